Background: an optimization exercise with open tools, aiming at small area, a short achievable clock period and few clock cycles per item. Do not read the settings as production practice.
At most, simulation tests tie the RTL to the original design; equivalence was not proved.
Runs are listed by start time; runs that overlapped did not see each other's results, and the first one shown may already differ from the original design.
Some runs may be left out. An edit can pass the tests and still lose a function that they never use.
Only the layout flow was run in runs 7, 8, 15 and 18; the RTL was not checked for function there.
No activity file was given, so power comes from the tool's default toggle rates.

$ cat design/flow/design.v
package booth_acc_pkg;
    localparam int PP_W    = 34;
    localparam int PROD_W  = 64;
    localparam int N_PP    = 17;
    localparam int GROUP   = 4;
    localparam int N_STEPS = 5;
endpackage
module csa_6to2
(
    input  logic [booth_acc_pkg::PROD_W-1:0] a,
    input  logic [booth_acc_pkg::PROD_W-1:0] b,
    input  logic [booth_acc_pkg::PROD_W-1:0] c,
    input  logic [booth_acc_pkg::PROD_W-1:0] d,
    input  logic [booth_acc_pkg::PROD_W-1:0] e,
    input  logic [booth_acc_pkg::PROD_W-1:0] f,
    output logic [booth_acc_pkg::PROD_W-1:0] sum,
    output logic [booth_acc_pkg::PROD_W-1:0] carry
);
    logic [booth_acc_pkg::PROD_W-1:0] s1, c1, s2, c2, s3, c3;
    always_comb begin
        s1    = a ^ b ^ c;
        c1    = ((a & b) | (a & c) | (b & c)) << 1;
        s2    = d ^ e ^ f;
        c2    = ((d & e) | (d & f) | (e & f)) << 1;
        s3    = s1 ^ c1 ^ s2;
        c3    = ((s1 & c1) | (s1 & s2) | (c1 & s2)) << 1;
        sum   = s3 ^ c3 ^ c2;
        carry = ((s3 & c3) | (s3 & c2) | (c3 & c2)) << 1;
    end
endmodule
module booth_pp_accumulator
(
    input  logic                            Clk,
    input  logic                            Reset,
    input  logic                            In_Valid,
    output logic                            In_Ready,
    input  logic [booth_acc_pkg::PP_W-1:0]  PP0,
    input  logic [booth_acc_pkg::PP_W-1:0]  PP1,
    input  logic [booth_acc_pkg::PP_W-1:0]  PP2,
    input  logic [booth_acc_pkg::PP_W-1:0]  PP3,
    input  logic [booth_acc_pkg::PP_W-1:0]  PP4,
    input  logic [booth_acc_pkg::PP_W-1:0]  PP5,
    input  logic [booth_acc_pkg::PP_W-1:0]  PP6,
    input  logic [booth_acc_pkg::PP_W-1:0]  PP7,
    input  logic [booth_acc_pkg::PP_W-1:0]  PP8,
    input  logic [booth_acc_pkg::PP_W-1:0]  PP9,
    input  logic [booth_acc_pkg::PP_W-1:0]  PP10,
    input  logic [booth_acc_pkg::PP_W-1:0]  PP11,
    input  logic [booth_acc_pkg::PP_W-1:0]  PP12,
    input  logic [booth_acc_pkg::PP_W-1:0]  PP13,
    input  logic [booth_acc_pkg::PP_W-1:0]  PP14,
    input  logic [booth_acc_pkg::PP_W-1:0]  PP15,
    input  logic [31:0]                     PP16,
    input  logic [15:0]                     Error_Correction,
    output logic                            Out_Valid,
    input  logic                            Out_Ready,
    output logic [booth_acc_pkg::PROD_W-1:0] Product,
    output logic                            Busy
);
    localparam int PP_W    = booth_acc_pkg::PP_W;
    localparam int PROD_W  = booth_acc_pkg::PROD_W;
    localparam int N_STEPS = booth_acc_pkg::N_STEPS;
    localparam logic [2:0] IDLE = 3'd0, COMPRESS = 3'd1, ADD = 3'd2, ADD_LO = 3'd3, ADD_HI = 3'd4, DONE = 3'd5;
    localparam logic [2:0] FIRST_ADD = ADD;
    logic [2:0]        state;
    logic [2:0]        step;
    logic [PROD_W-1:0] s, c, csa_s, csa_c;
    logic [PROD_W-1:0] op0, op1, op2, op3;
    logic [16*PP_W-1:0] pp_in, pp_q;
    logic [31:0]       pp16_q;
    logic [15:0]       ec_q;
    logic [PROD_W-1:0] corr;
    logic [PP_W-1:0]   row0, row1, row2, row3;
    assign pp_in    = {PP15, PP14, PP13, PP12, PP11, PP10, PP9, PP8,
                       PP7, PP6, PP5, PP4, PP3, PP2, PP1, PP0};
    assign In_Ready = state == IDLE && !Reset;
    assign Busy     = state != IDLE;
    genvar gi;
    generate
        for (gi = 0; gi < PROD_W/2; gi = gi + 1) begin : g_corr
            if (gi < 16) begin : g_bit
                assign corr[2*gi]   = ec_q[gi];
                assign corr[2*gi+1] = 1'b0;
            end else begin : g_zero
                assign corr[2*gi+1:2*gi] = 2'b00;
            end
        end
    endgenerate
    assign row0 = pp_q[{step[1:0], 2'd0}*PP_W +: PP_W];
    assign row1 = pp_q[{step[1:0], 2'd1}*PP_W +: PP_W];
    assign row2 = pp_q[{step[1:0], 2'd2}*PP_W +: PP_W];
    assign row3 = pp_q[{step[1:0], 2'd3}*PP_W +: PP_W];
    always_comb begin
        op0 = {{(PROD_W-PP_W){row0[PP_W-1]}}, row0} << {step[1:0], 2'd0, 1'b0};
        op1 = {{(PROD_W-PP_W){row1[PP_W-1]}}, row1} << {step[1:0], 2'd1, 1'b0};
        op2 = {{(PROD_W-PP_W){row2[PP_W-1]}}, row2} << {step[1:0], 2'd2, 1'b0};
        op3 = {{(PROD_W-PP_W){row3[PP_W-1]}}, row3} << {step[1:0], 2'd3, 1'b0};
        if (step == 3'(N_STEPS - 1)) begin
            op0 = {pp16_q, 32'b0};
            op1 = corr;
            op2 = '0;
            op3 = '0;
        end
    end
    csa_6to2 u_csa (
        .a(s), .b(c), .c(op0), .d(op1), .e(op2), .f(op3),
        .sum(csa_s), .carry(csa_c)
    );
    always_ff @(posedge Clk) begin
        if (Reset) begin
            state     <= IDLE;
            step      <= '0;
            s         <= '0;
            c         <= '0;
            Out_Valid <= 1'b0;
            Product   <= '0;
        end else begin
            case (state)
                IDLE: if (In_Valid) begin
                    pp_q   <= pp_in;
                    pp16_q <= PP16;
                    ec_q   <= Error_Correction;
                    s      <= '0;
                    c      <= '0;
                    step   <= '0;
                    state  <= COMPRESS;
                end
                COMPRESS: begin
                    s     <= csa_s;
                    c     <= csa_c;
                    step  <= step + 3'd1;
                    state <= step == 3'(N_STEPS - 1) ? FIRST_ADD : COMPRESS;
                end
                ADD: begin
                    Product   <= s + c;
                    Out_Valid <= 1'b1;
                    state     <= DONE;
                end
                DONE: if (Out_Ready) begin
                    Out_Valid <= 1'b0;
                    state     <= IDLE;
                end
                default: state <= IDLE;
            endcase
        end
    end
endmodule
$ cat design/flow/run.sh
#!/bin/bash
# synth_recipe.tcl (not shown) runs the flow's synth.tcl, then flattens the netlist and writes it again
# the make line also repeats each setting of config.mk as NAME=value (left out here)
make -C /OpenROAD-flow-scripts/flow DESIGN_CONFIG=/design/flow/config.mk WORK_HOME=/design/flow/orfs CLKGATE_MAP_FILE= SYNTH_SCRIPT=/design/flow/synth_recipe.tcl finish
$ cat design/flow/config.mk
export PLATFORM = sky130hd
export DESIGN_NAME = booth_pp_accumulator
export DESIGN_NICKNAME = booth_pp_accumulator
export VERILOG_FILES = /design/flow/design.v
export SDC_FILE = /design/flow/constraint.sdc
export NUM_CORES = 4
export LEC_CHECK = 0
export CAP_MARGIN = 20
export CORE_MARGIN = 2
export CORE_UTILIZATION = 40
export SLEW_MARGIN = 20
$ cat design/flow/constraint.sdc
create_clock -name core_clock -period 5.0 [get_ports {Clk}]
set_input_delay 1.0000 -clock core_clock [delete_from_list [all_inputs] [get_ports {Clk}]]
set_output_delay 1.0000 -clock core_clock [all_outputs]
set_load 0.01 [all_outputs]
==> metrics.md, run 1 <==
| Metric | Value |
|---|---|
| Slew Viols, Final | 0 |
| Setup Buffers After CTS | 0 |
| Core Footprint | 98300 µm² |
| CP max FO | 44 |
| Synthesized Nets | 4030 |
| GRT overflow | 0 |
| Clock latency (worst-skew pair) | roughly 0.67 ns |
| Multi-input combinational cell area | 16100 µm² |
| DRT iter0 DRCs | 2346 |
| H-tree Lvls | 3 |
| Worst Hold End | Product[37] |
| Initial Util | 40.3% |
| #FFs+latches synth | between 700 and 800 |
| IO Pins | 663 |
| Max-Cap Viols | 0 |
| Post-Layout Cell Count | 5115 |
| CTS buffer count | 91 |
| Initial antenna violation count | 22 |
| Routed Antenna Nets | 0 |
| EDFF count, synth | between 500 and 600 |
| Residual DRC count | 0 |
| # setup viols final | 0 |
| Share of the synthesized area in the top cell type | 44.9% |
| Synth Cell Area | 39600 µm² |
| Area growth, synth to finish | 27.9% |
| Cts hold-fix bufs | 0 |
| Placement Setup Slack | ~0.8 ns |
| Gr usage total | between 20% and 30% |
| Clock Skews | 0.0255 ns |
| RR Startpoint | step[1] |
| Cells after Synth | 3122 |
| Synthesis Warnings | 2 |
| WL final | 133000 µm |
| Max Fclk | around 230 MHz |
| Fill cells | ~8600 |
| Pleak | 0.0192 µW |
| Critical R2R Capture | s[44] |
| Hold_ws | 0.446 ns |
| Rel. slew slack | 32.4% |
| Pwr per Cell Area | approximately 430 nW/µm² |
| Reg-to-reg slack, setup | approximately 0.74 ns |
| Vias | about 27000 |
| Die ar. | about 100000 µm² |
| Reg area | 21700 µm² |
| Worst Min Path Start | Product[37] |
| Sequential share of the synthesized area | 54.8% |
| Placer Congestion | 0.910 |
| Leading area contributor after synthesis | edfxtp_1 |
| Worst r2r path cells | 9 |
| Final WS setup | 0.735 ns |
| Largest net degree at the start of global routing | 128 |
| Outcome | finished clean |
| WL per Instance | 26.0 µm |
| Hold path cells | 2 |
| Die width | ~320 µm |
| CP Class | register to register |
| Floorplan row count | between 100 and 150 |
| Dpl hpwl | 102000 µm |
| Placed cells | 4937 |
| Post-synth top flop | edfxtp_1 |
| Vias in the first global route | 28200 |
| Ys async rst share | 0% |
| Max Root-Sink Buffers | 3 |
| Dominant cells by area after synthesis | edfxtp_1, fa_1, dfxtp_1, mux4_2, nand2_1 |
| Syn Area/Cell | 12.7 µm² |
| Cts repair resizes | 0 |
| Worst Hold Class | register to register |
| Core Util, Final | 51.5% |
| First-pass GRT wire length | 192000 µm |
| Fin crit period | 4.26 ns |
| Final hold vios | 0 |
| CP Data Required Time | 5.52 ns |
| Die height | between 300 and 400 µm |
| Port buffer count | 662 |
| Via density | 5.34 |
| DR pass1 iterations | 6 |
| # nets final | around 4700 |
| CP endpoint kind | register |
| Setup_tns | 0 ns |
| Crit path DAT | 4.79 ns |
| # clock sinks | between 700 and 800 |
| Root Driver | clkbuf_16 |
| CTS clock-pin slew for the worst setup and hold paths | 0.06 ns |
| Library cells used by synthesis | 79 |
| Slew @ Worst Pin | 1.01 ns |
| Final Cycle Share | 85.3% |
| CTS tree | built |
| Peak VDD IR | 242 µV |
| Fraction of layout cells with a size suffix above 1 | 7.34% |
| Startpoint Class | register |
| RSZ-0062 raised after global routing | no |
==> per-layer routing <==
| layer | up-vias | track usage [%] | routed length [µm] |
|---|---|---|---|
| met2 | 1021 | 44.4 | 66000 |
| met4 | 10 | 9.34 | 4730 |
| met1 | 13700 | 33.1 | 53300 |
| met5 | - | 0 | 65 |
| met3 | 191 | 5.03 | 8630 |
| li1 | 12400 | - | - |
==> cell usage in the layout (no fill, tap or decap), types with 29 or more instances in the layout <==
master,count
a21oi_1,175
xnor2_1,35
inv_1,287
nor2_1,204
a21o_1,82
nand2b_1,29
o21ai_0,81
mux4_2,64
o211ai_1,29
nand2_1,306
fa_1,238
mux2i_1,80
edfxtp_1,592
a22oi_1,123
buf_4,36
ha_1,74
clkbuf_16,94
clkdlybuf4s50_1,661
o211a_1,37
dfxtp_1,195
==> Yosys cell counts (22+ instances only) <==
master     count
a21o_1        82
a21oi_1      176
a22oi_1      123
buf_1         25
clkbuf_1     128
dfxtp_1      197
edfxtp_1     592
fa_1         238
ha_1          74
inv_1        289
mux2i_1       80
mux4_2        64
nand2_1      307
nand2b_1      29
nand4_1       25
nor2_1       210
o2111ai_1     22
o211a_1       37
o211ai_1      29
o21ai_0       81
xnor2_1       35
xor2_1        23
==> kinds of logic after synthesis <==
logic type / Yosys count / share of synthesized area (%)
buf+inv: 472 / 4.73
xor+xnor: 58 / 1.28
mux: 144 / 5.66
simple gates: 675 / 7.38
compound gates: 672 / 11.7
fa+ha+maj: 312 / 14.4
flops: 789 / 54.8
==> how the worst max path moves through the flow <==
stage | from | endpoint | slack, ns | depth (start not counted)
final | step[1] | s[44] | 0.74 | 9
after global routing | step[1] | s[44] | 0.59 | 9
after CTS | step[1] | s[44] | 0.76 | 9
after detailed placement | step[1] | s[44] | 0.78 | 9
after global placement | step[1] | s[44] | 0.79 | 9
after floorplan | Reset | ec_q[0] | -0.84 | 3
==> area by class of cell <==
type / count / share of cell area [%]
Antenna cell: 13 / 0.0642
Clock buffer: 124 / 4.95
Clock inverter: 41 / 0.875
Inverter: 289 / 2.16
Multi-Input combinational cell: 1861 / 31.7
Sequential cell: 789 / 42.9
Tap cell: 1287 / 3.18
Timing Repair Buffer: 711 / 14.1
==> state kept, by name (all words and copies together) (netlist names) <==
register / count
pp_q: 544
ec_q: 16
step: 3
pp16_q: 32
state: 3
c: 62
Product: 64
s: 64
Out_Valid: 1
==> report_power, final <==
| part | switching [µW] | internal, µW |
|---|---|---|
| Clock | 2750 | 3920 |
| Combinational | 3850 | 2970 |
| Sequential | 508 | 7590 |
| Total | 7110 | 14500 |
==> critical path, cell delays in order (launching register included) <==
cell	delay, ns
dfxtp_4	0.42
buf_4	0.62
mux4_2	0.75
a221oi_1	0.51
fa_1	0.52
fa_1	0.51
inv_1	0.06
fa_1	0.43
a22oi_1	0.17
nor2_1	0.05
==> through the flow <==
| step | total power (µW) | area, µm² |
|---|---|---|
| floorplan | 12700 | 39600 |
| global placement | 14900 | 47700 |
| detailed placement | 15000 | 47700 |
| CTS | 21700 | 50600 |
| global route | 22900 | 50600 |
| finish | 21600 | 50600 |
Testbench counts, summed over its fixed seeds: cycles 19,200, items 2,400.
==> inputs of run 2 (changes only) <==
==> design/flow/design.v (replaced) <==
package booth_acc_pkg;
    localparam int PP_W    = 34;
    localparam int PROD_W  = 64;
    localparam int N_PP    = 17;
    localparam int GROUP   = 4;
    localparam int N_STEPS = 5;
endpackage
module booth_csa_tree
(
    input  logic [16*booth_acc_pkg::PP_W-1:0] pp,
    input  logic [31:0]                       pp16,
    input  logic [15:0]                       ec,
    output logic [booth_acc_pkg::PROD_W-1:0]  x,
    output logic [booth_acc_pkg::PROD_W-1:0]  y
);
    wire w1, w2, w3, w4, w5, w6, w7, w8, w9, w10, w11, w12, w13, w14, w15, w16, w17, w18, w19, w20, w21, w22, w23, w24, w25, w26, w27, w28, w29, w30, w31, w32, w33, w34, w35, w36, w37, w38, w39, w40, w41, w42, w43, w44, w45, w46, w47, w48, w49, w50, w51, w52, w53, w54, w55, w56, w57, w58, w59, w60, w61, w62, w63, w64, w65, w66, w67, w68, w69, w70, w71, w72, w73, w74, w75, w76, w77, w78, w79, w80, w81, w82, w83, w84, w85, w86, w87, w88, w89, w90, w91, w92, w93, w94, w95, w96, w97, w98, w99, w100, w101, w102, w103, w104, w105, w106, w107, w108, w109, w110, w111, w112, w113, w114, w115, w116, w117, w118, w119, w120, w121, w122, w123, w124, w125, w126, w127, w128, w129, w130, w131, w132, w133, w134, w135, w136, w137, w138, w139, w140, w141, w142, w143, w144, w145, w146, w147, w148, w149, w150, w151, w152, w153, w154, w155, w156, w157, w158, w159, w160, w161, w162, w163, w164, w165, w166, w167, w168, w169, w170, w171, w172, w173, w174, w175, w176, w177, w178, w179, w180, w181, w182, w183, w184, w185, w186, w187, w188, w189, w190, w191, w192, w193, w194, w195, w196, w197, w198, w199, w200, w201, w202, w203, w204, w205, w206, w207, w208, w209, w210, w211, w212, w213, w214, w215, w216, w217, w218, w219, w220, w221, w222, w223, w224, w225, w226, w227, w228, w229, w230, w231, w232, w233, w234, w235, w236, w237, w238, w239, w240, w241, w242, w243, w244, w245, w246, w247, w248, w249, w250, w251, w252, w253, w254, w255, w256, w257, w258, w259, w260, w261, w262, w263, w264, w265, w266, w267, w268, w269, w270, w271, w272, w273, w274, w275, w276, w277, w278, w279, w280, w281, w282, w283, w284, w285, w286, w287, w288, w289, w290, w291, w292, w293, w294, w295, w296, w297, w298, w299, w300, w301, w302, w303, w304, w305, w306, w307, w308, w309, w310, w311, w312, w313, w314, w315, w316, w317, w318, w319, w320, w321, w322, w323, w324, w325, w326, w327, w328, w329, w330, w331, w332, w333, w334, w335, w336, w337, w338, w339, w340, w341, w342, w343, w344, w345, w346, w347, w348, w349, w350, w351, w352, w353, w354, w355, w356, w357, w358, w359, w360, w361, w362, w363, w364, w365, w366, w367, w368, w369, w370, w371, w372, w373, w374, w375, w376, w377, w378, w379, w380, w381, w382, w383, w384, w385, w386, w387, w388, w389, w390, w391, w392, w393, w394, w395, w396, w397, w398, w399, w400, w401, w402, w403, w404, w405, w406, w407, w408, w409, w410, w411, w412, w413, w414, w415, w416, w417, w418, w419, w420, w421, w422, w423, w424, w425, w426, w427, w428, w429, w430, w431, w432, w433, w434, w435, w436, w437, w438, w439, w440, w441, w442, w443, w444, w445, w446, w447, w448, w449, w450, w451, w452, w453, w454, w455, w456, w457, w458, w459, w460, w461, w462, w463, w464, w465, w466, w467, w468, w469, w470, w471, w472, w473, w474, w475, w476, w477, w478, w479, w480, w481, w482, w483, w484, w485, w486, w487, w488, w489, w490, w491, w492, w493, w494, w495, w496, w497, w498, w499, w500, w501, w502, w503, w504, w505, w506, w507, w508, w509, w510, w511, w512, w513, w514, w515, w516, w517, w518, w519, w520, w521, w522, w523, w524, w525, w526, w527, w528, w529, w530, w531, w532, w533, w534, w535, w536, w537, w538, w539, w540, w541, w542, w543, w544, w545, w546, w547, w548, w549, w550, w551, w552, w553, w554, w555, w556, w557, w558, w559, w560, w561, w562, w563, w564, w565, w566, w567, w568, w569, w570, w571, w572, w573, w574, w575, w576, w577, w578, w579, w580, w581, w582, w583, w584, w585, w586, w587, w588, w589, w590, w591, w592, w593, w594, w595, w596, w597, w598, w599, w600, w601, w602, w603, w604, w605, w606, w607, w608, w609, w610, w611, w612, w613, w614, w615, w616, w617, w618, w619, w620, w621, w622, w623, w624, w625, w626, w627, w628, w629, w630, w631, w632, w633, w634, w635, w636, w637, w638, w639, w640, w641, w642, w643, w644, w645, w646, w647, w648, w649, w650, w651, w652, w653, w654, w655, w656, w657, w658, w659, w660, w661, w662, w663, w664, w665, w666, w667, w668, w669, w670, w671, w672, w673, w674, w675, w676, w677, w678, w679, w680, w681, w682, w683, w684, w685, w686, w687, w688, w689, w690, w691, w692, w693, w694, w695, w696, w697, w698, w699, w700, w701, w702, w703, w704, w705, w706, w707, w708, w709, w710, w711, w712, w713, w714, w715, w716, w717, w718, w719, w720, w721, w722, w723, w724, w725, w726, w727, w728, w729, w730, w731, w732, w733, w734, w735, w736, w737, w738, w739, w740, w741, w742, w743, w744, w745, w746, w747, w748, w749, w750, w751, w752, w753, w754, w755, w756, w757, w758, w759, w760, w761, w762, w763, w764, w765, w766, w767, w768, w769, w770, w771, w772, w773, w774, w775, w776, w777, w778, w779, w780, w781, w782, w783, w784, w785, w786, w787, w788, w789, w790, w791, w792, w793, w794, w795, w796, w797, w798, w799, w800, w801, w802, w803, w804, w805, w806, w807, w808, w809, w810, w811, w812, w813, w814, w815, w816, w817, w818, w819, w820, w821, w822, w823, w824, w825, w826, w827, w828, w829, w830, w831, w832, w833, w834, w835, w836, w837, w838, w839, w840, w841, w842, w843, w844, w845, w846, w847, w848, w849, w850, w851, w852, w853, w854, w855, w856, w857, w858, w859, w860, w861, w862, w863, w864, w865, w866, w867, w868, w869, w870, w871, w872, w873, w874, w875, w876, w877, w878, w879, w880, w881, w882, w883, w884, w885, w886, w887, w888, w889, w890, w891, w892, w893, w894, w895, w896, w897, w898, w899, w900, w901, w902, w903, w904, w905, w906, w907, w908, w909, w910, w911, w912, w913, w914, w915, w916, w917, w918, w919, w920, w921, w922, w923, w924, w925, w926, w927, w928, w929, w930, w931, w932, w933, w934, w935, w936, w937, w938, w939, w940, w941, w942, w943, w944, w945, w946, w947, w948, w949, w950, w951, w952, w953, w954, w955, w956, w957, w958, w959, w960, w961, w962, w963, w964, w965, w966, w967, w968, w969, w970, w971, w972, w973, w974, w975, w976, w977, w978, w979, w980, w981, w982, w983, w984, w985, w986, w987, w988, w989, w990, w991, w992, w993, w994, w995, w996, w997, w998, w999, w1000, w1001, w1002, w1003, w1004, w1005, w1006, w1007, w1008, w1009, w1010, w1011, w1012, w1013, w1014, w1015, w1016, w1017, w1018, w1019, w1020, w1021, w1022, w1023, w1024, w1025, w1026, w1027, w1028, w1029, w1030, w1031, w1032, w1033, w1034, w1035, w1036, w1037, w1038, w1039, w1040, w1041, w1042, w1043, w1044, w1045, w1046, w1047, w1048, w1049, w1050, w1051, w1052;
    assign w1 = ec[1] ^ pp[2] ^ pp[34];
    assign w2 = (ec[1] & pp[2]) | (ec[1] & pp[34]) | (pp[2] & pp[34]);
    assign w3 = pp[35] ^ pp[3] ^ w2;
    assign w4 = (pp[35] & pp[3]) | (pp[35] & w2) | (pp[3] & w2);
    assign w5 = ec[2] ^ pp[36] ^ pp[4];
    assign w6 = (ec[2] & pp[36]) | (ec[2] & pp[4]) | (pp[36] & pp[4]);
    assign w7 = pp[68] ^ w5 ^ w4;
    assign w8 = (pp[68] & w5) | (pp[68] & w4) | (w5 & w4);
    assign w9 = pp[37] ^ pp[5] ^ pp[69];
    assign w10 = (pp[37] & pp[5]) | (pp[37] & pp[69]) | (pp[5] & pp[69]);
    assign w11 = w6 ^ w9 ^ w8;
    assign w12 = (w6 & w9) | (w6 & w8) | (w9 & w8);
    assign w13 = ec[3] ^ pp[102] ^ pp[38];
    assign w14 = (ec[3] & pp[102]) | (ec[3] & pp[38]) | (pp[102] & pp[38]);
    assign w15 = pp[6] ^ pp[70] ^ w10;
    assign w16 = (pp[6] & pp[70]) | (pp[6] & w10) | (pp[70] & w10);
    assign w17 = w13 ^ w15 ^ w12;
    assign w18 = (w13 & w15) | (w13 & w12) | (w15 & w12);
    assign w19 = pp[103] ^ pp[39] ^ pp[71];
    assign w20 = (pp[103] & pp[39]) | (pp[103] & pp[71]) | (pp[39] & pp[71]);
    assign w21 = pp[7] ^ w14 ^ w19;
    assign w22 = (pp[7] & w14) | (pp[7] & w19) | (w14 & w19);
    assign w23 = w16 ^ w21 ^ w18;
    assign w24 = (w16 & w21) | (w16 & w18) | (w21 & w18);
    assign w25 = ec[4] ^ pp[104] ^ pp[136];
    assign w26 = (ec[4] & pp[104]) | (ec[4] & pp[136]) | (pp[104] & pp[136]);
    assign w27 = pp[40] ^ pp[72] ^ pp[8];
    assign w28 = (pp[40] & pp[72]) | (pp[40] & pp[8]) | (pp[72] & pp[8]);
    assign w29 = w20 ^ w25 ^ w27;
    assign w30 = (w20 & w25) | (w20 & w27) | (w25 & w27);
    assign w31 = w22 ^ w29 ^ w24;
    assign w32 = (w22 & w29) | (w22 & w24) | (w29 & w24);
    assign w33 = pp[105] ^ pp[137] ^ pp[41];
    assign w34 = (pp[105] & pp[137]) | (pp[105] & pp[41]) | (pp[137] & pp[41]);
    assign w35 = pp[73] ^ pp[9] ^ w26;
    assign w36 = (pp[73] & pp[9]) | (pp[73] & w26) | (pp[9] & w26);
    assign w37 = w28 ^ w33 ^ w35;
    assign w38 = (w28 & w33) | (w28 & w35) | (w33 & w35);
    assign w39 = w30 ^ w37;
    assign w40 = w30 & w37;
    assign w41 = ec[5] ^ pp[106] ^ pp[10];
    assign w42 = (ec[5] & pp[106]) | (ec[5] & pp[10]) | (pp[106] & pp[10]);
    assign w43 = pp[138] ^ pp[170] ^ pp[42];
    assign w44 = (pp[138] & pp[170]) | (pp[138] & pp[42]) | (pp[170] & pp[42]);
    assign w45 = pp[74] ^ w34 ^ w41;
    assign w46 = (pp[74] & w34) | (pp[74] & w41) | (w34 & w41);
    assign w47 = w43 ^ w36 ^ w45;
    assign w48 = (w43 & w36) | (w43 & w45) | (w36 & w45);
    assign w49 = w38 ^ w47 ^ w40;
    assign w50 = (w38 & w47) | (w38 & w40) | (w47 & w40);
    assign w51 = pp[107] ^ pp[11] ^ pp[139];
    assign w52 = (pp[107] & pp[11]) | (pp[107] & pp[139]) | (pp[11] & pp[139]);
    assign w53 = pp[171] ^ pp[43] ^ pp[75];
    assign w54 = (pp[171] & pp[43]) | (pp[171] & pp[75]) | (pp[43] & pp[75]);
    assign w55 = w42 ^ w44 ^ w51;
    assign w56 = (w42 & w44) | (w42 & w51) | (w44 & w51);
    assign w57 = w53 ^ w46 ^ w55;
    assign w58 = (w53 & w46) | (w53 & w55) | (w46 & w55);
    assign w59 = w48 ^ w57 ^ w50;
    assign w60 = (w48 & w57) | (w48 & w50) | (w57 & w50);
    assign w61 = ec[6] ^ pp[108] ^ pp[12];
    assign w62 = (ec[6] & pp[108]) | (ec[6] & pp[12]) | (pp[108] & pp[12]);
    assign w63 = pp[140] ^ pp[172] ^ pp[204];
    assign w64 = (pp[140] & pp[172]) | (pp[140] & pp[204]) | (pp[172] & pp[204]);
    assign w65 = pp[44] ^ pp[76] ^ w52;
    assign w66 = (pp[44] & pp[76]) | (pp[44] & w52) | (pp[76] & w52);
    assign w67 = w54 ^ w61 ^ w63;
    assign w68 = (w54 & w61) | (w54 & w63) | (w61 & w63);
    assign w69 = w65 ^ w56 ^ w67;
    assign w70 = (w65 & w56) | (w65 & w67) | (w56 & w67);
    assign w71 = w58 ^ w69 ^ w60;
    assign w72 = (w58 & w69) | (w58 & w60) | (w69 & w60);
    assign w73 = pp[109] ^ pp[13] ^ pp[141];
    assign w74 = (pp[109] & pp[13]) | (pp[109] & pp[141]) | (pp[13] & pp[141]);
    assign w75 = pp[173] ^ pp[205] ^ pp[45];
    assign w76 = (pp[173] & pp[205]) | (pp[173] & pp[45]) | (pp[205] & pp[45]);
    assign w77 = pp[77] ^ w62 ^ w64;
    assign w78 = (pp[77] & w62) | (pp[77] & w64) | (w62 & w64);
    assign w79 = w73 ^ w75 ^ w66;
    assign w80 = (w73 & w75) | (w73 & w66) | (w75 & w66);
    assign w81 = w68 ^ w77 ^ w79;
    assign w82 = (w68 & w77) | (w68 & w79) | (w77 & w79);
    assign w83 = w70 ^ w81;
    assign w84 = w70 & w81;
    assign w85 = ec[7] ^ pp[110] ^ pp[142];
    assign w86 = (ec[7] & pp[110]) | (ec[7] & pp[142]) | (pp[110] & pp[142]);
    assign w87 = pp[14] ^ pp[174] ^ pp[206];
    assign w88 = (pp[14] & pp[174]) | (pp[14] & pp[206]) | (pp[174] & pp[206]);
    assign w89 = pp[238] ^ pp[46] ^ pp[78];
    assign w90 = (pp[238] & pp[46]) | (pp[238] & pp[78]) | (pp[46] & pp[78]);
    assign w91 = w74 ^ w76 ^ w85;
    assign w92 = (w74 & w76) | (w74 & w85) | (w76 & w85);
    assign w93 = w87 ^ w89 ^ w78;
    assign w94 = (w87 & w89) | (w87 & w78) | (w89 & w78);
    assign w95 = w91 ^ w80 ^ w93;
    assign w96 = (w91 & w80) | (w91 & w93) | (w80 & w93);
    assign w97 = w82 ^ w95 ^ w84;
    assign w98 = (w82 & w95) | (w82 & w84) | (w95 & w84);
    assign w99 = pp[111] ^ pp[143] ^ pp[15];
    assign w100 = (pp[111] & pp[143]) | (pp[111] & pp[15]) | (pp[143] & pp[15]);
    assign w101 = pp[175] ^ pp[207] ^ pp[239];
    assign w102 = (pp[175] & pp[207]) | (pp[175] & pp[239]) | (pp[207] & pp[239]);
    assign w103 = pp[47] ^ pp[79] ^ w101;
    assign w104 = (pp[47] & pp[79]) | (pp[47] & w101) | (pp[79] & w101);
    assign w105 = w86 ^ w88 ^ w90;
    assign w106 = (w86 & w88) | (w86 & w90) | (w88 & w90);
    assign w107 = w99 ^ w103 ^ w105;
    assign w108 = (w99 & w103) | (w99 & w105) | (w103 & w105);
    assign w109 = w92 ^ w107 ^ w94;
    assign w110 = (w92 & w107) | (w92 & w94) | (w107 & w94);
    assign w111 = w96 ^ w109 ^ w98;
    assign w112 = (w96 & w109) | (w96 & w98) | (w109 & w98);
    assign w113 = ec[8] ^ pp[112] ^ pp[144];
    assign w114 = (ec[8] & pp[112]) | (ec[8] & pp[144]) | (pp[112] & pp[144]);
    assign w115 = pp[16] ^ pp[176] ^ pp[208];
    assign w116 = (pp[16] & pp[176]) | (pp[16] & pp[208]) | (pp[176] & pp[208]);
    assign w117 = pp[240] ^ pp[272] ^ pp[48];
    assign w118 = (pp[240] & pp[272]) | (pp[240] & pp[48]) | (pp[272] & pp[48]);
    assign w119 = pp[80] ^ w100 ^ w102;
    assign w120 = (pp[80] & w100) | (pp[80] & w102) | (w100 & w102);
    assign w121 = w113 ^ w115 ^ w117;
    assign w122 = (w113 & w115) | (w113 & w117) | (w115 & w117);
    assign w123 = w104 ^ w106 ^ w119;
    assign w124 = (w104 & w106) | (w104 & w119) | (w106 & w119);
    assign w125 = w121 ^ w108 ^ w123;
    assign w126 = (w121 & w108) | (w121 & w123) | (w108 & w123);
    assign w127 = w110 ^ w125;
    assign w128 = w110 & w125;
    assign w129 = pp[113] ^ pp[145] ^ pp[177];
    assign w130 = (pp[113] & pp[145]) | (pp[113] & pp[177]) | (pp[145] & pp[177]);
    assign w131 = pp[17] ^ pp[209] ^ pp[241];
    assign w132 = (pp[17] & pp[209]) | (pp[17] & pp[241]) | (pp[209] & pp[241]);
    assign w133 = pp[273] ^ pp[49] ^ pp[81];
    assign w134 = (pp[273] & pp[49]) | (pp[273] & pp[81]) | (pp[49] & pp[81]);
    assign w135 = w114 ^ w116 ^ w118;
    assign w136 = (w114 & w116) | (w114 & w118) | (w116 & w118);
    assign w137 = w129 ^ w131 ^ w133;
    assign w138 = (w129 & w131) | (w129 & w133) | (w131 & w133);
    assign w139 = w120 ^ w122 ^ w135;
    assign w140 = (w120 & w122) | (w120 & w135) | (w122 & w135);
    assign w141 = w137 ^ w124 ^ w139;
    assign w142 = (w137 & w124) | (w137 & w139) | (w124 & w139);
    assign w143 = w126 ^ w141 ^ w128;
    assign w144 = (w126 & w141) | (w126 & w128) | (w141 & w128);
    assign w145 = ec[9] ^ pp[114] ^ pp[146];
    assign w146 = (ec[9] & pp[114]) | (ec[9] & pp[146]) | (pp[114] & pp[146]);
    assign w147 = pp[178] ^ pp[18] ^ pp[210];
    assign w148 = (pp[178] & pp[18]) | (pp[178] & pp[210]) | (pp[18] & pp[210]);
    assign w149 = pp[242] ^ pp[274] ^ pp[306];
    assign w150 = (pp[242] & pp[274]) | (pp[242] & pp[306]) | (pp[274] & pp[306]);
    assign w151 = pp[50] ^ pp[82] ^ w130;
    assign w152 = (pp[50] & pp[82]) | (pp[50] & w130) | (pp[82] & w130);
    assign w153 = w132 ^ w134 ^ w145;
    assign w154 = (w132 & w134) | (w132 & w145) | (w134 & w145);
    assign w155 = w147 ^ w149 ^ w151;
    assign w156 = (w147 & w149) | (w147 & w151) | (w149 & w151);
    assign w157 = w136 ^ w138 ^ w153;
    assign w158 = (w136 & w138) | (w136 & w153) | (w138 & w153);
    assign w159 = w155 ^ w140 ^ w157;
    assign w160 = (w155 & w140) | (w155 & w157) | (w140 & w157);
    assign w161 = w142 ^ w159 ^ w144;
    assign w162 = (w142 & w159) | (w142 & w144) | (w159 & w144);
    assign w163 = pp[115] ^ pp[147] ^ pp[179];
    assign w164 = (pp[115] & pp[147]) | (pp[115] & pp[179]) | (pp[147] & pp[179]);
    assign w165 = pp[19] ^ pp[211] ^ pp[243];
    assign w166 = (pp[19] & pp[211]) | (pp[19] & pp[243]) | (pp[211] & pp[243]);
    assign w167 = pp[275] ^ pp[307] ^ pp[51];
    assign w168 = (pp[275] & pp[307]) | (pp[275] & pp[51]) | (pp[307] & pp[51]);
    assign w169 = pp[83] ^ w146 ^ w148;
    assign w170 = (pp[83] & w146) | (pp[83] & w148) | (w146 & w148);
    assign w171 = w150 ^ w163 ^ w165;
    assign w172 = (w150 & w163) | (w150 & w165) | (w163 & w165);
    assign w173 = w167 ^ w152 ^ w154;
    assign w174 = (w167 & w152) | (w167 & w154) | (w152 & w154);
    assign w175 = w169 ^ w171 ^ w156;
    assign w176 = (w169 & w171) | (w169 & w156) | (w171 & w156);
    assign w177 = w173 ^ w158 ^ w175;
    assign w178 = (w173 & w158) | (w173 & w175) | (w158 & w175);
    assign w179 = w160 ^ w177;
    assign w180 = w160 & w177;
    assign w181 = ec[10] ^ pp[116] ^ pp[148];
    assign w182 = (ec[10] & pp[116]) | (ec[10] & pp[148]) | (pp[116] & pp[148]);
    assign w183 = pp[180] ^ pp[20] ^ pp[212];
    assign w184 = (pp[180] & pp[20]) | (pp[180] & pp[212]) | (pp[20] & pp[212]);
    assign w185 = pp[244] ^ pp[276] ^ pp[308];
    assign w186 = (pp[244] & pp[276]) | (pp[244] & pp[308]) | (pp[276] & pp[308]);
    assign w187 = pp[340] ^ pp[52] ^ pp[84];
    assign w188 = (pp[340] & pp[52]) | (pp[340] & pp[84]) | (pp[52] & pp[84]);
    assign w189 = w164 ^ w166 ^ w168;
    assign w190 = (w164 & w166) | (w164 & w168) | (w166 & w168);
    assign w191 = w181 ^ w183 ^ w185;
    assign w192 = (w181 & w183) | (w181 & w185) | (w183 & w185);
    assign w193 = w187 ^ w170 ^ w172;
    assign w194 = (w187 & w170) | (w187 & w172) | (w170 & w172);
    assign w195 = w189 ^ w191 ^ w174;
    assign w196 = (w189 & w191) | (w189 & w174) | (w191 & w174);
    assign w197 = w193 ^ w176 ^ w195;
    assign w198 = (w193 & w176) | (w193 & w195) | (w176 & w195);
    assign w199 = w178 ^ w197 ^ w180;
    assign w200 = (w178 & w197) | (w178 & w180) | (w197 & w180);
    assign w201 = pp[117] ^ pp[149] ^ pp[181];
    assign w202 = (pp[117] & pp[149]) | (pp[117] & pp[181]) | (pp[149] & pp[181]);
    assign w203 = pp[213] ^ pp[21] ^ pp[245];
    assign w204 = (pp[213] & pp[21]) | (pp[213] & pp[245]) | (pp[21] & pp[245]);
    assign w205 = pp[277] ^ pp[309] ^ pp[341];
    assign w206 = (pp[277] & pp[309]) | (pp[277] & pp[341]) | (pp[309] & pp[341]);
    assign w207 = pp[53] ^ pp[85] ^ w182;
    assign w208 = (pp[53] & pp[85]) | (pp[53] & w182) | (pp[85] & w182);
    assign w209 = w184 ^ w186 ^ w188;
    assign w210 = (w184 & w186) | (w184 & w188) | (w186 & w188);
    assign w211 = w201 ^ w203 ^ w205;
    assign w212 = (w201 & w203) | (w201 & w205) | (w203 & w205);
    assign w213 = w207 ^ w190 ^ w192;
    assign w214 = (w207 & w190) | (w207 & w192) | (w190 & w192);
    assign w215 = w209 ^ w211 ^ w194;
    assign w216 = (w209 & w211) | (w209 & w194) | (w211 & w194);
    assign w217 = w213 ^ w196 ^ w215;
    assign w218 = (w213 & w196) | (w213 & w215) | (w196 & w215);
    assign w219 = w198 ^ w217;
    assign w220 = w198 & w217;
    assign w221 = ec[11] ^ pp[118] ^ pp[150];
    assign w222 = (ec[11] & pp[118]) | (ec[11] & pp[150]) | (pp[118] & pp[150]);
    assign w223 = pp[182] ^ pp[214] ^ pp[22];
    assign w224 = (pp[182] & pp[214]) | (pp[182] & pp[22]) | (pp[214] & pp[22]);
    assign w225 = pp[246] ^ pp[278] ^ pp[310];
    assign w226 = (pp[246] & pp[278]) | (pp[246] & pp[310]) | (pp[278] & pp[310]);
    assign w227 = pp[342] ^ pp[374] ^ pp[54];
    assign w228 = (pp[342] & pp[374]) | (pp[342] & pp[54]) | (pp[374] & pp[54]);
    assign w229 = pp[86] ^ w202 ^ w204;
    assign w230 = (pp[86] & w202) | (pp[86] & w204) | (w202 & w204);
    assign w231 = w206 ^ w221 ^ w223;
    assign w232 = (w206 & w221) | (w206 & w223) | (w221 & w223);
    assign w233 = w225 ^ w227 ^ w208;
    assign w234 = (w225 & w227) | (w225 & w208) | (w227 & w208);
    assign w235 = w210 ^ w212 ^ w229;
    assign w236 = (w210 & w212) | (w210 & w229) | (w212 & w229);
    assign w237 = w231 ^ w233 ^ w214;
    assign w238 = (w231 & w233) | (w231 & w214) | (w233 & w214);
    assign w239 = w235 ^ w216 ^ w237;
    assign w240 = (w235 & w216) | (w235 & w237) | (w216 & w237);
    assign w241 = w218 ^ w239 ^ w220;
    assign w242 = (w218 & w239) | (w218 & w220) | (w239 & w220);
    assign w243 = pp[119] ^ pp[151] ^ pp[183];
    assign w244 = (pp[119] & pp[151]) | (pp[119] & pp[183]) | (pp[151] & pp[183]);
    assign w245 = pp[215] ^ pp[23] ^ pp[247];
    assign w246 = (pp[215] & pp[23]) | (pp[215] & pp[247]) | (pp[23] & pp[247]);
    assign w247 = pp[279] ^ pp[311] ^ pp[343];
    assign w248 = (pp[279] & pp[311]) | (pp[279] & pp[343]) | (pp[311] & pp[343]);
    assign w249 = pp[375] ^ pp[55] ^ pp[87];
    assign w250 = (pp[375] & pp[55]) | (pp[375] & pp[87]) | (pp[55] & pp[87]);
    assign w251 = w222 ^ w224 ^ w226;
    assign w252 = (w222 & w224) | (w222 & w226) | (w224 & w226);
    assign w253 = w228 ^ w243 ^ w245;
    assign w254 = (w228 & w243) | (w228 & w245) | (w243 & w245);
    assign w255 = w247 ^ w249 ^ w230;
    assign w256 = (w247 & w249) | (w247 & w230) | (w249 & w230);
    assign w257 = w232 ^ w251 ^ w253;
    assign w258 = (w232 & w251) | (w232 & w253) | (w251 & w253);
    assign w259 = w234 ^ w255 ^ w236;
    assign w260 = (w234 & w255) | (w234 & w236) | (w255 & w236);
    assign w261 = w257 ^ w238 ^ w259;
    assign w262 = (w257 & w238) | (w257 & w259) | (w238 & w259);
    assign w263 = w240 ^ w261;
    assign w264 = w240 & w261;
    assign w265 = ec[12] ^ pp[120] ^ pp[152];
    assign w266 = (ec[12] & pp[120]) | (ec[12] & pp[152]) | (pp[120] & pp[152]);
    assign w267 = pp[184] ^ pp[216] ^ pp[248];
    assign w268 = (pp[184] & pp[216]) | (pp[184] & pp[248]) | (pp[216] & pp[248]);
    assign w269 = pp[24] ^ pp[280] ^ pp[312];
    assign w270 = (pp[24] & pp[280]) | (pp[24] & pp[312]) | (pp[280] & pp[312]);
    assign w271 = pp[344] ^ pp[376] ^ pp[408];
    assign w272 = (pp[344] & pp[376]) | (pp[344] & pp[408]) | (pp[376] & pp[408]);
    assign w273 = pp[56] ^ pp[88] ^ w244;
    assign w274 = (pp[56] & pp[88]) | (pp[56] & w244) | (pp[88] & w244);
    assign w275 = w246 ^ w248 ^ w250;
    assign w276 = (w246 & w248) | (w246 & w250) | (w248 & w250);
    assign w277 = w265 ^ w267 ^ w269;
    assign w278 = (w265 & w267) | (w265 & w269) | (w267 & w269);
    assign w279 = w271 ^ w273 ^ w252;
    assign w280 = (w271 & w273) | (w271 & w252) | (w273 & w252);
    assign w281 = w254 ^ w275 ^ w277;
    assign w282 = (w254 & w275) | (w254 & w277) | (w275 & w277);
    assign w283 = w256 ^ w279 ^ w258;
    assign w284 = (w256 & w279) | (w256 & w258) | (w279 & w258);
    assign w285 = w281 ^ w260 ^ w283;
    assign w286 = (w281 & w260) | (w281 & w283) | (w260 & w283);
    assign w287 = w262 ^ w285 ^ w264;
    assign w288 = (w262 & w285) | (w262 & w264) | (w285 & w264);
    assign w289 = pp[121] ^ pp[153] ^ pp[185];
    assign w290 = (pp[121] & pp[153]) | (pp[121] & pp[185]) | (pp[153] & pp[185]);
    assign w291 = pp[217] ^ pp[249] ^ pp[25];
    assign w292 = (pp[217] & pp[249]) | (pp[217] & pp[25]) | (pp[249] & pp[25]);
    assign w293 = pp[281] ^ pp[313] ^ pp[345];
    assign w294 = (pp[281] & pp[313]) | (pp[281] & pp[345]) | (pp[313] & pp[345]);
    assign w295 = pp[377] ^ pp[409] ^ pp[57];
    assign w296 = (pp[377] & pp[409]) | (pp[377] & pp[57]) | (pp[409] & pp[57]);
    assign w297 = pp[89] ^ w266 ^ w268;
    assign w298 = (pp[89] & w266) | (pp[89] & w268) | (w266 & w268);
    assign w299 = w270 ^ w272 ^ w289;
    assign w300 = (w270 & w272) | (w270 & w289) | (w272 & w289);
    assign w301 = w291 ^ w293 ^ w295;
    assign w302 = (w291 & w293) | (w291 & w295) | (w293 & w295);
    assign w303 = w274 ^ w276 ^ w278;
    assign w304 = (w274 & w276) | (w274 & w278) | (w276 & w278);
    assign w305 = w297 ^ w299 ^ w301;
    assign w306 = (w297 & w299) | (w297 & w301) | (w299 & w301);
    assign w307 = w280 ^ w282 ^ w303;
    assign w308 = (w280 & w282) | (w280 & w303) | (w282 & w303);
    assign w309 = w305 ^ w284 ^ w307;
    assign w310 = (w305 & w284) | (w305 & w307) | (w284 & w307);
    assign w311 = w286 ^ w309;
    assign w312 = w286 & w309;
    assign w313 = ec[13] ^ pp[122] ^ pp[154];
    assign w314 = (ec[13] & pp[122]) | (ec[13] & pp[154]) | (pp[122] & pp[154]);
    assign w315 = pp[186] ^ pp[218] ^ pp[250];
    assign w316 = (pp[186] & pp[218]) | (pp[186] & pp[250]) | (pp[218] & pp[250]);
    assign w317 = pp[26] ^ pp[282] ^ pp[314];
    assign w318 = (pp[26] & pp[282]) | (pp[26] & pp[314]) | (pp[282] & pp[314]);
    assign w319 = pp[346] ^ pp[378] ^ pp[410];
    assign w320 = (pp[346] & pp[378]) | (pp[346] & pp[410]) | (pp[378] & pp[410]);
    assign w321 = pp[442] ^ pp[58] ^ pp[90];
    assign w322 = (pp[442] & pp[58]) | (pp[442] & pp[90]) | (pp[58] & pp[90]);
    assign w323 = w290 ^ w292 ^ w294;
    assign w324 = (w290 & w292) | (w290 & w294) | (w292 & w294);
    assign w325 = w296 ^ w313 ^ w315;
    assign w326 = (w296 & w313) | (w296 & w315) | (w313 & w315);
    assign w327 = w317 ^ w319 ^ w321;
    assign w328 = (w317 & w319) | (w317 & w321) | (w319 & w321);
    assign w329 = w298 ^ w300 ^ w302;
    assign w330 = (w298 & w300) | (w298 & w302) | (w300 & w302);
    assign w331 = w323 ^ w325 ^ w327;
    assign w332 = (w323 & w325) | (w323 & w327) | (w325 & w327);
    assign w333 = w304 ^ w306 ^ w329;
    assign w334 = (w304 & w306) | (w304 & w329) | (w306 & w329);
    assign w335 = w331 ^ w308 ^ w333;
    assign w336 = (w331 & w308) | (w331 & w333) | (w308 & w333);
    assign w337 = w310 ^ w335 ^ w312;
    assign w338 = (w310 & w335) | (w310 & w312) | (w335 & w312);
    assign w339 = pp[123] ^ pp[155] ^ pp[187];
    assign w340 = (pp[123] & pp[155]) | (pp[123] & pp[187]) | (pp[155] & pp[187]);
    assign w341 = pp[219] ^ pp[251] ^ pp[27];
    assign w342 = (pp[219] & pp[251]) | (pp[219] & pp[27]) | (pp[251] & pp[27]);
    assign w343 = pp[283] ^ pp[315] ^ pp[347];
    assign w344 = (pp[283] & pp[315]) | (pp[283] & pp[347]) | (pp[315] & pp[347]);
    assign w345 = pp[379] ^ pp[411] ^ pp[443];
    assign w346 = (pp[379] & pp[411]) | (pp[379] & pp[443]) | (pp[411] & pp[443]);
    assign w347 = pp[59] ^ pp[91] ^ w314;
    assign w348 = (pp[59] & pp[91]) | (pp[59] & w314) | (pp[91] & w314);
    assign w349 = w316 ^ w318 ^ w320;
    assign w350 = (w316 & w318) | (w316 & w320) | (w318 & w320);
    assign w351 = w322 ^ w339 ^ w341;
    assign w352 = (w322 & w339) | (w322 & w341) | (w339 & w341);
    assign w353 = w343 ^ w345 ^ w347;
    assign w354 = (w343 & w345) | (w343 & w347) | (w345 & w347);
    assign w355 = w324 ^ w326 ^ w328;
    assign w356 = (w324 & w326) | (w324 & w328) | (w326 & w328);
    assign w357 = w349 ^ w351 ^ w353;
    assign w358 = (w349 & w351) | (w349 & w353) | (w351 & w353);
    assign w359 = w330 ^ w332 ^ w355;
    assign w360 = (w330 & w332) | (w330 & w355) | (w332 & w355);
    assign w361 = w357 ^ w334 ^ w359;
    assign w362 = (w357 & w334) | (w357 & w359) | (w334 & w359);
    assign w363 = w336 ^ w361;
    assign w364 = w336 & w361;
    assign w365 = ec[14] ^ pp[124] ^ pp[156];
    assign w366 = (ec[14] & pp[124]) | (ec[14] & pp[156]) | (pp[124] & pp[156]);
    assign w367 = pp[188] ^ pp[220] ^ pp[252];
    assign w368 = (pp[188] & pp[220]) | (pp[188] & pp[252]) | (pp[220] & pp[252]);
    assign w369 = pp[284] ^ pp[28] ^ pp[316];
    assign w370 = (pp[284] & pp[28]) | (pp[284] & pp[316]) | (pp[28] & pp[316]);
    assign w371 = pp[348] ^ pp[380] ^ pp[412];
    assign w372 = (pp[348] & pp[380]) | (pp[348] & pp[412]) | (pp[380] & pp[412]);
    assign w373 = pp[444] ^ pp[476] ^ pp[60];
    assign w374 = (pp[444] & pp[476]) | (pp[444] & pp[60]) | (pp[476] & pp[60]);
    assign w375 = pp[92] ^ w340 ^ w342;
    assign w376 = (pp[92] & w340) | (pp[92] & w342) | (w340 & w342);
    assign w377 = w344 ^ w346 ^ w365;
    assign w378 = (w344 & w346) | (w344 & w365) | (w346 & w365);
    assign w379 = w367 ^ w369 ^ w371;
    assign w380 = (w367 & w369) | (w367 & w371) | (w369 & w371);
    assign w381 = w373 ^ w348 ^ w350;
    assign w382 = (w373 & w348) | (w373 & w350) | (w348 & w350);
    assign w383 = w352 ^ w375 ^ w377;
    assign w384 = (w352 & w375) | (w352 & w377) | (w375 & w377);
    assign w385 = w379 ^ w354 ^ w381;
    assign w386 = (w379 & w354) | (w379 & w381) | (w354 & w381);
    assign w387 = w356 ^ w383 ^ w358;
    assign w388 = (w356 & w383) | (w356 & w358) | (w383 & w358);
    assign w389 = w385 ^ w360 ^ w387;
    assign w390 = (w385 & w360) | (w385 & w387) | (w360 & w387);
    assign w391 = w362 ^ w389 ^ w364;
    assign w392 = (w362 & w389) | (w362 & w364) | (w389 & w364);
    assign w393 = pp[125] ^ pp[157] ^ pp[189];
    assign w394 = (pp[125] & pp[157]) | (pp[125] & pp[189]) | (pp[157] & pp[189]);
    assign w395 = pp[221] ^ pp[253] ^ pp[285];
    assign w396 = (pp[221] & pp[253]) | (pp[221] & pp[285]) | (pp[253] & pp[285]);
    assign w397 = pp[29] ^ pp[317] ^ pp[349];
    assign w398 = (pp[29] & pp[317]) | (pp[29] & pp[349]) | (pp[317] & pp[349]);
    assign w399 = pp[381] ^ pp[413] ^ pp[445];
    assign w400 = (pp[381] & pp[413]) | (pp[381] & pp[445]) | (pp[413] & pp[445]);
    assign w401 = pp[477] ^ pp[61] ^ pp[93];
    assign w402 = (pp[477] & pp[61]) | (pp[477] & pp[93]) | (pp[61] & pp[93]);
    assign w403 = w366 ^ w368 ^ w370;
    assign w404 = (w366 & w368) | (w366 & w370) | (w368 & w370);
    assign w405 = w372 ^ w374 ^ w393;
    assign w406 = (w372 & w374) | (w372 & w393) | (w374 & w393);
    assign w407 = w395 ^ w397 ^ w399;
    assign w408 = (w395 & w397) | (w395 & w399) | (w397 & w399);
    assign w409 = w401 ^ w376 ^ w378;
    assign w410 = (w401 & w376) | (w401 & w378) | (w376 & w378);
    assign w411 = w380 ^ w403 ^ w405;
    assign w412 = (w380 & w403) | (w380 & w405) | (w403 & w405);
    assign w413 = w407 ^ w382 ^ w384;
    assign w414 = (w407 & w382) | (w407 & w384) | (w382 & w384);
    assign w415 = w409 ^ w411 ^ w386;
    assign w416 = (w409 & w411) | (w409 & w386) | (w411 & w386);
    assign w417 = w413 ^ w388 ^ w415;
    assign w418 = (w413 & w388) | (w413 & w415) | (w388 & w415);
    assign w419 = w390 ^ w417;
    assign w420 = w390 & w417;
    assign w421 = ec[15] ^ pp[126] ^ pp[158];
    assign w422 = (ec[15] & pp[126]) | (ec[15] & pp[158]) | (pp[126] & pp[158]);
    assign w423 = pp[190] ^ pp[222] ^ pp[254];
    assign w424 = (pp[190] & pp[222]) | (pp[190] & pp[254]) | (pp[222] & pp[254]);
    assign w425 = pp[286] ^ pp[30] ^ pp[318];
    assign w426 = (pp[286] & pp[30]) | (pp[286] & pp[318]) | (pp[30] & pp[318]);
    assign w427 = pp[350] ^ pp[382] ^ pp[414];
    assign w428 = (pp[350] & pp[382]) | (pp[350] & pp[414]) | (pp[382] & pp[414]);
    assign w429 = pp[446] ^ pp[478] ^ pp[510];
    assign w430 = (pp[446] & pp[478]) | (pp[446] & pp[510]) | (pp[478] & pp[510]);
    assign w431 = pp[62] ^ pp[94] ^ w394;
    assign w432 = (pp[62] & pp[94]) | (pp[62] & w394) | (pp[94] & w394);
    assign w433 = w396 ^ w398 ^ w400;
    assign w434 = (w396 & w398) | (w396 & w400) | (w398 & w400);
    assign w435 = w402 ^ w421 ^ w423;
    assign w436 = (w402 & w421) | (w402 & w423) | (w421 & w423);
    assign w437 = w425 ^ w427 ^ w429;
    assign w438 = (w425 & w427) | (w425 & w429) | (w427 & w429);
    assign w439 = w431 ^ w404 ^ w406;
    assign w440 = (w431 & w404) | (w431 & w406) | (w404 & w406);
    assign w441 = w408 ^ w433 ^ w435;
    assign w442 = (w408 & w433) | (w408 & w435) | (w433 & w435);
    assign w443 = w437 ^ w410 ^ w412;
    assign w444 = (w437 & w410) | (w437 & w412) | (w410 & w412);
    assign w445 = w439 ^ w441 ^ w414;
    assign w446 = (w439 & w441) | (w439 & w414) | (w441 & w414);
    assign w447 = w443 ^ w416 ^ w445;
    assign w448 = (w443 & w416) | (w443 & w445) | (w416 & w445);
    assign w449 = w418 ^ w447;
    assign w450 = w418 & w447;
    assign w451 = pp[127] ^ pp[159] ^ pp[191];
    assign w452 = (pp[127] & pp[159]) | (pp[127] & pp[191]) | (pp[159] & pp[191]);
    assign w453 = pp[223] ^ pp[255] ^ pp[287];
    assign w454 = (pp[223] & pp[255]) | (pp[223] & pp[287]) | (pp[255] & pp[287]);
    assign w455 = pp[319] ^ pp[31] ^ pp[351];
    assign w456 = (pp[319] & pp[31]) | (pp[319] & pp[351]) | (pp[31] & pp[351]);
    assign w457 = pp[383] ^ pp[415] ^ pp[447];
    assign w458 = (pp[383] & pp[415]) | (pp[383] & pp[447]) | (pp[415] & pp[447]);
    assign w459 = pp[479] ^ pp[511] ^ pp[63];
    assign w460 = (pp[479] & pp[511]) | (pp[479] & pp[63]) | (pp[511] & pp[63]);
    assign w461 = pp[95] ^ w422 ^ w424;
    assign w462 = (pp[95] & w422) | (pp[95] & w424) | (w422 & w424);
    assign w463 = w426 ^ w428 ^ w430;
    assign w464 = (w426 & w428) | (w426 & w430) | (w428 & w430);
    assign w465 = w451 ^ w453 ^ w455;
    assign w466 = (w451 & w453) | (w451 & w455) | (w453 & w455);
    assign w467 = w457 ^ w459 ^ w432;
    assign w468 = (w457 & w459) | (w457 & w432) | (w459 & w432);
    assign w469 = w434 ^ w436 ^ w438;
    assign w470 = (w434 & w436) | (w434 & w438) | (w436 & w438);
    assign w471 = w461 ^ w463 ^ w465;
    assign w472 = (w461 & w463) | (w461 & w465) | (w463 & w465);
    assign w473 = w467 ^ w440 ^ w442;
    assign w474 = (w467 & w440) | (w467 & w442) | (w440 & w442);
    assign w475 = w469 ^ w471 ^ w444;
    assign w476 = (w469 & w471) | (w469 & w444) | (w471 & w444);
    assign w477 = w473 ^ w446 ^ w475;
    assign w478 = (w473 & w446) | (w473 & w475) | (w446 & w475);
    assign w479 = w448 ^ w477;
    assign w480 = w448 & w477;
    assign w481 = pp16[0] ^ pp[128] ^ pp[160];
    assign w482 = (pp16[0] & pp[128]) | (pp16[0] & pp[160]) | (pp[128] & pp[160]);
    assign w483 = pp[192] ^ pp[224] ^ pp[256];
    assign w484 = (pp[192] & pp[224]) | (pp[192] & pp[256]) | (pp[224] & pp[256]);
    assign w485 = pp[288] ^ pp[320] ^ pp[32];
    assign w486 = (pp[288] & pp[320]) | (pp[288] & pp[32]) | (pp[320] & pp[32]);
    assign w487 = pp[352] ^ pp[384] ^ pp[416];
    assign w488 = (pp[352] & pp[384]) | (pp[352] & pp[416]) | (pp[384] & pp[416]);
    assign w489 = pp[448] ^ pp[480] ^ pp[512];
    assign w490 = (pp[448] & pp[480]) | (pp[448] & pp[512]) | (pp[480] & pp[512]);
    assign w491 = pp[64] ^ pp[96] ^ w452;
    assign w492 = (pp[64] & pp[96]) | (pp[64] & w452) | (pp[96] & w452);
    assign w493 = w454 ^ w456 ^ w458;
    assign w494 = (w454 & w456) | (w454 & w458) | (w456 & w458);
    assign w495 = w460 ^ w481 ^ w483;
    assign w496 = (w460 & w481) | (w460 & w483) | (w481 & w483);
    assign w497 = w485 ^ w487 ^ w489;
    assign w498 = (w485 & w487) | (w485 & w489) | (w487 & w489);
    assign w499 = w491 ^ w462 ^ w464;
    assign w500 = (w491 & w462) | (w491 & w464) | (w462 & w464);
    assign w501 = w466 ^ w493 ^ w495;
    assign w502 = (w466 & w493) | (w466 & w495) | (w493 & w495);
    assign w503 = w497 ^ w468 ^ w470;
    assign w504 = (w497 & w468) | (w497 & w470) | (w468 & w470);
    assign w505 = w472 ^ w499 ^ w501;
    assign w506 = (w472 & w499) | (w472 & w501) | (w499 & w501);
    assign w507 = w503 ^ w474 ^ w505;
    assign w508 = (w503 & w474) | (w503 & w505) | (w474 & w505);
    assign w509 = w476 ^ w507 ^ w478;
    assign w510 = (w476 & w507) | (w476 & w478) | (w507 & w478);
    assign w511 = ~(pp16[1] ^ pp[129]);
    assign w512 = pp16[1] | pp[129];
    assign w513 = pp[161] ^ pp[193] ^ pp[225];
    assign w514 = (pp[161] & pp[193]) | (pp[161] & pp[225]) | (pp[193] & pp[225]);
    assign w515 = pp[257] ^ pp[289] ^ pp[321];
    assign w516 = (pp[257] & pp[289]) | (pp[257] & pp[321]) | (pp[289] & pp[321]);
    assign w517 = pp[353] ^ pp[385] ^ pp[417];
    assign w518 = (pp[353] & pp[385]) | (pp[353] & pp[417]) | (pp[385] & pp[417]);
    assign w519 = pp[449] ^ pp[481] ^ pp[513];
    assign w520 = (pp[449] & pp[481]) | (pp[449] & pp[513]) | (pp[481] & pp[513]);
    assign w521 = pp[65] ^ pp[97] ^ ~pp[33];
    assign w522 = (pp[65] & pp[97]) | (pp[65] & ~pp[33]) | (pp[97] & ~pp[33]);
    assign w523 = w511 ^ w482 ^ w484;
    assign w524 = (w511 & w482) | (w511 & w484) | (w482 & w484);
    assign w525 = w486 ^ w488 ^ w490;
    assign w526 = (w486 & w488) | (w486 & w490) | (w488 & w490);
    assign w527 = w513 ^ w515 ^ w517;
    assign w528 = (w513 & w515) | (w513 & w517) | (w515 & w517);
    assign w529 = w519 ^ w521 ^ w492;
    assign w530 = (w519 & w521) | (w519 & w492) | (w521 & w492);
    assign w531 = w494 ^ w496 ^ w498;
    assign w532 = (w494 & w496) | (w494 & w498) | (w496 & w498);
    assign w533 = w523 ^ w525 ^ w527;
    assign w534 = (w523 & w525) | (w523 & w527) | (w525 & w527);
    assign w535 = w529 ^ w500 ^ w502;
    assign w536 = (w529 & w500) | (w529 & w502) | (w500 & w502);
    assign w537 = w531 ^ w533 ^ w504;
    assign w538 = (w531 & w533) | (w531 & w504) | (w533 & w504);
    assign w539 = w506 ^ w535 ^ w537;
    assign w540 = (w506 & w535) | (w506 & w537) | (w535 & w537);
    assign w541 = w508 ^ w539;
    assign w542 = w508 & w539;
    assign w543 = ~(pp16[2] ^ pp[130]);
    assign w544 = pp16[2] | pp[130];
    assign w545 = pp[162] ^ pp[194] ^ pp[226];
    assign w546 = (pp[162] & pp[194]) | (pp[162] & pp[226]) | (pp[194] & pp[226]);
    assign w547 = pp[258] ^ pp[290] ^ pp[322];
    assign w548 = (pp[258] & pp[290]) | (pp[258] & pp[322]) | (pp[290] & pp[322]);
    assign w549 = pp[354] ^ pp[386] ^ pp[418];
    assign w550 = (pp[354] & pp[386]) | (pp[354] & pp[418]) | (pp[386] & pp[418]);
    assign w551 = pp[450] ^ pp[482] ^ pp[514];
    assign w552 = (pp[450] & pp[482]) | (pp[450] & pp[514]) | (pp[482] & pp[514]);
    assign w553 = pp[66] ^ pp[98] ^ w512;
    assign w554 = (pp[66] & pp[98]) | (pp[66] & w512) | (pp[98] & w512);
    assign w555 = w543 ^ w514 ^ w516;
    assign w556 = (w543 & w514) | (w543 & w516) | (w514 & w516);
    assign w557 = w518 ^ w520 ^ w522;
    assign w558 = (w518 & w520) | (w518 & w522) | (w520 & w522);
    assign w559 = w545 ^ w547 ^ w549;
    assign w560 = (w545 & w547) | (w545 & w549) | (w547 & w549);
    assign w561 = w551 ^ w553 ^ w524;
    assign w562 = (w551 & w553) | (w551 & w524) | (w553 & w524);
    assign w563 = w526 ^ w528 ^ w555;
    assign w564 = (w526 & w528) | (w526 & w555) | (w528 & w555);
    assign w565 = w557 ^ w559 ^ w530;
    assign w566 = (w557 & w559) | (w557 & w530) | (w559 & w530);
    assign w567 = w561 ^ w532 ^ w534;
    assign w568 = (w561 & w532) | (w561 & w534) | (w532 & w534);
    assign w569 = w563 ^ w565 ^ w536;
    assign w570 = (w563 & w565) | (w563 & w536) | (w565 & w536);
    assign w571 = w567 ^ w538 ^ w569;
    assign w572 = (w567 & w538) | (w567 & w569) | (w538 & w569);
    assign w573 = w540 ^ w571;
    assign w574 = w540 & w571;
    assign w575 = pp16[3] ^ pp[131] ^ pp[163];
    assign w576 = (pp16[3] & pp[131]) | (pp16[3] & pp[163]) | (pp[131] & pp[163]);
    assign w577 = pp[195] ^ pp[227] ^ pp[259];
    assign w578 = (pp[195] & pp[227]) | (pp[195] & pp[259]) | (pp[227] & pp[259]);
    assign w579 = pp[291] ^ pp[323] ^ pp[355];
    assign w580 = (pp[291] & pp[323]) | (pp[291] & pp[355]) | (pp[323] & pp[355]);
    assign w581 = pp[387] ^ pp[419] ^ pp[451];
    assign w582 = (pp[387] & pp[419]) | (pp[387] & pp[451]) | (pp[419] & pp[451]);
    assign w583 = pp[483] ^ pp[515] ^ pp[99];
    assign w584 = (pp[483] & pp[515]) | (pp[483] & pp[99]) | (pp[515] & pp[99]);
    assign w585 = ~pp[67] ^ w544 ^ w546;
    assign w586 = (~pp[67] & w544) | (~pp[67] & w546) | (w544 & w546);
    assign w587 = w548 ^ w550 ^ w552;
    assign w588 = (w548 & w550) | (w548 & w552) | (w550 & w552);
    assign w589 = w575 ^ w577 ^ w579;
    assign w590 = (w575 & w577) | (w575 & w579) | (w577 & w579);
    assign w591 = w581 ^ w583 ^ w554;
    assign w592 = (w581 & w583) | (w581 & w554) | (w583 & w554);
    assign w593 = w585 ^ w556 ^ w558;
    assign w594 = (w585 & w556) | (w585 & w558) | (w556 & w558);
    assign w595 = w560 ^ w587 ^ w589;
    assign w596 = (w560 & w587) | (w560 & w589) | (w587 & w589);
    assign w597 = w591 ^ w562 ^ w564;
    assign w598 = (w591 & w562) | (w591 & w564) | (w562 & w564);
    assign w599 = w593 ^ w595 ^ w566;
    assign w600 = (w593 & w595) | (w593 & w566) | (w595 & w566);
    assign w601 = w597 ^ w568 ^ w599;
    assign w602 = (w597 & w568) | (w597 & w599) | (w568 & w599);
    assign w603 = w570 ^ w601 ^ w572;
    assign w604 = (w570 & w601) | (w570 & w572) | (w601 & w572);
    assign w605 = ~(pp16[4] ^ pp[100]);
    assign w606 = pp16[4] | pp[100];
    assign w607 = pp[132] ^ pp[164] ^ pp[196];
    assign w608 = (pp[132] & pp[164]) | (pp[132] & pp[196]) | (pp[164] & pp[196]);
    assign w609 = pp[228] ^ pp[260] ^ pp[292];
    assign w610 = (pp[228] & pp[260]) | (pp[228] & pp[292]) | (pp[260] & pp[292]);
    assign w611 = pp[324] ^ pp[356] ^ pp[388];
    assign w612 = (pp[324] & pp[356]) | (pp[324] & pp[388]) | (pp[356] & pp[388]);
    assign w613 = pp[420] ^ pp[452] ^ pp[484];
    assign w614 = (pp[420] & pp[452]) | (pp[420] & pp[484]) | (pp[452] & pp[484]);
    assign w615 = pp[516] ^ w605 ^ w576;
    assign w616 = (pp[516] & w605) | (pp[516] & w576) | (w605 & w576);
    assign w617 = w578 ^ w580 ^ w582;
    assign w618 = (w578 & w580) | (w578 & w582) | (w580 & w582);
    assign w619 = w584 ^ w607 ^ w609;
    assign w620 = (w584 & w607) | (w584 & w609) | (w607 & w609);
    assign w621 = w611 ^ w613 ^ w586;
    assign w622 = (w611 & w613) | (w611 & w586) | (w613 & w586);
    assign w623 = w615 ^ w588 ^ w590;
    assign w624 = (w615 & w588) | (w615 & w590) | (w588 & w590);
    assign w625 = w617 ^ w619 ^ w592;
    assign w626 = (w617 & w619) | (w617 & w592) | (w619 & w592);
    assign w627 = w621 ^ w594 ^ w596;
    assign w628 = (w621 & w594) | (w621 & w596) | (w594 & w596);
    assign w629 = w623 ^ w625 ^ w598;
    assign w630 = (w623 & w625) | (w623 & w598) | (w625 & w598);
    assign w631 = w627 ^ w600 ^ w629;
    assign w632 = (w627 & w600) | (w627 & w629) | (w600 & w629);
    assign w633 = w602 ^ w631;
    assign w634 = w602 & w631;
    assign w635 = pp16[5] ^ pp[133] ^ pp[165];
    assign w636 = (pp16[5] & pp[133]) | (pp16[5] & pp[165]) | (pp[133] & pp[165]);
    assign w637 = pp[197] ^ pp[229] ^ pp[261];
    assign w638 = (pp[197] & pp[229]) | (pp[197] & pp[261]) | (pp[229] & pp[261]);
    assign w639 = pp[293] ^ pp[325] ^ pp[357];
    assign w640 = (pp[293] & pp[325]) | (pp[293] & pp[357]) | (pp[325] & pp[357]);
    assign w641 = pp[389] ^ pp[421] ^ pp[453];
    assign w642 = (pp[389] & pp[421]) | (pp[389] & pp[453]) | (pp[421] & pp[453]);
    assign w643 = pp[485] ^ pp[517] ^ ~pp[101];
    assign w644 = (pp[485] & pp[517]) | (pp[485] & ~pp[101]) | (pp[517] & ~pp[101]);
    assign w645 = w606 ^ w608 ^ w610;
    assign w646 = (w606 & w608) | (w606 & w610) | (w608 & w610);
    assign w647 = w612 ^ w614 ^ w635;
    assign w648 = (w612 & w614) | (w612 & w635) | (w614 & w635);
    assign w649 = w637 ^ w639 ^ w641;
    assign w650 = (w637 & w639) | (w637 & w641) | (w639 & w641);
    assign w651 = w643 ^ w616 ^ w618;
    assign w652 = (w643 & w616) | (w643 & w618) | (w616 & w618);
    assign w653 = w620 ^ w645 ^ w647;
    assign w654 = (w620 & w645) | (w620 & w647) | (w645 & w647);
    assign w655 = w649 ^ w622 ^ w651;
    assign w656 = (w649 & w622) | (w649 & w651) | (w622 & w651);
    assign w657 = w624 ^ w653 ^ w626;
    assign w658 = (w624 & w653) | (w624 & w626) | (w653 & w626);
    assign w659 = w655 ^ w628 ^ w657;
    assign w660 = (w655 & w628) | (w655 & w657) | (w628 & w657);
    assign w661 = w630 ^ w659 ^ w632;
    assign w662 = (w630 & w659) | (w630 & w632) | (w659 & w632);
    assign w663 = ~(pp16[6] ^ pp[134]);
    assign w664 = pp16[6] | pp[134];
    assign w665 = pp[166] ^ pp[198] ^ pp[230];
    assign w666 = (pp[166] & pp[198]) | (pp[166] & pp[230]) | (pp[198] & pp[230]);
    assign w667 = pp[262] ^ pp[294] ^ pp[326];
    assign w668 = (pp[262] & pp[294]) | (pp[262] & pp[326]) | (pp[294] & pp[326]);
    assign w669 = pp[358] ^ pp[390] ^ pp[422];
    assign w670 = (pp[358] & pp[390]) | (pp[358] & pp[422]) | (pp[390] & pp[422]);
    assign w671 = pp[454] ^ pp[486] ^ pp[518];
    assign w672 = (pp[454] & pp[486]) | (pp[454] & pp[518]) | (pp[486] & pp[518]);
    assign w673 = w663 ^ w636 ^ w638;
    assign w674 = (w663 & w636) | (w663 & w638) | (w636 & w638);
    assign w675 = w640 ^ w642 ^ w644;
    assign w676 = (w640 & w642) | (w640 & w644) | (w642 & w644);
    assign w677 = w665 ^ w667 ^ w669;
    assign w678 = (w665 & w667) | (w665 & w669) | (w667 & w669);
    assign w679 = w671 ^ w646 ^ w648;
    assign w680 = (w671 & w646) | (w671 & w648) | (w646 & w648);
    assign w681 = w650 ^ w673 ^ w675;
    assign w682 = (w650 & w673) | (w650 & w675) | (w673 & w675);
    assign w683 = w677 ^ w652 ^ w654;
    assign w684 = (w677 & w652) | (w677 & w654) | (w652 & w654);
    assign w685 = w679 ^ w681 ^ w656;
    assign w686 = (w679 & w681) | (w679 & w656) | (w681 & w656);
    assign w687 = w683 ^ w658 ^ w685;
    assign w688 = (w683 & w658) | (w683 & w685) | (w658 & w685);
    assign w689 = w660 ^ w687;
    assign w690 = w660 & w687;
    assign w691 = pp16[7] ^ pp[167] ^ pp[199];
    assign w692 = (pp16[7] & pp[167]) | (pp16[7] & pp[199]) | (pp[167] & pp[199]);
    assign w693 = pp[231] ^ pp[263] ^ pp[295];
    assign w694 = (pp[231] & pp[263]) | (pp[231] & pp[295]) | (pp[263] & pp[295]);
    assign w695 = pp[327] ^ pp[359] ^ pp[391];
    assign w696 = (pp[327] & pp[359]) | (pp[327] & pp[391]) | (pp[359] & pp[391]);
    assign w697 = pp[423] ^ pp[455] ^ pp[487];
    assign w698 = (pp[423] & pp[455]) | (pp[423] & pp[487]) | (pp[455] & pp[487]);
    assign w699 = pp[519] ^ ~pp[135] ^ w664;
    assign w700 = (pp[519] & ~pp[135]) | (pp[519] & w664) | (~pp[135] & w664);
    assign w701 = w666 ^ w668 ^ w670;
    assign w702 = (w666 & w668) | (w666 & w670) | (w668 & w670);
    assign w703 = w672 ^ w691 ^ w693;
    assign w704 = (w672 & w691) | (w672 & w693) | (w691 & w693);
    assign w705 = w695 ^ w697 ^ w699;
    assign w706 = (w695 & w697) | (w695 & w699) | (w697 & w699);
    assign w707 = w674 ^ w676 ^ w678;
    assign w708 = (w674 & w676) | (w674 & w678) | (w676 & w678);
    assign w709 = w701 ^ w703 ^ w705;
    assign w710 = (w701 & w703) | (w701 & w705) | (w703 & w705);
    assign w711 = w680 ^ w682 ^ w707;
    assign w712 = (w680 & w682) | (w680 & w707) | (w682 & w707);
    assign w713 = w709 ^ w684 ^ w711;
    assign w714 = (w709 & w684) | (w709 & w711) | (w684 & w711);
    assign w715 = w686 ^ w713 ^ w688;
    assign w716 = (w686 & w713) | (w686 & w688) | (w713 & w688);
    assign w717 = ~(pp16[8] ^ pp[168]);
    assign w718 = pp16[8] | pp[168];
    assign w719 = pp[200] ^ pp[232] ^ pp[264];
    assign w720 = (pp[200] & pp[232]) | (pp[200] & pp[264]) | (pp[232] & pp[264]);
    assign w721 = pp[296] ^ pp[328] ^ pp[360];
    assign w722 = (pp[296] & pp[328]) | (pp[296] & pp[360]) | (pp[328] & pp[360]);
    assign w723 = pp[392] ^ pp[424] ^ pp[456];
    assign w724 = (pp[392] & pp[424]) | (pp[392] & pp[456]) | (pp[424] & pp[456]);
    assign w725 = pp[488] ^ pp[520] ^ w717;
    assign w726 = (pp[488] & pp[520]) | (pp[488] & w717) | (pp[520] & w717);
    assign w727 = w692 ^ w694 ^ w696;
    assign w728 = (w692 & w694) | (w692 & w696) | (w694 & w696);
    assign w729 = w698 ^ w719 ^ w721;
    assign w730 = (w698 & w719) | (w698 & w721) | (w719 & w721);
    assign w731 = w723 ^ w700 ^ w725;
    assign w732 = (w723 & w700) | (w723 & w725) | (w700 & w725);
    assign w733 = w702 ^ w704 ^ w727;
    assign w734 = (w702 & w704) | (w702 & w727) | (w704 & w727);
    assign w735 = w729 ^ w706 ^ w731;
    assign w736 = (w729 & w706) | (w729 & w731) | (w706 & w731);
    assign w737 = w708 ^ w733 ^ w710;
    assign w738 = (w708 & w733) | (w708 & w710) | (w733 & w710);
    assign w739 = w735 ^ w712 ^ w737;
    assign w740 = (w735 & w712) | (w735 & w737) | (w712 & w737);
    assign w741 = w714 ^ w739;
    assign w742 = w714 & w739;
    assign w743 = pp16[9] ^ pp[201] ^ pp[233];
    assign w744 = (pp16[9] & pp[201]) | (pp16[9] & pp[233]) | (pp[201] & pp[233]);
    assign w745 = pp[265] ^ pp[297] ^ pp[329];
    assign w746 = (pp[265] & pp[297]) | (pp[265] & pp[329]) | (pp[297] & pp[329]);
    assign w747 = pp[361] ^ pp[393] ^ pp[425];
    assign w748 = (pp[361] & pp[393]) | (pp[361] & pp[425]) | (pp[393] & pp[425]);
    assign w749 = pp[457] ^ pp[489] ^ pp[521];
    assign w750 = (pp[457] & pp[489]) | (pp[457] & pp[521]) | (pp[489] & pp[521]);
    assign w751 = ~pp[169] ^ w718 ^ w720;
    assign w752 = (~pp[169] & w718) | (~pp[169] & w720) | (w718 & w720);
    assign w753 = w722 ^ w724 ^ w743;
    assign w754 = (w722 & w724) | (w722 & w743) | (w724 & w743);
    assign w755 = w745 ^ w747 ^ w749;
    assign w756 = (w745 & w747) | (w745 & w749) | (w747 & w749);
    assign w757 = w726 ^ w751 ^ w728;
    assign w758 = (w726 & w751) | (w726 & w728) | (w751 & w728);
    assign w759 = w730 ^ w753 ^ w755;
    assign w760 = (w730 & w753) | (w730 & w755) | (w753 & w755);
    assign w761 = w732 ^ w757 ^ w734;
    assign w762 = (w732 & w757) | (w732 & w734) | (w757 & w734);
    assign w763 = w759 ^ w736 ^ w761;
    assign w764 = (w759 & w736) | (w759 & w761) | (w736 & w761);
    assign w765 = w738 ^ w763 ^ w740;
    assign w766 = (w738 & w763) | (w738 & w740) | (w763 & w740);
    assign w767 = ~(pp16[10] ^ pp[202]);
    assign w768 = pp16[10] | pp[202];
    assign w769 = pp[234] ^ pp[266] ^ pp[298];
    assign w770 = (pp[234] & pp[266]) | (pp[234] & pp[298]) | (pp[266] & pp[298]);
    assign w771 = pp[330] ^ pp[362] ^ pp[394];
    assign w772 = (pp[330] & pp[362]) | (pp[330] & pp[394]) | (pp[362] & pp[394]);
    assign w773 = pp[426] ^ pp[458] ^ pp[490];
    assign w774 = (pp[426] & pp[458]) | (pp[426] & pp[490]) | (pp[458] & pp[490]);
    assign w775 = pp[522] ^ w767 ^ w744;
    assign w776 = (pp[522] & w767) | (pp[522] & w744) | (w767 & w744);
    assign w777 = w746 ^ w748 ^ w750;
    assign w778 = (w746 & w748) | (w746 & w750) | (w748 & w750);
    assign w779 = w769 ^ w771 ^ w773;
    assign w780 = (w769 & w771) | (w769 & w773) | (w771 & w773);
    assign w781 = w752 ^ w775 ^ w754;
    assign w782 = (w752 & w775) | (w752 & w754) | (w775 & w754);
    assign w783 = w756 ^ w777 ^ w779;
    assign w784 = (w756 & w777) | (w756 & w779) | (w777 & w779);
    assign w785 = w758 ^ w781 ^ w760;
    assign w786 = (w758 & w781) | (w758 & w760) | (w781 & w760);
    assign w787 = w783 ^ w762 ^ w785;
    assign w788 = (w783 & w762) | (w783 & w785) | (w762 & w785);
    assign w789 = w764 ^ w787;
    assign w790 = w764 & w787;
    assign w791 = pp16[11] ^ pp[235] ^ pp[267];
    assign w792 = (pp16[11] & pp[235]) | (pp16[11] & pp[267]) | (pp[235] & pp[267]);
    assign w793 = pp[299] ^ pp[331] ^ pp[363];
    assign w794 = (pp[299] & pp[331]) | (pp[299] & pp[363]) | (pp[331] & pp[363]);
    assign w795 = pp[395] ^ pp[427] ^ pp[459];
    assign w796 = (pp[395] & pp[427]) | (pp[395] & pp[459]) | (pp[427] & pp[459]);
    assign w797 = pp[491] ^ pp[523] ^ ~pp[203];
    assign w798 = (pp[491] & pp[523]) | (pp[491] & ~pp[203]) | (pp[523] & ~pp[203]);
    assign w799 = w768 ^ w770 ^ w772;
    assign w800 = (w768 & w770) | (w768 & w772) | (w770 & w772);
    assign w801 = w774 ^ w791 ^ w793;
    assign w802 = (w774 & w791) | (w774 & w793) | (w791 & w793);
    assign w803 = w795 ^ w797 ^ w776;
    assign w804 = (w795 & w797) | (w795 & w776) | (w797 & w776);
    assign w805 = w778 ^ w780 ^ w799;
    assign w806 = (w778 & w780) | (w778 & w799) | (w780 & w799);
    assign w807 = w801 ^ w803 ^ w782;
    assign w808 = (w801 & w803) | (w801 & w782) | (w803 & w782);
    assign w809 = w784 ^ w805 ^ w807;
    assign w810 = (w784 & w805) | (w784 & w807) | (w805 & w807);
    assign w811 = w786 ^ w809 ^ w788;
    assign w812 = (w786 & w809) | (w786 & w788) | (w809 & w788);
    assign w813 = ~(pp16[12] ^ pp[236]);
    assign w814 = pp16[12] | pp[236];
    assign w815 = pp[268] ^ pp[300] ^ pp[332];
    assign w816 = (pp[268] & pp[300]) | (pp[268] & pp[332]) | (pp[300] & pp[332]);
    assign w817 = pp[364] ^ pp[396] ^ pp[428];
    assign w818 = (pp[364] & pp[396]) | (pp[364] & pp[428]) | (pp[396] & pp[428]);
    assign w819 = pp[460] ^ pp[492] ^ pp[524];
    assign w820 = (pp[460] & pp[492]) | (pp[460] & pp[524]) | (pp[492] & pp[524]);
    assign w821 = w813 ^ w792 ^ w794;
    assign w822 = (w813 & w792) | (w813 & w794) | (w792 & w794);
    assign w823 = w796 ^ w798 ^ w815;
    assign w824 = (w796 & w798) | (w796 & w815) | (w798 & w815);
    assign w825 = w817 ^ w819 ^ w800;
    assign w826 = (w817 & w819) | (w817 & w800) | (w819 & w800);
    assign w827 = w802 ^ w821 ^ w823;
    assign w828 = (w802 & w821) | (w802 & w823) | (w821 & w823);
    assign w829 = w804 ^ w825 ^ w806;
    assign w830 = (w804 & w825) | (w804 & w806) | (w825 & w806);
    assign w831 = w827 ^ w808 ^ w829;
    assign w832 = (w827 & w808) | (w827 & w829) | (w808 & w829);
    assign w833 = w810 ^ w831;
    assign w834 = w810 & w831;
    assign w835 = pp16[13] ^ pp[269] ^ pp[301];
    assign w836 = (pp16[13] & pp[269]) | (pp16[13] & pp[301]) | (pp[269] & pp[301]);
    assign w837 = pp[333] ^ pp[365] ^ pp[397];
    assign w838 = (pp[333] & pp[365]) | (pp[333] & pp[397]) | (pp[365] & pp[397]);
    assign w839 = pp[429] ^ pp[461] ^ pp[493];
    assign w840 = (pp[429] & pp[461]) | (pp[429] & pp[493]) | (pp[461] & pp[493]);
    assign w841 = pp[525] ^ ~pp[237] ^ w814;
    assign w842 = (pp[525] & ~pp[237]) | (pp[525] & w814) | (~pp[237] & w814);
    assign w843 = w816 ^ w818 ^ w820;
    assign w844 = (w816 & w818) | (w816 & w820) | (w818 & w820);
    assign w845 = w835 ^ w837 ^ w839;
    assign w846 = (w835 & w837) | (w835 & w839) | (w837 & w839);
    assign w847 = w841 ^ w822 ^ w824;
    assign w848 = (w841 & w822) | (w841 & w824) | (w822 & w824);
    assign w849 = w843 ^ w845 ^ w826;
    assign w850 = (w843 & w845) | (w843 & w826) | (w845 & w826);
    assign w851 = w828 ^ w847 ^ w849;
    assign w852 = (w828 & w847) | (w828 & w849) | (w847 & w849);
    assign w853 = w830 ^ w851 ^ w832;
    assign w854 = (w830 & w851) | (w830 & w832) | (w851 & w832);
    assign w855 = ~(pp16[14] ^ pp[270]);
    assign w856 = pp16[14] | pp[270];
    assign w857 = pp[302] ^ pp[334] ^ pp[366];
    assign w858 = (pp[302] & pp[334]) | (pp[302] & pp[366]) | (pp[334] & pp[366]);
    assign w859 = pp[398] ^ pp[430] ^ pp[462];
    assign w860 = (pp[398] & pp[430]) | (pp[398] & pp[462]) | (pp[430] & pp[462]);
    assign w861 = pp[494] ^ pp[526] ^ w855;
    assign w862 = (pp[494] & pp[526]) | (pp[494] & w855) | (pp[526] & w855);
    assign w863 = w836 ^ w838 ^ w840;
    assign w864 = (w836 & w838) | (w836 & w840) | (w838 & w840);
    assign w865 = w857 ^ w859 ^ w842;
    assign w866 = (w857 & w859) | (w857 & w842) | (w859 & w842);
    assign w867 = w861 ^ w844 ^ w846;
    assign w868 = (w861 & w844) | (w861 & w846) | (w844 & w846);
    assign w869 = w863 ^ w865 ^ w848;
    assign w870 = (w863 & w865) | (w863 & w848) | (w865 & w848);
    assign w871 = w867 ^ w850 ^ w869;
    assign w872 = (w867 & w850) | (w867 & w869) | (w850 & w869);
    assign w873 = w852 ^ w871 ^ w854;
    assign w874 = (w852 & w871) | (w852 & w854) | (w871 & w854);
    assign w875 = pp16[15] ^ pp[303] ^ pp[335];
    assign w876 = (pp16[15] & pp[303]) | (pp16[15] & pp[335]) | (pp[303] & pp[335]);
    assign w877 = pp[367] ^ pp[399] ^ pp[431];
    assign w878 = (pp[367] & pp[399]) | (pp[367] & pp[431]) | (pp[399] & pp[431]);
    assign w879 = pp[463] ^ pp[495] ^ pp[527];
    assign w880 = (pp[463] & pp[495]) | (pp[463] & pp[527]) | (pp[495] & pp[527]);
    assign w881 = ~pp[271] ^ w856 ^ w858;
    assign w882 = (~pp[271] & w856) | (~pp[271] & w858) | (w856 & w858);
    assign w883 = w860 ^ w875 ^ w877;
    assign w884 = (w860 & w875) | (w860 & w877) | (w875 & w877);
    assign w885 = w879 ^ w862 ^ w881;
    assign w886 = (w879 & w862) | (w879 & w881) | (w862 & w881);
    assign w887 = w864 ^ w883 ^ w866;
    assign w888 = (w864 & w883) | (w864 & w866) | (w883 & w866);
    assign w889 = w885 ^ w868 ^ w887;
    assign w890 = (w885 & w868) | (w885 & w887) | (w868 & w887);
    assign w891 = w870 ^ w889 ^ w872;
    assign w892 = (w870 & w889) | (w870 & w872) | (w889 & w872);
    assign w893 = ~(pp16[16] ^ pp[304]);
    assign w894 = pp16[16] | pp[304];
    assign w895 = pp[336] ^ pp[368] ^ pp[400];
    assign w896 = (pp[336] & pp[368]) | (pp[336] & pp[400]) | (pp[368] & pp[400]);
    assign w897 = pp[432] ^ pp[464] ^ pp[496];
    assign w898 = (pp[432] & pp[464]) | (pp[432] & pp[496]) | (pp[464] & pp[496]);
    assign w899 = pp[528] ^ w893 ^ w876;
    assign w900 = (pp[528] & w893) | (pp[528] & w876) | (w893 & w876);
    assign w901 = w878 ^ w880 ^ w895;
    assign w902 = (w878 & w880) | (w878 & w895) | (w880 & w895);
    assign w903 = w897 ^ w882 ^ w899;
    assign w904 = (w897 & w882) | (w897 & w899) | (w882 & w899);
    assign w905 = w884 ^ w901 ^ w886;
    assign w906 = (w884 & w901) | (w884 & w886) | (w901 & w886);
    assign w907 = w903 ^ w888 ^ w905;
    assign w908 = (w903 & w888) | (w903 & w905) | (w888 & w905);
    assign w909 = w890 ^ w907 ^ w892;
    assign w910 = (w890 & w907) | (w890 & w892) | (w907 & w892);
    assign w911 = pp16[17] ^ pp[337] ^ pp[369];
    assign w912 = (pp16[17] & pp[337]) | (pp16[17] & pp[369]) | (pp[337] & pp[369]);
    assign w913 = pp[401] ^ pp[433] ^ pp[465];
    assign w914 = (pp[401] & pp[433]) | (pp[401] & pp[465]) | (pp[433] & pp[465]);
    assign w915 = pp[497] ^ pp[529] ^ ~pp[305];
    assign w916 = (pp[497] & pp[529]) | (pp[497] & ~pp[305]) | (pp[529] & ~pp[305]);
    assign w917 = w894 ^ w896 ^ w898;
    assign w918 = (w894 & w896) | (w894 & w898) | (w896 & w898);
    assign w919 = w911 ^ w913 ^ w915;
    assign w920 = (w911 & w913) | (w911 & w915) | (w913 & w915);
    assign w921 = w900 ^ w902 ^ w917;
    assign w922 = (w900 & w902) | (w900 & w917) | (w902 & w917);
    assign w923 = w919 ^ w904 ^ w921;
    assign w924 = (w919 & w904) | (w919 & w921) | (w904 & w921);
    assign w925 = w906 ^ w923 ^ w908;
    assign w926 = (w906 & w923) | (w906 & w908) | (w923 & w908);
    assign w927 = ~(pp16[18] ^ pp[338]);
    assign w928 = pp16[18] | pp[338];
    assign w929 = pp[370] ^ pp[402] ^ pp[434];
    assign w930 = (pp[370] & pp[402]) | (pp[370] & pp[434]) | (pp[402] & pp[434]);
    assign w931 = pp[466] ^ pp[498] ^ pp[530];
    assign w932 = (pp[466] & pp[498]) | (pp[466] & pp[530]) | (pp[498] & pp[530]);
    assign w933 = w927 ^ w912 ^ w914;
    assign w934 = (w927 & w912) | (w927 & w914) | (w912 & w914);
    assign w935 = w916 ^ w929 ^ w931;
    assign w936 = (w916 & w929) | (w916 & w931) | (w929 & w931);
    assign w937 = w918 ^ w920 ^ w933;
    assign w938 = (w918 & w920) | (w918 & w933) | (w920 & w933);
    assign w939 = w935 ^ w922 ^ w937;
    assign w940 = (w935 & w922) | (w935 & w937) | (w922 & w937);
    assign w941 = w924 ^ w939 ^ w926;
    assign w942 = (w924 & w939) | (w924 & w926) | (w939 & w926);
    assign w943 = pp16[19] ^ pp[371] ^ pp[403];
    assign w944 = (pp16[19] & pp[371]) | (pp16[19] & pp[403]) | (pp[371] & pp[403]);
    assign w945 = pp[435] ^ pp[467] ^ pp[499];
    assign w946 = (pp[435] & pp[467]) | (pp[435] & pp[499]) | (pp[467] & pp[499]);
    assign w947 = pp[531] ^ ~pp[339] ^ w928;
    assign w948 = (pp[531] & ~pp[339]) | (pp[531] & w928) | (~pp[339] & w928);
    assign w949 = w930 ^ w932 ^ w943;
    assign w950 = (w930 & w932) | (w930 & w943) | (w932 & w943);
    assign w951 = w945 ^ w947 ^ w934;
    assign w952 = (w945 & w947) | (w945 & w934) | (w947 & w934);
    assign w953 = w936 ^ w949 ^ w951;
    assign w954 = (w936 & w949) | (w936 & w951) | (w949 & w951);
    assign w955 = w938 ^ w953 ^ w940;
    assign w956 = (w938 & w953) | (w938 & w940) | (w953 & w940);
    assign w957 = ~(pp16[20] ^ pp[372]);
    assign w958 = pp16[20] | pp[372];
    assign w959 = pp[404] ^ pp[436] ^ pp[468];
    assign w960 = (pp[404] & pp[436]) | (pp[404] & pp[468]) | (pp[436] & pp[468]);
    assign w961 = pp[500] ^ pp[532] ^ w957;
    assign w962 = (pp[500] & pp[532]) | (pp[500] & w957) | (pp[532] & w957);
    assign w963 = w944 ^ w946 ^ w959;
    assign w964 = (w944 & w946) | (w944 & w959) | (w946 & w959);
    assign w965 = w948 ^ w961 ^ w950;
    assign w966 = (w948 & w961) | (w948 & w950) | (w961 & w950);
    assign w967 = w963 ^ w952 ^ w965;
    assign w968 = (w963 & w952) | (w963 & w965) | (w952 & w965);
    assign w969 = w954 ^ w967 ^ w956;
    assign w970 = (w954 & w967) | (w954 & w956) | (w967 & w956);
    assign w971 = pp16[21] ^ pp[405] ^ pp[437];
    assign w972 = (pp16[21] & pp[405]) | (pp16[21] & pp[437]) | (pp[405] & pp[437]);
    assign w973 = pp[469] ^ pp[501] ^ pp[533];
    assign w974 = (pp[469] & pp[501]) | (pp[469] & pp[533]) | (pp[501] & pp[533]);
    assign w975 = ~pp[373] ^ w958 ^ w960;
    assign w976 = (~pp[373] & w958) | (~pp[373] & w960) | (w958 & w960);
    assign w977 = w971 ^ w973 ^ w962;
    assign w978 = (w971 & w973) | (w971 & w962) | (w973 & w962);
    assign w979 = w975 ^ w964 ^ w977;
    assign w980 = (w975 & w964) | (w975 & w977) | (w964 & w977);
    assign w981 = w966 ^ w979 ^ w968;
    assign w982 = (w966 & w979) | (w966 & w968) | (w979 & w968);
    assign w983 = ~(pp16[22] ^ pp[406]);
    assign w984 = pp16[22] | pp[406];
    assign w985 = pp[438] ^ pp[470] ^ pp[502];
    assign w986 = (pp[438] & pp[470]) | (pp[438] & pp[502]) | (pp[470] & pp[502]);
    assign w987 = pp[534] ^ w983 ^ w972;
    assign w988 = (pp[534] & w983) | (pp[534] & w972) | (w983 & w972);
    assign w989 = w974 ^ w985 ^ w976;
    assign w990 = (w974 & w985) | (w974 & w976) | (w985 & w976);
    assign w991 = w987 ^ w978 ^ w989;
    assign w992 = (w987 & w978) | (w987 & w989) | (w978 & w989);
    assign w993 = w980 ^ w991 ^ w982;
    assign w994 = (w980 & w991) | (w980 & w982) | (w991 & w982);
    assign w995 = pp16[23] ^ pp[439] ^ pp[471];
    assign w996 = (pp16[23] & pp[439]) | (pp16[23] & pp[471]) | (pp[439] & pp[471]);
    assign w997 = pp[503] ^ pp[535] ^ ~pp[407];
    assign w998 = (pp[503] & pp[535]) | (pp[503] & ~pp[407]) | (pp[535] & ~pp[407]);
    assign w999 = w984 ^ w986 ^ w995;
    assign w1000 = (w984 & w986) | (w984 & w995) | (w986 & w995);
    assign w1001 = w997 ^ w988 ^ w999;
    assign w1002 = (w997 & w988) | (w997 & w999) | (w988 & w999);
    assign w1003 = w990 ^ w1001 ^ w992;
    assign w1004 = (w990 & w1001) | (w990 & w992) | (w1001 & w992);
    assign w1005 = ~(pp16[24] ^ pp[440]);
    assign w1006 = pp16[24] | pp[440];
    assign w1007 = pp[472] ^ pp[504] ^ pp[536];
    assign w1008 = (pp[472] & pp[504]) | (pp[472] & pp[536]) | (pp[504] & pp[536]);
    assign w1009 = w1005 ^ w1007 ^ w996;
    assign w1010 = (w1005 & w1007) | (w1005 & w996) | (w1007 & w996);
    assign w1011 = w998 ^ w1000 ^ w1009;
    assign w1012 = (w998 & w1000) | (w998 & w1009) | (w1000 & w1009);
    assign w1013 = w1002 ^ w1011 ^ w1004;
    assign w1014 = (w1002 & w1011) | (w1002 & w1004) | (w1011 & w1004);
    assign w1015 = pp16[25] ^ pp[473] ^ pp[505];
    assign w1016 = (pp16[25] & pp[473]) | (pp16[25] & pp[505]) | (pp[473] & pp[505]);
    assign w1017 = pp[537] ^ ~pp[441] ^ w1006;
    assign w1018 = (pp[537] & ~pp[441]) | (pp[537] & w1006) | (~pp[441] & w1006);
    assign w1019 = w1008 ^ w1015 ^ w1017;
    assign w1020 = (w1008 & w1015) | (w1008 & w1017) | (w1015 & w1017);
    assign w1021 = w1010 ^ w1019 ^ w1012;
    assign w1022 = (w1010 & w1019) | (w1010 & w1012) | (w1019 & w1012);
    assign w1023 = ~(pp16[26] ^ pp[474]);
    assign w1024 = pp16[26] | pp[474];
    assign w1025 = pp[506] ^ pp[538] ^ w1023;
    assign w1026 = (pp[506] & pp[538]) | (pp[506] & w1023) | (pp[538] & w1023);
    assign w1027 = w1016 ^ w1018 ^ w1025;
    assign w1028 = (w1016 & w1018) | (w1016 & w1025) | (w1018 & w1025);
    assign w1029 = w1020 ^ w1027 ^ w1022;
    assign w1030 = (w1020 & w1027) | (w1020 & w1022) | (w1027 & w1022);
    assign w1031 = pp16[27] ^ pp[507] ^ pp[539];
    assign w1032 = (pp16[27] & pp[507]) | (pp16[27] & pp[539]) | (pp[507] & pp[539]);
    assign w1033 = ~pp[475] ^ w1024 ^ w1031;
    assign w1034 = (~pp[475] & w1024) | (~pp[475] & w1031) | (w1024 & w1031);
    assign w1035 = w1026 ^ w1033 ^ w1028;
    assign w1036 = (w1026 & w1033) | (w1026 & w1028) | (w1033 & w1028);
    assign w1037 = ~(pp16[28] ^ pp[508]);
    assign w1038 = pp16[28] | pp[508];
    assign w1039 = pp[540] ^ w1037 ^ w1032;
    assign w1040 = (pp[540] & w1037) | (pp[540] & w1032) | (w1037 & w1032);
    assign w1041 = w1034 ^ w1039 ^ w1036;
    assign w1042 = (w1034 & w1039) | (w1034 & w1036) | (w1039 & w1036);
    assign w1043 = pp16[29] ^ pp[541] ^ ~pp[509];
    assign w1044 = (pp16[29] & pp[541]) | (pp16[29] & ~pp[509]) | (pp[541] & ~pp[509]);
    assign w1045 = w1038 ^ w1043 ^ w1040;
    assign w1046 = (w1038 & w1043) | (w1038 & w1040) | (w1043 & w1040);
    assign w1047 = ~(pp16[30] ^ pp[542]);
    assign w1048 = pp16[30] | pp[542];
    assign w1049 = w1047 ^ w1044 ^ w1046;
    assign w1050 = (w1047 & w1044) | (w1047 & w1046) | (w1044 & w1046);
    assign w1051 = pp16[31] ^ ~pp[543] ^ w1048;
    assign w1052 = (pp16[31] & ~pp[543]) | (pp16[31] & w1048) | (~pp[543] & w1048);
    assign x = {w1051, w1049, w1045, w1041, w1035, w1029, w1021, w1013, w1003, w993, w981, w969, w955, w941, w925, w909, w891, w873, w834, w833, w790, w789, w742, w741, w690, w689, w634, w633, w574, w542, w541, w480, w450, w420, w419, w391, w363, w337, w311, w287, w263, w241, w219, w199, w179, w161, w143, w127, w111, w97, w83, w71, w59, w49, w39, w31, w23, w17, w11, w7, w3, w1, pp[1], ec[0]};
    assign y = {w1050, 1'b0, w1042, 1'b0, w1030, 1'b0, w1014, 1'b0, w994, 1'b0, w970, 1'b0, w942, 1'b0, w910, 1'b0, w874, 1'b0, w853, w812, w811, w766, w765, w716, w715, w662, w661, w604, w603, w573, w510, w509, w479, w449, w392, 1'b0, w338, 1'b0, w288, 1'b0, w242, 1'b0, w200, 1'b0, w162, 1'b0, 1'b0, w112, 1'b0, 1'b0, w72, 1'b0, 1'b0, 1'b0, w32, 1'b0, 1'b0, 1'b0, 1'b0, 1'b0, 1'b0, 1'b0, 1'b0, pp[0]};
endmodule
module booth_pp_accumulator
(
    input  logic                            Clk,
    input  logic                            Reset,
    input  logic                            In_Valid,
    output logic                            In_Ready,
    input  logic [booth_acc_pkg::PP_W-1:0]  PP0,
    input  logic [booth_acc_pkg::PP_W-1:0]  PP1,
    input  logic [booth_acc_pkg::PP_W-1:0]  PP2,
    input  logic [booth_acc_pkg::PP_W-1:0]  PP3,
    input  logic [booth_acc_pkg::PP_W-1:0]  PP4,
    input  logic [booth_acc_pkg::PP_W-1:0]  PP5,
    input  logic [booth_acc_pkg::PP_W-1:0]  PP6,
    input  logic [booth_acc_pkg::PP_W-1:0]  PP7,
    input  logic [booth_acc_pkg::PP_W-1:0]  PP8,
    input  logic [booth_acc_pkg::PP_W-1:0]  PP9,
    input  logic [booth_acc_pkg::PP_W-1:0]  PP10,
    input  logic [booth_acc_pkg::PP_W-1:0]  PP11,
    input  logic [booth_acc_pkg::PP_W-1:0]  PP12,
    input  logic [booth_acc_pkg::PP_W-1:0]  PP13,
    input  logic [booth_acc_pkg::PP_W-1:0]  PP14,
    input  logic [booth_acc_pkg::PP_W-1:0]  PP15,
    input  logic [31:0]                     PP16,
    input  logic [15:0]                     Error_Correction,
    output logic                            Out_Valid,
    input  logic                            Out_Ready,
    output logic [booth_acc_pkg::PROD_W-1:0] Product,
    output logic                            Busy
);
    localparam int PP_W   = booth_acc_pkg::PP_W;
    localparam int PROD_W = booth_acc_pkg::PROD_W;
    localparam logic [PROD_W-1:0] X_MASK  = 64'b1111111111111111111111111111111111111111111111111111111111111111;
    localparam logic [PROD_W-1:0] Y_MASK  = 64'b1010101010101010101111111111111111101010101010010010001000000001;
    localparam logic [PROD_W-1:0] X_CONST = 64'b0000000000000000000000000000000000000000000000000000000000000000;
    localparam logic [PROD_W-1:0] Y_CONST = 64'b0000000000000000000000000000000000000000000000000000000000000000;
    logic               busy;
    logic [16*PP_W-1:0] pp_in;
    logic [PROD_W-1:0]  x, y, x_r, y_r, x_q, y_q;
    assign pp_in = {PP15, PP14, PP13, PP12, PP11, PP10, PP9, PP8,
                    PP7, PP6, PP5, PP4, PP3, PP2, PP1, PP0};
    booth_csa_tree u_tree (
        .pp(pp_in), .pp16(PP16), .ec(Error_Correction), .x(x), .y(y)
    );
    assign In_Ready  = !busy && !Reset;
    assign Busy      = busy;
    assign Out_Valid = busy;
    assign Product   = x_q + y_q;
    always_ff @(posedge Clk) begin
        if (Reset)
            busy <= 1'b0;
        else if (!busy)
            busy <= In_Valid;
        else if (Out_Ready)
            busy <= 1'b0;
    end
    always_ff @(posedge Clk) begin
        if (!busy) begin
            x_r <= x;
            y_r <= y;
        end
    end
    assign x_q = (x_r & X_MASK) | X_CONST;
    assign y_q = (y_r & Y_MASK) | Y_CONST;
endmodule
==> run 2 against run 1 <==
Combinational power grew 57%. Still clean on timing, DRC and antenna. Global-route usage is 2.4 points lower. Final area decreased by 48%.
==> metrics.md, run 2 <==
| Metric | Value |
|---|---|
| Final hold vios | 0 (unchanged) |
| CP Data Required Time | 4.00 ns (was 5.52 ns) |
| Placer Congestion | 0.884 (was 0.910) |
| Core Footprint | 46600 µm² (was 98300 µm²) |
| Hold_ws | 1.08 ns (was 0.446 ns) |
| WL final | 56200 µm (was 133000 µm) |
| Cells after Synth | 1780 (was 3122) |
| Commonest non-fill, non-tap cell in the layout | inv_1 (was clkdlybuf4s50_1) |
| Slew Viols, Final | 0 (unchanged) |
| DR pass1 iterations | 5 (was 6) |
| Max-Cap Viols | 0 (unchanged) |
| CP Cell Sequence | ha_1 -> ha_1 -> nand3_1 -> o31ai_4 -> nand4_1 -> a31oi_4 -> o21ai_4 -> o31ai_4 -> a41oi_1 -> xnor2_1 -> clkdlybuf4s50_1 (was buf_4 -> mux4_2 -> a221oi_1 -> fa_1 -> fa_1 -> inv_1 -> fa_1 -> a22oi_1 -> nor2_1) |
| Outcome | finished clean (unchanged) |
| Area growth, synth to finish | 40.7% (was 27.9%) |
| Residual DRC count | 0 (unchanged) |
| Gr usage total | 23.7% (was 26.1%) |
| Final Cycle Share | 95.5% (was 85.3%) |
| # setup viols final | 0 (unchanged) |
| Syn Area/Cell | 10.6 µm² (was 12.7 µm²) |
| Via density | 4.42 (was 5.34) |
| EDFF count, synth | 99 (was 592) |
| Fill cells | 4087 (was 8592) |
| Clock Skews | 0.00288 ns (was 0.0255 ns) |
| CP Class | register to output pin (was register to register) |
| Reg with most FFs | x_r (was pp_q) |
| First-pass GRT wire length | 88000 µm (was 192000 µm) |
| Die width | 221 µm (was 319 µm) |
| CP endpoint kind | output pin (was register) |
| #FFs+latches synth | 100 (was 789) |
| Dominant cells by area after synthesis | fa_1, edfxtp_1, inv_1, ha_1, xnor2_1 (was edfxtp_1, fa_1, dfxtp_1, mux4_2, nand2_1) |
| # nets final | 3602 (was 4651) |
| Slew @ Worst Pin | 0.839 ns (was 1.01 ns) |
| Crit-path max cell delay | 0.61 ns (was 0.75 ns) |
| Port buffer count | 662 (unchanged) |
| CP max FO | 4 (was 44) |
| Clock latency (worst-skew pair) | 0.35 ns (was 0.67 ns) |
| Initial Util | 40.5% (was 40.3%) |
| Crit path DAT | 3.77 ns (was 4.79 ns) |
| CTS clock-pin slew for the worst setup and hold paths | 0.07 ns (was 0.06 ns) |
| GRT overflow | 0 (unchanged) |
| Pwr per Cell Area | 515 nW/µm² (was 426 nW/µm²) |
| Largest net degree at the start of global routing | 65 (was 128) |
| Setup Buffers After CTS | 0 (unchanged) |
| Top flop regs | x_r: 64 flops, y_r: 35 flops, busy: 1 flops (was pp_q: 544 flops, Product: 64 flops, s: 64 flops) |
| Worst Hold Class | register to register (unchanged) |
| Post-synth top flop | edfxtp_1 (unchanged) |
| Ys async rst share | 0% (unchanged) |
| Vias | 13500 (was 27300) |
| Startpoint Class | register (unchanged) |
| Fraction of layout cells with a size suffix above 1 | 1.55% (was 7.34%) |
| Core Util, Final | 56.9% (was 51.5%) |
| Floorplan row count | 79 (was 115) |
| Root Driver | clkbuf_16 (unchanged) |
| Max FFs per register | 64 (was 544) |
| Share of the synthesized area in the top cell type | 52.2% (was 44.9%) |
| Dpl hpwl | 53400 µm (was 102000 µm) |
| CP max stage cell | clkdlybuf4s50_1 (was mux4_2) |
| Leading area contributor after synthesis | fa_1 (was edfxtp_1) |
| Synthesized Nets | 2936 (was 4030) |
| Die height | 221 µm (was 319 µm) |
| # clock sinks | 100 (was 789) |
| IO Pins | 663 (unchanged) |
| Max Root-Sink Buffers | 2 (was 3) |
| Placement Setup Slack | -0.0410 ns (was 0.784 ns) |
| Synth Cell Area | 18800 µm² (was 39600 µm²) |
| Most frequent cells in the layout | inv_1, clkdlybuf4s50_1, fa_1, edfxtp_1, ha_1 (was clkdlybuf4s50_1, edfxtp_1, nand2_1, inv_1, fa_1) |
| Synth cell count leaders | inv_1, fa_1, edfxtp_1 (was edfxtp_1, nand2_1, inv_1) |
| DRT iter0 DRCs | 477 (was 2346) |
| CTS buffer count | 9 (was 91) |
| Sequential share of the synthesized area | 15.9% (was 54.8%) |
| Cts repair resizes | 0 (unchanged) |
| Library cells used by synthesis | 58 (was 79) |
| Max Fclk | 209 MHz (was 234 MHz) |
| CTS tree | built (unchanged) |
| WL per Instance | 18.3 µm (was 26.0 µm) |
| Die ar. | 48800 µm² (was 102000 µm²) |
| RSZ-0062 raised after global routing | no (unchanged) |
| Rel. slew slack | 44.1% (was 32.4%) |
| Initial antenna violation count | 6 (was 22) |
| Routed Antenna Nets | 0 (unchanged) |
| Cts hold-fix bufs | 0 (unchanged) |
| Pleak | 0.0127 µW (was 0.0192 µW) |
| Fin crit period | 4.77 ns (was 4.26 ns) |
| Vias in the first global route | 15900 (was 28200) |
| Peak VDD IR | 409 µV (was 242 µV) |
| Synthesis Warnings | 1 (was 2) |
| Final WS setup | 0.226 ns (was 0.735 ns) |
| H-tree Lvls | 3 (unchanged) |
| Top-count cell post-synth | inv_1 (was edfxtp_1) |
-- run 2: cell count changes after synthesis, sizes merged, moves of 71 or more --
cell,delta
nand2,-260
clkbuf,-125
a21oi,-147
dfxtp,-196
edfxtp,-493
nor2,-175
a22oi,-123
mux2i,-79
a21o,-71
fa,+253
inv,+472
-- run 2: critical path: cells and delay by family, from the launching register on --
kind	cells	cell delay (ns)
buffers and inverters	1	0.61
AND/OR/NAND/NOR	2	0.42
XOR/XNOR	1	0.21
flip-flops	1	0.34
AO/OA/AOI/OAI	5	1.35
adder cells (fa/ha/maj)	2	0.49
-- run 2: kinds of logic (layout without fill, tap and decap cells) --
kind of cell             after synthesis  after routing  synth area share [%]
other                                  0              3                     0
buffers and inverters                772           1443                  15.4
multiplexers                           1              1                0.0532
adder cells (fa/ha/maj)              560            560                  56.8
flip-flops                           100            100                  15.9
XOR/XNOR                              63             63                  2.93
AND/OR/NAND/NOR                      155            155                  4.07
AO/OA/AOI/OAI                        129            129                  4.84
-- run 2: final timing paths --
kind,start,endpoint,slack [ns],depth (start not counted)
max,y_r[0],Product[62],0.23,11
min,busy,y_r[40],1.08,1
max reg2reg,busy,x_r[58],3.02,2
min reg2reg,busy,y_r[40],1.08,1
-- run 2: stage by stage --
stage                     area [µm²]  total power, µW  cells  TNS (ns)
after detailed placement       26200            13200   3042   -0.0549
after floorplan                18800             8500   1780         0
after global placement         26200            13100   3042   -0.0216
after CTS                      26500            14000   3058         0
after global routing           26500            15300   3060         0
final                          26500            13600   3061         0
-- run 2: area by class of cell --
type / instances / area (µm²) / area share, %
multi-input cells: 908 / 12900 / 48.9
repair buffers: 666 / 6660 / 25.1
flip-flops and latches: 100 / 2990 / 11.3
inverters: 761 / 2860 / 10.8
well taps: 607 / 759 / 2.87
clock buffers: 9 / 225 / 0.850
clock inverters: 7 / 42.5 / 0.161
diodes: 3 / 7.51 / 0.0283
-- run 2: per-layer routing --
metal | routed length, µm | GRT usage [%] | vias up | share of wire (%)
met2 | 30300 | 44.5 | 406 | 54
met1 | 21500 | 27.6 | 6723 | 38
met5 | 22 | 0 | - | 0.039
met3 | 3270 | 4.62 | 43 | 5.8
li1 | - | - | 6351 | -
met4 | 1130 | 5.41 | 4 | 2.0
-- run 2: where the power goes --
| group | switching [µW] | total, µW | leakage, µW | internal (µW) |
|---|---|---|---|---|
| clock | 317 | 652 | 0.000132 | 335 |
| sequential | 269 | 2240 | 0.00103 | 1970 |
| combinational | 5810 | 10700 | 0.0115 | 4930 |
| total | 6400 | 13600 | 0.0127 | 7240 |
Testbench counts for the RTL of run 2, summed over its fixed seeds: cycles 4,800, items 2,400.
==> run 3: too many edits to list; what changed since run 2 <==
design/flow/design.v: 1135 -> 1783 lines; modules unchanged: 0
  booth_csa_tree: edited, 1064 -> 1143 lines, shown in part
  booth_cpa: new, 541 lines, not shown
  booth_fa: new, 4 lines
  booth_xnor: new, 3 lines
  booth_maj: new, 3 lines
  booth_xor2: new, 3 lines
  booth_nand2: new, 3 lines
  booth_nor2: new, 3 lines
  booth_inv: new, 3 lines
  booth_aoi21: new, 3 lines
  booth_oai21: new, 3 lines
  booth_pp_accumulator: edited, 64 -> 64 lines
==> module booth_csa_tree as of run 3, first 23 of 1143 lines <==
module booth_csa_tree
(
    input  logic [16*booth_acc_pkg::PP_W-1:0] pp,
    input  logic [31:0]                       pp16,
    input  logic [15:0]                       ec,
    output logic [booth_acc_pkg::PROD_W-1:0]  x,
    output logic [booth_acc_pkg::PROD_W-1:0]  y
);
    wire w1, w2, w3, w4, w5, w6, w7, w8, w9, w10, w11, w12, w13, w14, w15, w16;
    wire w17, w18, w19, w20, w21, w22, w23, w24, w25, w26, w27, w28, w29, w30, w31, w32;
    wire w33, w34, w35, w36, w37, w38, w39, w40, w41, w42, w43, w44, w45, w46, w47, w48;
    wire w49, w50, w51, w52, w53, w54, w55, w56, w57, w58, w59, w60, w61, w62, w63, w64;
    wire w65, w66, w67, w68, w69, w70, w71, w72, w73, w74, w75, w76, w77, w78, w79, w80;
    wire w81, w82, w83, w84, w85, w86, w87, w88, w89, w90, w91, w92, w93, w94, w95, w96;
    wire w97, w98, w99, w100, w101, w102, w103, w104, w105, w106, w107, w108, w109, w110, w111, w112;
    wire w113, w114, w115, w116, w117, w118, w119, w120, w121, w122, w123, w124, w125, w126, w127, w128;
    wire w129, w130, w131, w132, w133, w134, w135, w136, w137, w138, w139, w140, w141, w142, w143, w144;
    wire w145, w146, w147, w148, w149, w150, w151, w152, w153, w154, w155, w156, w157, w158, w159, w160;
    wire w161, w162, w163, w164, w165, w166, w167, w168, w169, w170, w171, w172, w173, w174, w175, w176;
    wire w177, w178, w179, w180, w181, w182, w183, w184, w185, w186, w187, w188, w189, w190, w191, w192;
    wire w193, w194, w195, w196, w197, w198, w199, w200, w201, w202, w203, w204, w205, w206, w207, w208;
    wire w209, w210, w211, w212, w213, w214, w215, w216, w217, w218, w219, w220, w221, w222, w223, w224;
    wire w225, w226, w227, w228, w229, w230, w231, w232, w233, w234, w235, w236, w237, w238, w239, w240;
==> module booth_fa as of run 3 <==
module booth_fa (input logic a, input logic b, input logic c, output logic s, output logic co);
    assign s  = a ^ b ^ c;
    assign co = (a & b) | (a & c) | (b & c);
endmodule
==> module booth_xnor as of run 3 <==
module booth_xnor (input logic a, input logic b, output logic y);
    assign y = ~(a ^ b);
endmodule
==> module booth_maj as of run 3 <==
module booth_maj (input logic a, input logic b, input logic c, output logic y);
    assign y = (a & b) | (a & c) | (b & c);
endmodule
==> module booth_xor2 as of run 3 <==
module booth_xor2 (input logic a, input logic b, output logic y);
    assign y = a ^ b;
endmodule
==> module booth_nand2 as of run 3 <==
module booth_nand2 (input logic a, input logic b, output logic y);
    assign y = ~(a & b);
endmodule
==> module booth_nor2 as of run 3 <==
module booth_nor2 (input logic a, input logic b, output logic y);
    assign y = ~(a | b);
endmodule
==> module booth_inv as of run 3 <==
module booth_inv (input logic a, output logic y);
    assign y = ~a;
endmodule
==> module booth_aoi21 as of run 3 <==
module booth_aoi21 (input logic a1, input logic a2, input logic b1, output logic y);
    assign y = ~((a1 & a2) | b1);
endmodule
==> module booth_oai21 as of run 3 <==
module booth_oai21 (input logic a1, input logic a2, input logic b1, output logic y);
    assign y = ~((a1 | a2) & b1);
endmodule
==> module booth_pp_accumulator, changes in run 3 <==
@@ -30,7 +30,7 @@
     localparam int PP_W   = booth_acc_pkg::PP_W;
     localparam int PROD_W = booth_acc_pkg::PROD_W;
     localparam logic [PROD_W-1:0] X_MASK  = 64'b1111111111111111111111111111111111111111111111111111111111111111;
-    localparam logic [PROD_W-1:0] Y_MASK  = 64'b1010101010101010101111111111111111101010101010010010001000000001;
+    localparam logic [PROD_W-1:0] Y_MASK  = 64'b0100010101010101101011101011010101010010101010010010001100000000;
     localparam logic [PROD_W-1:0] X_CONST = 64'b0000000000000000000000000000000000000000000000000000000000000000;
     localparam logic [PROD_W-1:0] Y_CONST = 64'b0000000000000000000000000000000000000000000000000000000000000000;
     logic               busy;
@@ -44,7 +44,7 @@
     assign In_Ready  = !busy && !Reset;
     assign Busy      = busy;
     assign Out_Valid = busy;
-    assign Product   = x_q + y_q;
+    booth_cpa u_cpa (.x(x_q), .y(y_q), .s(Product));
     always_ff @(posedge Clk) begin
         if (Reset)
             busy <= 1'b0;
removed: design/flow/run.sh
==> design/flow/flow/run.sh (new file) <==
#!/bin/bash
# Own layout flow: the standard ORFS flow, with the I/O port buffers that global
# placement inserts (one per input and output port, as in the standard flow) made from
# sky130_fd_sc_hd__buf_1 instead of the delay-cell buffer buffer_ports picks by default.
# Every tool's output goes to the ORFS logs under orfs/logs and to flow_run.log here.
set -euo pipefail
export BUFFER_PORTS_ARGS="-buffer_cell sky130_fd_sc_hd__buf_1"
bash standard.sh finish > flow_run.log 2>&1
==> design/flow/standard.sh (new file) <==
#!/bin/bash
# synth_recipe.tcl (not shown) runs the flow's synth.tcl, then flattens the netlist and writes it again
# the make line also repeats each setting of config.mk as NAME=value (left out here)
make -C /OpenROAD-flow-scripts/flow DESIGN_CONFIG=/design/flow/config.mk WORK_HOME=/design/flow/orfs CLKGATE_MAP_FILE= SYNTH_SCRIPT=/design/flow/synth_recipe.tcl "${@:-finish}"
--- a/design/flow/config.mk
+++ b/design/flow/config.mk
@@ -9,3 +9,5 @@
 export CORE_MARGIN = 2
 export CORE_UTILIZATION = 40
 export SLEW_MARGIN = 20
+export SYNTH_HIERARCHICAL = 1
+export SYNTH_MINIMUM_KEEP_SIZE = 0
==> run 3 against run 2 <==
Wire length decreased by 5.8%. Final area decreased by 18%. Setup slack improved by 0.77 ns. Fmax grew 19%. Clock skew grew 0.0053 ns. Count of clock-buffer cells in the layout is 1 higher. Critical path depth is 2 higher. Sequential power up 3%. First-iteration DRC count decreased by 17%. Critical endpoint is now Product[33].
==> metrics.md, run 3 <==
| Metric | Value |
|---|---|
| DP Area | 21400 µm² (was 26200 µm²) |
| Final Cell Area | 21700 µm² (was 26500 µm²) |
| Synthesis Warnings | 7 (was 1) |
| Fraction of layout cells with a size suffix above 1 | 12.7% (was 1.55%) |
| Clock latency (worst-skew pair) | 0.35 ns (about the same) |
| CP Data Required Time | 4.00 ns (about the same) |
| Core Util, Final | 45.5% (was 56.9%) |
| Setup_tns | 0 ns (unchanged) |
| Die ar. | 50100 µm² (was 48800 µm²) |
| Synth Cell Area | 19300 µm² (was 18800 µm²) |
| Switch share | 47.5% (was 46.9%) |
| CP max stage cell | o21ai_1 (was clkdlybuf4s50_1) |
| Root Driver | clkbuf_16 (unchanged) |
| Power, Total | 14200 µW (was 13600 µW) |
| Max FFs per register | 64 (unchanged) |
| Setup Buffers After CTS | 0 (unchanged) |
| Floorplan row count | 80 (was 79) |
| Area growth, synth to finish | 12.6% (was 40.7%) |
| WL per Instance | 18.0 µm (was 18.3 µm) |
| # clock sinks | 92 (was 100) |
| Initial Util | 40.4% (was 40.5%) |
| Crit path DAT | 3.00 ns (was 3.77 ns) |
| RSZ-0062 raised after global routing | no (unchanged) |
| H-tree Lvls | 3 (unchanged) |
| NetSw | 6750 µW (was 6400 µW) |
| Pwr per Cell Area | 654 nW/µm² (was 515 nW/µm²) |
| Worst Hold Class | register to register (unchanged) |
| DR pass1 iterations | 5 (unchanged) |
| CP Class | register to output pin (unchanged) |
| Reg with most FFs | x_r (unchanged) |
| CP max FO | 5 (was 4) |
| CTS clock-pin slew for the worst setup and hold paths | 0.07 ns (about the same) |
| Comb pwr share | 78.8% (about the same) |
| CTS buffer count | 9 (unchanged) |
| Gr usage total | 21.3% (was 23.7%) |
| Crit-path max cell delay | 0.39 ns (was 0.61 ns) |
| Most frequent cells in the layout | buf_1, xnor2_1, fa_1, maj3_2, inv_1 (was inv_1, clkdlybuf4s50_1, fa_1, edfxtp_1, ha_1) |
| Power Internal | 7470 µW (was 7240 µW) |
| CP endpoint kind | output pin (unchanged) |
| Synthesized Nets | 2712 (was 2936) |
| DRT iter0 DRCs | 394 (was 477) |
| Vias in the first global route | 15400 (was 15900) |
| Routed Antenna Nets | 0 (unchanged) |
| IO Pins | 663 (unchanged) |
| Placer Congestion | 0.898 (was 0.884) |
| Syn Area/Cell | 10.8 µm² (was 10.6 µm²) |
| Cts repair resizes | 0 (unchanged) |
| Fin crit period | 4.00 ns (was 4.77 ns) |
| Vias | 13800 (was 13500) |
| Clock Skews | 0.00820 ns (was 0.00288 ns) |
| Final hold vios | 0 (unchanged) |
| Slew Viols, Final | 0 (unchanged) |
| Commonest non-fill, non-tap cell in the layout | buf_1 (was inv_1) |
| Outcome | finished clean (unchanged) |
| Die height | 224 µm (was 221 µm) |
| GRT overflow | 0 (unchanged) |
| CP Cell Sequence | nand2_1 -> o21ai_1 -> buf_4 -> inv_1 -> nor2_1 -> inv_1 -> o21ai_1 -> inv_1 -> o21ai_1 -> inv_1 -> o21ai_1 -> xor2_1 -> buf_1 (was ha_1 -> ha_1 -> nand3_1 -> o31ai_4 -> nand4_1 -> a31oi_4 -> o21ai_4 -> o31ai_4 -> a41oi_1 -> xnor2_1 -> clkdlybuf4s50_1) |
| Initial antenna violation count | 10 (was 6) |
| Cts hold-fix bufs | 0 (unchanged) |
| Max Fclk | 250 MHz (was 209 MHz) |
| Worst r2r path cells | 2 (unchanged) |
| Clock Power Share | 5.0% (was 4.8%) |
| Final Cycle Share | 80.0% (was 95.5%) |
| Slew @ Worst Pin | 0.649 ns (was 0.839 ns) |
| Cells after Synth | 1790 (was 1780) |
| Seq pwr share | 16.3% (was 16.4%) |
| Die width | 224 µm (was 221 µm) |
| WL final | 52900 µm (was 56200 µm) |
| First-pass GRT wire length | 81300 µm (was 88000 µm) |
| # nets final | 3232 (was 3602) |
| Max-Cap Viols | 0 (unchanged) |
| Hold_ws | 0.622 ns (was 1.08 ns) |
| Top flop regs | x_r: 64 flops, y_r: 27 flops, busy: 1 flops (was x_r: 64 flops, y_r: 35 flops, busy: 1 flops) |
| CTS tree | built (unchanged) |
| Residual DRC count | 0 (unchanged) |
| Via density | 4.69 (was 4.42) |
| Peak VDD IR | 373 µV (was 409 µV) |
| # setup viols final | 0 (unchanged) |
| Max Root-Sink Buffers | 2 (unchanged) |
| Dpl hpwl | 49500 µm (was 53400 µm) |
| Pleak | 0.00755 µW (was 0.0127 µW) |
| Hold path cells | 2 (was 1) |
| Largest net degree at the start of global routing | 48 (was 65) |
| Port buffer count | 662 (unchanged) |
| Rel. slew slack | 56.8% (was 44.1%) |
| Core Footprint | 47700 µm² (was 46600 µm²) |
| Startpoint Class | register (unchanged) |
-- run 3: cell count changes in the layout (fill, tap and decap cells not counted), sizes merged, moves of 22 or more --
cell | previous run | this run
a21oi | 31 | 53
a31oi | 23 | 0
buf | 4 | 665
clkdlybuf4s50 | 661 | 0
fa | 491 | 275
inv | 762 | 160
maj3 | 0 | 224
nand2 | 47 | 95
nand3 | 22 | 0
nor2 | 36 | 92
o21ai | 22 | 61
xnor2 | 44 | 477
xor2 | 19 | 53
-- run 3: per-layer routing --
metal  wire, µm  GRT usage, %
met5         13             0
met4       1930          7.89
met3       2350          3.03
met2      28800          41.6
met1      19900          23.1
-- run 3: final timing paths --
kind | startpoint | endpoint | slack, ns
worst max register to register | busy | x_r[47] | 3.03
worst max-delay path | x_r[8] | Product[33] | 1.0
worst min register to register | busy | busy | 0.62
worst min-delay path | busy | busy | 0.62
-- run 3: area by class of cell --
cell class | instances | area (µm²)
fillers | 4622 | 26000
multi-input cells | 1382 | 14800
flip-flops and latches | 92 | 2750
repair buffers | 665 | 2510
well taps | 615 | 769
inverters | 160 | 603
clock buffers | 10 | 229
clock inverters | 6 | 65.1
diodes | 9 | 22.5
-- run 3: power groups by stage --
stage          combinational [µW]  clock, µW  sequential, µW
2_1_floorplan               12100          0            2260
3_3_place_gp                11300          0            2330
3_5_place_dp                11500          0            2330
4_1_cts                     11500        739            2320
5_1_grt                     12600        763            2370
6_report                    11200        704            2310
-- run 3: metrics by stage --
step,setup slack [ns],std cells
2_1_floorplan,0.762,1790
3_3_place_gp,0.697,2914
3_5_place_dp,0.641,2914
4_1_cts,0.905,2930
5_1_grt,0.694,2938
6_report,0.998,2939
-- run 3: worst max-delay path, delay by kind of cell, from the launching register on --
family          cells  cell delay [ns]
flops               1             0.38
xor+xnor            1             0.15
compound gates      4             1.07
buf+inv             6             0.82
simple gates        2             0.23
Testbench counts for the RTL of run 3, summed over its fixed seeds: cycles 4,800, items 2,400.
==> inputs of run 4 (changes only) <==
--- a/design/flow/config.mk
+++ b/design/flow/config.mk
@@ -8,6 +8,7 @@
 export CAP_MARGIN = 20
 export CORE_MARGIN = 2
 export CORE_UTILIZATION = 40
+export SETUP_SLACK_MARGIN = 1.3
 export SLEW_MARGIN = 20
 export SYNTH_HIERARCHICAL = 1
 export SYNTH_MINIMUM_KEEP_SIZE = 0
==> run 4 against run 3 <==
Setup slack better by 0.25 ns. Final cell count rose by 1.1%. Combinational power up 12%. Power increased by 9.3%. Utilization is 3.6 points higher. Register-to-register slack better by 0.03 ns. Die area unchanged. Largest cell class unchanged. Wire length is 0.14% lower. First-iteration DRC count down 11%. Fmax increased by 6.7%. Sequential share of layout area is 0.92 points lower. Sequential cell count stayed put.
==> metrics.md, run 4 <==
| Metric | Value |
|---|---|
| Initial Util | 40.4% (unchanged) |
| Startpoint Class | input pin (was register) |
| Pwr per Cell Area | 663 nW/µm² (was 654 nW/µm²) |
| Max Root-Sink Buffers | 2 (unchanged) |
| Synthesized Nets | 2712 (unchanged) |
| DRT iter0 DRCs | 349 (was 394) |
| First-pass GRT wire length | 81100 µm (was 81300 µm) |
| Reg with most FFs | x_r (unchanged) |
| Clock latency (worst-skew pair) | 0.37 ns (was 0.35 ns) |
| RSZ-0062 raised after global routing | yes (was no) |
| GRT overflow | 0 (unchanged) |
| Max FFs per register | 64 (unchanged) |
| CP Class | input pin to register (was register to output pin) |
| Rel. slew slack | 57.6% (was 56.8%) |
| Commonest non-fill, non-tap cell in the layout | buf_1 (unchanged) |
| Placement Setup Slack | 0.713 ns (was 0.641 ns) |
| Dpl hpwl | 48600 µm (was 49500 µm) |
| H-tree Lvls | 3 (unchanged) |
| Outcome | finished clean (unchanged) |
| Vias | 13800 (about the same) |
| Slew Viols, Final | 0 (unchanged) |
| WL per Instance | 17.8 µm (was 18.0 µm) |
| CP endpoint kind | register (was output pin) |
| Hold_ws | 0.609 ns (was 0.622 ns) |
| Die height | 224 µm (unchanged) |
| Placer Congestion | 0.915 (was 0.898) |
| DR pass1 iterations | 4 (was 5) |
| Max Fclk | 267 MHz (was 250 MHz) |
| Cells after Synth | 1790 (unchanged) |
| Fraction of layout cells with a size suffix above 1 | 26.7% (was 12.7%) |
| Peak VDD IR | 463 µV (was 373 µV) |
| Residual DRC count | 0 (unchanged) |
| CTS clock-pin slew for the worst setup and hold paths | 0.08 ns (was 0.07 ns) |
| Synthesis Warnings | 7 (unchanged) |
| WL final | 52900 µm (about the same) |
| Final hold vios | 0 (unchanged) |
| Largest net degree at the start of global routing | 48 (unchanged) |
| Floorplan row count | 80 (unchanged) |
| Area growth, synth to finish | 21.4% (was 12.6%) |
| Gr usage total | 21.2% (was 21.3%) |
| Clock Skews | 0.00437 ns (was 0.00820 ns) |
| Root Driver | clkbuf_16 (unchanged) |
| Slew @ Worst Pin | 0.636 ns (was 0.649 ns) |
| Fin crit period | 3.75 ns (was 4.00 ns) |
| CTS buffer count | 9 (unchanged) |
| Reg-to-reg slack, setup | 3.06 ns (was 3.03 ns) |
| Final WS setup | 1.25 ns (was 0.998 ns) |
| # clock sinks | 92 (unchanged) |
| Port buffer count | 662 (unchanged) |
| Setup_tns | 0 ns (unchanged) |
| Cts hold-fix bufs | 0 (unchanged) |
| CP max FO | 1 (was 5) |
| Most frequent cells in the layout | buf_1, xnor2_1, maj3_2, fa_1, inv_1 (was buf_1, xnor2_1, fa_1, maj3_2, inv_1) |
| Synth Cell Area | 19300 µm² (unchanged) |
| IO Pins | 663 (unchanged) |
| Vias in the first global route | 15300 (was 15400) |
| Worst Hold Class | register to register (unchanged) |
| CTS tree | built (unchanged) |
| # setup viols final | 0 (unchanged) |
| Die width | 224 µm (unchanged) |
| Pleak | 0.00817 µW (was 0.00755 µW) |
| Initial antenna violation count | 4 (was 10) |
| Crit path DAT | 3.88 ns (was 3.00 ns) |
| Die ar. | 50100 µm² (unchanged) |
| Via density | 4.64 (was 4.69) |
| # nets final | 3269 (was 3232) |
| Core Footprint | 47700 µm² (unchanged) |
| Top flop regs | x_r: 64 flops, y_r: 27 flops, busy: 1 flops (unchanged) |
| Max-Cap Viols | 0 (unchanged) |
| Final Cycle Share | 75.0% (was 80.0%) |
| CP Data Required Time | 5.13 ns (was 4.00 ns) |
| Routed Antenna Nets | 0 (unchanged) |
| Syn Area/Cell | 10.8 µm² (unchanged) |
| Fill cells | 4565 (was 4622) |
[run 4: cell types whose count changed in the layout (fill, tap and decap cells not counted), moves of 24 or more]
cell	change
buf_6	+24
buf_1	-52
xnor2_2	+54
xnor2_1	-59
buf_4	+40
ha_1	-26
fa_2	+117
fa_1	-117
[run 4: critical path, cell delays in order]
cell and delay [ns]:
buf_1 0.09, fa_1 0.53, fa_2 0.38, fa_2 0.34
fa_1 0.45, fa_1 0.53, ha_4 0.13, fa_2 0.41
[run 4: metal layers]
layer | wire (µm) | GRT usage, % | vias up
met2 | 29100 | 41.0 | 356
met5 | 0 | 0 | -
li1 | - | - | 6716
met4 | 1020 | 5.23 | 0
met3 | 2120 | 2.87 | 40
met1 | 20600 | 24.4 | 6686
[run 4: area by class of cell]
class                   count  area, µm²  share of cell area [%]
diodes                      4       10.0                  0.0427
clock buffers               9        225                   0.961
clock inverters             7       56.3                   0.240
inverters                 160        657                    2.80
multi-input cells        1382      16000                    68.1
flip-flops and latches     92       2750                    11.7
well taps                 615        769                    3.28
repair buffers            702       3020                    12.9
[run 4: timing repair]
action / 4_1_cts / 5_1_grt
setup buffers: 5 / 33
setup endpoints to repair: 43 / 55
pin swaps: 23 / 105
resized for setup: 36 / 186
[run 4: metrics by stage]
stage               std cells  power [µW]  utilization, %  instance area, µm²
floorplan                1790       15500               -               20100
global placement         2913       14100            46.1               22000
detailed placement       2913       14400            46.1               22000
CTS                      2934       15300            47.0               22400
global route             2971       17200            49.1               23400
finish                   2971       15500            49.1               23400
[run 4: final timing paths]
check,startpoint,end,cells past startpoint
worst max-delay path,PP4[11],x_r[22],8
worst min-delay path,busy,busy,2
worst max register to register,busy,x_r[50],2
worst min register to register,busy,busy,2
[run 4: report_power, final]
part,leakage (µW),internal [µW],switching (µW)
combinational,0.00709,6000,6530
clock,0.000138,346,353
sequential,0.000942,1980,338
==> inputs of run 5 (changes only) <==
--- a/design/flow/config.mk
+++ b/design/flow/config.mk
@@ -8,7 +8,7 @@
 export CAP_MARGIN = 20
 export CORE_MARGIN = 2
 export CORE_UTILIZATION = 40
-export SETUP_SLACK_MARGIN = 1.3
+export SETUP_SLACK_MARGIN = 1.6
 export SLEW_MARGIN = 20
 export SYNTH_HIERARCHICAL = 1
 export SYNTH_MINIMUM_KEEP_SIZE = 0
==> run 5 against run 4 <==
Power is 18% higher. Final cell count is 2.0% higher. Worst hold slack worse by 0.0048 ns. Still clean. Largest cell class unchanged. Register-to-register slack better by 0.02 ns. Critical endpoint unchanged.
==> metrics.md, run 5 <==
| Metric | Value |
|---|---|
| Outcome | finished clean (unchanged) |
| Gr usage total | 21.9% (was 21.2%) |
| Fin crit period | 3.79 ns (was 3.75 ns) |
| CP endpoint kind | register (unchanged) |
| WL final | 55200 µm (was 52900 µm) |
| H-tree Lvls | 3 (unchanged) |
| Final WS setup | 1.21 ns (was 1.25 ns) |
| Port buffer count | 662 (unchanged) |
| Initial Util | 40.4% (unchanged) |
| Syn Area/Cell | 10.8 µm² (unchanged) |
| # clock sinks | 92 (unchanged) |
| Crit path DAT | 3.90 ns (was 3.88 ns) |
| Area growth, synth to finish | 33.4% (was 21.4%) |
| Synthesized Nets | 2712 (unchanged) |
| Worst Hold Class | register to register (unchanged) |
| Max FFs per register | 64 (unchanged) |
| IO Pins | 663 (unchanged) |
| CTS tree | built (unchanged) |
| Max-Cap Viols | 0 (unchanged) |
| Top flop regs | x_r: 64 flops, y_r: 27 flops, busy: 1 flops (unchanged) |
| Rel. slew slack | 54.5% (was 57.6%) |
| CP top delay family | adder cells (unchanged) |
| Final Cycle Share | 75.8% (was 75.0%) |
| RSZ-0062 raised after global routing | yes (unchanged) |
| Cells after Synth | 1790 (unchanged) |
| Peak VDD IR | 579 µV (was 463 µV) |
| WL per Instance | 18.2 µm (was 17.8 µm) |
| Clock latency (worst-skew pair) | 0.37 ns (about the same) |
| Commonest non-fill, non-tap cell in the layout | buf_1 (unchanged) |
| Clock Skews | 0.0184 ns (was 0.00437 ns) |
| Dpl hpwl | 49300 µm (was 48600 µm) |
| Hold_ws | 0.604 ns (was 0.609 ns) |
| CTS buffer count | 9 (unchanged) |
| GRT overflow | 0 (unchanged) |
| Power, Total | 18300 µW (was 15500 µW) |
| DRT iter0 DRCs | 342 (was 349) |
| Vias | 14200 (was 13800) |
| Max Root-Sink Buffers | 2 (unchanged) |
| CTS clock-pin slew for the worst setup and hold paths | 0.08 ns (about the same) |
| Placer Congestion | 0.955 (was 0.915) |
| Die width | 224 µm (unchanged) |
| CP Data Required Time | 5.11 ns (was 5.13 ns) |
| Most frequent cells in the layout | buf_1, xnor2_1, maj3_2, fa_1, fa_2 (was buf_1, xnor2_1, maj3_2, fa_1, inv_1) |
| Multi-input combinational cell area | 17400 µm² (was 16000 µm²) |
| Reg area | 2750 µm² (unchanged) |
| CP max stage cell | fa_1 (unchanged) |
| Setup_tns | 0 ns (unchanged) |
| # setup viols final | 0 (unchanged) |
| Fraction of layout cells with a size suffix above 1 | 40.0% (was 26.7%) |
| CP max FO | 1 (unchanged) |
| Synth Cell Area | 19300 µm² (unchanged) |
| Initial antenna violation count | 3 (was 4) |
| Core Footprint | 47700 µm² (unchanged) |
| Slew @ Worst Pin | 0.683 ns (was 0.636 ns) |
| Fill cells | 4241 (was 4565) |
| Pwr per Cell Area | 712 nW/µm² (was 663 nW/µm²) |
| Die ar. | 50100 µm² (unchanged) |
| DP Area | 22200 µm² (was 22000 µm²) |
| Final Cell Area | 25800 µm² (was 23400 µm²) |
| Worst Path Buf+Inv | 1 (unchanged) |
| # nets final | 3328 (was 3269) |
| Largest net degree at the start of global routing | 50 (was 48) |
| Reg with most FFs | x_r (unchanged) |
| Final hold vios | 0 (unchanged) |
| Synthesis Warnings | 7 (unchanged) |
| Pleak | 0.00921 µW (was 0.00817 µW) |
| Residual DRC count | 0 (unchanged) |
| Slew Viols, Final | 0 (unchanged) |
| CP Class | input pin to register (unchanged) |
| Vias in the first global route | 15900 (was 15300) |
| Root Driver | clkbuf_16 (unchanged) |
| Via density | 4.70 (was 4.64) |
| Startpoint Class | input pin (unchanged) |
| Max Fclk | 264 MHz (was 267 MHz) |
| First-pass GRT wire length | 83200 µm (was 81100 µm) |
| Placement Setup Slack | 0.665 ns (was 0.713 ns) |
| Crit-path max cell delay | 0.54 ns (was 0.53 ns) |
| DR pass1 iterations | 4 (unchanged) |
| CP Cell Sequence | buf_6 -> fa_1 -> fa_2 -> fa_2 -> fa_1 -> fa_1 -> ha_4 -> fa_2 (was buf_1 -> fa_1 -> fa_2 -> fa_2 -> fa_1 -> fa_1 -> ha_4 -> fa_2) |
| Routed Antenna Nets | 0 (unchanged) |
| Die height | 224 µm (unchanged) |
| Floorplan row count | 80 (unchanged) |
run 5: changes by cell type in the layout (fill, tap and decap cells not counted), moves of 34 or more:
cell and delta:
buf_1 -63, buf_4 +48, buf_6 +48, nand2_1 -34, nor2_1 -51, nor2_4 +34, o21ai_1 -37, xnor2_1 -49
xnor2_2 +40
run 5: repair_timing:
action,CTS,global route
pin swaps,138,181
hold buffers,0,0
endpoints found under the hold margin,0,0
setup endpoints to repair,107,107
gates resized for setup,272,370
setup buffers,51,44
run 5: worst min-delay path, cell delays in order (launching register included):
cell      delay [ns]
dfxtp_1         0.38
nor2_1          0.13
a211oi_1        0.05
run 5: power by group:
| group | leakage (µW) | internal (µW) | switching (µW) | total, µW |
|---|---|---|---|---|
| Sequential | 0.000942 | 1980 | 359 | 2340 |
| Clock | 0.000162 | 485 | 312 | 797 |
| Combinational | 0.00811 | 7590 | 7610 | 15200 |
| Total | 0.00921 | 10100 | 8280 | 18300 |
run 5: path summary, 6_finish.rpt:
path	startpoint	endpoint	slack (ns)	cells after the start
hold / removal	busy	busy	0.60	2
setup / recovery	PP5[9]	x_r[22]	1.21	8
setup reg to reg	busy	x_r[32]	3.08	2
hold reg to reg	busy	busy	0.60	2
run 5: layout make-up:
cell class | count | area share [%]
clock inverter | 6 | 0.398
inverter | 160 | 2.62
antenna | 3 | 0.0291
tap | 615 | 2.99
clock buffer | 10 | 0.889
sequential | 92 | 10.7
timing repair buffer | 761 | 14.9
multi-input combinational | 1382 | 67.5
run 5: metrics by stage:
step	std cells	utilization, %
2_1_floorplan	1790	-
3_3_place_gp	2915	46.4
3_5_place_dp	2915	46.4
4_1_cts	2982	50.0
5_1_grt	3029	54.0
6_report	3029	54.0
run 5: layer usage:
metal  share of wire, %  global-route usage (%)  up-vias
li1                   -                       -     6824
met1                 37                    24.3     6936
met2                 54                    41.7      397
met3                5.1                    4.05       67
met4                3.2                    7.53        2
met5             0.0091                       0        -
==> inputs of run 6 (changes only) <==
--- a/design/flow/config.mk
+++ b/design/flow/config.mk
@@ -8,7 +8,7 @@
 export CAP_MARGIN = 20
 export CORE_MARGIN = 2
 export CORE_UTILIZATION = 40
-export SETUP_SLACK_MARGIN = 1.6
+export SETUP_SLACK_MARGIN = 1.0
 export SLEW_MARGIN = 20
 export SYNTH_HIERARCHICAL = 1
 export SYNTH_MINIMUM_KEEP_SIZE = 0
==> run 6 against run 5 <==
Largest power group unchanged. Final cell count shrank 3.0%. Synthesized cell count unchanged. Synthesized area did not move. Via count is 4.4% lower. Setup slack lost 0.11 ns. Power is 21% lower. Final area decreased by 14%. Fmax is 2.9% lower. Wire length fell by 4.8%.
==> metrics.md, run 6 <==
| Metric | Value |
|---|---|
| Outcome | finished clean (unchanged) |
| Core Footprint | 47700 µm² (unchanged) |
| # clock sinks | 92 (unchanged) |
| DRT iter0 DRCs | 377 (was 342) |
| Vias in the first global route | 15100 (was 15900) |
| Max Root-Sink Buffers | 2 (unchanged) |
| Startpoint Class | input pin (unchanged) |
| Comb pwr share | 79.3% (was 82.9%) |
| Top flop regs | x_r: 64 flops, y_r: 27 flops, busy: 1 flops (unchanged) |
| Clock Skews | 0.0122 ns (was 0.0184 ns) |
| IO Pins | 663 (unchanged) |
| GRT overflow | 0 (unchanged) |
| Most frequent cells in the layout | buf_1, xnor2_1, maj3_2, fa_1, inv_1 (was buf_1, xnor2_1, maj3_2, fa_1, fa_2) |
| Port buffer count | 662 (unchanged) |
| Largest net degree at the start of global routing | 49 (was 50) |
| Die ar. | 50100 µm² (unchanged) |
| Pleak | 0.00750 µW (was 0.00921 µW) |
| CP top delay family | adder cells (unchanged) |
| Placer Congestion | 0.889 (was 0.955) |
| Fraction of layout cells with a size suffix above 1 | 16.9% (was 40.0%) |
| Seq pwr share | 15.9% (was 12.8%) |
| DR pass1 iterations | 6 (was 4) |
| Slew Viols, Final | 0 (unchanged) |
| Max Fclk | 256 MHz (was 264 MHz) |
| CTS buffer count | 9 (unchanged) |
| Rel. slew slack | 54.6% (was 54.5%) |
| Hold path cells | 2 (unchanged) |
| WL per Instance | 17.9 µm (was 18.2 µm) |
| # setup viols final | 0 (unchanged) |
| Fin crit period | 3.90 ns (was 3.79 ns) |
| Clock latency (worst-skew pair) | 0.37 ns (about the same) |
| Crit-path max cell delay | 0.50 ns (was 0.54 ns) |
| Area growth, synth to finish | 14.3% (was 33.4%) |
| Via density | 4.63 (was 4.70) |
| RR Startpoint | busy (unchanged) |
| WL final | 52500 µm (was 55200 µm) |
| Cells after Synth | 1790 (unchanged) |
| Routed Antenna Nets | 0 (unchanged) |
| Reg with most FFs | x_r (unchanged) |
| Clock Power Share | 4.8% (was 4.3%) |
| Die width | 224 µm (unchanged) |
| CTS tree | built (unchanged) |
| Gr usage total | 21.3% (was 21.9%) |
| NetSw | 6880 µW (was 8280 µW) |
| Critical path depth | 11 (was 8) |
| Worst Hold Class | register to register (unchanged) |
| Worst Min Path Start | busy (unchanged) |
| CP Cell Sequence | buf_1 -> inv_12 -> ha_4 -> inv_2 -> fa_2 -> maj3_2 -> maj3_2 -> fa_1 -> maj3_2 -> maj3_2 -> ha_4 (was buf_6 -> fa_1 -> fa_2 -> fa_2 -> fa_1 -> fa_1 -> ha_4 -> fa_2) |
| Worst r2r path cells | 2 (unchanged) |
| Vias | 13600 (was 14200) |
| Max-Cap Viols | 0 (unchanged) |
| Critical Path Start | PP7[30] (was PP5[9]) |
| Slew @ Worst Pin | 0.681 ns (was 0.683 ns) |
| Core Util, Final | 46.2% (was 54.0%) |
| Synthesized Nets | 2712 (unchanged) |
| Hold_ws | 0.615 ns (was 0.604 ns) |
| Peak VDD IR | 452 µV (was 579 µV) |
| Final Cycle Share | 78.0% (was 75.8%) |
| Final Cell Area | 22100 µm² (was 25800 µm²) |
| Floorplan row count | 80 (unchanged) |
| Dpl hpwl | 49200 µm (was 49300 µm) |
| H-tree Lvls | 3 (unchanged) |
| CP dominant cell by count | maj3_2 |
| Worst Path Buf+Inv | 3 (was 1) |
| Pwr per Cell Area | 658 nW/µm² (was 712 nW/µm²) |
| RSZ-0062 raised after global routing | no (was yes) |
| CP Data Required Time | 5.13 ns (was 5.11 ns) |
| Crit path DAT | 4.04 ns (was 3.90 ns) |
| Max FFs per register | 64 (unchanged) |
| CP endpoint kind | register (unchanged) |
| # nets final | 3233 (was 3328) |
| Final hold vios | 0 (unchanged) |
| Synthesis Warnings | 7 (unchanged) |
| First-pass GRT wire length | 80900 µm (was 83200 µm) |
| Setup_tns | 0 ns (unchanged) |
| DP Area | 21700 µm² (was 22200 µm²) |
| Synth Cell Area | 19300 µm² (unchanged) |
| CP Class | input pin to register (unchanged) |
| Residual DRC count | 0 (unchanged) |
| Die height | 224 µm (unchanged) |
| CP max FO | 2 (was 1) |
| Commonest non-fill, non-tap cell in the layout | buf_1 (unchanged) |
| Root Driver | clkbuf_16 (unchanged) |
| CP max stage cell | fa_1 (unchanged) |
| Power Internal | 7640 µW (was 10100 µW) |
| Initial antenna violation count | 8 (was 3) |
| Initial Util | 40.4% (unchanged) |
| CTS clock-pin slew for the worst setup and hold paths | 0.08 ns (about the same) |
| Switch share | 47.4% (was 45.2%) |
| Syn Area/Cell | 10.8 µm² (unchanged) |
==> run 6: layer usage <==
metal  vias to the layer above  wire length [µm]  part of all wire (%)  GRT usage, %
met5                         -                 5                0.0095             0
met4                         2              1200                   2.3          6.06
met3                        50              2680                   5.1          3.42
met2                       385             28800                    55          41.7
met1                      6514             19800                    38          23.5
li1                       6643                 -                     -             -
==> run 6: layout make-up <==
type,count,area [µm²]
clock inverter,7,65.1
sequential,92,2750
antenna,8,20.0
inverter,160,638
multi-input combinational,1382,15100
clock buffer,9,225
fill,4635,25700
tap,615,769
timing repair buffer,666,2510
==> run 6: path summary, 6_finish.rpt <==
kind              endpoint  slack [ns]
setup reg to reg   y_r[47]        3.05
hold / removal        busy        0.61
hold reg to reg       busy        0.61
setup / recovery   x_r[49]        1.10
==> run 6: through the flow <==
step,total power (µW),cells,setup slack (ns)
2_1_floorplan,14700,1790,0.898
3_3_place_gp,13900,2915,0.734
3_5_place_dp,14100,2915,0.684
4_1_cts,14900,2931,1.06
5_1_grt,16100,2939,1.01
6_report,14500,2939,1.10
==> run 6: worst reg2reg max path, stage by stage (launching register included) <==
cell,delay (ns)
dfxtp_1,0.39
inv_4,0.46
buf_4,0.70
==> run 6: timing repair <==
action / in CTS / in global routing
setup endpoints to repair: 3 / 6
setup buffers: 0 / 0
hold buffers: 0 / 0
resized for setup: 2 / 4
==> run 6: power by group through the flow <==
stage	sequential, µW	clock (µW)	combinational, µW
after global placement	2320	0	11600
after global routing	2370	756	13000
after detailed placement	2320	0	11800
after floorplan	2260	0	12400
after CTS	2310	733	11900
final	2300	701	11500
## Run 7: large edit since run 6, in outline
design/flow/design.v: 1783 -> 1686 lines; modules unchanged: 10
  booth_csa_tree: edited, 1143 -> 1108 lines, not shown
  booth_cpa: edited, 541 -> 472 lines, shown in part
  booth_ha: new, 4 lines
  booth_or2: new, 3 lines
==> module booth_cpa as of run 7, first 22 of 472 lines <==
module booth_cpa
(
    input  logic [booth_acc_pkg::PROD_W-1:0] x,
    input  logic [booth_acc_pkg::PROD_W-1:0] y,
    output logic [booth_acc_pkg::PROD_W-1:0] s
);
    wire a1, a2, a4, a5, a6, a7, a8, a9, a10, a11, a12, a13, a14, a15, a16, a17;
    wire a18, a19, a20, a21, a22, a23, a24, a25, a26, a27, a28, a29, a30, a31, a32, a33;
    wire a34, a35, a36, a37, a38, a39, a40, a41, a42, a43, a44, a45, a46, a47, a48, a49;
    wire a50, a51, a52, a53, a54, a55, a56, a57, a58, a59, a60, a61, a62, a63, a64, a65;
    wire a66, a67, a68, a69, a70, a71, a72, a73, a74, a75, a76, a77, a78, a79, a80, a81;
    wire a91, a93, a94, a95, a96, a97, a98, a99, a100, a101, a102, a103, a104, a105, a106, a107;
    wire a108, a109, a110, a111, a112, a113, a114, a115, a116, a117, a118, a119, a120, a121, a122, a123;
    wire a124, a125, a126, a127, a128, a129, a130, a131, a132, a133, a134, a135, a136, a137, a138, a139;
    wire a140, a141, a142, a143, a144, a145, a146, a147, a148, a149, a150, a151, a152, a153, a154, a155;
    wire a156, a157, a158, a159, a166, a168, a169, a170, a171, a172, a173, a174, a175, a176, a177, a178;
    wire a179, a180, a181, a182, a183, a184, a185, a186, a187, a188, a189, a190, a191, a192, a193, a194;
    wire a195, a196, a197, a198, a199, a200, a201, a202, a203, a204, a205, a206, a207, a208, a209, a210;
    wire a211, a212, a213, a214, a215, a216, a217, a218, a219, a220, a221, a222, a223, a227, a228, a230;
    wire a232, a233, a234, a235, a236, a237, a238, a239, a240, a241, a242, a243, a244, a245, a246, a247;
    wire a248, a249, a250, a251, a252, a253, a254, a255, a256, a257, a258, a259, a260, a261, a262, a263;
    wire a264, a265, a266, a267, a268, a269, a270, a271, a272, a273, a274, a275, a276, a277, a278, a279;
==> module booth_ha as of run 7 <==
module booth_ha (input logic a, input logic b, output logic s, output logic co);
    assign s  = a ^ b;
    assign co = a & b;
endmodule
==> module booth_or2 as of run 7 <==
module booth_or2 (input logic a, input logic b, output logic y);
    assign y = a | b;
endmodule
==> design/flow/flow/run.sh (replaced) <==
#!/bin/bash
# Own layout flow: the standard ORFS flow (standard.sh: its synthesis, floorplan,
# placement, CTS and routing), with two changes:
#  - the I/O port buffers that global placement inserts (one per input and output port,
#    as in the standard flow) are sky130_fd_sc_hd__buf_1 instead of the delay-cell buffer
#    buffer_ports picks by default;
#  - before floorplanning, gates that synthesis sized up are put back at their smallest
#    drive strength (flow/pre_floorplan.tcl); repair then sizes up what timing needs.
# Every tool's output goes to the ORFS logs under orfs/logs and to flow_run.log here.
set -euo pipefail
here=$(cd "$(dirname "$0")" && pwd)
export BUFFER_PORTS_ARGS="-buffer_cell sky130_fd_sc_hd__buf_1"
export PRE_FLOORPLAN_TCL="$here/pre_floorplan.tcl"
bash standard.sh finish > flow_run.log 2>&1
==> design/flow/flow/pre_floorplan.tcl (new file) <==
# Before floorplanning: put the one-cell modules' gates that synthesis sized up back at
# their smallest drive strength (same function); later repair sizes up what timing needs.
set db [ord::get_db]
set swaps {
  sky130_fd_sc_hd__maj3_2  sky130_fd_sc_hd__maj3_1
  sky130_fd_sc_hd__a21oi_2 sky130_fd_sc_hd__a21oi_1
}
set n 0
foreach inst [[ord::get_db_block] getInsts] {
  set name [[$inst getMaster] getName]
  if { [dict exists $swaps $name] } {
    $inst swapMaster [$db findMaster [dict get $swaps $name]]
    incr n
  }
}
puts "pre_floorplan: resized $n cells to the smallest drive strength"
--- a/design/flow/config.mk
+++ b/design/flow/config.mk
@@ -8,6 +8,7 @@
 export CAP_MARGIN = 20
 export CORE_MARGIN = 2
 export CORE_UTILIZATION = 40
+export CTS_BUF_LIST = sky130_fd_sc_hd__clkbuf_4 sky130_fd_sc_hd__clkbuf_8
 export SETUP_SLACK_MARGIN = 1.0
 export SLEW_MARGIN = 20
 export SYNTH_HIERARCHICAL = 1
==> run 7 against run 6 <==
Largest power group unchanged. Die area shrank 3.9%. Synthesized area fell by 4.0%. Final area down 4.0%. Still clean. Highest routed layer is now met4. Critical endpoint is now x_r[41]. Critical path depth decreased by 3. Combinational power about the same. Synthesized cell count down 4.0%.
==> metrics.md, run 7 <==
| Metric | Value |
|---|---|
| Core Footprint | 45600 µm² (was 47700 µm²) |
| DRT iter0 DRCs | 408 (was 377) |
| Top flop regs | x_r: 64 flops, y_r: 27 flops, busy: 1 flops (unchanged) |
| Peak VDD IR | 387 µV (was 452 µV) |
| Max Fclk | 255 MHz (was 256 MHz) |
| Final hold vios | 0 (unchanged) |
| Die width | 219 µm (was 224 µm) |
| Rel. slew slack | 51.9% (was 54.6%) |
| Gr usage total | 21.3% (about the same) |
| Final Cycle Share | 78.5% (was 78.0%) |
| Via density | 4.71 (was 4.63) |
| WL final | 51500 µm (was 52500 µm) |
| Startpoint Class | input pin (unchanged) |
| Residual DRC count | 0 (unchanged) |
| Clock Skews | 0.0148 ns (was 0.0122 ns) |
| Commonest non-fill, non-tap cell in the layout | buf_1 (unchanged) |
| Synthesized Nets | 2624 (was 2712) |
| Synthesis Warnings | 7 (unchanged) |
| GRT overflow | 0 (unchanged) |
| CTS clock-pin slew for the worst setup and hold paths | 0.11 ns (was 0.08 ns) |
| RSZ-0062 raised after global routing | yes (was no) |
| Placement Setup Slack | 0.658 ns (was 0.684 ns) |
| IO Pins | 663 (unchanged) |
| Dpl hpwl | 48100 µm (was 49200 µm) |
| Final WS setup | 1.07 ns (was 1.10 ns) |
| # clock sinks | 92 (unchanged) |
| Pleak | 0.00676 µW (was 0.00750 µW) |
| Die height | 219 µm (was 224 µm) |
| Vias in the first global route | 14800 (was 15100) |
| Cts repair resizes | 4 (was 2) |
| CTS tree | built (unchanged) |
| Worst Hold Class | register to register (unchanged) |
| CP Data Required Time | 5.15 ns (was 5.13 ns) |
| Die ar. | 48100 µm² (was 50100 µm²) |
| Syn Area/Cell | 10.8 µm² (about the same) |
| CTS buffer count | 9 (unchanged) |
| First-pass GRT wire length | 78200 µm (was 80900 µm) |
| Cells after Synth | 1718 (was 1790) |
| CP max FO | 2 (unchanged) |
| Reg with most FFs | x_r (unchanged) |
| Initial antenna violation count | 3 (was 8) |
| Pwr per Cell Area | 657 nW/µm² (was 658 nW/µm²) |
| Setup Buffers After CTS | 0 (unchanged) |
| # setup viols final | 0 (unchanged) |
| Synth Cell Area | 18500 µm² (was 19300 µm²) |
| Fraction of layout cells with a size suffix above 1 | 7.99% (was 16.9%) |
| Initial Util | 40.7% (was 40.4%) |
| Core Util, Final | 46.5% (was 46.2%) |
| Cts hold-fix bufs | 0 (unchanged) |
| Area growth, synth to finish | 14.3% (about the same) |
| Floorplan row count | 78 (was 80) |
| Fin crit period | 3.93 ns (was 3.90 ns) |
| Largest net degree at the start of global routing | 52 (was 49) |
| Port buffer count | 662 (unchanged) |
| WL per Instance | 18.1 µm (was 17.9 µm) |
| # nets final | 3143 (was 3233) |
| Max-Cap Viols | 0 (unchanged) |
| Vias | 13400 (was 13600) |
| CP endpoint kind | register (unchanged) |
| H-tree Lvls | 3 (unchanged) |
| Slew @ Worst Pin | 0.722 ns (was 0.681 ns) |
| Setup_tns | 0 ns (unchanged) |
| CP Class | input pin to register (unchanged) |
| Root Driver | clkbuf_8 (was clkbuf_16) |
| Most frequent cells in the layout | buf_1, xnor2_1, fa_1, maj3_1, nor2_1 (was buf_1, xnor2_1, maj3_2, fa_1, inv_1) |
| Crit path DAT | 4.07 ns (was 4.04 ns) |
| Routed Antenna Nets | 0 (unchanged) |
| Max Root-Sink Buffers | 2 (unchanged) |
| Clock latency (worst-skew pair) | 0.39 ns (was 0.37 ns) |
| Placer Congestion | 0.887 (was 0.889) |
| Slew Viols, Final | 0 (unchanged) |
| Max FFs per register | 64 (unchanged) |
| Outcome | finished clean (unchanged) |
| DR pass1 iterations | 5 (was 6) |
[run 7: cell types whose count changed in the layout (fill, tap and decap cells not counted), moves of 12 or more]
| cell | delta |
|---|---|
| a21oi_1 | +52 |
| a21oi_2 | -52 |
| ha_1 | -14 |
| inv_1 | -82 |
| maj3_1 | +148 |
| maj3_2 | -148 |
| nand2_1 | -20 |
| nor2_1 | +20 |
| or2_1 | +16 |
| xor2_1 | +12 |
[run 7: worst paths after layout]
path | startpoint | endpoint | slack (ns) | cells after the start
max | PP4[30] | x_r[41] | 1.07 | 8
min | busy | busy | 0.62 | 2
max reg2reg | busy | y_r[16] | 3.03 | 2
min reg2reg | busy | busy | 0.62 | 2
[run 7: final cells by class]
| type | instances | area (µm²) |
|---|---|---|
| multi-input combinational | 1398 | 14700 |
| clock inverter | 6 | 47.5 |
| sequential | 92 | 2750 |
| inverter | 72 | 273 |
| clock buffer | 9 | 124 |
| fill | 4430 | 24400 |
| antenna | 3 | 7.51 |
| timing repair buffer | 664 | 2500 |
| tap | 600 | 751 |
[run 7: layer usage]
layer  vias up  wire length [µm]  global-route usage (%)
li1       6465                 -                       -
met5         -                 0                       0
met2       387             28500                    41.9
met4         0               701                    4.12
met3        33              2480                    2.95
met1      6503             19800                    24.3
[run 7: where the power goes]
| part | switching [µW] | leakage [µW] | internal (µW) |
|---|---|---|---|
| registers | 298 | 0.000942 | 1980 |
| clock network | 307 | 0.0000865 | 184 |
| logic | 6060 | 0.00573 | 5090 |
[run 7: metrics by stage]
step	hold WS [ns]	total power (µW)	cell area [µm²]	instances
2_1_floorplan	0.560	14400	18900	1718
3_3_place_gp	0.594	13500	21000	2826
3_5_place_dp	0.606	13700	21000	2826
4_1_cts	0.622	14300	21200	2841
5_1_grt	0.681	15400	21200	2844
6_report	0.617	13900	21200	2844
[run 7: critical path, stage by stage]
cell and delay [ns]:
buf_1 0.10, or2_1 0.32, fa_1 0.53, fa_1 0.44
fa_2 0.35, fa_1 0.54, fa_2 0.48, maj3_2 0.31
==> inputs of run 8 (changes only) <==
--- a/design/flow/config.mk
+++ b/design/flow/config.mk
@@ -7,7 +7,7 @@
 export LEC_CHECK = 0
 export CAP_MARGIN = 20
 export CORE_MARGIN = 2
-export CORE_UTILIZATION = 40
+export CORE_UTILIZATION = 60
 export CTS_BUF_LIST = sky130_fd_sc_hd__clkbuf_4 sky130_fd_sc_hd__clkbuf_8
 export SETUP_SLACK_MARGIN = 1.0
 export SLEW_MARGIN = 20
==> run 8 against run 7 <==
The flow now stops in 3_2_place_iop. Synthesized cell count unchanged. Synthesized area unchanged.
==> metrics.md, run 8 <==
| Metric | Value |
|---|---|
| Floorplan row count | 64 (was 78) |
| Die height | 180 µm (was 219 µm) |
| Cells after Synth | 1718 (unchanged) |
| Stopped at | 3_2_place_iop |
| Error | [ERROR PPL-0024] Number of IO pins (663) exceeds maximum number of available positions (644). Increase the die perimeter from 719.16um to 901.68um. |
| Die width | 180 µm (was 219 µm) |
| Synthesis Warnings | 7 (unchanged) |
| Initial Util | 60.8% (was 40.7%) |
| Synth Cell Area | 18500 µm² (unchanged) |
| Synthesized Nets | 2624 (unchanged) |
| Syn Area/Cell | 10.8 µm² (unchanged) |
| Outcome | did not finish (was finished clean) |
--- run 9: outline of the changes from run 8 ---
design/flow/design.v: 1686 -> 1291 lines; modules unchanged: 11
  booth_csa_tree: edited, 1108 -> 704 lines, shown in part
  booth_cpa: edited, 472 -> 481 lines, not shown
  booth_pp_accumulator: edited, 64 -> 64 lines
==> module booth_csa_tree as of run 9, first 23 of 704 lines <==
module booth_csa_tree
(
    input  logic [16*booth_acc_pkg::PP_W-1:0] pp,
    input  logic [31:0]                       pp16,
    input  logic [15:0]                       ec,
    output logic [booth_acc_pkg::PROD_W-1:0]  x,
    output logic [booth_acc_pkg::PROD_W-1:0]  y
);
    wire w1, w2, w3, w4, w5, w6, w7, w8, w9, w10, w11, w12, w13, w14, w15, w16;
    wire w17, w18, w19, w20, w21, w22, w23, w24, w25, w26, w27, w28, w29, w30, w31, w32;
    wire w33, w34, w35, w36, w37, w38, w39, w40, w41, w42, w43, w44, w45, w46, w47, w48;
    wire w49, w50, w51, w52, w53, w54, w55, w56, w57, w58, w59, w60, w61, w62, w63, w64;
    wire w65, w66, w67, w68, w69, w70, w71, w72, w73, w74, w75, w76, w77, w78, w79, w80;
    wire w81, w82, w83, w84, w85, w86, w87, w88, w89, w90, w91, w92, w93, w94, w95, w96;
    wire w97, w98, w99, w100, w101, w102, w103, w104, w105, w106, w107, w108, w109, w110, w111, w112;
    wire w113, w114, w115, w116, w117, w118, w119, w120, w121, w122, w123, w124, w125, w126, w127, w128;
    wire w129, w130, w131, w132, w133, w134, w135, w136, w137, w138, w139, w140, w141, w142, w143, w144;
    wire w145, w146, w147, w148, w149, w150, w151, w152, w153, w154, w155, w156, w157, w158, w159, w160;
    wire w161, w162, w163, w164, w165, w166, w167, w168, w169, w170, w171, w172, w173, w174, w175, w176;
    wire w177, w178, w179, w180, w181, w182, w183, w184, w185, w186, w187, w188, w189, w190, w191, w192;
    wire w193, w194, w195, w196, w197, w198, w199, w200, w201, w202, w203, w204, w205, w206, w207, w208;
    wire w209, w210, w211, w212, w213, w214, w215, w216, w217, w218, w219, w220, w221, w222, w223, w224;
    wire w225, w226, w227, w228, w229, w230, w231, w232, w233, w234, w235, w236, w237, w238, w239, w240;
==> module booth_pp_accumulator, changes in run 9 <==
@@ -30,7 +30,7 @@
     localparam int PP_W   = booth_acc_pkg::PP_W;
     localparam int PROD_W = booth_acc_pkg::PROD_W;
     localparam logic [PROD_W-1:0] X_MASK  = 64'b1111111111111111111111111111111111111111111111111111111111111111;
-    localparam logic [PROD_W-1:0] Y_MASK  = 64'b0100010101010101101011101011010101010010101010010010001100000000;
+    localparam logic [PROD_W-1:0] Y_MASK  = 64'b1100101010001010101110011111111111101011010100100100010100000000;
     localparam logic [PROD_W-1:0] X_CONST = 64'b0000000000000000000000000000000000000000000000000000000000000000;
     localparam logic [PROD_W-1:0] Y_CONST = 64'b0000000000000000000000000000000000000000000000000000000000000000;
     logic               busy;
--- a/design/flow/config.mk
+++ b/design/flow/config.mk
@@ -7,7 +7,7 @@
 export LEC_CHECK = 0
 export CAP_MARGIN = 20
 export CORE_MARGIN = 2
-export CORE_UTILIZATION = 60
+export CORE_UTILIZATION = 40
 export CTS_BUF_LIST = sky130_fd_sc_hd__clkbuf_4 sky130_fd_sc_hd__clkbuf_8
 export SETUP_SLACK_MARGIN = 1.0
 export SLEW_MARGIN = 20
==> run 9 against run 8 <==
Now clean on timing, DRC and antenna. Synthesized cell count shrank 22%. Synthesized area shrank 6.7%.
==> metrics.md, run 9 <==
| Metric | Value |
|---|---|
| DR pass1 iterations | 5 |
| Pleak | 0.00693 µW |
| Synthesis Warnings | 7 (unchanged) |
| Post-Layout Cell Count | 2448 |
| Max Root-Sink Buffers | 2 |
| Rel. slew slack | ~54% |
| Final Cell Area | just over 20000 µm² |
| Peak VDD IR | about 310 µV |
| Floorplan row count | 76 (was 64) |
| Most frequent cells in the layout | buf_1, fa_1, fa_2, nor2_1, edfxtp_1 |
| Initial antenna violation count | 0 |
| Vias in the first global route | 13000 |
| Residual DRC count | 0 |
| # nets final | 2963 |
| CTS buffer count | 9 |
| Syn Area/Cell | 12.9 µm² (was 10.8 µm²) |
| Hold_ws | 0.607 ns |
| Dpl hpwl | 43200 µm |
| Reg with most FFs | x_r |
| Fraction of layout cells with a size suffix above 1 | between 10 and 15% |
| DP Area | ~20000 µm² |
| Placer Congestion | 0.944 |
| Largest net degree at the start of global routing | 54 |
| Setup_tns | 0 ns |
| Final Cycle Share | 79.6% |
| Max Fclk | roughly 250 MHz |
| Root Driver | clkbuf_8 |
| Reg-to-reg slack, setup | 3.03 ns |
| Startpoint Class | input pin |
| Slew @ Worst Pin | 0.697 ns |
| CTS tree | built |
| # clock sinks | 97 |
| Top flop regs | x_r: 64 flops, y_r: 32 flops, busy: 1 flops |
| Port buffer count | 662 |
| N_diodes | 0 |
| GRT overflow | 0 |
| CP max FO | 1 |
| Fill cells | 3982 |
| Cts hold-fix bufs | 0 |
| WL final | 45200 µm |
| Vias | approximately 11000 |
| Area growth, synth to finish | 17.2% |
| IO Pins | 663 |
| Slew Viols, Final | 0 |
| # setup viols final | 0 |
| Final WS setup | 1.02 ns |
| Reg area | 2900 µm² |
| Clock latency (worst-skew pair) | 0.38 ns |
| RSZ-0062 raised after global routing | yes |
| Placed cells | 2432 |
| Die ar. | 45000 µm² |
| Clock Skews | 0.0164 ns |
| CP Data Required Time | approximately 5.1 ns |
| Cells after Synth | 1345 (was 1718) |
| First-pass GRT wire length | 68600 µm |
| Pwr per Cell Area | 618 nW/µm² |
| Die height | 212 µm (was 180 µm) |
| Synthesized Nets | 2450 (was 2624) |
| Worst Hold Class | register to register |
| Multi-input combinational cell area | 13700 µm² |
| Gr usage total | 20.5% |
| Routed Antenna Nets | 0 |
| CTS clock-pin slew for the worst setup and hold paths | 0.11 ns |
| Placement Setup Slack | between 0.5 and 0.6 ns |
| Crit path DAT | 4.11 ns |
| Final hold vios | 0 |
| Max-Cap Viols | 0 |
| Setup Buffers After CTS | 0 |
| Outcome | finished clean (was did not finish) |
| Synth Cell Area | 17300 µm² (was 18500 µm²) |
| Die width | 212 µm (was 180 µm) |
| CP endpoint kind | register |
| DRT iter0 DRCs | 298 |
| Via density | 4.53 |
| H-tree Lvls | 3 |
| WL per Instance | approximately 18 µm |
| Initial Util | 40.4% (was 60.8%) |
| Commonest non-fill, non-tap cell in the layout | buf_1 |
| CP Class | input pin to register |
| Core Footprint | 42900 µm² |
| Max FFs per register | 64 |
| Fin crit period | 3.98 ns |
run 9: layout make-up:
class	instances	area share, %
timing repair buffer	663	12.4
clock buffer	11	0.685
inverter	69	1.29
multi-input combinational	1018	67.5
sequential	97	14.3
clock inverter	5	0.197
tap	585	3.61
run 9: worst paths after layout:
kind / startpoint / cells after the start / end
max: PP1[29] / 8 / y_r[35]
min: busy / 2 / busy
max reg2reg: busy / 2 / x_r[59]
min reg2reg: busy / 2 / busy
run 9: where the power goes:
part | total (µW) | internal (µW) | switching, µW
registers | 2340 | 2020 | 319
logic | 9700 | 4340 | 5360
clock network | 494 | 197 | 296
total | 12500 | 6560 | 5980
run 9: per-stage QoR:
step                      power [µW]  utilization (%)
final                          12500             47.3
after floorplan                13300                -
after global routing           14300             47.3
after global placement         12100             46.6
after detailed placement       12300             46.6
after CTS                      13000             47.0
run 9: per-layer routing:
metal / vias up / GRT usage, % / wire (µm)
li1: 5137 / - / -
met1: 5538 / 24.1 / 17300
met2: 379 / 39.6 / 24900
met3: 32 / 2.73 / 2350
met4: 0 / 3.89 / 692
met5: - / 0 / 0
run 9: critical path, stage by stage:
cell	delay (ns)
buf_1	0.22
fa_2	0.50
fa_2	0.41
fa_2	0.42
fa_2	0.35
fa_1	0.46
fa_2	0.36
fa_2	0.40
run 9: what timing repair did:
action,CTS,global route
resized for setup,8,41
pin swaps,0,22
setup endpoints to repair,15,21
hold endpoints to repair,0,0
Testbench counts for the RTL of run 9, summed over its fixed seeds: cycles 4,800, items 2,400.
==> inputs of run 10 (changes only) <==
--- a/design/flow/config.mk
+++ b/design/flow/config.mk
@@ -9,7 +9,7 @@
 export CORE_MARGIN = 2
 export CORE_UTILIZATION = 40
 export CTS_BUF_LIST = sky130_fd_sc_hd__clkbuf_4 sky130_fd_sc_hd__clkbuf_8
-export SETUP_SLACK_MARGIN = 1.0
+export SETUP_SLACK_MARGIN = 0.8
 export SLEW_MARGIN = 20
 export SYNTH_HIERARCHICAL = 1
 export SYNTH_MINIMUM_KEEP_SIZE = 0
==> run 10 against run 9 <==
Still clean. Via count increased by 0.99%. Synthesized area did not move. Count of clock-buffer cells in the layout unchanged. Combinational power down 3.6%. First-iteration DRC count is 4.0% higher. Sequential share of layout area up 0.21 points. Sequential power is essentially flat. Final cell count grew 0.29%. Worst hold slack better by 0.0034 ns. Global-route usage increased by 0.20 points. Utilization decreased by 0.68 points. Critical endpoint is now x_r[23]. Largest power group unchanged. Highest routed layer unchanged.
==> metrics.md, run 10 <==
| Metric | Value |
|---|---|
| Outcome | finished clean (unchanged) |
| Reg with most FFs | x_r (unchanged) |
| DRT iter0 DRCs | 310 (was 298) |
| Syn Area/Cell | 12.9 µm² (unchanged) |
| Commonest non-fill, non-tap cell in the layout | buf_1 (unchanged) |
| Final hold vios | 0 (unchanged) |
| # clock sinks | 97 (unchanged) |
| # setup viols final | 0 (unchanged) |
| CTS buffer count | 9 (unchanged) |
| Multi-input combinational cell area | 13400 µm² (was 13700 µm²) |
| Synthesized Nets | 2450 (unchanged) |
| Die height | 212 µm (unchanged) |
| Max FFs per register | 64 (unchanged) |
| # nets final | 2963 (unchanged) |
| Area growth, synth to finish | 15.5% (was 17.2%) |
| Placer Congestion | 0.920 (was 0.944) |
| First-pass GRT wire length | 69400 µm (was 68600 µm) |
| Floorplan row count | 76 (unchanged) |
| RSZ-0062 raised after global routing | yes (unchanged) |
| CTS tree | built (unchanged) |
| Slew @ Worst Pin | 0.685 ns (was 0.697 ns) |
| Slew Viols, Final | 0 (unchanged) |
| Power Internal | 6420 µW (was 6560 µW) |
| Core Footprint | 42900 µm² (unchanged) |
| Synth Cell Area | 17300 µm² (unchanged) |
| Worst Hold Class | register to register (unchanged) |
| Clock Skews | 0.0211 ns (was 0.0164 ns) |
| Peak VDD IR | 350 µV (was 315 µV) |
| Synthesis Warnings | 7 (unchanged) |
| Crit path DAT | 4.18 ns (was 4.11 ns) |
| Root Driver | clkbuf_8 (unchanged) |
| Setup_tns | 0 ns (unchanged) |
| WL per Instance | 18.6 µm (was 18.5 µm) |
| Final Cycle Share | 81.0% (was 79.6%) |
| Rel. slew slack | 54.3% (was 53.5%) |
| Fin crit period | 4.05 ns (was 3.98 ns) |
| Vias in the first global route | 13100 (was 13000) |
| Clock latency (worst-skew pair) | 0.38 ns (about the same) |
| Residual DRC count | 0 (unchanged) |
| Fraction of layout cells with a size suffix above 1 | 8.86% (was 14.8%) |
| Switch share | 47.8% (was 47.7%) |
| WL final | 45700 µm (was 45200 µm) |
| Pwr per Cell Area | 615 nW/µm² (was 618 nW/µm²) |
| Routed Antenna Nets | 0 (unchanged) |
| Startpoint Class | input pin (unchanged) |
| Most frequent cells in the layout | buf_1, fa_1, fa_2, nor2_1, edfxtp_1 (unchanged) |
| Max Fclk | 247 MHz (was 251 MHz) |
| Comb pwr share | 76.0% (was 77.4%) |
| CP endpoint kind | register (unchanged) |
| IO Pins | 663 (unchanged) |
| GRT overflow | 0 (unchanged) |
| Initial antenna violation count | 6 (was 0) |
| Fill cells | 3960 (was 3982) |
| NetSw | 5880 µW (was 5980 µW) |
| Vias | 11200 (was 11100) |
| Reg area | 2900 µm² (unchanged) |
| Max-Cap Viols | 0 (unchanged) |
| CP max FO | 1 (unchanged) |
| Pleak | 0.00697 µW (was 0.00693 µW) |
| Gr usage total | 20.7% (was 20.5%) |
| CP Data Required Time | 5.13 ns (about the same) |
| Port buffer count | 662 (unchanged) |
| Clock Power Share | 5.0% (was 3.9%) |
| Top flop regs | x_r: 64 flops, y_r: 32 flops, busy: 1 flops (unchanged) |
| Initial Util | 40.4% (unchanged) |
| DR pass1 iterations | 4 (was 5) |
| Placed cells | 2432 (unchanged) |
| Max Root-Sink Buffers | 2 (unchanged) |
| Dpl hpwl | 43400 µm (was 43200 µm) |
| Die width | 212 µm (unchanged) |
| CP Class | input pin to register (unchanged) |
| Via density | 4.56 (was 4.53) |
| Cts hold-fix bufs | 0 (unchanged) |
| Seq pwr share | 19.0% (was 18.7%) |
| CTS clock-pin slew for the worst setup and hold paths | 0.12 ns (was 0.11 ns) |
| Largest net degree at the start of global routing | 51 (was 54) |
| Post-Layout Cell Count | 2455 (was 2448) |
| H-tree Lvls | 3 (unchanged) |
| Die ar. | 45000 µm² (unchanged) |
| Cells after Synth | 1345 (unchanged) |
==> run 10: power by group through the flow <==
stage	sequential, µW	clock, µW	combinational (µW)
2_1_floorplan	2290	0	10300
3_3_place_gp	2350	0	9430
3_5_place_dp	2360	0	9610
4_1_cts	2340	649	9750
5_1_grt	2400	672	10900
6_report	2340	621	9350
==> run 10: cell type report <==
class / count / area share (%)
diodes: 7 / 0.0876
repair buffers: 663 / 12.5
clock inverters: 5 / 0.432
clock buffers: 11 / 0.757
multi-input cells: 1018 / 66.8
inverters: 69 / 1.31
flip-flops and latches: 97 / 14.5
well taps: 585 / 3.66
==> run 10: stage by stage <==
stage               worst slack [ns]  area [µm²]  power [µW]  hold WS (ns)  util (%)
detailed placement             0.544       19700       12000         0.588      46.0
floorplan                      0.683       17700       12600         0.560         -
global placement               0.607       19700       11800         0.572      46.0
CTS                            0.778       20000       12700         0.609      46.6
global route                   0.766       20000       14000         0.636      46.6
finish                         0.951       20000       12300         0.611      46.6
==> run 10: worst max-delay path, stage by stage <==
cell and delay (ns):
buf_1 0.09, fa_1 0.58, fa_2 0.40, fa_2 0.34, fa_1 0.50, fa_1 0.43, ha_2 0.19, fa_1 0.36
ha_2 0.28
==> run 10: final timing paths <==
check	start	end	slack (ns)	cells past startpoint
hold reg to reg	busy	busy	0.61	2
hold / removal	busy	busy	0.61	2
setup / recovery	PP5[9]	x_r[23]	0.95	9
setup reg to reg	busy	x_r[57]	2.98	2
==> run 10: repair_timing <==
item | CTS | global route
setup endpoints to repair | 6 | 8
resized for setup | 4 | 3
setup buffers | 0 | 0
==> run 10: metal layers <==
| layer | wire length [µm] | vias up | track usage, % |
|---|---|---|---|
| li1 | - | 5148 | - |
| met5 | 0 | - | 0 |
| met3 | 2040 | 28 | 2.22 |
| met4 | 665 | 0 | 4.66 |
| met2 | 25500 | 367 | 39.7 |
| met1 | 17500 | 5653 | 24.7 |
==> run 11: too many edits to list; what changed since run 10 <==
design/flow/design.v: 1291 -> 1244 lines; modules unchanged: 11
  booth_csa_tree: edited, 704 -> 644 lines, shown in part
  booth_cpa: edited, 481 -> 494 lines, not shown
  booth_pp_accumulator: edited, 64 -> 64 lines
==> module booth_csa_tree as of run 11, first 23 of 644 lines <==
module booth_csa_tree
(
    input  logic [16*booth_acc_pkg::PP_W-1:0] pp,
    input  logic [31:0]                       pp16,
    input  logic [15:0]                       ec,
    output logic [booth_acc_pkg::PROD_W-1:0]  x,
    output logic [booth_acc_pkg::PROD_W-1:0]  y
);
    wire w1, w2, w3, w4, w5, w6, w7, w8, w9, w10, w11, w12, w13, w14, w15, w16;
    wire w17, w18, w19, w20, w21, w22, w23, w24, w25, w26, w27, w28, w29, w30, w31, w32;
    wire w33, w34, w35, w36, w37, w38, w39, w40, w41, w42, w43, w44, w45, w46, w47, w48;
    wire w49, w50, w51, w52, w53, w54, w55, w56, w57, w58, w59, w60, w61, w62, w63, w64;
    wire w65, w66, w67, w68, w69, w70, w71, w72, w73, w74, w75, w76, w77, w78, w79, w80;
    wire w81, w82, w83, w84, w85, w86, w87, w88, w89, w90, w91, w92, w93, w94, w95, w96;
    wire w97, w98, w99, w100, w101, w102, w103, w104, w105, w106, w107, w108, w109, w110, w111, w112;
    wire w113, w114, w115, w116, w117, w118, w119, w120, w121, w122, w123, w124, w125, w126, w127, w128;
    wire w129, w130, w131, w132, w133, w134, w135, w136, w137, w138, w139, w140, w141, w142, w143, w144;
    wire w145, w146, w147, w148, w149, w150, w151, w152, w153, w154, w155, w156, w157, w158, w159, w160;
    wire w161, w162, w163, w164, w165, w166, w167, w168, w169, w170, w171, w172, w173, w174, w175, w176;
    wire w177, w178, w179, w180, w181, w182, w183, w184, w185, w186, w187, w188, w189, w190, w191, w192;
    wire w193, w194, w195, w196, w197, w198, w199, w200, w201, w202, w203, w204, w205, w206, w207, w208;
    wire w209, w210, w211, w212, w213, w214, w215, w216, w217, w218, w219, w220, w221, w222, w223, w224;
    wire w225, w226, w227, w228, w229, w230, w231, w232, w233, w234, w235, w236, w237, w238, w239, w240;
==> module booth_pp_accumulator, changes in run 11 <==
@@ -30,7 +30,7 @@
     localparam int PP_W   = booth_acc_pkg::PP_W;
     localparam int PROD_W = booth_acc_pkg::PROD_W;
     localparam logic [PROD_W-1:0] X_MASK  = 64'b1111111111111111111111111111111111111111111111111111111111111111;
-    localparam logic [PROD_W-1:0] Y_MASK  = 64'b1100101010001010101110011111111111101011010100100100010100000000;
+    localparam logic [PROD_W-1:0] Y_MASK  = 64'b0100010101011011101111111111111111111110101010010010001100000000;
     localparam logic [PROD_W-1:0] X_CONST = 64'b0000000000000000000000000000000000000000000000000000000000000000;
     localparam logic [PROD_W-1:0] Y_CONST = 64'b0000000000000000000000000000000000000000000000000000000000000000;
     logic               busy;
--- a/design/flow/config.mk
+++ b/design/flow/config.mk
@@ -9,7 +9,8 @@
 export CORE_MARGIN = 2
 export CORE_UTILIZATION = 40
 export CTS_BUF_LIST = sky130_fd_sc_hd__clkbuf_4 sky130_fd_sc_hd__clkbuf_8
-export SETUP_SLACK_MARGIN = 0.8
+export PLACE_DENSITY = 0.8
+export SETUP_SLACK_MARGIN = 0.9
 export SLEW_MARGIN = 20
 export SYNTH_HIERARCHICAL = 1
 export SYNTH_MINIMUM_KEEP_SIZE = 0
==> run 11 against run 10 <==
Global-route usage rose by 2.1 points. Critical path type unchanged. Synthesized cell count fell by 2.7%. Final cell count fell by 1.7%. Utilization fell by 0.42 points.
==> metrics.md, run 11 <==
| Metric | Value |
|---|---|
| Hold_ws | 0.602 ns (was 0.611 ns) |
| CP Class | input pin to register (unchanged) |
| Slew Viols, Final | 0 (unchanged) |
| Initial antenna violation count | 7 (was 6) |
| Fill cells | 3851 (was 3960) |
| CTS clock-pin slew for the worst setup and hold paths | 0.10 ns (was 0.12 ns) |
| Max Root-Sink Buffers | 2 (unchanged) |
| Clock latency (worst-skew pair) | 0.40 ns (was 0.38 ns) |
| Port buffer count | 662 (unchanged) |
| Max FFs per register | 64 (unchanged) |
| H-tree Lvls | 3 (unchanged) |
| Setup_tns | 0 ns (unchanged) |
| Core Footprint | 42900 µm² (unchanged) |
| Final Cycle Share | 81.1% (was 81.0%) |
| Reg area | 3050 µm² (was 2900 µm²) |
| Most frequent cells in the layout | buf_1, fa_1, nor2_1, edfxtp_1, fa_2 (was buf_1, fa_1, fa_2, nor2_1, edfxtp_1) |
| Placed cells | 2392 (was 2432) |
| CTS tree | built (unchanged) |
| CP top delay family | adder cells (unchanged) |
| Final hold vios | 0 (unchanged) |
| Die ar. | 44900 µm² (was 45000 µm²) |
| Slew @ Worst Pin | 0.693 ns (was 0.685 ns) |
| WL per Instance | 20.8 µm (was 18.6 µm) |
| Startpoint Class | input pin (unchanged) |
| Synthesis Warnings | 7 (unchanged) |
| Pleak | 0.00701 µW (was 0.00697 µW) |
| Cells after Synth | 1309 (was 1345) |
| Crit path DAT | 4.19 ns (was 4.18 ns) |
| # nets final | 2946 (was 2963) |
| Clock Skews | 0.0151 ns (was 0.0211 ns) |
| Dpl hpwl | 47100 µm (was 43400 µm) |
| First-pass GRT wire length | 74100 µm (was 69400 µm) |
| Routed Antenna Nets | 0 (unchanged) |
| Commonest non-fill, non-tap cell in the layout | buf_1 (unchanged) |
| # setup viols final | 0 (unchanged) |
| CP Cell Sequence | buf_1 -> fa_1 -> fa_1 -> fa_1 -> fa_1 -> fa_1 -> ha_4 -> fa_2 (was buf_1 -> fa_1 -> fa_2 -> fa_2 -> fa_1 -> fa_1 -> ha_2 -> fa_1 -> ha_2) |
| GRT overflow | 0 (unchanged) |
| Setup Buffers After CTS | 0 (unchanged) |
| Die width | 212 µm (about the same) |
| Vias in the first global route | 13400 (was 13100) |
| Largest net degree at the start of global routing | 53 (was 51) |
| Crit-path max cell delay | 0.56 ns (was 0.58 ns) |
| Root Driver | clkbuf_8 (unchanged) |
| Multi-input combinational cell area | 13100 µm² (was 13400 µm²) |
| Die height | 212 µm (about the same) |
| Vias | 11300 (was 11200) |
| Initial Util | 40.3% (was 40.4%) |
| Reg with most FFs | x_r (unchanged) |
| CP endpoint kind | register (unchanged) |
| Top flop regs | x_r: 64 flops, y_r: 37 flops, busy: 1 flops (was x_r: 64 flops, y_r: 32 flops, busy: 1 flops) |
| # clock sinks | 102 (was 97) |
| Gr usage total | 22.8% (was 20.7%) |
| Rel. slew slack | 53.8% (was 54.3%) |
| Worst Path Buf+Inv | 1 (unchanged) |
| CP dominant cell by count | fa_1 (unchanged) |
| DR pass1 iterations | 5 (was 4) |
| Fraction of layout cells with a size suffix above 1 | 7.52% (was 8.86%) |
| RSZ-0062 raised after global routing | no (was yes) |
| CP Data Required Time | 5.14 ns (was 5.13 ns) |
| Synth Cell Area | 17300 µm² (about the same) |
| Synthesized Nets | 2437 (was 2450) |
| Residual DRC count | 0 (unchanged) |
| Placer Congestion | 0.951 (was 0.920) |
| Fin crit period | 4.05 ns (about the same) |
| Worst Hold Class | register to register (unchanged) |
| Pwr per Cell Area | 626 nW/µm² (was 615 nW/µm²) |
| WL final | 50300 µm (was 45700 µm) |
| Peak VDD IR | 320 µV (was 350 µV) |
| Area growth, synth to finish | 14.7% (was 15.5%) |
| Syn Area/Cell | 13.2 µm² (was 12.9 µm²) |
| Max Fclk | 247 MHz (about the same) |
| DRT iter0 DRCs | 345 (was 310) |
| IO Pins | 663 (unchanged) |
| Post-Layout Cell Count | 2414 (was 2455) |
| Floorplan row count | 76 (unchanged) |
| Max-Cap Viols | 0 (unchanged) |
| Via density | 4.67 (was 4.56) |
| Outcome | finished clean (unchanged) |
| CP max stage cell | fa_1 (unchanged) |
| CP max FO | 1 (unchanged) |
| CTS buffer count | 9 (unchanged) |
## run 11: final timing paths
check                           startpoint       to  slack [ns]  cells after the start
worst max register to register        busy  y_r[43]        3.04                      2
worst max-delay path               PP2[17]  y_r[25]        0.95                      8
worst min register to register        busy     busy        0.60                      2
worst min-delay path                  busy     busy        0.60                      2
## run 11: power breakdown
| part | internal [µW] | total, µW | switching [µW] |
|---|---|---|---|
| Combinational | 3980 | 9510 | 5540 |
| Sequential | 2040 | 2390 | 350 |
| Clock | 194 | 498 | 304 |
| Total | 6210 | 12400 | 6190 |
## run 11: cell type report
class | count | area share [%]
antenna | 6 | 0.0758
clock buffer | 11 | 0.701
clock inverter | 5 | 0.177
inverter | 59 | 1.13
multi-input combinational | 982 | 66.2
sequential | 102 | 15.4
tap | 585 | 3.69
timing repair buffer | 664 | 12.6
## run 11: tightest hold or removal path, delay by kind of cell, from the launching register on
kind            cells  cell delay [ns]
simple gates        1             0.13
compound gates      1             0.05
flops               1             0.38
## run 11: repair_timing
item / CTS / global route
setup endpoints to repair: 3 / 10
resized for setup: 2 / 9
pin swaps: 0 / 0
hold buffers: 0 / 0
## run 11: layer usage
layer | vias to the layer above | routed length, µm | GRT usage (%) | share of wire, %
li1 | 5022 | - | - | -
met1 | 5772 | 18600 | 25.7 | 37
met2 | 420 | 27800 | 44.0 | 55
met3 | 63 | 2140 | 2.85 | 4.3
met4 | 0 | 1740 | 7.46 | 3.5
met5 | - | 0 | 0 | 0
## run 11: per-stage QoR
step | setup slack [ns] | area, µm² | power (µW) | utilization (%)
2_1_floorplan | 0.739 | 17600 | 12400 | -
3_3_place_gp | 0.646 | 19600 | 11700 | 45.7
3_5_place_dp | 0.594 | 19600 | 12000 | 45.7
4_1_cts | 0.939 | 19800 | 12700 | 46.1
5_1_grt | 0.910 | 19800 | 13800 | 46.2
6_report | 0.946 | 19800 | 12400 | 46.2
Testbench counts for the RTL of run 11, summed over its fixed seeds: cycles 4,800, items 2,400.
==> inputs of run 12 (changes only) <==
--- a/design/flow/config.mk
+++ b/design/flow/config.mk
@@ -9,7 +9,6 @@
 export CORE_MARGIN = 2
 export CORE_UTILIZATION = 40
 export CTS_BUF_LIST = sky130_fd_sc_hd__clkbuf_4 sky130_fd_sc_hd__clkbuf_8
-export PLACE_DENSITY = 0.8
 export SETUP_SLACK_MARGIN = 0.9
 export SLEW_MARGIN = 20
 export SYNTH_HIERARCHICAL = 1
==> run 12 against run 11 <==
Non-clock buffer count fell by 1. Critical endpoint unchanged. Fmax rose by 1.5%. Sequential cell count did not move. Clock skew fell by 0.0028 ns. Register-to-register slack got worse by 0.06 ns. Power fell by 1.8%. Sequential share of layout area barely moved. Sequential power barely moved. Synthesized cell count did not move.
==> metrics.md, run 12 <==
| Metric | Value |
|---|---|
| RSZ-0062 raised after global routing | yes (was no) |
| Root Driver | clkbuf_8 (unchanged) |
| CTS buffer count | 9 (unchanged) |
| CP max FO | 1 (unchanged) |
| Synthesized Nets | 2437 (unchanged) |
| Max Fclk | 250 MHz (was 247 MHz) |
| CTS clock-pin slew for the worst setup and hold paths | 0.11 ns (was 0.10 ns) |
| Reg area | 3050 µm² (unchanged) |
| DRT iter0 DRCs | 345 (unchanged) |
| Startpoint Class | input pin (unchanged) |
| Placed cells | 2391 (was 2392) |
| Most frequent cells in the layout | buf_1, fa_1, nor2_1, edfxtp_1, fa_2 (unchanged) |
| Pleak | 0.00700 µW (was 0.00701 µW) |
| # setup viols final | 0 (unchanged) |
| Placer Congestion | 0.945 (was 0.951) |
| H-tree Lvls | 3 (unchanged) |
| Met2 Routed Length | 24800 µm (was 27800 µm) |
| Gr usage total | 20.6% (was 22.8%) |
| Commonest non-fill, non-tap cell in the layout | buf_1 (unchanged) |
| Max FFs per register | 64 (unchanged) |
| Dpl hpwl | 43200 µm (was 47100 µm) |
| Port buffer count | 662 (unchanged) |
| Residual DRC count | 0 (unchanged) |
| Max Root-Sink Buffers | 2 (unchanged) |
| Rel. slew slack | 50.8% (was 53.8%) |
| Outcome | finished clean (unchanged) |
| Clock latency (worst-skew pair) | 0.39 ns (was 0.40 ns) |
| Clock Skews | 0.0123 ns (was 0.0151 ns) |
| Core Footprint | 42900 µm² (unchanged) |
| Routed Antenna Nets | 0 (unchanged) |
| GRT overflow | 0 (unchanged) |
| Top flop regs | x_r: 64 flops, y_r: 37 flops, busy: 1 flops (unchanged) |
| Met1 wire length | 17200 µm (was 18600 µm) |
| Synthesis Warnings | 7 (unchanged) |
| Vias | 11000 (was 11300) |
| Met3 WL | 2250 µm (was 2140 µm) |
| Initial antenna violation count | 4 (was 7) |
| DR pass1 iterations | 5 (unchanged) |
| Area growth, synth to finish | 14.6% (was 14.7%) |
| Worst Hold Class | register to register (unchanged) |
| Die width | 212 µm (unchanged) |
| Max-Cap Viols | 0 (unchanged) |
| Final hold vios | 0 (unchanged) |
| Slew @ Worst Pin | 0.739 ns (was 0.693 ns) |
| CP Class | input pin to register (unchanged) |
| Largest net degree at the start of global routing | 59 (was 53) |
| Multi-input combinational cell area | 13100 µm² (about the same) |
| Synth Cell Area | 17300 µm² (unchanged) |
| DP Area | 19600 µm² (about the same) |
| IO Pins | 663 (unchanged) |
| Via density | 4.55 (was 4.67) |
| Vias in the first global route | 12800 (was 13400) |
| Post-Layout Cell Count | 2410 (was 2414) |
| WL final | 45100 µm (was 50300 µm) |
| WL per Instance | 18.7 µm (was 20.8 µm) |
| First-pass GRT wire length | 68200 µm (was 74100 µm) |
| CP Data Required Time | 5.13 ns (was 5.14 ns) |
| Cells after Synth | 1309 (unchanged) |
| Slew Viols, Final | 0 (unchanged) |
| Syn Area/Cell | 13.2 µm² (unchanged) |
| Final Cell Area | 19800 µm² (about the same) |
| Pwr per Cell Area | 615 nW/µm² (was 626 nW/µm²) |
| Die ar. | 44900 µm² (unchanged) |
| Floorplan row count | 76 (unchanged) |
| CP endpoint kind | register (unchanged) |
| Peak VDD IR | 303 µV (was 320 µV) |
| Fraction of layout cells with a size suffix above 1 | 7.41% (was 7.52%) |
| Initial Util | 40.3% (unchanged) |
| Cts hold-fix bufs | 0 (unchanged) |
| Fin crit period | 3.99 ns (was 4.05 ns) |
| Fill cells | 3975 (was 3851) |
| Crit path DAT | 4.13 ns (was 4.19 ns) |
| Final Cycle Share | 79.9% (was 81.1%) |
| Setup_tns | 0 ns (unchanged) |
| Reg with most FFs | x_r (unchanged) |
| Power, Total | 12200 µW (was 12400 µW) |
| # clock sinks | 102 (unchanged) |
| # nets final | 2945 (was 2946) |
| Die height | 212 µm (unchanged) |
| Top sig layer | met5 (was met4) |
| CTS tree | built (unchanged) |
==> run 12: cell types whose count changed in the layout (fill, tap and decap cells not counted), moves of 2 or more <==
cell     previous run  this run
a21oi_2             5         3
o21ai_2             5         7
o21ai_1            68        66
diode_2             6         3
a21oi_1            50        52
==> run 12: cell type report <==
| cell class | instances | area share [%] |
|---|---|---|
| Multi-Input combinational cell | 982 | 66.2 |
| Sequential cell | 102 | 15.4 |
| Timing Repair Buffer | 663 | 12.6 |
| Tap cell | 585 | 3.70 |
| Inverter | 59 | 1.13 |
| Clock buffer | 10 | 0.664 |
| Clock inverter | 6 | 0.234 |
| Antenna cell | 3 | 0.0379 |
==> run 12: power breakdown <==
part | switching (µW) | internal [µW] | leakage (µW)
logic | 5380 | 3910 | 0.00586
clock network | 311 | 190 | 0.0000863
registers | 343 | 2040 | 0.00105
total | 6030 | 6150 | 0.00700
==> run 12: through the flow <==
stage,setup WS (ns),hold slack (ns),utilization [%]
finish,1.01,0.662,46.2
global route,0.873,0.684,46.2
CTS,0.864,0.655,46.1
detailed placement,0.577,0.637,45.6
global placement,0.609,0.603,45.6
floorplan,0.739,0.560,-
==> run 12: critical path, cell delays in order <==
cell   delay (ns)
buf_1        0.13
fa_1         0.46
fa_1         0.43
fa_1         0.52
fa_1         0.45
fa_1         0.57
ha_4         0.14
fa_2         0.42
==> run 12: final timing paths <==
path           start  cells past startpoint      end  slack (ns)
max reg2reg     busy                      2  x_r[17]        2.98
min reg2reg     busy                      2     busy        0.66
min             busy                      2     busy        0.66
max          PP0[21]                      8  y_r[25]        1.01
==> run 12: what timing repair did <==
action,4_1_cts,5_1_grt
setup endpoints to repair,8,8
gates resized for setup,5,5
setup buffers,0,0
==> run 12: per-layer routing <==
metal	global-route usage (%)	up-vias
li1	-	5023
met1	24.3	5523
met2	39.5	388
met3	2.88	31
met4	4.37	2
met5	0	-
==> inputs of run 13 (changes only) <==
--- a/design/flow/config.mk
+++ b/design/flow/config.mk
@@ -9,7 +9,7 @@
 export CORE_MARGIN = 2
 export CORE_UTILIZATION = 40
 export CTS_BUF_LIST = sky130_fd_sc_hd__clkbuf_4 sky130_fd_sc_hd__clkbuf_8
-export SETUP_SLACK_MARGIN = 0.9
+export SETUP_SLACK_MARGIN = 1.1
 export SLEW_MARGIN = 20
 export SYNTH_HIERARCHICAL = 1
 export SYNTH_MINIMUM_KEEP_SIZE = 0
==> run 13 against run 12 <==
Still clean. Non-clock buffer count did not move. Combinational power rose by 6.2%. Synthesized cell count unchanged. Largest power group unchanged. Highest routed layer is now met4.
==> metrics.md, run 13 <==
| Metric | Value |
|---|---|
| # nets final | 2945 (unchanged) |
| CTS clock-pin slew for the worst setup and hold paths | 0.11 ns (about the same) |
| DR pass1 iterations | 4 (was 5) |
| Via density | 4.58 (was 4.55) |
| Core Util, Final | 47.2% (was 46.2%) |
| Die height | 212 µm (unchanged) |
| Cells after Synth | 1309 (unchanged) |
| Hold_ws | 0.608 ns (was 0.662 ns) |
| Final Cycle Share | 79.4% (was 79.9%) |
| Synthesis Warnings | 7 (unchanged) |
| Setup Buffers After CTS | 0 (unchanged) |
| Gr usage total | 21.0% (was 20.6%) |
| Residual DRC count | 0 (unchanged) |
| Initial antenna violation count | 3 (was 4) |
| Fin crit period | 3.97 ns (was 3.99 ns) |
| Reg-to-reg slack, setup | 2.96 ns (was 2.98 ns) |
| Commonest non-fill, non-tap cell in the layout | buf_1 (unchanged) |
| Crit-path max cell delay | 0.54 ns (was 0.57 ns) |
| GRT overflow | 0 (unchanged) |
| RSZ-0062 raised after global routing | yes (unchanged) |
| First-pass GRT wire length | 69700 µm (was 68200 µm) |
| Core Footprint | 42900 µm² (unchanged) |
| Pleak | 0.00698 µW (was 0.00700 µW) |
| Final hold vios | 0 (unchanged) |
| Floorplan row count | 76 (unchanged) |
| CP max stage cell | fa_1 (unchanged) |
| Initial Util | 40.3% (unchanged) |
| WL per Instance | 19.1 µm (was 18.7 µm) |
| Die width | 212 µm (unchanged) |
| Synthesized Nets | 2437 (unchanged) |
| Worst r2r path cells | 2 (unchanged) |
| Dpl hpwl | 43800 µm (was 43200 µm) |
| Worst Hold Class | register to register (unchanged) |
| CP max FO | 1 (unchanged) |
| Cts hold-fix bufs | 0 (unchanged) |
| Largest net degree at the start of global routing | 54 (was 59) |
| WL final | 46100 µm (was 45100 µm) |
| Timing endpoint of the critical path | y_r[37] (was y_r[25]) |
| Rel. slew slack | 51.7% (was 50.8%) |
| RR Startpoint | busy (unchanged) |
| DRT iter0 DRCs | 336 (was 345) |
| Reg with most FFs | x_r (unchanged) |
| CP dominant cell by count | fa_1 (unchanged) |
| # setup viols final | 0 (unchanged) |
| Pwr per Cell Area | 635 nW/µm² (was 615 nW/µm²) |
| Slew Viols, Final | 0 (unchanged) |
| # clock sinks | 102 (unchanged) |
| Worst Min Path Start | busy (unchanged) |
| Synth Cell Area | 17300 µm² (unchanged) |
| Crit path DAT | 4.10 ns (was 4.13 ns) |
| Syn Area/Cell | 13.2 µm² (unchanged) |
| Startpoint Class | input pin (unchanged) |
| Power, Total | 12900 µW (was 12200 µW) |
| Fraction of layout cells with a size suffix above 1 | 13.2% (was 7.41%) |
| CP Class | input pin to register (unchanged) |
| Slew @ Worst Pin | 0.724 ns (was 0.739 ns) |
| CTS tree | built (unchanged) |
| CP endpoint kind | register (unchanged) |
| Max-Cap Viols | 0 (unchanged) |
| Placer Congestion | 0.940 (was 0.945) |
| Vias | 11000 (about the same) |
| CP Cell Sequence | buf_1 -> inv_2 -> fa_1 -> fa_1 -> fa_1 -> fa_1 -> fa_1 -> fa_2 (was buf_1 -> fa_1 -> fa_1 -> fa_1 -> fa_1 -> fa_1 -> ha_4 -> fa_2) |
| Area growth, synth to finish | 17.2% (was 14.6%) |
| H-tree Lvls | 3 (unchanged) |
| Routed Antenna Nets | 0 (unchanged) |
| Vias in the first global route | 12800 (about the same) |
| Port buffer count | 662 (unchanged) |
| Clock Skews | 0.0190 ns (was 0.0123 ns) |
| Outcome | finished clean (unchanged) |
| Peak VDD IR | 272 µV (was 303 µV) |
| Die ar. | 44900 µm² (unchanged) |
| CTS buffer count | 9 (unchanged) |
| Top flop regs | x_r: 64 flops, y_r: 37 flops, busy: 1 flops (unchanged) |
| Critical Path Start | PP2[33] (was PP0[21]) |
| Max Fclk | 252 MHz (was 250 MHz) |
| Max Root-Sink Buffers | 2 (unchanged) |
| CP Data Required Time | 5.13 ns (about the same) |
| Clock latency (worst-skew pair) | 0.38 ns (was 0.39 ns) |
| Root Driver | clkbuf_8 (unchanged) |
| Critical R2R Capture | x_r[59] (was x_r[17]) |
| Most frequent cells in the layout | buf_1, fa_1, fa_2, nor2_1, edfxtp_1 (was buf_1, fa_1, nor2_1, edfxtp_1, fa_2) |
| Max FFs per register | 64 (unchanged) |
| Setup_tns | 0 ns (unchanged) |
| IO Pins | 663 (unchanged) |
## run 13: cell count changes in the layout (fill, tap and decap cells not counted), moves of 3 or more
cell	previous run	this run
o21ai_4	0	4
ha_1	37	19
o21ai_2	7	4
buf_1	662	656
a21oi_2	3	11
ha_4	5	15
ha_2	1	9
fa_2	99	170
a21oi_1	52	44
fa_1	390	319
clkbuf_2	0	3
## run 13: layout make-up
type	count	area [µm²]
Fill cell	3937	22600
Sequential cell	102	3050
Tap cell	585	732
Clock inverter	5	83.8
Multi-Input combinational cell	982	13500
Antenna cell	2	5.00
Inverter	59	226
Timing Repair Buffer	663	2510
Clock buffer	11	145
## run 13: critical path: cells and delay by family
| kind | cells | cell delay [ns] |
|---|---|---|
| adders and majority gates | 6 | 2.94 |
| buffers and inverters | 2 | 0.15 |
## run 13: what timing repair did
item / CTS / global route
resized for setup: 12 / 27
pin swaps: 3 / 6
endpoints found under the setup margin: 20 / 30
hold endpoints to repair: 0 / 0
## run 13: power breakdown
group	leakage (µW)	switching [µW]	internal (µW)
Sequential	0.00105	342	2040
Combinational	0.00582	5610	4260
Clock	0.000109	313	303
Total	0.00698	6260	6610
## run 13: worst min-delay path by stage
stage,cells past startpoint,end,slack [ns]
after detailed placement,2,busy,0.59
after CTS,2,busy,0.60
after floorplan,1,busy,0.56
after global routing,2,busy,0.63
after global placement,2,busy,0.58
final,2,busy,0.61
## run 13: metal layers
metal	part of all wire, %	vias to the layer above	GRT usage, %
li1	-	5016	-
met1	38	5565	25.2
met2	55	401	40.1
met3	4.4	43	2.39
met4	2.4	0	5.15
met5	0	-	0
## run 13: stage by stage
step / std cells / worst slack (ns) / instance area (µm²)
floorplan: 1309 / 0.739 / 18000
global placement: 2391 / 0.635 / 19900
detailed placement: 2391 / 0.615 / 19900
CTS: 2407 / 1.04 / 20200
global route: 2409 / 0.974 / 20300
finish: 2409 / 1.03 / 20300
==> inputs of run 14 (changes only) <==
--- a/design/flow/config.mk
+++ b/design/flow/config.mk
@@ -9,7 +9,7 @@
 export CORE_MARGIN = 2
 export CORE_UTILIZATION = 40
 export CTS_BUF_LIST = sky130_fd_sc_hd__clkbuf_4 sky130_fd_sc_hd__clkbuf_8
-export SETUP_SLACK_MARGIN = 1.1
+export SETUP_SLACK_MARGIN = 0.7
 export SLEW_MARGIN = 20
 export SYNTH_HIERARCHICAL = 1
 export SYNTH_MINIMUM_KEEP_SIZE = 0
==> run 14 against run 13 <==
Power is 9.4% lower. Worst hold slack better by 0.048 ns. Critical path type unchanged. Clock skew is 0.0035 ns lower. Final area is 3.5% lower. Largest power group unchanged. Critical endpoint is now y_r[48]. Count of clock-buffer cells in the layout stayed put. Combinational power is 12% lower. Critical path depth stayed put.
==> metrics.md, run 14 <==
| Metric | Value |
|---|---|
| Outcome | finished clean (unchanged) |
| IO Pins | 663 (unchanged) |
| WL per Instance | 18.5 µm (was 19.1 µm) |
| Fin crit period | 4.04 ns (was 3.97 ns) |
| CP endpoint kind | register (unchanged) |
| Floorplan row count | 76 (unchanged) |
| Via density | 4.57 (was 4.58) |
| CP max FO | 1 (unchanged) |
| Final Cell Area | 19500 µm² (was 20300 µm²) |
| Most frequent cells in the layout | buf_1, fa_1, nor2_1, edfxtp_1, nand2_1 (was buf_1, fa_1, fa_2, nor2_1, edfxtp_1) |
| Cells after Synth | 1309 (unchanged) |
| Seq pwr share | 20.4% (was 18.5%) |
| CP Data Required Time | 5.12 ns (was 5.13 ns) |
| Port buffer count | 662 (unchanged) |
| Peak VDD IR | 236 µV (was 272 µV) |
| RSZ-0062 raised after global routing | no (was yes) |
| Clock Power Share | 4.9% (was 4.8%) |
| H-tree Lvls | 3 (unchanged) |
| Rel. slew slack | 52.7% (was 51.7%) |
| # nets final | 2946 (was 2945) |
| Max Fclk | 247 MHz (was 252 MHz) |
| Synth Cell Area | 17300 µm² (unchanged) |
| CTS clock-pin slew for the worst setup and hold paths | 0.11 ns (about the same) |
| CTS buffer count | 9 (unchanged) |
| Dpl hpwl | 42400 µm (was 43800 µm) |
| Vias in the first global route | 13000 (was 12800) |
| Clock Skews | 0.0156 ns (was 0.0190 ns) |
| Die ar. | 44900 µm² (unchanged) |
| Worst Hold Class | register to register (unchanged) |
| Vias | 11000 (about the same) |
| CTS tree | built (unchanged) |
| Pwr per Cell Area | 597 nW/µm² (was 635 nW/µm²) |
| Core Footprint | 42900 µm² (unchanged) |
| Syn Area/Cell | 13.2 µm² (unchanged) |
| Setup_tns | 0 ns (unchanged) |
| DR pass1 iterations | 7 (was 4) |
| Synthesis Warnings | 7 (unchanged) |
| # setup viols final | 0 (unchanged) |
| # clock sinks | 102 (unchanged) |
| Die height | 212 µm (unchanged) |
| Max Root-Sink Buffers | 2 (unchanged) |
| Setup Buffers After CTS | 0 (unchanged) |
| CP Class | input pin to register (unchanged) |
| Fraction of layout cells with a size suffix above 1 | 2.19% (was 13.2%) |
| Top flop regs | x_r: 64 flops, y_r: 37 flops, busy: 1 flops (unchanged) |
| Slew @ Worst Pin | 0.710 ns (was 0.724 ns) |
| Residual DRC count | 0 (unchanged) |
| Routed Antenna Nets | 0 (unchanged) |
| Die width | 212 µm (unchanged) |
| Largest net degree at the start of global routing | 53 (was 54) |
| Clock latency (worst-skew pair) | 0.38 ns (about the same) |
| Power Internal | 5890 µW (was 6610 µW) |
| Slew Viols, Final | 0 (unchanged) |
| Placer Congestion | 0.954 (was 0.940) |
| Gr usage total | 20.3% (was 21.0%) |
| Crit path DAT | 4.17 ns (was 4.10 ns) |
| NetSw | 5770 µW (was 6260 µW) |
| Final hold vios | 0 (unchanged) |
| Synthesized Nets | 2437 (unchanged) |
| Commonest non-fill, non-tap cell in the layout | buf_1 (unchanged) |
| First-pass GRT wire length | 68100 µm (was 69700 µm) |
| Final Cycle Share | 80.8% (was 79.4%) |
| Initial Util | 40.3% (unchanged) |
| GRT overflow | 0 (unchanged) |
| DP Area | 19300 µm² (was 19900 µm²) |
| Initial antenna violation count | 5 (was 3) |
| Area growth, synth to finish | 13.1% (was 17.2%) |
| Reg with most FFs | x_r (unchanged) |
| WL final | 44600 µm (was 46100 µm) |
| Comb pwr share | 74.7% (was 76.7%) |
| Max-Cap Viols | 0 (unchanged) |
| Power, Total | 11700 µW (was 12900 µW) |
| Pleak | 0.00709 µW (was 0.00698 µW) |
| Fill cells | 3995 (was 3937) |
| Switch share | 49.5% (was 48.7%) |
| Startpoint Class | input pin (unchanged) |
| Root Driver | clkbuf_8 (unchanged) |
| Max FFs per register | 64 (unchanged) |
| DRT iter0 DRCs | 294 (was 336) |
run 14: path summary, 6_finish.rpt:
check	startpoint	to	slack, ns	cells past startpoint
setup / recovery	PP8[28]	y_r[48]	0.96	8
hold / removal	busy	busy	0.66	2
setup reg to reg	busy	x_r[52]	2.94	2
hold reg to reg	busy	busy	0.66	2
run 14: worst max-delay path, stage by stage:
cell and delay [ns]:
buf_1 0.09, fa_1 0.54, fa_1 0.44, fa_1 0.41
fa_1 0.46, fa_1 0.40, fa_1 0.39, fa_1 0.42
run 14: final cells by class:
class                      instances  area, µm²  share of cell area, %
multi-input combinational        982      12800                   65.6
timing repair buffer             664       2500                   12.8
antenna                            5       12.5                 0.0640
clock inverter                     5       60.1                  0.307
inverter                          59        224                   1.15
tap                              585        732                   3.74
sequential                       102       3050                   15.6
clock buffer                      11        145                  0.742
run 14: repair_timing:
action                                  in CTS  in global routing
hold buffers                                 0                  0
pin swaps                                    0                  0
resized for setup                            4                  2
gates cloned                                 0                  0
endpoints found under the setup margin       7                  8
run 14: per-stage QoR:
step                setup WS, ns  instances  hold WS, ns  utilization, %
floorplan                  0.675       1309        0.560               -
global placement           0.602       2392        0.623            45.0
detailed placement         0.554       2392        0.640            45.0
CTS                        0.685       2408        0.656            45.5
global route               0.710       2411        0.707            45.6
finish                     0.958       2413        0.656            45.6
run 14: power groups by stage:
stage / registers (µW) / logic [µW] / clock network, µW
finish: 2380 / 8710 / 569
global route: 2450 / 10100 / 626
CTS: 2390 / 9120 / 597
detailed placement: 2410 / 9010 / 0
global placement: 2390 / 8860 / 0
floorplan: 2340 / 9520 / 0
run 14: per-layer routing:
layer,vias up,global-route usage [%],share of wire [%]
met5,-,0,0
met2,389,38.3,54
li1,5015,-,-
met4,0,4.88,2.0
met1,5581,24.4,39
met3,37,2.67,4.8
==> inputs of run 15 (changes only) <==
--- a/design/flow/design.v
+++ b/design/flow/design.v
@@ -665,25 +665,22 @@
     wire a124, a125, a126, a127, a128, a129, a130, a131, a132, a133, a134, a135, a136, a137, a138, a139;
     wire a140, a141, a142, a143, a144, a145, a146, a147, a148, a149, a150, a151, a152, a153, a154, a155;
     wire a156, a157, a158, a159, a160, a161, a162, a163, a164, a165, a166, a167, a168, a169, a170, a171;
-    wire a172, a173, a174, a175, a176, a177, a178, a179, a180, a181, a182, a189, a191, a192, a193, a194;
-    wire a195, a196, a197, a198, a199, a200, a201, a202, a203, a204, a205, a206, a207, a208, a209, a210;
-    wire a211, a212, a213, a214, a215, a216, a217, a218, a219, a220, a221, a222, a223, a224, a225, a226;
-    wire a227, a228, a229, a230, a231, a232, a233, a234, a235, a236, a237, a238, a239, a240, a241, a242;
-    wire a243, a244, a245, a249, a250, a252, a254, a255, a256, a257, a258, a259, a260, a261, a262, a263;
-    wire a264, a265, a266, a267, a268, a269, a270, a271, a272, a273, a274, a275, a276, a277, a278, a279;
-    wire a280, a281, a282, a283, a284, a285, a286, a287, a288, a289, a290, a291, a292, a293, a294, a295;
-    wire a296, a297, a298, a299, a300, a304, a306, a307, a309, a311, a313, a314, a315, a316, a317, a318;
-    wire a319, a320, a321, a322, a323, a324, a325, a326, a327, a328, a329, a330, a331, a332, a333, a334;
-    wire a335, a336, a337, a338, a339, a340, a341, a342, a343, a344, a345, a346, a347, a348, a349, a350;
-    wire a353, a354, a355, a356, a357, a358, a359, a361, a363, a365, a367, a368, a369, a370, a371, a372;
-    wire a373, a374, a375, a376, a377, a378, a379, a380, a381, a382, a383, a384, a385, a386, a387, a388;
-    wire a391, a392, a393, a394, a395, a396, a397, a398, a399, a400, a401, a402, a403, a404, a405, a407;
-    wire a408, a409, a410, a411, a412, a413, a414, a415, a416, a417, a418, a419, a420, a421, a422, a423;
-    wire a424, a425, a426, a427, a428, a429, a430, a431, a432, a433, a434, a435, a436, a437, a438, a439;
-    wire a440, a441, a442, a443, a444, a445, a446, a447, a448, a449, a450, a451, a452, a453, a454, a455;
-    wire a456, a457, a458, a459, a460, a461, a462, a463, a464, a465, a466, a467, a468, a469, a470, a471;
-    wire a472, a473, a474, a475, a476, a477, a478, a479, a480, a481, a482, a483, a484, a485, a486, a487;
-    wire a488, a489, a490, a491, a492, a493, a494, a495, a496;
+    wire a172, a173, a174, a175, a176, a177, a178, a179, a180, a181, a182, a187, a189, a190, a191, a192;
+    wire a193, a194, a195, a196, a197, a198, a199, a200, a201, a202, a203, a204, a205, a206, a207, a208;
+    wire a209, a210, a211, a212, a213, a214, a215, a216, a217, a218, a219, a221, a223, a224, a225, a226;
+    wire a227, a228, a229, a230, a231, a232, a236, a237, a238, a239, a242, a243, a247, a248, a249, a250;
+    wire a251, a252, a253, a254, a255, a256, a257, a258, a259, a260, a261, a262, a263, a264, a265, a266;
+    wire a267, a268, a269, a270, a271, a272, a273, a274, a275, a276, a277, a278, a279, a280, a281, a282;
+    wire a283, a284, a285, a286, a287, a288, a289, a290, a291, a292, a293, a294, a295, a296, a297, a298;
+    wire a299, a300, a301, a302, a303, a304, a305, a306, a307, a308, a309, a310, a311, a312, a313, a314;
+    wire a315, a316, a317, a318, a319, a320, a321, a322, a323, a324, a325, a326, a327, a328, a329, a330;
+    wire a331, a332, a333, a334, a335, a336, a337, a338, a339, a340, a341, a342, a343, a344, a345, a346;
+    wire a347, a348, a349, a350, a351, a352, a353, a354, a355, a356, a357, a358, a359, a360, a361, a362;
+    wire a363, a364, a365, a366, a367, a368, a369, a370, a371, a372, a373, a374, a375, a376, a377, a378;
+    wire a379, a380, a381, a382, a383, a384, a385, a386, a387, a388, a389, a390, a391, a392, a393, a394;
+    wire a395, a396, a397, a398, a399, a400, a401, a402, a403, a404, a405, a406, a407, a408, a409, a410;
+    wire a411, a412, a413, a414, a415, a416, a417, a418, a419, a420, a421, a422, a423, a424, a425, a426;
+    wire a427, a428, a429, a430, a431, a432, a433, a434, a435, a436, a437, a438, a439;
     booth_xor2 u_a1 (.a(x[8]), .b(y[8]), .y(a1));
     booth_nand2 u_a2 (.a(x[8]), .b(y[8]), .y(a2));
     booth_xor2 u_a4 (.a(x[9]), .b(y[9]), .y(a4));
@@ -855,293 +852,249 @@
     booth_inv u_a180 (.a(x[61]), .y(a180));
     booth_inv u_a181 (.a(x[60]), .y(a181));
     booth_nor2 u_a182 (.a(a180), .b(a181), .y(a182));
-    booth_nand2 u_a189 (.a(a125), .b(a121), .y(a189));
-    booth_nand2 u_a191 (.a(a127), .b(a125), .y(a191));
-    booth_inv u_a192 (.a(a8), .y(a192));
-    booth_nand2 u_a193 (.a(a130), .b(a192), .y(a193));
-    booth_nand2 u_a194 (.a(a130), .b(a127), .y(a194));
-    booth_nand2 u_a195 (.a(a133), .b(a130), .y(a195));
-    booth_inv u_a196 (.a(a14), .y(a196));
-    booth_aoi21 u_a197 (.a1(a135), .a2(a132), .b1(a196), .y(a197));
-    booth_nand2 u_a198 (.a(a135), .b(a133), .y(a198));
-    booth_inv u_a199 (.a(a17), .y(a199));
-    booth_aoi21 u_a200 (.a1(a137), .a2(a196), .b1(a199), .y(a200));
-    booth_nand2 u_a201 (.a(a137), .b(a135), .y(a201));
-    booth_inv u_a202 (.a(a20), .y(a202));
-    booth_aoi21 u_a203 (.a1(a139), .a2(a199), .b1(a202), .y(a203));
-    booth_nand2 u_a204 (.a(a139), .b(a137), .y(a204));
-    booth_inv u_a205 (.a(a23), .y(a205));
-    booth_aoi21 u_a206 (.a1(a141), .a2(a202), .b1(a205), .y(a206));
-    booth_nand2 u_a207 (.a(a141), .b(a139), .y(a207));
-    booth_aoi21 u_a208 (.a1(a143), .a2(a205), .b1(a142), .y(a208));
-    booth_nand2 u_a209 (.a(a143), .b(a141), .y(a209));
-    booth_aoi21 u_a210 (.a1(a145), .a2(a142), .b1(a144), .y(a210));
-    booth_nand2 u_a211 (.a(a145), .b(a143), .y(a211));
-    booth_aoi21 u_a212 (.a1(a147), .a2(a144), .b1(a146), .y(a212));
-    booth_nand2 u_a213 (.a(a147), .b(a145), .y(a213));
-    booth_aoi21 u_a214 (.a1(a149), .a2(a146), .b1(a148), .y(a214));
-    booth_nand2 u_a215 (.a(a149), .b(a147), .y(a215));
-    booth_aoi21 u_a216 (.a1(a151), .a2(a148), .b1(a150), .y(a216));
-    booth_nand2 u_a217 (.a(a151), .b(a149), .y(a217));
-    booth_aoi21 u_a218 (.a1(a153), .a2(a150), .b1(a152), .y(a218));
-    booth_nand2 u_a219 (.a(a153), .b(a151), .y(a219));
-    booth_aoi21 u_a220 (.a1(a155), .a2(a152), .b1(a154), .y(a220));
-    booth_nand2 u_a221 (.a(a155), .b(a153), .y(a221));
-    booth_aoi21 u_a222 (.a1(a157), .a2(a154), .b1(a156), .y(a222));
-    booth_nand2 u_a223 (.a(a157), .b(a155), .y(a223));
-    booth_aoi21 u_a224 (.a1(a159), .a2(a156), .b1(a158), .y(a224));
-    booth_nand2 u_a225 (.a(a159), .b(a157), .y(a225));
-    booth_aoi21 u_a226 (.a1(a161), .a2(a158), .b1(a160), .y(a226));
-    booth_nand2 u_a227 (.a(a161), .b(a159), .y(a227));
-    booth_inv u_a228 (.a(a86), .y(a228));
-    booth_aoi21 u_a229 (.a1(a163), .a2(a160), .b1(a228), .y(a229));
-    booth_nand2 u_a230 (.a(a163), .b(a161), .y(a230));
-    booth_aoi21 u_a231 (.a1(a165), .a2(a228), .b1(a164), .y(a231));
-    booth_nand2 u_a232 (.a(a165), .b(a163), .y(a232));
-    booth_inv u_a233 (.a(a95), .y(a233));
-    booth_aoi21 u_a234 (.a1(a167), .a2(a164), .b1(a233), .y(a234));
-    booth_nand2 u_a235 (.a(a167), .b(a165), .y(a235));
-    booth_aoi21 u_a236 (.a1(a170), .a2(a233), .b1(a169), .y(a236));
-    booth_nand2 u_a237 (.a(a170), .b(a167), .y(a237));
-    booth_aoi21 u_a238 (.a1(a173), .a2(a169), .b1(a172), .y(a238));
-    booth_nand2 u_a239 (.a(a173), .b(a170), .y(a239));
-    booth_aoi21 u_a240 (.a1(a176), .a2(a172), .b1(a175), .y(a240));
-    booth_nand2 u_a241 (.a(a176), .b(a173), .y(a241));
-    booth_aoi21 u_a242 (.a1(a179), .a2(a175), .b1(a178), .y(a242));
-    booth_nand2 u_a243 (.a(a179), .b(a176), .y(a243));
-    booth_nand2 u_a244 (.a(a182), .b(a178), .y(a244));
-    booth_nand2 u_a245 (.a(a182), .b(a179), .y(a245));
-    booth_inv u_a249 (.a(a121), .y(a249));
-    booth_oai21 u_a250 (.a1(a191), .a2(a249), .b1(a8), .y(a250));
-    booth_oai21 u_a252 (.a1(a194), .a2(a189), .b1(a193), .y(a252));
-    booth_inv u_a254 (.a(a132), .y(a254));
-    booth_oai21 u_a255 (.a1(a195), .a2(a8), .b1(a254), .y(a255));
-    booth_nor2 u_a256 (.a(a195), .b(a191), .y(a256));
-    booth_oai21 u_a257 (.a1(a198), .a2(a193), .b1(a197), .y(a257));
-    booth_nor2 u_a258 (.a(a198), .b(a194), .y(a258));
-    booth_oai21 u_a259 (.a1(a201), .a2(a254), .b1(a200), .y(a259));
-    booth_nor2 u_a260 (.a(a201), .b(a195), .y(a260));
-    booth_oai21 u_a261 (.a1(a204), .a2(a197), .b1(a203), .y(a261));
-    booth_nor2 u_a262 (.a(a204), .b(a198), .y(a262));
-    booth_oai21 u_a263 (.a1(a207), .a2(a200), .b1(a206), .y(a263));
-    booth_nor2 u_a264 (.a(a207), .b(a201), .y(a264));
-    booth_oai21 u_a265 (.a1(a209), .a2(a203), .b1(a208), .y(a265));
-    booth_nor2 u_a266 (.a(a209), .b(a204), .y(a266));
-    booth_oai21 u_a267 (.a1(a211), .a2(a206), .b1(a210), .y(a267));
-    booth_nor2 u_a268 (.a(a211), .b(a207), .y(a268));
-    booth_oai21 u_a269 (.a1(a213), .a2(a208), .b1(a212), .y(a269));
-    booth_nor2 u_a270 (.a(a213), .b(a209), .y(a270));
-    booth_oai21 u_a271 (.a1(a215), .a2(a210), .b1(a214), .y(a271));
-    booth_nor2 u_a272 (.a(a215), .b(a211), .y(a272));
-    booth_oai21 u_a273 (.a1(a217), .a2(a212), .b1(a216), .y(a273));
-    booth_nor2 u_a274 (.a(a217), .b(a213), .y(a274));
-    booth_oai21 u_a275 (.a1(a219), .a2(a214), .b1(a218), .y(a275));
-    booth_nor2 u_a276 (.a(a219), .b(a215), .y(a276));
-    booth_oai21 u_a277 (.a1(a221), .a2(a216), .b1(a220), .y(a277));
-    booth_nor2 u_a278 (.a(a221), .b(a217), .y(a278));
-    booth_oai21 u_a279 (.a1(a223), .a2(a218), .b1(a222), .y(a279));
-    booth_nor2 u_a280 (.a(a223), .b(a219), .y(a280));
-    booth_oai21 u_a281 (.a1(a225), .a2(a220), .b1(a224), .y(a281));
-    booth_nor2 u_a282 (.a(a225), .b(a221), .y(a282));
-    booth_oai21 u_a283 (.a1(a227), .a2(a222), .b1(a226), .y(a283));
-    booth_nor2 u_a284 (.a(a227), .b(a223), .y(a284));
-    booth_oai21 u_a285 (.a1(a230), .a2(a224), .b1(a229), .y(a285));
-    booth_nor2 u_a286 (.a(a230), .b(a225), .y(a286));
-    booth_oai21 u_a287 (.a1(a232), .a2(a226), .b1(a231), .y(a287));
-    booth_nor2 u_a288 (.a(a232), .b(a227), .y(a288));
-    booth_oai21 u_a289 (.a1(a235), .a2(a229), .b1(a234), .y(a289));
-    booth_nor2 u_a290 (.a(a235), .b(a230), .y(a290));
-    booth_oai21 u_a291 (.a1(a237), .a2(a231), .b1(a236), .y(a291));
-    booth_nor2 u_a292 (.a(a237), .b(a232), .y(a292));
-    booth_oai21 u_a293 (.a1(a239), .a2(a234), .b1(a238), .y(a293));
-    booth_nor2 u_a294 (.a(a239), .b(a235), .y(a294));
-    booth_oai21 u_a295 (.a1(a241), .a2(a236), .b1(a240), .y(a295));
-    booth_nor2 u_a296 (.a(a241), .b(a237), .y(a296));
-    booth_oai21 u_a297 (.a1(a243), .a2(a238), .b1(a242), .y(a297));
-    booth_nor2 u_a298 (.a(a243), .b(a239), .y(a298));
-    booth_oai21 u_a299 (.a1(a245), .a2(a240), .b1(a244), .y(a299));
-    booth_nor2 u_a300 (.a(a245), .b(a241), .y(a300));
-    booth_aoi21 u_a304 (.a1(a256), .a2(a121), .b1(a255), .y(a304));
-    booth_inv u_a306 (.a(a189), .y(a306));
-    booth_aoi21 u_a307 (.a1(a258), .a2(a306), .b1(a257), .y(a307));
-    booth_aoi21 u_a309 (.a1(a260), .a2(a250), .b1(a259), .y(a309));
-    booth_aoi21 u_a311 (.a1(a262), .a2(a252), .b1(a261), .y(a311));
-    booth_aoi21 u_a313 (.a1(a264), .a2(a255), .b1(a263), .y(a313));
-    booth_nand2 u_a314 (.a(a264), .b(a256), .y(a314));
-    booth_aoi21 u_a315 (.a1(a266), .a2(a257), .b1(a265), .y(a315));
-    booth_nand2 u_a316 (.a(a266), .b(a258), .y(a316));
-    booth_aoi21 u_a317 (.a1(a268), .a2(a259), .b1(a267), .y(a317));
-    booth_nand2 u_a318 (.a(a268), .b(a260), .y(a318));
-    booth_aoi21 u_a319 (.a1(a270), .a2(a261), .b1(a269), .y(a319));
-    booth_nand2 u_a320 (.a(a270), .b(a262), .y(a320));
-    booth_aoi21 u_a321 (.a1(a272), .a2(a263), .b1(a271), .y(a321));
-    booth_nand2 u_a322 (.a(a272), .b(a264), .y(a322));
-    booth_aoi21 u_a323 (.a1(a274), .a2(a265), .b1(a273), .y(a323));
-    booth_nand2 u_a324 (.a(a274), .b(a266), .y(a324));
-    booth_aoi21 u_a325 (.a1(a276), .a2(a267), .b1(a275), .y(a325));
-    booth_nand2 u_a326 (.a(a276), .b(a268), .y(a326));
-    booth_aoi21 u_a327 (.a1(a278), .a2(a269), .b1(a277), .y(a327));
-    booth_nand2 u_a328 (.a(a278), .b(a270), .y(a328));
-    booth_aoi21 u_a329 (.a1(a280), .a2(a271), .b1(a279), .y(a329));
-    booth_nand2 u_a330 (.a(a280), .b(a272), .y(a330));
-    booth_aoi21 u_a331 (.a1(a282), .a2(a273), .b1(a281), .y(a331));
-    booth_nand2 u_a332 (.a(a282), .b(a274), .y(a332));
-    booth_aoi21 u_a333 (.a1(a284), .a2(a275), .b1(a283), .y(a333));
-    booth_nand2 u_a334 (.a(a284), .b(a276), .y(a334));
-    booth_aoi21 u_a335 (.a1(a286), .a2(a277), .b1(a285), .y(a335));
-    booth_nand2 u_a336 (.a(a286), .b(a278), .y(a336));
-    booth_aoi21 u_a337 (.a1(a288), .a2(a279), .b1(a287), .y(a337));
-    booth_nand2 u_a338 (.a(a288), .b(a280), .y(a338));
-    booth_aoi21 u_a339 (.a1(a290), .a2(a281), .b1(a289), .y(a339));
-    booth_nand2 u_a340 (.a(a290), .b(a282), .y(a340));
-    booth_aoi21 u_a341 (.a1(a292), .a2(a283), .b1(a291), .y(a341));
-    booth_nand2 u_a342 (.a(a292), .b(a284), .y(a342));
-    booth_aoi21 u_a343 (.a1(a294), .a2(a285), .b1(a293), .y(a343));
-    booth_nand2 u_a344 (.a(a294), .b(a286), .y(a344));
-    booth_aoi21 u_a345 (.a1(a296), .a2(a287), .b1(a295), .y(a345));
-    booth_nand2 u_a346 (.a(a296), .b(a288), .y(a346));
-    booth_aoi21 u_a347 (.a1(a298), .a2(a289), .b1(a297), .y(a347));
-    booth_nand2 u_a348 (.a(a298), .b(a290), .y(a348));
-    booth_aoi21 u_a349 (.a1(a300), .a2(a291), .b1(a299), .y(a349));
-    booth_nand2 u_a350 (.a(a300), .b(a292), .y(a350));
-    booth_oai21 u_a353 (.a1(a314), .a2(a249), .b1(a313), .y(a353));
-    booth_oai21 u_a354 (.a1(a316), .a2(a189), .b1(a315), .y(a354));
-    booth_inv u_a355 (.a(a250), .y(a355));
-    booth_oai21 u_a356 (.a1(a318), .a2(a355), .b1(a317), .y(a356));
-    booth_inv u_a357 (.a(a252), .y(a357));
-    booth_oai21 u_a358 (.a1(a320), .a2(a357), .b1(a319), .y(a358));
-    booth_oai21 u_a359 (.a1(a322), .a2(a304), .b1(a321), .y(a359));
-    booth_oai21 u_a361 (.a1(a324), .a2(a307), .b1(a323), .y(a361));
-    booth_oai21 u_a363 (.a1(a326), .a2(a309), .b1(a325), .y(a363));
-    booth_oai21 u_a365 (.a1(a328), .a2(a311), .b1(a327), .y(a365));
-    booth_oai21 u_a367 (.a1(a330), .a2(a313), .b1(a329), .y(a367));
-    booth_nor2 u_a368 (.a(a330), .b(a314), .y(a368));
-    booth_oai21 u_a369 (.a1(a332), .a2(a315), .b1(a331), .y(a369));
-    booth_nor2 u_a370 (.a(a332), .b(a316), .y(a370));
-    booth_oai21 u_a371 (.a1(a334), .a2(a317), .b1(a333), .y(a371));
-    booth_nor2 u_a372 (.a(a334), .b(a318), .y(a372));
-    booth_oai21 u_a373 (.a1(a336), .a2(a319), .b1(a335), .y(a373));
-    booth_nor2 u_a374 (.a(a336), .b(a320), .y(a374));
-    booth_oai21 u_a375 (.a1(a338), .a2(a321), .b1(a337), .y(a375));
-    booth_nor2 u_a376 (.a(a338), .b(a322), .y(a376));
-    booth_oai21 u_a377 (.a1(a340), .a2(a323), .b1(a339), .y(a377));
-    booth_nor2 u_a378 (.a(a340), .b(a324), .y(a378));
-    booth_oai21 u_a379 (.a1(a342), .a2(a325), .b1(a341), .y(a379));
-    booth_nor2 u_a380 (.a(a342), .b(a326), .y(a380));
-    booth_oai21 u_a381 (.a1(a344), .a2(a327), .b1(a343), .y(a381));
-    booth_nor2 u_a382 (.a(a344), .b(a328), .y(a382));
-    booth_oai21 u_a383 (.a1(a346), .a2(a329), .b1(a345), .y(a383));
-    booth_nor2 u_a384 (.a(a346), .b(a330), .y(a384));
-    booth_oai21 u_a385 (.a1(a348), .a2(a331), .b1(a347), .y(a385));
-    booth_nor2 u_a386 (.a(a348), .b(a332), .y(a386));
-    booth_oai21 u_a387 (.a1(a350), .a2(a333), .b1(a349), .y(a387));
-    booth_nor2 u_a388 (.a(a350), .b(a334), .y(a388));
-    booth_aoi21 u_a391 (.a1(a368), .a2(a121), .b1(a367), .y(a391));
-    booth_aoi21 u_a392 (.a1(a370), .a2(a306), .b1(a369), .y(a392));
-    booth_aoi21 u_a393 (.a1(a372), .a2(a250), .b1(a371), .y(a393));
-    booth_aoi21 u_a394 (.a1(a374), .a2(a252), .b1(a373), .y(a394));
-    booth_inv u_a395 (.a(a304), .y(a395));
-    booth_aoi21 u_a396 (.a1(a376), .a2(a395), .b1(a375), .y(a396));
-    booth_inv u_a397 (.a(a307), .y(a397));
-    booth_aoi21 u_a398 (.a1(a378), .a2(a397), .b1(a377), .y(a398));
-    booth_inv u_a399 (.a(a309), .y(a399));
-    booth_aoi21 u_a400 (.a1(a380), .a2(a399), .b1(a379), .y(a400));
-    booth_inv u_a401 (.a(a311), .y(a401));
-    booth_aoi21 u_a402 (.a1(a382), .a2(a401), .b1(a381), .y(a402));
-    booth_aoi21 u_a403 (.a1(a384), .a2(a353), .b1(a383), .y(a403));
-    booth_aoi21 u_a404 (.a1(a386), .a2(a354), .b1(a385), .y(a404));
-    booth_aoi21 u_a405 (.a1(a388), .a2(a356), .b1(a387), .y(a405));
-    booth_nor2 u_a407 (.a(a124), .b(a249), .y(a407));
-    booth_nor2 u_a408 (.a(a126), .b(a189), .y(a408));
-    booth_nor2 u_a409 (.a(a129), .b(a355), .y(a409));
-    booth_oai21 u_a410 (.a1(a12), .a2(a357), .b1(a11), .y(a410));
-    booth_nor2 u_a411 (.a(a134), .b(a304), .y(a411));
-    booth_nor2 u_a412 (.a(a136), .b(a307), .y(a412));
-    booth_nor2 u_a413 (.a(a138), .b(a309), .y(a413));
-    booth_nor2 u_a414 (.a(a140), .b(a311), .y(a414));
-    booth_inv u_a415 (.a(a353), .y(a415));
-    booth_oai21 u_a416 (.a1(a27), .a2(a415), .b1(a26), .y(a416));
-    booth_inv u_a417 (.a(a354), .y(a417));
-    booth_oai21 u_a418 (.a1(a33), .a2(a417), .b1(a32), .y(a418));
-    booth_inv u_a419 (.a(a356), .y(a419));
-    booth_oai21 u_a420 (.a1(a39), .a2(a419), .b1(a38), .y(a420));
-    booth_inv u_a421 (.a(a358), .y(a421));
-    booth_oai21 u_a422 (.a1(a45), .a2(a421), .b1(a44), .y(a422));
-    booth_inv u_a423 (.a(a359), .y(a423));
-    booth_oai21 u_a424 (.a1(a51), .a2(a423), .b1(a50), .y(a424));
-    booth_inv u_a425 (.a(a361), .y(a425));
-    booth_oai21 u_a426 (.a1(a57), .a2(a425), .b1(a56), .y(a426));
-    booth_inv u_a427 (.a(a363), .y(a427));
-    booth_oai21 u_a428 (.a1(a63), .a2(a427), .b1(a62), .y(a428));
-    booth_inv u_a429 (.a(a365), .y(a429));
-    booth_oai21 u_a430 (.a1(a69), .a2(a429), .b1(a68), .y(a430));
-    booth_oai21 u_a431 (.a1(a75), .a2(a391), .b1(a74), .y(a431));
-    booth_oai21 u_a432 (.a1(a81), .a2(a392), .b1(a80), .y(a432));
-    booth_nor2 u_a433 (.a(a162), .b(a393), .y(a433));
-    booth_oai21 u_a434 (.a1(a90), .a2(a394), .b1(a89), .y(a434));
-    booth_nor2 u_a435 (.a(a166), .b(a396), .y(a435));
-    booth_oai21 u_a436 (.a1(a99), .a2(a398), .b1(a98), .y(a436));
-    booth_oai21 u_a437 (.a1(a102), .a2(a400), .b1(a101), .y(a437));
-    booth_oai21 u_a438 (.a1(a105), .a2(a402), .b1(a104), .y(a438));
-    booth_oai21 u_a439 (.a1(a108), .a2(a403), .b1(a107), .y(a439));
-    booth_nor2 u_a440 (.a(a181), .b(a404), .y(a440));
-    booth_oai21 u_a441 (.a1(a111), .a2(a405), .b1(a110), .y(a441));
-    booth_xnor u_a442 (.a(a4), .b(a2), .y(a442));
-    booth_xor2 u_a443 (.a(x[10]), .b(a121), .y(a443));
-    booth_xor2 u_a444 (.a(x[11]), .b(a407), .y(a444));
-    booth_xnor u_a445 (.a(x[12]), .b(a189), .y(a445));
-    booth_xor2 u_a446 (.a(a7), .b(a408), .y(a446));
-    booth_xor2 u_a447 (.a(x[14]), .b(a250), .y(a447));
-    booth_xor2 u_a448 (.a(x[15]), .b(a409), .y(a448));
-    booth_xor2 u_a449 (.a(a10), .b(a252), .y(a449));
-    booth_xor2 u_a450 (.a(x[17]), .b(a410), .y(a450));
-    booth_xnor u_a451 (.a(x[18]), .b(a304), .y(a451));
-    booth_xor2 u_a452 (.a(a13), .b(a411), .y(a452));
-    booth_xnor u_a453 (.a(x[20]), .b(a307), .y(a453));
-    booth_xor2 u_a454 (.a(a16), .b(a412), .y(a454));
-    booth_xnor u_a455 (.a(x[22]), .b(a309), .y(a455));
-    booth_xor2 u_a456 (.a(a19), .b(a413), .y(a456));
-    booth_xnor u_a457 (.a(x[24]), .b(a311), .y(a457));
-    booth_xor2 u_a458 (.a(a22), .b(a414), .y(a458));
-    booth_xor2 u_a459 (.a(a25), .b(a353), .y(a459));
-    booth_xor2 u_a460 (.a(a28), .b(a416), .y(a460));
-    booth_xor2 u_a461 (.a(a31), .b(a354), .y(a461));
-    booth_xor2 u_a462 (.a(a34), .b(a418), .y(a462));
-    booth_xor2 u_a463 (.a(a37), .b(a356), .y(a463));
-    booth_xor2 u_a464 (.a(a40), .b(a420), .y(a464));
-    booth_xor2 u_a465 (.a(a43), .b(a358), .y(a465));
-    booth_xor2 u_a466 (.a(a46), .b(a422), .y(a466));
-    booth_xor2 u_a467 (.a(a49), .b(a359), .y(a467));
-    booth_xor2 u_a468 (.a(a52), .b(a424), .y(a468));
-    booth_xor2 u_a469 (.a(a55), .b(a361), .y(a469));
-    booth_xor2 u_a470 (.a(a58), .b(a426), .y(a470));
-    booth_xor2 u_a471 (.a(a61), .b(a363), .y(a471));
-    booth_xor2 u_a472 (.a(a64), .b(a428), .y(a472));
-    booth_xor2 u_a473 (.a(a67), .b(a365), .y(a473));
-    booth_xor2 u_a474 (.a(a70), .b(a430), .y(a474));
-    booth_xnor u_a475 (.a(a73), .b(a391), .y(a475));
-    booth_xor2 u_a476 (.a(a76), .b(a431), .y(a476));
-    booth_xnor u_a477 (.a(a79), .b(a392), .y(a477));
-    booth_xor2 u_a478 (.a(a82), .b(a432), .y(a478));
-    booth_xnor u_a479 (.a(x[46]), .b(a393), .y(a479));
-    booth_xor2 u_a480 (.a(a85), .b(a433), .y(a480));
-    booth_xnor u_a481 (.a(a88), .b(a394), .y(a481));
-    booth_xor2 u_a482 (.a(a91), .b(a434), .y(a482));
-    booth_xnor u_a483 (.a(x[50]), .b(a396), .y(a483));
-    booth_xor2 u_a484 (.a(a94), .b(a435), .y(a484));
-    booth_xnor u_a485 (.a(a97), .b(a398), .y(a485));
-    booth_xor2 u_a486 (.a(x[53]), .b(a436), .y(a486));
-    booth_xnor u_a487 (.a(a100), .b(a400), .y(a487));
-    booth_xor2 u_a488 (.a(x[55]), .b(a437), .y(a488));
-    booth_xnor u_a489 (.a(a103), .b(a402), .y(a489));
-    booth_xor2 u_a490 (.a(x[57]), .b(a438), .y(a490));
-    booth_xnor u_a491 (.a(a106), .b(a403), .y(a491));
-    booth_xor2 u_a492 (.a(x[59]), .b(a439), .y(a492));
-    booth_xnor u_a493 (.a(x[60]), .b(a404), .y(a493));
-    booth_xor2 u_a494 (.a(x[61]), .b(a440), .y(a494));
-    booth_xnor u_a495 (.a(a109), .b(a405), .y(a495));
-    booth_xor2 u_a496 (.a(x[63]), .b(a441), .y(a496));
-    assign s = {a496, a495, a494, a493, a492, a491, a490, a489, a488, a487, a486, a485, a484, a483, a482, a481, a480, a479, a478, a477, a476, a475, a474, a473, a472, a471, a470, a469, a468, a467, a466, a465, a464, a463, a462, a461, a460, a459, a458, a457, a456, a455, a454, a453, a452, a451, a450, a449, a448, a447, a446, a445, a444, a443, a442, a1, x[7], x[6], x[5], x[4], x[3], x[2], x[1], x[0]};
+    booth_nand2 u_a187 (.a(a125), .b(a121), .y(a187));
+    booth_inv u_a189 (.a(a8), .y(a189));
+    booth_nand2 u_a190 (.a(a130), .b(a189), .y(a190));
+    booth_nand2 u_a191 (.a(a130), .b(a127), .y(a191));
+    booth_inv u_a192 (.a(a14), .y(a192));
+    booth_aoi21 u_a193 (.a1(a135), .a2(a132), .b1(a192), .y(a193));
+    booth_nand2 u_a194 (.a(a135), .b(a133), .y(a194));
+    booth_inv u_a195 (.a(a17), .y(a195));
+    booth_inv u_a196 (.a(a20), .y(a196));
+    booth_aoi21 u_a197 (.a1(a139), .a2(a195), .b1(a196), .y(a197));
+    booth_nand2 u_a198 (.a(a139), .b(a137), .y(a198));
+    booth_inv u_a199 (.a(a23), .y(a199));
+    booth_aoi21 u_a200 (.a1(a143), .a2(a199), .b1(a142), .y(a200));
+    booth_nand2 u_a201 (.a(a143), .b(a141), .y(a201));
+    booth_aoi21 u_a202 (.a1(a147), .a2(a144), .b1(a146), .y(a202));
+    booth_nand2 u_a203 (.a(a147), .b(a145), .y(a203));
+    booth_aoi21 u_a204 (.a1(a151), .a2(a148), .b1(a150), .y(a204));
+    booth_nand2 u_a205 (.a(a151), .b(a149), .y(a205));
+    booth_aoi21 u_a206 (.a1(a155), .a2(a152), .b1(a154), .y(a206));
+    booth_nand2 u_a207 (.a(a155), .b(a153), .y(a207));
+    booth_aoi21 u_a208 (.a1(a159), .a2(a156), .b1(a158), .y(a208));
+    booth_nand2 u_a209 (.a(a159), .b(a157), .y(a209));
+    booth_inv u_a210 (.a(a86), .y(a210));
+    booth_aoi21 u_a211 (.a1(a163), .a2(a160), .b1(a210), .y(a211));
+    booth_nand2 u_a212 (.a(a163), .b(a161), .y(a212));
+    booth_inv u_a213 (.a(a95), .y(a213));
+    booth_aoi21 u_a214 (.a1(a167), .a2(a164), .b1(a213), .y(a214));
+    booth_nand2 u_a215 (.a(a167), .b(a165), .y(a215));
+    booth_aoi21 u_a216 (.a1(a173), .a2(a169), .b1(a172), .y(a216));
+    booth_nand2 u_a217 (.a(a173), .b(a170), .y(a217));
+    booth_aoi21 u_a218 (.a1(a179), .a2(a175), .b1(a178), .y(a218));
+    booth_nand2 u_a219 (.a(a179), .b(a176), .y(a219));
+    booth_oai21 u_a221 (.a1(a191), .a2(a187), .b1(a190), .y(a221));
+    booth_oai21 u_a223 (.a1(a198), .a2(a193), .b1(a197), .y(a223));
+    booth_nor2 u_a224 (.a(a198), .b(a194), .y(a224));
+    booth_oai21 u_a225 (.a1(a203), .a2(a200), .b1(a202), .y(a225));
+    booth_nor2 u_a226 (.a(a203), .b(a201), .y(a226));
+    booth_oai21 u_a227 (.a1(a207), .a2(a204), .b1(a206), .y(a227));
+    booth_nor2 u_a228 (.a(a207), .b(a205), .y(a228));
+    booth_oai21 u_a229 (.a1(a212), .a2(a208), .b1(a211), .y(a229));
+    booth_nor2 u_a230 (.a(a212), .b(a209), .y(a230));
+    booth_oai21 u_a231 (.a1(a217), .a2(a214), .b1(a216), .y(a231));
+    booth_nor2 u_a232 (.a(a217), .b(a215), .y(a232));
+    booth_aoi21 u_a236 (.a1(a226), .a2(a223), .b1(a225), .y(a236));
+    booth_nand2 u_a237 (.a(a226), .b(a224), .y(a237));
+    booth_aoi21 u_a238 (.a1(a230), .a2(a227), .b1(a229), .y(a238));
+    booth_nand2 u_a239 (.a(a230), .b(a228), .y(a239));
+    booth_inv u_a242 (.a(a221), .y(a242));
+    booth_oai21 u_a243 (.a1(a237), .a2(a242), .b1(a236), .y(a243));
+    booth_inv u_a247 (.a(a239), .y(a247));
+    booth_inv u_a248 (.a(a238), .y(a248));
+    booth_aoi21 u_a249 (.a1(a247), .a2(a243), .b1(a248), .y(a249));
+    booth_inv u_a250 (.a(a224), .y(a250));
+    booth_inv u_a251 (.a(a223), .y(a251));
+    booth_oai21 u_a252 (.a1(a250), .a2(a242), .b1(a251), .y(a252));
+    booth_inv u_a253 (.a(a228), .y(a253));
+    booth_inv u_a254 (.a(a243), .y(a254));
+    booth_inv u_a255 (.a(a227), .y(a255));
+    booth_oai21 u_a256 (.a1(a253), .a2(a254), .b1(a255), .y(a256));
+    booth_inv u_a257 (.a(a232), .y(a257));
+    booth_inv u_a258 (.a(a231), .y(a258));
+    booth_oai21 u_a259 (.a1(a257), .a2(a249), .b1(a258), .y(a259));
+    booth_inv u_a260 (.a(a194), .y(a260));
+    booth_inv u_a261 (.a(a193), .y(a261));
+    booth_aoi21 u_a262 (.a1(a260), .a2(a221), .b1(a261), .y(a262));
+    booth_inv u_a263 (.a(a201), .y(a263));
+    booth_inv u_a264 (.a(a200), .y(a264));
+    booth_aoi21 u_a265 (.a1(a263), .a2(a252), .b1(a264), .y(a265));
+    booth_inv u_a266 (.a(a205), .y(a266));
+    booth_inv u_a267 (.a(a204), .y(a267));
+    booth_aoi21 u_a268 (.a1(a266), .a2(a243), .b1(a267), .y(a268));
+    booth_inv u_a269 (.a(a209), .y(a269));
+    booth_inv u_a270 (.a(a208), .y(a270));
+    booth_aoi21 u_a271 (.a1(a269), .a2(a256), .b1(a270), .y(a271));
+    booth_inv u_a272 (.a(a215), .y(a272));
+    booth_inv u_a273 (.a(a249), .y(a273));
+    booth_inv u_a274 (.a(a214), .y(a274));
+    booth_aoi21 u_a275 (.a1(a272), .a2(a273), .b1(a274), .y(a275));
+    booth_inv u_a276 (.a(a219), .y(a276));
+    booth_inv u_a277 (.a(a218), .y(a277));
+    booth_aoi21 u_a278 (.a1(a276), .a2(a259), .b1(a277), .y(a278));
+    booth_inv u_a279 (.a(a127), .y(a279));
+    booth_oai21 u_a280 (.a1(a279), .a2(a187), .b1(a8), .y(a280));
+    booth_inv u_a281 (.a(a133), .y(a281));
+    booth_inv u_a282 (.a(a132), .y(a282));
+    booth_oai21 u_a283 (.a1(a281), .a2(a242), .b1(a282), .y(a283));
+    booth_inv u_a284 (.a(a137), .y(a284));
+    booth_oai21 u_a285 (.a1(a284), .a2(a262), .b1(a17), .y(a285));
+    booth_inv u_a286 (.a(a141), .y(a286));
+    booth_inv u_a287 (.a(a252), .y(a287));
+    booth_oai21 u_a288 (.a1(a286), .a2(a287), .b1(a23), .y(a288));
+    booth_inv u_a289 (.a(a145), .y(a289));
+    booth_inv u_a290 (.a(a144), .y(a290));
+    booth_oai21 u_a291 (.a1(a289), .a2(a265), .b1(a290), .y(a291));
+    booth_inv u_a292 (.a(a149), .y(a292));
+    booth_inv u_a293 (.a(a148), .y(a293));
+    booth_oai21 u_a294 (.a1(a292), .a2(a254), .b1(a293), .y(a294));
+    booth_inv u_a295 (.a(a153), .y(a295));
+    booth_inv u_a296 (.a(a152), .y(a296));
+    booth_oai21 u_a297 (.a1(a295), .a2(a268), .b1(a296), .y(a297));
+    booth_inv u_a298 (.a(a157), .y(a298));
+    booth_inv u_a299 (.a(a256), .y(a299));
+    booth_inv u_a300 (.a(a156), .y(a300));
+    booth_oai21 u_a301 (.a1(a298), .a2(a299), .b1(a300), .y(a301));
+    booth_inv u_a302 (.a(a161), .y(a302));
+    booth_inv u_a303 (.a(a160), .y(a303));
+    booth_oai21 u_a304 (.a1(a302), .a2(a271), .b1(a303), .y(a304));
+    booth_inv u_a305 (.a(a165), .y(a305));
+    booth_inv u_a306 (.a(a164), .y(a306));
+    booth_oai21 u_a307 (.a1(a305), .a2(a249), .b1(a306), .y(a307));
+    booth_inv u_a308 (.a(a170), .y(a308));
+    booth_inv u_a309 (.a(a169), .y(a309));
+    booth_oai21 u_a310 (.a1(a308), .a2(a275), .b1(a309), .y(a310));
+    booth_inv u_a311 (.a(a176), .y(a311));
+    booth_inv u_a312 (.a(a259), .y(a312));
+    booth_inv u_a313 (.a(a175), .y(a313));
+    booth_oai21 u_a314 (.a1(a311), .a2(a312), .b1(a313), .y(a314));
+    booth_inv u_a315 (.a(a182), .y(a315));
+    booth_nor2 u_a316 (.a(a315), .b(a278), .y(a316));
+    booth_nand2 u_a317 (.a(x[10]), .b(a121), .y(a317));
+    booth_inv u_a318 (.a(a187), .y(a318));
+    booth_nand2 u_a319 (.a(x[12]), .b(a318), .y(a319));
+    booth_nand2 u_a320 (.a(x[14]), .b(a280), .y(a320));
+    booth_inv u_a321 (.a(a12), .y(a321));
+    booth_inv u_a322 (.a(a11), .y(a322));
+    booth_aoi21 u_a323 (.a1(a321), .a2(a221), .b1(a322), .y(a323));
+    booth_nand2 u_a324 (.a(x[18]), .b(a283), .y(a324));
+    booth_inv u_a325 (.a(a262), .y(a325));
+    booth_nand2 u_a326 (.a(x[20]), .b(a325), .y(a326));
+    booth_nand2 u_a327 (.a(x[22]), .b(a285), .y(a327));
+    booth_nand2 u_a328 (.a(x[24]), .b(a252), .y(a328));
+    booth_inv u_a329 (.a(a27), .y(a329));
+    booth_inv u_a330 (.a(a26), .y(a330));
+    booth_aoi21 u_a331 (.a1(a329), .a2(a288), .b1(a330), .y(a331));
+    booth_inv u_a332 (.a(a33), .y(a332));
+    booth_inv u_a333 (.a(a265), .y(a333));
+    booth_inv u_a334 (.a(a32), .y(a334));
+    booth_aoi21 u_a335 (.a1(a332), .a2(a333), .b1(a334), .y(a335));
+    booth_inv u_a336 (.a(a39), .y(a336));
+    booth_inv u_a337 (.a(a38), .y(a337));
+    booth_aoi21 u_a338 (.a1(a336), .a2(a291), .b1(a337), .y(a338));
+    booth_inv u_a339 (.a(a45), .y(a339));
+    booth_inv u_a340 (.a(a44), .y(a340));
+    booth_aoi21 u_a341 (.a1(a339), .a2(a243), .b1(a340), .y(a341));
+    booth_inv u_a342 (.a(a51), .y(a342));
+    booth_inv u_a343 (.a(a50), .y(a343));
+    booth_aoi21 u_a344 (.a1(a342), .a2(a294), .b1(a343), .y(a344));
+    booth_inv u_a345 (.a(a57), .y(a345));
+    booth_inv u_a346 (.a(a268), .y(a346));
+    booth_inv u_a347 (.a(a56), .y(a347));
+    booth_aoi21 u_a348 (.a1(a345), .a2(a346), .b1(a347), .y(a348));
+    booth_inv u_a349 (.a(a63), .y(a349));
+    booth_inv u_a350 (.a(a62), .y(a350));
+    booth_aoi21 u_a351 (.a1(a349), .a2(a297), .b1(a350), .y(a351));
+    booth_inv u_a352 (.a(a69), .y(a352));
+    booth_inv u_a353 (.a(a68), .y(a353));
+    booth_aoi21 u_a354 (.a1(a352), .a2(a256), .b1(a353), .y(a354));
+    booth_inv u_a355 (.a(a75), .y(a355));
+    booth_inv u_a356 (.a(a74), .y(a356));
+    booth_aoi21 u_a357 (.a1(a355), .a2(a301), .b1(a356), .y(a357));
+    booth_inv u_a358 (.a(a81), .y(a358));
+    booth_inv u_a359 (.a(a271), .y(a359));
+    booth_inv u_a360 (.a(a80), .y(a360));
+    booth_aoi21 u_a361 (.a1(a358), .a2(a359), .b1(a360), .y(a361));
+    booth_nand2 u_a362 (.a(x[46]), .b(a304), .y(a362));
+    booth_inv u_a363 (.a(a90), .y(a363));
+    booth_inv u_a364 (.a(a89), .y(a364));
+    booth_aoi21 u_a365 (.a1(a363), .a2(a273), .b1(a364), .y(a365));
+    booth_nand2 u_a366 (.a(x[50]), .b(a307), .y(a366));
+    booth_inv u_a367 (.a(a99), .y(a367));
+    booth_inv u_a368 (.a(a275), .y(a368));
+    booth_inv u_a369 (.a(a98), .y(a369));
+    booth_aoi21 u_a370 (.a1(a367), .a2(a368), .b1(a369), .y(a370));
+    booth_inv u_a371 (.a(a102), .y(a371));
+    booth_inv u_a372 (.a(a101), .y(a372));
+    booth_aoi21 u_a373 (.a1(a371), .a2(a310), .b1(a372), .y(a373));
+    booth_inv u_a374 (.a(a105), .y(a374));
+    booth_inv u_a375 (.a(a104), .y(a375));
+    booth_aoi21 u_a376 (.a1(a374), .a2(a259), .b1(a375), .y(a376));
+    booth_inv u_a377 (.a(a108), .y(a377));
+    booth_inv u_a378 (.a(a107), .y(a378));
+    booth_aoi21 u_a379 (.a1(a377), .a2(a314), .b1(a378), .y(a379));
+    booth_inv u_a380 (.a(a278), .y(a380));
+    booth_nand2 u_a381 (.a(x[60]), .b(a380), .y(a381));
+    booth_inv u_a382 (.a(a111), .y(a382));
+    booth_inv u_a383 (.a(a110), .y(a383));
+    booth_aoi21 u_a384 (.a1(a382), .a2(a316), .b1(a383), .y(a384));
+    booth_xnor u_a385 (.a(a4), .b(a2), .y(a385));
+    booth_xor2 u_a386 (.a(x[10]), .b(a121), .y(a386));
+    booth_xnor u_a387 (.a(x[11]), .b(a317), .y(a387));
+    booth_xnor u_a388 (.a(x[12]), .b(a187), .y(a388));
+    booth_xnor u_a389 (.a(a7), .b(a319), .y(a389));
+    booth_xor2 u_a390 (.a(x[14]), .b(a280), .y(a390));
+    booth_xnor u_a391 (.a(x[15]), .b(a320), .y(a391));
+    booth_xor2 u_a392 (.a(a10), .b(a221), .y(a392));
+    booth_xnor u_a393 (.a(x[17]), .b(a323), .y(a393));
+    booth_xor2 u_a394 (.a(x[18]), .b(a283), .y(a394));
+    booth_xnor u_a395 (.a(a13), .b(a324), .y(a395));
+    booth_xnor u_a396 (.a(x[20]), .b(a262), .y(a396));
+    booth_xnor u_a397 (.a(a16), .b(a326), .y(a397));
+    booth_xor2 u_a398 (.a(x[22]), .b(a285), .y(a398));
+    booth_xnor u_a399 (.a(a19), .b(a327), .y(a399));
+    booth_xor2 u_a400 (.a(x[24]), .b(a252), .y(a400));
+    booth_xnor u_a401 (.a(a22), .b(a328), .y(a401));
+    booth_xor2 u_a402 (.a(a25), .b(a288), .y(a402));
+    booth_xnor u_a403 (.a(a28), .b(a331), .y(a403));
+    booth_xnor u_a404 (.a(a31), .b(a265), .y(a404));
+    booth_xnor u_a405 (.a(a34), .b(a335), .y(a405));
+    booth_xor2 u_a406 (.a(a37), .b(a291), .y(a406));
+    booth_xnor u_a407 (.a(a40), .b(a338), .y(a407));
+    booth_xor2 u_a408 (.a(a43), .b(a243), .y(a408));
+    booth_xnor u_a409 (.a(a46), .b(a341), .y(a409));
+    booth_xor2 u_a410 (.a(a49), .b(a294), .y(a410));
+    booth_xnor u_a411 (.a(a52), .b(a344), .y(a411));
+    booth_xnor u_a412 (.a(a55), .b(a268), .y(a412));
+    booth_xnor u_a413 (.a(a58), .b(a348), .y(a413));
+    booth_xor2 u_a414 (.a(a61), .b(a297), .y(a414));
+    booth_xnor u_a415 (.a(a64), .b(a351), .y(a415));
+    booth_xor2 u_a416 (.a(a67), .b(a256), .y(a416));
+    booth_xnor u_a417 (.a(a70), .b(a354), .y(a417));
+    booth_xor2 u_a418 (.a(a73), .b(a301), .y(a418));
+    booth_xnor u_a419 (.a(a76), .b(a357), .y(a419));
+    booth_xnor u_a420 (.a(a79), .b(a271), .y(a420));
+    booth_xnor u_a421 (.a(a82), .b(a361), .y(a421));
+    booth_xor2 u_a422 (.a(x[46]), .b(a304), .y(a422));
+    booth_xnor u_a423 (.a(a85), .b(a362), .y(a423));
+    booth_xnor u_a424 (.a(a88), .b(a249), .y(a424));
+    booth_xnor u_a425 (.a(a91), .b(a365), .y(a425));
+    booth_xor2 u_a426 (.a(x[50]), .b(a307), .y(a426));
+    booth_xnor u_a427 (.a(a94), .b(a366), .y(a427));
+    booth_xnor u_a428 (.a(a97), .b(a275), .y(a428));
+    booth_xnor u_a429 (.a(x[53]), .b(a370), .y(a429));
+    booth_xor2 u_a430 (.a(a100), .b(a310), .y(a430));
+    booth_xnor u_a431 (.a(x[55]), .b(a373), .y(a431));
+    booth_xor2 u_a432 (.a(a103), .b(a259), .y(a432));
+    booth_xnor u_a433 (.a(x[57]), .b(a376), .y(a433));
+    booth_xor2 u_a434 (.a(a106), .b(a314), .y(a434));
+    booth_xnor u_a435 (.a(x[59]), .b(a379), .y(a435));
+    booth_xnor u_a436 (.a(x[60]), .b(a278), .y(a436));
+    booth_xnor u_a437 (.a(x[61]), .b(a381), .y(a437));
+    booth_xor2 u_a438 (.a(a109), .b(a316), .y(a438));
+    booth_xnor u_a439 (.a(x[63]), .b(a384), .y(a439));
+    assign s = {a439, a438, a437, a436, a435, a434, a433, a432, a431, a430, a429, a428, a427, a426, a425, a424, a423, a422, a421, a420, a419, a418, a417, a416, a415, a414, a413, a412, a411, a410, a409, a408, a407, a406, a405, a404, a403, a402, a401, a400, a399, a398, a397, a396, a395, a394, a393, a392, a391, a390, a389, a388, a387, a386, a385, a1, x[7], x[6], x[5], x[4], x[3], x[2], x[1], x[0]};
 endmodule
 module booth_fa (input logic a, input logic b, input logic c, output logic s, output logic co);
     assign s  = a ^ b ^ c;
--- a/design/flow/config.mk
+++ b/design/flow/config.mk
@@ -9,7 +9,7 @@
 export CORE_MARGIN = 2
 export CORE_UTILIZATION = 40
 export CTS_BUF_LIST = sky130_fd_sc_hd__clkbuf_4 sky130_fd_sc_hd__clkbuf_8
-export SETUP_SLACK_MARGIN = 0.7
+export SETUP_SLACK_MARGIN = 0.9
 export SLEW_MARGIN = 20
 export SYNTH_HIERARCHICAL = 1
 export SYNTH_MINIMUM_KEEP_SIZE = 0
==> run 15 against run 14 <==
Synthesized cell count shrank 3.4%. Utilization rose by 1.4 points. Fmax rose by 0.10%. Clock power is 14% higher. Final cell count shrank 3.1%. Sequential power is essentially flat. Critical path type unchanged. Largest power group unchanged.
==> metrics.md, run 15 <==
| Metric | Value |
|---|---|
| Worst Min Path Start | busy (unchanged) |
| Power Internal | 6320 µW (was 5890 µW) |
| Largest net degree at the start of global routing | 56 (was 53) |
| CP Cell Sequence | buf_1 -> fa_1 -> fa_1 -> fa_1 -> fa_1 -> fa_1 -> ha_4 -> fa_2 (was buf_1 -> fa_1 -> fa_1 -> fa_1 -> fa_1 -> fa_1 -> fa_1 -> fa_1) |
| Port buffer count | 662 (unchanged) |
| CP endpoint kind | register (unchanged) |
| IO Pins | 663 (unchanged) |
| DR pass1 iterations | 6 (was 7) |
| Pleak | 0.00733 µW (was 0.00709 µW) |
| Fraction of layout cells with a size suffix above 1 | 9.03% (was 2.19%) |
| CP Data Required Time | 5.14 ns (was 5.12 ns) |
| Synth Cell Area | 17000 µm² (was 17300 µm²) |
| Gr usage total | 21.1% (was 20.3%) |
| Dpl hpwl | 43700 µm (was 42400 µm) |
| CP max FO | 1 (unchanged) |
| Initial Util | 40.5% (was 40.3%) |
| Met3 WL | 3110 µm (was 2140 µm) |
| Max Fclk | 248 MHz (was 247 MHz) |
| Peak VDD IR | 304 µV (was 236 µV) |
| Clock latency (worst-skew pair) | 0.40 ns (was 0.38 ns) |
| First-pass GRT wire length | 67300 µm (was 68100 µm) |
| Synthesis Warnings | 7 (unchanged) |
| Final hold vios | 0 (unchanged) |
| NetSw | 5750 µW (was 5770 µW) |
| Met2 Routed Length | 24000 µm (was 24200 µm) |
| Max-Cap Viols | 0 (unchanged) |
| Residual DRC count | 0 (unchanged) |
| CP top delay family | adder cells (unchanged) |
| Most frequent cells in the layout | buf_1, fa_1, inv_1, edfxtp_1, fa_2 (was buf_1, fa_1, nor2_1, edfxtp_1, nand2_1) |
| Max Root-Sink Buffers | 2 (unchanged) |
| Hold path cells | 2 (unchanged) |
| Vias in the first global route | 12400 (was 13000) |
| Root Driver | clkbuf_8 (unchanged) |
| Final WS setup | 0.963 ns (was 0.958 ns) |
| Seq pwr share | 19.7% (was 20.4%) |
| Rel. slew slack | 52.9% (was 52.7%) |
| # nets final | 2906 (was 2946) |
| Clock Skews | 0.0118 ns (was 0.0156 ns) |
| Pwr per Cell Area | 611 nW/µm² (was 597 nW/µm²) |
| Fin crit period | 4.04 ns (about the same) |
| Core Util, Final | 47.0% (was 45.6%) |
| Commonest non-fill, non-tap cell in the layout | buf_1 (unchanged) |
| Worst Path Buf+Inv | 1 (unchanged) |
| Hold_ws | 0.749 ns (was 0.656 ns) |
| Crit path DAT | 4.18 ns (was 4.17 ns) |
| Reg with most FFs | x_r (unchanged) |
| Initial antenna violation count | 15 (was 5) |
| Die ar. | 44300 µm² (was 44900 µm²) |
| Area growth, synth to finish | 15.9% (was 13.1%) |
| Placer Congestion | 0.952 (was 0.954) |
| # setup viols final | 0 (unchanged) |
| Met1 wire length | 17500 µm (was 17300 µm) |
| Startpoint Class | input pin (unchanged) |
| RSZ-0062 raised after global routing | yes (was no) |
| Max FFs per register | 64 (unchanged) |
| Comb pwr share | 74.9% (was 74.7%) |
| CP dominant cell by count | fa_1 (unchanged) |
| Slew @ Worst Pin | 0.706 ns (was 0.710 ns) |
| Synthesized Nets | 2393 (was 2437) |
| Syn Area/Cell | 13.5 µm² (was 13.2 µm²) |
| Worst r2r path cells | 2 (unchanged) |
| CTS clock-pin slew for the worst setup and hold paths | 0.10 ns (was 0.11 ns) |
| Post-Layout Cell Count | 2339 (was 2413) |
| Worst Hold Class | register to register (unchanged) |
| Cells after Synth | 1265 (was 1309) |
| Die height | 210 µm (was 212 µm) |
| Top flop regs | x_r: 64 flops, y_r: 37 flops, busy: 1 flops (unchanged) |
| Top sig layer | met5 (was met4) |
| DRT iter0 DRCs | 376 (was 294) |
| WL per Instance | 19.5 µm (was 18.5 µm) |
| Routed Antenna Nets | 0 (unchanged) |
| Reg-to-reg slack, setup | 2.93 ns (was 2.94 ns) |
| RR Startpoint | busy (unchanged) |
| Worst Hold End | busy (unchanged) |
| CP max stage cell | fa_1 (unchanged) |
| Crit-path max cell delay | 0.57 ns (was 0.54 ns) |
| Slew Viols, Final | 0 (unchanged) |
| Placement Setup Slack | 0.518 ns (was 0.554 ns) |
| Outcome | finished clean (unchanged) |
| Setup_tns | 0 ns (unchanged) |
| # clock sinks | 102 (unchanged) |
| Via density | 4.49 (was 4.57) |
| Placed cells | 2302 (was 2392) |
| Switch share | 47.6% (was 49.5%) |
| Die width | 210 µm (was 212 µm) |
| WL final | 45700 µm (was 44600 µm) |
| Floorplan row count | 75 (was 76) |
| Vias | 10500 (was 11000) |
| Clock Power Share | 5.4% (was 4.9%) |
| H-tree Lvls | 3 (unchanged) |
| GRT overflow | 0 (unchanged) |
| CTS tree | built (unchanged) |
| Core Footprint | 42000 µm² (was 42900 µm²) |
| Cts hold-fix bufs | 0 (unchanged) |
| CTS buffer count | 9 (unchanged) |
| Final Cycle Share | 80.7% (was 80.8%) |
| Critical R2R Capture | y_r[42] (was x_r[52]) |
| CP Class | input pin to register (unchanged) |
==> run 15: power groups by stage <==
stage	Combinational (µW)	Sequential [µW]	Clock, µW
finish	9040	2380	647
detailed placement	9110	2400	0
CTS	9220	2380	681
floorplan	9820	2350	0
global placement	8890	2390	0
global route	10500	2440	704
==> run 15: what timing repair did <==
item | in CTS | in global routing
setup endpoints to repair | 32 | 20
gates resized for setup | 11 | 24
setup buffers | 1 | 3
pin swaps | 3 | 8
gates cloned | 0 | 0
==> run 15: worst max path at each step <==
stage,from,end,slack [ns],cells after the start
2_1_floorplan,PP0[29],y_r[32],0.74,8
3_3_place_gp,PP6[9],y_r[25],0.54,8
3_5_place_dp,PP0[22],y_r[25],0.52,8
4_1_cts,y_r[23],Product[63],0.85,14
5_1_grt,x_r[29],Product[63],0.87,14
6_report,PP0[21],y_r[25],0.96,8
==> run 15: routing by layer <==
metal,vias to the layer above,global-route usage [%]
met3,43,5.41
met1,5302,24.7
met2,384,37.8
met4,4,6.46
li1,4771,-
met5,-,1.45
==> run 15: per-stage QoR <==
| step | instance area (µm²) | power, µW |
|---|---|---|
| floorplan | 17400 | 12200 |
| CTS | 19600 | 12300 |
| global placement | 19300 | 11300 |
| finish | 19800 | 12100 |
| detailed placement | 19300 | 11500 |
| global route | 19700 | 13600 |
==> run 15: layout make-up <==
| class | instances | area, µm² |
|---|---|---|
| inverter | 131 | 494 |
| clock inverter | 6 | 116 |
| sequential | 102 | 3050 |
| tap | 539 | 674 |
| antenna | 17 | 42.5 |
| timing repair buffer | 668 | 2550 |
| clock buffer | 10 | 131 |
| multi-input combinational | 866 | 12700 |
| fill | 3858 | 22300 |
==> run 15: worst register-to-register path: stages (launching register included) <==
cell and delay (ns):
dfxtp_1 0.44, inv_4 0.49, buf_4 0.72
--- run 16: outline of the changes from run 15 ---
design/flow/design.v: 1197 -> 1238 lines; modules unchanged: 11
  booth_csa_tree: edited, 644 -> 642 lines, not shown
  booth_cpa: edited, 447 -> 490 lines, shown in part
  booth_pp_accumulator: edited, 64 -> 64 lines
==> module booth_cpa as of run 16, first 22 of 490 lines <==
module booth_cpa
(
    input  logic [booth_acc_pkg::PROD_W-1:0] x,
    input  logic [booth_acc_pkg::PROD_W-1:0] y,
    output logic [booth_acc_pkg::PROD_W-1:0] s
);
    wire a1, a2, a4, a5, a6, a7, a8, a9, a10, a11, a12, a13, a14, a15, a16, a17;
    wire a18, a19, a20, a21, a22, a23, a24, a25, a26, a27, a28, a29, a30, a31, a32, a33;
    wire a34, a35, a36, a37, a38, a39, a40, a41, a42, a43, a44, a45, a46, a47, a48, a49;
    wire a50, a51, a52, a53, a54, a55, a56, a57, a58, a59, a60, a61, a62, a63, a64, a65;
    wire a66, a67, a68, a69, a70, a71, a72, a73, a74, a75, a76, a77, a78, a79, a80, a81;
    wire a82, a83, a84, a85, a86, a87, a88, a89, a90, a91, a92, a93, a94, a95, a96, a97;
    wire a98, a99, a100, a101, a102, a103, a104, a105, a106, a118, a120, a121, a122, a123, a124, a125;
    wire a126, a127, a128, a129, a130, a131, a132, a133, a134, a135, a136, a137, a138, a139, a140, a141;
    wire a142, a143, a144, a145, a146, a147, a148, a149, a150, a151, a152, a153, a154, a155, a156, a157;
    wire a158, a159, a160, a161, a162, a163, a164, a165, a166, a167, a168, a169, a170, a171, a172, a173;
    wire a174, a175, a176, a177, a178, a184, a186, a187, a188, a189, a190, a191, a192, a193, a194, a195;
    wire a196, a197, a198, a199, a200, a201, a202, a203, a204, a205, a206, a207, a208, a209, a210, a211;
    wire a212, a213, a214, a215, a216, a217, a218, a219, a220, a221, a222, a223, a224, a225, a226, a227;
    wire a228, a229, a230, a231, a232, a233, a234, a235, a236, a237, a238, a239, a240, a241, a245, a246;
    wire a248, a250, a251, a252, a253, a254, a255, a256, a257, a258, a259, a260, a261, a262, a263, a264;
    wire a265, a266, a267, a268, a269, a270, a271, a272, a273, a274, a275, a276, a277, a278, a279, a280;
==> module booth_pp_accumulator, changes in run 16 <==
@@ -30,7 +30,7 @@
     localparam int PP_W   = booth_acc_pkg::PP_W;
     localparam int PROD_W = booth_acc_pkg::PROD_W;
     localparam logic [PROD_W-1:0] X_MASK  = 64'b1111111111111111111111111111111111111111111111111111111111111111;
-    localparam logic [PROD_W-1:0] Y_MASK  = 64'b0100010101011011101111111111111111111110101010010010001100000000;
+    localparam logic [PROD_W-1:0] Y_MASK  = 64'b1100100101001110111011111111111111111010101010010010001100000000;
     localparam logic [PROD_W-1:0] X_CONST = 64'b0000000000000000000000000000000000000000000000000000000000000000;
     localparam logic [PROD_W-1:0] Y_CONST = 64'b0000000000000000000000000000000000000000000000000000000000000000;
     logic               busy;
--- a/design/flow/config.mk
+++ b/design/flow/config.mk
@@ -9,7 +9,7 @@
 export CORE_MARGIN = 2
 export CORE_UTILIZATION = 40
 export CTS_BUF_LIST = sky130_fd_sc_hd__clkbuf_4 sky130_fd_sc_hd__clkbuf_8
-export SETUP_SLACK_MARGIN = 0.9
+export SETUP_SLACK_MARGIN = 0.8
 export SLEW_MARGIN = 20
 export SYNTH_HIERARCHICAL = 1
 export SYNTH_MINIMUM_KEEP_SIZE = 0
==> run 16 against run 15 <==
Still clean. Register-to-register slack improved by 0.05 ns. Fmax rose by 1.2%. Setup slack improved by 0.047 ns. Die area rose by 0.93%. Non-clock buffer count fell by 5. Critical path depth did not move. Count of clock-buffer cells in the layout rose by 2. Via count rose by 4.3%. Sequential power barely moved. Critical path type unchanged. Highest routed layer is now met4.
==> metrics.md, run 16 <==
| Metric | Value |
|---|---|
| WL final | 43900 µm (was 45700 µm) |
| DRT iter0 DRCs | 416 (was 376) |
| Worst Hold Class | register to register (unchanged) |
| Final Cycle Share | 79.8% (was 80.7%) |
| Synthesis Warnings | 7 (unchanged) |
| # nets final | 2936 (was 2906) |
| CP endpoint kind | register (unchanged) |
| Die width | 211 µm (was 210 µm) |
| NetSw | 5720 µW (was 5750 µW) |
| Max FFs per register | 64 (unchanged) |
| Die height | 211 µm (was 210 µm) |
| Max-Cap Viols | 0 (unchanged) |
| Gr usage total | 20.3% (was 21.1%) |
| DR pass1 iterations | 7 (was 6) |
| Slew @ Worst Pin | 0.726 ns (was 0.706 ns) |
| Initial antenna violation count | 4 (was 15) |
| Largest net degree at the start of global routing | 52 (was 56) |
| RSZ-0062 raised after global routing | no (was yes) |
| CP top delay family | adder cells (unchanged) |
| GRT overflow | 0 (unchanged) |
| Setup Buffers After CTS | 0 (was 1) |
| Vias | 11000 (was 10500) |
| Clock latency (worst-skew pair) | 0.38 ns (was 0.40 ns) |
| Residual DRC count | 0 (unchanged) |
| Comb pwr share | 75.1% (was 74.9%) |
| Switch share | 49.2% (was 47.6%) |
| Worst Path Buf+Inv | 1 (unchanged) |
| Fraction of layout cells with a size suffix above 1 | 5.07% (was 9.03%) |
| Commonest non-fill, non-tap cell in the layout | buf_1 (unchanged) |
| Power Internal | 5910 µW (was 6320 µW) |
| Power, Total | 11600 µW (was 12100 µW) |
| Multi-input combinational cell area | 12900 µm² (was 12700 µm²) |
| Pleak | 0.00702 µW (was 0.00733 µW) |
| Peak VDD IR | 285 µV (was 304 µV) |
| Max Fclk | 251 MHz (was 248 MHz) |
| CP Cell Sequence | buf_1 -> fa_1 -> fa_2 -> fa_2 -> fa_1 -> fa_1 -> ha_1 -> fa_1 (was buf_1 -> fa_1 -> fa_1 -> fa_1 -> fa_1 -> fa_1 -> ha_4 -> fa_2) |
| Core Footprint | 42200 µm² (was 42000 µm²) |
| CP Data Required Time | 5.14 ns (about the same) |
| Crit-path max cell delay | 0.60 ns (was 0.57 ns) |
| Pwr per Cell Area | 596 nW/µm² (was 611 nW/µm²) |
| CP dominant cell by count | fa_1 (unchanged) |
| Rel. slew slack | 51.6% (was 52.9%) |
| First-pass GRT wire length | 67900 µm (was 67300 µm) |
| Synth Cell Area | 17200 µm² (was 17000 µm²) |
| Final hold vios | 0 (unchanged) |
| Core Util, Final | 46.3% (was 47.0%) |
| Final WS setup | 1.01 ns (was 0.963 ns) |
| Port buffer count | 662 (unchanged) |
| Startpoint Class | input pin (unchanged) |
| Top flop regs | x_r: 64 flops, y_r: 36 flops, busy: 1 flops (was x_r: 64 flops, y_r: 37 flops, busy: 1 flops) |
| CP Class | input pin to register (unchanged) |
| Post-Layout Cell Count | 2358 (was 2339) |
| # clock sinks | 101 (was 102) |
| CP max stage cell | fa_1 (unchanged) |
| Most frequent cells in the layout | buf_1, fa_1, nor2_1, edfxtp_1, nand2_1 (was buf_1, fa_1, inv_1, edfxtp_1, fa_2) |
| Clock Skews | 0.0228 ns (was 0.0118 ns) |
| CTS clock-pin slew for the worst setup and hold paths | 0.12 ns (was 0.10 ns) |
| Fin crit period | 3.99 ns (was 4.04 ns) |
| Slew Viols, Final | 0 (unchanged) |
| CTS tree | built (unchanged) |
| Area growth, synth to finish | 13.5% (was 15.9%) |
| Cells after Synth | 1301 (was 1265) |
| Reg with most FFs | x_r (unchanged) |
| Synthesized Nets | 2427 (was 2393) |
| Routed Antenna Nets | 0 (unchanged) |
| WL per Instance | 18.6 µm (was 19.5 µm) |
| Dpl hpwl | 41500 µm (was 43700 µm) |
| Placement Setup Slack | 0.598 ns (was 0.518 ns) |
| Floorplan row count | 75 (unchanged) |
| Cts hold-fix bufs | 0 (unchanged) |
| Via density | 4.65 (was 4.49) |
| Setup_tns | 0 ns (unchanged) |
| CP max FO | 1 (unchanged) |
| H-tree Lvls | 3 (unchanged) |
| Max Root-Sink Buffers | 2 (unchanged) |
| Placed cells | 2338 (was 2302) |
| Seq pwr share | 20.4% (was 19.7%) |
| CTS buffer count | 9 (unchanged) |
| Reg area | 3020 µm² (was 3050 µm²) |
| Crit path DAT | 4.13 ns (was 4.18 ns) |
| Fill cells | 3889 (was 3858) |
| Die ar. | 44700 µm² (was 44300 µm²) |
| IO Pins | 663 (unchanged) |
| Initial Util | 40.7% (was 40.5%) |
| Root Driver | clkbuf_8 (unchanged) |
| # setup viols final | 0 (unchanged) |
| Clock Power Share | 4.5% (was 5.4%) |
| Placer Congestion | 0.988 (was 0.952) |
| Syn Area/Cell | 13.2 µm² (was 13.5 µm²) |
| Vias in the first global route | 13100 (was 12400) |
| Outcome | finished clean (unchanged) |
## run 16: per-stage QoR
step           cell area, µm²  hold slack, ns
2_1_floorplan           17400           0.560
3_3_place_gp            19300           0.567
3_5_place_dp            19300           0.586
4_1_cts                 19500           0.603
5_1_grt                 19500           0.630
6_report                19500           0.597
## run 16: area by class of cell
cell class	count	share of cell area (%)
clock buffers	12	0.781
multi-input cells	971	66.1
well taps	539	3.45
clock inverters	4	0.173
flip-flops and latches	101	15.5
diodes	4	0.0512
repair buffers	663	12.8
inverters	64	1.24
## run 16: path summary, 6_finish.rpt
check	from	end	slack, ns	cells past startpoint
worst min register to register	busy	busy	0.60	2
worst min-delay path	busy	busy	0.60	2
worst max-delay path	PP6[13]	y_r[27]	1.01	8
worst max register to register	busy	x_r[13]	2.98	2
## run 16: timing repair
action,in CTS,in global routing
setup endpoints to repair,7,5
resized for setup,4,3
pin swaps,0,0
## run 16: worst register-to-register path, cell delays in order, from the launching register on
cell     delay, ns
dfxtp_1       0.39
inv_4         0.53
buf_4         0.68
## run 16: layer usage
layer  wire length, µm  track usage (%)  share of wire, %
met5                 0                0                 0
met2             23400             37.8                53
met3              2420             3.00               5.5
met1             16700             24.0                38
met4              1320             6.27               3.0
## run 16: power by group through the flow
stage | Clock [µW] | Combinational [µW] | Sequential (µW)
floorplan | 0 | 9640 | 2320
global placement | 0 | 8860 | 2390
detailed placement | 0 | 9020 | 2400
CTS | 561 | 9110 | 2380
global route | 587 | 10200 | 2440
finish | 525 | 8740 | 2370
Testbench counts for the RTL of run 16, summed over its fixed seeds: cycles 4,800, items 2,400.
==> inputs of run 17 (changes only) <==
--- a/design/flow/config.mk
+++ b/design/flow/config.mk
@@ -9,6 +9,7 @@
 export CORE_MARGIN = 2
 export CORE_UTILIZATION = 40
 export CTS_BUF_LIST = sky130_fd_sc_hd__clkbuf_4 sky130_fd_sc_hd__clkbuf_8
+export GPL_ROUTABILITY_DRIVEN = 0
 export SETUP_SLACK_MARGIN = 0.8
 export SLEW_MARGIN = 20
 export SYNTH_HIERARCHICAL = 1
==> run 17 against run 16 <==
Final cell count about the same. Clock skew decreased by 0.0025 ns. Non-clock buffer count unchanged. Global-route usage decreased by 0.24 points.
==> metrics.md, run 17 <==
| Metric | Value |
|---|---|
| Synthesized Nets | 2427 (unchanged) |
| Slew @ Worst Pin | 0.722 ns (was 0.726 ns) |
| IO Pins | 663 (unchanged) |
| Largest net degree at the start of global routing | 52 (unchanged) |
| H-tree Lvls | 3 (unchanged) |
| WL final | 43900 µm (about the same) |
| Synth Cell Area | 17200 µm² (unchanged) |
| Max FFs per register | 64 (unchanged) |
| GRT overflow | 0 (unchanged) |
| CP Data Required Time | 4.00 ns (was 5.14 ns) |
| CTS tree | built (unchanged) |
| Cells after Synth | 1301 (unchanged) |
| Max-Cap Viols | 0 (unchanged) |
| Floorplan row count | 75 (unchanged) |
| Final hold vios | 0 (unchanged) |
| Final Cycle Share | 80.0% (was 79.8%) |
| CTS clock-pin slew for the worst setup and hold paths | 0.12 ns (about the same) |
| Vias | 11000 (about the same) |
| DRT iter0 DRCs | 383 (was 416) |
| Setup Buffers After CTS | 0 (unchanged) |
| Max Fclk | 250 MHz (was 251 MHz) |
| Die ar. | 44700 µm² (unchanged) |
| # setup viols final | 0 (unchanged) |
| Initial antenna violation count | 1 (was 4) |
| Worst Hold Class | register to register (unchanged) |
| Commonest non-fill, non-tap cell in the layout | buf_1 (unchanged) |
| Synthesis Warnings | 7 (unchanged) |
| Fill cells | 3965 (was 3889) |
| Crit path DAT | 3.00 ns (was 4.13 ns) |
| Via density | 4.65 (about the same) |
| Placement Setup Slack | 0.621 ns (was 0.598 ns) |
| # nets final | 2936 (unchanged) |
| Port buffer count | 662 (unchanged) |
| Root Driver | clkbuf_8 (unchanged) |
| Syn Area/Cell | 13.2 µm² (unchanged) |
| Die width | 211 µm (unchanged) |
| Slew Viols, Final | 0 (unchanged) |
| Startpoint Class | register (was input pin) |
| Area growth, synth to finish | 13.5% (about the same) |
| Pleak | 0.00702 µW (about the same) |
| Final WS setup | 1.00 ns (was 1.01 ns) |
| Most frequent cells in the layout | buf_1, fa_1, nor2_1, edfxtp_1, nand2_1 (unchanged) |
| First-pass GRT wire length | 67100 µm (was 67900 µm) |
| Die height | 211 µm (unchanged) |
| Clock Skews | 0.0203 ns (was 0.0228 ns) |
| Outcome | finished clean (unchanged) |
| DR pass1 iterations | 4 (was 7) |
| Routed Antenna Nets | 0 (unchanged) |
| Peak VDD IR | 305 µV (was 285 µV) |
| Dpl hpwl | 41600 µm (was 41500 µm) |
| Initial Util | 40.7% (unchanged) |
| Pwr per Cell Area | 595 nW/µm² (was 596 nW/µm²) |
| Fraction of layout cells with a size suffix above 1 | 5.01% (was 5.07%) |
| Residual DRC count | 0 (unchanged) |
| Rel. slew slack | 51.9% (was 51.6%) |
| CP max FO | 5 (was 1) |
| CP endpoint kind | output pin (was register) |
| Max Root-Sink Buffers | 2 (unchanged) |
| CTS buffer count | 9 (unchanged) |
| WL per Instance | 18.6 µm (about the same) |
| Fin crit period | 4.00 ns (was 3.99 ns) |
| Setup_tns | 0 ns (unchanged) |
| Power, Total | 11600 µW (about the same) |
| Reg with most FFs | x_r (unchanged) |
| Clock latency (worst-skew pair) | 0.39 ns (was 0.38 ns) |
| Core Footprint | 42200 µm² (unchanged) |
| Top flop regs | x_r: 64 flops, y_r: 36 flops, busy: 1 flops (unchanged) |
| Vias in the first global route | 13100 (about the same) |
| Gr usage total | 20.0% (was 20.3%) |
| RSZ-0062 raised after global routing | no (unchanged) |
| # clock sinks | 101 (unchanged) |
| CP Class | register to output pin (was input pin to register) |
-- run 17: cell types whose count changed in the layout (fill, tap and decap cells not counted) --
cell / delta
clkinvlp_4: +1
clkbuf_4: -1
clkbuf_8: +1
diode_2: -2
inv_6: -1
a21oi_1: +1
a21oi_2: -1
-- run 17: critical path, cell delays in order (launching register included) --
cell,delay (ns)
edfxtp_1,0.44
nor2_1,0.13
o21ai_2,0.12
nand2_1,0.23
o21ai_2,0.15
a21oi_1,0.55
inv_1,0.11
a21oi_1,0.38
o21ai_1,0.15
xor2_1,0.17
buf_1,0.19
-- run 17: final timing paths --
kind | endpoint | start | slack (ns) | depth (start not counted)
worst max-delay path | Product[57] | x_r[9] | 1.00 | 10
worst min-delay path | busy | busy | 0.60 | 2
worst max register to register | x_r[13] | busy | 2.99 | 2
worst min register to register | busy | busy | 0.60 | 2
-- run 17: per-stage QoR --
step,util [%],hold slack [ns],instance area (µm²),instances
after detailed placement,45.7,0.587,19300,2338
after global placement,45.7,0.566,19300,2338
after CTS,46.2,0.604,19500,2354
after global routing,46.3,0.627,19500,2355
final,46.3,0.599,19500,2356
after floorplan,-,0.560,17400,1301
-- run 17: per-layer routing --
layer / part of all wire [%] / vias to the layer above / global-route usage (%)
met1: 38 / 5540 / 23.7
met4: 1.6 / 0 / 3.91
met5: 0 / - / 0
met2: 55 / 398 / 38.0
li1: - / 4977 / -
met3: 6.2 / 38 / 3.50
-- run 17: where the power goes --
part / total, µW / leakage (µW) / switching, µW / internal, µW
logic: 8720 / 0.00589 / 5060 / 3660
registers: 2370 / 0.00104 / 335 / 2030
clock network: 531 / 0.0000922 / 315 / 216
-- run 17: repair_timing --
action                                 CTS  global route
endpoints found under the hold margin    0             0
gates resized for setup                  6             0
hold buffers                             0             0
setup endpoints to repair                7             0
-- run 17: final cells by class --
type	count	area [µm²]	area share, %
clock inverters	4	32.5	0.167
multi-input cells	971	12900	66.1
well taps	539	674	3.45
diodes	2	5.00	0.0256
flip-flops and latches	101	3020	15.5
repair buffers	663	2490	12.8
inverters	64	243	1.24
clock buffers	12	159	0.813
==> inputs of run 18 (changes only) <==
--- a/design/flow/design.v
+++ b/design/flow/design.v
@@ -659,29 +659,29 @@
     wire a50, a51, a52, a53, a54, a55, a56, a57, a58, a59, a60, a61, a62, a63, a64, a65;
     wire a66, a67, a68, a69, a70, a71, a72, a73, a74, a75, a76, a77, a78, a79, a80, a81;
     wire a82, a83, a84, a85, a86, a87, a88, a89, a90, a91, a92, a93, a94, a95, a96, a97;
-    wire a98, a99, a100, a101, a102, a103, a104, a105, a106, a118, a120, a121, a122, a123, a124, a125;
-    wire a126, a127, a128, a129, a130, a131, a132, a133, a134, a135, a136, a137, a138, a139, a140, a141;
-    wire a142, a143, a144, a145, a146, a147, a148, a149, a150, a151, a152, a153, a154, a155, a156, a157;
-    wire a158, a159, a160, a161, a162, a163, a164, a165, a166, a167, a168, a169, a170, a171, a172, a173;
-    wire a174, a175, a176, a177, a178, a184, a186, a187, a188, a189, a190, a191, a192, a193, a194, a195;
-    wire a196, a197, a198, a199, a200, a201, a202, a203, a204, a205, a206, a207, a208, a209, a210, a211;
-    wire a212, a213, a214, a215, a216, a217, a218, a219, a220, a221, a222, a223, a224, a225, a226, a227;
-    wire a228, a229, a230, a231, a232, a233, a234, a235, a236, a237, a238, a239, a240, a241, a245, a246;
-    wire a248, a250, a251, a252, a253, a254, a255, a256, a257, a258, a259, a260, a261, a262, a263, a264;
-    wire a265, a266, a267, a268, a269, a270, a271, a272, a273, a274, a275, a276, a277, a278, a279, a280;
-    wire a281, a282, a283, a284, a285, a286, a287, a288, a289, a290, a291, a292, a293, a294, a295, a296;
-    wire a297, a301, a303, a304, a306, a308, a310, a311, a312, a313, a314, a315, a316, a317, a318, a319;
-    wire a320, a321, a322, a323, a324, a325, a326, a327, a328, a329, a330, a331, a332, a333, a334, a335;
-    wire a336, a337, a338, a339, a340, a341, a342, a343, a344, a345, a346, a347, a350, a351, a352, a353;
-    wire a354, a355, a356, a358, a360, a362, a364, a365, a366, a367, a368, a369, a370, a371, a372, a373;
-    wire a374, a375, a376, a377, a378, a379, a380, a381, a382, a383, a384, a385, a388, a389, a390, a391;
-    wire a392, a393, a394, a395, a396, a397, a398, a399, a400, a401, a402, a404, a405, a406, a407, a408;
-    wire a409, a410, a411, a412, a413, a414, a415, a416, a417, a418, a419, a420, a421, a422, a423, a424;
-    wire a425, a426, a427, a428, a429, a430, a431, a432, a433, a434, a435, a436, a437, a438, a439, a440;
-    wire a441, a442, a443, a444, a445, a446, a447, a448, a449, a450, a451, a452, a453, a454, a455, a456;
-    wire a457, a458, a459, a460, a461, a462, a463, a464, a465, a466, a467, a468, a469, a470, a471, a472;
-    wire a473, a474, a475, a476, a477, a478, a479, a480, a481, a482, a483, a484, a485, a486, a487, a488;
-    wire a489, a490, a491, a492, a493;
+    wire a98, a99, a100, a101, a102, a103, a104, a105, a106, a112, a114, a115, a116, a117, a118, a119;
+    wire a120, a121, a122, a123, a124, a125, a126, a127, a128, a129, a130, a131, a132, a133, a134, a135;
+    wire a136, a137, a138, a139, a140, a141, a142, a143, a144, a145, a146, a147, a148, a149, a150, a151;
+    wire a152, a153, a154, a155, a156, a157, a158, a159, a160, a161, a162, a163, a164, a171, a172, a174;
+    wire a175, a176, a177, a178, a179, a180, a181, a182, a183, a184, a185, a186, a187, a188, a189, a190;
+    wire a191, a192, a193, a194, a195, a196, a197, a198, a199, a200, a201, a202, a203, a204, a205, a206;
+    wire a207, a208, a209, a210, a211, a212, a213, a214, a215, a216, a217, a218, a219, a220, a221, a222;
+    wire a223, a224, a225, a226, a227, a228, a229, a230, a231, a237, a238, a240, a241, a243, a244, a245;
+    wire a246, a247, a248, a249, a250, a251, a252, a253, a254, a255, a256, a257, a258, a259, a260, a261;
+    wire a262, a263, a264, a265, a266, a267, a268, a269, a270, a271, a272, a273, a274, a275, a276, a277;
+    wire a278, a279, a280, a281, a282, a283, a284, a285, a286, a287, a288, a289, a290, a291, a295, a297;
+    wire a298, a300, a302, a304, a305, a306, a307, a308, a309, a310, a311, a312, a313, a314, a315, a316;
+    wire a317, a318, a319, a320, a321, a322, a323, a324, a325, a326, a327, a328, a329, a330, a331, a332;
+    wire a333, a334, a335, a336, a337, a338, a339, a340, a341, a344, a345, a346, a347, a348, a349, a350;
+    wire a352, a354, a356, a358, a359, a360, a361, a362, a363, a364, a365, a366, a367, a368, a369, a370;
+    wire a371, a372, a373, a374, a375, a376, a377, a378, a379, a382, a383, a384, a385, a386, a387, a388;
+    wire a389, a390, a391, a392, a393, a394, a395, a396, a398, a399, a400, a401, a402, a403, a404, a405;
+    wire a406, a407, a408, a409, a410, a411, a412, a413, a414, a415, a416, a417, a418, a419, a420, a421;
+    wire a422, a423, a424, a425, a426, a427, a428, a429, a430, a431, a432, a433, a434, a435, a436, a437;
+    wire a438, a439, a440, a441, a442, a443, a444, a445, a446, a447, a448, a449, a450, a451, a452, a453;
+    wire a454, a455, a456, a457, a458, a459, a460, a461, a462, a463, a464, a465, a466, a467, a468, a469;
+    wire a470, a471, a472, a473, a474, a475, a476, a477, a478, a479, a480, a481, a482, a483, a484, a485;
+    wire a486, a487, a488, a489, a490, a491, a492, a493, a494, a495, a496, a497;
     booth_xor2 u_a1 (.a(x[8]), .b(y[8]), .y(a1));
     booth_nand2 u_a2 (.a(x[8]), .b(y[8]), .y(a2));
     booth_xor2 u_a4 (.a(x[9]), .b(y[9]), .y(a4));
@@ -787,227 +787,230 @@
     booth_nand2 u_a104 (.a(x[62]), .b(y[62]), .y(a104));
     booth_nor2 u_a105 (.a(x[62]), .b(y[62]), .y(a105));
     booth_xor2 u_a106 (.a(x[63]), .b(y[63]), .y(a106));
-    booth_oai21 u_a118 (.a1(a6), .a2(a2), .b1(a5), .y(a118));
-    booth_inv u_a120 (.a(x[11]), .y(a120));
-    booth_inv u_a121 (.a(x[10]), .y(a121));
-    booth_nor2 u_a122 (.a(a120), .b(a121), .y(a122));
-    booth_inv u_a123 (.a(x[12]), .y(a123));
-    booth_nor2 u_a124 (.a(a9), .b(a123), .y(a124));
-    booth_inv u_a125 (.a(x[15]), .y(a125));
-    booth_inv u_a126 (.a(x[14]), .y(a126));
-    booth_nor2 u_a127 (.a(a125), .b(a126), .y(a127));
-    booth_inv u_a128 (.a(x[17]), .y(a128));
-    booth_nor2 u_a129 (.a(a128), .b(a11), .y(a129));
-    booth_nor2 u_a130 (.a(a128), .b(a12), .y(a130));
-    booth_inv u_a131 (.a(x[18]), .y(a131));
-    booth_nor2 u_a132 (.a(a15), .b(a131), .y(a132));
-    booth_inv u_a133 (.a(x[20]), .y(a133));
-    booth_nor2 u_a134 (.a(a18), .b(a133), .y(a134));
-    booth_inv u_a135 (.a(x[22]), .y(a135));
-    booth_nor2 u_a136 (.a(a21), .b(a135), .y(a136));
-    booth_inv u_a137 (.a(x[24]), .y(a137));
-    booth_nor2 u_a138 (.a(a24), .b(a137), .y(a138));
-    booth_inv u_a139 (.a(x[26]), .y(a139));
-    booth_nor2 u_a140 (.a(a27), .b(a139), .y(a140));
-    booth_oai21 u_a141 (.a1(a33), .a2(a29), .b1(a32), .y(a141));
-    booth_nor2 u_a142 (.a(a33), .b(a30), .y(a142));
-    booth_oai21 u_a143 (.a1(a39), .a2(a35), .b1(a38), .y(a143));
-    booth_nor2 u_a144 (.a(a39), .b(a36), .y(a144));
-    booth_oai21 u_a145 (.a1(a45), .a2(a41), .b1(a44), .y(a145));
-    booth_nor2 u_a146 (.a(a45), .b(a42), .y(a146));
-    booth_oai21 u_a147 (.a1(a51), .a2(a47), .b1(a50), .y(a147));
-    booth_nor2 u_a148 (.a(a51), .b(a48), .y(a148));
-    booth_oai21 u_a149 (.a1(a57), .a2(a53), .b1(a56), .y(a149));
-    booth_nor2 u_a150 (.a(a57), .b(a54), .y(a150));
-    booth_oai21 u_a151 (.a1(a63), .a2(a59), .b1(a62), .y(a151));
-    booth_nor2 u_a152 (.a(a63), .b(a60), .y(a152));
-    booth_oai21 u_a153 (.a1(a69), .a2(a65), .b1(a68), .y(a153));
-    booth_nor2 u_a154 (.a(a69), .b(a66), .y(a154));
-    booth_oai21 u_a155 (.a1(a75), .a2(a71), .b1(a74), .y(a155));
-    booth_nor2 u_a156 (.a(a75), .b(a72), .y(a156));
-    booth_inv u_a157 (.a(x[44]), .y(a157));
-    booth_nor2 u_a158 (.a(a78), .b(a157), .y(a158));
-    booth_oai21 u_a159 (.a1(a84), .a2(a80), .b1(a83), .y(a159));
-    booth_nor2 u_a160 (.a(a84), .b(a81), .y(a160));
-    booth_inv u_a161 (.a(x[48]), .y(a161));
-    booth_nor2 u_a162 (.a(a87), .b(a161), .y(a162));
-    booth_oai21 u_a163 (.a1(a93), .a2(a89), .b1(a92), .y(a163));
-    booth_nor2 u_a164 (.a(a93), .b(a90), .y(a164));
-    booth_inv u_a165 (.a(x[53]), .y(a165));
-    booth_inv u_a166 (.a(x[52]), .y(a166));
-    booth_nor2 u_a167 (.a(a165), .b(a166), .y(a167));
-    booth_inv u_a168 (.a(x[55]), .y(a168));
-    booth_nor2 u_a169 (.a(a168), .b(a95), .y(a169));
-    booth_nor2 u_a170 (.a(a168), .b(a96), .y(a170));
-    booth_inv u_a171 (.a(x[57]), .y(a171));
-    booth_nor2 u_a172 (.a(a171), .b(a98), .y(a172));
-    booth_nor2 u_a173 (.a(a171), .b(a99), .y(a173));
-    booth_inv u_a174 (.a(x[58]), .y(a174));
-    booth_nor2 u_a175 (.a(a102), .b(a174), .y(a175));
-    booth_inv u_a176 (.a(x[61]), .y(a176));
-    booth_inv u_a177 (.a(x[60]), .y(a177));
-    booth_nor2 u_a178 (.a(a176), .b(a177), .y(a178));
-    booth_nand2 u_a184 (.a(a122), .b(a118), .y(a184));
-    booth_nand2 u_a186 (.a(a124), .b(a122), .y(a186));
-    booth_inv u_a187 (.a(a8), .y(a187));
-    booth_nand2 u_a188 (.a(a127), .b(a187), .y(a188));
-    booth_nand2 u_a189 (.a(a127), .b(a124), .y(a189));
-    booth_nand2 u_a190 (.a(a130), .b(a127), .y(a190));
-    booth_inv u_a191 (.a(a14), .y(a191));
-    booth_aoi21 u_a192 (.a1(a132), .a2(a129), .b1(a191), .y(a192));
-    booth_nand2 u_a193 (.a(a132), .b(a130), .y(a193));
-    booth_inv u_a194 (.a(a17), .y(a194));
-    booth_aoi21 u_a195 (.a1(a134), .a2(a191), .b1(a194), .y(a195));
-    booth_nand2 u_a196 (.a(a134), .b(a132), .y(a196));
-    booth_inv u_a197 (.a(a20), .y(a197));
-    booth_aoi21 u_a198 (.a1(a136), .a2(a194), .b1(a197), .y(a198));
+    booth_oai21 u_a112 (.a1(a6), .a2(a2), .b1(a5), .y(a112));
+    booth_nand2 u_a114 (.a(x[11]), .b(x[10]), .y(a114));
+    booth_inv u_a115 (.a(x[12]), .y(a115));
+    booth_nor2 u_a116 (.a(a9), .b(a115), .y(a116));
+    booth_nand2 u_a117 (.a(x[15]), .b(x[14]), .y(a117));
+    booth_inv u_a118 (.a(x[17]), .y(a118));
+    booth_nor2 u_a119 (.a(a118), .b(a11), .y(a119));
+    booth_nor2 u_a120 (.a(a118), .b(a12), .y(a120));
+    booth_inv u_a121 (.a(x[18]), .y(a121));
+    booth_nor2 u_a122 (.a(a15), .b(a121), .y(a122));
+    booth_inv u_a123 (.a(x[20]), .y(a123));
+    booth_nor2 u_a124 (.a(a18), .b(a123), .y(a124));
+    booth_inv u_a125 (.a(x[22]), .y(a125));
+    booth_nor2 u_a126 (.a(a21), .b(a125), .y(a126));
+    booth_inv u_a127 (.a(x[24]), .y(a127));
+    booth_nor2 u_a128 (.a(a24), .b(a127), .y(a128));
+    booth_inv u_a129 (.a(x[26]), .y(a129));
+    booth_nor2 u_a130 (.a(a27), .b(a129), .y(a130));
+    booth_oai21 u_a131 (.a1(a33), .a2(a29), .b1(a32), .y(a131));
+    booth_nor2 u_a132 (.a(a33), .b(a30), .y(a132));
+    booth_oai21 u_a133 (.a1(a39), .a2(a35), .b1(a38), .y(a133));
+    booth_nor2 u_a134 (.a(a39), .b(a36), .y(a134));
+    booth_oai21 u_a135 (.a1(a45), .a2(a41), .b1(a44), .y(a135));
+    booth_nor2 u_a136 (.a(a45), .b(a42), .y(a136));
+    booth_oai21 u_a137 (.a1(a51), .a2(a47), .b1(a50), .y(a137));
+    booth_nor2 u_a138 (.a(a51), .b(a48), .y(a138));
+    booth_oai21 u_a139 (.a1(a57), .a2(a53), .b1(a56), .y(a139));
+    booth_nor2 u_a140 (.a(a57), .b(a54), .y(a140));
+    booth_oai21 u_a141 (.a1(a63), .a2(a59), .b1(a62), .y(a141));
+    booth_nor2 u_a142 (.a(a63), .b(a60), .y(a142));
+    booth_oai21 u_a143 (.a1(a69), .a2(a65), .b1(a68), .y(a143));
+    booth_nor2 u_a144 (.a(a69), .b(a66), .y(a144));
+    booth_oai21 u_a145 (.a1(a75), .a2(a71), .b1(a74), .y(a145));
+    booth_nor2 u_a146 (.a(a75), .b(a72), .y(a146));
+    booth_inv u_a147 (.a(x[44]), .y(a147));
+    booth_nor2 u_a148 (.a(a78), .b(a147), .y(a148));
+    booth_oai21 u_a149 (.a1(a84), .a2(a80), .b1(a83), .y(a149));
+    booth_nor2 u_a150 (.a(a84), .b(a81), .y(a150));
+    booth_inv u_a151 (.a(x[48]), .y(a151));
+    booth_nor2 u_a152 (.a(a87), .b(a151), .y(a152));
+    booth_oai21 u_a153 (.a1(a93), .a2(a89), .b1(a92), .y(a153));
+    booth_nor2 u_a154 (.a(a93), .b(a90), .y(a154));
+    booth_nand2 u_a155 (.a(x[53]), .b(x[52]), .y(a155));
+    booth_inv u_a156 (.a(x[55]), .y(a156));
+    booth_nor2 u_a157 (.a(a156), .b(a95), .y(a157));
+    booth_nor2 u_a158 (.a(a156), .b(a96), .y(a158));
+    booth_inv u_a159 (.a(x[57]), .y(a159));
+    booth_nor2 u_a160 (.a(a159), .b(a98), .y(a160));
+    booth_nor2 u_a161 (.a(a159), .b(a99), .y(a161));
+    booth_inv u_a162 (.a(x[58]), .y(a162));
+    booth_nor2 u_a163 (.a(a102), .b(a162), .y(a163));
+    booth_nand2 u_a164 (.a(x[61]), .b(x[60]), .y(a164));
+    booth_inv u_a171 (.a(a114), .y(a171));
+    booth_nand2 u_a172 (.a(a171), .b(a112), .y(a172));
+    booth_nand2 u_a174 (.a(a116), .b(a171), .y(a174));
+    booth_nor2 u_a175 (.a(a117), .b(a8), .y(a175));
+    booth_inv u_a176 (.a(a117), .y(a176));
+    booth_nand2 u_a177 (.a(a176), .b(a116), .y(a177));
+    booth_nand2 u_a178 (.a(a120), .b(a176), .y(a178));
+    booth_inv u_a179 (.a(a14), .y(a179));
+    booth_aoi21 u_a180 (.a1(a122), .a2(a119), .b1(a179), .y(a180));
+    booth_nand2 u_a181 (.a(a122), .b(a120), .y(a181));
+    booth_inv u_a182 (.a(a17), .y(a182));
+    booth_aoi21 u_a183 (.a1(a124), .a2(a179), .b1(a182), .y(a183));
+    booth_nand2 u_a184 (.a(a124), .b(a122), .y(a184));
+    booth_inv u_a185 (.a(a20), .y(a185));
+    booth_aoi21 u_a186 (.a1(a126), .a2(a182), .b1(a185), .y(a186));
+    booth_nand2 u_a187 (.a(a126), .b(a124), .y(a187));
+    booth_inv u_a188 (.a(a23), .y(a188));
+    booth_aoi21 u_a189 (.a1(a128), .a2(a185), .b1(a188), .y(a189));
+    booth_nand2 u_a190 (.a(a128), .b(a126), .y(a190));
+    booth_inv u_a191 (.a(a26), .y(a191));
+    booth_aoi21 u_a192 (.a1(a130), .a2(a188), .b1(a191), .y(a192));
+    booth_nand2 u_a193 (.a(a130), .b(a128), .y(a193));
+    booth_aoi21 u_a194 (.a1(a132), .a2(a191), .b1(a131), .y(a194));
+    booth_nand2 u_a195 (.a(a132), .b(a130), .y(a195));
+    booth_aoi21 u_a196 (.a1(a134), .a2(a131), .b1(a133), .y(a196));
+    booth_nand2 u_a197 (.a(a134), .b(a132), .y(a197));
+    booth_aoi21 u_a198 (.a1(a136), .a2(a133), .b1(a135), .y(a198));
     booth_nand2 u_a199 (.a(a136), .b(a134), .y(a199));
-    booth_inv u_a200 (.a(a23), .y(a200));
-    booth_aoi21 u_a201 (.a1(a138), .a2(a197), .b1(a200), .y(a201));
-    booth_nand2 u_a202 (.a(a138), .b(a136), .y(a202));
-    booth_inv u_a203 (.a(a26), .y(a203));
-    booth_aoi21 u_a204 (.a1(a140), .a2(a200), .b1(a203), .y(a204));
-    booth_nand2 u_a205 (.a(a140), .b(a138), .y(a205));
-    booth_aoi21 u_a206 (.a1(a142), .a2(a203), .b1(a141), .y(a206));
-    booth_nand2 u_a207 (.a(a142), .b(a140), .y(a207));
-    booth_aoi21 u_a208 (.a1(a144), .a2(a141), .b1(a143), .y(a208));
-    booth_nand2 u_a209 (.a(a144), .b(a142), .y(a209));
-    booth_aoi21 u_a210 (.a1(a146), .a2(a143), .b1(a145), .y(a210));
-    booth_nand2 u_a211 (.a(a146), .b(a144), .y(a211));
-    booth_aoi21 u_a212 (.a1(a148), .a2(a145), .b1(a147), .y(a212));
-    booth_nand2 u_a213 (.a(a148), .b(a146), .y(a213));
-    booth_aoi21 u_a214 (.a1(a150), .a2(a147), .b1(a149), .y(a214));
-    booth_nand2 u_a215 (.a(a150), .b(a148), .y(a215));
-    booth_aoi21 u_a216 (.a1(a152), .a2(a149), .b1(a151), .y(a216));
+    booth_aoi21 u_a200 (.a1(a138), .a2(a135), .b1(a137), .y(a200));
+    booth_nand2 u_a201 (.a(a138), .b(a136), .y(a201));
+    booth_aoi21 u_a202 (.a1(a140), .a2(a137), .b1(a139), .y(a202));
+    booth_nand2 u_a203 (.a(a140), .b(a138), .y(a203));
+    booth_aoi21 u_a204 (.a1(a142), .a2(a139), .b1(a141), .y(a204));
+    booth_nand2 u_a205 (.a(a142), .b(a140), .y(a205));
+    booth_aoi21 u_a206 (.a1(a144), .a2(a141), .b1(a143), .y(a206));
+    booth_nand2 u_a207 (.a(a144), .b(a142), .y(a207));
+    booth_aoi21 u_a208 (.a1(a146), .a2(a143), .b1(a145), .y(a208));
+    booth_nand2 u_a209 (.a(a146), .b(a144), .y(a209));
+    booth_inv u_a210 (.a(a77), .y(a210));
+    booth_aoi21 u_a211 (.a1(a148), .a2(a145), .b1(a210), .y(a211));
+    booth_nand2 u_a212 (.a(a148), .b(a146), .y(a212));
+    booth_aoi21 u_a213 (.a1(a150), .a2(a210), .b1(a149), .y(a213));
+    booth_nand2 u_a214 (.a(a150), .b(a148), .y(a214));
+    booth_inv u_a215 (.a(a86), .y(a215));
+    booth_aoi21 u_a216 (.a1(a152), .a2(a149), .b1(a215), .y(a216));
     booth_nand2 u_a217 (.a(a152), .b(a150), .y(a217));
-    booth_aoi21 u_a218 (.a1(a154), .a2(a151), .b1(a153), .y(a218));
+    booth_aoi21 u_a218 (.a1(a154), .a2(a215), .b1(a153), .y(a218));
     booth_nand2 u_a219 (.a(a154), .b(a152), .y(a219));
-    booth_aoi21 u_a220 (.a1(a156), .a2(a153), .b1(a155), .y(a220));
-    booth_nand2 u_a221 (.a(a156), .b(a154), .y(a221));
-    booth_inv u_a222 (.a(a77), .y(a222));
-    booth_aoi21 u_a223 (.a1(a158), .a2(a155), .b1(a222), .y(a223));
-    booth_nand2 u_a224 (.a(a158), .b(a156), .y(a224));
-    booth_aoi21 u_a225 (.a1(a160), .a2(a222), .b1(a159), .y(a225));
-    booth_nand2 u_a226 (.a(a160), .b(a158), .y(a226));
-    booth_inv u_a227 (.a(a86), .y(a227));
-    booth_aoi21 u_a228 (.a1(a162), .a2(a159), .b1(a227), .y(a228));
-    booth_nand2 u_a229 (.a(a162), .b(a160), .y(a229));
-    booth_aoi21 u_a230 (.a1(a164), .a2(a227), .b1(a163), .y(a230));
-    booth_nand2 u_a231 (.a(a164), .b(a162), .y(a231));
-    booth_nand2 u_a232 (.a(a167), .b(a163), .y(a232));
-    booth_nand2 u_a233 (.a(a167), .b(a164), .y(a233));
-    booth_nand2 u_a234 (.a(a170), .b(a167), .y(a234));
-    booth_aoi21 u_a235 (.a1(a173), .a2(a169), .b1(a172), .y(a235));
-    booth_nand2 u_a236 (.a(a173), .b(a170), .y(a236));
-    booth_inv u_a237 (.a(a101), .y(a237));
-    booth_aoi21 u_a238 (.a1(a175), .a2(a172), .b1(a237), .y(a238));
-    booth_nand2 u_a239 (.a(a175), .b(a173), .y(a239));
-    booth_nand2 u_a240 (.a(a178), .b(a237), .y(a240));
-    booth_nand2 u_a241 (.a(a178), .b(a175), .y(a241));
-    booth_inv u_a245 (.a(a118), .y(a245));
-    booth_oai21 u_a246 (.a1(a186), .a2(a245), .b1(a8), .y(a246));
-    booth_oai21 u_a248 (.a1(a189), .a2(a184), .b1(a188), .y(a248));
-    booth_inv u_a250 (.a(a129), .y(a250));
-    booth_oai21 u_a251 (.a1(a190), .a2(a8), .b1(a250), .y(a251));
-    booth_nor2 u_a252 (.a(a190), .b(a186), .y(a252));
-    booth_oai21 u_a253 (.a1(a193), .a2(a188), .b1(a192), .y(a253));
-    booth_nor2 u_a254 (.a(a193), .b(a189), .y(a254));
-    booth_oai21 u_a255 (.a1(a196), .a2(a250), .b1(a195), .y(a255));
-    booth_nor2 u_a256 (.a(a196), .b(a190), .y(a256));
-    booth_oai21 u_a257 (.a1(a199), .a2(a192), .b1(a198), .y(a257));
-    booth_nor2 u_a258 (.a(a199), .b(a193), .y(a258));
-    booth_oai21 u_a259 (.a1(a202), .a2(a195), .b1(a201), .y(a259));
-    booth_nor2 u_a260 (.a(a202), .b(a196), .y(a260));
-    booth_oai21 u_a261 (.a1(a205), .a2(a198), .b1(a204), .y(a261));
-    booth_nor2 u_a262 (.a(a205), .b(a199), .y(a262));
-    booth_oai21 u_a263 (.a1(a207), .a2(a201), .b1(a206), .y(a263));
-    booth_nor2 u_a264 (.a(a207), .b(a202), .y(a264));
-    booth_oai21 u_a265 (.a1(a209), .a2(a204), .b1(a208), .y(a265));
-    booth_nor2 u_a266 (.a(a209), .b(a205), .y(a266));
-    booth_oai21 u_a267 (.a1(a211), .a2(a206), .b1(a210), .y(a267));
-    booth_nor2 u_a268 (.a(a211), .b(a207), .y(a268));
-    booth_oai21 u_a269 (.a1(a213), .a2(a208), .b1(a212), .y(a269));
-    booth_nor2 u_a270 (.a(a213), .b(a209), .y(a270));
-    booth_oai21 u_a271 (.a1(a215), .a2(a210), .b1(a214), .y(a271));
-    booth_nor2 u_a272 (.a(a215), .b(a211), .y(a272));
-    booth_oai21 u_a273 (.a1(a217), .a2(a212), .b1(a216), .y(a273));
-    booth_nor2 u_a274 (.a(a217), .b(a213), .y(a274));
-    booth_oai21 u_a275 (.a1(a219), .a2(a214), .b1(a218), .y(a275));
-    booth_nor2 u_a276 (.a(a219), .b(a215), .y(a276));
-    booth_oai21 u_a277 (.a1(a221), .a2(a216), .b1(a220), .y(a277));
-    booth_nor2 u_a278 (.a(a221), .b(a217), .y(a278));
-    booth_oai21 u_a279 (.a1(a224), .a2(a218), .b1(a223), .y(a279));
-    booth_nor2 u_a280 (.a(a224), .b(a219), .y(a280));
-    booth_oai21 u_a281 (.a1(a226), .a2(a220), .b1(a225), .y(a281));
-    booth_nor2 u_a282 (.a(a226), .b(a221), .y(a282));
-    booth_oai21 u_a283 (.a1(a229), .a2(a223), .b1(a228), .y(a283));
-    booth_nor2 u_a284 (.a(a229), .b(a224), .y(a284));
-    booth_oai21 u_a285 (.a1(a231), .a2(a225), .b1(a230), .y(a285));
-    booth_nor2 u_a286 (.a(a231), .b(a226), .y(a286));
-    booth_oai21 u_a287 (.a1(a233), .a2(a228), .b1(a232), .y(a287));
-    booth_nor2 u_a288 (.a(a233), .b(a229), .y(a288));
-    booth_inv u_a289 (.a(a169), .y(a289));
-    booth_oai21 u_a290 (.a1(a234), .a2(a230), .b1(a289), .y(a290));
-    booth_nor2 u_a291 (.a(a234), .b(a231), .y(a291));
-    booth_oai21 u_a292 (.a1(a236), .a2(a232), .b1(a235), .y(a292));
-    booth_nor2 u_a293 (.a(a236), .b(a233), .y(a293));
-    booth_oai21 u_a294 (.a1(a239), .a2(a289), .b1(a238), .y(a294));
-    booth_nor2 u_a295 (.a(a239), .b(a234), .y(a295));
-    booth_oai21 u_a296 (.a1(a241), .a2(a235), .b1(a240), .y(a296));
-    booth_nor2 u_a297 (.a(a241), .b(a236), .y(a297));
-    booth_aoi21 u_a301 (.a1(a252), .a2(a118), .b1(a251), .y(a301));
-    booth_inv u_a303 (.a(a184), .y(a303));
-    booth_aoi21 u_a304 (.a1(a254), .a2(a303), .b1(a253), .y(a304));
-    booth_aoi21 u_a306 (.a1(a256), .a2(a246), .b1(a255), .y(a306));
-    booth_aoi21 u_a308 (.a1(a258), .a2(a248), .b1(a257), .y(a308));
-    booth_aoi21 u_a310 (.a1(a260), .a2(a251), .b1(a259), .y(a310));
-    booth_nand2 u_a311 (.a(a260), .b(a252), .y(a311));
-    booth_aoi21 u_a312 (.a1(a262), .a2(a253), .b1(a261), .y(a312));
-    booth_nand2 u_a313 (.a(a262), .b(a254), .y(a313));
-    booth_aoi21 u_a314 (.a1(a264), .a2(a255), .b1(a263), .y(a314));
-    booth_nand2 u_a315 (.a(a264), .b(a256), .y(a315));
-    booth_aoi21 u_a316 (.a1(a266), .a2(a257), .b1(a265), .y(a316));
-    booth_nand2 u_a317 (.a(a266), .b(a258), .y(a317));
-    booth_aoi21 u_a318 (.a1(a268), .a2(a259), .b1(a267), .y(a318));
-    booth_nand2 u_a319 (.a(a268), .b(a260), .y(a319));
-    booth_aoi21 u_a320 (.a1(a270), .a2(a261), .b1(a269), .y(a320));
-    booth_nand2 u_a321 (.a(a270), .b(a262), .y(a321));
-    booth_aoi21 u_a322 (.a1(a272), .a2(a263), .b1(a271), .y(a322));
-    booth_nand2 u_a323 (.a(a272), .b(a264), .y(a323));
-    booth_aoi21 u_a324 (.a1(a274), .a2(a265), .b1(a273), .y(a324));
-    booth_nand2 u_a325 (.a(a274), .b(a266), .y(a325));
-    booth_aoi21 u_a326 (.a1(a276), .a2(a267), .b1(a275), .y(a326));
-    booth_nand2 u_a327 (.a(a276), .b(a268), .y(a327));
-    booth_aoi21 u_a328 (.a1(a278), .a2(a269), .b1(a277), .y(a328));
-    booth_nand2 u_a329 (.a(a278), .b(a270), .y(a329));
-    booth_aoi21 u_a330 (.a1(a280), .a2(a271), .b1(a279), .y(a330));
-    booth_nand2 u_a331 (.a(a280), .b(a272), .y(a331));
-    booth_aoi21 u_a332 (.a1(a282), .a2(a273), .b1(a281), .y(a332));
-    booth_nand2 u_a333 (.a(a282), .b(a274), .y(a333));
-    booth_aoi21 u_a334 (.a1(a284), .a2(a275), .b1(a283), .y(a334));
-    booth_nand2 u_a335 (.a(a284), .b(a276), .y(a335));
-    booth_aoi21 u_a336 (.a1(a286), .a2(a277), .b1(a285), .y(a336));
-    booth_nand2 u_a337 (.a(a286), .b(a278), .y(a337));
-    booth_aoi21 u_a338 (.a1(a288), .a2(a279), .b1(a287), .y(a338));
-    booth_nand2 u_a339 (.a(a288), .b(a280), .y(a339));
-    booth_aoi21 u_a340 (.a1(a291), .a2(a281), .b1(a290), .y(a340));
-    booth_nand2 u_a341 (.a(a291), .b(a282), .y(a341));
-    booth_aoi21 u_a342 (.a1(a293), .a2(a283), .b1(a292), .y(a342));
-    booth_nand2 u_a343 (.a(a293), .b(a284), .y(a343));
-    booth_aoi21 u_a344 (.a1(a295), .a2(a285), .b1(a294), .y(a344));
-    booth_nand2 u_a345 (.a(a295), .b(a286), .y(a345));
-    booth_aoi21 u_a346 (.a1(a297), .a2(a287), .b1(a296), .y(a346));
-    booth_nand2 u_a347 (.a(a297), .b(a288), .y(a347));
-    booth_oai21 u_a350 (.a1(a311), .a2(a245), .b1(a310), .y(a350));
-    booth_oai21 u_a351 (.a1(a313), .a2(a184), .b1(a312), .y(a351));
-    booth_inv u_a352 (.a(a246), .y(a352));
-    booth_oai21 u_a353 (.a1(a315), .a2(a352), .b1(a314), .y(a353));
-    booth_inv u_a354 (.a(a248), .y(a354));
-    booth_oai21 u_a355 (.a1(a317), .a2(a354), .b1(a316), .y(a355));
-    booth_oai21 u_a356 (.a1(a319), .a2(a301), .b1(a318), .y(a356));
+    booth_inv u_a220 (.a(a155), .y(a220));
+    booth_nand2 u_a221 (.a(a220), .b(a153), .y(a221));
+    booth_nand2 u_a222 (.a(a220), .b(a154), .y(a222));
+    booth_nand2 u_a223 (.a(a158), .b(a220), .y(a223));
+    booth_aoi21 u_a224 (.a1(a161), .a2(a157), .b1(a160), .y(a224));
+    booth_nand2 u_a225 (.a(a161), .b(a158), .y(a225));
+    booth_inv u_a226 (.a(a101), .y(a226));
+    booth_aoi21 u_a227 (.a1(a163), .a2(a160), .b1(a226), .y(a227));
+    booth_nand2 u_a228 (.a(a163), .b(a161), .y(a228));
+    booth_nor2 u_a229 (.a(a164), .b(a101), .y(a229));
+    booth_inv u_a230 (.a(a164), .y(a230));
+    booth_nand2 u_a231 (.a(a230), .b(a163), .y(a231));
+    booth_inv u_a237 (.a(a112), .y(a237));
+    booth_oai21 u_a238 (.a1(a174), .a2(a237), .b1(a8), .y(a238));
+    booth_inv u_a240 (.a(a175), .y(a240));
+    booth_oai21 u_a241 (.a1(a177), .a2(a172), .b1(a240), .y(a241));
+    booth_inv u_a243 (.a(a119), .y(a243));
+    booth_oai21 u_a244 (.a1(a178), .a2(a8), .b1(a243), .y(a244));
+    booth_nor2 u_a245 (.a(a178), .b(a174), .y(a245));
+    booth_oai21 u_a246 (.a1(a181), .a2(a240), .b1(a180), .y(a246));
+    booth_nor2 u_a247 (.a(a181), .b(a177), .y(a247));
+    booth_oai21 u_a248 (.a1(a184), .a2(a243), .b1(a183), .y(a248));
+    booth_nor2 u_a249 (.a(a184), .b(a178), .y(a249));
+    booth_oai21 u_a250 (.a1(a187), .a2(a180), .b1(a186), .y(a250));
+    booth_nor2 u_a251 (.a(a187), .b(a181), .y(a251));
+    booth_oai21 u_a252 (.a1(a190), .a2(a183), .b1(a189), .y(a252));
+    booth_nor2 u_a253 (.a(a190), .b(a184), .y(a253));
+    booth_oai21 u_a254 (.a1(a193), .a2(a186), .b1(a192), .y(a254));
+    booth_nor2 u_a255 (.a(a193), .b(a187), .y(a255));
+    booth_oai21 u_a256 (.a1(a195), .a2(a189), .b1(a194), .y(a256));
+    booth_nor2 u_a257 (.a(a195), .b(a190), .y(a257));
+    booth_oai21 u_a258 (.a1(a197), .a2(a192), .b1(a196), .y(a258));
+    booth_nor2 u_a259 (.a(a197), .b(a193), .y(a259));
+    booth_oai21 u_a260 (.a1(a199), .a2(a194), .b1(a198), .y(a260));
+    booth_nor2 u_a261 (.a(a199), .b(a195), .y(a261));
+    booth_oai21 u_a262 (.a1(a201), .a2(a196), .b1(a200), .y(a262));
+    booth_nor2 u_a263 (.a(a201), .b(a197), .y(a263));
+    booth_oai21 u_a264 (.a1(a203), .a2(a198), .b1(a202), .y(a264));
+    booth_nor2 u_a265 (.a(a203), .b(a199), .y(a265));
+    booth_oai21 u_a266 (.a1(a205), .a2(a200), .b1(a204), .y(a266));
+    booth_nor2 u_a267 (.a(a205), .b(a201), .y(a267));
+    booth_oai21 u_a268 (.a1(a207), .a2(a202), .b1(a206), .y(a268));
+    booth_nor2 u_a269 (.a(a207), .b(a203), .y(a269));
+    booth_oai21 u_a270 (.a1(a209), .a2(a204), .b1(a208), .y(a270));
+    booth_nor2 u_a271 (.a(a209), .b(a205), .y(a271));
+    booth_oai21 u_a272 (.a1(a212), .a2(a206), .b1(a211), .y(a272));
+    booth_nor2 u_a273 (.a(a212), .b(a207), .y(a273));
+    booth_oai21 u_a274 (.a1(a214), .a2(a208), .b1(a213), .y(a274));
+    booth_nor2 u_a275 (.a(a214), .b(a209), .y(a275));
+    booth_oai21 u_a276 (.a1(a217), .a2(a211), .b1(a216), .y(a276));
+    booth_nor2 u_a277 (.a(a217), .b(a212), .y(a277));
+    booth_oai21 u_a278 (.a1(a219), .a2(a213), .b1(a218), .y(a278));
+    booth_nor2 u_a279 (.a(a219), .b(a214), .y(a279));
+    booth_oai21 u_a280 (.a1(a222), .a2(a216), .b1(a221), .y(a280));
+    booth_nor2 u_a281 (.a(a222), .b(a217), .y(a281));
+    booth_inv u_a282 (.a(a157), .y(a282));
+    booth_oai21 u_a283 (.a1(a223), .a2(a218), .b1(a282), .y(a283));
+    booth_nor2 u_a284 (.a(a223), .b(a219), .y(a284));
+    booth_oai21 u_a285 (.a1(a225), .a2(a221), .b1(a224), .y(a285));
+    booth_nor2 u_a286 (.a(a225), .b(a222), .y(a286));
+    booth_oai21 u_a287 (.a1(a228), .a2(a282), .b1(a227), .y(a287));
+    booth_nor2 u_a288 (.a(a228), .b(a223), .y(a288));
+    booth_inv u_a289 (.a(a229), .y(a289));
+    booth_oai21 u_a290 (.a1(a231), .a2(a224), .b1(a289), .y(a290));
+    booth_nor2 u_a291 (.a(a231), .b(a225), .y(a291));
+    booth_aoi21 u_a295 (.a1(a245), .a2(a112), .b1(a244), .y(a295));
+    booth_inv u_a297 (.a(a172), .y(a297));
+    booth_aoi21 u_a298 (.a1(a247), .a2(a297), .b1(a246), .y(a298));
+    booth_aoi21 u_a300 (.a1(a249), .a2(a238), .b1(a248), .y(a300));
+    booth_aoi21 u_a302 (.a1(a251), .a2(a241), .b1(a250), .y(a302));
+    booth_aoi21 u_a304 (.a1(a253), .a2(a244), .b1(a252), .y(a304));
+    booth_nand2 u_a305 (.a(a253), .b(a245), .y(a305));
+    booth_aoi21 u_a306 (.a1(a255), .a2(a246), .b1(a254), .y(a306));
+    booth_nand2 u_a307 (.a(a255), .b(a247), .y(a307));
+    booth_aoi21 u_a308 (.a1(a257), .a2(a248), .b1(a256), .y(a308));
+    booth_nand2 u_a309 (.a(a257), .b(a249), .y(a309));
+    booth_aoi21 u_a310 (.a1(a259), .a2(a250), .b1(a258), .y(a310));
+    booth_nand2 u_a311 (.a(a259), .b(a251), .y(a311));
+    booth_aoi21 u_a312 (.a1(a261), .a2(a252), .b1(a260), .y(a312));
+    booth_nand2 u_a313 (.a(a261), .b(a253), .y(a313));
+    booth_aoi21 u_a314 (.a1(a263), .a2(a254), .b1(a262), .y(a314));
+    booth_nand2 u_a315 (.a(a263), .b(a255), .y(a315));
+    booth_aoi21 u_a316 (.a1(a265), .a2(a256), .b1(a264), .y(a316));
+    booth_nand2 u_a317 (.a(a265), .b(a257), .y(a317));
+    booth_aoi21 u_a318 (.a1(a267), .a2(a258), .b1(a266), .y(a318));
+    booth_nand2 u_a319 (.a(a267), .b(a259), .y(a319));
+    booth_aoi21 u_a320 (.a1(a269), .a2(a260), .b1(a268), .y(a320));
+    booth_nand2 u_a321 (.a(a269), .b(a261), .y(a321));
+    booth_aoi21 u_a322 (.a1(a271), .a2(a262), .b1(a270), .y(a322));
+    booth_nand2 u_a323 (.a(a271), .b(a263), .y(a323));
+    booth_aoi21 u_a324 (.a1(a273), .a2(a264), .b1(a272), .y(a324));
+    booth_nand2 u_a325 (.a(a273), .b(a265), .y(a325));
+    booth_aoi21 u_a326 (.a1(a275), .a2(a266), .b1(a274), .y(a326));
+    booth_nand2 u_a327 (.a(a275), .b(a267), .y(a327));
+    booth_aoi21 u_a328 (.a1(a277), .a2(a268), .b1(a276), .y(a328));
+    booth_nand2 u_a329 (.a(a277), .b(a269), .y(a329));
+    booth_aoi21 u_a330 (.a1(a279), .a2(a270), .b1(a278), .y(a330));
+    booth_nand2 u_a331 (.a(a279), .b(a271), .y(a331));
+    booth_aoi21 u_a332 (.a1(a281), .a2(a272), .b1(a280), .y(a332));
+    booth_nand2 u_a333 (.a(a281), .b(a273), .y(a333));
+    booth_aoi21 u_a334 (.a1(a284), .a2(a274), .b1(a283), .y(a334));
+    booth_nand2 u_a335 (.a(a284), .b(a275), .y(a335));
+    booth_aoi21 u_a336 (.a1(a286), .a2(a276), .b1(a285), .y(a336));
+    booth_nand2 u_a337 (.a(a286), .b(a277), .y(a337));
+    booth_aoi21 u_a338 (.a1(a288), .a2(a278), .b1(a287), .y(a338));
+    booth_nand2 u_a339 (.a(a288), .b(a279), .y(a339));
+    booth_aoi21 u_a340 (.a1(a291), .a2(a280), .b1(a290), .y(a340));
+    booth_nand2 u_a341 (.a(a291), .b(a281), .y(a341));
+    booth_oai21 u_a344 (.a1(a305), .a2(a237), .b1(a304), .y(a344));
+    booth_oai21 u_a345 (.a1(a307), .a2(a172), .b1(a306), .y(a345));
+    booth_inv u_a346 (.a(a238), .y(a346));
+    booth_oai21 u_a347 (.a1(a309), .a2(a346), .b1(a308), .y(a347));
+    booth_inv u_a348 (.a(a241), .y(a348));
+    booth_oai21 u_a349 (.a1(a311), .a2(a348), .b1(a310), .y(a349));
+    booth_oai21 u_a350 (.a1(a313), .a2(a295), .b1(a312), .y(a350));
+    booth_oai21 u_a352 (.a1(a315), .a2(a298), .b1(a314), .y(a352));
+    booth_oai21 u_a354 (.a1(a317), .a2(a300), .b1(a316), .y(a354));
+    booth_oai21 u_a356 (.a1(a319), .a2(a302), .b1(a318), .y(a356));
     booth_oai21 u_a358 (.a1(a321), .a2(a304), .b1(a320), .y(a358));
+    booth_nor2 u_a359 (.a(a321), .b(a305), .y(a359));
     booth_oai21 u_a360 (.a1(a323), .a2(a306), .b1(a322), .y(a360));
+    booth_nor2 u_a361 (.a(a323), .b(a307), .y(a361));
     booth_oai21 u_a362 (.a1(a325), .a2(a308), .b1(a324), .y(a362));
+    booth_nor2 u_a363 (.a(a325), .b(a309), .y(a363));
     booth_oai21 u_a364 (.a1(a327), .a2(a310), .b1(a326), .y(a364));
     booth_nor2 u_a365 (.a(a327), .b(a311), .y(a365));
     booth_oai21 u_a366 (.a1(a329), .a2(a312), .b1(a328), .y(a366));
@@ -1024,118 +1027,122 @@
     booth_nor2 u_a377 (.a(a339), .b(a323), .y(a377));
     booth_oai21 u_a378 (.a1(a341), .a2(a324), .b1(a340), .y(a378));
     booth_nor2 u_a379 (.a(a341), .b(a325), .y(a379));
-    booth_oai21 u_a380 (.a1(a343), .a2(a326), .b1(a342), .y(a380));
-    booth_nor2 u_a381 (.a(a343), .b(a327), .y(a381));
-    booth_oai21 u_a382 (.a1(a345), .a2(a328), .b1(a344), .y(a382));
-    booth_nor2 u_a383 (.a(a345), .b(a329), .y(a383));
-    booth_oai21 u_a384 (.a1(a347), .a2(a330), .b1(a346), .y(a384));
-    booth_nor2 u_a385 (.a(a347), .b(a331), .y(a385));
-    booth_aoi21 u_a388 (.a1(a365), .a2(a118), .b1(a364), .y(a388));
-    booth_aoi21 u_a389 (.a1(a367), .a2(a303), .b1(a366), .y(a389));
-    booth_aoi21 u_a390 (.a1(a369), .a2(a246), .b1(a368), .y(a390));
-    booth_aoi21 u_a391 (.a1(a371), .a2(a248), .b1(a370), .y(a391));
-    booth_inv u_a392 (.a(a301), .y(a392));
+    booth_aoi21 u_a382 (.a1(a359), .a2(a112), .b1(a358), .y(a382));
+    booth_aoi21 u_a383 (.a1(a361), .a2(a297), .b1(a360), .y(a383));
+    booth_aoi21 u_a384 (.a1(a363), .a2(a238), .b1(a362), .y(a384));
+    booth_aoi21 u_a385 (.a1(a365), .a2(a241), .b1(a364), .y(a385));
+    booth_inv u_a386 (.a(a295), .y(a386));
+    booth_aoi21 u_a387 (.a1(a367), .a2(a386), .b1(a366), .y(a387));
+    booth_inv u_a388 (.a(a298), .y(a388));
+    booth_aoi21 u_a389 (.a1(a369), .a2(a388), .b1(a368), .y(a389));
+    booth_inv u_a390 (.a(a300), .y(a390));
+    booth_aoi21 u_a391 (.a1(a371), .a2(a390), .b1(a370), .y(a391));
+    booth_inv u_a392 (.a(a302), .y(a392));
     booth_aoi21 u_a393 (.a1(a373), .a2(a392), .b1(a372), .y(a393));
-    booth_inv u_a394 (.a(a304), .y(a394));
-    booth_aoi21 u_a395 (.a1(a375), .a2(a394), .b1(a374), .y(a395));
-    booth_inv u_a396 (.a(a306), .y(a396));
-    booth_aoi21 u_a397 (.a1(a377), .a2(a396), .b1(a376), .y(a397));
-    booth_inv u_a398 (.a(a308), .y(a398));
-    booth_aoi21 u_a399 (.a1(a379), .a2(a398), .b1(a378), .y(a399));
-    booth_aoi21 u_a400 (.a1(a381), .a2(a350), .b1(a380), .y(a400));
-    booth_aoi21 u_a401 (.a1(a383), .a2(a351), .b1(a382), .y(a401));
-    booth_aoi21 u_a402 (.a1(a385), .a2(a353), .b1(a384), .y(a402));
-    booth_nor2 u_a404 (.a(a121), .b(a245), .y(a404));
-    booth_nor2 u_a405 (.a(a123), .b(a184), .y(a405));
-    booth_nor2 u_a406 (.a(a126), .b(a352), .y(a406));
-    booth_oai21 u_a407 (.a1(a12), .a2(a354), .b1(a11), .y(a407));
-    booth_nor2 u_a408 (.a(a131), .b(a301), .y(a408));
-    booth_nor2 u_a409 (.a(a133), .b(a304), .y(a409));
-    booth_nor2 u_a410 (.a(a135), .b(a306), .y(a410));
-    booth_nor2 u_a411 (.a(a137), .b(a308), .y(a411));
-    booth_inv u_a412 (.a(a350), .y(a412));
-    booth_nor2 u_a413 (.a(a139), .b(a412), .y(a413));
-    booth_inv u_a414 (.a(a351), .y(a414));
-    booth_oai21 u_a415 (.a1(a30), .a2(a414), .b1(a29), .y(a415));
-    booth_inv u_a416 (.a(a353), .y(a416));
-    booth_oai21 u_a417 (.a1(a36), .a2(a416), .b1(a35), .y(a417));
-    booth_inv u_a418 (.a(a355), .y(a418));
-    booth_oai21 u_a419 (.a1(a42), .a2(a418), .b1(a41), .y(a419));
-    booth_inv u_a420 (.a(a356), .y(a420));
-    booth_oai21 u_a421 (.a1(a48), .a2(a420), .b1(a47), .y(a421));
-    booth_inv u_a422 (.a(a358), .y(a422));
-    booth_oai21 u_a423 (.a1(a54), .a2(a422), .b1(a53), .y(a423));
-    booth_inv u_a424 (.a(a360), .y(a424));
-    booth_oai21 u_a425 (.a1(a60), .a2(a424), .b1(a59), .y(a425));
-    booth_inv u_a426 (.a(a362), .y(a426));
-    booth_oai21 u_a427 (.a1(a66), .a2(a426), .b1(a65), .y(a427));
-    booth_oai21 u_a428 (.a1(a72), .a2(a388), .b1(a71), .y(a428));
-    booth_nor2 u_a429 (.a(a157), .b(a389), .y(a429));
-    booth_oai21 u_a430 (.a1(a81), .a2(a390), .b1(a80), .y(a430));
-    booth_nor2 u_a431 (.a(a161), .b(a391), .y(a431));
-    booth_oai21 u_a432 (.a1(a90), .a2(a393), .b1(a89), .y(a432));
-    booth_nor2 u_a433 (.a(a166), .b(a395), .y(a433));
-    booth_oai21 u_a434 (.a1(a96), .a2(a397), .b1(a95), .y(a434));
-    booth_oai21 u_a435 (.a1(a99), .a2(a399), .b1(a98), .y(a435));
-    booth_nor2 u_a436 (.a(a174), .b(a400), .y(a436));
-    booth_nor2 u_a437 (.a(a177), .b(a401), .y(a437));
-    booth_oai21 u_a438 (.a1(a105), .a2(a402), .b1(a104), .y(a438));
-    booth_xnor u_a439 (.a(a4), .b(a2), .y(a439));
-    booth_xor2 u_a440 (.a(x[10]), .b(a118), .y(a440));
-    booth_xor2 u_a441 (.a(x[11]), .b(a404), .y(a441));
-    booth_xnor u_a442 (.a(x[12]), .b(a184), .y(a442));
-    booth_xor2 u_a443 (.a(a7), .b(a405), .y(a443));
-    booth_xor2 u_a444 (.a(x[14]), .b(a246), .y(a444));
-    booth_xor2 u_a445 (.a(x[15]), .b(a406), .y(a445));
-    booth_xor2 u_a446 (.a(a10), .b(a248), .y(a446));
-    booth_xor2 u_a447 (.a(x[17]), .b(a407), .y(a447));
-    booth_xnor u_a448 (.a(x[18]), .b(a301), .y(a448));
-    booth_xor2 u_a449 (.a(a13), .b(a408), .y(a449));
-    booth_xnor u_a450 (.a(x[20]), .b(a304), .y(a450));
-    booth_xor2 u_a451 (.a(a16), .b(a409), .y(a451));
-    booth_xnor u_a452 (.a(x[22]), .b(a306), .y(a452));
-    booth_xor2 u_a453 (.a(a19), .b(a410), .y(a453));
-    booth_xnor u_a454 (.a(x[24]), .b(a308), .y(a454));
-    booth_xor2 u_a455 (.a(a22), .b(a411), .y(a455));
-    booth_xor2 u_a456 (.a(x[26]), .b(a350), .y(a456));
-    booth_xor2 u_a457 (.a(a25), .b(a413), .y(a457));
-    booth_xor2 u_a458 (.a(a28), .b(a351), .y(a458));
-    booth_xor2 u_a459 (.a(a31), .b(a415), .y(a459));
-    booth_xor2 u_a460 (.a(a34), .b(a353), .y(a460));
-    booth_xor2 u_a461 (.a(a37), .b(a417), .y(a461));
-    booth_xor2 u_a462 (.a(a40), .b(a355), .y(a462));
-    booth_xor2 u_a463 (.a(a43), .b(a419), .y(a463));
-    booth_xor2 u_a464 (.a(a46), .b(a356), .y(a464));
-    booth_xor2 u_a465 (.a(a49), .b(a421), .y(a465));
-    booth_xor2 u_a466 (.a(a52), .b(a358), .y(a466));
-    booth_xor2 u_a467 (.a(a55), .b(a423), .y(a467));
-    booth_xor2 u_a468 (.a(a58), .b(a360), .y(a468));
-    booth_xor2 u_a469 (.a(a61), .b(a425), .y(a469));
-    booth_xor2 u_a470 (.a(a64), .b(a362), .y(a470));
-    booth_xor2 u_a471 (.a(a67), .b(a427), .y(a471));
-    booth_xnor u_a472 (.a(a70), .b(a388), .y(a472));
-    booth_xor2 u_a473 (.a(a73), .b(a428), .y(a473));
-    booth_xnor u_a474 (.a(x[44]), .b(a389), .y(a474));
-    booth_xor2 u_a475 (.a(a76), .b(a429), .y(a475));
-    booth_xnor u_a476 (.a(a79), .b(a390), .y(a476));
-    booth_xor2 u_a477 (.a(a82), .b(a430), .y(a477));
-    booth_xnor u_a478 (.a(x[48]), .b(a391), .y(a478));
-    booth_xor2 u_a479 (.a(a85), .b(a431), .y(a479));
-    booth_xnor u_a480 (.a(a88), .b(a393), .y(a480));
-    booth_xor2 u_a481 (.a(a91), .b(a432), .y(a481));
-    booth_xnor u_a482 (.a(x[52]), .b(a395), .y(a482));
-    booth_xor2 u_a483 (.a(x[53]), .b(a433), .y(a483));
-    booth_xnor u_a484 (.a(a94), .b(a397), .y(a484));
-    booth_xor2 u_a485 (.a(x[55]), .b(a434), .y(a485));
-    booth_xnor u_a486 (.a(a97), .b(a399), .y(a486));
-    booth_xor2 u_a487 (.a(x[57]), .b(a435), .y(a487));
-    booth_xnor u_a488 (.a(x[58]), .b(a400), .y(a488));
-    booth_xor2 u_a489 (.a(a100), .b(a436), .y(a489));
-    booth_xnor u_a490 (.a(x[60]), .b(a401), .y(a490));
-    booth_xor2 u_a491 (.a(x[61]), .b(a437), .y(a491));
-    booth_xnor u_a492 (.a(a103), .b(a402), .y(a492));
-    booth_xor2 u_a493 (.a(a106), .b(a438), .y(a493));
-    assign s = {a493, a492, a491, a490, a489, a488, a487, a486, a485, a484, a483, a482, a481, a480, a479, a478, a477, a476, a475, a474, a473, a472, a471, a470, a469, a468, a467, a466, a465, a464, a463, a462, a461, a460, a459, a458, a457, a456, a455, a454, a453, a452, a451, a450, a449, a448, a447, a446, a445, a444, a443, a442, a441, a440, a439, a1, x[7], x[6], x[5], x[4], x[3], x[2], x[1], x[0]};
+    booth_aoi21 u_a394 (.a1(a375), .a2(a344), .b1(a374), .y(a394));
+    booth_aoi21 u_a395 (.a1(a377), .a2(a345), .b1(a376), .y(a395));
+    booth_aoi21 u_a396 (.a1(a379), .a2(a347), .b1(a378), .y(a396));
+    booth_nand2 u_a398 (.a(x[10]), .b(a112), .y(a398));
+    booth_nor2 u_a399 (.a(a115), .b(a172), .y(a399));
+    booth_nand2 u_a400 (.a(x[14]), .b(a238), .y(a400));
+    booth_inv u_a401 (.a(a12), .y(a401));
+    booth_inv u_a402 (.a(a11), .y(a402));
+    booth_aoi21 u_a403 (.a1(a401), .a2(a241), .b1(a402), .y(a403));
+    booth_nor2 u_a404 (.a(a121), .b(a295), .y(a404));
+    booth_nor2 u_a405 (.a(a123), .b(a298), .y(a405));
+    booth_nor2 u_a406 (.a(a125), .b(a300), .y(a406));
+    booth_nor2 u_a407 (.a(a127), .b(a302), .y(a407));
+    booth_nand2 u_a408 (.a(x[26]), .b(a344), .y(a408));
+    booth_inv u_a409 (.a(a30), .y(a409));
+    booth_inv u_a410 (.a(a29), .y(a410));
+    booth_aoi21 u_a411 (.a1(a409), .a2(a345), .b1(a410), .y(a411));
+    booth_inv u_a412 (.a(a36), .y(a412));
+    booth_inv u_a413 (.a(a35), .y(a413));
+    booth_aoi21 u_a414 (.a1(a412), .a2(a347), .b1(a413), .y(a414));
+    booth_inv u_a415 (.a(a42), .y(a415));
+    booth_inv u_a416 (.a(a41), .y(a416));
+    booth_aoi21 u_a417 (.a1(a415), .a2(a349), .b1(a416), .y(a417));
+    booth_inv u_a418 (.a(a48), .y(a418));
+    booth_inv u_a419 (.a(a47), .y(a419));
+    booth_aoi21 u_a420 (.a1(a418), .a2(a350), .b1(a419), .y(a420));
+    booth_inv u_a421 (.a(a54), .y(a421));
+    booth_inv u_a422 (.a(a53), .y(a422));
+    booth_aoi21 u_a423 (.a1(a421), .a2(a352), .b1(a422), .y(a423));
+    booth_inv u_a424 (.a(a60), .y(a424));
+    booth_inv u_a425 (.a(a59), .y(a425));
+    booth_aoi21 u_a426 (.a1(a424), .a2(a354), .b1(a425), .y(a426));
+    booth_inv u_a427 (.a(a66), .y(a427));
+    booth_inv u_a428 (.a(a65), .y(a428));
+    booth_aoi21 u_a429 (.a1(a427), .a2(a356), .b1(a428), .y(a429));
+    booth_oai21 u_a430 (.a1(a72), .a2(a382), .b1(a71), .y(a430));
+    booth_nor2 u_a431 (.a(a147), .b(a383), .y(a431));
+    booth_oai21 u_a432 (.a1(a81), .a2(a384), .b1(a80), .y(a432));
+    booth_nor2 u_a433 (.a(a151), .b(a385), .y(a433));
+    booth_oai21 u_a434 (.a1(a90), .a2(a387), .b1(a89), .y(a434));
+    booth_inv u_a435 (.a(x[52]), .y(a435));
+    booth_nor2 u_a436 (.a(a435), .b(a389), .y(a436));
+    booth_oai21 u_a437 (.a1(a96), .a2(a391), .b1(a95), .y(a437));
+    booth_oai21 u_a438 (.a1(a99), .a2(a393), .b1(a98), .y(a438));
+    booth_nor2 u_a439 (.a(a162), .b(a394), .y(a439));
+    booth_inv u_a440 (.a(x[60]), .y(a440));
+    booth_nor2 u_a441 (.a(a440), .b(a395), .y(a441));
+    booth_oai21 u_a442 (.a1(a105), .a2(a396), .b1(a104), .y(a442));
+    booth_xnor u_a443 (.a(a4), .b(a2), .y(a443));
+    booth_xor2 u_a444 (.a(x[10]), .b(a112), .y(a444));
+    booth_xnor u_a445 (.a(x[11]), .b(a398), .y(a445));
+    booth_xnor u_a446 (.a(x[12]), .b(a172), .y(a446));
+    booth_xor2 u_a447 (.a(a7), .b(a399), .y(a447));
+    booth_xor2 u_a448 (.a(x[14]), .b(a238), .y(a448));
+    booth_xnor u_a449 (.a(x[15]), .b(a400), .y(a449));
+    booth_xor2 u_a450 (.a(a10), .b(a241), .y(a450));
+    booth_xnor u_a451 (.a(x[17]), .b(a403), .y(a451));
+    booth_xnor u_a452 (.a(x[18]), .b(a295), .y(a452));
+    booth_xor2 u_a453 (.a(a13), .b(a404), .y(a453));
+    booth_xnor u_a454 (.a(x[20]), .b(a298), .y(a454));
+    booth_xor2 u_a455 (.a(a16), .b(a405), .y(a455));
+    booth_xnor u_a456 (.a(x[22]), .b(a300), .y(a456));
+    booth_xor2 u_a457 (.a(a19), .b(a406), .y(a457));
+    booth_xnor u_a458 (.a(x[24]), .b(a302), .y(a458));
+    booth_xor2 u_a459 (.a(a22), .b(a407), .y(a459));
+    booth_xor2 u_a460 (.a(x[26]), .b(a344), .y(a460));
+    booth_xnor u_a461 (.a(a25), .b(a408), .y(a461));
+    booth_xor2 u_a462 (.a(a28), .b(a345), .y(a462));
+    booth_xnor u_a463 (.a(a31), .b(a411), .y(a463));
+    booth_xor2 u_a464 (.a(a34), .b(a347), .y(a464));
+    booth_xnor u_a465 (.a(a37), .b(a414), .y(a465));
+    booth_xor2 u_a466 (.a(a40), .b(a349), .y(a466));
+    booth_xnor u_a467 (.a(a43), .b(a417), .y(a467));
+    booth_xor2 u_a468 (.a(a46), .b(a350), .y(a468));
+    booth_xnor u_a469 (.a(a49), .b(a420), .y(a469));
+    booth_xor2 u_a470 (.a(a52), .b(a352), .y(a470));
+    booth_xnor u_a471 (.a(a55), .b(a423), .y(a471));
+    booth_xor2 u_a472 (.a(a58), .b(a354), .y(a472));
+    booth_xnor u_a473 (.a(a61), .b(a426), .y(a473));
+    booth_xor2 u_a474 (.a(a64), .b(a356), .y(a474));
+    booth_xnor u_a475 (.a(a67), .b(a429), .y(a475));
+    booth_xnor u_a476 (.a(a70), .b(a382), .y(a476));
+    booth_xor2 u_a477 (.a(a73), .b(a430), .y(a477));
+    booth_xnor u_a478 (.a(x[44]), .b(a383), .y(a478));
+    booth_xor2 u_a479 (.a(a76), .b(a431), .y(a479));
+    booth_xnor u_a480 (.a(a79), .b(a384), .y(a480));
+    booth_xor2 u_a481 (.a(a82), .b(a432), .y(a481));
+    booth_xnor u_a482 (.a(x[48]), .b(a385), .y(a482));
+    booth_xor2 u_a483 (.a(a85), .b(a433), .y(a483));
+    booth_xnor u_a484 (.a(a88), .b(a387), .y(a484));
+    booth_xor2 u_a485 (.a(a91), .b(a434), .y(a485));
+    booth_xnor u_a486 (.a(x[52]), .b(a389), .y(a486));
+    booth_xor2 u_a487 (.a(x[53]), .b(a436), .y(a487));
+    booth_xnor u_a488 (.a(a94), .b(a391), .y(a488));
+    booth_xor2 u_a489 (.a(x[55]), .b(a437), .y(a489));
+    booth_xnor u_a490 (.a(a97), .b(a393), .y(a490));
+    booth_xor2 u_a491 (.a(x[57]), .b(a438), .y(a491));
+    booth_xnor u_a492 (.a(x[58]), .b(a394), .y(a492));
+    booth_xor2 u_a493 (.a(a100), .b(a439), .y(a493));
+    booth_xnor u_a494 (.a(x[60]), .b(a395), .y(a494));
+    booth_xor2 u_a495 (.a(x[61]), .b(a441), .y(a495));
+    booth_xnor u_a496 (.a(a103), .b(a396), .y(a496));
+    booth_xor2 u_a497 (.a(a106), .b(a442), .y(a497));
+    assign s = {a497, a496, a495, a494, a493, a492, a491, a490, a489, a488, a487, a486, a485, a484, a483, a482, a481, a480, a479, a478, a477, a476, a475, a474, a473, a472, a471, a470, a469, a468, a467, a466, a465, a464, a463, a462, a461, a460, a459, a458, a457, a456, a455, a454, a453, a452, a451, a450, a449, a448, a447, a446, a445, a444, a443, a1, x[7], x[6], x[5], x[4], x[3], x[2], x[1], x[0]};
 endmodule
 module booth_fa (input logic a, input logic b, input logic c, output logic s, output logic co);
     assign s  = a ^ b ^ c;
--- a/design/flow/config.mk
+++ b/design/flow/config.mk
@@ -9,7 +9,6 @@
 export CORE_MARGIN = 2
 export CORE_UTILIZATION = 40
 export CTS_BUF_LIST = sky130_fd_sc_hd__clkbuf_4 sky130_fd_sc_hd__clkbuf_8
-export GPL_ROUTABILITY_DRIVEN = 0
 export SETUP_SLACK_MARGIN = 0.8
 export SLEW_MARGIN = 20
 export SYNTH_HIERARCHICAL = 1
==> run 18 against run 17 <==
Still clean on timing, DRC and antenna. Sequential power is essentially flat. Sequential share of layout area about the same. Count of clock-buffer cells in the layout fell by 1. First-iteration DRC count up 14%. Via count is 0.11% higher. Utilization is 0.56 points lower. Highest routed layer is now met5.
==> metrics.md, run 18 <==
| Metric | Value |
|---|---|
| Die width | 212 µm (was 211 µm) |
| Top flop regs | x_r: 64 flops, y_r: 36 flops, busy: 1 flops (unchanged) |
| Cells after Synth | 1308 (was 1301) |
| Area growth, synth to finish | 13.5% (about the same) |
| Via density | 4.62 (was 4.65) |
| Final WS setup | 0.963 ns (was 1.00 ns) |
| Most frequent cells in the layout | buf_1, fa_1, nor2_1, edfxtp_1, nand2_1 (unchanged) |
| Cts repair resizes | 0 (was 6) |
| WL final | 45700 µm (was 43900 µm) |
| First-pass GRT wire length | 68300 µm (was 67100 µm) |
| Reg-to-reg slack, setup | 2.98 ns (was 2.99 ns) |
| Port buffer count | 662 (unchanged) |
| Final Cycle Share | 80.7% (was 80.0%) |
| Core Util, Final | 45.7% (was 46.3%) |
| Pleak | 0.00703 µW (was 0.00702 µW) |
| IO Pins | 663 (unchanged) |
| Setup_tns | 0 ns (unchanged) |
| Vias | 11000 (about the same) |
| CP top delay family | adder cells (was compound AO/OA/AOI/OAI gates) |
| Placer Congestion | 0.985 |
| Commonest non-fill, non-tap cell in the layout | buf_1 (unchanged) |
| Worst Min Path Start | busy (unchanged) |
| Root Driver | clkbuf_8 (unchanged) |
| Residual DRC count | 0 (unchanged) |
| Slew Viols, Final | 0 (unchanged) |
| Reg with most FFs | x_r (unchanged) |
| GRT overflow | 0 (unchanged) |
| CP endpoint kind | register (was output pin) |
| CTS buffer count | 9 (unchanged) |
| Synth Cell Area | 17200 µm² (about the same) |
| Initial Util | 40.3% (was 40.7%) |
| Max FFs per register | 64 (unchanged) |
| # nets final | 2945 (was 2936) |
| Slew @ Worst Pin | 0.749 ns (was 0.722 ns) |
| RR Startpoint | busy (unchanged) |
| CP max FO | 1 (was 5) |
| Vias in the first global route | 12700 (was 13100) |
| Fin crit period | 4.04 ns (was 4.00 ns) |
| Setup Buffers After CTS | 0 (unchanged) |
| Largest net degree at the start of global routing | 55 (was 52) |
| CP max stage cell | fa_1 (was a21oi_1) |
| CTS clock-pin slew for the worst setup and hold paths | 0.09 ns (was 0.12 ns) |
| Routed Antenna Nets | 0 (unchanged) |
| DRT iter0 DRCs | 435 (was 383) |
| Placement Setup Slack | 0.546 ns (was 0.621 ns) |
| Worst Path Buf+Inv | 1 (was 2) |
| Critical R2R Capture | y_r[9] (was x_r[13]) |
| Max Root-Sink Buffers | 2 (unchanged) |
| Core Footprint | 42800 µm² (was 42200 µm²) |
| Dpl hpwl | 43800 µm (was 41600 µm) |
| Startpoint Class | input pin (was register) |
| CTS tree | built (unchanged) |
| Max Fclk | 248 MHz (was 250 MHz) |
| Die ar. | 44800 µm² (was 44700 µm²) |
| Outcome | finished clean (unchanged) |
| Clock Skews | 0.0129 ns (was 0.0203 ns) |
| Crit-path max cell delay | 0.62 ns (was 0.55 ns) |
| Max-Cap Viols | 0 (unchanged) |
| CP dominant cell by count | fa_1 |
| Fill cells | 3998 (was 3965) |
| Worst Hold Class | register to register (unchanged) |
| Rel. slew slack | 50.0% (was 51.9%) |
| Floorplan row count | 76 (was 75) |
| DR pass1 iterations | 7 (was 4) |
| Pwr per Cell Area | 604 nW/µm² (was 595 nW/µm²) |
| Crit path DAT | 4.15 ns (was 3.00 ns) |
| Initial antenna violation count | 4 (was 1) |
| CP Cell Sequence | buf_1 -> fa_1 -> fa_1 -> fa_2 -> fa_2 -> fa_1 -> fa_2 -> fa_1 (was nor2_1 -> o21ai_2 -> nand2_1 -> o21ai_2 -> a21oi_1 -> inv_1 -> a21oi_1 -> o21ai_1 -> xor2_1 -> buf_1) |
| Gr usage total | 20.8% (was 20.0%) |
| Die height | 212 µm (was 211 µm) |
| # setup viols final | 0 (unchanged) |
| Syn Area/Cell | 13.2 µm² (about the same) |
| CP Class | input pin to register (was register to output pin) |
| CP Data Required Time | 5.11 ns (was 4.00 ns) |
| # clock sinks | 101 (unchanged) |
| Clock latency (worst-skew pair) | 0.38 ns (was 0.39 ns) |
| RSZ-0062 raised after global routing | no (unchanged) |
| WL per Instance | 19.3 µm (was 18.6 µm) |
| Peak VDD IR | 290 µV (was 305 µV) |
| Fraction of layout cells with a size suffix above 1 | 4.77% (was 5.01%) |
| Synthesized Nets | 2434 (was 2427) |
| Cts hold-fix bufs | 0 (unchanged) |
| Final hold vios | 0 (unchanged) |
| Worst r2r path cells | 2 (unchanged) |
| Worst Hold End | busy (unchanged) |
| H-tree Lvls | 3 (unchanged) |
| Hold path cells | 2 (unchanged) |
| Synthesis Warnings | 7 (unchanged) |
run 18: how the worst max path moves through the flow:
stage | from | endpoint | slack [ns] | depth (start not counted)
5_1_grt | x_r[8] | Product[57] | 0.84 | 11
6_report | PP0[32] | y_r[35] | 0.96 | 8
2_1_floorplan | PP6[13] | y_r[27] | 0.73 | 8
4_1_cts | x_r[8] | Product[39] | 0.84 | 10
3_3_place_gp | PP0[32] | y_r[35] | 0.59 | 8
3_5_place_dp | PP0[32] | y_r[35] | 0.55 | 8
run 18: layout make-up:
type	instances	area, µm²	share of cell area (%)
Multi-Input combinational cell	971	12900	65.9
Clock buffer	11	139	0.710
Tap cell	546	683	3.49
Inverter	71	269	1.38
Clock inverter	5	37.5	0.192
Timing Repair Buffer	665	2510	12.8
Antenna cell	3	7.51	0.0384
Sequential cell	101	3020	15.5
run 18: where the power goes:
group          switching, µW  internal (µW)  leakage (µW)
combinational           5210           3740       0.00591
clock                    297            194     0.0000880
sequential               334           2030       0.00104
total                   5840           5970       0.00703
run 18: worst register-to-register path: stages, from the launching register on:
cell and delay, ns:
dfxtp_1 0.39, inv_4 0.55, buf_4 0.71
run 18: layer usage:
layer	share of wire, %	vias up	wire [µm]	GRT usage (%)
met5	0.033	-	15	0
met4	2.6	2	1170	6.14
met3	5.1	45	2330	2.73
met2	55	390	25000	39.4
met1	38	5530	17200	24.3
li1	-	4998	-	-
run 18: through the flow:
stage               std cells  power [µW]  cell area (µm²)  hold WS [ns]
finish                   2373       11800            19600         0.610
global route             2373       13300            19600         0.655
CTS                      2370       12200            19500         0.612
detailed placement       2354       11600            19400         0.598
global placement         2354       11400            19400         0.576
floorplan                1308       12000            17400         0.560

## what the ideal ports hide
Ports are ideal in the flow. The routed layouts listed here were re-timed in OpenROAD. Step 1 sets driving cells, clkbuf_16 on the clock port and buf_2 on the other inputs (assumed; they add their load-dependent delay and slew). Step 2 adds t to the input delays and takes it off the output delays; t is the mean of the earliest and latest rising clock arrival at the registers after step 1. Input paths then give back, and output paths get back, about the clock's delay inside the block. Three values: no drivers, after step 1, after step 2; two values: the first two.
run | t, ns | slack for setup (ns) | hold WS [ns] | worst setup path at the end | clock arrival spread, ns
run 1 | 0.736 | 0.735 / 0.735 / 0.735 | 0.446 / 0.446 / 0.446 | register to register | 0.025 / 0.025
run 2 | 0.397 | 0.226 / 0.182 / -0.047 | 1.076 / 1.076 / 1.076 | input to register | 0.005 / 0.005
run 3 | 0.401 | 0.998 / 0.949 / 0.637 | 0.622 / 0.622 / 0.622 | input to register | 0.012 / 0.011
run 4 | 0.422 | 1.250 / 1.256 / 0.834 | 0.609 / 0.609 / 0.609 | input to register | 0.008 / 0.008
run 5 | 0.415 | 1.211 / 1.215 / 0.800 | 0.604 / 0.604 / 0.604 | input to register | 0.019 / 0.018
run 6 | 0.415 | 1.099 / 1.121 / 0.706 | 0.615 / 0.615 / 0.615 | input to register | 0.018 / 0.018
run 7 | 0.426 | 1.073 / 1.091 / 0.665 | 0.617 / 0.617 / 0.617 | input to register | 0.015 / 0.016
run 9 | 0.404 | 1.018 / 1.027 / 0.623 | 0.607 / 0.607 / 0.607 | input to register | 0.017 / 0.017
run 10 | 0.399 | 0.951 / 0.954 / 0.555 | 0.611 / 0.611 / 0.611 | input to register | 0.021 / 0.022
run 11 | 0.430 | 0.946 / 0.962 / 0.531 | 0.602 / 0.602 / 0.602 | input to register | 0.021 / 0.021
run 12 | 0.423 | 1.006 / 1.027 / 0.604 | 0.662 / 0.662 / 0.662 | input to register | 0.014 / 0.014
run 13 | 0.420 | 1.032 / 1.052 / 0.632 | 0.608 / 0.608 / 0.608 | input to register | 0.025 / 0.026
run 14 | 0.416 | 0.958 / 0.944 / 0.527 | 0.656 / 0.656 / 0.656 | input to register | 0.022 / 0.021
run 15 | 0.429 | 0.963 / 0.980 / 0.551 | 0.749 / 0.749 / 0.749 | input to register | 0.016 / 0.016
run 16 | 0.411 | 1.009 / 1.028 / 0.616 | 0.597 / 0.597 / 0.597 | input to register | 0.024 / 0.025
run 17 | 0.414 | 1.000 / 0.964 / 0.646 | 0.599 / 0.599 / 0.599 | input to register | 0.021 / 0.021
run 18 | 0.408 | 0.963 / 0.943 / 0.571 | 0.610 / 0.610 / 0.610 | input to register | 0.016 / 0.015
Met with ideal ports but missed after step 2: setup timing in run 2. For run 14, which loses most, drivers alone change the setup slack by -0.014 ns; drivers and shift together by -0.431 ns.
